From an optimization exercise on the open Yosys and OpenROAD flow, aimed at small area, a short achievable clock period and few clock cycles; shortcuts taken in it are not production practice.
At most, simulation tests tie the RTL to the original design; equivalence was not proved.
Runs are listed by start time; runs that overlapped did not see each other's results, and the first one shown may already differ from the original design.
The series may have gaps, and a smaller design here may also do less where the tests do not look.
For runs 3 to 12, 20, 24, 27 and 28, only the layout was checked, not whether the RTL still works.

`flow/run.sh`:
```
#!/bin/bash
# synth_recipe.tcl (not shown) runs the flow's synth.tcl, then flattens the netlist and writes it again
# the make line also repeats each setting of config.mk as NAME=value (left out here)
make -C /OpenROAD-flow-scripts/flow DESIGN_CONFIG=/design/flow/config.mk WORK_HOME=/design/flow/orfs CLKGATE_MAP_FILE= SYNTH_SCRIPT=/design/flow/synth_recipe.tcl finish
```
`flow/constraint.sdc`:
```
create_clock -name core_clock -period 5.0 [get_ports {clk}]
set_input_delay 1.0000 -clock core_clock [delete_from_list [all_inputs] [get_ports {clk}]]
set_output_delay 1.0000 -clock core_clock [all_outputs]
set_load 0.01 [all_outputs]
```
`flow/config.mk`:
```
export PLATFORM = sky130hd
export DESIGN_NAME = tsp_top
export DESIGN_NICKNAME = tsp_top
export VERILOG_FILES = /design/flow/design.v
export SDC_FILE = /design/flow/constraint.sdc
export NUM_CORES = 4
export LEC_CHECK = 0
export CAP_MARGIN = 20
export CORE_MARGIN = 2
export CORE_UTILIZATION = 40
export SLEW_MARGIN = 20
```
`flow/design.v`:
```
`default_nettype none
package tsp_pkg;
	localparam logic [7:0] char_cr = 8'h0d;
	localparam logic [7:0] char_lf = 8'h0a;
	localparam logic [7:0] char_zero = 8'h30;
	localparam logic [7:0] char_nine = 8'h39;
	localparam logic [7:0] char_d = 8'h44;
	localparam logic [7:0] char_n = 8'h4e;
	localparam logic [7:0] char_e = 8'h45;
	localparam logic [7:0] char_o = 8'h4f;
	typedef enum logic [1:0] {
		ps_prolog      = 2'd0,
		ps_coordinates = 2'd1,
		ps_busy        = 2'd2
	} parse_state_t;
	localparam int coord_bits_default = 16;
	localparam int node_addr_bits_default = 4;
endpackage
`default_nettype wire
`timescale 1ns/10ps
`default_nettype none
module city_ram #(
	parameter int coord_bits = tsp_pkg::coord_bits_default,
	parameter int node_addr_bits = tsp_pkg::node_addr_bits_default
) (
	input  wire                       clk,
	input  wire                       wr_en,
	input  wire  [node_addr_bits-1:0] wr_addr,
	input  wire  [coord_bits-1:0]     wr_x,
	input  wire  [coord_bits-1:0]     wr_y,
	input  wire  [node_addr_bits-1:0] rd_addr,
	output logic [coord_bits-1:0]     rd_x,
	output logic [coord_bits-1:0]     rd_y
);
	logic [2*coord_bits-1:0] mem [2**node_addr_bits];
	logic [2*coord_bits-1:0] rd_q;
	always_ff @(posedge clk) begin
		if (wr_en)
			mem[wr_addr] <= {wr_y, wr_x};
		rd_q <= mem[rd_addr];
	end
	assign rd_x = rd_q[coord_bits-1:0];
	assign rd_y = rd_q[2*coord_bits-1:coord_bits];
endmodule
`default_nettype wire
`timescale 1ns/10ps
`default_nettype none
module city_distance #(
	parameter int coord_bits = tsp_pkg::coord_bits_default
) (
	input  wire                   clk,
	input  wire                   rst,
	input  wire                   in_valid,
	input  wire  [coord_bits-1:0] ax,
	input  wire  [coord_bits-1:0] ay,
	input  wire  [coord_bits-1:0] bx,
	input  wire  [coord_bits-1:0] by,
	output logic                  out_valid,
	output logic [coord_bits:0]   distance
);
	logic [coord_bits-1:0] dx_q;
	logic [coord_bits-1:0] dy_q;
	logic v1_q;
	always_ff @(posedge clk) begin
		if (rst) begin
			v1_q <= 1'b0;
			out_valid <= 1'b0;
		end else begin
			v1_q <= in_valid;
			out_valid <= v1_q;
		end
	end
	always_ff @(posedge clk) begin
		dx_q <= (ax >= bx) ? ax - bx : bx - ax;
		dy_q <= (ay >= by) ? ay - by : by - ay;
		distance <= {1'b0, dx_q} + {1'b0, dy_q};
	end
endmodule
`default_nettype wire
`timescale 1ns/10ps
`default_nettype none
module tsp_file_parser #(
	parameter int coord_bits = tsp_pkg::coord_bits_default,
	parameter int node_addr_bits = tsp_pkg::node_addr_bits_default
) (
	input  wire                       clk,
	input  wire                       rst,
	input  wire  [7:0]                specdata,
	input  wire                       has_specdata,
	input  wire                       done,
	output logic                      ready_to_read,
	output logic                      wr_en,
	output logic [node_addr_bits-1:0] wr_addr,
	output logic [coord_bits-1:0]     wr_x,
	output logic [coord_bits-1:0]     wr_y,
	output logic                      start,
	output logic [node_addr_bits:0]   node_count
);
	localparam int acc_bits = (coord_bits > node_addr_bits + 1) ? coord_bits : node_addr_bits + 1;
	tsp_pkg::parse_state_t phase;
	logic [7:0] first_char;
	logic [7:0] second_char;
	logic [1:0] field_cnt;
	logic in_num;
	logic [acc_bits-1:0] acc;
	logic [node_addr_bits-1:0] addr_cnt;
	logic [acc_bits-1:0] last_num;
	logic [acc_bits-1:0] x_hold;
	logic [acc_bits-1:0] y_hold;
	logic take;
	logic is_digit;
	logic is_cr;
	logic is_lf;
	logic field_close;
	logic line_end;
	logic [3:0] digit_val;
	logic [acc_bits-1:0] line_last;
	logic [acc_bits-1:0] line_y;
	assign take = has_specdata & ready_to_read;
	assign is_cr = specdata == tsp_pkg::char_cr;
	assign is_lf = specdata == tsp_pkg::char_lf;
	assign is_digit = (specdata >= tsp_pkg::char_zero) && (specdata <= tsp_pkg::char_nine);
	assign digit_val = 4'(specdata - tsp_pkg::char_zero);
	assign field_close = take && !is_lf && !is_digit && in_num;
	assign line_end = take && is_cr;
	assign line_last = in_num ? acc : last_num;
	assign line_y = (in_num && field_cnt == 2'd2) ? acc : y_hold;
	always_ff @(posedge clk) begin
		if (rst) begin
			phase <= tsp_pkg::ps_prolog;
			ready_to_read <= 1'b0;
			first_char <= '0;
			second_char <= '0;
			field_cnt <= '0;
			in_num <= 1'b0;
			acc <= '0;
			addr_cnt <= '0;
			node_count <= '0;
			wr_en <= 1'b0;
			start <= 1'b0;
		end else begin
			wr_en <= 1'b0;
			start <= 1'b0;
			ready_to_read <= 1'b1;
			if (take && !is_lf) begin
				if (is_digit) begin
					acc <= acc * acc_bits'(10) + acc_bits'(digit_val);
					in_num <= 1'b1;
				end else begin
					acc <= '0;
					in_num <= 1'b0;
					if (in_num && field_cnt != 2'd3)
						field_cnt <= field_cnt + 2'd1;
				end
				if (!is_cr) begin
					if (first_char == 8'h00)
						first_char <= specdata;
					else if (second_char == 8'h00)
						second_char <= specdata;
				end
				if (is_cr) begin
					first_char <= '0;
					second_char <= '0;
					field_cnt <= '0;
					case (phase)
						tsp_pkg::ps_prolog: begin
							if (first_char == tsp_pkg::char_d) begin
								node_count <= line_last[node_addr_bits:0];
							end else if (first_char == tsp_pkg::char_n &&
									second_char == tsp_pkg::char_o) begin
								phase <= tsp_pkg::ps_coordinates;
								addr_cnt <= '0;
							end
						end
						tsp_pkg::ps_coordinates: begin
							if (first_char == tsp_pkg::char_e) begin
								phase <= tsp_pkg::ps_busy;
								start <= 1'b1;
								ready_to_read <= 1'b0;
							end else if (first_char != 8'h00) begin
								wr_en <= 1'b1;
								addr_cnt <= addr_cnt + 1'b1;
							end
						end
						default: begin
						end
					endcase
				end
			end
			if (phase == tsp_pkg::ps_busy) begin
				if (done)
					phase <= tsp_pkg::ps_prolog;
				else
					ready_to_read <= 1'b0;
			end
		end
	end
	always_ff @(posedge clk) begin
		if (field_close) begin
			last_num <= acc;
			if (field_cnt == 2'd1)
				x_hold <= acc;
			if (field_cnt == 2'd2)
				y_hold <= acc;
		end
		if (line_end) begin
			wr_addr <= addr_cnt;
			wr_x <= x_hold[coord_bits-1:0];
			wr_y <= line_y[coord_bits-1:0];
		end
	end
endmodule
`default_nettype wire
`timescale 1ns/10ps
`default_nettype none
module tour_evaluator #(
	parameter int coord_bits = tsp_pkg::coord_bits_default,
	parameter int node_addr_bits = tsp_pkg::node_addr_bits_default
) (
	input  wire                                clk,
	input  wire                                rst,
	input  wire                                start,
	input  wire  [node_addr_bits:0]            node_count,
	input  wire  [coord_bits-1:0]              rd_x,
	input  wire  [coord_bits-1:0]              rd_y,
	input  wire                                out_valid,
	input  wire  [coord_bits:0]                distance,
	output logic [node_addr_bits-1:0]          rd_addr,
	output logic                               in_valid,
	output logic [coord_bits-1:0]              ax,
	output logic [coord_bits-1:0]              ay,
	output logic [coord_bits-1:0]              bx,
	output logic [coord_bits-1:0]              by,
	output logic                               done,
	output logic [coord_bits+node_addr_bits:0] total
);
	logic issuing;
	logic rd_valid;
	logic have_prev;
	logic [node_addr_bits:0] issue_cnt;
	logic [node_addr_bits:0] ret_cnt;
	logic [coord_bits-1:0] prev_x;
	logic [coord_bits-1:0] prev_y;
	always_ff @(posedge clk) begin
		if (rst) begin
			issuing <= 1'b0;
			rd_valid <= 1'b0;
			have_prev <= 1'b0;
			in_valid <= 1'b0;
			done <= 1'b0;
			issue_cnt <= '0;
			ret_cnt <= '0;
			rd_addr <= '0;
			total <= '0;
		end else begin
			done <= 1'b0;
			rd_valid <= issuing;
			in_valid <= rd_valid && have_prev;
			if (rd_valid)
				have_prev <= 1'b1;
			if (issuing) begin
				issue_cnt <= issue_cnt + 1'b1;
				if (issue_cnt == node_count)
					issuing <= 1'b0;
				if (issue_cnt + 1'b1 == node_count)
					rd_addr <= '0;
				else
					rd_addr <= rd_addr + 1'b1;
			end
			if (out_valid) begin
				total <= total + distance;
				ret_cnt <= ret_cnt + 1'b1;
				if (ret_cnt + 1'b1 == node_count)
					done <= 1'b1;
			end
			if (start) begin
				total <= '0;
				ret_cnt <= '0;
				issue_cnt <= '0;
				rd_addr <= '0;
				have_prev <= 1'b0;
				issuing <= node_count != '0;
				done <= node_count == '0;
			end
		end
	end
	always_ff @(posedge clk) begin
		if (rd_valid) begin
			prev_x <= rd_x;
			prev_y <= rd_y;
			ax <= prev_x;
			ay <= prev_y;
			bx <= rd_x;
			by <= rd_y;
		end
	end
endmodule
`default_nettype wire
`timescale 1ns/10ps
`default_nettype none
module tsp_top #(
	parameter int coord_bits = tsp_pkg::coord_bits_default,
	parameter int node_addr_bits = tsp_pkg::node_addr_bits_default
) (
	input  wire                                clk,
	input  wire                                rst,
	input  wire  [7:0]                         specdata,
	input  wire                                has_specdata,
	output logic                               ready_to_read,
	output logic [coord_bits+node_addr_bits:0] tour_length,
	output logic                               tour_valid
);
	localparam int dist_bits = coord_bits + 1;
	localparam int len_bits = dist_bits + node_addr_bits;
	logic wr_en;
	logic [node_addr_bits-1:0] wr_addr;
	logic [coord_bits-1:0] wr_x;
	logic [coord_bits-1:0] wr_y;
	logic start;
	logic done;
	logic [node_addr_bits:0] node_count;
	logic [len_bits-1:0] total;
	logic [node_addr_bits-1:0] rd_addr;
	logic [coord_bits-1:0] rd_x;
	logic [coord_bits-1:0] rd_y;
	logic in_valid;
	logic [coord_bits-1:0] ax;
	logic [coord_bits-1:0] ay;
	logic [coord_bits-1:0] bx;
	logic [coord_bits-1:0] by;
	logic out_valid;
	logic [dist_bits-1:0] distance;
	tsp_file_parser #(
		.coord_bits(coord_bits),
		.node_addr_bits(node_addr_bits)
	) parser0 (
		.clk(clk),
		.rst(rst),
		.specdata(specdata),
		.has_specdata(has_specdata),
		.done(done),
		.ready_to_read(ready_to_read),
		.wr_en(wr_en),
		.wr_addr(wr_addr),
		.wr_x(wr_x),
		.wr_y(wr_y),
		.start(start),
		.node_count(node_count)
	);
	city_ram #(
		.coord_bits(coord_bits),
		.node_addr_bits(node_addr_bits)
	) ram0 (
		.clk(clk),
		.wr_en(wr_en),
		.wr_addr(wr_addr),
		.wr_x(wr_x),
		.wr_y(wr_y),
		.rd_addr(rd_addr),
		.rd_x(rd_x),
		.rd_y(rd_y)
	);
	city_distance #(
		.coord_bits(coord_bits)
	) dist0 (
		.clk(clk),
		.rst(rst),
		.in_valid(in_valid),
		.ax(ax),
		.ay(ay),
		.bx(bx),
		.by(by),
		.out_valid(out_valid),
		.distance(distance)
	);
	tour_evaluator #(
		.coord_bits(coord_bits),
		.node_addr_bits(node_addr_bits)
	) eval0 (
		.clk(clk),
		.rst(rst),
		.start(start),
		.node_count(node_count),
		.rd_x(rd_x),
		.rd_y(rd_y),
		.out_valid(out_valid),
		.distance(distance),
		.rd_addr(rd_addr),
		.in_valid(in_valid),
		.ax(ax),
		.ay(ay),
		.bx(bx),
		.by(by),
		.done(done),
		.total(total)
	);
	always_ff @(posedge clk) begin
		if (rst)
			tour_valid <= 1'b0;
		else
			tour_valid <= done;
	end
	always_ff @(posedge clk) begin
		if (done)
			tour_length <= total;
	end
endmodule
`default_nettype wire
```
==> results of run 1 <==
Yosys cell counts, drive strengths merged, types with 5 or more instances:
cell    number
o21a        18
nand3       32
nand4       14
nor2b       21
nor3b        6
fa           8
a211o        7
xor2        40
a22oi        6
buf         25
and2         9
edfxtp     670
nor3        38
nand2       64
or2          5
a21boi       5
o21bai       6
o211ai      12
a31oi       13
and3        16
a211oi      18
nand3b      15
mux2i       49
mux2        17
nor2       122
ha         128
xnor2       59
o31ai       10
inv         96
a21o        27
dfxtp      173
or3          9
nand2b      15
clkbuf      53
o21ai       50
mux4       160
a21oi       82
final timing paths:
check | start | end
max reg2reg | parser0.acc[3] | parser0.acc[15]
min reg2reg | ram0.rd_q[28] | eval0.by[12]
max | parser0.acc[3] | parser0.acc[15]
min | ram0.rd_q[28] | eval0.by[12]
state kept, by name (all words and copies together) (netlist names), 8 cells and up:
name,count
eval0.ax,16
parser0.x_hold,16
parser0.second_char,8
dist0.dy_q,16
eval0.ay,16
tour_length,21
dist0.dx_q,16
ram0.mem,512
eval0.bx,16
parser0.wr_x,16
parser0.acc,16
eval0.by,16
parser0.first_char,8
eval0.total,21
dist0.distance,17
ram0.rd_q,32
parser0.y_hold,16
parser0.wr_y,16
cells by family after synthesis:
family / after synthesis / synth area share [%]
muxes: 226 / 12.23
AOI/OAI and AO/OA: 284 / 5.462
adders and majority gates: 136 / 5.029
and+or+nand+nor: 377 / 5.480
DFF: 843 / 67.33
xor gates and xnor gates: 99 / 2.475
buffers and inverters: 174 / 1.993
layer usage:
layer	share of wire [%]	wire (um)	vias to the layer above	GRT usage [%]
li1	-	-	8425	-
met1	44	31450	9393	21.39
met2	50	35740	407	27.44
met3	4.4	3145	125	2.746
met4	2.5	1822	0	4.810
met5	0	0	-	0
layout make-up:
| class | count | area (sq um) |
|---|---|---|
| antenna | 1 | 2.502 |
| clock buffer | 113 | 2417 |
| clock inverter | 46 | 593.1 |
| fill | 7476 | 46890 |
| inverter | 96 | 360.3 |
| multi-input combinational | 1122 | 10860 |
| sequential | 843 | 23600 |
| tap | 1155 | 1445 |
| timing repair buffer | 63 | 588.1 |
metrics by stage:
step	instances	worst slack [ns]	utilization [%]	hold WS, ns
floorplan	2139	1.419	-	0.3855
global placement	3279	1.205	42.47	0.3878
detailed placement	3279	1.159	42.47	0.3910
CTS	3438	1.609	45.94	0.4044
global route	3438	1.450	45.95	0.4098
finish	3439	1.635	45.95	0.4028
==> impl_metrics.json, run 1 <==
{
  "path_depth": 12,
  "status": "complete, no violations",
  "final_common_cell": "edfxtp_1",
  "dp_hpwl_mm": 43.66,
  "final_cell_mix": "edfxtp_1 (670), dfxtp_1 (168), mux4_2 (160)",
  "clock.fmax_mhz": 297.2,
  "die_w_um": 299.9,
  "antenna_found_initial": 1,
  "synth_warnings": 5,
  "critPathKind": "flip-flop to flip-flop",
  "yosysTopAreaCellShare_pct": 57.44,
  "cts-root-buf": "clkbuf_16",
  "max_stage_delay_ns": 0.53,
  "cts_setup_buffers": 0,
  "required_ns": 5.53,
  "cts_hold_buffers": 0,
  "max_slew_margin_pct": 28.69,
  "crit_arrival_ns": 3.89,
  "design_area_sq_mm": 0.03987,
  "routabilityCongestion": 0.8005,
  "min_path_cells": 0,
  "initial_core_util_pct": 40.38,
  "rows": 108,
  "fin_skew_ns": 0.03707,
  "synth-seq-cells": 843,
  "grt-ovfl-total": 0,
  "slew_violations": 0,
  "cp-start-kind": "flip-flop",
  "drtIter0Drc": 1481,
  "numCtsBuffers": 86,
  "clockBufferDepth": 3,
  "syn_area_sq_mm": 0.03503,
  "pin_count": 34,
  "cts.clk_slew.worst_paths_ns": 0.06,
  "synth_edf_count": 670,
  "cts_sinks": 843,
  "grt_pass1_vias": 18810,
  "synthTopCellsByArea": "edfxtp_1 (57%), mux4_2 (10%), dfxtp_1 (9.9%), ha_1 (4.6%), xnor2_1 (1.5%)",
  "cts_resized": 0,
  "vias": 18350,
  "wl_per_cell_um": 20.98,
  "hold_class": "flip-flop to flip-flop",
  "r2r_cells": 12,
  "worst_slew_pin_slew_ns": 1.067,
  "path_buf_inv": 0,
  "post-route-period-util_pct": 67.29,
  "core_sq_mm": 0.08675,
  "cts_tree": "done",
  "async_reset_ff_share_pct": 0,
  "syn_nets": 2286,
  "seq_area_frac_synth_pct": 67.33,
  "cp_cell_sequence": "ha_1 > ha_1 > fa_1 > a211oi_2 > o21ai_1 > a211o_1 > a31o_2 > a21oi_1 > xnor2_1 > nand4_1 > xnor2_1 > a22o_1",
  "crit_slowest_cell": "dfxtp_1",
  "hold_viol": 0,
  "drive_gt1_share_pct": 17.30,
  "r2r_slack_ns": 1.64,
  "postPlaceCellArea_sq_mm": 0.03685,
  "synth_top_cell_by_area": "edfxtp_1",
  "antenna_left": 0,
  "die_y_um": 299.9,
  "postSynthCellCount": 2139,
  "grt_max_degree": 67,
  "drc": 0,
  "vias_per_cell": 5.336,
  "clk_latency_ns": 0.64,
  "area_delta_synth_final_pct": 13.82,
  "port_buffers": 33,
  "cts_htree_levels": 3,
  "cp_max_fo": 8,
  "critical_path.top_delay_family": "compound AO/OA/AOI/OAI gates",
  "critPathCaptureType": "flip-flop",
  "setup_viol": 0,
  "synth_ff_type": "edfxtp_1",
  "synth.distinct_cells": 79,
  "die_area_sq_mm": 0.08995,
  "rsz0062_at_grt": "false",
  "grt_pass1_wl_mm": 111.5,
  "setup_tns_ns": 0,
  "cap_violations": 0,
  "drt_first_pass_iters": 5,
  "finalWirelength_mm": 72.16,
  "syn_avg_cell_area_sq_um": 16.38,
  "finalNetCount": 2359,
  "grt_usage_pct": 16.18,
  "min_period_ns": 3.365
}
Testbench counts, summed over its fixed seeds: cycles 21,082.
Power of run 1 is not shown: the default activity estimate is doubtful for this run.
==> run 2, diff against run 1 <==
==> flow/design.v (replaced) <==
`default_nettype none
package tsp_pkg;
	localparam logic [7:0] char_cr = 8'h0d;
	localparam logic [7:0] char_lf = 8'h0a;
	localparam logic [7:0] char_zero = 8'h30;
	localparam logic [7:0] char_nine = 8'h39;
	localparam logic [7:0] char_d = 8'h44;
	localparam logic [7:0] char_n = 8'h4e;
	localparam logic [7:0] char_e = 8'h45;
	localparam logic [7:0] char_o = 8'h4f;
	typedef enum logic [1:0] {
		ps_prolog      = 2'd0,
		ps_coordinates = 2'd1,
		ps_busy        = 2'd2
	} parse_state_t;
	localparam int coord_bits_default = 16;
	localparam int node_addr_bits_default = 4;
endpackage
`default_nettype wire
`timescale 1ns/10ps
`default_nettype none
module tsp_top #(
	parameter int coord_bits = tsp_pkg::coord_bits_default,
	parameter int node_addr_bits = tsp_pkg::node_addr_bits_default
) (
	input  wire                                clk,
	input  wire                                rst,
	input  wire  [7:0]                         specdata,
	input  wire                                has_specdata,
	output logic                               ready_to_read,
	output logic [coord_bits+node_addr_bits:0] tour_length,
	output logic                               tour_valid
);
	localparam int len_bits = coord_bits + node_addr_bits + 1;
	localparam logic [2:0] st_hdr_start = 3'd0;  
	localparam logic [2:0] st_hdr_n     = 3'd1;  
	localparam logic [2:0] st_hdr_skip  = 3'd2;  
	localparam logic [2:0] st_hdr_no    = 3'd3;  
	localparam logic [2:0] st_coord     = 3'd4;  
	localparam logic [2:0] st_eof       = 3'd5;  
	logic [2:0] state;
	logic in_num;
	logic [1:0] field_cnt;
	logic first;
	logic close_x;
	logic close_y;
	logic [coord_bits-1:0] acc;
	logic [coord_bits-1:0] pa;
	logic [coord_bits-1:0] pb;
	logic [coord_bits-1:0] fa;
	logic [coord_bits-1:0] fb;
	logic [len_bits-1:0] total;
	logic take;
	logic take_nl;
	logic is_digit;
	logic is_cr;
	logic field_close;
	logic data_leg;
	logic leg;
	logic eof_cr;
	logic in_num_next;
	logic [coord_bits:0] diff;
	logic [coord_bits-1:0] mag;
	logic neg;
	assign take = has_specdata & ready_to_read;
	assign take_nl = take && specdata != tsp_pkg::char_lf;
	assign is_cr = specdata == tsp_pkg::char_cr;
	assign is_digit = (specdata >= tsp_pkg::char_zero) && (specdata <= tsp_pkg::char_nine);
	assign field_close = take_nl && !is_digit && in_num;
	assign data_leg = state == st_coord && field_close && field_cnt != 2'd0;
	assign leg = data_leg || close_x || close_y;
	assign eof_cr = state == st_eof && take_nl && is_cr;
	assign in_num_next = take_nl ? is_digit : in_num;
	always_ff @(posedge clk) begin
		if (rst) begin
			ready_to_read <= 1'b0;
			state <= st_hdr_start;
			in_num <= 1'b0;
			field_cnt <= '0;
			first <= 1'b1;
			close_x <= 1'b0;
			close_y <= 1'b0;
			tour_valid <= 1'b0;
		end else begin
			ready_to_read <= 1'b1;
			in_num <= in_num_next;
			close_x <= eof_cr;
			close_y <= close_x;
			tour_valid <= close_y;
			if (close_y)
				first <= 1'b1;
			else if (data_leg && field_cnt == 2'd2)
				first <= 1'b0;
			if (take_nl) begin
				if (field_close)
					field_cnt <= field_cnt + 2'd1;
				if (is_cr)
					field_cnt <= '0;
				case (state)
					st_hdr_start:
						if (is_cr)
							state <= st_hdr_start;
						else if (specdata == tsp_pkg::char_n)
							state <= st_hdr_n;
						else
							state <= st_hdr_skip;
					st_hdr_n:
						if (is_cr)
							state <= st_hdr_start;
						else if (specdata == tsp_pkg::char_o)
							state <= st_hdr_no;
						else
							state <= st_hdr_skip;
					st_hdr_skip:
						if (is_cr)
							state <= st_hdr_start;
					st_hdr_no:
						if (is_cr)
							state <= st_coord;
					st_coord:
						if (specdata == tsp_pkg::char_e)
							state <= st_eof;
					default:
						if (is_cr)
							state <= st_hdr_start;
				endcase
			end
		end
	end
	assign diff = {1'b0, acc} - {1'b0, pa};
	assign neg = diff[coord_bits];
	assign mag = diff[coord_bits-1:0] ^ {coord_bits{neg}};
	always_ff @(posedge clk) begin
		if (take_nl && is_digit)
			acc <= (in_num ? acc * coord_bits'(10) : '0) + coord_bits'(specdata[3:0]);
		else if (!in_num_next)
			acc <= fa;
		if (leg) begin
			pa <= pb;
			pb <= acc;
			if (first && data_leg)
				total <= '0;
			else
				total <= total + len_bits'(mag) + len_bits'(neg);
		end
		if (first && data_leg)
			fb <= acc;
		if ((first && data_leg) || eof_cr)
			fa <= fb;
	end
	assign tour_length = total;
endmodule
`default_nettype wire
==> impl_metrics.json, run 2 <==
{
  "status": "complete, no violations",
  "cts_sinks": 112,
  "synth-seq-cells": 112,
  "cap_violations": 0,
  "dpl_worst_slack_ns": 0.1532,
  "finalWirelength_mm": 13.29,
  "gr-usage-met2_pct": 25.21,
  "initial_core_util_pct": 40.75,
  "synthSimpleGateAreaFrac_pct": 14.55,
  "post-route-period-util_pct": 93.85,
  "syn_avg_cell_area_sq_um": 10.76,
  "n_antenna_cell": 0,
  "final_cell_mix": "edfxtp_1 (101), nand2_1 (71), ha_1 (59)",
  "finalNetCount": 745,
  "cts_hold_buffers": 0,
  "synthMuxAreaShare_pct": 0.7618,
  "hold_viol": 0,
  "synth_compound_area_share_pct": 13.32,
  "drc": 0,
  "synth_warnings": 1,
  "grtUsageMet3_pct": 2.968,
  "top_register": "total",
  "routabilityCongestion": 0.8677,
  "grt_max_degree": 54,
  "syn_area_sq_mm": 0.006734,
  "clockBufferDepth": 2,
  "drtIter0Drc": 260,
  "synth_edf_count": 101,
  "hold_class": "flip-flop to flip-flop",
  "synth.distinct_cells": 62,
  "wl_per_cell_um": 14.85,
  "synthAdderAreaFrac_pct": 12.15,
  "fin_cells": 895,
  "dp_hpwl_mm": 10.03,
  "largest_reg_flops": 21,
  "crit_slowest_cell": "fa_1",
  "antenna_left": 0,
  "core_sq_mm": 0.01652,
  "drt_first_pass_iters": 4,
  "grt_use_met1_pct": 21.62,
  "cts-root-buf": "clkbuf_16",
  "cp-start-kind": "flip-flop",
  "synth_most_common_cell": "edfxtp_1",
  "synth_comb_area_leader": "simple AND/OR/NAND/NOR gates",
  "placedCellCount": 879,
  "rows": 47,
  "grt_usage_pct": 15.93,
  "vias_per_cell": 5.153,
  "crit_arrival_ns": 4.80,
  "critPathCaptureType": "flip-flop",
  "worst_slew_pin_slew_ns": 0.8536,
  "postSynthCellCount": 626,
  "finalWorstSetupSlack_ns": 0.3076,
  "final_common_cell": "edfxtp_1",
  "slew_violations": 0,
  "max_stage_delay_ns": 0.40,
  "synth_top_cell_by_area": "edfxtp_1",
  "crit_top_cell": "a21o_1",
  "pin_count": 34,
  "min_period_ns": 4.692,
  "critPathKind": "flip-flop to flip-flop",
  "cp_cell_sequence": "inv_1 > ha_1 > fa_1 > nand2b_1 > a21o_1 > a211o_1 > a211oi_4 > a211oi_4 > xnor2_1 > ha_1 > a21o_1 > a21o_1 > a21o_1 > a221o_1 > or3_1 > o21ai_2 > o21bai_1 > mux2_1",
  "grt_busiest_layer": "met2",
  "required_ns": 5.10,
  "setup_viol": 0,
  "cts_htree_levels": 3,
  "antenna_found_initial": 0,
  "die_y_um": 133.8,
  "port_buffers": 33,
  "clk_latency_ns": 0.35,
  "synthTopCellsByArea": "edfxtp_1 (45%), ha_1 (11%), xnor2_1 (4.6%), nand2_1 (4.0%), xor2_1 (3.5%)",
  "cts.clk_slew.worst_paths_ns": 0.07,
  "synth_xor_area_share_pct": 8.064,
  "numCtsBuffers": 9,
  "grt-ovfl-total": 0,
  "path_buf_inv": 1,
  "clock.fmax_mhz": 213.1,
  "max_slew_margin_pct": 42.95,
  "vias": 4612,
  "yosysTopAreaCellShare_pct": 45.04,
  "cts_tree": "done",
  "die_w_um": 133.8,
  "fin_skew_ns": 0.005647,
  "synth_ff_type": "edfxtp_1",
  "ys_top_cells_by_count": "edfxtp_1 (101), nand2_1 (71), ha_1 (59), nor2_1 (48), inv_1 (37)",
  "critical_path.top_delay_family": "compound AO/OA/AOI/OAI gates",
  "seq_area_frac_synth_pct": 48.31,
  "async_reset_ff_share_pct": 0,
  "grt_pass1_vias": 4619,
  "grt_pass1_wl_mm": 22.42,
  "area_delta_synth_final_pct": 14.29,
  "die_area_sq_mm": 0.01789,
  "drive_gt1_share_pct": 6.519,
  "cp_max_fo": 8,
  "syn_nets": 700
}
run 2: logic make-up after synthesis:
kind of cell,Yosys count
fa+ha+maj,63
xor+xnor,62
compound gates,131
simple gates,203
flops,112
buf+inv,50
mux,5
run 2: through the flow:
step	hold slack (ns)	setup TNS (ns)	cell area, sq um	utilization [%]
3_5_place_dp	0.4052	0	7390	44.72
2_1_floorplan	0.4003	0	6734	-
6_report	0.4201	0	7696	46.57
3_3_place_gp	0.4003	0	7386	44.70
4_1_cts	0.4222	0	7652	46.31
5_1_grt	0.4194	-0.01490	7696	46.57
run 2: final timing paths:
check                           slack [ns]    from         to  cells after the start
worst max-delay path                  0.31  acc[0]  total[15]                     18
worst min-delay path                  0.42  pb[14]     pa[14]                      0
worst max register to register        0.31  acc[0]  total[15]                     18
worst min register to register        0.42  pb[14]     pa[14]                      0
run 2: final cells by class:
| class | count | area [sq um] |
|---|---|---|
| fill | 1542 | 8828 |
| multi-input combinational | 464 | 3331 |
| sequential | 112 | 3253 |
| timing repair buffer | 47 | 435.4 |
| tap | 220 | 275.3 |
| clock buffer | 11 | 232.7 |
| inverter | 37 | 138.9 |
| clock inverter | 4 | 30.03 |
run 2: repair_timing:
| action | 4_1_cts | 5_1_grt |
|---|---|---|
| endpoints found under the hold margin | 0 | 0 |
| gates resized for setup | 0 | 6 |
| setup buffers | 0 | 1 |
| endpoints found under the setup margin | 0 | 4 |
run 2: layer usage:
metal / wire length (um) / share of wire, %
met5: 0 / 0
met4: 212 / 1.6
met3: 364 / 2.7
met2: 6163 / 46
met1: 6549 / 49
Testbench counts for the RTL of run 2, summed over its fixed seeds: cycles 19,575.
Power of run 2 is not shown: the default activity estimate is doubtful for this run.
==> run 3, diff against run 2 <==
--- a/flow/design.v
+++ b/flow/design.v
@@ -40,2 +40,28 @@
 	localparam logic [2:0] st_eof       = 3'd5;  
+	logic take;
+	logic b_v;          
+	logic b_digit;
+	logic b_cr;
+	logic b_n;
+	logic b_o;
+	logic b_e;
+	logic [3:0] b_d;
+	assign take = has_specdata & ready_to_read;
+	always_ff @(posedge clk) begin
+		if (rst) begin
+			ready_to_read <= 1'b0;
+			b_v <= 1'b0;
+		end else begin
+			ready_to_read <= 1'b1;
+			b_v <= take && specdata != tsp_pkg::char_lf;
+		end
+	end
+	always_ff @(posedge clk) begin
+		b_digit <= (specdata >= tsp_pkg::char_zero) && (specdata <= tsp_pkg::char_nine);
+		b_cr <= specdata == tsp_pkg::char_cr;
+		b_n <= specdata == tsp_pkg::char_n;
+		b_o <= specdata == tsp_pkg::char_o;
+		b_e <= specdata == tsp_pkg::char_e;
+		b_d <= specdata[3:0];
+	end
 	logic [2:0] state;
@@ -51,7 +77,3 @@
 	logic [coord_bits-1:0] fb;
-	logic [len_bits-1:0] total;
-	logic take;
-	logic take_nl;
-	logic is_digit;
-	logic is_cr;
+	logic digit;
 	logic field_close;
@@ -62,16 +84,10 @@
 	logic [coord_bits:0] diff;
-	logic [coord_bits-1:0] mag;
-	logic neg;
-	assign take = has_specdata & ready_to_read;
-	assign take_nl = take && specdata != tsp_pkg::char_lf;
-	assign is_cr = specdata == tsp_pkg::char_cr;
-	assign is_digit = (specdata >= tsp_pkg::char_zero) && (specdata <= tsp_pkg::char_nine);
-	assign field_close = take_nl && !is_digit && in_num;
+	assign digit = b_v && b_digit && state == st_coord;
+	assign field_close = b_v && !b_digit && in_num;
 	assign data_leg = state == st_coord && field_close && field_cnt != 2'd0;
 	assign leg = data_leg || close_x || close_y;
-	assign eof_cr = state == st_eof && take_nl && is_cr;
-	assign in_num_next = take_nl ? is_digit : in_num;
+	assign eof_cr = state == st_eof && b_v && b_cr;
+	assign in_num_next = b_v ? digit : in_num;
 	always_ff @(posedge clk) begin
 		if (rst) begin
-			ready_to_read <= 1'b0;
 			state <= st_hdr_start;
@@ -82,5 +98,3 @@
 			close_y <= 1'b0;
-			tour_valid <= 1'b0;
 		end else begin
-			ready_to_read <= 1'b1;
 			in_num <= in_num_next;
@@ -88,3 +102,2 @@
 			close_y <= close_x;
-			tour_valid <= close_y;
 			if (close_y)
@@ -93,6 +106,6 @@
 				first <= 1'b0;
-			if (take_nl) begin
+			if (b_v) begin
 				if (field_close)
 					field_cnt <= field_cnt + 2'd1;
-				if (is_cr)
+				if (b_cr)
 					field_cnt <= '0;
@@ -100,5 +113,5 @@
 					st_hdr_start:
-						if (is_cr)
+						if (b_cr)
 							state <= st_hdr_start;
-						else if (specdata == tsp_pkg::char_n)
+						else if (b_n)
 							state <= st_hdr_n;
@@ -107,5 +120,5 @@
 					st_hdr_n:
-						if (is_cr)
+						if (b_cr)
 							state <= st_hdr_start;
-						else if (specdata == tsp_pkg::char_o)
+						else if (b_o)
 							state <= st_hdr_no;
@@ -114,12 +127,12 @@
 					st_hdr_skip:
-						if (is_cr)
+						if (b_cr)
 							state <= st_hdr_start;
 					st_hdr_no:
-						if (is_cr)
+						if (b_cr)
 							state <= st_coord;
 					st_coord:
-						if (specdata == tsp_pkg::char_e)
+						if (b_e)
 							state <= st_eof;
 					default:
-						if (is_cr)
+						if (b_cr)
 							state <= st_hdr_start;
@@ -129,10 +142,7 @@
 	end
-	assign diff = {1'b0, acc} - {1'b0, pa};
-	assign neg = diff[coord_bits];
-	assign mag = diff[coord_bits-1:0] ^ {coord_bits{neg}};
 	always_ff @(posedge clk) begin
-		if (take_nl && is_digit)
-			acc <= (in_num ? acc * coord_bits'(10) : '0) + coord_bits'(specdata[3:0]);
+		if (digit)
+			acc <= acc * coord_bits'(10) + coord_bits'(b_d);
 		else if (!in_num_next)
-			acc <= fa;
+			acc <= (eof_cr || close_x) ? fa : '0;
 		if (leg) begin
@@ -140,6 +150,2 @@
 			pb <= acc;
-			if (first && data_leg)
-				total <= '0;
-			else
-				total <= total + len_bits'(mag) + len_bits'(neg);
 		end
@@ -150,2 +156,33 @@
 	end
+	assign diff = {1'b0, acc} - {1'b0, pa};
+	logic [coord_bits-1:0] mag;
+	logic neg;
+	logic leg_q;
+	logic zero_q;
+	logic close_q;
+	logic [len_bits-1:0] total;
+	always_ff @(posedge clk) begin
+		if (rst) begin
+			leg_q <= 1'b0;
+			close_q <= 1'b0;
+			tour_valid <= 1'b0;
+		end else begin
+			leg_q <= leg;
+			close_q <= close_y;
+			tour_valid <= close_q;
+		end
+	end
+	always_ff @(posedge clk) begin
+		mag <= diff[coord_bits-1:0] ^ {coord_bits{diff[coord_bits]}};
+		neg <= diff[coord_bits];
+		zero_q <= first && data_leg;
+	end
+	always_ff @(posedge clk) begin
+		if (leg_q) begin
+			if (zero_q)
+				total <= '0;
+			else
+				total <= total + len_bits'(mag) + len_bits'(neg);
+		end
+	end
 	assign tour_length = total;
--- a/flow/config.mk
+++ b/flow/config.mk
@@ -10,2 +10,3 @@
 export CORE_UTILIZATION = 40
+export SETUP_SLACK_MARGIN = 3.0
 export SLEW_MARGIN = 20
==> impl_metrics.json, run 3 <==
{
  "numCtsBuffers": 17,
  "synthTopCellsByArea": "edfxtp_1 (41%), dfxtp_1 (11%), ha_1 (10%), xnor2_1 (3.8%), xor2_1 (2.9%)",
  "syn_avg_cell_area_sq_um": 11.49,
  "grt_max_degree": 26,
  "wl_per_cell_um": 16.07,
  "vias_per_cell": 5.231,
  "cts_hold_buffers": 0,
  "grt_usage_pct": 16.39,
  "drc": 0,
  "synth_edf_count": 101,
  "initial_core_util_pct": 40.70,
  "synthMuxAreaShare_pct": 1.027,
  "top_register": "total",
  "drtIter0Drc": 356,
  "synthSimpleGateAreaFrac_pct": 13.13,
  "cts.clk_slew.worst_paths_ns": 0.07,
  "cp-start-kind": "flip-flop",
  "synthAdderAreaFrac_pct": 11.47,
  "grt_pass1_wl_mm": 25.30,
  "hold_class": "flip-flop to flip-flop",
  "worst_slew_pin_slew_ns": 0.9917,
  "clockBufferDepth": 2,
  "finalWirelength_mm": 15.76,
  "required_ns": 5.16,
  "syn_area_sq_mm": 0.007311,
  "die_w_um": 139.2,
  "hold_viol": 0,
  "port_buffers": 33,
  "async_reset_ff_share_pct": 0,
  "path_depth": 11,
  "pin_count": 34,
  "setup_tns_ns": 0,
  "grt_busiest_layer": "met2",
  "antenna_found_initial": 0,
  "clock.fmax_mhz": 326.6,
  "min_path_cells": 0,
  "synth_xor_area_share_pct": 6.709,
  "setup_viol": 0,
  "path_buf_inv": 1,
  "vias": 5132,
  "synth_ff_type": "edfxtp_1",
  "critPathCaptureType": "flip-flop",
  "r2r_cells": 11,
  "cts_tree": "done",
  "core_sq_mm": 0.01796,
  "critical_path.top_delay_family": "simple AND/OR/NAND/NOR gates",
  "final_cell_mix": "edfxtp_1 (101), nor2_1 (48), ha_1 (44)",
  "synth_warnings": 1,
  "rsz0062_at_grt": "true",
  "status": "complete, no violations",
  "synth_compound_area_share_pct": 12.44,
  "grt_pass1_vias": 5075,
  "n_antenna_cell": 0,
  "grt_use_met1_pct": 20.71,
  "crit_arrival_ns": 3.22,
  "grtUsageMet3_pct": 3.142,
  "drt_first_pass_iters": 5,
  "die_y_um": 139.2,
  "cap_violations": 0,
  "synth_most_common_cell": "edfxtp_1",
  "routabilityCongestion": 0.8647,
  "cp_max_fo": 4,
  "synth_comb_area_leader": "simple AND/OR/NAND/NOR gates",
  "max_slew_margin_pct": 33.80,
  "gr-usage-met2_pct": 28.23,
  "cts_sinks": 142,
  "cp_cell_sequence": "buf_6 > ha_4 > ha_1 > a21o_1 > a21o_4 > a221oi_4 > nand4_4 > nor4b_4 > nand3_2 > mux2i_1 > nand4_1",
  "placedCellCount": 891,
  "max_stage_delay_ns": 0.46,
  "synth_top_cell_by_area": "edfxtp_1",
  "yosysTopAreaCellShare_pct": 41.49,
  "clk_latency_ns": 0.42,
  "fin_cells": 981,
  "postSynthCellCount": 636,
  "synth-seq-cells": 142,
  "finalNetCount": 814,
  "slew_violations": 0,
  "dp_hpwl_mm": 10.30,
  "crit_slowest_cell": "edfxtp_1",
  "antenna_left": 0,
  "rows": 49,
  "min_period_ns": 3.062,
  "die_area_sq_mm": 0.01937,
  "cts-root-buf": "clkbuf_16",
  "grt-ovfl-total": 0,
  "critPathKind": "flip-flop to flip-flop",
  "drive_gt1_share_pct": 29.12,
  "post-route-period-util_pct": 61.24,
  "area_delta_synth_final_pct": 31.08,
  "syn_nets": 711,
  "fin_skew_ns": 0.008194,
  "utilization_pct": 53.35,
  "ys_top_cells_by_count": "edfxtp_1 (101), ha_1 (59), nor2_1 (52), dfxtp_1 (41), nand2_1 (41)",
  "seq_area_frac_synth_pct": 52.71,
  "synth.distinct_cells": 64,
  "cts_htree_levels": 4,
  "largest_reg_flops": 21,
  "final_common_cell": "edfxtp_1"
}
==> run 3: cell count changes after synthesis, sizes merged, moves of 4 or more <==
cell / change
a21boi: +4
dfxtp: +30
nand2: -30
nor3: +4
nor3b: +4
nor2b: +5
nor2: +4
o21a: +6
and3: +4
==> run 3: cells by family (layout without fill, tap and decap cells) <==
kind of cell	count (synthesis)	in the layout
adder cells (fa/ha/maj)	64	64
buffers and inverters	48	163
multiplexers	7	7
flip-flops	142	142
AO/OA/AOI/OAI	134	134
XOR/XNOR	56	56
AND/OR/NAND/NOR	185	186
==> run 3: worst paths after layout <==
kind	start	endpoint	slack (ns)
setup / recovery	acc[2]	acc[15]	1.94
hold / removal	pb[7]	pa[7]	0.42
setup reg to reg	acc[2]	acc[15]	1.94
hold reg to reg	pb[7]	pa[7]	0.42
==> run 3: cell type report <==
| class | count | area [sq um] |
|---|---|---|
| inverter | 40 | 153.9 |
| clock buffer | 17 | 425.4 |
| timing repair buffer | 91 | 767.0 |
| clock inverter | 15 | 183.9 |
| multi-input combinational | 447 | 3910 |
| sequential | 142 | 3856 |
| fill | 1471 | 8381 |
| tap | 229 | 286.5 |
==> run 3: metrics by stage <==
step / setup WS (ns) / hold slack, ns / area (sq um)
detailed placement: 1.823 / 0.4045 / 8087
global placement: 1.885 / 0.4008 / 8087
CTS: 1.963 / 0.4161 / 9249
floorplan: 2.062 / 0.4003 / 7500
global route: 1.754 / 0.4235 / 9583
finish: 1.938 / 0.4179 / 9583
==> run 3: worst register-to-register path: stages, from the launching register on <==
cell,delay (ns)
edfxtp_1,0.46
buf_6,0.16
ha_4,0.22
ha_1,0.30
a21o_1,0.19
a21o_4,0.25
a221oi_4,0.29
nand4_4,0.19
nor4b_4,0.33
nand3_2,0.13
mux2i_1,0.18
nand4_1,0.10
==> run 3: layer usage <==
layer | part of all wire [%] | vias to the layer above | wire length, um
met4 | 1.7 | 0 | 265
li1 | - | 2531 | -
met5 | 0 | - | 0
met1 | 45 | 2474 | 7063
met2 | 50 | 105 | 7881
met3 | 3.5 | 22 | 553
==> run 3: repair_timing <==
item	in CTS	in global routing
gates cloned	1	0
pin swaps	24	29
gates resized for setup	144	49
setup endpoints to repair	133	99
setup buffers	41	16
Power of run 3 is not shown: the default activity estimate is doubtful for this run.
==> run 4, diff against run 3 <==
--- a/flow/config.mk
+++ b/flow/config.mk
@@ -10,3 +10,2 @@
 export CORE_UTILIZATION = 40
-export SETUP_SLACK_MARGIN = 3.0
 export SLEW_MARGIN = 20
==> impl_metrics.json, run 4 <==
{
  "design_area_sq_mm": 0.008519,
  "cp_max_fo": 6,
  "grt_pass1_wl_mm": 23.63,
  "synth_compound_area_share_pct": 12.44,
  "antenna_left": 0,
  "dp_hpwl_mm": 10.34,
  "wl_per_cell_um": 15.31,
  "critPathKind": "flip-flop to flip-flop",
  "rsz0062_at_grt": "false",
  "drc": 0,
  "cts_sinks": 142,
  "clock.fmax_mhz": 285.5,
  "required_ns": 5.15,
  "cts_setup_buffers": 0,
  "synthAdderAreaFrac_pct": 11.47,
  "fin_skew_ns": 0.008420,
  "synth_xor_area_share_pct": 6.709,
  "hold_viol": 0,
  "synthTopCellsByArea": "edfxtp_1 (41%), dfxtp_1 (11%), ha_1 (10%), xnor2_1 (3.8%), xor2_1 (2.9%)",
  "status": "complete, no violations",
  "routabilityCongestion": 0.8677,
  "drt_first_pass_iters": 5,
  "initial_core_util_pct": 40.70,
  "cts-root-buf": "clkbuf_16",
  "setup_viol": 0,
  "grt_pass1_vias": 4851,
  "hold_class": "flip-flop to flip-flop",
  "final_cell_mix": "edfxtp_1 (101), ha_1 (59), nor2_1 (52)",
  "pin_count": 34,
  "async_reset_ff_share_pct": 0,
  "n_antenna_cell": 0,
  "synth_warnings": 1,
  "cts_htree_levels": 4,
  "numCtsBuffers": 17,
  "postPlaceCellArea_sq_mm": 0.007924,
  "synth.distinct_cells": 64,
  "crit_arrival_ns": 3.65,
  "drive_gt1_share_pct": 7.891,
  "clockBufferDepth": 2,
  "die_area_sq_mm": 0.01937,
  "syn_nets": 711,
  "fillers": 1614,
  "ys_top_cells_by_count": "edfxtp_1 (101), ha_1 (59), nor2_1 (52), dfxtp_1 (41), nand2_1 (41)",
  "worst_slew_pin_slew_ns": 0.9829,
  "postSynthCellCount": 636,
  "vias_per_cell": 5.271,
  "clk_latency_ns": 0.41,
  "final_common_cell": "edfxtp_1",
  "synth_ff_type": "edfxtp_1",
  "core_sq_mm": 0.01796,
  "cts_hold_buffers": 0,
  "cap_violations": 0,
  "synth_most_common_cell": "edfxtp_1",
  "syn_avg_cell_area_sq_um": 11.49,
  "cts_resized": 0,
  "rows": 49,
  "drtIter0Drc": 286,
  "finalWirelength_mm": 14.18,
  "syn_area_sq_mm": 0.007311,
  "die_w_um": 139.2,
  "synth-seq-cells": 142,
  "synth_top_cell_by_area": "edfxtp_1",
  "area_delta_synth_final_pct": 16.53,
  "slew_violations": 0,
  "top_register": "total",
  "max_slew_margin_pct": 34.48,
  "critPathCaptureType": "flip-flop",
  "finalNetCount": 759,
  "largest_reg_flops": 21,
  "post-route-period-util_pct": 70.06,
  "antenna_found_initial": 0,
  "vias": 4881,
  "die_y_um": 139.2,
  "setup_tns_ns": 0,
  "grt_max_degree": 34,
  "synthSimpleGateAreaFrac_pct": 13.13,
  "yosysTopAreaCellShare_pct": 41.49,
  "synthMuxAreaShare_pct": 1.027,
  "cts_tree": "done",
  "synth_comb_area_leader": "simple AND/OR/NAND/NOR gates",
  "synth_edf_count": 101,
  "cp-start-kind": "flip-flop",
  "cts.clk_slew.worst_paths_ns": 0.06,
  "grt_usage_pct": 15.25,
  "port_buffers": 33,
  "min_period_ns": 3.503,
  "seq_area_frac_synth_pct": 52.71,
  "grt-ovfl-total": 0
}
==> run 4: stage by stage <==
step                worst slack [ns]  hold WS (ns)  instances  utilization (%)
detailed placement             1.571        0.4045        894            44.11
global route                   1.396        0.4147        926            47.43
global placement               1.698        0.4011        894            44.11
CTS                            1.523        0.4130        926            47.43
finish                         1.497        0.4131        926            47.43
floorplan                      1.878        0.4003        636                -
==> run 4: worst paths after layout <==
check | from | endpoint | slack [ns] | cells past startpoint
setup / recovery | acc[1] | acc[15] | 1.50 | 11
hold / removal | fb[6] | fa[6] | 0.41 | 0
setup reg to reg | acc[1] | acc[15] | 1.50 | 11
hold reg to reg | fb[6] | fa[6] | 0.41 | 0
==> run 4: final cells by class <==
class / instances / area (sq um) / area share, %
Clock buffer: 18 / 429.2 / 5.037
Clock inverter: 14 / 166.4 / 1.953
Inverter: 40 / 150.1 / 1.762
Multi-Input combinational cell: 446 / 3273 / 38.42
Sequential cell: 142 / 3854 / 45.23
Tap cell: 229 / 286.5 / 3.363
Timing Repair Buffer: 37 / 360.3 / 4.230
==> run 4: kinds of logic after synthesis <==
group	Yosys count
buffers and inverters	48
adders and majority gates	64
DFF	142
AOI/OAI and AO/OA	134
and+or+nand+nor	185
xor gates and xnor gates	56
muxes	7
==> run 4: critical path, cell delays in order (launching register included) <==
cell      delay [ns]
edfxtp_1        0.48
ha_1            0.35
ha_1            0.24
fa_1            0.42
a21o_2          0.25
a21oi_1         0.19
xnor2_1         0.25
nand4_4         0.21
nor4b_4         0.38
nand3_2         0.14
mux2i_1         0.21
nand4_1         0.13
==> run 4: routing by layer <==
metal,GRT usage (%),routed length [um],up-vias
li1,-,-,2414
met1,19.43,6537,2342
met2,25.28,6891,107
met3,3.557,483,18
met4,5.901,265,0
met5,0,0,-
Power of run 4 is not shown: the default activity estimate is doubtful for this run.
==> run 5, diff against run 4 <==
--- a/flow/config.mk
+++ b/flow/config.mk
@@ -7,2 +7,3 @@
 export LEC_CHECK = 0
+export ABC_CLOCK_PERIOD_IN_PS = 1500
 export CAP_MARGIN = 20
@@ -10,2 +11,3 @@
 export CORE_UTILIZATION = 40
+export SETUP_SLACK_MARGIN = 3.0
 export SLEW_MARGIN = 20
==> impl_metrics.json, run 5 <==
{
  "status": "complete, no violations",
  "seqCellArea_sq_mm": 0.003856,
  "r2r_start": "acc[2]",
  "synth_ff_type": "edfxtp_1",
  "synthSimpleGateAreaFrac_pct": 13.13,
  "yosysTopAreaCellShare_pct": 41.49,
  "post-route-period-util_pct": 61.24,
  "syn_nets": 711,
  "min_period_ns": 3.062,
  "die_y_um": 139.2,
  "grt_pass1_vias": 5075,
  "pin_count": 34,
  "drtIter0Drc": 356,
  "critPathCaptureType": "flip-flop",
  "final_cell_mix": "edfxtp_1 (101), nor2_1 (48), ha_1 (44)",
  "min_path_cells": 0,
  "slew_violations": 0,
  "grt_max_degree": 26,
  "synth_xor_area_share_pct": 6.709,
  "grt_pass1_wl_mm": 25.30,
  "vias": 5132,
  "wl_per_cell_um": 16.07,
  "gr-usage-met2_pct": 28.23,
  "min-delay-start": "pb[7]",
  "hold_viol": 0,
  "finalWirelength_mm": 15.76,
  "cts_sinks": 142,
  "crit_arrival_ns": 3.22,
  "numCtsBuffers": 17,
  "synthTopCellsByArea": "edfxtp_1 (41%), dfxtp_1 (11%), ha_1 (10%), xnor2_1 (3.8%), xor2_1 (2.9%)",
  "synth_edf_count": 101,
  "largest_reg_flops": 21,
  "ys_top_cells_by_count": "edfxtp_1 (101), ha_1 (59), nor2_1 (52), dfxtp_1 (41), nand2_1 (41)",
  "synth.distinct_cells": 64,
  "cap_violations": 0,
  "core_sq_mm": 0.01796,
  "drc": 0,
  "fin_skew_ns": 0.008194,
  "async_reset_ff_share_pct": 0,
  "grt_usage_pct": 16.39,
  "seq_area_frac_synth_pct": 52.71,
  "clockBufferDepth": 2,
  "synth_most_common_cell": "edfxtp_1",
  "critPathKind": "flip-flop to flip-flop",
  "clock.fmax_mhz": 326.6,
  "die_w_um": 139.2,
  "synthMuxAreaShare_pct": 1.027,
  "top_register": "total",
  "rows": 49,
  "drive_gt1_share_pct": 29.12,
  "required_ns": 5.16,
  "grt-ovfl-total": 0,
  "cp_max_fo": 4,
  "cts_htree_levels": 4,
  "rsz0062_at_grt": "true",
  "antenna_left": 0,
  "finalNetCount": 814,
  "grtUsageMet3_pct": 3.142,
  "hold_class": "flip-flop to flip-flop",
  "setup_viol": 0,
  "fillers": 1471,
  "r2r_cells": 11,
  "dp_hpwl_mm": 10.30,
  "grt_use_met1_pct": 20.71,
  "postSynthCellCount": 636,
  "multi_input_area_sq_mm": 0.003910,
  "cts_tree": "done",
  "hold_end": "pa[7]",
  "vias_per_cell": 5.231,
  "worst_slew_pin_slew_ns": 0.9917,
  "final_common_cell": "edfxtp_1",
  "synth_compound_area_share_pct": 12.44,
  "initial_core_util_pct": 40.70,
  "cp-start-kind": "flip-flop",
  "synth-seq-cells": 142,
  "grt_busiest_layer": "met2",
  "synth_warnings": 1,
  "r2r_slack_ns": 1.94,
  "cts-root-buf": "clkbuf_16",
  "synth_comb_area_leader": "simple AND/OR/NAND/NOR gates",
  "syn_area_sq_mm": 0.007311,
  "drt_first_pass_iters": 5,
  "area_delta_synth_final_pct": 31.08,
  "worstReg2RegEnd": "acc[15]",
  "syn_avg_cell_area_sq_um": 11.49,
  "max_slew_margin_pct": 33.80,
  "cts.clk_slew.worst_paths_ns": 0.07,
  "routabilityCongestion": 0.8647,
  "clk_latency_ns": 0.42,
  "port_buffers": 33,
  "synthAdderAreaFrac_pct": 11.47,
  "die_area_sq_mm": 0.01937,
  "antenna_found_initial": 0,
  "n_antenna_cell": 0,
  "setup_tns_ns": 0,
  "synth_top_cell_by_area": "edfxtp_1"
}
==> run 5: cell counts after synthesis <==
Identical to the previous run, type by type.
==> run 5: worst max-delay path, stage by stage (launching register included) <==
cell	delay, ns
edfxtp_1	0.46
buf_6	0.16
ha_4	0.22
ha_1	0.30
a21o_1	0.19
a21o_4	0.25
a221oi_4	0.29
nand4_4	0.19
nor4b_4	0.32
nand3_2	0.13
mux2i_1	0.18
nand4_1	0.10
==> run 5: stage by stage <==
stage                     std cells  worst slack, ns  hold WS [ns]  utilization [%]  area (sq um)
after floorplan                 636            2.062        0.4003                -          7500
after global placement          891            1.885        0.4008            45.02          8087
after detailed placement        891            1.823        0.4045            45.02          8087
after CTS                       965            1.963        0.4161            51.49          9249
after global routing            981            1.754        0.4235            53.35          9583
final                           981            1.938        0.4179            53.35          9583
==> run 5: cell families (layout without fill, tap and decap cells) <==
family | after synthesis | count (layout)
buffers and inverters | 48 | 163
flip-flops | 142 | 142
AO/OA/AOI/OAI | 134 | 134
XOR/XNOR | 56 | 56
multiplexers | 7 | 7
AND/OR/NAND/NOR | 185 | 186
adder cells (fa/ha/maj) | 64 | 64
==> run 5: cell type report <==
cell class / count / share of cell area, %
Sequential cell: 142 / 40.24
Timing Repair Buffer: 91 / 8.004
Multi-Input combinational cell: 447 / 40.80
Tap cell: 229 / 2.990
Inverter: 40 / 1.606
Clock buffer: 17 / 4.439
Clock inverter: 15 / 1.919
==> run 5: timing repair <==
action                                  CTS  global route
hold buffers                              0             0
gates resized for setup                 144            49
cloned                                    1             0
pin swaps                                24            29
setup buffers                            41            16
endpoints found under the setup margin  133            99
hold endpoints to repair                  0             0
==> run 5: worst max-delay path by stage <==
stage | start | end | slack [ns]
finish | acc[2] | acc[15] | 1.94
CTS | acc[1] | acc[15] | 1.96
global route | acc[2] | acc[15] | 1.75
floorplan | acc[3] | acc[15] | 2.06
global placement | acc[1] | acc[15] | 1.88
detailed placement | acc[1] | acc[15] | 1.82
==> run 5: per-layer routing <==
layer	wire length, um	part of all wire (%)
met1	7063	45
met2	7881	50
met3	553	3.5
met4	265	1.7
met5	0	0
Power of run 5 is not shown: the default activity estimate is doubtful for this run.
==> run 6, diff against run 5 <==
--- a/flow/config.mk
+++ b/flow/config.mk
@@ -11,3 +11,3 @@
 export CORE_UTILIZATION = 40
-export SETUP_SLACK_MARGIN = 3.0
+export CTS_BUF_LIST = sky130_fd_sc_hd__clkbuf_4 sky130_fd_sc_hd__clkbuf_8
 export SLEW_MARGIN = 20
==> impl_metrics.json, run 6 <==
{
  "die_y_um": 139.2,
  "required_ns": 5.18,
  "seq_area_frac_synth_pct": 52.71,
  "cts_sinks": 142,
  "hold_class": "flip-flop to flip-flop",
  "cts_setup_buffers": 0,
  "hold_viol": 0,
  "ys_top_cells_by_count": "edfxtp_1 (101), ha_1 (59), nor2_1 (52), dfxtp_1 (41), nand2_1 (41)",
  "wl_per_cell_um": 15.33,
  "r2r_slack_ns": 1.50,
  "grt_usage_pct": 15.14,
  "synth-seq-cells": 142,
  "cts-root-buf": "clkbuf_8",
  "finalWirelength_mm": 14.19,
  "fillers": 1634,
  "r2r_cells": 11,
  "syn_avg_cell_area_sq_um": 11.49,
  "vias": 4867,
  "routabilityCongestion": 0.8677,
  "drtIter0Drc": 290,
  "drive_gt1_share_pct": 8.034,
  "vias_per_cell": 5.256,
  "area_delta_synth_final_pct": 13.97,
  "numCtsBuffers": 17,
  "postSynthCellCount": 636,
  "cts_hold_buffers": 0,
  "post-route-period-util_pct": 70.06,
  "grtUsageMet3_pct": 3.557,
  "r2r_start": "acc[1]",
  "critPathCaptureType": "flip-flop",
  "initial_core_util_pct": 40.70,
  "worstReg2RegEnd": "acc[15]",
  "pin_count": 34,
  "synth_ff_type": "edfxtp_1",
  "final_common_cell": "edfxtp_1",
  "synth_edf_count": 101,
  "clockBufferDepth": 2,
  "clock.fmax_mhz": 285.5,
  "die_area_sq_mm": 0.01937,
  "setup_viol": 0,
  "largest_reg_flops": 21,
  "n_antenna_cell": 0,
  "final_cell_mix": "edfxtp_1 (101), ha_1 (59), nor2_1 (52)",
  "fin_skew_ns": 0.01397,
  "rows": 49,
  "worst_slew_pin_slew_ns": 0.9801,
  "setup_tns_ns": 0,
  "synth.distinct_cells": 64,
  "async_reset_ff_share_pct": 0,
  "synthTopCellsByArea": "edfxtp_1 (41%), dfxtp_1 (11%), ha_1 (10%), xnor2_1 (3.8%), xor2_1 (2.9%)",
  "min_period_ns": 3.503,
  "grt_max_degree": 34,
  "synth_top_cell_by_area": "edfxtp_1",
  "synth_most_common_cell": "edfxtp_1",
  "cp_max_fo": 6,
  "cap_violations": 0,
  "rsz0062_at_grt": "false",
  "top_register": "total",
  "drc": 0,
  "antenna_found_initial": 0,
  "die_w_um": 139.2,
  "grt_pass1_wl_mm": 23.44,
  "crit_arrival_ns": 3.68,
  "yosysTopAreaCellShare_pct": 41.49,
  "cts_resized": 0,
  "synth_warnings": 1,
  "min_path_cells": 0,
  "grt_busiest_layer": "met2",
  "slew_violations": 0,
  "grt-ovfl-total": 0,
  "drt_first_pass_iters": 4,
  "finalNetCount": 759,
  "syn_area_sq_mm": 0.007311,
  "cp-start-kind": "flip-flop",
  "antenna_left": 0,
  "cts_tree": "done",
  "dp_hpwl_mm": 10.34,
  "critPathKind": "flip-flop to flip-flop",
  "core_sq_mm": 0.01796,
  "port_buffers": 33,
  "grt_pass1_vias": 4811,
  "clk_latency_ns": 0.44,
  "max_slew_margin_pct": 34.66,
  "grt_use_met1_pct": 19.15,
  "gr-usage-met2_pct": 25.28,
  "min-delay-start": "pb[10]",
  "cts_htree_levels": 4,
  "hold_end": "pa[10]",
  "status": "complete, no violations",
  "syn_nets": 711,
  "cts.clk_slew.worst_paths_ns": 0.08
}
[run 6: area by class of cell]
class	instances	area, sq um	share of cell area (%)
sequential	142	3854	46.25
multi-input combinational	446	3273	39.29
timing repair buffer	37	360.3	4.325
tap	229	286.5	3.439
clock buffer	18	241.5	2.898
clock inverter	14	166.4	1.997
inverter	40	150.1	1.802
[run 6: logic make-up (layout without fill, tap and decap cells)]
family / count (synthesis) / count (layout) / share of synthesized area (%)
AND/OR/NAND/NOR: 185 / 185 / 13.13
multiplexers: 7 / 7 / 1.027
adder cells (fa/ha/maj): 64 / 64 / 11.47
XOR/XNOR: 56 / 56 / 6.709
buffers and inverters: 48 / 109 / 2.516
AO/OA/AOI/OAI: 134 / 134 / 12.44
flip-flops: 142 / 142 / 52.71
[run 6: stage by stage]
step	worst slack, ns	utilization (%)	cell area [sq um]	hold slack, ns	std cells
2_1_floorplan	1.878	-	7311	0.4003	636
3_3_place_gp	1.698	44.11	7924	0.4011	894
3_5_place_dp	1.571	44.11	7924	0.4045	894
4_1_cts	1.522	46.38	8332	0.4154	926
5_1_grt	1.397	46.38	8332	0.4146	926
6_report	1.497	46.38	8332	0.4131	926
[run 6: critical path, cell delays in order, from the launching register on]
cell      delay, ns
edfxtp_1       0.50
ha_1           0.35
ha_1           0.25
fa_1           0.41
a21o_2         0.24
a21oi_1        0.19
xnor2_1        0.25
nand4_4        0.21
nor4b_4        0.38
nand3_2        0.14
mux2i_1        0.21
nand4_1        0.12
[run 6: per-layer routing]
metal	share of wire, %	wire [um]
met1	47	6621
met2	48	6843
met3	2.9	412
met4	2.2	317
met5	0	0
[run 6: worst max-delay path by stage]
stage               startpoint      end  slack [ns]  depth (start not counted)
floorplan               acc[1]  acc[15]        1.88                         11
global placement        acc[1]  acc[15]        1.70                         11
detailed placement      acc[1]  acc[15]        1.57                         11
CTS                     acc[1]  acc[15]        1.52                         11
global route            acc[1]  acc[15]        1.40                         11
finish                  acc[1]  acc[15]        1.50                         11
Power of run 6 is not shown: the default activity estimate is doubtful for this run.
==> run 7, diff against run 6 <==
--- a/flow/design.v
+++ b/flow/design.v
@@ -34,2 +34,4 @@
 	localparam int len_bits = coord_bits + node_addr_bits + 1;
+	localparam int lo_bits = 11;
+	localparam int hi_bits = len_bits - lo_bits;
 	localparam logic [2:0] st_hdr_start = 3'd0;  
@@ -72,5 +74,5 @@
 	logic close_y;
-	logic [coord_bits-1:0] acc;
-	logic [coord_bits-1:0] pa;
-	logic [coord_bits-1:0] pb;
+	logic [coord_bits-1:0] acc_s;
+	logic [coord_bits-1:0] acc_c;
+	logic [coord_bits-1:0] r;
 	logic [coord_bits-1:0] fa;
@@ -83,3 +85,16 @@
 	logic in_num_next;
-	logic [coord_bits:0] diff;
+	logic [coord_bits-1:0] row1_a, row1_b, row1_c, row1_s, row1_k;
+	logic [coord_bits-1:0] row2_c, row2_s, row2_k;
+	assign row1_a = {acc_s[coord_bits-2:0], 1'b0};
+	assign row1_b = {acc_c[coord_bits-2:0], 1'b0};
+	assign row1_c = {acc_s[coord_bits-4:0], b_d[2:0]};
+	assign row1_s = row1_a ^ row1_b ^ row1_c;
+	assign row1_k = {(row1_a[coord_bits-2:0] & row1_b[coord_bits-2:0]) |
+		(row1_a[coord_bits-2:0] & row1_c[coord_bits-2:0]) |
+		(row1_b[coord_bits-2:0] & row1_c[coord_bits-2:0]), 1'b0};
+	assign row2_c = {acc_c[coord_bits-4:1], b_d[3], 3'b000};
+	assign row2_s = row1_s ^ row1_k ^ row2_c;
+	assign row2_k = {(row1_s[coord_bits-2:0] & row1_k[coord_bits-2:0]) |
+		(row1_s[coord_bits-2:0] & row2_c[coord_bits-2:0]) |
+		(row1_k[coord_bits-2:0] & row2_c[coord_bits-2:0]), 1'b0};
 	assign digit = b_v && b_digit && state == st_coord;
@@ -143,31 +158,52 @@
 	always_ff @(posedge clk) begin
-		if (digit)
-			acc <= acc * coord_bits'(10) + coord_bits'(b_d);
-		else if (!in_num_next)
-			acc <= (eof_cr || close_x) ? fa : '0;
-		if (leg) begin
+		if (digit) begin
+			acc_s <= row2_s;
+			acc_c <= row2_k;
+		end else if (!in_num_next) begin
+			acc_s <= (eof_cr || close_x) ? fa : '0;
+			acc_c <= '0;
+		end
+		r <= acc_s + acc_c;
+	end
+	logic leg2;
+	logic first2;
+	logic [coord_bits-1:0] pa;
+	logic [coord_bits-1:0] pb;
+	logic [coord_bits:0] diff;
+	always_ff @(posedge clk) begin
+		if (rst)
+			leg2 <= 1'b0;
+		else
+			leg2 <= leg;
+	end
+	always_ff @(posedge clk) begin
+		first2 <= first && data_leg;
+		if (leg2) begin
 			pa <= pb;
-			pb <= acc;
-		end
-		if (first && data_leg)
-			fb <= acc;
-		if ((first && data_leg) || eof_cr)
+			pb <= r;
+		end
+		if (first2)
+			fb <= r;
+		if (first2 || eof_cr)
 			fa <= fb;
 	end
-	assign diff = {1'b0, acc} - {1'b0, pa};
+	assign diff = {1'b0, r} - {1'b0, pa};
 	logic [coord_bits-1:0] mag;
 	logic neg;
-	logic leg_q;
-	logic zero_q;
-	logic close_q;
-	logic [len_bits-1:0] total;
+	logic leg3;
+	logic zero3;
+	logic carry;
+	logic [lo_bits-1:0] total_lo;
+	logic [hi_bits-1:0] total_hi;
+	logic [lo_bits:0] sum_lo;
+	logic [3:0] done_q;
 	always_ff @(posedge clk) begin
 		if (rst) begin
-			leg_q <= 1'b0;
-			close_q <= 1'b0;
+			leg3 <= 1'b0;
+			done_q <= '0;
 			tour_valid <= 1'b0;
 		end else begin
-			leg_q <= leg;
-			close_q <= close_y;
-			tour_valid <= close_q;
+			leg3 <= leg2;
+			done_q <= {done_q[2:0], close_y};
+			tour_valid <= done_q[2];
 		end
@@ -177,13 +213,18 @@
 		neg <= diff[coord_bits];
-		zero_q <= first && data_leg;
-	end
-	always_ff @(posedge clk) begin
-		if (leg_q) begin
-			if (zero_q)
-				total <= '0;
-			else
-				total <= total + len_bits'(mag) + len_bits'(neg);
-		end
-	end
-	assign tour_length = total;
+		zero3 <= first2;
+	end
+	assign sum_lo = {1'b0, total_lo} + {1'b0, mag[lo_bits-1:0]} + (lo_bits+1)'(neg);
+	always_ff @(posedge clk) begin
+		if (leg3 && zero3) begin
+			total_lo <= '0;
+			total_hi <= '0;
+			carry <= 1'b0;
+		end else begin
+			if (leg3)
+				total_lo <= sum_lo[lo_bits-1:0];
+			carry <= leg3 && sum_lo[lo_bits];
+			total_hi <= total_hi + (leg3 ? hi_bits'(mag[coord_bits-1:lo_bits]) : '0) + hi_bits'(carry);
+		end
+	end
+	assign tour_length = {total_hi, total_lo};
 endmodule
--- a/flow/config.mk
+++ b/flow/config.mk
@@ -7,3 +7,2 @@
 export LEC_CHECK = 0
-export ABC_CLOCK_PERIOD_IN_PS = 1500
 export CAP_MARGIN = 20
@@ -11,3 +10,2 @@
 export CORE_UTILIZATION = 40
-export CTS_BUF_LIST = sky130_fd_sc_hd__clkbuf_4 sky130_fd_sc_hd__clkbuf_8
 export SLEW_MARGIN = 20
==> impl_metrics.json, run 7 <==
{
  "required_ns": 5.31,
  "fin_cells": 980,
  "cp-start-kind": "flip-flop",
  "dp_hpwl_mm": 9.995,
  "hold_viol": 0,
  "crit_arrival_ns": 3.30,
  "n_antenna_cell": 0,
  "antenna_found_initial": 0,
  "cts_resized": 0,
  "rows": 51,
  "cap_violations": 0,
  "cts-root-buf": "clkbuf_16",
  "status": "complete, no violations",
  "cp_max_fo": 14,
  "die_w_um": 145.5,
  "utilization_pct": 47.42,
  "rsz0062_at_grt": "false",
  "antenna_left": 0,
  "synth_edf_count": 93,
  "grt_pass1_wl_mm": 23.69,
  "r2r_start": "r[0]",
  "finalWirelength_mm": 13.78,
  "fin_skew_ns": 0.01300,
  "clock.fmax_mhz": 334.3,
  "final_common_cell": "edfxtp_1",
  "clk_latency_ns": 0.43,
  "worst_slew_pin_slew_ns": 0.7881,
  "cts_htree_levels": 4,
  "setup_tns_ns": 0,
  "synth_warnings": 1,
  "slew_violations": 0,
  "final_cell_mix": "edfxtp_1 (93), dfxtp_1 (83), inv_1 (58)",
  "die_y_um": 145.5,
  "syn_nets": 744,
  "wl_per_cell_um": 14.06,
  "max_slew_margin_pct": 47.39,
  "grt-ovfl-total": 0,
  "cts_setup_buffers": 0,
  "post-route-period-util_pct": 59.83,
  "wl_met3_um": 422,
  "synth_ff_type": "edfxtp_1",
  "highest_layer": "met4",
  "setup_viol": 0,
  "grt_max_degree": 34,
  "wl_met2_mm": 6.269,
  "ys_top_cells_by_count": "edfxtp_1 (93), dfxtp_1 (83), inv_1 (58), ha_1 (50), nor2_1 (45)",
  "hold_class": "flip-flop to flip-flop",
  "vias_per_cell": 4.943,
  "synth.distinct_cells": 51,
  "seq_area_frac_synth_pct": 55.63,
  "cts.clk_slew.worst_paths_ns": 0.07,
  "syn_area_sq_mm": 0.008006,
  "cts_tree": "done",
  "drive_gt1_share_pct": 6.294,
  "critPathCaptureType": "flip-flop",
  "drc": 0,
  "async_reset_ff_share_pct": 0,
  "synth-seq-cells": 176,
  "grt_pass1_vias": 4761,
  "syn_avg_cell_area_sq_um": 12.20,
  "synth_top_cell_by_area": "edfxtp_1",
  "synth_most_common_cell": "edfxtp_1",
  "initial_core_util_pct": 41.00,
  "yosysTopAreaCellShare_pct": 34.88,
  "die_area_sq_mm": 0.02116,
  "placedCellCount": 948,
  "drt_first_pass_iters": 4,
  "cts_hold_buffers": 0,
  "synthTopCellsByArea": "edfxtp_1 (35%), dfxtp_1 (21%), ha_1 (7.8%), fa_1 (6.8%), xnor2_1 (4.0%)",
  "drtIter0Drc": 295,
  "cts_sinks": 176,
  "min-delay-start": "pb[12]",
  "finalNetCount": 790,
  "pin_count": 34,
  "numCtsBuffers": 17,
  "core_sq_mm": 0.01953,
  "vias": 4844,
  "critPathKind": "flip-flop to flip-flop",
  "postSynthCellCount": 656,
  "crit_start": "r[0]",
  "grt_usage_pct": 13.86,
  "area_delta_synth_final_pct": 15.66,
  "min_period_ns": 2.991,
  "routabilityCongestion": 0.8646,
  "port_buffers": 33,
  "m1WireLength_mm": 6.818,
  "clockBufferDepth": 2
}
## run 7: final timing paths
| path | slack [ns] | depth (start not counted) | end |
|---|---|---|---|
| max | 2.01 | 10 | mag[12] |
| min reg2reg | 0.42 | 0 | pa[12] |
| max reg2reg | 2.01 | 10 | mag[12] |
| min | 0.42 | 0 | pa[12] |
## run 7: routing by layer
metal  vias to the layer above  GRT usage [%]
met1                      2329          19.26
met5                         -              0
met4                         0          5.441
li1                       2409              -
met2                        87          21.14
met3                        19          3.197
## run 7: layout make-up
cell class                 instances  area, sq um
sequential                       176         4454
clock inverter                    13        146.4
tap                              265        331.6
inverter                          58        217.7
timing repair buffer              38        367.9
multi-input combinational        411         3278
clock buffer                      19        464.2
fill                            1770        10270
## run 7: per-stage QoR
stage	hold WS (ns)	worst slack, ns	cell area, sq um
finish	0.4187	2.009	9260
global route	0.4231	1.734	9260
CTS	0.4209	1.988	9260
detailed placement	0.4045	2.001	8650
global placement	0.4006	2.155	8642
floorplan	0.3740	2.394	8006
## run 7: cells by family (layout without fill, tap and decap cells)
kind of cell	after synthesis	count (layout)	synth area share, %
flip-flops	176	176	55.63
adder cells (fa/ha/maj)	77	77	14.56
AO/OA/AOI/OAI	126	126	10.86
AND/OR/NAND/NOR	156	156	9.736
buffers and inverters	69	128	3.422
XOR/XNOR	52	52	5.782
## run 7: worst max-delay path, cell delays in order, from the launching register on
cell and delay (ns):
dfxtp_1 0.35, inv_1 0.06, ha_1 0.22, fa_1 0.40, nand2b_1 0.20, a21oi_1 0.23, o41a_1 0.24, a41o_1 0.26
a211o_1 0.58, inv_1 0.16, xnor2_1 0.16
Power of run 7 is not shown: the default activity estimate is doubtful for this run.
==> run 8, diff against run 7 <==
--- a/flow/config.mk
+++ b/flow/config.mk
@@ -10,2 +10,4 @@
 export CORE_UTILIZATION = 40
+export CTS_BUF_LIST = sky130_fd_sc_hd__clkbuf_4 sky130_fd_sc_hd__clkbuf_8
+export SETUP_SLACK_MARGIN = 3.0
 export SLEW_MARGIN = 20
==> impl_metrics.json, run 8 <==
{
  "syn_area_sq_mm": 0.008006,
  "drive_gt1_share_pct": 27.57,
  "synth_edf_count": 93,
  "finalWirelength_mm": 15.04,
  "setup_viol": 0,
  "synth_top_cell_by_area": "edfxtp_1",
  "grt_pass1_vias": 5228,
  "drc": 0,
  "vias": 5181,
  "grt_max_degree": 34,
  "numCtsBuffers": 17,
  "hold_class": "flip-flop to flip-flop",
  "cp-start-kind": "flip-flop",
  "critical_path.top_delay_family": "compound AO/OA/AOI/OAI gates",
  "hold_end": "pa[12]",
  "async_reset_ff_share_pct": 0,
  "min_path_cells": 0,
  "path_buf_inv": 1,
  "crit_arrival_ns": 2.76,
  "critPathCaptureType": "flip-flop",
  "cp_cell_sequence": "fa_2 > inv_2 > fa_2 > nor2b_4 > o21ai_2 > a21oi_2 > o31ai_4 > a2111oi_4 > or3_1 > a41o_1",
  "syn_avg_cell_area_sq_um": 12.20,
  "crit_slowest_cell": "fa_2",
  "r2r_slack_ns": 2.59,
  "die_w_um": 145.5,
  "synth-seq-cells": 176,
  "post-route-period-util_pct": 48.21,
  "seq_area_frac_synth_pct": 55.63,
  "die_area_sq_mm": 0.02116,
  "core_sq_mm": 0.01953,
  "cts_hold_buffers": 0,
  "antenna_found_initial": 0,
  "pin_count": 34,
  "grt_pass1_wl_mm": 25.65,
  "grt-ovfl-total": 0,
  "grt_usage_pct": 15.05,
  "initial_core_util_pct": 41.00,
  "final_cell_mix": "edfxtp_1 (93), dfxtp_1 (56), inv_1 (53)",
  "required_ns": 5.35,
  "max_slew_margin_pct": 46.93,
  "path_depth": 10,
  "r2r_start": "neg",
  "rows": 51,
  "yosysTopAreaCellShare_pct": 34.88,
  "syn_nets": 744,
  "synth_warnings": 1,
  "synth_most_common_cell": "edfxtp_1",
  "setup_tns_ns": 0,
  "n_antenna_cell": 0,
  "die_y_um": 145.5,
  "cts.clk_slew.worst_paths_ns": 0.09,
  "synthTopCellsByArea": "edfxtp_1 (35%), dfxtp_1 (21%), ha_1 (7.8%), fa_1 (6.8%), xnor2_1 (4.0%)",
  "hold_viol": 0,
  "cp_max_fo": 2,
  "clockBufferDepth": 2,
  "min-delay-start": "pb[12]",
  "drt_first_pass_iters": 4,
  "slew_violations": 0,
  "routabilityCongestion": 0.8607,
  "wl_per_cell_um": 14.54,
  "fin_skew_ns": 0.01017,
  "rsz0062_at_grt": "true",
  "drtIter0Drc": 401,
  "max_stage_delay_ns": 0.40,
  "clk_latency_ns": 0.45,
  "dp_hpwl_mm": 9.900,
  "clock.fmax_mhz": 414.8,
  "cts-root-buf": "clkbuf_8",
  "r2r_cells": 10,
  "cap_violations": 0,
  "cts_tree": "done",
  "crit_top_cell": "fa_2",
  "worst_slew_pin_slew_ns": 0.7949,
  "cts_htree_levels": 4,
  "min_period_ns": 2.411,
  "final_common_cell": "edfxtp_1",
  "worstReg2RegEnd": "total_lo[10]",
  "finalNetCount": 844,
  "ys_top_cells_by_count": "edfxtp_1 (93), dfxtp_1 (83), inv_1 (58), ha_1 (50), nor2_1 (45)",
  "status": "complete, no violations",
  "antenna_left": 0,
  "critPathKind": "flip-flop to flip-flop",
  "synth_ff_type": "edfxtp_1",
  "vias_per_cell": 5.011,
  "port_buffers": 33,
  "postSynthCellCount": 656,
  "cts_sinks": 176,
  "area_delta_synth_final_pct": 22.46,
  "synth.distinct_cells": 51
}
-- run 8: metal layers --
layer	global-route usage, %	routed length, um	vias to the layer above
met5	0	0	-
met4	6.912	325	0
met3	3.135	619	21
met2	23.98	7142	108
met1	19.83	6949	2540
li1	-	-	2512
-- run 8: what timing repair did --
action / 4_1_cts / 5_1_grt
pin swaps: 16 / 38
gates resized for setup: 141 / 41
cloned: 1 / 0
endpoints found under the hold margin: 0 / 0
setup endpoints to repair: 57 / 53
setup buffers: 38 / 17
-- run 8: cell type report --
class | instances | area, sq um
Fill cell | 1722 | 9722
Sequential cell | 176 | 4501
Multi-Input combinational cell | 411 | 3631
Timing Repair Buffer | 92 | 713.2
Tap cell | 265 | 331.6
Clock buffer | 21 | 276.5
Inverter | 58 | 220.2
Clock inverter | 11 | 131.4
-- run 8: worst max-delay path by stage --
stage                        start      endpoint
after global routing           neg  total_lo[10]
after detailed placement     pa[0]       mag[13]
after global placement       pa[0]       mag[13]
final                          neg  total_lo[10]
after CTS                 acc_c[3]         r[13]
after floorplan           acc_c[3]         r[13]
-- run 8: worst register-to-register path, delay by kind of cell, from the launching register on --
| kind | cells | cell delay [ns] |
|---|---|---|
| compound gates | 5 | 0.88 |
| fa+ha+maj | 2 | 0.63 |
| buf+inv | 1 | 0.07 |
| flops | 1 | 0.37 |
| simple gates | 2 | 0.38 |
-- run 8: cell families (layout without fill, tap and decap cells) --
| kind of cell | count (synthesis) | after routing | synth area share [%] |
|---|---|---|---|
| simple gates | 156 | 156 | 9.736 |
| compound gates | 126 | 126 | 10.86 |
| fa+ha+maj | 77 | 77 | 14.56 |
| buf+inv | 69 | 182 | 3.422 |
| xor+xnor | 52 | 52 | 5.782 |
| flops | 176 | 176 | 55.63 |
-- run 8: per-stage QoR --
step / setup slack, ns / hold WS, ns / utilization (%) / cells / cell area [sq um]
after floorplan: 2.673 / 0.3740 / - / 656 / 8143
after global placement: 2.288 / 0.4008 / 44.80 / 946 / 8747
after detailed placement: 2.258 / 0.4045 / 44.81 / 946 / 8750
after CTS: 2.629 / 0.4179 / 48.57 / 1017 / 9484
after global routing: 2.514 / 0.4221 / 50.21 / 1034 / 9804
final: 2.589 / 0.4184 / 50.21 / 1034 / 9804
Power of run 8 is not shown: the default activity estimate is doubtful for this run.
==> run 9, diff against run 8 <==
--- a/flow/config.mk
+++ b/flow/config.mk
@@ -11,3 +11,5 @@
 export CTS_BUF_LIST = sky130_fd_sc_hd__clkbuf_4 sky130_fd_sc_hd__clkbuf_8
-export SETUP_SLACK_MARGIN = 3.0
+export CTS_CLUSTER_DIAMETER = 100
+export CTS_CLUSTER_SIZE = 40
+export SETUP_SLACK_MARGIN = 4.0
 export SLEW_MARGIN = 20
==> impl_metrics.json, run 9 <==
{
  "syn_nets": 744,
  "crit_arrival_ns": 2.75,
  "ys_top_cells_by_count": "edfxtp_1 (93), dfxtp_1 (83), inv_1 (58), ha_1 (50), nor2_1 (45)",
  "clockBufferDepth": 2,
  "n_antenna_cell": 0,
  "synth_xor_area_share_pct": 5.782,
  "antenna_left": 0,
  "seqCellArea_sq_mm": 0.004541,
  "synth_comb_area_leader": "adder cells",
  "port_buffers": 33,
  "dp_hpwl_mm": 9.970,
  "hold_class": "flip-flop to flip-flop",
  "area_delta_synth_final_pct": 34.61,
  "post-route-period-util_pct": 47.73,
  "cp_cell_sequence": "fa_2 > inv_2 > fa_2 > nor2b_4 > o21ai_4 > a21oi_4 > o31ai_4 > a2111oi_4 > or3_1 > a41o_1",
  "synth_edf_count": 93,
  "grt_max_degree": 34,
  "cp_max_fo": 3,
  "cts_htree_levels": 4,
  "async_reset_ff_share_pct": 0,
  "crit_start": "total_lo[0]",
  "clock.fmax_mhz": 419.0,
  "final_cell_mix": "edfxtp_1 (93), buf_4 (62), inv_1 (47)",
  "fillers": 1564,
  "final_common_cell": "edfxtp_1",
  "clk_latency_ns": 0.48,
  "die_area_sq_mm": 0.02116,
  "vias_per_cell": 4.945,
  "finalNetCount": 881,
  "grt_pass1_wl_mm": 26.03,
  "syn_avg_cell_area_sq_um": 12.20,
  "slew_violations": 0,
  "critPathKind": "flip-flop to flip-flop",
  "cts_tree": "done",
  "worst_slew_pin_slew_ns": 0.4187,
  "status": "complete, no violations",
  "min-delay-start": "pb[7]",
  "max_stage_delay_ns": 0.40,
  "cts.clk_slew.worst_paths_ns": 0.09,
  "synthAdderAreaFrac_pct": 14.56,
  "initial_core_util_pct": 41.00,
  "cts-root-buf": "clkbuf_8",
  "vias": 5296,
  "synth_most_common_cell": "edfxtp_1",
  "setup_viol": 0,
  "grt_pass1_vias": 5217,
  "routabilityCongestion": 0.8392,
  "drtIter0Drc": 356,
  "cts_sinks": 176,
  "min_period_ns": 2.387,
  "synth_compound_area_share_pct": 10.86,
  "yosysTopAreaCellShare_pct": 34.88,
  "numCtsBuffers": 17,
  "syn_area_sq_mm": 0.008006,
  "max_slew_margin_pct": 71.98,
  "fin_skew_ns": 0.01278,
  "seq_area_frac_synth_pct": 55.63,
  "synthMuxAreaShare_pct": 0,
  "drc": 0,
  "die_w_um": 145.5,
  "pin_count": 34,
  "cap_violations": 0,
  "grt-ovfl-total": 0,
  "wl_per_cell_um": 15.61,
  "rsz0062_at_grt": "true",
  "cp-start-kind": "flip-flop",
  "crit_slowest_cell": "fa_2",
  "die_y_um": 145.5,
  "synthTopCellsByArea": "edfxtp_1 (35%), dfxtp_1 (21%), ha_1 (7.8%), fa_1 (6.8%), xnor2_1 (4.0%)",
  "synth_ff_type": "edfxtp_1",
  "synth_top_cell_by_area": "edfxtp_1",
  "synth_warnings": 1,
  "core_sq_mm": 0.01953,
  "r2r_start": "total_lo[0]",
  "multi_input_area_sq_mm": 0.004101,
  "synth.distinct_cells": 51,
  "setup_tns_ns": 0,
  "cts_hold_buffers": 0,
  "grt_usage_pct": 15.59,
  "drt_first_pass_iters": 5,
  "hold_viol": 0,
  "drive_gt1_share_pct": 42.06,
  "synth-seq-cells": 176,
  "antenna_found_initial": 0,
  "critPathCaptureType": "flip-flop",
  "rows": 51,
  "crit_top_cell": "fa_2",
  "required_ns": 5.37,
  "postSynthCellCount": 656,
  "finalWirelength_mm": 16.71,
  "synthSimpleGateAreaFrac_pct": 9.736
}
[run 9: logic make-up after synthesis]
family,Yosys count
AO/OA/AOI/OAI,126
buffers and inverters,69
XOR/XNOR,52
flip-flops,176
AND/OR/NAND/NOR,156
adder cells (fa/ha/maj),77
[run 9: per-layer routing]
metal	up-vias	track usage [%]	wire length (um)
li1	2593	-	-
met1	2541	19.52	7351
met2	131	26.52	8280
met3	31	3.197	702
met4	0	6.225	380
met5	-	0	0
[run 9: final timing paths]
kind / slack (ns) / cells past startpoint / to
max: 2.61 / 10 / total_lo[10]
min: 0.42 / 0 / pa[7]
max reg2reg: 2.61 / 10 / total_lo[10]
min reg2reg: 0.42 / 0 / pa[7]
[run 9: layout make-up]
class	instances	area share [%]
tap	265	3.076
timing repair buffer	122	11.06
inverter	58	2.124
sequential	176	42.13
multi-input combinational	418	38.05
clock inverter	12	1.173
clock buffer	20	2.380
[run 9: per-stage QoR]
stage	setup slack (ns)	hold slack, ns	cell area (sq um)	util (%)	std cells
2_1_floorplan	2.674	0.3765	8467	-	656
3_3_place_gp	2.282	0.4003	8976	45.97	943
3_5_place_dp	2.222	0.4045	8976	45.97	943
4_1_cts	2.610	0.4188	10270	52.62	1047
5_1_grt	2.518	0.4308	10780	55.20	1071
6_report	2.613	0.4165	10780	55.20	1071
[run 9: worst max-delay path, delay by kind of cell (launching register included)]
family,cells,cell delay (ns)
AO/OA/AOI/OAI,5,0.79
adder cells (fa/ha/maj),2,0.62
AND/OR/NAND/NOR,2,0.42
flip-flops,1,0.37
buffers and inverters,1,0.07
[run 9: timing repair]
item	CTS	global route
endpoints found under the setup margin	175	212
resized for setup	250	61
pin swaps	72	44
setup buffers	65	24
cloned	7	0
Power of run 9 is not shown: the default activity estimate is doubtful for this run.
==> run 10, diff against run 9 <==
--- a/flow/config.mk
+++ b/flow/config.mk
@@ -9,7 +9,6 @@
 export CORE_MARGIN = 2
-export CORE_UTILIZATION = 40
+export CORE_UTILIZATION = 60
 export CTS_BUF_LIST = sky130_fd_sc_hd__clkbuf_4 sky130_fd_sc_hd__clkbuf_8
-export CTS_CLUSTER_DIAMETER = 100
-export CTS_CLUSTER_SIZE = 40
-export SETUP_SLACK_MARGIN = 4.0
+export PLACE_DENSITY = 0.8
+export SETUP_SLACK_MARGIN = 3.0
 export SLEW_MARGIN = 20
==> impl_metrics.json, run 10 <==
{
  "vias": 5459,
  "async_reset_ff_share_pct": 0,
  "drt_first_pass_iters": 5,
  "cts_htree_levels": 4,
  "max_slew_margin_pct": 40.87,
  "syn_nets": 744,
  "wl_per_cell_um": 17.75,
  "port_buffers": 33,
  "drc": 0,
  "min-delay-start": "fb[15]",
  "fin_skew_ns": 0.01301,
  "synth_edf_count": 93,
  "seq_area_frac_synth_pct": 55.63,
  "grt_max_degree": 34,
  "min_path_cells": 0,
  "synth_ff_type": "edfxtp_1",
  "r2r_cells": 10,
  "syn_avg_cell_area_sq_um": 12.20,
  "post-route-period-util_pct": 48.67,
  "synth-seq-cells": 176,
  "placedCellCount": 856,
  "pin_count": 34,
  "hold_class": "flip-flop to flip-flop",
  "finalNetCount": 858,
  "clock.fmax_mhz": 410.9,
  "setup_viol": 0,
  "die_w_um": 119.5,
  "seqCellArea_sq_mm": 0.004492,
  "drtIter0Drc": 381,
  "fin_cells": 959,
  "cts-root-buf": "clkbuf_8",
  "clockBufferDepth": 2,
  "area_delta_synth_final_pct": 21.93,
  "crit_arrival_ns": 2.80,
  "critPathKind": "flip-flop to flip-flop",
  "slew_violations": 0,
  "worst_slew_pin_slew_ns": 0.8857,
  "numCtsBuffers": 17,
  "hold_viol": 0,
  "grt-ovfl-total": 0,
  "antenna_left": 0,
  "cp_max_fo": 3,
  "crit_start": "neg",
  "required_ns": 5.36,
  "ys_top_cells_by_count": "edfxtp_1 (93), dfxtp_1 (83), inv_1 (58), ha_1 (50), nor2_1 (45)",
  "postSynthCellCount": 656,
  "cts_tree": "done",
  "highest_layer": "met4",
  "clk_latency_ns": 0.47,
  "antenna_found_initial": 0,
  "final_common_cell": "edfxtp_1",
  "die_area_sq_mm": 0.01428,
  "core_sq_mm": 0.01314,
  "grt_usage_pct": 24.51,
  "syn_area_sq_mm": 0.008006,
  "cts.clk_slew.worst_paths_ns": 0.10,
  "grt_pass1_wl_mm": 27.22,
  "critPathCaptureType": "flip-flop",
  "n_antenna_cell": 0,
  "drive_gt1_share_pct": 27.71,
  "synth_most_common_cell": "edfxtp_1",
  "setup_tns_ns": 0,
  "rows": 42,
  "die_y_um": 119.5,
  "min_period_ns": 2.434,
  "yosysTopAreaCellShare_pct": 34.88,
  "dp_hpwl_mm": 10.48,
  "cap_violations": 0,
  "finalWirelength_mm": 17.03,
  "grt_pass1_vias": 5603,
  "wl_met2_mm": 8.803,
  "synth.distinct_cells": 51,
  "synthTopCellsByArea": "edfxtp_1 (35%), dfxtp_1 (21%), ha_1 (7.8%), fa_1 (6.8%), xnor2_1 (4.0%)",
  "cts_sinks": 176,
  "initial_core_util_pct": 60.94,
  "cts_hold_buffers": 0,
  "vias_per_cell": 5.692,
  "r2r_start": "neg",
  "rsz0062_at_grt": "true",
  "multi_input_area_sq_mm": 0.003586,
  "final_cell_mix": "edfxtp_1 (93), buf_4 (61), dfxtp_1 (59)",
  "fillers": 824,
  "synth_top_cell_by_area": "edfxtp_1",
  "wl_met3_um": 724,
  "cp-start-kind": "flip-flop",
  "routabilityCongestion": 0.8479,
  "m1WireLength_mm": 6.969,
  "synth_warnings": 1,
  "status": "complete, no violations"
}
run 10: cell counts after synthesis:
Identical to the previous run, type by type.
run 10: worst paths after layout:
check                 end  slack [ns]
min reg2reg        fa[15]        0.42
min                fa[15]        0.42
max          total_lo[10]        2.57
max reg2reg  total_lo[10]        2.57
run 10: timing repair:
item | CTS | global route
pin swaps | 34 | 39
gates resized for setup | 151 | 29
gates cloned | 1 | 0
setup endpoints to repair | 72 | 52
setup buffers | 52 | 18
run 10: area by class of cell:
cell class / count / area share (%)
repair buffers: 106 / 8.626
multi-input cells: 411 / 36.73
clock buffers: 18 / 2.474
flip-flops and latches: 176 / 46.01
clock inverters: 14 / 1.666
well taps: 176 / 2.256
inverters: 58 / 2.230
run 10: cells by family (layout without fill, tap and decap cells):
family | Yosys count | count (layout) | share of synthesized area, %
AO/OA/AOI/OAI | 126 | 126 | 10.86
XOR/XNOR | 52 | 52 | 5.782
adder cells (fa/ha/maj) | 77 | 77 | 14.56
buffers and inverters | 69 | 196 | 3.422
flip-flops | 176 | 176 | 55.63
AND/OR/NAND/NOR | 156 | 156 | 9.736
run 10: per-layer routing:
layer  global-route usage (%)  vias to the layer above
met4                    10.37                        0
met2                    41.25                      151
li1                         -                     2542
met3                    6.036                       44
met5                        0                        -
met1                    30.33                     2722
run 10: worst max-delay path: stages, from the launching register on:
cell and delay, ns:
dfxtp_2 0.37, fa_2 0.24, inv_2 0.05, fa_2 0.38, nor2b_4 0.14, o21ai_2 0.08
a21oi_2 0.27, o31ai_4 0.10, a2111oi_2 0.37, o21ai_1 0.14, a41o_1 0.20
run 10: stage by stage:
step / hold slack, ns / util, % / setup WS [ns] / area (sq um)
final: 0.4236 / 74.30 / 2.566 / 9762
after global routing: 0.4319 / 74.30 / 2.440 / 9762
after CTS: 0.4253 / 72.41 / 2.582 / 9513
after detailed placement: 0.4045 / 65.70 / 2.259 / 8631
after global placement: 0.4028 / 65.68 / 2.324 / 8628
after floorplan: 0.3740 / - / 2.673 / 8143
Power of run 10 is not shown: the default activity estimate is doubtful for this run.
==> run 11, diff against run 10 <==
--- a/flow/config.mk
+++ b/flow/config.mk
@@ -9,6 +9,5 @@
 export CORE_MARGIN = 2
-export CORE_UTILIZATION = 60
+export CORE_UTILIZATION = 40
 export CTS_BUF_LIST = sky130_fd_sc_hd__clkbuf_4 sky130_fd_sc_hd__clkbuf_8
-export PLACE_DENSITY = 0.8
-export SETUP_SLACK_MARGIN = 3.0
+export SETUP_SLACK_MARGIN = 2.6
 export SLEW_MARGIN = 20
==> impl_metrics.json, run 11 <==
{
  "syn_area_sq_mm": 0.008006,
  "final_common_cell": "edfxtp_1",
  "finalWirelength_mm": 14.19,
  "cts_tree": "done",
  "clk_latency_ns": 0.46,
  "synth_warnings": 1,
  "critPathCaptureType": "flip-flop",
  "setup_tns_ns": 0,
  "postSynthCellCount": 656,
  "required_ns": 5.39,
  "numCtsBuffers": 17,
  "port_buffers": 33,
  "synth.distinct_cells": 51,
  "slew_violations": 0,
  "syn_avg_cell_area_sq_um": 12.20,
  "grt-ovfl-total": 0,
  "holdWs_ns": 0.4244,
  "yosysTopAreaCellShare_pct": 34.88,
  "grt_max_degree": 34,
  "area_delta_synth_final_pct": 17.39,
  "cts.clk_slew.worst_paths_ns": 0.09,
  "critPathKind": "flip-flop to flip-flop",
  "die_y_um": 145.5,
  "setup_viol": 0,
  "min_period_ns": 2.391,
  "antenna_found_initial": 0,
  "grt_usage_pct": 13.90,
  "cp-start-kind": "flip-flop",
  "finalNetCount": 809,
  "synth-seq-cells": 176,
  "worst_slew_pin_slew_ns": 0.8306,
  "core_sq_mm": 0.01953,
  "cts_hold_buffers": 0,
  "die_w_um": 145.5,
  "synth_top_cell_by_area": "edfxtp_1",
  "drc": 0,
  "vias_per_cell": 4.901,
  "initial_core_util_pct": 41.00,
  "cp_max_fo": 3,
  "grt_pass1_wl_mm": 23.57,
  "cts_htree_levels": 4,
  "async_reset_ff_share_pct": 0,
  "max_slew_margin_pct": 44.55,
  "status": "complete, no violations",
  "vias": 4896,
  "cap_violations": 0,
  "pin_count": 34,
  "n_antenna_cell": 0,
  "fin_skew_ns": 0.01483,
  "clock.fmax_mhz": 418.2,
  "synthTopCellsByArea": "edfxtp_1 (35%), dfxtp_1 (21%), ha_1 (7.8%), fa_1 (6.8%), xnor2_1 (4.0%)",
  "hold_class": "flip-flop to flip-flop",
  "fillers": 1772,
  "post-route-period-util_pct": 47.82,
  "synth_ff_type": "edfxtp_1",
  "rows": 51,
  "drt_first_pass_iters": 6,
  "clockBufferDepth": 2,
  "rsz0062_at_grt": "true",
  "drive_gt1_share_pct": 14.03,
  "syn_nets": 744,
  "wl_per_cell_um": 14.21,
  "dp_hpwl_mm": 9.834,
  "hold_viol": 0,
  "drtIter0Drc": 327,
  "synth_edf_count": 93,
  "synth_most_common_cell": "edfxtp_1",
  "seq_area_frac_synth_pct": 55.63,
  "grt_pass1_vias": 4837,
  "cts-root-buf": "clkbuf_8",
  "cts_sinks": 176,
  "ys_top_cells_by_count": "edfxtp_1 (93), dfxtp_1 (83), inv_1 (58), ha_1 (50), nor2_1 (45)",
  "routabilityCongestion": 0.7960,
  "die_area_sq_mm": 0.02116,
  "crit_arrival_ns": 2.78,
  "final_cell_mix": "edfxtp_1 (93), dfxtp_1 (76), inv_1 (56)",
  "antenna_left": 0
}
[run 11: cell counts after synthesis]
No cell type changed its count.
[run 11: cell families (layout without fill, tap and decap cells)]
family,Yosys count,in the layout,synth area share (%)
and+or+nand+nor,156,156,9.736
AOI/OAI and AO/OA,126,126,10.86
DFF,176,176,55.63
buffers and inverters,69,147,3.422
xor gates and xnor gates,52,52,5.782
adders and majority gates,77,77,14.56
[run 11: what timing repair did]
action / CTS / global route
setup buffers: 9 / 9
endpoints found under the setup margin: 34 / 27
pin swaps: 14 / 13
gates resized for setup: 33 / 35
gates cloned: 0 / 1
[run 11: worst paths after layout]
kind         startpoint  cells after the start  slack, ns  endpoint
max            acc_s[3]                      9       2.61     r[13]
min               pb[7]                      0       0.42     pa[7]
max reg2reg    acc_s[3]                      9       2.61     r[13]
min reg2reg       pb[7]                      0       0.42     pa[7]
[run 11: through the flow]
step                      cell area, sq um  setup WS [ns]  instances  util, %
after floorplan                       8028          2.577        656        -
after global placement                8661          2.155        947    44.35
after detailed placement              8668          2.081        948    44.39
after CTS                             9144          2.554        989    46.83
after global routing                  9399          2.496        999    48.14
final                                 9399          2.609        999    48.14
[run 11: area by class of cell]
class                      count  area [sq um]  share of cell area (%)
clock buffer                  20         262.8                   2.796
clock inverter                12         106.4                   1.132
inverter                      58         217.7                   2.316
multi-input combinational    411          3463                   36.85
sequential                   176          4468                   47.54
tap                          265         331.6                   3.528
timing repair buffer          57         549.3                   5.844
[run 11: worst max-delay path, cell delays in order (launching register included)]
cell and delay (ns):
edfxtp_1 0.41, ha_2 0.22, fa_2 0.34, a21o_1 0.19
a21oi_2 0.14, o21bai_1 0.11, a2111o_1 0.40, a31o_2 0.25
a21oi_2 0.14, xnor2_1 0.12
[run 11: routing by layer]
metal	share of wire (%)	routed length (um)	track usage (%)
met5	0	0	0
met4	1.7	245	5.392
met3	3.6	507	3.511
met2	46	6512	21.75
met1	49	6927	18.69
Power of run 11 is not shown: the default activity estimate is doubtful for this run.
==> run 12, diff against run 11 <==
--- a/flow/config.mk
+++ b/flow/config.mk
@@ -11,3 +11,3 @@
 export CTS_BUF_LIST = sky130_fd_sc_hd__clkbuf_4 sky130_fd_sc_hd__clkbuf_8
-export SETUP_SLACK_MARGIN = 2.6
+export SETUP_SLACK_MARGIN = 2.3
 export SLEW_MARGIN = 20
==> impl_metrics.json, run 12 <==
{
  "fillers": 1772,
  "syn_avg_cell_area_sq_um": 12.20,
  "max_stage_delay_ns": 0.45,
  "die_w_um": 145.5,
  "synth-seq-cells": 176,
  "r2r_start": "acc_s[3]",
  "n_antenna_cell": 0,
  "cts.clk_slew.worst_paths_ns": 0.09,
  "die_y_um": 145.5,
  "die_area_sq_mm": 0.02116,
  "cap_violations": 0,
  "setup_tns_ns": 0,
  "hold_class": "flip-flop to flip-flop",
  "max_slew_margin_pct": 47.19,
  "synth_most_common_cell": "edfxtp_1",
  "yosysTopAreaCellShare_pct": 34.88,
  "hold_viol": 0,
  "synth_top_cell_by_area": "edfxtp_1",
  "port_buffers": 33,
  "crit_arrival_ns": 2.99,
  "clk_latency_ns": 0.47,
  "worstReg2RegEnd": "r[13]",
  "grt_usage_pct": 14.00,
  "multi_input_area_sq_mm": 0.003312,
  "grt_pass1_vias": 4774,
  "core_sq_mm": 0.01953,
  "cp_cell_sequence": "ha_2 > fa_1 > a21o_1 > a21oi_2 > o21bai_1 > a2111o_1 > a31o_2 > a21oi_1 > xnor2_1",
  "drive_gt1_share_pct": 7.917,
  "vias_per_cell": 4.941,
  "status": "complete, no violations",
  "cts-root-buf": "clkbuf_8",
  "crit_start": "acc_s[3]",
  "r2r_slack_ns": 2.41,
  "post-route-period-util_pct": 51.85,
  "antenna_found_initial": 0,
  "setup_viol": 0,
  "grt-ovfl-total": 0,
  "synthTopCellsByArea": "edfxtp_1 (35%), dfxtp_1 (21%), ha_1 (7.8%), fa_1 (6.8%), xnor2_1 (4.0%)",
  "cp-start-kind": "flip-flop",
  "crit_slowest_cell": "a2111o_1",
  "finalNetCount": 795,
  "antenna_left": 0,
  "synth_edf_count": 93,
  "final_common_cell": "edfxtp_1",
  "path_buf_inv": 0,
  "grt_pass1_wl_mm": 23.68,
  "synth_warnings": 1,
  "wl_per_cell_um": 14.04,
  "slew_violations": 0,
  "synth_ff_type": "edfxtp_1",
  "ys_top_cells_by_count": "edfxtp_1 (93), dfxtp_1 (83), inv_1 (58), ha_1 (50), nor2_1 (45)",
  "r2r_cells": 9,
  "seqCellArea_sq_mm": 0.004454,
  "clockBufferDepth": 2,
  "syn_area_sq_mm": 0.008006,
  "critPathCaptureType": "flip-flop",
  "seq_area_frac_synth_pct": 55.63,
  "worst_slew_pin_slew_ns": 0.7911,
  "drt_first_pass_iters": 5,
  "final_cell_mix": "edfxtp_1 (93), dfxtp_1 (83), inv_1 (58)",
  "cp_max_fo": 3,
  "rows": 51,
  "initial_core_util_pct": 41.00,
  "routabilityCongestion": 0.8646,
  "holdWs_ns": 0.4221,
  "critical_path.top_delay_family": "compound AO/OA/AOI/OAI gates",
  "postPlaceCellArea_sq_mm": 0.008650,
  "async_reset_ff_share_pct": 0,
  "numCtsBuffers": 17,
  "clock.fmax_mhz": 385.8,
  "drc": 0,
  "dp_hpwl_mm": 9.995,
  "path_depth": 9,
  "min_period_ns": 2.592,
  "required_ns": 5.40,
  "cts_htree_levels": 4,
  "rsz0062_at_grt": "true",
  "finalWirelength_mm": 13.83,
  "syn_nets": 744,
  "utilization_pct": 46.90,
  "cts_sinks": 176,
  "fin_skew_ns": 0.01074,
  "design_area_sq_mm": 0.009158,
  "vias": 4867,
  "drtIter0Drc": 359,
  "endpoint": "r[13]",
  "cts_tree": "done",
  "pin_count": 34,
  "postSynthCellCount": 656,
  "synth.distinct_cells": 51,
  "critPathKind": "flip-flop to flip-flop",
  "area_delta_synth_final_pct": 14.38,
  "grt_max_degree": 34
}
## run 12: worst reg2reg max path, stage by stage, from the launching register on
cell      delay [ns]
edfxtp_1        0.42
ha_2            0.22
fa_1            0.39
a21o_1          0.21
a21oi_2         0.17
o21bai_1        0.11
a2111o_1        0.45
a31o_2          0.24
a21oi_1         0.19
xnor2_1         0.13
## run 12: how the worst min path moves through the flow
stage | depth (start not counted) | startpoint | to | slack, ns
3_5_place_dp | 0 | pb[4] | pa[4] | 0.40
4_1_cts | 0 | pb[12] | pa[12] | 0.43
6_report | 0 | pb[12] | pa[12] | 0.42
5_1_grt | 0 | pb[12] | pa[12] | 0.43
3_3_place_gp | 0 | pb[15] | pa[15] | 0.40
2_1_floorplan | 0 | acc_s[1] | r[1] | 0.37
## run 12: stage by stage
step / std cells / setup WS (ns)
after floorplan: 656 / 2.394
after global placement: 947 / 2.155
after detailed placement: 948 / 2.001
after CTS: 981 / 2.308
after global routing: 985 / 2.282
final: 985 / 2.408
## run 12: layout make-up
class | count | area share (%)
inverter | 58 | 2.377
clock buffer | 18 | 2.705
multi-input combinational | 411 | 36.17
sequential | 176 | 48.64
timing repair buffer | 43 | 4.563
tap | 265 | 3.621
clock inverter | 14 | 1.926
## run 12: cells by family (layout without fill, tap and decap cells)
logic type,count (synthesis),count (layout),synth area share (%)
flip-flops,176,176,55.63
AND/OR/NAND/NOR,156,156,9.736
AO/OA/AOI/OAI,126,126,10.86
adder cells (fa/ha/maj),77,77,14.56
buffers and inverters,69,133,3.422
XOR/XNOR,52,52,5.782
## run 12: layer usage
| layer | part of all wire [%] | vias to the layer above | global-route usage [%] |
|---|---|---|---|
| li1 | - | 2416 | - |
| met1 | 48 | 2309 | 19.01 |
| met2 | 46 | 115 | 21.23 |
| met3 | 4.1 | 27 | 3.386 |
| met4 | 2.6 | 0 | 6.520 |
| met5 | 0 | - | 0 |
## run 12: what timing repair did
item                       CTS  global route
pin swaps                    0             4
resized for setup            3             7
hold buffers                 0             0
setup endpoints to repair   17            18
setup buffers                1             4
Power of run 12 is not shown: the default activity estimate is doubtful for this run.
==> run 13, diff against run 12 <==
--- a/flow/design.v
+++ b/flow/design.v
@@ -215,3 +215,7 @@
 	end
-	assign sum_lo = {1'b0, total_lo} + {1'b0, mag[lo_bits-1:0]} + (lo_bits+1)'(neg);
+	logic [lo_bits+1:0] sum_lo_x;
+	logic [hi_bits:0] sum_hi_x;
+	assign sum_lo_x = {1'b0, total_lo, 1'b1} + {1'b0, mag[lo_bits-1:0], neg};
+	assign sum_lo = sum_lo_x[lo_bits+1:1];
+	assign sum_hi_x = {total_hi, 1'b1} + {(leg3 ? hi_bits'(mag[coord_bits-1:lo_bits]) : '0), carry};
 	always_ff @(posedge clk) begin
@@ -225,3 +229,3 @@
 			carry <= leg3 && sum_lo[lo_bits];
-			total_hi <= total_hi + (leg3 ? hi_bits'(mag[coord_bits-1:lo_bits]) : '0) + hi_bits'(carry);
+			total_hi <= sum_hi_x[hi_bits:1];
 		end
--- a/flow/config.mk
+++ b/flow/config.mk
@@ -11,3 +11,3 @@
 export CTS_BUF_LIST = sky130_fd_sc_hd__clkbuf_4 sky130_fd_sc_hd__clkbuf_8
-export SETUP_SLACK_MARGIN = 2.3
+export SETUP_SLACK_MARGIN = 2.6
 export SLEW_MARGIN = 20
==> impl_metrics.json, run 13 <==
{
  "synth-seq-cells": 176,
  "synth_xor_area_share_pct": 6.273,
  "min_path_cells": 0,
  "synth_top_cell_by_area": "edfxtp_1",
  "grt_pass1_wl_mm": 25.60,
  "antenna_left": 0,
  "max_slew_margin_pct": 42.96,
  "grt_pass1_vias": 5326,
  "hold_viol": 0,
  "clock.fmax_mhz": 426.7,
  "crit_arrival_ns": 2.67,
  "post-route-period-util_pct": 46.87,
  "drt_first_pass_iters": 10,
  "cp_max_fo": 5,
  "cts.clk_slew.worst_paths_ns": 0.10,
  "cts_sinks": 176,
  "die_w_um": 148.5,
  "critPathCaptureType": "flip-flop",
  "syn_area_sq_mm": 0.008357,
  "syn_avg_cell_area_sq_um": 12.22,
  "antenna_found_initial": 0,
  "die_y_um": 148.5,
  "cap_violations": 0,
  "slew_violations": 0,
  "final_cell_mix": "edfxtp_1 (93), dfxtp_1 (74), ha_1 (53)",
  "drc": 0,
  "die_area_sq_mm": 0.02206,
  "initial_core_util_pct": 41.04,
  "design_area_sq_mm": 0.009530,
  "synth_most_common_cell": "edfxtp_1",
  "cts_hold_buffers": 0,
  "min-delay-start": "fb[8]",
  "yosysTopAreaCellShare_pct": 33.42,
  "synthTopCellsByArea": "edfxtp_1 (33%), dfxtp_1 (20%), ha_1 (7.9%), fa_1 (6.0%), xnor2_1 (2.8%)",
  "finalWirelength_mm": 15.27,
  "routabilityCongestion": 0.8885,
  "dp_hpwl_mm": 10.96,
  "min_period_ns": 2.343,
  "drive_gt1_share_pct": 11.97,
  "critPathKind": "flip-flop to flip-flop",
  "synth_compound_area_share_pct": 12.67,
  "fin_skew_ns": 0.01568,
  "synth.distinct_cells": 66,
  "final_common_cell": "edfxtp_1",
  "worstReg2RegEnd": "mag[11]",
  "n_antenna_cell": 0,
  "vias": 5224,
  "clockBufferDepth": 2,
  "cts_tree": "done",
  "port_buffers": 33,
  "r2r_slack_ns": 2.66,
  "wl_per_cell_um": 14.94,
  "r2r_start": "pa[0]",
  "hold_class": "flip-flop to flip-flop",
  "async_reset_ff_share_pct": 0,
  "postPlaceCellArea_sq_mm": 0.008995,
  "grt_usage_pct": 14.62,
  "hold_end": "fa[8]",
  "synthMuxAreaShare_pct": 0.1198,
  "postSynthCellCount": 684,
  "area_delta_synth_final_pct": 14.04,
  "setup_tns_ns": 0,
  "numCtsBuffers": 17,
  "seq_area_frac_synth_pct": 53.30,
  "clk_latency_ns": 0.45,
  "synthAdderAreaFrac_pct": 13.92,
  "syn_nets": 773,
  "vias_per_cell": 5.112,
  "status": "complete, no violations",
  "synth_comb_area_leader": "adder cells",
  "required_ns": 5.33,
  "setup_viol": 0,
  "grt-ovfl-total": 0,
  "rows": 52,
  "drtIter0Drc": 330,
  "synthSimpleGateAreaFrac_pct": 10.97,
  "synth_edf_count": 93,
  "pin_count": 34,
  "cts_htree_levels": 4,
  "cp-start-kind": "flip-flop",
  "r2r_cells": 8,
  "core_sq_mm": 0.02036,
  "cts-root-buf": "clkbuf_8",
  "rsz0062_at_grt": "false",
  "synth_ff_type": "edfxtp_1",
  "worst_slew_pin_slew_ns": 0.8545,
  "synth_warnings": 1,
  "grt_max_degree": 34,
  "ys_top_cells_by_count": "edfxtp_1 (93), dfxtp_1 (83), ha_1 (53), inv_1 (43), nor2_1 (42)",
  "finalNetCount": 828
}
## run 13: cell types whose count changed after synthesis, sizes merged, moves of 3 or more
cell | before | now
inv | 58 | 46
and3 | 3 | 0
nand4b | 0 | 3
a31oi | 0 | 5
o21bai | 1 | 5
ha | 50 | 53
a21oi | 32 | 41
xor2 | 14 | 11
a211oi | 0 | 5
o211ai | 2 | 6
nand3 | 4 | 10
nor2b | 18 | 14
a41o | 4 | 0
nor3b | 1 | 7
## run 13: kinds of logic after synthesis
| family | after synthesis |
|---|---|
| AOI/OAI and AO/OA | 150 |
| xor gates and xnor gates | 49 |
| adders and majority gates | 78 |
| buffers and inverters | 57 |
| DFF | 176 |
| muxes | 1 |
| and+or+nand+nor | 173 |
## run 13: how the worst max path moves through the flow
stage / to / slack (ns) / startpoint / cells after the start
CTS: tour_length[7] / 2.60 / total_lo[7] / 1
finish: mag[11] / 2.66 / pa[0] / 8
global route: mag[11] / 2.57 / pa[0] / 8
floorplan: mag[10] / 2.71 / pa[0] / 8
detailed placement: mag[10] / 2.31 / r[0] / 9
global placement: mag[11] / 2.37 / r[0] / 9
## run 13: area by class of cell
type                            count  area (sq um)
Fill cell                        1828         10830
Inverter                           47         176.4
Clock buffer                       17         234.0
Tap cell                          270         337.8
Timing Repair Buffer               46         440.4
Multi-Input combinational cell    451          3705
Clock inverter                     15         171.4
Sequential cell                   176          4466
## run 13: per-stage QoR
| stage | worst slack [ns] | hold WS, ns | std cells | util (%) |
|---|---|---|---|---|
| 2_1_floorplan | 2.708 | 0.3740 | 684 | - |
| 3_3_place_gp | 2.371 | 0.4005 | 980 | 44.17 |
| 3_5_place_dp | 2.308 | 0.4045 | 980 | 44.17 |
| 4_1_cts | 2.602 | 0.4247 | 1014 | 46.28 |
| 5_1_grt | 2.566 | 0.4306 | 1022 | 46.80 |
| 6_report | 2.657 | 0.4235 | 1022 | 46.80 |
## run 13: worst max-delay path, cell delays in order (launching register included)
cell and delay, ns:
edfxtp_1 0.41, ha_1 0.21, fa_2 0.37, nor2b_4 0.16
o31ai_4 0.09, a211o_2 0.35, a21oi_4 0.17, o22ai_4 0.13
xnor3_1 0.34
## run 13: repair_timing
action                     CTS  global route
cloned                       0             0
setup buffers                2             8
resized for setup           23            13
pin swaps                    1             0
setup endpoints to repair   32            26
## run 13: layer usage
layer	part of all wire [%]	vias up	routed length [um]	global-route usage (%)
met5	0	-	0	0
met4	0.84	0	128	5.190
met3	3.1	12	469	3.436
met2	48	94	7324	23.96
met1	48	2539	7350	19.07
li1	-	2579	-	-
Testbench counts for the RTL of run 13, summed over its fixed seeds: cycles 19,607.
Power of run 13 is not shown: the default activity estimate is doubtful for this run.
==> run 14, diff against run 13 <==
==> flow/flow/run.sh (new file) <==
#!/bin/bash
# Layout flow: the standard ORFS flow, with the port buffers inserted
# during global placement made from sky130_fd_sc_hd__buf_2 cells instead of
# the delay-cell buffers buffer_ports picks by default. Everything else is
# the standard flow (standard.sh), including its synthesis.
set -euo pipefail
export BUFFER_PORTS_ARGS="-buffer_cell sky130_fd_sc_hd__buf_2"
bash standard.sh > standard_flow.log 2>&1
==> flow/standard.sh (new file) <==
#!/bin/bash
# synth_recipe.tcl (not shown) runs the flow's synth.tcl, then flattens the netlist and writes it again
# the make line also repeats each setting of config.mk as NAME=value (left out here)
make -C /OpenROAD-flow-scripts/flow DESIGN_CONFIG=/design/flow/config.mk WORK_HOME=/design/flow/orfs CLKGATE_MAP_FILE= SYNTH_SCRIPT=/design/flow/synth_recipe.tcl "${@:-finish}"
removed: flow/run.sh
==> impl_metrics.json, run 14 <==
{
  "fin_skew_ns": 0.01616,
  "async_reset_ff_share_pct": 0,
  "drive_gt1_share_pct": 14.82,
  "grt-ovfl-total": 0,
  "clockBufferDepth": 2,
  "vias_per_cell": 5.079,
  "die_area_sq_mm": 0.02206,
  "path_buf_inv": 1,
  "cts_hold_buffers": 0,
  "n_antenna_cell": 0,
  "grt_usage_pct": 14.44,
  "synth.distinct_cells": 66,
  "crit_slowest_cell": "fa_2",
  "grtUsageMet3_pct": 3.528,
  "routabilityCongestion": 0.8630,
  "min-delay-start": "fb[15]",
  "grt_pass1_wl_mm": 25.34,
  "clock.fmax_mhz": 425.5,
  "postSynthCellCount": 684,
  "r2r_start": "r[0]",
  "critPathCaptureType": "flip-flop",
  "finalWirelength_mm": 14.88,
  "critical_path.top_delay_family": "compound AO/OA/AOI/OAI gates",
  "synthAdderAreaFrac_pct": 13.92,
  "finalNetCount": 825,
  "cts.clk_slew.worst_paths_ns": 0.10,
  "seq_area_frac_synth_pct": 53.30,
  "synth_ff_type": "edfxtp_1",
  "synthSimpleGateAreaFrac_pct": 10.97,
  "die_y_um": 148.5,
  "wl_per_cell_um": 14.60,
  "die_w_um": 148.5,
  "gr-usage-met2_pct": 23.26,
  "synth_comb_area_leader": "adder cells",
  "cts-root-buf": "clkbuf_8",
  "synth-seq-cells": 176,
  "final_common_cell": "edfxtp_1",
  "drtIter0Drc": 314,
  "synth_compound_area_share_pct": 12.67,
  "cts_htree_levels": 4,
  "status": "complete, no violations",
  "setup_tns_ns": 0,
  "max_stage_delay_ns": 0.37,
  "cap_violations": 0,
  "core_sq_mm": 0.02036,
  "crit_arrival_ns": 2.68,
  "grt_use_met1_pct": 19.38,
  "clk_latency_ns": 0.45,
  "antenna_found_initial": 0,
  "grt_busiest_layer": "met2",
  "required_ns": 5.33,
  "synth_warnings": 1,
  "cp-start-kind": "flip-flop",
  "grt_pass1_vias": 5243,
  "cts_sinks": 176,
  "cp_max_fo": 5,
  "syn_area_sq_mm": 0.008357,
  "pin_count": 34,
  "yosysTopAreaCellShare_pct": 33.42,
  "slew_violations": 0,
  "drt_first_pass_iters": 4,
  "synthMuxAreaShare_pct": 0.1198,
  "rows": 52,
  "hold_class": "flip-flop to flip-flop",
  "crit_start": "r[0]",
  "grt_max_degree": 34,
  "initial_core_util_pct": 41.04,
  "dp_hpwl_mm": 10.75,
  "port_buffers": 33,
  "rsz0062_at_grt": "true",
  "min_period_ns": 2.350,
  "cts_tree": "done",
  "synth_most_common_cell": "edfxtp_1",
  "final_cell_mix": "edfxtp_1 (93), dfxtp_1 (82), ha_1 (53)",
  "synth_edf_count": 93,
  "drc": 0,
  "worst_slew_pin_slew_ns": 0.8365,
  "ys_top_cells_by_count": "edfxtp_1 (93), dfxtp_1 (83), ha_1 (53), inv_1 (43), nor2_1 (42)",
  "synth_xor_area_share_pct": 6.273,
  "syn_avg_cell_area_sq_um": 12.22,
  "area_delta_synth_final_pct": 11.50,
  "vias": 5175,
  "cp_cell_sequence": "inv_1 > ha_1 > fa_2 > nor2b_4 > o31ai_4 > a211o_2 > a21oi_4 > o22ai_4 > xnor3_1",
  "synth_top_cell_by_area": "edfxtp_1",
  "setup_viol": 0,
  "max_slew_margin_pct": 44.15,
  "synthTopCellsByArea": "edfxtp_1 (33%), dfxtp_1 (20%), ha_1 (7.9%), fa_1 (6.0%), xnor2_1 (2.8%)",
  "antenna_left": 0,
  "syn_nets": 773,
  "hold_viol": 0,
  "critPathKind": "flip-flop to flip-flop",
  "numCtsBuffers": 17,
  "post-route-period-util_pct": 47.00
}
[run 14: worst paths after layout]
check	slack, ns	endpoint	depth (start not counted)
min	0.42	fa[15]	0
min reg2reg	0.42	fa[15]	0
max reg2reg	2.65	mag[11]	9
max	2.65	mag[11]	9
[run 14: logic make-up after synthesis]
| logic type | after synthesis |
|---|---|
| AO/OA/AOI/OAI | 150 |
| XOR/XNOR | 49 |
| adder cells (fa/ha/maj) | 78 |
| buffers and inverters | 57 |
| flip-flops | 176 |
| multiplexers | 1 |
| AND/OR/NAND/NOR | 173 |
[run 14: metrics by stage]
stage          cells  utilization, %  area, sq um  hold slack, ns  worst slack [ns]
6_report        1019           45.75         9318          0.4227             2.650
5_1_grt         1019           45.75         9318          0.4357             2.574
4_1_cts         1014           45.55         9276          0.4216             2.615
3_5_place_dp     980           43.36         8830          0.4045             2.311
3_3_place_gp     980           43.36         8830          0.4004             2.371
2_1_floorplan    684               -         8357          0.3740             2.708
[run 14: final cells by class]
type	instances	area, sq um
multi-input combinational	451	3684
clock inverter	14	163.9
inverter	47	176.4
fill	1853	11050
timing repair buffer	43	252.7
tap	270	337.8
sequential	176	4456
clock buffer	18	247.7
[run 14: repair_timing]
| item | 4_1_cts | 5_1_grt |
|---|---|---|
| setup endpoints to repair | 15 | 18 |
| setup buffers | 2 | 5 |
| cloned | 0 | 0 |
| gates resized for setup | 3 | 1 |
| pin swaps | 1 | 1 |
[run 14: layer usage]
metal	routed length, um	part of all wire [%]
met5	0	0
met2	6975	47
met1	7156	48
met3	515	3.5
met4	234	1.6
Power of run 14 is not shown: the default activity estimate is doubtful for this run.
==> run 15, diff against run 14 <==
--- a/flow/config.mk
+++ b/flow/config.mk
@@ -11,2 +11,4 @@
 export CTS_BUF_LIST = sky130_fd_sc_hd__clkbuf_4 sky130_fd_sc_hd__clkbuf_8
+export CTS_CLUSTER_DIAMETER = 100
+export CTS_CLUSTER_SIZE = 40
 export SETUP_SLACK_MARGIN = 2.6
==> impl_metrics.json, run 15 <==
{
  "port_buffers": 33,
  "post-route-period-util_pct": 47.00,
  "async_reset_ff_share_pct": 0,
  "syn_area_sq_mm": 0.008357,
  "cts_tree": "done",
  "setup_tns_ns": 0,
  "synthAdderAreaFrac_pct": 13.92,
  "min_period_ns": 2.350,
  "syn_avg_cell_area_sq_um": 12.22,
  "numCtsBuffers": 17,
  "synthSimpleGateAreaFrac_pct": 10.97,
  "drt_first_pass_iters": 4,
  "fin_skew_ns": 0.01616,
  "synthTopCellsByArea": "edfxtp_1 (33%), dfxtp_1 (20%), ha_1 (7.9%), fa_1 (6.0%), xnor2_1 (2.8%)",
  "synth.distinct_cells": 66,
  "final_cell_mix": "edfxtp_1 (93), dfxtp_1 (82), ha_1 (53)",
  "drc": 0,
  "clock.fmax_mhz": 425.5,
  "die_area_sq_mm": 0.02206,
  "worst_slew_pin_slew_ns": 0.8365,
  "finalNetCount": 825,
  "postSynthCellCount": 684,
  "grt-ovfl-total": 0,
  "placedCellCount": 980,
  "synth_ff_type": "edfxtp_1",
  "antenna_found_initial": 0,
  "vias": 5175,
  "synthMuxAreaShare_pct": 0.1198,
  "fillers": 1853,
  "hold_viol": 0,
  "vias_per_cell": 5.079,
  "grt_pass1_wl_mm": 25.34,
  "rows": 52,
  "cp_max_fo": 5,
  "die_y_um": 148.5,
  "grt_max_degree": 34,
  "crit_arrival_ns": 2.68,
  "synth_compound_area_share_pct": 12.67,
  "syn_nets": 773,
  "status": "complete, no violations",
  "drive_gt1_share_pct": 14.82,
  "antenna_left": 0,
  "synth_edf_count": 93,
  "max_stage_delay_ns": 0.37,
  "initial_core_util_pct": 41.04,
  "grt_usage_pct": 14.44,
  "setup_viol": 0,
  "grt_pass1_vias": 5243,
  "finalWirelength_mm": 14.88,
  "cap_violations": 0,
  "slew_violations": 0,
  "cts_htree_levels": 4,
  "clk_latency_ns": 0.45,
  "dpl_worst_slack_ns": 2.311,
  "wl_per_cell_um": 14.60,
  "area_delta_synth_final_pct": 11.50,
  "synth_xor_area_share_pct": 6.273,
  "rsz0062_at_grt": "true",
  "synth_most_common_cell": "edfxtp_1",
  "hold_class": "flip-flop to flip-flop",
  "clockBufferDepth": 2,
  "n_antenna_cell": 0,
  "synth_warnings": 1,
  "cts_hold_buffers": 0,
  "final_common_cell": "edfxtp_1",
  "critPathKind": "flip-flop to flip-flop",
  "cts.clk_slew.worst_paths_ns": 0.10,
  "fin_cells": 1019,
  "dp_hpwl_mm": 10.75,
  "r2r_slack_ns": 2.65,
  "synth-seq-cells": 176,
  "crit_slowest_cell": "fa_2",
  "pin_count": 34,
  "finalWorstSetupSlack_ns": 2.650,
  "cts-root-buf": "clkbuf_8",
  "cp_cell_sequence": "inv_1 > ha_1 > fa_2 > nor2b_4 > o31ai_4 > a211o_2 > a21oi_4 > o22ai_4 > xnor3_1",
  "required_ns": 5.33,
  "die_w_um": 148.5,
  "max_slew_margin_pct": 44.15,
  "cts_sinks": 176,
  "core_sq_mm": 0.02036,
  "synth_comb_area_leader": "adder cells",
  "ys_top_cells_by_count": "edfxtp_1 (93), dfxtp_1 (83), ha_1 (53), inv_1 (43), nor2_1 (42)",
  "routabilityCongestion": 0.8630,
  "yosysTopAreaCellShare_pct": 33.42,
  "drtIter0Drc": 314,
  "critPathCaptureType": "flip-flop",
  "synth_top_cell_by_area": "edfxtp_1",
  "cp-start-kind": "flip-flop",
  "seq_area_frac_synth_pct": 53.30
}
-- run 15: cell counts after synthesis --
Identical to the previous run, type by type.
-- run 15: timing repair --
| action | in CTS | in global routing |
|---|---|---|
| resized for setup | 3 | 1 |
| setup buffers | 2 | 5 |
| hold endpoints to repair | 0 | 0 |
| pin swaps | 1 | 1 |
| endpoints found under the setup margin | 15 | 18 |
-- run 15: worst paths after layout --
check        startpoint      end  depth (start not counted)
max reg2reg        r[0]  mag[11]                          9
min              fb[15]   fa[15]                          0
min reg2reg      fb[15]   fa[15]                          0
max                r[0]  mag[11]                          9
-- run 15: cells by family (layout without fill, tap and decap cells) --
group / after synthesis / in the layout
xor gates and xnor gates: 49 / 49
DFF: 176 / 176
buffers and inverters: 57 / 122
muxes: 1 / 1
adders and majority gates: 78 / 78
AOI/OAI and AO/OA: 150 / 150
and+or+nand+nor: 173 / 173
-- run 15: stage by stage --
stage                     hold WS, ns  cell area, sq um  utilization (%)
final                          0.4227              9318            45.75
after global routing           0.4357              9318            45.75
after CTS                      0.4216              9276            45.55
after detailed placement       0.4045              8830            43.36
after global placement         0.4004              8830            43.36
after floorplan                0.3740              8357                -
-- run 15: cell type report --
cell class,instances,area (sq um),area share [%]
flip-flops and latches,176,4456,47.82
multi-input cells,451,3684,39.53
well taps,270,337.8,3.626
repair buffers,43,252.7,2.712
clock buffers,18,247.7,2.659
inverters,47,176.4,1.893
clock inverters,14,163.9,1.759
-- run 15: critical path: cells and delay by family, from the launching register on --
family	cells	cell delay (ns)
buffers and inverters	1	0.06
AND/OR/NAND/NOR	1	0.16
flip-flops	1	0.35
adder cells (fa/ha/maj)	2	0.58
AO/OA/AOI/OAI	4	0.73
XOR/XNOR	1	0.35
-- run 15: routing by layer --
| metal | global-route usage (%) | part of all wire, % |
|---|---|---|
| met1 | 19.38 | 48 |
| met2 | 23.26 | 47 |
| met3 | 3.528 | 3.5 |
| met4 | 4.381 | 1.6 |
| met5 | 0 | 0 |
Power of run 15 is not shown: the default activity estimate is doubtful for this run.
==> run 16, diff against run 15 <==
--- a/flow/config.mk
+++ b/flow/config.mk
@@ -9,6 +9,5 @@
 export CORE_MARGIN = 2
-export CORE_UTILIZATION = 40
+export CORE_UTILIZATION = 55
 export CTS_BUF_LIST = sky130_fd_sc_hd__clkbuf_4 sky130_fd_sc_hd__clkbuf_8
-export CTS_CLUSTER_DIAMETER = 100
-export CTS_CLUSTER_SIZE = 40
+export PLACE_DENSITY = 0.7
 export SETUP_SLACK_MARGIN = 2.6
==> impl_metrics.json, run 16 <==
{
  "die_y_um": 127.3,
  "syn_area_sq_mm": 0.008357,
  "numCtsBuffers": 17,
  "critPathCaptureType": "flip-flop",
  "cts_hold_buffers": 0,
  "r2r_cells": 8,
  "syn_avg_cell_area_sq_um": 12.22,
  "post-route-period-util_pct": 47.47,
  "design_area_sq_mm": 0.009230,
  "placedCellCount": 898,
  "endpoint": "mag[10]",
  "ys_top_cells_by_count": "edfxtp_1 (93), dfxtp_1 (83), ha_1 (53), inv_1 (43), nor2_1 (42)",
  "drtIter0Drc": 338,
  "synth_top_cell_by_area": "edfxtp_1",
  "clock.fmax_mhz": 421.3,
  "cts.clk_slew.worst_paths_ns": 0.09,
  "critPathKind": "flip-flop to flip-flop",
  "grt-ovfl-total": 0,
  "synth_most_common_cell": "edfxtp_1",
  "dp_hpwl_mm": 10.21,
  "cts-root-buf": "clkbuf_8",
  "pin_count": 34,
  "grt_pass1_vias": 5059,
  "synthTopCellsByArea": "edfxtp_1 (33%), dfxtp_1 (20%), ha_1 (7.9%), fa_1 (6.0%), xnor2_1 (2.8%)",
  "final_common_cell": "edfxtp_1",
  "drt_first_pass_iters": 4,
  "finalWirelength_mm": 14.57,
  "core_sq_mm": 0.01503,
  "min_period_ns": 2.374,
  "cp-start-kind": "flip-flop",
  "postSynthCellCount": 684,
  "synth.distinct_cells": 66,
  "fin_skew_ns": 0.01188,
  "synth_edf_count": 93,
  "hold_class": "flip-flop to flip-flop",
  "grt_max_degree": 34,
  "status": "complete, no violations",
  "setup_tns_ns": 0,
  "synth-seq-cells": 176,
  "cts_htree_levels": 4,
  "vias": 5258,
  "n_antenna_cell": 0,
  "hold_viol": 0,
  "yosysTopAreaCellShare_pct": 33.42,
  "vias_per_cell": 5.606,
  "area_delta_synth_final_pct": 10.45,
  "die_w_um": 127.3,
  "finalNetCount": 826,
  "antenna_found_initial": 0,
  "grt_usage_pct": 19.03,
  "r2r_slack_ns": 2.63,
  "synth_warnings": 1,
  "rows": 45,
  "wl_per_cell_um": 15.54,
  "setup_viol": 0,
  "crit_start": "pa[0]",
  "die_area_sq_mm": 0.01620,
  "cts_sinks": 176,
  "antenna_left": 0,
  "cap_violations": 0,
  "port_buffers": 33,
  "grt_pass1_wl_mm": 24.27,
  "final_cell_mix": "edfxtp_1 (93), dfxtp_1 (81), ha_1 (52)",
  "min-delay-start": "pb[9]",
  "worstReg2RegEnd": "mag[10]",
  "routabilityCongestion": 0.8857,
  "postPlaceCellArea_sq_mm": 0.008727,
  "max_slew_margin_pct": 46.92,
  "syn_nets": 773,
  "drc": 0,
  "clk_latency_ns": 0.46,
  "crit_arrival_ns": 2.72,
  "initial_core_util_pct": 55.59,
  "required_ns": 5.35,
  "clockBufferDepth": 2,
  "r2r_start": "pa[0]",
  "fin_cells": 938,
  "async_reset_ff_share_pct": 0,
  "worst_slew_pin_slew_ns": 0.7951,
  "cp_max_fo": 5,
  "slew_violations": 0,
  "seq_area_frac_synth_pct": 53.30,
  "drive_gt1_share_pct": 15.33,
  "synth_ff_type": "edfxtp_1",
  "rsz0062_at_grt": "true",
  "cts_tree": "done"
}
-- run 16: cell counts after synthesis --
No cell type changed its count.
-- run 16: timing repair --
action | CTS | global route
pin swaps | 1 | 4
resized for setup | 2 | 5
setup buffers | 2 | 6
setup endpoints to repair | 15 | 18
-- run 16: final cells by class --
class                      count  area [sq um]
multi-input combinational    451          3692
tap                          188         235.2
clock buffer                  19         249.0
clock inverter                13         160.2
timing repair buffer          44         260.3
fill                        1184          5803
inverter                      47         176.4
sequential                   176          4457
-- run 16: critical path, cell delays in order (launching register included) --
cell and delay, ns:
edfxtp_1 0.41, ha_2 0.20, fa_2 0.37, nor2b_4 0.15, o31ai_4 0.09, a211o_2 0.38
a21oi_4 0.18, o22ai_4 0.13, xnor3_1 0.35
-- run 16: per-layer routing --
layer | GRT usage (%) | up-vias | part of all wire [%]
met2 | 30.20 | 128 | 47
met1 | 25.31 | 2542 | 47
li1 | - | 2561 | -
met4 | 8.791 | 0 | 2.5
met3 | 4.020 | 27 | 3.9
met5 | 0 | - | 0
-- run 16: worst min path at each step --
stage	to	slack, ns	cells after the start
6_report	pa[9]	0.41	0
5_1_grt	fa[11]	0.43	0
4_1_cts	fa[10]	0.42	0
3_5_place_dp	pa[1]	0.41	0
3_3_place_gp	pa[4]	0.40	0
2_1_floorplan	r[1]	0.37	0
-- run 16: metrics by stage --
stage	utilization, %	hold slack (ns)	worst slack [ns]
finish	61.40	0.4123	2.626
global route	61.40	0.4258	2.557
CTS	61.00	0.4161	2.608
detailed placement	58.05	0.4052	2.290
global placement	58.05	0.4012	2.394
floorplan	-	0.3740	2.708
-- run 16: cells by family after synthesis --
family / count (synthesis) / share of synthesized area (%)
simple gates: 173 / 10.97
mux: 1 / 0.1198
fa+ha+maj: 78 / 13.92
xor+xnor: 49 / 6.273
buf+inv: 57 / 2.740
flops: 176 / 53.30
compound gates: 150 / 12.67
Power of run 16 is not shown: the default activity estimate is doubtful for this run.
==> run 17, diff against run 16 <==
--- a/flow/config.mk
+++ b/flow/config.mk
@@ -7,7 +7,7 @@
 export LEC_CHECK = 0
+export ABC_AREA = 1
 export CAP_MARGIN = 20
 export CORE_MARGIN = 2
-export CORE_UTILIZATION = 55
+export CORE_UTILIZATION = 40
 export CTS_BUF_LIST = sky130_fd_sc_hd__clkbuf_4 sky130_fd_sc_hd__clkbuf_8
-export PLACE_DENSITY = 0.7
 export SETUP_SLACK_MARGIN = 2.6
==> impl_metrics.json, run 17 <==
{
  "status": "complete, no violations",
  "synth_top_cell_by_area": "edfxtp_1",
  "antenna_found_initial": 0,
  "initial_core_util_pct": 40.78,
  "rows": 54,
  "hold_end": "done_q[2]",
  "area_delta_synth_final_pct": 9.630,
  "dp_hpwl_mm": 13.06,
  "r2r_cells": 4,
  "finalNetCount": 1117,
  "cap_violations": 0,
  "fillers": 2112,
  "antenna_left": 0,
  "die_w_um": 153.2,
  "fin_skew_ns": 0.01855,
  "wl_per_cell_um": 12.92,
  "cts_htree_levels": 4,
  "min_period_ns": 2.074,
  "vias_per_cell": 4.693,
  "min-delay-start": "done_q[1]",
  "final_common_cell": "nand2_1",
  "drtIter0Drc": 278,
  "yosysTopAreaCellShare_pct": 31.38,
  "crit_top_cell": "fa_1",
  "pin_count": 34,
  "synth_warnings": 1,
  "min_path_cells": 2,
  "synth.distinct_cells": 34,
  "async_reset_ff_share_pct": 0,
  "synth_most_common_cell": "nand2_1",
  "clk_latency_ns": 0.45,
  "final_cell_mix": "nand2_1 (225), inv_1 (164), edfxtp_1 (93)",
  "cts-root-buf": "clkbuf_8",
  "worstReg2RegEnd": "acc_s[6]",
  "utilization_pct": 44.71,
  "grt_pass1_wl_mm": 29.23,
  "ys_top_cells_by_count": "nand2_1 (225), inv_1 (164), edfxtp_1 (93), dfxtp_1 (83), nor2_1 (82)",
  "cts_setup_buffers": 0,
  "postSynthCellCount": 984,
  "r2r_slack_ns": 2.93,
  "path_buf_inv": 1,
  "max_slew_margin_pct": 44.87,
  "placedCellCount": 1289,
  "syn_avg_cell_area_sq_um": 9.044,
  "postPlaceCellArea_sq_mm": 0.009378,
  "hold_viol": 0,
  "port_buffers": 33,
  "grt_usage_pct": 15.44,
  "drive_gt1_share_pct": 8.453,
  "critPathCaptureType": "flip-flop",
  "setup_viol": 0,
  "clockBufferDepth": 2,
  "hold_class": "flip-flop to flip-flop",
  "rsz0062_at_grt": "false",
  "cts_tree": "done",
  "cts_resized": 0,
  "crit_slowest_cell": "fa_1",
  "cts_sinks": 176,
  "finalWirelength_mm": 17.07,
  "seq_area_frac_synth_pct": 50.05,
  "max_stage_delay_ns": 0.54,
  "clock.fmax_mhz": 482.1,
  "worst_slew_pin_slew_ns": 0.8239,
  "r2r_start": "acc_s[5]",
  "drc": 0,
  "grt_pass1_vias": 6203,
  "slew_violations": 0,
  "die_y_um": 153.2,
  "core_sq_mm": 0.02182,
  "fin_cells": 1321,
  "cts_hold_buffers": 0,
  "cp-start-kind": "flip-flop",
  "n_antenna_cell": 0,
  "required_ns": 5.25,
  "synth_edf_count": 93,
  "setup_tns_ns": 0,
  "critical_path.top_delay_family": "adder cells",
  "drt_first_pass_iters": 5,
  "synthTopCellsByArea": "edfxtp_1 (31%), dfxtp_1 (19%), nand2_1 (9.5%), ha_1 (7.5%), inv_1 (6.9%)",
  "syn_area_sq_mm": 0.008900,
  "cp_max_fo": 3,
  "synth-seq-cells": 176,
  "cp_cell_sequence": "fa_1 > fa_1 > inv_1 > o21ai_0",
  "vias": 6200,
  "synth_ff_type": "edfxtp_1",
  "post-route-period-util_pct": 41.49,
  "die_area_sq_mm": 0.02346,
  "numCtsBuffers": 17,
  "critPathKind": "flip-flop to flip-flop",
  "routabilityCongestion": 0.8743,
  "syn_nets": 1073,
  "crit_arrival_ns": 2.32,
  "cts.clk_slew.worst_paths_ns": 0.10,
  "grt-ovfl-total": 0,
  "grt_max_degree": 47,
  "design_area_sq_mm": 0.009757
}
-- run 17: cell types whose count changed in the layout (fill, tap and decap cells not counted), sizes merged, moves of 12 or more --
cell / before / now
inv: 50 / 174
o21ai: 23 / 45
nor2b: 14 / 0
nand3: 10 / 84
and2: 19 / 3
xnor2: 36 / 17
a21o: 13 / 1
nor2: 43 / 83
a22o: 14 / 0
nand2: 32 / 233
-- run 17: area by class of cell --
type	instances	area (sq um)	share of cell area (%)
multi-input combinational	629	3759	38.52
timing repair buffer	35	180.2	1.847
tap	280	350.3	3.591
clock inverter	14	131.4	1.346
inverter	169	634.4	6.502
clock buffer	18	247.7	2.539
sequential	176	4454	45.65
-- run 17: cells by family (layout without fill, tap and decap cells) --
| kind of cell | count (synthesis) | count (layout) | share of synthesized area [%] |
|---|---|---|---|
| simple gates | 424 | 424 | 20.29 |
| buf+inv | 179 | 236 | 7.718 |
| flops | 176 | 176 | 50.05 |
| compound gates | 96 | 96 | 5.820 |
| fa+ha+maj | 78 | 78 | 13.07 |
| xor+xnor | 31 | 31 | 3.051 |
-- run 17: worst min-delay path: cells and delay by family (launching register included) --
family / cells / cell delay (ns)
buf+inv: 1 / 0.04
flops: 1 / 0.30
simple gates: 1 / 0.03
-- run 17: per-layer routing --
layer	track usage (%)	share of wire, %	vias to the layer above	routed length (um)
met5	0	0	-	0
met4	4.145	1.5	0	256
met3	3.431	3.0	16	519
met2	26.11	48	85	8113
met1	20.07	48	2844	8176
li1	-	-	3255	-
-- run 17: stage by stage --
step,hold slack [ns],setup WS (ns)
floorplan,0.3740,3.160
global route,0.4255,2.764
finish,0.4025,2.926
CTS,0.4047,2.869
detailed placement,0.3976,2.970
global placement,0.3892,3.013
-- run 17: worst max path at each step --
stage,slack (ns),depth (start not counted),end,startpoint
6_report,2.93,4,acc_s[6],acc_s[5]
4_1_cts,2.87,4,acc_s[6],acc_s[5]
3_5_place_dp,2.97,12,mag[9],r[0]
3_3_place_gp,3.01,12,mag[10],r[0]
5_1_grt,2.76,12,mag[9],r[0]
2_1_floorplan,3.16,4,acc_s[7],acc_s[4]
Power of run 17 is not shown: the default activity estimate is doubtful for this run.
==> run 18, diff against run 17 <==
--- a/flow/config.mk
+++ b/flow/config.mk
@@ -12,3 +12,3 @@
 export CTS_BUF_LIST = sky130_fd_sc_hd__clkbuf_4 sky130_fd_sc_hd__clkbuf_8
-export SETUP_SLACK_MARGIN = 2.6
+export SETUP_SLACK_MARGIN = 3.0
 export SLEW_MARGIN = 20
==> impl_metrics.json, run 18 <==
{
  "setup_viol": 0,
  "grt_pass1_wl_mm": 29.28,
  "finalNetCount": 1137,
  "routabilityCongestion": 0.8743,
  "fin_skew_ns": 0.01852,
  "yosysTopAreaCellShare_pct": 31.38,
  "max_slew_margin_pct": 46.55,
  "numCtsBuffers": 17,
  "die_area_sq_mm": 0.02346,
  "min_period_ns": 1.991,
  "drt_first_pass_iters": 4,
  "ys_top_cells_by_count": "nand2_1 (225), inv_1 (164), edfxtp_1 (93), dfxtp_1 (83), nor2_1 (82)",
  "crit_start": "acc_s[3]",
  "initial_core_util_pct": 40.78,
  "cp_max_fo": 3,
  "r2r_start": "acc_s[3]",
  "cts_tree": "done",
  "setup_tns_ns": 0,
  "r2r_slack_ns": 3.01,
  "drtIter0Drc": 332,
  "core_sq_mm": 0.02182,
  "antenna_found_initial": 0,
  "cap_violations": 0,
  "cp_cell_sequence": "buf_4 > fa_1 > fa_1 > inv_1 > o21ai_2",
  "synth-seq-cells": 176,
  "port_buffers": 33,
  "vias_per_cell": 4.717,
  "seq_area_frac_synth_pct": 50.05,
  "fin_cells": 1341,
  "synth_ff_type": "edfxtp_1",
  "postPlaceCellArea_sq_mm": 0.009378,
  "pin_count": 34,
  "wl_per_cell_um": 13.24,
  "synth_top_cell_by_area": "edfxtp_1",
  "drive_gt1_share_pct": 12.82,
  "clk_latency_ns": 0.45,
  "grt_pass1_vias": 6199,
  "n_antenna_cell": 0,
  "hold_class": "flip-flop to flip-flop",
  "cts-root-buf": "clkbuf_8",
  "grt_max_degree": 47,
  "area_delta_synth_final_pct": 12.60,
  "required_ns": 5.29,
  "crit_arrival_ns": 2.28,
  "endpoint": "acc_s[6]",
  "rows": 54,
  "rsz0062_at_grt": "true",
  "hold_viol": 0,
  "dp_hpwl_mm": 13.06,
  "r2r_cells": 5,
  "grt-ovfl-total": 0,
  "cts.clk_slew.worst_paths_ns": 0.10,
  "async_reset_ff_share_pct": 0,
  "critPathCaptureType": "flip-flop",
  "worst_slew_pin_slew_ns": 0.8006,
  "finalWorstSetupSlack_ns": 3.009,
  "clock.fmax_mhz": 502.3,
  "clockBufferDepth": 2,
  "post-route-period-util_pct": 39.82,
  "critPathKind": "flip-flop to flip-flop",
  "crit_slowest_cell": "fa_1",
  "synth_warnings": 1,
  "cp-start-kind": "flip-flop",
  "design_area_sq_mm": 0.01002,
  "die_y_um": 153.2,
  "die_w_um": 153.2,
  "status": "complete, no violations",
  "cts_htree_levels": 4,
  "synth.distinct_cells": 34,
  "crit_top_cell": "fa_1",
  "dpl_worst_slack_ns": 2.970,
  "drc": 0,
  "final_cell_mix": "nand2_1 (225), inv_1 (164), edfxtp_1 (93)",
  "worstReg2RegEnd": "acc_s[6]",
  "syn_avg_cell_area_sq_um": 9.044,
  "synth_most_common_cell": "nand2_1",
  "finalWirelength_mm": 17.76,
  "syn_area_sq_mm": 0.008900,
  "antenna_left": 0,
  "placedCellCount": 1289,
  "synth_edf_count": 93,
  "vias": 6325,
  "postSynthCellCount": 984,
  "final_common_cell": "nand2_1",
  "synthTopCellsByArea": "edfxtp_1 (31%), dfxtp_1 (19%), nand2_1 (9.5%), ha_1 (7.5%), inv_1 (6.9%)",
  "max_stage_delay_ns": 0.52,
  "grt_usage_pct": 15.47,
  "syn_nets": 1073,
  "slew_violations": 0,
  "cts_sinks": 176
}
## run 18: cell types whose count changed in the layout (fill, tap and decap cells not counted), moves of 3 or more
cell and delta:
dfxtp_4 +3, dfxtp_2 +17, dfxtp_1 -20, o21ai_1 +3
o21ai_0 -4, buf_4 +17
## run 18: cells by family (layout without fill, tap and decap cells)
kind of cell | Yosys count | count (layout) | share of synthesized area [%]
DFF | 176 | 176 | 50.05
buffers and inverters | 179 | 254 | 7.718
xor gates and xnor gates | 31 | 31 | 3.051
adders and majority gates | 78 | 78 | 13.07
AOI/OAI and AO/OA | 96 | 97 | 5.820
and+or+nand+nor | 424 | 425 | 20.29
## run 18: final cells by class
cell class	count	area, sq um
clock inverter	14	131.4
clock buffer	18	247.7
multi-input combinational	631	3836
fill	2083	11800
timing repair buffer	53	334.1
tap	280	350.3
sequential	176	4487
inverter	169	634.4
## run 18: through the flow
step | util, % | hold WS (ns)
floorplan | - | 0.3740
global placement | 42.97 | 0.3892
detailed placement | 42.97 | 0.3976
CTS | 44.91 | 0.4048
global route | 45.92 | 0.4255
finish | 45.92 | 0.4007
## run 18: worst min-delay path by stage
stage / startpoint / endpoint / cells after the start
floorplan: acc_s[1] / r[1] / 0
global placement: done_q[1] / done_q[2] / 2
detailed placement: done_q[1] / done_q[2] / 2
CTS: done_q[1] / done_q[2] / 2
global route: done_q[0] / done_q[1] / 2
finish: done_q[1] / done_q[2] / 2
## run 18: layer usage
metal  global-route usage [%]  part of all wire (%)  vias to the layer above
met4                    4.145                   1.7                        0
met5                        0                     0                        -
met3                    3.232                   2.7                       18
li1                         -                     -                     3300
met1                    20.29                    48                     2925
met2                    26.11                    48                       82
## run 18: what timing repair did
action,in CTS,in global routing
gates cloned,0,2
setup buffers,2,16
pin swaps,0,4
setup endpoints to repair,25,56
resized for setup,19,21
hold buffers,0,0
## run 18: critical path, delay by kind of cell (launching register included)
kind | cells | cell delay (ns)
fa+ha+maj | 2 | 1.03
flops | 1 | 0.43
buf+inv | 2 | 0.21
compound gates | 1 | 0.16
Power of run 18 is not shown: the default activity estimate is doubtful for this run.
==> run 19, diff against run 18 <==
--- a/flow/config.mk
+++ b/flow/config.mk
@@ -12,3 +12,3 @@
 export CTS_BUF_LIST = sky130_fd_sc_hd__clkbuf_4 sky130_fd_sc_hd__clkbuf_8
-export SETUP_SLACK_MARGIN = 3.0
+export SETUP_SLACK_MARGIN = 2.8
 export SLEW_MARGIN = 20
==> impl_metrics.json, run 19 <==
{
  "status": "complete, no violations",
  "clk_latency_ns": 0.45,
  "grt_usage_pct": 15.44,
  "cts_tree": "done",
  "max_slew_margin_pct": 44.87,
  "die_area_sq_mm": 0.02346,
  "cts_sinks": 176,
  "slew_violations": 0,
  "die_y_um": 153.2,
  "routabilityCongestion": 0.8743,
  "utilization_pct": 44.73,
  "cts_hold_buffers": 0,
  "cp_max_fo": 3,
  "clockBufferDepth": 2,
  "antenna_left": 0,
  "crit_arrival_ns": 2.32,
  "max_stage_delay_ns": 0.54,
  "antenna_found_initial": 0,
  "post-route-period-util_pct": 41.51,
  "syn_nets": 1073,
  "setup_tns_ns": 0,
  "async_reset_ff_share_pct": 0,
  "synth_most_common_cell": "nand2_1",
  "numCtsBuffers": 17,
  "seq_area_frac_synth_pct": 50.05,
  "n_antenna_cell": 0,
  "synth_top_cell_by_area": "edfxtp_1",
  "fin_skew_ns": 0.01871,
  "synth_edf_count": 93,
  "synthTopCellsByArea": "edfxtp_1 (31%), dfxtp_1 (19%), nand2_1 (9.5%), ha_1 (7.5%), inv_1 (6.9%)",
  "endpoint": "acc_s[6]",
  "synth.distinct_cells": 34,
  "worstReg2RegEnd": "acc_s[6]",
  "initial_core_util_pct": 40.78,
  "drtIter0Drc": 278,
  "pin_count": 34,
  "ys_top_cells_by_count": "nand2_1 (225), inv_1 (164), edfxtp_1 (93), dfxtp_1 (83), nor2_1 (82)",
  "cts-root-buf": "clkbuf_8",
  "dp_hpwl_mm": 13.06,
  "cp-start-kind": "flip-flop",
  "grt_pass1_vias": 6203,
  "fillers": 2112,
  "vias": 6203,
  "dpl_worst_slack_ns": 2.970,
  "critPathCaptureType": "flip-flop",
  "finalWorstSetupSlack_ns": 2.925,
  "grt_max_degree": 47,
  "final_cell_mix": "nand2_1 (225), inv_1 (164), edfxtp_1 (93)",
  "syn_area_sq_mm": 0.008900,
  "r2r_slack_ns": 2.92,
  "postSynthCellCount": 984,
  "cp_cell_sequence": "fa_1 > fa_1 > inv_1 > o21ai_0",
  "synth_warnings": 1,
  "setup_viol": 0,
  "cts_htree_levels": 4,
  "core_sq_mm": 0.02182,
  "multi_input_area_sq_mm": 0.003764,
  "synth-seq-cells": 176,
  "cts_resized": 0,
  "min_period_ns": 2.075,
  "finalNetCount": 1117,
  "rows": 54,
  "worst_slew_pin_slew_ns": 0.8239,
  "seqCellArea_sq_mm": 0.004454,
  "cts_setup_buffers": 0,
  "yosysTopAreaCellShare_pct": 31.38,
  "finalWirelength_mm": 17.12,
  "r2r_cells": 4,
  "critPathKind": "flip-flop to flip-flop",
  "grt-ovfl-total": 0,
  "hold_class": "flip-flop to flip-flop",
  "design_area_sq_mm": 0.009762,
  "synth_ff_type": "edfxtp_1",
  "required_ns": 5.25,
  "clock.fmax_mhz": 481.9,
  "grt_pass1_wl_mm": 29.23,
  "area_delta_synth_final_pct": 9.686,
  "final_common_cell": "nand2_1",
  "hold_viol": 0,
  "drc": 0,
  "r2r_start": "acc_s[5]",
  "crit_slowest_cell": "fa_1",
  "vias_per_cell": 4.696,
  "wl_per_cell_um": 12.96,
  "port_buffers": 33,
  "cts.clk_slew.worst_paths_ns": 0.10,
  "die_w_um": 153.2,
  "syn_avg_cell_area_sq_um": 9.044,
  "postPlaceCellArea_sq_mm": 0.009378,
  "drt_first_pass_iters": 5,
  "crit_start": "acc_s[5]",
  "cap_violations": 0,
  "rsz0062_at_grt": "false",
  "crit_top_cell": "fa_1",
  "drive_gt1_share_pct": 8.549
}
[run 19: layout make-up]
| type | instances | area share [%] |
|---|---|---|
| flip-flops and latches | 176 | 45.63 |
| multi-input cells | 629 | 38.55 |
| inverters | 169 | 6.498 |
| well taps | 280 | 3.589 |
| clock buffers | 18 | 2.538 |
| repair buffers | 35 | 1.846 |
| clock inverters | 14 | 1.346 |
[run 19: cell families after synthesis]
| logic type | Yosys count | synth area share (%) |
|---|---|---|
| AND/OR/NAND/NOR | 424 | 20.29 |
| XOR/XNOR | 31 | 3.051 |
| buffers and inverters | 179 | 7.718 |
| adder cells (fa/ha/maj) | 78 | 13.07 |
| flip-flops | 176 | 50.05 |
| AO/OA/AOI/OAI | 96 | 5.820 |
[run 19: per-layer routing]
layer | track usage (%) | vias to the layer above | share of wire (%)
met5 | 0 | - | 0
met4 | 4.145 | 0 | 1.5
met3 | 3.431 | 18 | 3.2
met2 | 26.11 | 91 | 47
met1 | 20.07 | 2841 | 48
li1 | - | 3253 | -
[run 19: stage by stage]
| step | hold slack [ns] | instances |
|---|---|---|
| after floorplan | 0.3740 | 984 |
| after global placement | 0.3892 | 1289 |
| after detailed placement | 0.3976 | 1289 |
| after CTS | 0.4047 | 1321 |
| after global routing | 0.4255 | 1321 |
| final | 0.4025 | 1321 |
[run 19: how the worst min path moves through the flow]
stage / slack (ns) / endpoint / start / cells after the start
finish: 0.40 / done_q[2] / done_q[1] / 2
global route: 0.43 / done_q[1] / done_q[0] / 2
CTS: 0.40 / done_q[2] / done_q[1] / 2
detailed placement: 0.40 / done_q[2] / done_q[1] / 2
global placement: 0.39 / done_q[2] / done_q[1] / 2
floorplan: 0.37 / r[1] / acc_s[1] / 0
[run 19: worst max-delay path: cells and delay by family (launching register included)]
family                     cells  cell delay, ns
buffers and inverters          1            0.04
AOI/OAI and AO/OA              1            0.26
DFF                            1            0.51
adders and majority gates      2            1.06
Power of run 19 is not shown: the default activity estimate is doubtful for this run.
==> run 20, diff against run 19 <==
--- a/flow/design.v
+++ b/flow/design.v
@@ -34,4 +34,2 @@
 	localparam int len_bits = coord_bits + node_addr_bits + 1;
-	localparam int lo_bits = 11;
-	localparam int hi_bits = len_bits - lo_bits;
 	localparam logic [2:0] st_hdr_start = 3'd0;  
@@ -74,5 +72,5 @@
 	logic close_y;
-	logic [coord_bits-1:0] acc_s;
-	logic [coord_bits-1:0] acc_c;
-	logic [coord_bits-1:0] r;
+	logic [coord_bits-1:0] acc;
+	logic [coord_bits-1:0] pa;
+	logic [coord_bits-1:0] pb;
 	logic [coord_bits-1:0] fa;
@@ -85,16 +83,3 @@
 	logic in_num_next;
-	logic [coord_bits-1:0] row1_a, row1_b, row1_c, row1_s, row1_k;
-	logic [coord_bits-1:0] row2_c, row2_s, row2_k;
-	assign row1_a = {acc_s[coord_bits-2:0], 1'b0};
-	assign row1_b = {acc_c[coord_bits-2:0], 1'b0};
-	assign row1_c = {acc_s[coord_bits-4:0], b_d[2:0]};
-	assign row1_s = row1_a ^ row1_b ^ row1_c;
-	assign row1_k = {(row1_a[coord_bits-2:0] & row1_b[coord_bits-2:0]) |
-		(row1_a[coord_bits-2:0] & row1_c[coord_bits-2:0]) |
-		(row1_b[coord_bits-2:0] & row1_c[coord_bits-2:0]), 1'b0};
-	assign row2_c = {acc_c[coord_bits-4:1], b_d[3], 3'b000};
-	assign row2_s = row1_s ^ row1_k ^ row2_c;
-	assign row2_k = {(row1_s[coord_bits-2:0] & row1_k[coord_bits-2:0]) |
-		(row1_s[coord_bits-2:0] & row2_c[coord_bits-2:0]) |
-		(row1_k[coord_bits-2:0] & row2_c[coord_bits-2:0]), 1'b0};
+	logic [coord_bits:0] diff;
 	assign digit = b_v && b_digit && state == st_coord;
@@ -158,38 +143,22 @@
 	always_ff @(posedge clk) begin
-		if (digit) begin
-			acc_s <= row2_s;
-			acc_c <= row2_k;
-		end else if (!in_num_next) begin
-			acc_s <= (eof_cr || close_x) ? fa : '0;
-			acc_c <= '0;
-		end
-		r <= acc_s + acc_c;
-	end
-	logic leg2;
-	logic first2;
-	logic [coord_bits-1:0] pa;
-	logic [coord_bits-1:0] pb;
-	logic [coord_bits:0] diff;
-	always_ff @(posedge clk) begin
-		if (rst)
-			leg2 <= 1'b0;
-		else
-			leg2 <= leg;
-	end
-	always_ff @(posedge clk) begin
-		first2 <= first && data_leg;
-		if (leg2) begin
+		if (digit)
+			acc <= acc * coord_bits'(10) + coord_bits'(b_d);
+		else if (!in_num_next)
+			acc <= (eof_cr || close_x) ? fa : '0;
+		if (leg) begin
 			pa <= pb;
-			pb <= r;
-		end
-		if (first2)
-			fb <= r;
-		if (first2 || eof_cr)
+			pb <= acc;
+		end
+		if (first && data_leg)
+			fb <= acc;
+		if ((first && data_leg) || eof_cr)
 			fa <= fb;
 	end
-	assign diff = {1'b0, r} - {1'b0, pa};
+	assign diff = {1'b0, acc} - {1'b0, pa};
+	localparam int lo_bits = 11;
+	localparam int hi_bits = len_bits - lo_bits;
 	logic [coord_bits-1:0] mag;
 	logic neg;
-	logic leg3;
-	logic zero3;
+	logic leg_q;
+	logic zero_q;
 	logic carry;
@@ -197,7 +166,8 @@
 	logic [hi_bits-1:0] total_hi;
-	logic [lo_bits:0] sum_lo;
-	logic [3:0] done_q;
+	logic [lo_bits+1:0] sum_lo_x;
+	logic [hi_bits:0] sum_hi_x;
+	logic [2:0] done_q;
 	always_ff @(posedge clk) begin
 		if (rst) begin
-			leg3 <= 1'b0;
+			leg_q <= 1'b0;
 			done_q <= '0;
@@ -205,5 +175,5 @@
 		end else begin
-			leg3 <= leg2;
-			done_q <= {done_q[2:0], close_y};
-			tour_valid <= done_q[2];
+			leg_q <= leg;
+			done_q <= {done_q[1:0], close_y};
+			tour_valid <= done_q[1];
 		end
@@ -213,11 +183,8 @@
 		neg <= diff[coord_bits];
-		zero3 <= first2;
-	end
-	logic [lo_bits+1:0] sum_lo_x;
-	logic [hi_bits:0] sum_hi_x;
+		zero_q <= first && data_leg;
+	end
 	assign sum_lo_x = {1'b0, total_lo, 1'b1} + {1'b0, mag[lo_bits-1:0], neg};
-	assign sum_lo = sum_lo_x[lo_bits+1:1];
-	assign sum_hi_x = {total_hi, 1'b1} + {(leg3 ? hi_bits'(mag[coord_bits-1:lo_bits]) : '0), carry};
-	always_ff @(posedge clk) begin
-		if (leg3 && zero3) begin
+	assign sum_hi_x = {total_hi, 1'b1} + {(leg_q ? hi_bits'(mag[coord_bits-1:lo_bits]) : '0), carry};
+	always_ff @(posedge clk) begin
+		if (leg_q && zero_q) begin
 			total_lo <= '0;
@@ -226,5 +193,5 @@
 		end else begin
-			if (leg3)
-				total_lo <= sum_lo[lo_bits-1:0];
-			carry <= leg3 && sum_lo[lo_bits];
+			if (leg_q)
+				total_lo <= sum_lo_x[lo_bits:1];
+			carry <= leg_q && sum_lo_x[lo_bits+1];
 			total_hi <= sum_hi_x[hi_bits:1];
--- a/flow/config.mk
+++ b/flow/config.mk
@@ -12,3 +12,3 @@
 export CTS_BUF_LIST = sky130_fd_sc_hd__clkbuf_4 sky130_fd_sc_hd__clkbuf_8
-export SETUP_SLACK_MARGIN = 2.8
+export SETUP_SLACK_MARGIN = 3.0
 export SLEW_MARGIN = 20
==> impl_metrics.json, run 20 <==
{
  "final_common_cell": "nand2_1",
  "clockBufferDepth": 2,
  "grt_use_met1_pct": 22.50,
  "status": "complete, no violations",
  "drtIter0Drc": 498,
  "grtUsageMet3_pct": 3.635,
  "synth_top_cell_by_area": "edfxtp_1",
  "crit_top_cell": "nor2_4",
  "vias_per_cell": 4.835,
  "ys_top_cells_by_count": "nand2_1 (190), inv_1 (118), edfxtp_1 (80), dfxtp_1 (64), nand3_1 (62)",
  "syn_area_sq_mm": 0.007488,
  "rows": 50,
  "r2r_slack_ns": 2.22,
  "cts_sinks": 144,
  "initial_core_util_pct": 40.44,
  "crit_arrival_ns": 2.97,
  "setup_viol": 0,
  "slew_violations": 0,
  "n_antenna_cell": 0,
  "r2r_cells": 14,
  "postSynthCellCount": 834,
  "r2r_start": "acc[3]",
  "utilization_pct": 50.09,
  "cts-root-buf": "clkbuf_8",
  "grt_max_degree": 17,
  "path_buf_inv": 2,
  "required_ns": 5.19,
  "pin_count": 34,
  "cap_violations": 0,
  "min_period_ns": 2.783,
  "worst_slew_pin_slew_ns": 0.7388,
  "numCtsBuffers": 17,
  "clock.fmax_mhz": 359.3,
  "setup_tns_ns": 0,
  "cp_max_fo": 4,
  "critPathCaptureType": "flip-flop",
  "grt_usage_pct": 17.00,
  "antenna_found_initial": 0,
  "crit_slowest_cell": "fa_2",
  "drive_gt1_share_pct": 22.72,
  "core_sq_mm": 0.01852,
  "synth.distinct_cells": 39,
  "grt-ovfl-total": 0,
  "grt_pass1_wl_mm": 26.94,
  "async_reset_ff_share_pct": 0,
  "die_w_um": 140.8,
  "fin_skew_ns": 0.01526,
  "area_delta_synth_final_pct": 23.88,
  "seq_area_frac_synth_pct": 49.19,
  "critPathKind": "flip-flop to flip-flop",
  "syn_avg_cell_area_sq_um": 8.979,
  "fillers": 1689,
  "grt_busiest_layer": "met2",
  "min_path_cells": 0,
  "routabilityCongestion": 0.8749,
  "max_slew_margin_pct": 50.63,
  "worstReg2RegEnd": "acc[15]",
  "cts.clk_slew.worst_paths_ns": 0.09,
  "critical_path.top_delay_family": "adder cells",
  "cts_tree": "done",
  "max_stage_delay_ns": 0.54,
  "synth-seq-cells": 144,
  "clk_latency_ns": 0.44,
  "finalNetCount": 1005,
  "vias": 5686,
  "synth_edf_count": 80,
  "cp_cell_sequence": "ha_4 > ha_4 > fa_2 > buf_4 > buf_6 > nand2_2 > nor2_4 > nand2_2 > nor2_4 > nand3_4 > nor2_4 > nand4_1 > nand3_1 > nand2_1",
  "dp_hpwl_mm": 10.73,
  "cts_hold_buffers": 0,
  "syn_nets": 910,
  "final_cell_mix": "nand2_1 (175), inv_1 (116), edfxtp_1 (80)",
  "antenna_left": 0,
  "drc": 0,
  "yosysTopAreaCellShare_pct": 32.08,
  "gr-usage-met2_pct": 28.40,
  "finalWirelength_mm": 16.08,
  "synthTopCellsByArea": "edfxtp_1 (32%), dfxtp_1 (17%), ha_1 (10%), nand2_1 (9.5%), inv_1 (5.9%)",
  "hold_class": "flip-flop to flip-flop",
  "rsz0062_at_grt": "true",
  "synth_warnings": 1,
  "post-route-period-util_pct": 55.66,
  "synth_most_common_cell": "nand2_1",
  "port_buffers": 33,
  "drt_first_pass_iters": 4,
  "grt_pass1_vias": 5556,
  "synth_ff_type": "edfxtp_1",
  "hold_viol": 0,
  "wl_per_cell_um": 13.67,
  "hold_end": "pa[8]",
  "min-delay-start": "pb[8]",
  "die_y_um": 140.8,
  "cp-start-kind": "flip-flop",
  "crit_start": "acc[3]",
  "cts_htree_levels": 4,
  "die_area_sq_mm": 0.01983
}
## run 20: cell count changes after synthesis, moves of 13 or more
cell,change
fa_1,-20
dfxtp_1,-19
inv_1,-46
nand2_1,-35
edfxtp_1,-13
nand3_1,-18
nor2_1,-30
## run 20: how the worst max path moves through the flow
stage,to,slack (ns),cells past startpoint
floorplan,acc[14],2.30,16
global placement,acc[14],2.11,16
detailed placement,acc[14],2.08,16
CTS,acc[14],2.21,16
global route,acc[15],2.08,14
finish,acc[15],2.22,14
## run 20: logic make-up (layout without fill, tap and decap cells)
group                    count (synthesis)  in the layout  synth area share, %
AO/OA/AOI/OAI                          121            121                8.989
XOR/XNOR                                35             35                4.294
adder cells (fa/ha/maj)                 65             65                11.36
buffers and inverters                  130            237                6.633
flip-flops                             144            144                49.19
AND/OR/NAND/NOR                        339            340                19.53
## run 20: timing repair
action / CTS / global route
setup buffers: 33 / 14
pin swaps: 22 / 18
cloned: 2 / 0
gates resized for setup: 46 / 51
setup endpoints to repair: 101 / 87
hold endpoints to repair: 0 / 0
## run 20: final cells by class
cell class                      instances  area, sq um  area share [%]
Clock buffer                           20        256.5           2.765
Clock inverter                         12        181.4           1.956
Inverter                              122        469.2           5.058
Multi-Input combinational cell        561         3721           40.11
Sequential cell                       144         3705           39.94
Tap cell                              234        292.8           3.156
Timing Repair Buffer                   82        645.6           6.960
Timing Repair inverter                  1        5.005         0.05395
## run 20: per-layer routing
layer | vias to the layer above | wire (um)
met1 | 2590 | 7502
met3 | 13 | 640
met2 | 104 | 7738
met4 | 0 | 196
li1 | 2979 | -
met5 | - | 0
## run 20: stage by stage
| step | hold WS, ns | setup WS, ns | cell area (sq um) | instances |
|---|---|---|---|---|
| floorplan | 0.3883 | 2.304 | 7560 | 834 |
| global placement | 0.4003 | 2.113 | 7983 | 1094 |
| detailed placement | 0.4016 | 2.079 | 7998 | 1095 |
| CTS | 0.4119 | 2.210 | 8995 | 1162 |
| global route | 0.4307 | 2.079 | 9276 | 1176 |
| finish | 0.4074 | 2.217 | 9276 | 1176 |
Power of run 20 is not shown: the default activity estimate is doubtful for this run.
==> run 21, diff against run 20 <==
==> flow/design.v: back to that of run 13 <==
--- a/flow/config.mk
+++ b/flow/config.mk
@@ -12,3 +12,3 @@
 export CTS_BUF_LIST = sky130_fd_sc_hd__clkbuf_4 sky130_fd_sc_hd__clkbuf_8
-export SETUP_SLACK_MARGIN = 3.0
+export SETUP_SLACK_MARGIN = 3.3
 export SLEW_MARGIN = 20
==> impl_metrics.json, run 21 <==
{
  "setup_viol": 0,
  "die_area_sq_mm": 0.02346,
  "fillers": 1966,
  "cts_hold_buffers": 0,
  "numCtsBuffers": 17,
  "synth-seq-cells": 176,
  "dp_hpwl_mm": 13.02,
  "path_buf_inv": 1,
  "worst_slew_pin_slew_ns": 0.4459,
  "grt_usage_pct": 16.32,
  "min_period_ns": 1.936,
  "cts_htree_levels": 4,
  "area_delta_synth_final_pct": 27.95,
  "pin_count": 34,
  "grt-ovfl-total": 0,
  "holdWs_ns": 0.4007,
  "grt_pass1_wl_mm": 30.75,
  "grt_max_degree": 34,
  "cap_violations": 0,
  "synth_most_common_cell": "nand2_1",
  "crit_arrival_ns": 0.94,
  "dpl_worst_slack_ns": 2.995,
  "synth_warnings": 1,
  "drtIter0Drc": 249,
  "required_ns": 4.00,
  "finalWirelength_mm": 19.33,
  "initial_core_util_pct": 40.78,
  "drt_first_pass_iters": 4,
  "seq_area_frac_synth_pct": 50.05,
  "synth.distinct_cells": 34,
  "clk_latency_ns": 0.46,
  "antenna_left": 0,
  "grt_pass1_vias": 6396,
  "status": "complete, no violations",
  "clockBufferDepth": 2,
  "drc": 0,
  "syn_nets": 1073,
  "cts_sinks": 176,
  "synthTopCellsByArea": "edfxtp_1 (31%), dfxtp_1 (19%), nand2_1 (9.5%), ha_1 (7.5%), inv_1 (6.9%)",
  "final_common_cell": "nand2_1",
  "vias_per_cell": 4.786,
  "vias": 6657,
  "async_reset_ff_share_pct": 0,
  "wl_per_cell_um": 13.89,
  "r2r_start": "acc_s[3]",
  "rsz0062_at_grt": "true",
  "finalNetCount": 1187,
  "fin_skew_ns": 0.01649,
  "ys_top_cells_by_count": "nand2_1 (225), inv_1 (164), edfxtp_1 (93), dfxtp_1 (83), nor2_1 (82)",
  "port_buffers": 33,
  "max_stage_delay_ns": 0.37,
  "die_y_um": 153.2,
  "yosysTopAreaCellShare_pct": 31.38,
  "finalWorstSetupSlack_ns": 3.064,
  "final_cell_mix": "nand2_1 (204), inv_1 (147), edfxtp_1 (93)",
  "syn_area_sq_mm": 0.008900,
  "seqCellArea_sq_mm": 0.004504,
  "antenna_found_initial": 0,
  "critical_path.top_delay_family": "flip-flops",
  "clock.fmax_mhz": 516.6,
  "hold_class": "flip-flop to flip-flop",
  "multi_input_area_sq_mm": 0.004592,
  "min-delay-start": "done_q[2]",
  "critPathCaptureType": "output port",
  "cts_tree": "done",
  "cp_max_fo": 3,
  "synth_ff_type": "edfxtp_1",
  "post-route-period-util_pct": 38.72,
  "routabilityCongestion": 0.8903,
  "critPathKind": "flip-flop to output port",
  "die_w_um": 153.2,
  "cp_cell_sequence": "buf_6",
  "drive_gt1_share_pct": 30.96,
  "postSynthCellCount": 984,
  "crit_slowest_cell": "dfxtp_2",
  "setup_tns_ns": 0,
  "core_sq_mm": 0.02182,
  "synth_edf_count": 93,
  "cts-root-buf": "clkbuf_8",
  "synth_top_cell_by_area": "edfxtp_1",
  "max_slew_margin_pct": 70.24,
  "cts.clk_slew.worst_paths_ns": 0.10,
  "crit_start": "total_lo[0]",
  "syn_avg_cell_area_sq_um": 9.044,
  "n_antenna_cell": 0,
  "rows": 54,
  "hold_viol": 0,
  "slew_violations": 0,
  "cp-start-kind": "flip-flop"
}
-- run 21: changes by cell type in the layout (fill, tap and decap cells not counted), sizes merged, moves of 20 or more --
| cell | previous run | this run |
|---|---|---|
| nand2 | 193 | 234 |
| nor2 | 57 | 83 |
| inv | 126 | 176 |
| fa | 5 | 25 |
| nand3 | 66 | 87 |
-- run 21: path summary, 6_finish.rpt --
kind / cells after the start / slack, ns / endpoint
setup / recovery: 1 / 3.06 / tour_length[0]
hold reg to reg: 2 / 0.40 / tour_valid
hold / removal: 2 / 0.40 / tour_valid
setup reg to reg: 5 / 3.08 / acc_s[6]
-- run 21: cell families (layout without fill, tap and decap cells) --
logic type      Yosys count  after routing  synth area share [%]
simple gates            424            428                 20.29
buf+inv                 179            302                 7.718
flops                   176            176                 50.05
compound gates           96             96                 5.820
fa+ha+maj                78             78                 13.07
xor+xnor                 31             31                 3.051
-- run 21: per-stage QoR --
stage               area [sq um]  std cells  util [%]
finish                     11390       1391     52.18
CTS                        10830       1372     49.64
global route               11390       1391     52.18
global placement            9413       1289     43.13
detailed placement          9413       1289     43.13
floorplan                   8935        984         -
-- run 21: what timing repair did --
| action | 4_1_cts | 5_1_grt |
|---|---|---|
| pin swaps | 28 | 33 |
| setup buffers | 47 | 18 |
| gates cloned | 4 | 1 |
| gates resized for setup | 147 | 101 |
| setup endpoints to repair | 101 | 90 |
-- run 21: worst reg2reg max path, stage by stage, from the launching register on --
cell and delay, ns:
edfxtp_1 0.43, buf_6 0.15, fa_2 0.53, fa_2 0.42, inv_1 0.08, o21ai_2 0.06
-- run 21: cell type report --
cell class | instances | area share [%]
timing repair buffer | 101 | 7.922
sequential | 176 | 39.56
tap | 280 | 3.077
inverter | 169 | 5.571
multi-input combinational | 633 | 40.33
clock buffer | 17 | 2.055
clock inverter | 15 | 1.494
-- run 21: metal layers --
| metal | track usage (%) | wire, um | vias to the layer above |
|---|---|---|---|
| li1 | - | - | 3413 |
| met1 | 20.69 | 8716 | 3122 |
| met2 | 27.72 | 9576 | 93 |
| met3 | 3.374 | 579 | 29 |
| met4 | 5.732 | 455 | 0 |
| met5 | 0 | 0 | - |
Testbench counts for the RTL of run 21, summed over its fixed seeds: cycles 19,607.
Power of run 21 is not shown: the default activity estimate is doubtful for this run.
==> run 22, diff against run 21 <==
--- a/flow/config.mk
+++ b/flow/config.mk
@@ -10,5 +10,5 @@
 export CORE_MARGIN = 2
-export CORE_UTILIZATION = 40
+export CORE_UTILIZATION = 50
 export CTS_BUF_LIST = sky130_fd_sc_hd__clkbuf_4 sky130_fd_sc_hd__clkbuf_8
-export SETUP_SLACK_MARGIN = 3.3
+export SETUP_SLACK_MARGIN = 3.0
 export SLEW_MARGIN = 20
==> impl_metrics.json, run 22 <==
{
  "slew_violations": 0,
  "core_sq_mm": 0.01736,
  "vias_per_cell": 4.963,
  "antenna_left": 0,
  "final_common_cell": "nand2_1",
  "dp_hpwl_mm": 12.96,
  "wl_per_cell_um": 13.94,
  "cts.clk_slew.worst_paths_ns": 0.09,
  "clockBufferDepth": 2,
  "cap_violations": 0,
  "synth_top_cell_by_area": "edfxtp_1",
  "synth_most_common_cell": "nand2_1",
  "cp-start-kind": "flip-flop",
  "die_y_um": 137.4,
  "min-delay-start": "done_q[0]",
  "critPathCaptureType": "output port",
  "port_buffers": 33,
  "max_stage_delay_ns": 0.37,
  "numCtsBuffers": 17,
  "grt_pass1_wl_mm": 28.58,
  "ys_top_cells_by_count": "nand2_1 (225), inv_1 (164), edfxtp_1 (93), dfxtp_1 (83), nor2_1 (82)",
  "synth.distinct_cells": 34,
  "syn_area_sq_mm": 0.008900,
  "clk_latency_ns": 0.46,
  "pin_count": 34,
  "crit_start": "total_lo[2]",
  "finalNetCount": 1132,
  "fin_skew_ns": 0.01484,
  "synthTopCellsByArea": "edfxtp_1 (31%), dfxtp_1 (19%), nand2_1 (9.5%), ha_1 (7.5%), inv_1 (6.9%)",
  "hold_class": "flip-flop to flip-flop",
  "routabilityCongestion": 0.8802,
  "syn_nets": 1073,
  "grt_max_degree": 47,
  "drt_first_pass_iters": 5,
  "cp_cell_sequence": "buf_2",
  "cp_max_fo": 3,
  "post-route-period-util_pct": 39.04,
  "cts_htree_levels": 4,
  "postPlaceCellArea_sq_mm": 0.009309,
  "grt_usage_pct": 19.66,
  "r2r_start": "acc_s[11]",
  "drive_gt1_share_pct": 12.41,
  "die_area_sq_mm": 0.01888,
  "grt_pass1_vias": 5986,
  "syn_avg_cell_area_sq_um": 9.044,
  "initial_core_util_pct": 51.28,
  "setup_tns_ns": 0,
  "critical_path.top_delay_family": "flip-flops",
  "setup_viol": 0,
  "seq_area_frac_synth_pct": 50.05,
  "async_reset_ff_share_pct": 0,
  "cts_sinks": 176,
  "finalWirelength_mm": 17.86,
  "antenna_found_initial": 0,
  "design_area_sq_mm": 0.009926,
  "worst_slew_pin_slew_ns": 0.6989,
  "required_ns": 4.00,
  "die_w_um": 137.4,
  "vias": 6357,
  "min_period_ns": 1.952,
  "cts_tree": "done",
  "grt-ovfl-total": 0,
  "yosysTopAreaCellShare_pct": 31.38,
  "final_cell_mix": "nand2_1 (223), inv_1 (164), edfxtp_1 (93)",
  "postSynthCellCount": 984,
  "placedCellCount": 1234,
  "path_buf_inv": 1,
  "synth_ff_type": "edfxtp_1",
  "synth_edf_count": 93,
  "crit_slowest_cell": "dfxtp_2",
  "clock.fmax_mhz": 512.2,
  "drtIter0Drc": 411,
  "fin_cells": 1281,
  "crit_arrival_ns": 0.95,
  "hold_viol": 0,
  "synth_warnings": 1,
  "rsz0062_at_grt": "false",
  "rows": 48,
  "max_slew_margin_pct": 53.29,
  "synth-seq-cells": 176,
  "critPathKind": "flip-flop to output port",
  "cts-root-buf": "clkbuf_8",
  "n_antenna_cell": 0,
  "status": "complete, no violations",
  "area_delta_synth_final_pct": 11.53,
  "drc": 0
}
-- run 22: path summary, 6_finish.rpt --
path / end / slack (ns) / cells past startpoint
setup / recovery: tour_length[2] / 3.05 / 1
hold / removal: done_q[1] / 0.39 / 2
setup reg to reg: acc_s[14] / 3.08 / 4
hold reg to reg: done_q[1] / 0.39 / 2
-- run 22: per-stage QoR --
| stage | util, % | hold slack, ns | setup slack, ns |
|---|---|---|---|
| after floorplan | - | 0.3740 | 3.160 |
| after global placement | 53.63 | 0.3899 | 2.972 |
| after detailed placement | 53.63 | 0.3960 | 2.932 |
| after CTS | 56.22 | 0.3921 | 2.973 |
| after global routing | 57.19 | 0.4063 | 3.001 |
| final | 57.19 | 0.3915 | 3.048 |
-- run 22: metal layers --
metal	up-vias	routed length, um	track usage (%)
met5	-	0	0
met4	0	323	6.644
met3	26	590	3.826
met2	104	8790	33.00
met1	2923	8153	25.52
li1	3304	-	-
-- run 22: what timing repair did --
item | in CTS | in global routing
pin swaps | 0 | 3
hold endpoints to repair | 0 | 0
resized for setup | 11 | 26
hold buffers | 0 | 0
endpoints found under the setup margin | 21 | 63
cloned | 0 | 2
setup buffers | 2 | 11
-- run 22: cell families (layout without fill, tap and decap cells) --
| family | Yosys count | after routing | share of synthesized area, % |
|---|---|---|---|
| flops | 176 | 176 | 50.05 |
| xor+xnor | 31 | 31 | 3.051 |
| compound gates | 96 | 96 | 5.820 |
| simple gates | 424 | 426 | 20.29 |
| fa+ha+maj | 78 | 78 | 13.07 |
| buf+inv | 179 | 249 | 7.718 |
-- run 22: final cells by class --
type	count	area [sq um]
Clock inverter	13	141.4
Inverter	169	634.4
Fill cell	1590	7431
Multi-Input combinational cell	631	3824
Tap cell	225	281.5
Sequential cell	176	4487
Timing Repair Buffer	48	296.5
Clock buffer	19	261.5
Power of run 22 is not shown: the default activity estimate is doubtful for this run.
==> run 23, diff against run 22 <==
==> flow/flow/run.sh (replaced) <==
#!/bin/bash
# Layout flow: the standard ORFS flow (standard.sh) with two changes:
#  - synthesis maps adders with ABC like the rest of the logic instead of
#    extracting them into the library's full/half-adder cells, which are slow
#    (ADDER_MAP_FILE empty; registers and their names are unchanged);
#  - the port buffers inserted during global placement are
#    sky130_fd_sc_hd__buf_2 instead of the delay-cell buffers buffer_ports
#    picks by default.
set -euo pipefail
export ADDER_MAP_FILE=
export BUFFER_PORTS_ARGS="-buffer_cell sky130_fd_sc_hd__buf_2"
bash standard.sh > standard_flow.log 2>&1
==> impl_metrics.json, run 23 <==
{
  "status": "complete, no violations",
  "required_ns": 4.00,
  "final_cell_mix": "nand2_1 (344), inv_1 (162), nor2_1 (139)",
  "grt_usage_pct": 20.82,
  "final_common_cell": "nand2_1",
  "cap_violations": 0,
  "synth_warnings": 1,
  "yosysTopAreaCellShare_pct": 31.32,
  "path_buf_inv": 1,
  "critPathCaptureType": "output port",
  "syn_nets": 1154,
  "synth_comb_area_leader": "simple AND/OR/NAND/NOR gates",
  "post-route-period-util_pct": 38.77,
  "crit_slowest_cell": "dfxtp_2",
  "fin_skew_ns": 0.01483,
  "clock.fmax_mhz": 515.9,
  "grt_max_degree": 30,
  "cp_max_fo": 4,
  "synth_edf_count": 93,
  "critical_path.top_delay_family": "flip-flops",
  "multi_input_area_sq_mm": 0.003755,
  "syn_area_sq_mm": 0.008916,
  "clockBufferDepth": 2,
  "drive_gt1_share_pct": 12.06,
  "finalWirelength_mm": 18.48,
  "routabilityCongestion": 0.8558,
  "seq_area_frac_synth_pct": 49.96,
  "drt_first_pass_iters": 5,
  "grt-ovfl-total": 0,
  "max_slew_margin_pct": 40.32,
  "hold_class": "flip-flop to flip-flop",
  "synthAdderAreaFrac_pct": 0,
  "dp_hpwl_mm": 13.89,
  "rows": 48,
  "port_buffers": 33,
  "synthMuxAreaShare_pct": 0,
  "numCtsBuffers": 17,
  "cts_htree_levels": 4,
  "drtIter0Drc": 349,
  "critPathKind": "flip-flop to output port",
  "synth-seq-cells": 176,
  "synth_compound_area_share_pct": 8.715,
  "cp-start-kind": "flip-flop",
  "clk_latency_ns": 0.46,
  "async_reset_ff_share_pct": 0,
  "synth.distinct_cells": 43,
  "synth_top_cell_by_area": "edfxtp_1",
  "die_w_um": 137.5,
  "cts_sinks": 176,
  "core_sq_mm": 0.01736,
  "crit_arrival_ns": 0.94,
  "rsz0062_at_grt": "false",
  "min_period_ns": 1.938,
  "slew_violations": 0,
  "cts_tree": "done",
  "grt_pass1_vias": 6386,
  "synth_ff_type": "edfxtp_1",
  "vias_per_cell": 4.864,
  "die_area_sq_mm": 0.01892,
  "synth_most_common_cell": "nand2_1",
  "antenna_found_initial": 0,
  "cts.clk_slew.worst_paths_ns": 0.09,
  "setup_viol": 0,
  "hold_viol": 0,
  "initial_core_util_pct": 51.37,
  "synth_xor_area_share_pct": 4.322,
  "finalNetCount": 1209,
  "worst_slew_pin_slew_ns": 0.8940,
  "vias": 6984,
  "grt_pass1_wl_mm": 30.53,
  "synthTopCellsByArea": "edfxtp_1 (31%), dfxtp_1 (19%), nand2_1 (14%), inv_1 (6.8%), nor2_1 (5.9%)",
  "max_stage_delay_ns": 0.36,
  "area_delta_synth_final_pct": 10.03,
  "setup_tns_ns": 0,
  "wl_per_cell_um": 12.87,
  "fillers": 1609,
  "cp_cell_sequence": "buf_2",
  "syn_avg_cell_area_sq_um": 7.801,
  "die_y_um": 137.5,
  "cts-root-buf": "clkbuf_8",
  "n_antenna_cell": 0,
  "pin_count": 34,
  "synthSimpleGateAreaFrac_pct": 28.96,
  "postSynthCellCount": 1143,
  "ys_top_cells_by_count": "nand2_1 (344), inv_1 (162), nor2_1 (140), edfxtp_1 (93), dfxtp_1 (83)",
  "seqCellArea_sq_mm": 0.004482,
  "drc": 0,
  "antenna_left": 0
}
-- run 23: repair_timing --
action	CTS	global route
setup endpoints to repair	31	33
hold buffers	0	0
pin swaps	1	0
setup buffers	1	10
resized for setup	17	8
-- run 23: cell type report --
class	count	area share [%]
inverters	171	6.543
clock inverters	14	1.365
repair buffers	46	2.806
multi-input cells	786	38.27
well taps	225	2.870
clock buffers	18	2.461
flip-flops and latches	176	45.68
-- run 23: metrics by stage --
step           cells  util, %  setup slack [ns]  instance area (sq um)  hold WS (ns)
2_1_floorplan   1143        -             3.484                   8916        0.3883
3_3_place_gp    1393    53.60             2.924                   9303        0.3984
3_5_place_dp    1393    53.60             2.850                   9303        0.3994
4_1_cts         1426    55.93             3.006                   9708        0.4149
5_1_grt         1436    56.52             3.003                   9811        0.4340
6_report        1436    56.52             3.062                   9811        0.4082
-- run 23: kinds of logic (layout without fill, tap and decap cells) --
kind of cell / after synthesis / in the layout
compound gates: 137 / 137
flops: 176 / 176
simple gates: 605 / 605
xor+xnor: 44 / 44
buf+inv: 181 / 249
-- run 23: worst paths after layout --
| path | start | end | slack, ns | depth (start not counted) |
|---|---|---|---|---|
| worst max-delay path | total_hi[7] | tour_length[18] | 3.06 | 1 |
| worst min-delay path | done_q[0] | done_q[1] | 0.41 | 2 |
| worst max register to register | acc_c[7] | r[13] | 3.16 | 8 |
| worst min register to register | done_q[0] | done_q[1] | 0.41 | 2 |
-- run 23: layer usage --
| layer | GRT usage (%) | up-vias | part of all wire (%) |
|---|---|---|---|
| li1 | - | 3751 | - |
| met2 | 34.13 | 85 | 46 |
| met3 | 3.311 | 19 | 2.5 |
| met4 | 5.441 | 0 | 1.1 |
| met5 | 0 | - | 0 |
| met1 | 28.82 | 3129 | 50 |
Power of run 23 is not shown: the default activity estimate is doubtful for this run.
==> run 24, diff against run 23 <==
--- a/flow/design.v
+++ b/flow/design.v
@@ -74,4 +74,5 @@
 	logic close_y;
-	logic [coord_bits-1:0] acc_s;
-	logic [coord_bits-1:0] acc_c;
+	logic [7:0] acc_lo;
+	logic [7:0] acc_hi;
+	logic [3:0] acc_k;
 	logic [coord_bits-1:0] r;
@@ -85,16 +86,7 @@
 	logic in_num_next;
-	logic [coord_bits-1:0] row1_a, row1_b, row1_c, row1_s, row1_k;
-	logic [coord_bits-1:0] row2_c, row2_s, row2_k;
-	assign row1_a = {acc_s[coord_bits-2:0], 1'b0};
-	assign row1_b = {acc_c[coord_bits-2:0], 1'b0};
-	assign row1_c = {acc_s[coord_bits-4:0], b_d[2:0]};
-	assign row1_s = row1_a ^ row1_b ^ row1_c;
-	assign row1_k = {(row1_a[coord_bits-2:0] & row1_b[coord_bits-2:0]) |
-		(row1_a[coord_bits-2:0] & row1_c[coord_bits-2:0]) |
-		(row1_b[coord_bits-2:0] & row1_c[coord_bits-2:0]), 1'b0};
-	assign row2_c = {acc_c[coord_bits-4:1], b_d[3], 3'b000};
-	assign row2_s = row1_s ^ row1_k ^ row2_c;
-	assign row2_k = {(row1_s[coord_bits-2:0] & row1_k[coord_bits-2:0]) |
-		(row1_s[coord_bits-2:0] & row2_c[coord_bits-2:0]) |
-		(row1_k[coord_bits-2:0] & row2_c[coord_bits-2:0]), 1'b0};
+	logic [11:0] lo_next;
+	logic [7:0] hi_next;
+	assign lo_next = {acc_lo, 3'b000} + {3'b000, acc_lo, 1'b0} + 12'(b_d);
+	assign hi_next = {acc_hi[4:0], 3'b000} + {acc_hi[6:0], 1'b0} +
+		{acc_k[3:0], 3'b000} + {3'b000, acc_k, 1'b0};
 	assign digit = b_v && b_digit && state == st_coord;
@@ -159,9 +151,10 @@
 		if (digit) begin
-			acc_s <= row2_s;
-			acc_c <= row2_k;
+			acc_lo <= lo_next[7:0];
+			acc_k <= lo_next[11:8];
+			acc_hi <= hi_next;
 		end else if (!in_num_next) begin
-			acc_s <= (eof_cr || close_x) ? fa : '0;
-			acc_c <= '0;
-		end
-		r <= acc_s + acc_c;
+			{acc_hi, acc_lo} <= (eof_cr || close_x) ? fa : '0;
+			acc_k <= '0;
+		end
+		r <= {acc_hi + 8'(acc_k), acc_lo};
 	end
==> impl_metrics.json, run 24 <==
{
  "status": "complete, no violations",
  "clk_latency_ns": 0.46,
  "grt_busiest_layer": "met2",
  "yosysTopAreaCellShare_pct": 31.46,
  "min_period_ns": 2.016,
  "synth-seq-cells": 167,
  "antenna_found_initial": 0,
  "pin_count": 34,
  "syn_nets": 962,
  "routabilityCongestion": 0.8578,
  "vias": 6116,
  "setup_tns_ns": 0,
  "fin_skew_ns": 0.01362,
  "grt_use_met1_pct": 24.50,
  "cp_cell_sequence": "nor2_2 > inv_2 > nand3_1 > nand2_2 > nor2_1 > a21oi_4 > nor2_4 > a21oi_4 > o21bai_1 > nand2_1 > nand3_1 > nand2_1",
  "final_common_cell": "nand2_1",
  "placedCellCount": 1193,
  "antenna_left": 0,
  "core_sq_mm": 0.01577,
  "postSynthCellCount": 951,
  "syn_avg_cell_area_sq_um": 8.431,
  "cts_htree_levels": 4,
  "path_buf_inv": 1,
  "die_area_sq_mm": 0.01706,
  "max_slew_margin_pct": 40.45,
  "synth_top_cell_by_area": "edfxtp_1",
  "drc": 0,
  "fillers": 1439,
  "die_w_um": 130.6,
  "dp_hpwl_mm": 11.25,
  "rows": 46,
  "grt_usage_pct": 18.74,
  "critPathKind": "flip-flop to flip-flop",
  "cp_max_fo": 6,
  "synth_warnings": 1,
  "dpl_worst_slack_ns": 2.934,
  "numCtsBuffers": 17,
  "max_stage_delay_ns": 0.52,
  "finalWorstSetupSlack_ns": 2.984,
  "r2r_slack_ns": 2.98,
  "async_reset_ff_share_pct": 0,
  "grt_pass1_wl_mm": 24.72,
  "gr-usage-met2_pct": 30.24,
  "cts-root-buf": "clkbuf_8",
  "required_ns": 5.23,
  "cap_violations": 0,
  "clock.fmax_mhz": 496.0,
  "crit_slowest_cell": "edfxtp_1",
  "slew_violations": 0,
  "r2r_start": "acc_hi[2]",
  "synth_most_common_cell": "nand2_1",
  "setup_viol": 0,
  "critPathCaptureType": "flip-flop",
  "synthTopCellsByArea": "edfxtp_1 (31%), dfxtp_1 (21%), nand2_1 (10%), inv_1 (6.6%), nor2_1 (5.6%)",
  "vias_per_cell": 4.893,
  "fin_cells": 1250,
  "min_path_cells": 2,
  "worst_slew_pin_slew_ns": 0.8911,
  "cts_sinks": 167,
  "grt-ovfl-total": 0,
  "hold_class": "flip-flop to flip-flop",
  "crit_arrival_ns": 2.25,
  "synth_edf_count": 84,
  "synth_ff_type": "edfxtp_1",
  "die_y_um": 130.6,
  "finalNetCount": 1032,
  "worstReg2RegEnd": "acc_hi[7]",
  "ys_top_cells_by_count": "nand2_1 (215), inv_1 (141), nor2_1 (119), edfxtp_1 (84), dfxtp_1 (83)",
  "area_delta_synth_final_pct": 17.62,
  "initial_core_util_pct": 50.84,
  "port_buffers": 33,
  "cp-start-kind": "flip-flop",
  "grtUsageMet3_pct": 3.542,
  "n_antenna_cell": 0,
  "grt_pass1_vias": 5311,
  "drtIter0Drc": 341,
  "min-delay-start": "done_q[1]",
  "cts_tree": "done",
  "utilization_pct": 59.80,
  "synth.distinct_cells": 48,
  "finalWirelength_mm": 15.75,
  "syn_area_sq_mm": 0.008018,
  "post-route-period-util_pct": 40.32,
  "cts_hold_buffers": 0,
  "drt_first_pass_iters": 4,
  "hold_end": "done_q[2]",
  "r2r_cells": 12,
  "final_cell_mix": "nand2_1 (183), inv_1 (138), nor2_1 (106)",
  "cts.clk_slew.worst_paths_ns": 0.10,
  "wl_per_cell_um": 12.60,
  "seq_area_frac_synth_pct": 52.18,
  "grt_max_degree": 34,
  "rsz0062_at_grt": "true",
  "critical_path.top_delay_family": "simple AND/OR/NAND/NOR gates",
  "clockBufferDepth": 2,
  "drive_gt1_share_pct": 24.27,
  "hold_viol": 0
}
==> run 24: changes by cell type in the layout (fill, tap and decap cells not counted), moves of 15 or more <==
cell	before	now
nand2_1	344	183
nor2_1	139	106
nand3_1	62	36
nand2_2	11	36
inv_1	162	138
a21oi_1	54	37
xor2_1	38	23
==> run 24: per-layer routing <==
metal | vias up | routed length [um]
li1 | 3209 | -
met1 | 2797 | 7435
met2 | 79 | 7408
met3 | 31 | 371
met4 | 0 | 534
met5 | - | 0
==> run 24: per-stage QoR <==
stage	cell area (sq um)	hold slack, ns
floorplan	8018	0.3427
global placement	8409	0.3888
detailed placement	8409	0.3958
CTS	8831	0.4099
global route	9430	0.4202
finish	9430	0.4066
==> run 24: kinds of logic (layout without fill, tap and decap cells) <==
family,count (synthesis),count (layout),share of synthesized area [%]
buffers and inverters,158,240,7.709
AND/OR/NAND/NOR,441,442,23.63
flip-flops,167,167,52.18
XOR/XNOR,48,48,6.180
AO/OA/AOI/OAI,137,137,10.30
==> run 24: final cells by class <==
class / instances / area, sq um / area share [%]
clock buffer: 17 / 234.0 / 2.481
clock inverter: 15 / 152.6 / 1.619
inverter: 149 / 559.3 / 5.931
multi-input combinational: 627 / 3572 / 37.88
sequential: 167 / 4232 / 44.87
tap: 216 / 270.3 / 2.866
timing repair buffer: 59 / 410.4 / 4.352
==> run 24: worst max-delay path by stage <==
| stage | from | end | slack (ns) | depth (start not counted) |
|---|---|---|---|---|
| after global placement | pa[12] | mag[15] | 2.97 | 10 |
| final | acc_hi[2] | acc_hi[7] | 2.98 | 12 |
| after CTS | pa[2] | mag[14] | 3.00 | 13 |
| after floorplan | acc_hi[2] | acc_hi[6] | 3.23 | 13 |
| after detailed placement | pa[11] | mag[15] | 2.93 | 10 |
| after global routing | acc_hi[3] | acc_hi[7] | 2.86 | 14 |
==> run 24: worst reg2reg max path, delay by kind of cell (launching register included) <==
kind,cells,cell delay (ns)
simple gates,8,0.95
flops,1,0.52
compound gates,3,0.27
buf+inv,1,0.06
==> run 24: repair_timing <==
action | 4_1_cts | 5_1_grt
setup buffers | 0 | 24
endpoints found under the hold margin | 0 | 0
cloned | 0 | 1
endpoints found under the setup margin | 23 | 65
pin swaps | 1 | 39
gates resized for setup | 19 | 116
Power of run 24 is not shown: the default activity estimate is doubtful for this run.
==> run 25, diff against run 24 <==
--- a/flow/design.v
+++ b/flow/design.v
@@ -74,5 +74,4 @@
 	logic close_y;
-	logic [7:0] acc_lo;
-	logic [7:0] acc_hi;
-	logic [3:0] acc_k;
+	logic [coord_bits-1:0] acc_s;
+	logic [coord_bits-1:0] acc_c;
 	logic [coord_bits-1:0] r;
@@ -86,7 +85,16 @@
 	logic in_num_next;
-	logic [11:0] lo_next;
-	logic [7:0] hi_next;
-	assign lo_next = {acc_lo, 3'b000} + {3'b000, acc_lo, 1'b0} + 12'(b_d);
-	assign hi_next = {acc_hi[4:0], 3'b000} + {acc_hi[6:0], 1'b0} +
-		{acc_k[3:0], 3'b000} + {3'b000, acc_k, 1'b0};
+	logic [coord_bits-1:0] row1_a, row1_b, row1_c, row1_s, row1_k;
+	logic [coord_bits-1:0] row2_c, row2_s, row2_k;
+	assign row1_a = {acc_s[coord_bits-2:0], 1'b0};
+	assign row1_b = {acc_c[coord_bits-2:0], 1'b0};
+	assign row1_c = {acc_s[coord_bits-4:0], b_d[2:0]};
+	assign row1_s = row1_a ^ row1_b ^ row1_c;
+	assign row1_k = {(row1_a[coord_bits-2:0] & row1_b[coord_bits-2:0]) |
+		(row1_a[coord_bits-2:0] & row1_c[coord_bits-2:0]) |
+		(row1_b[coord_bits-2:0] & row1_c[coord_bits-2:0]), 1'b0};
+	assign row2_c = {acc_c[coord_bits-4:1], b_d[3], 3'b000};
+	assign row2_s = row1_s ^ row1_k ^ row2_c;
+	assign row2_k = {(row1_s[coord_bits-2:0] & row1_k[coord_bits-2:0]) |
+		(row1_s[coord_bits-2:0] & row2_c[coord_bits-2:0]) |
+		(row1_k[coord_bits-2:0] & row2_c[coord_bits-2:0]), 1'b0};
 	assign digit = b_v && b_digit && state == st_coord;
@@ -151,10 +159,9 @@
 		if (digit) begin
-			acc_lo <= lo_next[7:0];
-			acc_k <= lo_next[11:8];
-			acc_hi <= hi_next;
+			acc_s <= row2_s;
+			acc_c <= row2_k;
 		end else if (!in_num_next) begin
-			{acc_hi, acc_lo} <= (eof_cr || close_x) ? fa : '0;
-			acc_k <= '0;
-		end
-		r <= {acc_hi + 8'(acc_k), acc_lo};
+			acc_s <= (eof_cr || close_x) ? fa : '0;
+			acc_c <= '0;
+		end
+		r <= acc_s + acc_c;
 	end
--- a/flow/flow/run.sh
+++ b/flow/flow/run.sh
@@ -11,2 +11,3 @@
 export BUFFER_PORTS_ARGS="-buffer_cell sky130_fd_sc_hd__buf_2"
+export CTS_ARGS="-sink_clustering_enable -repair_clock_nets -root_buf sky130_fd_sc_hd__clkbuf_16 -buf_list {sky130_fd_sc_hd__clkbuf_16}"
 bash standard.sh > standard_flow.log 2>&1
--- a/flow/config.mk
+++ b/flow/config.mk
@@ -11,3 +11,2 @@
 export CORE_UTILIZATION = 50
-export CTS_BUF_LIST = sky130_fd_sc_hd__clkbuf_4 sky130_fd_sc_hd__clkbuf_8
 export SETUP_SLACK_MARGIN = 3.0
==> impl_metrics.json, run 25 <==
{
  "cts_sinks": 176,
  "cp_max_fo": 4,
  "grt-ovfl-total": 0,
  "synth_xor_area_share_pct": 4.322,
  "cts_htree_levels": 4,
  "seq_area_frac_synth_pct": 49.96,
  "async_reset_ff_share_pct": 0,
  "max_stage_delay_ns": 0.38,
  "critPathKind": "flip-flop to output port",
  "synthSimpleGateAreaFrac_pct": 28.96,
  "die_area_sq_mm": 0.01892,
  "synth_most_common_cell": "nand2_1",
  "cts-root-buf": "clkbuf_16",
  "core_sq_mm": 0.01736,
  "yosysTopAreaCellShare_pct": 31.32,
  "drc": 0,
  "die_y_um": 137.5,
  "max_slew_margin_pct": 38.41,
  "clockBufferDepth": 2,
  "grt_usage_pct": 20.93,
  "cp_cell_sequence": "buf_2",
  "required_ns": 4.00,
  "path_buf_inv": 1,
  "crit_arrival_ns": 0.95,
  "initial_core_util_pct": 51.37,
  "final_cell_mix": "nand2_1 (344), inv_1 (163), nor2_1 (139)",
  "vias": 6973,
  "area_delta_synth_final_pct": 10.96,
  "synth_compound_area_share_pct": 8.715,
  "status": "complete, no violations",
  "setup_viol": 0,
  "cap_violations": 0,
  "clock.fmax_mhz": 511.6,
  "dp_hpwl_mm": 13.89,
  "syn_area_sq_mm": 0.008916,
  "synth_ff_type": "edfxtp_1",
  "drtIter0Drc": 419,
  "rsz0062_at_grt": "false",
  "antenna_found_initial": 0,
  "synth_edf_count": 93,
  "drive_gt1_share_pct": 10.24,
  "finalWirelength_mm": 18.52,
  "crit_slowest_cell": "dfxtp_1",
  "hold_class": "flip-flop to flip-flop",
  "synth_warnings": 1,
  "cts.clk_slew.worst_paths_ns": 0.07,
  "grt_pass1_wl_mm": 30.64,
  "final_common_cell": "nand2_1",
  "critical_path.top_delay_family": "flip-flops",
  "synth-seq-cells": 176,
  "port_buffers": 33,
  "hold_viol": 0,
  "grt_pass1_vias": 6404,
  "synth.distinct_cells": 43,
  "critPathCaptureType": "output port",
  "numCtsBuffers": 17,
  "wl_per_cell_um": 12.99,
  "syn_avg_cell_area_sq_um": 7.801,
  "ys_top_cells_by_count": "nand2_1 (344), inv_1 (162), nor2_1 (140), edfxtp_1 (93), dfxtp_1 (83)",
  "antenna_left": 0,
  "cp-start-kind": "flip-flop",
  "die_w_um": 137.5,
  "finalNetCount": 1199,
  "r2r_slack_ns": 3.18,
  "worst_slew_pin_slew_ns": 0.9225,
  "min_period_ns": 1.954,
  "synthAdderAreaFrac_pct": 0,
  "grt_max_degree": 30,
  "syn_nets": 1154,
  "n_antenna_cell": 0,
  "vias_per_cell": 4.890,
  "routabilityCongestion": 0.8558,
  "post-route-period-util_pct": 39.09,
  "drt_first_pass_iters": 7,
  "synthTopCellsByArea": "edfxtp_1 (31%), dfxtp_1 (19%), nand2_1 (14%), inv_1 (6.8%), nor2_1 (5.9%)",
  "pin_count": 34,
  "setup_tns_ns": 0,
  "fin_skew_ns": 0.008279,
  "fillers": 1602,
  "rows": 48,
  "cts_tree": "done",
  "clk_latency_ns": 0.43,
  "postSynthCellCount": 1143,
  "synth_comb_area_leader": "simple AND/OR/NAND/NOR gates",
  "synthMuxAreaShare_pct": 0,
  "slew_violations": 0,
  "synth_top_cell_by_area": "edfxtp_1"
}
[run 25: cell types whose count changed after synthesis, sizes merged, moves of 4 or more]
cell | previous run | this run
o21bai | 7 | 11
nand2 | 228 | 360
nor2 | 132 | 150
edfxtp | 84 | 93
inv | 149 | 170
a32o | 5 | 0
a22o | 4 | 0
xnor2 | 16 | 6
a31oi | 6 | 10
nor3 | 14 | 8
xor2 | 32 | 38
nand3 | 47 | 68
[run 25: worst min-delay path, stage by stage, from the launching register on]
cell     delay (ns)
dfxtp_1        0.30
inv_1          0.04
nor2_1         0.03
[run 25: final timing paths]
kind | startpoint | to | cells past startpoint
max reg2reg | acc_c[7] | r[13] | 8
max | total_lo[0] | tour_length[0] | 1
min reg2reg | done_q[0] | done_q[1] | 2
min | done_q[0] | done_q[1] | 2
[run 25: cell families (layout without fill, tap and decap cells)]
family,count (synthesis),count (layout)
buf+inv,181,239
flops,176,176
compound gates,137,137
simple gates,605,605
xor+xnor,44,44
[run 25: per-stage QoR]
step           util [%]  std cells  instance area, sq um  hold WS, ns  setup WS [ns]
2_1_floorplan         -       1143                  8916       0.3883          3.484
3_3_place_gp      53.60       1393                  9303       0.3984          2.924
3_5_place_dp      53.60       1393                  9303       0.3994          2.850
4_1_cts           56.89       1426                  9874       0.4110          3.006
5_1_grt           57.00       1426                  9893       0.4277          3.001
6_report          57.00       1426                  9893       0.4054          3.046
[run 25: metal layers]
metal  GRT usage, %  vias up  part of all wire, %
met5              0        -                    0
met4          5.842        0                  1.2
met3          3.495       20                  2.3
met2          34.00       79                   46
met1          29.00     3138                   50
li1               -     3736                    -
[run 25: area by class of cell]
class | count | area, sq um | share of cell area (%)
Sequential cell | 176 | 4464 | 45.12
Multi-Input combinational cell | 786 | 3755 | 37.95
Inverter | 171 | 641.9 | 6.488
Clock buffer | 17 | 425.4 | 4.300
Tap cell | 225 | 281.5 | 2.846
Timing Repair Buffer | 36 | 187.7 | 1.897
Clock inverter | 15 | 137.6 | 1.391
[run 25: what timing repair did]
| action | CTS | global route |
|---|---|---|
| setup endpoints to repair | 16 | 24 |
| gates resized for setup | 1 | 9 |
| hold buffers | 0 | 0 |
| setup buffers | 1 | 0 |
| pin swaps | 1 | 0 |
Testbench counts for the RTL of run 25, summed over its fixed seeds: cycles 19,607.
Power of run 25 is not shown: the default activity estimate is doubtful for this run.
==> run 26, diff against run 25 <==
--- a/flow/flow/run.sh
+++ b/flow/flow/run.sh
@@ -11,3 +11,3 @@
 export BUFFER_PORTS_ARGS="-buffer_cell sky130_fd_sc_hd__buf_2"
-export CTS_ARGS="-sink_clustering_enable -repair_clock_nets -root_buf sky130_fd_sc_hd__clkbuf_16 -buf_list {sky130_fd_sc_hd__clkbuf_16}"
+export CTS_ARGS="-sink_clustering_enable -repair_clock_nets -root_buf sky130_fd_sc_hd__clkbuf_16 -buf_list {sky130_fd_sc_hd__clkbuf_8}"
 bash standard.sh > standard_flow.log 2>&1
==> impl_metrics.json, run 26 <==
{
  "clock.fmax_mhz": 516.0,
  "synthTopCellsByArea": "edfxtp_1 (31%), dfxtp_1 (19%), nand2_1 (14%), inv_1 (6.8%), nor2_1 (5.9%)",
  "die_w_um": 137.5,
  "endpoint": "tour_length[5]",
  "critPathCaptureType": "output port",
  "pin_count": 34,
  "worstReg2RegEnd": "r[13]",
  "required_ns": 4.00,
  "final_common_cell": "nand2_1",
  "drive_gt1_share_pct": 9.659,
  "core_sq_mm": 0.01736,
  "synth-seq-cells": 176,
  "crit_start": "total_lo[5]",
  "cts_sinks": 176,
  "drtIter0Drc": 337,
  "r2r_cells": 8,
  "cp_max_fo": 4,
  "antenna_left": 0,
  "synth_edf_count": 93,
  "fillers": 1617,
  "initial_core_util_pct": 51.37,
  "async_reset_ff_share_pct": 0,
  "r2r_slack_ns": 3.18,
  "rows": 48,
  "critPathKind": "flip-flop to output port",
  "clockBufferDepth": 2,
  "worst_slew_pin_slew_ns": 0.9081,
  "ys_top_cells_by_count": "nand2_1 (344), inv_1 (162), nor2_1 (140), edfxtp_1 (93), dfxtp_1 (83)",
  "drc": 0,
  "cts_tree": "done",
  "routabilityCongestion": 0.8558,
  "path_depth": 1,
  "grt_usage_pct": 20.80,
  "vias_per_cell": 4.862,
  "crit_slowest_cell": "dfxtp_1",
  "synth_warnings": 1,
  "final_cell_mix": "nand2_1 (344), inv_1 (163), nor2_1 (139)",
  "cts-root-buf": "clkbuf_16",
  "seq_area_frac_synth_pct": 49.96,
  "numCtsBuffers": 17,
  "r2r_start": "acc_c[7]",
  "area_delta_synth_final_pct": 8.841,
  "finalNetCount": 1199,
  "antenna_found_initial": 0,
  "path_buf_inv": 1,
  "syn_avg_cell_area_sq_um": 7.801,
  "yosysTopAreaCellShare_pct": 31.32,
  "postSynthCellCount": 1143,
  "die_y_um": 137.5,
  "holdWs_ns": 0.4038,
  "grt_max_degree": 30,
  "port_buffers": 33,
  "grt_pass1_vias": 6372,
  "crit_arrival_ns": 0.94,
  "dpl_worst_slack_ns": 2.850,
  "synth_most_common_cell": "nand2_1",
  "synth_top_cell_by_area": "edfxtp_1",
  "slew_violations": 0,
  "cts_hold_buffers": 0,
  "highest_layer": "met4",
  "cts.clk_slew.worst_paths_ns": 0.10,
  "vias": 6933,
  "cp-start-kind": "flip-flop",
  "wl_met3_um": 412,
  "rsz0062_at_grt": "false",
  "wl_met2_mm": 8.518,
  "synth_ff_type": "edfxtp_1",
  "critical_path.top_delay_family": "flip-flops",
  "drt_first_pass_iters": 5,
  "status": "complete, no violations",
  "max_stage_delay_ns": 0.40,
  "grt-ovfl-total": 0,
  "setup_tns_ns": 0,
  "dp_hpwl_mm": 13.89,
  "seqCellArea_sq_mm": 0.004456,
  "cp_cell_sequence": "buf_2",
  "syn_area_sq_mm": 0.008916,
  "setup_viol": 0,
  "m1WireLength_mm": 9.288,
  "multi_input_area_sq_mm": 0.003755,
  "cts_htree_levels": 4,
  "grt_pass1_wl_mm": 30.51,
  "cap_violations": 0,
  "post-route-period-util_pct": 38.76,
  "hold_class": "flip-flop to flip-flop",
  "synth.distinct_cells": 43,
  "syn_nets": 1154,
  "max_slew_margin_pct": 39.38,
  "finalWorstSetupSlack_ns": 3.062,
  "clk_latency_ns": 0.39,
  "finalWirelength_mm": 18.39,
  "die_area_sq_mm": 0.01892,
  "wl_per_cell_um": 12.89,
  "n_antenna_cell": 0,
  "min_period_ns": 1.938,
  "fin_skew_ns": 0.01488,
  "hold_viol": 0
}
==> run 26: final cells by class <==
cell class              instances  area share [%]
flip-flops and latches        176           45.91
multi-input cells             786           38.69
inverters                     171           6.614
well taps                     225           2.901
clock buffers                  17           2.527
repair buffers                 36           1.934
clock inverters                15           1.418
==> run 26: what timing repair did <==
| action | in CTS | in global routing |
|---|---|---|
| setup buffers | 1 | 0 |
| gates resized for setup | 0 | 3 |
| endpoints found under the hold margin | 0 | 0 |
| setup endpoints to repair | 15 | 18 |
| pin swaps | 1 | 0 |
==> run 26: kinds of logic (layout without fill, tap and decap cells) <==
group,count (synthesis),count (layout),share of synthesized area (%)
flip-flops,176,176,49.96
XOR/XNOR,44,44,4.322
buffers and inverters,181,239,8.041
AO/OA/AOI/OAI,137,137,8.715
AND/OR/NAND/NOR,605,605,28.96
==> run 26: layer usage <==
layer | track usage (%) | vias up
li1 | - | 3729
met2 | 34.08 | 80
met1 | 28.83 | 3107
met4 | 4.926 | 0
met5 | 0 | -
met3 | 3.642 | 17
==> run 26: worst min path at each step <==
stage	from	end	slack, ns	cells past startpoint
global placement	done_q[2]	tour_valid	0.40	2
global route	pb[5]	pa[5]	0.43	0
CTS	done_q[2]	tour_valid	0.41	2
floorplan	done_q[0]	done_q[1]	0.39	2
finish	done_q[0]	done_q[1]	0.40	2
detailed placement	done_q[2]	tour_valid	0.40	2
==> run 26: worst register-to-register path: stages, from the launching register on <==
cell and delay, ns:
edfxtp_1 0.47, nand2_1 0.16, inv_1 0.07, nor2_2 0.20, nand2_1 0.14, nor3_1 0.26, nand3_1 0.13, nand3_1 0.13
xor2_1 0.18
==> run 26: through the flow <==
step / std cells / utilization, % / cell area, sq um
final: 1426 / 55.91 / 9704
after global routing: 1426 / 55.91 / 9704
after CTS: 1426 / 55.85 / 9693
after detailed placement: 1393 / 53.60 / 9303
after global placement: 1393 / 53.60 / 9303
after floorplan: 1143 / - / 8916
Power of run 26 is not shown: the default activity estimate is doubtful for this run.
==> run 27, diff against run 26 <==
--- a/flow/design.v
+++ b/flow/design.v
@@ -72,2 +72,3 @@
 	logic first;
+	logic [2:0] seq;
 	logic close_x;
@@ -102,2 +103,4 @@
 	assign data_leg = state == st_coord && field_close && field_cnt != 2'd0;
+	assign close_x = seq == 3'd1;
+	assign close_y = seq == 3'd2;
 	assign leg = data_leg || close_x || close_y;
@@ -111,8 +114,11 @@
 			first <= 1'b1;
-			close_x <= 1'b0;
-			close_y <= 1'b0;
+			seq <= '0;
 		end else begin
 			in_num <= in_num_next;
-			close_x <= eof_cr;
-			close_y <= close_x;
+			if (eof_cr)
+				seq <= 3'd1;
+			else if (seq == 3'd5)
+				seq <= '0;
+			else if (seq != '0)
+				seq <= seq + 3'd1;
 			if (close_y)
@@ -193,3 +199,2 @@
 	logic leg3;
-	logic zero3;
 	logic carry;
@@ -198,3 +203,2 @@
 	logic [lo_bits:0] sum_lo;
-	logic [3:0] done_q;
 	always_ff @(posedge clk) begin
@@ -202,8 +206,6 @@
 			leg3 <= 1'b0;
-			done_q <= '0;
 			tour_valid <= 1'b0;
 		end else begin
-			leg3 <= leg2;
-			done_q <= {done_q[2:0], close_y};
-			tour_valid <= done_q[2];
+			leg3 <= leg2 && !first2;
+			tour_valid <= seq == 3'd5;
 		end
@@ -213,3 +215,2 @@
 		neg <= diff[coord_bits];
-		zero3 <= first2;
 	end
@@ -221,3 +222,3 @@
 	always_ff @(posedge clk) begin
-		if (leg3 && zero3) begin
+		if (rst || tour_valid) begin
 			total_lo <= '0;
--- a/flow/flow/run.sh
+++ b/flow/flow/run.sh
@@ -7,3 +7,5 @@
 #    sky130_fd_sc_hd__buf_2 instead of the delay-cell buffers buffer_ports
-#    picks by default.
+#    picks by default;
+#  - clock tree synthesis uses a clkbuf_16 root buffer and clkbuf_8 for the
+#    rest of the tree (the same arguments as the standard flow otherwise).
 set -euo pipefail
--- a/flow/config.mk
+++ b/flow/config.mk
@@ -11,3 +11,3 @@
 export CORE_UTILIZATION = 50
-export SETUP_SLACK_MARGIN = 3.0
+export SETUP_SLACK_MARGIN = 2.8
 export SLEW_MARGIN = 20
==> impl_metrics.json, run 27 <==
{
  "min_period_ns": 1.970,
  "cp_cell_sequence": "buf_2",
  "ys_top_cells_by_count": "nand2_1 (337), inv_1 (179), nor2_1 (149), edfxtp_1 (93), dfxtp_1 (80)",
  "fin_skew_ns": 0.01079,
  "cts_htree_levels": 4,
  "synth_top_cell_by_area": "edfxtp_1",
  "synthSimpleGateAreaFrac_pct": 28.87,
  "dp_hpwl_mm": 14.64,
  "yosysTopAreaCellShare_pct": 31.04,
  "worstReg2RegEnd": "acc_s[12]",
  "rows": 49,
  "cts.clk_slew.worst_paths_ns": 0.10,
  "syn_nets": 1188,
  "drtIter0Drc": 410,
  "r2r_cells": 9,
  "final_common_cell": "nand2_1",
  "synthAdderAreaFrac_pct": 0,
  "grt-ovfl-total": 0,
  "r2r_start": "acc_c[11]",
  "final_cell_mix": "nand2_1 (336), inv_1 (181), nor2_1 (149)",
  "finalNetCount": 1232,
  "synth.distinct_cells": 43,
  "vias_per_cell": 4.897,
  "cp-start-kind": "flip-flop",
  "antenna_found_initial": 0,
  "async_reset_ff_share_pct": 0,
  "synth_xor_area_share_pct": 4.089,
  "cts_hold_buffers": 0,
  "dpl_worst_slack_ns": 2.571,
  "crit_slowest_cell": "dfxtp_1",
  "core_sq_mm": 0.01778,
  "finalWirelength_mm": 19.21,
  "min_path_cells": 0,
  "numCtsBuffers": 17,
  "grt_pass1_vias": 6766,
  "critPathCaptureType": "output port",
  "m1WireLength_mm": 8.946,
  "initial_core_util_pct": 50.60,
  "routabilityCongestion": 0.8877,
  "synth_warnings": 1,
  "cap_violations": 0,
  "grt_usage_pct": 20.48,
  "synth-seq-cells": 173,
  "highest_layer": "met4",
  "setup_tns_ns": 0,
  "cts_tree": "done",
  "critPathKind": "flip-flop to output port",
  "post-route-period-util_pct": 39.41,
  "clockBufferDepth": 2,
  "cp_max_fo": 5,
  "syn_avg_cell_area_sq_um": 7.643,
  "clk_latency_ns": 0.39,
  "crit_start": "total_lo[8]",
  "postSynthCellCount": 1177,
  "synth_compound_area_share_pct": 9.346,
  "hold_end": "pa[2]",
  "r2r_slack_ns": 3.09,
  "syn_area_sq_mm": 0.008996,
  "synth_edf_count": 93,
  "wl_met3_um": 591,
  "drt_first_pass_iters": 5,
  "drive_gt1_share_pct": 9.724,
  "seq_area_frac_synth_pct": 48.85,
  "drc": 0,
  "worst_slew_pin_slew_ns": 0.9286,
  "cts_sinks": 173,
  "vias": 7165,
  "grt_max_degree": 34,
  "area_delta_synth_final_pct": 8.651,
  "slew_violations": 0,
  "synth_ff_type": "edfxtp_1",
  "wl_per_cell_um": 13.13,
  "pin_count": 34,
  "setup_viol": 0,
  "min-delay-start": "pb[2]",
  "hold_viol": 0,
  "wl_met2_mm": 9.191,
  "clock.fmax_mhz": 507.5,
  "finalWorstSetupSlack_ns": 3.030,
  "required_ns": 4.00,
  "synthTopCellsByArea": "edfxtp_1 (31%), dfxtp_1 (18%), nand2_1 (14%), inv_1 (7.5%), nor2_1 (6.2%)",
  "cts-root-buf": "clkbuf_16",
  "grt_pass1_wl_mm": 31.44,
  "synthMuxAreaShare_pct": 0,
  "fillers": 1719,
  "max_slew_margin_pct": 38.01,
  "crit_arrival_ns": 0.97,
  "synth_most_common_cell": "nand2_1",
  "port_buffers": 33,
  "status": "complete, no violations",
  "critical_path.top_delay_family": "flip-flops",
  "synth_comb_area_leader": "simple AND/OR/NAND/NOR gates",
  "max_stage_delay_ns": 0.42,
  "n_antenna_cell": 0,
  "die_w_um": 138.1,
  "antenna_left": 0,
  "die_y_um": 138.1,
  "rsz0062_at_grt": "false",
  "hold_class": "flip-flop to flip-flop",
  "die_area_sq_mm": 0.01908,
  "path_buf_inv": 1
}
-- run 27: cell types whose count changed after synthesis, sizes merged, moves of 3 or more --
cell | before | now
a21oi | 55 | 70
dfxtp | 83 | 80
inv | 170 | 188
nand2 | 360 | 356
nand3 | 68 | 73
nor2 | 150 | 157
-- run 27: timing repair --
action                     in CTS  in global routing
hold endpoints to repair        0                  0
setup buffers                   1                  0
gates resized for setup         1                  1
setup endpoints to repair      21                  2
pin swaps                       1                  0
-- run 27: cell type report --
class | instances | area, sq um | area share (%)
timing repair buffer | 37 | 195.2 | 1.997
clock buffer | 17 | 245.2 | 2.509
clock inverter | 15 | 131.4 | 1.344
tap | 229 | 286.5 | 2.931
multi-input combinational | 803 | 3809 | 38.97
sequential | 173 | 4395 | 44.97
inverter | 189 | 711.9 | 7.284
-- run 27: logic make-up (layout without fill, tap and decap cells) --
kind of cell / Yosys count / count (layout)
AOI/OAI and AO/OA: 150 / 150
xor gates and xnor gates: 42 / 42
buffers and inverters: 201 / 258
DFF: 173 / 173
and+or+nand+nor: 611 / 611
-- run 27: per-layer routing --
layer	vias up	track usage [%]
li1	3843	-
met1	3188	25.68
met3	32	3.568
met2	102	35.25
met4	0	8.271
met5	-	0
-- run 27: how the worst max path moves through the flow --
| stage | to | slack (ns) | cells after the start |
|---|---|---|---|
| 2_1_floorplan | total_lo[4] | 3.02 | 5 |
| 3_3_place_gp | acc_s[6] | 2.67 | 8 |
| 3_5_place_dp | acc_s[10] | 2.57 | 8 |
| 4_1_cts | tour_length[8] | 3.00 | 1 |
| 5_1_grt | acc_s[12] | 2.94 | 9 |
| 6_report | tour_length[8] | 3.03 | 1 |
-- run 27: per-stage QoR --
step | instances | util (%) | area (sq um) | hold WS [ns]
after CTS | 1463 | 54.96 | 9772 | 0.4126
after global routing | 1463 | 54.98 | 9774 | 0.4313
after floorplan | 1177 | - | 8996 | 0.4003
after global placement | 1430 | 52.79 | 9387 | 0.4005
final | 1463 | 54.98 | 9774 | 0.4157
after detailed placement | 1430 | 52.79 | 9387 | 0.4045
Power of run 27 is not shown: the default activity estimate is doubtful for this run.
==> run 28, diff against run 27 <==
--- a/flow/config.mk
+++ b/flow/config.mk
@@ -11,3 +11,3 @@
 export CORE_UTILIZATION = 50
-export SETUP_SLACK_MARGIN = 2.8
+export SETUP_SLACK_MARGIN = 3.0
 export SLEW_MARGIN = 20
==> impl_metrics.json, run 28 <==
{
  "numCtsBuffers": 17,
  "cts_sinks": 173,
  "die_y_um": 138.1,
  "dp_hpwl_mm": 14.64,
  "synth_most_common_cell": "nand2_1",
  "drtIter0Drc": 411,
  "drt_first_pass_iters": 5,
  "grt_pass1_wl_mm": 31.44,
  "cp_max_fo": 5,
  "setup_viol": 0,
  "fin_cells": 1463,
  "design_area_sq_mm": 0.009797,
  "rsz0062_at_grt": "false",
  "seq_area_frac_synth_pct": 48.85,
  "holdWs_ns": 0.4176,
  "grt-ovfl-total": 0,
  "worst_slew_pin_slew_ns": 0.9180,
  "max_slew_margin_pct": 38.72,
  "antenna_left": 0,
  "grt_usage_pct": 20.48,
  "final_common_cell": "nand2_1",
  "synth.distinct_cells": 43,
  "fillers": 1715,
  "cts.clk_slew.worst_paths_ns": 0.10,
  "status": "complete, no violations",
  "cp-start-kind": "flip-flop",
  "path_buf_inv": 1,
  "synth_top_cell_by_area": "edfxtp_1",
  "syn_nets": 1188,
  "antenna_found_initial": 0,
  "postSynthCellCount": 1177,
  "routabilityCongestion": 0.8877,
  "synth-seq-cells": 173,
  "yosysTopAreaCellShare_pct": 31.04,
  "clockBufferDepth": 2,
  "port_buffers": 33,
  "clock.fmax_mhz": 512.4,
  "wl_per_cell_um": 13.16,
  "grt_max_degree": 34,
  "cp_cell_sequence": "buf_2",
  "max_stage_delay_ns": 0.41,
  "crit_slowest_cell": "dfxtp_1",
  "cts_htree_levels": 4,
  "min_path_cells": 0,
  "n_antenna_cell": 0,
  "postPlaceCellArea_sq_mm": 0.009387,
  "post-route-period-util_pct": 39.03,
  "pin_count": 34,
  "hold_viol": 0,
  "drc": 0,
  "ys_top_cells_by_count": "nand2_1 (337), inv_1 (179), nor2_1 (149), edfxtp_1 (93), dfxtp_1 (80)",
  "cap_violations": 0,
  "cts_tree": "done",
  "area_delta_synth_final_pct": 8.901,
  "finalWirelength_mm": 19.25,
  "vias": 7203,
  "finalNetCount": 1232,
  "crit_arrival_ns": 0.95,
  "cts-root-buf": "clkbuf_16",
  "hold_class": "flip-flop to flip-flop",
  "grt_pass1_vias": 6766,
  "synth_edf_count": 93,
  "vias_per_cell": 4.923,
  "synth_ff_type": "edfxtp_1",
  "critPathKind": "flip-flop to output port",
  "r2r_cells": 9,
  "setup_tns_ns": 0,
  "clk_latency_ns": 0.39,
  "path_depth": 1,
  "rows": 49,
  "die_w_um": 138.1,
  "initial_core_util_pct": 50.60,
  "core_sq_mm": 0.01778,
  "syn_avg_cell_area_sq_um": 7.643,
  "die_area_sq_mm": 0.01908,
  "required_ns": 4.00,
  "critical_path.top_delay_family": "flip-flops",
  "placedCellCount": 1430,
  "synthTopCellsByArea": "edfxtp_1 (31%), dfxtp_1 (18%), nand2_1 (14%), inv_1 (7.5%), nor2_1 (6.2%)",
  "async_reset_ff_share_pct": 0,
  "drive_gt1_share_pct": 10.21,
  "fin_skew_ns": 0.01491,
  "final_cell_mix": "nand2_1 (336), inv_1 (181), nor2_1 (146)",
  "critPathCaptureType": "output port",
  "syn_area_sq_mm": 0.008996,
  "synth_warnings": 1,
  "slew_violations": 0,
  "min_period_ns": 1.952
}
[run 28: changes by cell type in the layout (fill, tap and decap cells not counted)]
cell	change
dfxtp_4	+1
nor2_2	+3
nand2_4	-1
nand2_8	+1
nor2_1	-3
dfxtp_1	-3
dfxtp_2	+2
[run 28: cells by family (layout without fill, tap and decap cells)]
family / count (synthesis) / after routing / share of synthesized area [%]
AND/OR/NAND/NOR: 611 / 611 / 28.87
buffers and inverters: 201 / 258 / 8.845
flip-flops: 173 / 173 / 48.85
AO/OA/AOI/OAI: 150 / 150 / 9.346
XOR/XNOR: 42 / 42 / 4.089
[run 28: repair_timing]
action | 4_1_cts | 5_1_grt
resized for setup | 1 | 9
pin swaps | 1 | 0
hold buffers | 0 | 0
setup endpoints to repair | 28 | 35
cloned | 0 | 0
hold endpoints to repair | 0 | 0
setup buffers | 1 | 0
[run 28: path summary, 6_finish.rpt]
kind	from	to	slack [ns]
max	total_lo[3]	tour_length[3]	3.05
min	pb[2]	pa[2]	0.42
max reg2reg	acc_c[11]	acc_s[12]	3.17
min reg2reg	pb[2]	pa[2]	0.42
[run 28: final cells by class]
cell class                      count  area (sq um)  area share, %
Clock buffer                       17         245.2          2.503
Clock inverter                     15         131.4          1.341
Inverter                          189         711.9          7.267
Multi-Input combinational cell    803          3825          39.04
Sequential cell                   173          4402          44.93
Tap cell                          229         286.5          2.925
Timing Repair Buffer               37         195.2          1.992
[run 28: routing by layer]
metal / routed length [um] / track usage [%] / share of wire [%]
met1: 8953 / 25.68 / 47
met2: 9253 / 35.25 / 48
met3: 559 / 3.568 / 2.9
met4: 484 / 8.271 / 2.5
met5: 0 / 0 / 0
[run 28: worst reg2reg max path: stages (launching register included)]
cell and delay [ns]:
edfxtp_1 0.48, nand2_1 0.21, inv_1 0.07, nor2_2 0.17, nor2_1 0.08, nor2_1 0.11
nand2_1 0.07, nand2_1 0.09, xor2_1 0.21, o21ai_1 0.08
[run 28: through the flow]
stage	utilization, %	setup slack [ns]
3_5_place_dp	52.79	2.571
5_1_grt	55.10	3.001
4_1_cts	54.96	3.002
6_report	55.10	3.048
2_1_floorplan	-	3.022
3_3_place_gp	52.79	2.671
Power of run 28 is not shown: the default activity estimate is doubtful for this run.
==> run 29, diff against run 28 <==
--- a/flow/design.v
+++ b/flow/design.v
@@ -103,4 +103,4 @@
 	assign data_leg = state == st_coord && field_close && field_cnt != 2'd0;
-	assign close_x = seq == 3'd1;
-	assign close_y = seq == 3'd2;
+	assign close_x = seq == 3'd2;
+	assign close_y = seq == 3'd3;
 	assign leg = data_leg || close_x || close_y;
@@ -119,3 +119,3 @@
 				seq <= 3'd1;
-			else if (seq == 3'd5)
+			else if (seq == 3'd6)
 				seq <= '0;
@@ -168,3 +168,3 @@
 		end else if (!in_num_next) begin
-			acc_s <= (eof_cr || close_x) ? fa : '0;
+			acc_s <= (seq == 3'd1 || close_x) ? fa : '0;
 			acc_c <= '0;
@@ -192,3 +192,3 @@
 			fb <= r;
-		if (first2 || eof_cr)
+		if (first2 || seq == 3'd1)
 			fa <= fb;
@@ -199,2 +199,3 @@
 	logic leg3;
+	logic zero3;
 	logic carry;
@@ -208,4 +209,4 @@
 		end else begin
-			leg3 <= leg2 && !first2;
-			tour_valid <= seq == 3'd5;
+			leg3 <= leg2;
+			tour_valid <= seq == 3'd6;
 		end
@@ -215,2 +216,3 @@
 		neg <= diff[coord_bits];
+		zero3 <= first2;
 	end
@@ -222,3 +224,3 @@
 	always_ff @(posedge clk) begin
-		if (rst || tour_valid) begin
+		if (leg3 && zero3) begin
 			total_lo <= '0;
--- a/flow/flow/run.sh
+++ b/flow/flow/run.sh
@@ -1,3 +1,3 @@
 #!/bin/bash
-# Layout flow: the standard ORFS flow (standard.sh) with two changes:
+# Layout flow: the standard ORFS flow (standard.sh) with these changes:
 #  - synthesis maps adders with ABC like the rest of the logic instead of
==> impl_metrics.json, run 29 <==
{
  "status": "complete, no violations",
  "post-route-period-util_pct": 38.58,
  "finalNetCount": 1149,
  "grt-ovfl-total": 0,
  "path_buf_inv": 1,
  "clockBufferDepth": 2,
  "setup_tns_ns": 0,
  "cp_cell_sequence": "buf_2",
  "crit_arrival_ns": 0.93,
  "cts_htree_levels": 4,
  "antenna_left": 0,
  "cp-start-kind": "flip-flop",
  "min_period_ns": 1.929,
  "pin_count": 34,
  "crit_slowest_cell": "dfxtp_1",
  "hold_class": "flip-flop to flip-flop",
  "vias_per_cell": 4.938,
  "synth_most_common_cell": "nand2_1",
  "hold_end": "pa[1]",
  "core_sq_mm": 0.01730,
  "cts-root-buf": "clkbuf_16",
  "postSynthCellCount": 1092,
  "drc": 0,
  "syn_area_sq_mm": 0.008858,
  "antenna_found_initial": 0,
  "routabilityCongestion": 0.8577,
  "critPathCaptureType": "output port",
  "seq_area_frac_synth_pct": 49.83,
  "area_delta_synth_final_pct": 9.364,
  "clock.fmax_mhz": 518.4,
  "min-delay-start": "pb[1]",
  "die_area_sq_mm": 0.01880,
  "syn_avg_cell_area_sq_um": 8.112,
  "n_antenna_cell": 0,
  "cts_sinks": 174,
  "synth_warnings": 1,
  "clk_latency_ns": 0.38,
  "critPathKind": "flip-flop to output port",
  "r2r_cells": 8,
  "synth_ff_type": "edfxtp_1",
  "cp_max_fo": 3,
  "min_path_cells": 0,
  "grt_pass1_vias": 6391,
  "synth_top_cell_by_area": "edfxtp_1",
  "cts_tree": "done",
  "dp_hpwl_mm": 13.35,
  "synth-seq-cells": 174,
  "initial_core_util_pct": 51.22,
  "critical_path.top_delay_family": "flip-flops",
  "die_y_um": 137.1,
  "port_buffers": 33,
  "dpl_worst_slack_ns": 3.070,
  "drt_first_pass_iters": 5,
  "postPlaceCellArea_sq_mm": 0.009269,
  "max_slew_margin_pct": 43.05,
  "grt_pass1_wl_mm": 30.32,
  "grt_usage_pct": 20.64,
  "numCtsBuffers": 17,
  "synthTopCellsByArea": "edfxtp_1 (32%), dfxtp_1 (18%), nand2_1 (13%), inv_1 (6.0%), nor2_1 (4.4%)",
  "ys_top_cells_by_count": "nand2_1 (317), inv_1 (142), nor2_1 (104), edfxtp_1 (93), dfxtp_1 (81)",
  "final_cell_mix": "nand2_1 (317), inv_1 (142), nor2_1 (103)",
  "worstReg2RegEnd": "total_hi[7]",
  "grt_max_degree": 41,
  "die_w_um": 137.1,
  "synth.distinct_cells": 45,
  "cts_setup_buffers": 0,
  "required_ns": 4.00,
  "synth_edf_count": 93,
  "yosysTopAreaCellShare_pct": 31.53,
  "finalWirelength_mm": 17.99,
  "vias": 6795,
  "final_common_cell": "nand2_1",
  "syn_nets": 1103,
  "hold_viol": 0,
  "r2r_slack_ns": 3.24,
  "max_stage_delay_ns": 0.39,
  "slew_violations": 0,
  "drtIter0Drc": 369,
  "rows": 48,
  "finalWorstSetupSlack_ns": 3.071,
  "cts_resized": 0,
  "drive_gt1_share_pct": 12.68,
  "setup_viol": 0,
  "fin_skew_ns": 0.01098,
  "rsz0062_at_grt": "false",
  "wl_per_cell_um": 13.08,
  "r2r_start": "leg3",
  "fillers": 1654,
  "cts.clk_slew.worst_paths_ns": 0.10,
  "design_area_sq_mm": 0.009688,
  "async_reset_ff_share_pct": 0,
  "cts_hold_buffers": 0,
  "cap_violations": 0,
  "worst_slew_pin_slew_ns": 0.8531
}
-- run 29: how the worst max path moves through the flow --
stage	cells past startpoint	start	slack, ns	end
finish	1	total_hi[4]	3.07	tour_length[15]
floorplan	4	rst	3.34	field_cnt[1]
detailed placement	8	state[0]	3.07	acc_s[6]
CTS	1	total_lo[3]	3.02	tour_length[3]
global placement	8	state[0]	3.06	acc_s[11]
global route	1	total_lo[9]	3.01	tour_length[9]
-- run 29: final cells by class --
type	count	area, sq um	share of cell area [%]
clock buffer	18	259.0	2.673
clock inverter	14	146.4	1.511
inverter	163	619.3	6.393
multi-input combinational	746	3779	39.00
sequential	174	4415	45.58
tap	225	281.5	2.906
timing repair buffer	36	187.7	1.937
-- run 29: per-layer routing --
layer  share of wire [%]  GRT usage (%)  up-vias  wire, um
met3                 2.5          4.000       15       445
met4                0.76          5.040        0       136
met2                  46          33.31       88      8272
met1                  51          28.68     3085      9139
li1                    -              -     3607         -
met5                   0              0        -         0
-- run 29: stage by stage --
step	instances	hold slack, ns	utilization, %
after floorplan	1092	0.4003	-
after global placement	1344	0.4008	53.59
after detailed placement	1344	0.4055	53.59
after CTS	1376	0.4250	55.93
after global routing	1376	0.4361	56.01
final	1376	0.4234	56.01
-- run 29: kinds of logic (layout without fill, tap and decap cells) --
kind of cell           Yosys count  count (layout)  synth area share [%]
AO/OA/AOI/OAI                  136             136                 8.616
XOR/XNOR                        51              51                 6.441
buffers and inverters          172             231                 7.599
flip-flops                     174             174                 49.83
AND/OR/NAND/NOR                559             559                 27.51
Testbench counts for the RTL of run 29, summed over its fixed seeds: cycles 19,615.
Power of run 29 is not shown: the default activity estimate is doubtful for this run.
==> run 30, diff against run 29 <==
--- a/flow/design.v
+++ b/flow/design.v
@@ -75,4 +75,5 @@
 	logic close_y;
-	logic [coord_bits-1:0] acc_s;
-	logic [coord_bits-1:0] acc_c;
+	logic [7:0] acc_lo;
+	logic [7:0] acc_hi;
+	logic [3:0] acc_k;
 	logic [coord_bits-1:0] r;
@@ -86,16 +87,8 @@
 	logic in_num_next;
-	logic [coord_bits-1:0] row1_a, row1_b, row1_c, row1_s, row1_k;
-	logic [coord_bits-1:0] row2_c, row2_s, row2_k;
-	assign row1_a = {acc_s[coord_bits-2:0], 1'b0};
-	assign row1_b = {acc_c[coord_bits-2:0], 1'b0};
-	assign row1_c = {acc_s[coord_bits-4:0], b_d[2:0]};
-	assign row1_s = row1_a ^ row1_b ^ row1_c;
-	assign row1_k = {(row1_a[coord_bits-2:0] & row1_b[coord_bits-2:0]) |
-		(row1_a[coord_bits-2:0] & row1_c[coord_bits-2:0]) |
-		(row1_b[coord_bits-2:0] & row1_c[coord_bits-2:0]), 1'b0};
-	assign row2_c = {acc_c[coord_bits-4:1], b_d[3], 3'b000};
-	assign row2_s = row1_s ^ row1_k ^ row2_c;
-	assign row2_k = {(row1_s[coord_bits-2:0] & row1_k[coord_bits-2:0]) |
-		(row1_s[coord_bits-2:0] & row2_c[coord_bits-2:0]) |
-		(row1_k[coord_bits-2:0] & row2_c[coord_bits-2:0]), 1'b0};
+	logic [11:0] lo_next;
+	logic [7:0] hk;
+	logic [7:0] hi_next;
+	assign lo_next = {acc_lo, 3'b000} + {3'b000, acc_lo, 1'b0} + 12'(b_d);
+	assign hk = acc_hi + 8'(acc_k);
+	assign hi_next = {hk[4:0], 3'b000} + {hk[6:0], 1'b0};
 	assign digit = b_v && b_digit && state == st_coord;
@@ -165,9 +158,10 @@
 		if (digit) begin
-			acc_s <= row2_s;
-			acc_c <= row2_k;
+			acc_lo <= lo_next[7:0];
+			acc_k <= lo_next[11:8];
+			acc_hi <= hi_next;
 		end else if (!in_num_next) begin
-			acc_s <= (seq == 3'd1 || close_x) ? fa : '0;
-			acc_c <= '0;
-		end
-		r <= acc_s + acc_c;
+			{acc_hi, acc_lo} <= (seq == 3'd1 || close_x) ? fa : '0;
+			acc_k <= '0;
+		end
+		r <= {hk, acc_lo};
 	end
==> impl_metrics.json, run 30 <==
{
  "status": "complete, no violations",
  "worst_slew_pin_slew_ns": 0.8658,
  "worstReg2RegEnd": "acc_k[0]",
  "drtIter0Drc": 248,
  "cts_htree_levels": 4,
  "min_path_cells": 0,
  "r2r_start": "acc_lo[0]",
  "die_area_sq_mm": 0.01693,
  "final_cell_mix": "nand2_1 (221), inv_1 (120), nor2_1 (100)",
  "vias_per_cell": 4.822,
  "clockBufferDepth": 2,
  "cts.clk_slew.worst_paths_ns": 0.08,
  "synth.distinct_cells": 52,
  "drive_gt1_share_pct": 18.21,
  "antenna_left": 0,
  "cts_tree": "done",
  "cts_sinks": 165,
  "synth_most_common_cell": "nand2_1",
  "yosysTopAreaCellShare_pct": 31.72,
  "syn_nets": 954,
  "synth_warnings": 1,
  "cp_max_fo": 4,
  "synth_edf_count": 84,
  "n_antenna_cell": 0,
  "path_buf_inv": 1,
  "port_buffers": 33,
  "clock.fmax_mhz": 520.2,
  "min-delay-start": "fb[3]",
  "critPathCaptureType": "output port",
  "drt_first_pass_iters": 4,
  "syn_avg_cell_area_sq_um": 8.433,
  "setup_tns_ns": 0,
  "final_common_cell": "nand2_1",
  "rsz0062_at_grt": "true",
  "seq_area_frac_synth_pct": 52.11,
  "design_area_sq_mm": 0.008932,
  "grt-ovfl-total": 0,
  "postPlaceCellArea_sq_mm": 0.008351,
  "grt_usage_pct": 18.93,
  "finalWirelength_mm": 14.85,
  "grt_pass1_vias": 5471,
  "pin_count": 34,
  "postSynthCellCount": 943,
  "area_delta_synth_final_pct": 12.32,
  "critical_path.top_delay_family": "flip-flops",
  "crit_arrival_ns": 0.92,
  "min_period_ns": 1.922,
  "r2r_cells": 10,
  "routabilityCongestion": 0.9206,
  "initial_core_util_pct": 50.61,
  "async_reset_ff_share_pct": 0,
  "cap_violations": 0,
  "synthTopCellsByArea": "edfxtp_1 (32%), dfxtp_1 (20%), nand2_1 (11%), inv_1 (5.4%), nor2_1 (5.0%)",
  "vias": 5941,
  "fin_skew_ns": 0.01105,
  "die_y_um": 130.1,
  "syn_area_sq_mm": 0.007953,
  "die_w_um": 130.1,
  "max_stage_delay_ns": 0.39,
  "drc": 0,
  "core_sq_mm": 0.01571,
  "dp_hpwl_mm": 11.01,
  "synth_top_cell_by_area": "edfxtp_1",
  "cp_cell_sequence": "buf_2",
  "grt_max_degree": 34,
  "grt_pass1_wl_mm": 25.01,
  "hold_end": "fa[3]",
  "cp-start-kind": "flip-flop",
  "hold_viol": 0,
  "synth-seq-cells": 165,
  "clk_latency_ns": 0.38,
  "ys_top_cells_by_count": "nand2_1 (235), inv_1 (115), nor2_1 (106), edfxtp_1 (84), dfxtp_1 (81)",
  "wl_per_cell_um": 12.05,
  "setup_viol": 0,
  "numCtsBuffers": 17,
  "cts-root-buf": "clkbuf_16",
  "required_ns": 4.00,
  "antenna_found_initial": 0,
  "holdWs_ns": 0.4179,
  "crit_slowest_cell": "dfxtp_1",
  "rows": 46,
  "hold_class": "flip-flop to flip-flop",
  "max_slew_margin_pct": 42.14,
  "finalNetCount": 1014,
  "slew_violations": 0,
  "r2r_slack_ns": 3.10,
  "critPathKind": "flip-flop to output port",
  "post-route-period-util_pct": 38.45,
  "synth_ff_type": "edfxtp_1"
}
## run 30: cell types whose count changed in the layout (fill, tap and decap cells not counted), moves of 10 or more
cell | previous run | this run
inv_1 | 142 | 120
nand3_1 | 67 | 48
a21oi_1 | 57 | 45
o21ai_1 | 21 | 10
o21ai_0 | 29 | 42
buf_4 | 3 | 13
xor2_1 | 36 | 20
nand2_1 | 317 | 221
## run 30: worst max-delay path by stage
stage,from,depth (start not counted),to,slack (ns)
2_1_floorplan,acc_lo[0],12,acc_lo[7],3.27
3_3_place_gp,state[0],9,acc_lo[3],2.89
3_5_place_dp,state[0],9,acc_hi[3],2.85
4_1_cts,acc_lo[0],12,acc_lo[7],3.02
5_1_grt,acc_hi[3],14,acc_hi[7],2.91
6_report,total_lo[6],1,tour_length[6],3.08
## run 30: logic make-up (layout without fill, tap and decap cells)
family	Yosys count	count (layout)	share of synthesized area (%)
AOI/OAI and AO/OA	135	135	10.42
and+or+nand+nor	455	455	25.06
buffers and inverters	149	222	7.363
DFF	165	165	52.11
xor gates and xnor gates	39	39	5.050
## run 30: worst reg2reg max path: cells and delay by family, from the launching register on
kind	cells	cell delay, ns
AND/OR/NAND/NOR	7	0.64
AO/OA/AOI/OAI	2	0.36
flip-flops	1	0.45
XOR/XNOR	1	0.21
## run 30: repair_timing
action                     4_1_cts  5_1_grt
setup endpoints to repair       15       25
gates resized for setup          0       34
setup buffers                    1       11
pin swaps                        1        9
hold buffers                     0        0
## run 30: stage by stage
step | cells | util [%] | worst slack [ns]
after floorplan | 943 | - | 3.271
after global placement | 1188 | 53.15 | 2.886
after detailed placement | 1188 | 53.15 | 2.847
after CTS | 1221 | 55.73 | 3.022
after global routing | 1232 | 56.85 | 2.910
final | 1232 | 56.85 | 3.078
## run 30: routing by layer
layer	global-route usage (%)	vias to the layer above	part of all wire (%)
li1	-	3192	-
met1	25.24	2670	50
met2	30.61	65	46
met3	3.444	14	3.2
met4	7.843	0	1.3
met5	0	-	0
## run 30: layout make-up
type	count	area, sq um
multi-input cells	629	3307
clock inverters	15	152.6
clock buffers	17	245.2
flip-flops and latches	165	4151
repair buffers	46	262.8
well taps	216	270.3
fillers	1502	6780
inverters	144	543.0
Testbench counts for the RTL of run 30, summed over its fixed seeds: cycles 19,615.
Power of run 30 is not shown: the default activity estimate is doubtful for this run.
==> run 31, diff against run 30 <==
--- a/flow/config.mk
+++ b/flow/config.mk
@@ -11,3 +11,3 @@
 export CORE_UTILIZATION = 50
-export SETUP_SLACK_MARGIN = 3.0
+export SETUP_SLACK_MARGIN = 2.8
 export SLEW_MARGIN = 20
==> impl_metrics.json, run 31 <==
{
  "path_buf_inv": 0,
  "clock.fmax_mhz": 510.6,
  "max_slew_margin_pct": 36.26,
  "postSynthCellCount": 943,
  "core_sq_mm": 0.01571,
  "grt_max_degree": 34,
  "drt_first_pass_iters": 6,
  "grt_pass1_wl_mm": 24.93,
  "rows": 46,
  "min_path_cells": 0,
  "min_period_ns": 1.959,
  "grt-ovfl-total": 0,
  "numCtsBuffers": 17,
  "cts_htree_levels": 4,
  "drc": 0,
  "grt_pass1_vias": 5467,
  "r2r_cells": 12,
  "syn_area_sq_mm": 0.007953,
  "cp-start-kind": "flip-flop",
  "cts.clk_slew.worst_paths_ns": 0.08,
  "cts_tree": "done",
  "required_ns": 5.14,
  "syn_avg_cell_area_sq_um": 8.433,
  "port_buffers": 33,
  "clk_latency_ns": 0.38,
  "routabilityCongestion": 0.9206,
  "post-route-period-util_pct": 39.17,
  "finalWirelength_mm": 14.70,
  "critPathCaptureType": "flip-flop",
  "cts_resized": 0,
  "cp_max_fo": 5,
  "cts-root-buf": "clkbuf_16",
  "max_stage_delay_ns": 0.46,
  "drive_gt1_share_pct": 14.29,
  "synth_warnings": 1,
  "r2r_start": "acc_lo[0]",
  "hold_end": "fa[3]",
  "antenna_left": 0,
  "synth_top_cell_by_area": "edfxtp_1",
  "ys_top_cells_by_count": "nand2_1 (235), inv_1 (115), nor2_1 (106), edfxtp_1 (84), dfxtp_1 (81)",
  "synth_most_common_cell": "nand2_1",
  "die_area_sq_mm": 0.01693,
  "crit_arrival_ns": 2.10,
  "synth-seq-cells": 165,
  "seqCellArea_sq_mm": 0.004144,
  "pin_count": 34,
  "rsz0062_at_grt": "false",
  "crit_slowest_cell": "edfxtp_1",
  "synthSimpleGateAreaFrac_pct": 25.06,
  "n_antenna_cell": 0,
  "die_y_um": 130.1,
  "hold_viol": 0,
  "wl_per_cell_um": 12.01,
  "synthAdderAreaFrac_pct": 0,
  "clockBufferDepth": 2,
  "grt_usage_pct": 18.87,
  "final_common_cell": "nand2_1",
  "synth.distinct_cells": 52,
  "yosysTopAreaCellShare_pct": 31.72,
  "status": "complete, no violations",
  "die_w_um": 130.1,
  "min-delay-start": "fb[3]",
  "initial_core_util_pct": 50.61,
  "fin_skew_ns": 0.01151,
  "vias_per_cell": 4.822,
  "crit_top_cell": "nand2_1",
  "drtIter0Drc": 262,
  "finalNetCount": 1006,
  "worstReg2RegEnd": "acc_lo[7]",
  "synth_edf_count": 84,
  "synth_ff_type": "edfxtp_1",
  "antenna_found_initial": 0,
  "seq_area_frac_synth_pct": 52.11,
  "critical_path.top_delay_family": "simple AND/OR/NAND/NOR gates",
  "async_reset_ff_share_pct": 0,
  "hold_class": "flip-flop to flip-flop",
  "syn_nets": 954,
  "fillers": 1515,
  "r2r_slack_ns": 3.04,
  "synth_comb_area_leader": "simple AND/OR/NAND/NOR gates",
  "synthMuxAreaShare_pct": 0,
  "final_cell_mix": "nand2_1 (235), inv_1 (120), nor2_1 (106)",
  "cp_cell_sequence": "nand2_1 > nand2_1 > xnor2_2 > nand2_1 > nand2_1 > nand2_2 > nand2_1 > nand2_1 > o21ai_1 > nand2_1 > nand3_1 > nand2_1",
  "area_delta_synth_final_pct": 10.54,
  "synthTopCellsByArea": "edfxtp_1 (32%), dfxtp_1 (20%), nand2_1 (11%), inv_1 (5.4%), nor2_1 (5.0%)",
  "vias": 5902,
  "critPathKind": "flip-flop to flip-flop",
  "dp_hpwl_mm": 11.01,
  "synth_xor_area_share_pct": 5.050,
  "cts_sinks": 165,
  "synth_compound_area_share_pct": 10.42,
  "setup_viol": 0,
  "cap_violations": 0,
  "worst_slew_pin_slew_ns": 0.9548,
  "slew_violations": 0,
  "setup_tns_ns": 0,
  "multi_input_area_sq_mm": 0.003223
}
==> run 31: repair_timing <==
item | 4_1_cts | 5_1_grt
hold buffers | 0 | 0
setup endpoints to repair | 0 | 15
setup buffers | 0 | 4
==> run 31: metal layers <==
layer,wire length (um),part of all wire (%),GRT usage [%],vias to the layer above
met5,0,0,0,-
met4,287,2.0,7.843,0
met1,7337,50,25.19,2638
met2,6611,45,30.46,63
met3,460,3.1,3.444,25
li1,-,-,-,3176
==> run 31: cells by family (layout without fill, tap and decap cells) <==
family          after synthesis  in the layout
flops                       165            165
simple gates                455            455
buf+inv                     149            214
compound gates              135            135
xor+xnor                     39             39
==> run 31: through the flow <==
stage                     worst slack, ns  area [sq um]  utilization, %  hold slack [ns]  cells
after floorplan                     3.271          7953               -           0.4003    943
after global placement              2.886          8351           53.15           0.4009   1188
after detailed placement            2.847          8351           53.15           0.4045   1188
after CTS                           2.843          8748           55.68           0.4241   1220
after global routing                2.833          8791           55.95           0.4248   1224
final                               3.041          8791           55.95           0.4171   1224
==> run 31: how the worst max path moves through the flow <==
stage / start / to / slack [ns] / depth (start not counted)
finish: acc_lo[0] / acc_lo[7] / 3.04 / 12
global route: acc_hi[1] / acc_hi[7] / 2.83 / 14
CTS: state[0] / acc_lo[3] / 2.84 / 9
detailed placement: state[0] / acc_hi[3] / 2.85 / 9
global placement: state[0] / acc_lo[3] / 2.89 / 9
floorplan: acc_lo[0] / acc_lo[7] / 3.27 / 12
==> run 31: area by class of cell <==
type | instances | area share (%)
multi-input combinational | 629 | 36.66
sequential | 165 | 47.14
inverter | 144 | 6.149
clock inverter | 15 | 1.736
clock buffer | 17 | 2.790
tap | 216 | 3.074
timing repair buffer | 38 | 2.448
==> run 31: worst reg2reg max path, delay by kind of cell, from the launching register on <==
family | cells | cell delay (ns)
flip-flops | 1 | 0.46
AND/OR/NAND/NOR | 10 | 0.93
AO/OA/AOI/OAI | 1 | 0.12
XOR/XNOR | 1 | 0.21
Power of run 31 is not shown: the default activity estimate is doubtful for this run.
==> run 32, diff against run 31 <==
--- a/flow/config.mk
+++ b/flow/config.mk
@@ -7,3 +7,3 @@
 export LEC_CHECK = 0
-export ABC_AREA = 1
+export ABC_AREA = 0
 export CAP_MARGIN = 20
@@ -11,3 +11,3 @@
 export CORE_UTILIZATION = 50
-export SETUP_SLACK_MARGIN = 2.8
+export SETUP_SLACK_MARGIN = 3.0
 export SLEW_MARGIN = 20
==> impl_metrics.json, run 32 <==
{
  "r2r_cells": 9,
  "seqCellArea_sq_mm": 0.004184,
  "synth_comb_area_leader": "compound AO/OA/AOI/OAI gates",
  "die_w_um": 129.3,
  "async_reset_ff_share_pct": 0,
  "syn_nets": 749,
  "initial_core_util_pct": 51.45,
  "grt_pass1_vias": 5449,
  "synthAdderAreaFrac_pct": 3.108,
  "synth-seq-cells": 165,
  "clockBufferDepth": 2,
  "clk_latency_ns": 0.37,
  "critPathKind": "flip-flop to flip-flop",
  "die_area_sq_mm": 0.01672,
  "area_delta_synth_final_pct": 25.55,
  "synthMuxAreaShare_pct": 0.9245,
  "hold_class": "flip-flop to flip-flop",
  "synth_warnings": 1,
  "synthTopCellsByArea": "edfxtp_1 (32%), dfxtp_1 (21%), xnor2_1 (5.9%), nand2_1 (3.9%), o21ai_0 (3.0%)",
  "pin_count": 34,
  "dp_hpwl_mm": 10.30,
  "seq_area_frac_synth_pct": 52.79,
  "critPathCaptureType": "flip-flop",
  "cap_violations": 0,
  "numCtsBuffers": 17,
  "drc": 0,
  "cts_sinks": 165,
  "synthSimpleGateAreaFrac_pct": 14.39,
  "antenna_left": 0,
  "fillers": 1192,
  "cts_htree_levels": 4,
  "hold_viol": 0,
  "synth_compound_area_share_pct": 15.38,
  "finalWirelength_mm": 16.28,
  "port_buffers": 33,
  "multi_input_area_sq_mm": 0.003975,
  "worst_slew_pin_slew_ns": 0.9338,
  "grt-ovfl-total": 0,
  "routabilityCongestion": 0.8410,
  "rows": 45,
  "final_common_cell": "edfxtp_1",
  "min_period_ns": 2.623,
  "final_cell_mix": "edfxtp_1 (84), nand2_1 (79), buf_4 (75)",
  "cts.clk_slew.worst_paths_ns": 0.09,
  "syn_area_sq_mm": 0.007850,
  "synth_xor_area_share_pct": 10.30,
  "core_sq_mm": 0.01526,
  "max_slew_margin_pct": 37.60,
  "vias": 5781,
  "cts_tree": "done",
  "yosysTopAreaCellShare_pct": 32.13,
  "cp_max_fo": 5,
  "slew_violations": 0,
  "required_ns": 5.21,
  "n_antenna_cell": 0,
  "crit_arrival_ns": 2.83,
  "ys_top_cells_by_count": "edfxtp_1 (84), dfxtp_1 (81), nand2_1 (81), xnor2_1 (53), o21ai_0 (47)",
  "synth_ff_type": "edfxtp_1",
  "finalNetCount": 865,
  "wl_per_cell_um": 15.10,
  "status": "complete, no violations",
  "grt_pass1_wl_mm": 25.72,
  "syn_avg_cell_area_sq_um": 10.64,
  "drtIter0Drc": 351,
  "min_path_cells": 0,
  "synth_most_common_cell": "edfxtp_1",
  "drt_first_pass_iters": 5,
  "cts-root-buf": "clkbuf_16",
  "setup_tns_ns": 0,
  "grt_usage_pct": 19.46,
  "rsz0062_at_grt": "true",
  "postSynthCellCount": 738,
  "vias_per_cell": 5.363,
  "clock.fmax_mhz": 381.2,
  "synth_edf_count": 84,
  "fin_skew_ns": 0.01012,
  "drive_gt1_share_pct": 35.06,
  "antenna_found_initial": 0,
  "post-route-period-util_pct": 52.47,
  "grt_max_degree": 34,
  "synth_top_cell_by_area": "edfxtp_1",
  "die_y_um": 129.3,
  "setup_viol": 0,
  "synth.distinct_cells": 84,
  "cp-start-kind": "flip-flop"
}
[run 32: cells by family after synthesis]
| family | after synthesis |
|---|---|
| and+or+nand+nor | 227 |
| AOI/OAI and AO/OA | 175 |
| DFF | 165 |
| xor gates and xnor gates | 83 |
| buffers and inverters | 59 |
| adders and majority gates | 22 |
| muxes | 7 |
[run 32: metrics by stage]
step	hold slack, ns	instance area (sq um)	utilization [%]	setup WS [ns]	std cells
finish	0.4266	9856	64.59	2.377	1078
global route	0.4317	9856	64.59	2.321	1078
global placement	0.4005	8343	54.68	2.264	960
CTS	0.4255	9394	61.57	2.434	1049
floorplan	0.3462	8018	-	2.536	738
detailed placement	0.4045	8343	54.68	2.146	960
[run 32: cell type report]
class / count / share of cell area (%)
flip-flops and latches: 165 / 42.45
repair buffers: 122 / 9.369
multi-input cells: 514 / 40.33
well taps: 211 / 2.679
clock buffers: 18 / 2.628
clock inverters: 14 / 1.244
inverters: 34 / 1.295
[run 32: final timing paths]
check,from,end,slack [ns]
max,acc_lo[1],acc_k[2],2.38
min,fb[2],fa[2],0.43
max reg2reg,acc_lo[1],acc_k[2],2.38
min reg2reg,fb[2],fa[2],0.43
[run 32: worst max-delay path, stage by stage (launching register included)]
cell,delay (ns)
edfxtp_1,0.42
maj3_2,0.34
nand3_2,0.09
o21ai_2,0.07
maj3_2,0.36
maj3_2,0.35
nor2_4,0.14
o32ai_4,0.11
or4_1,0.41
a31oi_1,0.18
[run 32: layer usage]
| layer | track usage [%] | routed length, um | share of wire (%) | up-vias |
|---|---|---|---|---|
| met5 | 0 | 0 | 0 | - |
| met1 | 24.51 | 7239 | 44 | 2766 |
| met2 | 33.53 | 8260 | 51 | 112 |
| met4 | 6.458 | 278 | 1.7 | 0 |
| met3 | 4.088 | 501 | 3.1 | 19 |
| li1 | - | - | - | 2884 |
[run 32: repair_timing]
item	4_1_cts	5_1_grt
cloned	1	0
setup endpoints to repair	61	64
gates resized for setup	54	63
pin swaps	40	55
setup buffers	56	29
hold buffers	0	0
Power of run 32 is not shown: the default activity estimate is doubtful for this run.
==> run 33, diff against run 32 <==
--- a/flow/design.v
+++ b/flow/design.v
@@ -34,4 +34,5 @@
 	localparam int len_bits = coord_bits + node_addr_bits + 1;
+	localparam int half_bits = len_bits - 1;
 	localparam int lo_bits = 11;
-	localparam int hi_bits = len_bits - lo_bits;
+	localparam int hi_bits = half_bits - lo_bits;
 	localparam logic [2:0] st_hdr_start = 3'd0;  
@@ -190,4 +191,3 @@
 	assign diff = {1'b0, r} - {1'b0, pa};
-	logic [coord_bits-1:0] mag;
-	logic neg;
+	logic [coord_bits-1:0] rise;
 	logic leg3;
@@ -208,11 +208,8 @@
 	always_ff @(posedge clk) begin
-		mag <= diff[coord_bits-1:0] ^ {coord_bits{diff[coord_bits]}};
-		neg <= diff[coord_bits];
+		rise <= diff[coord_bits-1:0] & {coord_bits{!diff[coord_bits]}};
 		zero3 <= first2;
 	end
-	logic [lo_bits+1:0] sum_lo_x;
 	logic [hi_bits:0] sum_hi_x;
-	assign sum_lo_x = {1'b0, total_lo, 1'b1} + {1'b0, mag[lo_bits-1:0], neg};
-	assign sum_lo = sum_lo_x[lo_bits+1:1];
-	assign sum_hi_x = {total_hi, 1'b1} + {(leg3 ? hi_bits'(mag[coord_bits-1:lo_bits]) : '0), carry};
+	assign sum_lo = {1'b0, total_lo} + {1'b0, rise[lo_bits-1:0]};
+	assign sum_hi_x = {total_hi, 1'b1} + {(leg3 ? hi_bits'(rise[coord_bits-1:lo_bits]) : '0), carry};
 	always_ff @(posedge clk) begin
@@ -229,3 +226,3 @@
 	end
-	assign tour_length = {total_hi, total_lo};
+	assign tour_length = {total_hi, total_lo, 1'b0};
 endmodule
--- a/flow/config.mk
+++ b/flow/config.mk
@@ -7,3 +7,3 @@
 export LEC_CHECK = 0
-export ABC_AREA = 0
+export ABC_AREA = 1
 export CAP_MARGIN = 20
==> impl_metrics.json, run 33 <==
{
  "synth-seq-cells": 163,
  "ys_top_cells_by_count": "nand2_1 (227), inv_1 (148), nor2_1 (126), edfxtp_1 (84), dfxtp_1 (79)",
  "clockBufferDepth": 2,
  "r2r_slack_ns": 3.08,
  "synth_warnings": 1,
  "min_period_ns": 1.930,
  "setup_viol": 0,
  "max_stage_delay_ns": 0.40,
  "rsz0062_at_grt": "true",
  "yosysTopAreaCellShare_pct": 33.26,
  "min-delay-start": "fb[3]",
  "holdWs_ns": 0.4107,
  "post-route-period-util_pct": 38.60,
  "finalWorstSetupSlack_ns": 3.070,
  "die_y_um": 127.2,
  "clk_latency_ns": 0.38,
  "synth_ff_type": "edfxtp_1",
  "cts_htree_levels": 4,
  "antenna_found_initial": 0,
  "synthTopCellsByArea": "edfxtp_1 (33%), dfxtp_1 (21%), nand2_1 (11%), inv_1 (7.3%), nor2_1 (6.2%)",
  "final_common_cell": "nand2_1",
  "path_buf_inv": 1,
  "vias": 5895,
  "worstReg2RegEnd": "acc_hi[7]",
  "critical_path.top_delay_family": "flip-flops",
  "core_sq_mm": 0.01503,
  "n_antenna_cell": 0,
  "drc": 0,
  "numCtsBuffers": 17,
  "rows": 45,
  "crit_arrival_ns": 0.93,
  "grt-ovfl-total": 0,
  "port_buffers": 32,
  "finalWirelength_mm": 15.41,
  "synth_top_cell_by_area": "edfxtp_1",
  "drt_first_pass_iters": 5,
  "synth_most_common_cell": "nand2_1",
  "synth_edf_count": 84,
  "synth.distinct_cells": 45,
  "grt_pass1_vias": 5352,
  "routabilityCongestion": 0.8786,
  "max_slew_margin_pct": 41.07,
  "drtIter0Drc": 260,
  "critPathCaptureType": "output port",
  "seq_area_frac_synth_pct": 54.11,
  "postSynthCellCount": 932,
  "dpl_worst_slack_ns": 2.772,
  "postPlaceCellArea_sq_mm": 0.007941,
  "critPathKind": "flip-flop to output port",
  "worst_slew_pin_slew_ns": 0.8818,
  "initial_core_util_pct": 50.45,
  "cts_tree": "done",
  "wl_per_cell_um": 13.01,
  "slew_violations": 0,
  "syn_nets": 943,
  "antenna_left": 0,
  "crit_slowest_cell": "dfxtp_1",
  "cp_max_fo": 4,
  "cts_hold_buffers": 0,
  "hold_viol": 0,
  "design_area_sq_mm": 0.008563,
  "async_reset_ff_share_pct": 0,
  "fin_skew_ns": 0.01368,
  "grt_max_degree": 34,
  "pin_count": 34,
  "status": "complete, no violations",
  "setup_tns_ns": 0,
  "die_w_um": 127.2,
  "cp-start-kind": "flip-flop",
  "dp_hpwl_mm": 11.52,
  "hold_end": "fa[3]",
  "r2r_start": "acc_hi[1]",
  "final_cell_mix": "nand2_1 (214), inv_1 (147), nor2_1 (114)",
  "hold_class": "flip-flop to flip-flop",
  "clock.fmax_mhz": 518.1,
  "cp_cell_sequence": "buf_2",
  "r2r_cells": 12,
  "required_ns": 4.00,
  "cts_sinks": 163,
  "die_area_sq_mm": 0.01617,
  "drive_gt1_share_pct": 13.74,
  "area_delta_synth_final_pct": 12.90,
  "syn_area_sq_mm": 0.007585,
  "syn_avg_cell_area_sq_um": 8.138,
  "grt_usage_pct": 20.02,
  "vias_per_cell": 4.975,
  "finalNetCount": 995,
  "cap_violations": 0,
  "cts-root-buf": "clkbuf_16",
  "min_path_cells": 0,
  "grt_pass1_wl_mm": 25.24,
  "cts.clk_slew.worst_paths_ns": 0.08
}
-- run 33: metrics by stage --
step / util, % / std cells
2_1_floorplan: - / 932
3_3_place_gp: 52.83 / 1146
3_5_place_dp: 52.83 / 1146
4_1_cts: 55.79 / 1179
5_1_grt: 56.96 / 1185
6_report: 56.96 / 1185
-- run 33: final cells by class --
type	count	area, sq um
multi-input combinational	609	2988
clock buffer	17	245.2
clock inverter	15	191.4
sequential	163	4109
timing repair buffer	40	220.2
inverter	153	574.3
fill	1368	6470
tap	188	235.2
-- run 33: kinds of logic after synthesis --
kind of cell / count (synthesis) / synth area share [%]
AOI/OAI and AO/OA: 131 / 10.08
xor gates and xnor gates: 19 / 2.293
buffers and inverters: 160 / 8.182
DFF: 163 / 54.11
other: 1 / 0.04944
and+or+nand+nor: 458 / 25.29
-- run 33: metal layers --
layer  vias up  routed length (um)  global-route usage, %
met3        30                 483                  4.816
met4         0                 323                  7.692
li1       3122                   -                      -
met1      2655                7327                  25.95
met2        88                7277                  32.76
met5         -                   0                      0
-- run 33: how the worst max path moves through the flow --
stage / cells after the start / end / start
after global routing: 14 / acc_hi[7] / acc_hi[2]
after global placement: 9 / acc_lo[4] / state[0]
after detailed placement: 9 / acc_lo[4] / state[0]
final: 1 / tour_length[8] / total_lo[7]
after floorplan: 13 / acc_lo[7] / acc_lo[0]
after CTS: 11 / rise[11] / pa[1]
-- run 33: what timing repair did --
item | in CTS | in global routing
resized for setup | 1 | 46
endpoints found under the setup margin | 16 | 24
hold endpoints to repair | 0 | 0
pin swaps | 1 | 7
setup buffers | 1 | 6
Testbench counts for the RTL of run 33, summed over its fixed seeds: cycles 19,615.
Power of run 33 is not shown: the default activity estimate is doubtful for this run.
==> run 34, diff against run 33 <==
--- a/flow/config.mk
+++ b/flow/config.mk
@@ -11,2 +11,3 @@
 export CORE_UTILIZATION = 50
+export PLACE_DENSITY = 0.75
 export SETUP_SLACK_MARGIN = 3.0
==> impl_metrics.json, run 34 <==
{
  "rows": 45,
  "worstReg2RegEnd": "acc_hi[7]",
  "vias": 6078,
  "cap_violations": 0,
  "worst_slew_pin_slew_ns": 0.8564,
  "die_area_sq_mm": 0.01617,
  "clockBufferDepth": 2,
  "syn_area_sq_mm": 0.007585,
  "seq_area_frac_synth_pct": 54.11,
  "drtIter0Drc": 478,
  "fillers": 1315,
  "grt_pass1_wl_mm": 24.74,
  "postSynthCellCount": 932,
  "grt-ovfl-total": 0,
  "pin_count": 34,
  "setup_tns_ns": 0,
  "critPathKind": "flip-flop to flip-flop",
  "n_antenna_cell": 0,
  "cts_htree_levels": 4,
  "routabilityCongestion": 0.9415,
  "holdWs_ns": 0.4153,
  "async_reset_ff_share_pct": 0,
  "synth_ff_type": "edfxtp_1",
  "finalNetCount": 1000,
  "grt_usage_pct": 19.25,
  "max_slew_margin_pct": 42.83,
  "min_period_ns": 1.953,
  "antenna_found_initial": 0,
  "synthTopCellsByArea": "edfxtp_1 (33%), dfxtp_1 (21%), nand2_1 (11%), inv_1 (7.3%), nor2_1 (6.2%)",
  "fin_skew_ns": 0.01314,
  "synth_most_common_cell": "nand2_1",
  "drive_gt1_share_pct": 15.87,
  "die_y_um": 127.2,
  "drc": 0,
  "post-route-period-util_pct": 39.06,
  "numCtsBuffers": 17,
  "r2r_slack_ns": 3.05,
  "setup_viol": 0,
  "die_w_um": 127.2,
  "grt_pass1_vias": 5609,
  "ys_top_cells_by_count": "nand2_1 (227), inv_1 (148), nor2_1 (126), edfxtp_1 (84), dfxtp_1 (79)",
  "placedCellCount": 1146,
  "slew_violations": 0,
  "crit_arrival_ns": 2.10,
  "hold_viol": 0,
  "cts_sinks": 163,
  "vias_per_cell": 5.108,
  "synth_edf_count": 84,
  "syn_avg_cell_area_sq_um": 8.138,
  "synth_top_cell_by_area": "edfxtp_1",
  "wl_per_cell_um": 12.77,
  "dpl_worst_slack_ns": 2.806,
  "hold_end": "pa[9]",
  "critPathCaptureType": "flip-flop",
  "cts.clk_slew.worst_paths_ns": 0.09,
  "finalWirelength_mm": 15.20,
  "antenna_left": 0,
  "synth.distinct_cells": 45,
  "cts_tree": "done",
  "initial_core_util_pct": 50.45,
  "min_path_cells": 0,
  "syn_nets": 943,
  "multi_input_area_sq_mm": 0.003090,
  "finalWorstSetupSlack_ns": 3.047,
  "grt_max_degree": 34,
  "port_buffers": 32,
  "required_ns": 5.14,
  "fin_cells": 1190,
  "drt_first_pass_iters": 5,
  "synth-seq-cells": 163,
  "min-delay-start": "pb[9]",
  "yosysTopAreaCellShare_pct": 33.26,
  "final_common_cell": "nand2_1",
  "dp_hpwl_mm": 10.86,
  "final_cell_mix": "nand2_1 (206), inv_1 (150), nor2_1 (114)",
  "cp_max_fo": 4,
  "clock.fmax_mhz": 512.1,
  "r2r_start": "acc_k[1]",
  "core_sq_mm": 0.01503,
  "clk_latency_ns": 0.38,
  "seqCellArea_sq_mm": 0.004110,
  "rsz0062_at_grt": "true",
  "status": "complete, no violations",
  "cts-root-buf": "clkbuf_16",
  "hold_class": "flip-flop to flip-flop",
  "cp-start-kind": "flip-flop",
  "r2r_cells": 15,
  "synth_warnings": 1,
  "area_delta_synth_final_pct": 13.79
}
-- run 34: cell counts after synthesis --
No cell type changed its count.
-- run 34: repair_timing --
item | in CTS | in global routing
endpoints found under the setup margin | 15 | 30
pin swaps | 1 | 19
setup buffers | 1 | 11
resized for setup | 0 | 74
hold buffers | 0 | 0
endpoints found under the hold margin | 0 | 0
-- run 34: worst max path at each step --
stage / start / endpoint / slack [ns] / cells past startpoint
after floorplan: acc_lo[0] / acc_lo[7] / 3.29 / 13
after global placement: state[0] / acc_lo[4] / 2.88 / 9
after detailed placement: state[0] / acc_lo[4] / 2.81 / 9
after CTS: total_lo[5] / tour_length[6] / 3.02 / 1
after global routing: acc_lo[4] / acc_k[1] / 2.92 / 11
final: acc_k[1] / acc_hi[7] / 3.05 / 15
-- run 34: critical path, stage by stage (launching register included) --
cell and delay [ns]:
edfxtp_1 0.47, nand2_2 0.15, buf_4 0.13, nand2_1 0.05, inv_1 0.06, nand2_2 0.06, nand3_2 0.07, nand2_2 0.09
nor2_4 0.17, inv_2 0.06, o21ai_4 0.08, nand2_2 0.08, nand2_1 0.05, nand3_1 0.06, nand3_1 0.07, nand2_1 0.05
-- run 34: layout make-up --
class                   instances  area share [%]
multi-input cells             609           35.81
inverters                     153           6.683
clock buffers                  18           3.001
clock inverters                14           1.174
flip-flops and latches        163           47.62
well taps                     188           2.725
repair buffers                 45           2.986
-- run 34: cells by family after synthesis --
| kind of cell | after synthesis | synth area share, % |
|---|---|---|
| flops | 163 | 54.11 |
| other cells | 1 | 0.04944 |
| compound gates | 131 | 10.08 |
| simple gates | 458 | 25.29 |
| buf+inv | 160 | 8.182 |
| xor+xnor | 19 | 2.293 |
-- run 34: layer usage --
metal | vias to the layer above | part of all wire (%) | GRT usage [%]
li1 | 3137 | - | -
met1 | 2783 | 45 | 23.92
met2 | 131 | 48 | 32.73
met3 | 27 | 4.1 | 4.271
met4 | 0 | 2.2 | 7.822
met5 | - | 0 | 0
-- run 34: stage by stage --
| step | instance area (sq um) | utilization (%) |
|---|---|---|
| 2_1_floorplan | 7585 | - |
| 3_3_place_gp | 7941 | 52.83 |
| 3_5_place_dp | 7941 | 52.83 |
| 4_1_cts | 8309 | 55.27 |
| 5_1_grt | 8631 | 57.41 |
| 6_report | 8631 | 57.41 |
Power of run 34 is not shown: the default activity estimate is doubtful for this run.
==> run 35, diff against run 34 <==
--- a/flow/flow/run.sh
+++ b/flow/flow/run.sh
@@ -13,3 +13,3 @@
 export BUFFER_PORTS_ARGS="-buffer_cell sky130_fd_sc_hd__buf_2"
-export CTS_ARGS="-sink_clustering_enable -repair_clock_nets -root_buf sky130_fd_sc_hd__clkbuf_16 -buf_list {sky130_fd_sc_hd__clkbuf_8}"
+export CTS_ARGS="-sink_clustering_enable -repair_clock_nets -root_buf sky130_fd_sc_hd__clkbuf_16 -buf_list {sky130_fd_sc_hd__clkbuf_8} -sink_clustering_size 24 -sink_clustering_max_diameter 60 -sink_buffer_max_cap_derate 1.0"
 bash standard.sh > standard_flow.log 2>&1
--- a/flow/config.mk
+++ b/flow/config.mk
@@ -11,3 +11,3 @@
 export CORE_UTILIZATION = 50
-export PLACE_DENSITY = 0.75
+export GPL_TIMING_DRIVEN = 0
 export SETUP_SLACK_MARGIN = 3.0
==> impl_metrics.json, run 35 <==
{
  "vias": 5861,
  "post-route-period-util_pct": 38.54,
  "holdWs_ns": 0.4137,
  "finalWirelength_mm": 15.15,
  "port_buffers": 31,
  "seq_area_frac_synth_pct": 54.11,
  "area_delta_synth_final_pct": 12.29,
  "cts.clk_slew.worst_paths_ns": 0.08,
  "fin_skew_ns": 0.01317,
  "path_depth": 1,
  "antenna_found_initial": 0,
  "grt_use_met1_pct": 25.77,
  "final_cell_mix": "nand2_1 (219), inv_1 (150), nor2_1 (112)",
  "die_y_um": 127.2,
  "async_reset_ff_share_pct": 0,
  "grt_pass1_vias": 5516,
  "cts_htree_levels": 4,
  "r2r_cells": 12,
  "design_area_sq_mm": 0.008517,
  "die_area_sq_mm": 0.01617,
  "pin_count": 34,
  "worstReg2RegEnd": "acc_hi[7]",
  "finalNetCount": 1001,
  "synth_ff_type": "edfxtp_1",
  "drc": 0,
  "clk_latency_ns": 0.39,
  "postPlaceCellArea_sq_mm": 0.007976,
  "synth_top_cell_by_area": "edfxtp_1",
  "syn_area_sq_mm": 0.007585,
  "grtUsageMet3_pct": 4.146,
  "synthTopCellsByArea": "edfxtp_1 (33%), dfxtp_1 (21%), nand2_1 (11%), inv_1 (7.3%), nor2_1 (6.2%)",
  "cp_max_fo": 4,
  "drive_gt1_share_pct": 13.66,
  "critical_path.top_delay_family": "flip-flops",
  "grt_max_degree": 34,
  "die_w_um": 127.2,
  "synth_edf_count": 84,
  "postSynthCellCount": 932,
  "grt_pass1_wl_mm": 25.39,
  "r2r_slack_ns": 3.08,
  "vias_per_cell": 4.921,
  "clockBufferDepth": 2,
  "synth-seq-cells": 163,
  "seqCellArea_sq_mm": 0.004110,
  "endpoint": "tour_length[18]",
  "rows": 45,
  "setup_viol": 0,
  "fillers": 1429,
  "min_path_cells": 0,
  "cts_tree": "done",
  "wl_per_cell_um": 12.72,
  "setup_tns_ns": 0,
  "crit_start": "total_hi[6]",
  "numCtsBuffers": 17,
  "finalWorstSetupSlack_ns": 3.073,
  "status": "complete, no violations",
  "rsz0062_at_grt": "true",
  "grt_usage_pct": 20.04,
  "ys_top_cells_by_count": "nand2_1 (227), inv_1 (148), nor2_1 (126), edfxtp_1 (84), dfxtp_1 (79)",
  "cp_cell_sequence": "buf_2",
  "n_antenna_cell": 0,
  "slew_violations": 0,
  "dpl_worst_slack_ns": 2.799,
  "cts_sinks": 163,
  "min_period_ns": 1.927,
  "grt_busiest_layer": "met2",
  "synth_most_common_cell": "nand2_1",
  "worst_slew_pin_slew_ns": 0.9054,
  "yosysTopAreaCellShare_pct": 33.26,
  "initial_core_util_pct": 50.45,
  "dp_hpwl_mm": 11.38,
  "antenna_left": 0,
  "critPathKind": "flip-flop to output port",
  "drtIter0Drc": 244,
  "max_stage_delay_ns": 0.39,
  "r2r_start": "acc_hi[1]",
  "syn_nets": 943,
  "crit_slowest_cell": "dfxtp_1",
  "synth_warnings": 1,
  "cap_violations": 0,
  "path_buf_inv": 1,
  "cts-root-buf": "clkbuf_16",
  "synth.distinct_cells": 45,
  "required_ns": 4.00,
  "clock.fmax_mhz": 519.0,
  "routabilityCongestion": 0.8674,
  "hold_viol": 0,
  "gr-usage-met2_pct": 33.49,
  "final_common_cell": "nand2_1",
  "multi_input_area_sq_mm": 0.002987,
  "max_slew_margin_pct": 39.49,
  "critPathCaptureType": "output port",
  "grt-ovfl-total": 0,
  "hold_class": "flip-flop to flip-flop",
  "drt_first_pass_iters": 5,
  "core_sq_mm": 0.01503,
  "syn_avg_cell_area_sq_um": 8.138,
  "crit_arrival_ns": 0.93,
  "cp-start-kind": "flip-flop"
}
==> run 35: routing by layer <==
metal / routed length, um / up-vias
li1: - / 3129
met1: 7183 / 2607
met2: 7113 / 95
met3: 523 / 30
met4: 327 / 0
met5: 0 / -
==> run 35: cell type report <==
cell class	count	area share, %
Sequential cell	163	48.26
Buffer	7	0.5436
Timing Repair Buffer	39	2.527
Clock buffer	17	2.879
Clock inverter	15	1.190
Multi-Input combinational cell	609	35.07
Tap cell	188	2.762
Inverter	153	6.772
==> run 35: what timing repair did <==
item	4_1_cts	5_1_grt
endpoints found under the setup margin	14	29
setup buffers	1	7
gates resized for setup	2	44
pin swaps	1	12
hold buffers	0	0
==> run 35: cells by family after synthesis <==
family                 Yosys count  synth area share [%]
AO/OA/AOI/OAI                  131                 10.08
AND/OR/NAND/NOR                458                 25.29
XOR/XNOR                        19                 2.293
flip-flops                     163                 54.11
buffers and inverters          160                 8.182
other                            1               0.04944
==> run 35: stage by stage <==
| stage | utilization, % | cells |
|---|---|---|
| floorplan | - | 932 |
| global placement | 53.05 | 1151 |
| detailed placement | 53.06 | 1151 |
| CTS | 55.45 | 1184 |
| global route | 56.65 | 1191 |
| finish | 56.65 | 1191 |
==> run 35: how the worst min path moves through the flow <==
stage | from | to | slack (ns)
2_1_floorplan | fb[0] | fa[0] | 0.40
5_1_grt | fb[3] | fa[3] | 0.42
3_3_place_gp | pb[5] | pa[5] | 0.40
4_1_cts | fb[7] | fa[7] | 0.41
6_report | fb[7] | fa[7] | 0.41
3_5_place_dp | pb[14] | pa[14] | 0.40
Power of run 35 is not shown: the default activity estimate is doubtful for this run.
==> run 36, diff against run 35 <==
--- a/flow/flow/run.sh
+++ b/flow/flow/run.sh
@@ -13,3 +13,3 @@
 export BUFFER_PORTS_ARGS="-buffer_cell sky130_fd_sc_hd__buf_2"
-export CTS_ARGS="-sink_clustering_enable -repair_clock_nets -root_buf sky130_fd_sc_hd__clkbuf_16 -buf_list {sky130_fd_sc_hd__clkbuf_8} -sink_clustering_size 24 -sink_clustering_max_diameter 60 -sink_buffer_max_cap_derate 1.0"
+export CTS_ARGS="-sink_clustering_enable -repair_clock_nets -root_buf sky130_fd_sc_hd__clkbuf_16 -buf_list {sky130_fd_sc_hd__clkbuf_8}"
 bash standard.sh > standard_flow.log 2>&1
==> impl_metrics.json, run 36 <==
{
  "grt_usage_pct": 20.04,
  "critPathKind": "flip-flop to output port",
  "crit_arrival_ns": 0.93,
  "cap_violations": 0,
  "seq_area_frac_synth_pct": 54.11,
  "synthAdderAreaFrac_pct": 0,
  "final_cell_mix": "nand2_1 (219), inv_1 (150), nor2_1 (112)",
  "required_ns": 4.00,
  "synth_ff_type": "edfxtp_1",
  "max_slew_margin_pct": 39.49,
  "slew_violations": 0,
  "fin_skew_ns": 0.01317,
  "multi_input_area_sq_mm": 0.002987,
  "synthMuxAreaShare_pct": 0,
  "critPathCaptureType": "output port",
  "setup_tns_ns": 0,
  "syn_nets": 943,
  "yosysTopAreaCellShare_pct": 33.26,
  "antenna_left": 0,
  "ys_top_cells_by_count": "nand2_1 (227), inv_1 (148), nor2_1 (126), edfxtp_1 (84), dfxtp_1 (79)",
  "cts_hold_buffers": 0,
  "syn_avg_cell_area_sq_um": 8.138,
  "clk_latency_ns": 0.39,
  "path_buf_inv": 1,
  "finalNetCount": 1001,
  "cp_max_fo": 4,
  "min_period_ns": 1.927,
  "pin_count": 34,
  "clock.fmax_mhz": 519.0,
  "cts-root-buf": "clkbuf_16",
  "hold_class": "flip-flop to flip-flop",
  "max_stage_delay_ns": 0.39,
  "numCtsBuffers": 17,
  "clockBufferDepth": 2,
  "initial_core_util_pct": 50.45,
  "cp-start-kind": "flip-flop",
  "vias": 5861,
  "port_buffers": 31,
  "n_antenna_cell": 0,
  "async_reset_ff_share_pct": 0,
  "cts_htree_levels": 4,
  "synth_compound_area_share_pct": 10.08,
  "antenna_found_initial": 0,
  "cts_tree": "done",
  "synth_xor_area_share_pct": 2.293,
  "synthSimpleGateAreaFrac_pct": 25.29,
  "grt_pass1_vias": 5516,
  "hold_viol": 0,
  "synth_top_cell_by_area": "edfxtp_1",
  "synth_warnings": 1,
  "vias_per_cell": 4.921,
  "syn_area_sq_mm": 0.007585,
  "post-route-period-util_pct": 38.54,
  "grt_max_degree": 34,
  "drtIter0Drc": 244,
  "area_delta_synth_final_pct": 12.29,
  "dp_hpwl_mm": 11.38,
  "core_sq_mm": 0.01503,
  "critical_path.top_delay_family": "flip-flops",
  "die_y_um": 127.2,
  "synth-seq-cells": 163,
  "synthTopCellsByArea": "edfxtp_1 (33%), dfxtp_1 (21%), nand2_1 (11%), inv_1 (7.3%), nor2_1 (6.2%)",
  "drt_first_pass_iters": 5,
  "cp_cell_sequence": "buf_2",
  "rows": 45,
  "crit_slowest_cell": "dfxtp_1",
  "synth_comb_area_leader": "simple AND/OR/NAND/NOR gates",
  "rsz0062_at_grt": "true",
  "synth_most_common_cell": "nand2_1",
  "fillers": 1429,
  "worst_slew_pin_slew_ns": 0.9054,
  "cts.clk_slew.worst_paths_ns": 0.08,
  "grt-ovfl-total": 0,
  "status": "complete, no violations",
  "routabilityCongestion": 0.8674,
  "finalWirelength_mm": 15.15,
  "seqCellArea_sq_mm": 0.004110,
  "wl_per_cell_um": 12.72,
  "synth_edf_count": 84,
  "final_common_cell": "nand2_1",
  "drive_gt1_share_pct": 13.66,
  "setup_viol": 0,
  "postSynthCellCount": 932,
  "die_area_sq_mm": 0.01617,
  "synth.distinct_cells": 45,
  "cts_sinks": 163,
  "die_w_um": 127.2,
  "drc": 0,
  "grt_pass1_wl_mm": 25.39,
  "r2r_slack_ns": 3.08
}
## run 36: logic make-up after synthesis
group,count (synthesis)
other,1
xor gates and xnor gates,19
buffers and inverters,160
AOI/OAI and AO/OA,131
DFF,163
and+or+nand+nor,458
## run 36: final timing paths
kind               start               to  cells past startpoint
min reg2reg        fb[7]            fa[7]                      0
max reg2reg    acc_hi[1]        acc_hi[7]                     12
min                fb[7]            fa[7]                      0
max          total_hi[6]  tour_length[18]                      1
## run 36: metrics by stage
step           worst slack, ns  area (sq um)  hold slack (ns)  cells  utilization, %
2_1_floorplan            3.289          7585           0.4003    932               -
3_3_place_gp             2.802          7975           0.4006   1151           53.05
3_5_place_dp             2.799          7976           0.4045   1151           53.06
4_1_cts                  3.019          8335           0.4150   1184           55.45
5_1_grt                  2.864          8517           0.4198   1191           56.65
6_report                 3.073          8517           0.4137   1191           56.65
## run 36: routing by layer
metal  GRT usage (%)  vias to the layer above  share of wire [%]
met5               0                        -                  0
met4           7.757                        0                2.2
met3           4.146                       30                3.5
met2           33.49                       95                 47
met1           25.77                     2607                 47
li1                -                     3129                  -
## run 36: final cells by class
type	instances	area share, %
clock buffers	17	2.879
clock inverters	15	1.190
flip-flops and latches	163	48.26
plain buffers	7	0.5436
multi-input cells	609	35.07
well taps	188	2.762
repair buffers	39	2.527
inverters	153	6.772
## run 36: what timing repair did
| item | in CTS | in global routing |
|---|---|---|
| pin swaps | 1 | 12 |
| setup endpoints to repair | 14 | 29 |
| resized for setup | 2 | 44 |
| setup buffers | 1 | 7 |
Power of run 36 is not shown: the default activity estimate is doubtful for this run.
==> run 37, diff against run 36 <==
--- a/flow/config.mk
+++ b/flow/config.mk
@@ -10,3 +10,3 @@
 export CORE_MARGIN = 2
-export CORE_UTILIZATION = 50
+export CORE_UTILIZATION = 45
 export GPL_TIMING_DRIVEN = 0
==> impl_metrics.json, run 37 <==
{
  "core_sq_mm": 0.01652,
  "design_area_sq_mm": 0.008725,
  "synth_ff_type": "edfxtp_1",
  "n_antenna_cell": 0,
  "setup_viol": 0,
  "max_slew_margin_pct": 37.03,
  "cp_cell_sequence": "buf_2",
  "clockBufferDepth": 2,
  "postSynthCellCount": 932,
  "grt-ovfl-total": 0,
  "final_common_cell": "nand2_1",
  "cap_violations": 0,
  "hold_viol": 0,
  "utilization_pct": 52.80,
  "synth.distinct_cells": 45,
  "initial_core_util_pct": 45.90,
  "hold_class": "flip-flop to flip-flop",
  "drive_gt1_share_pct": 16.29,
  "worst_slew_pin_slew_ns": 0.9422,
  "status": "complete, no violations",
  "antenna_left": 0,
  "grt_pass1_wl_mm": 25.70,
  "synth_edf_count": 84,
  "clock.fmax_mhz": 515.6,
  "cts.clk_slew.worst_paths_ns": 0.09,
  "synth-seq-cells": 163,
  "required_ns": 4.00,
  "wl_per_cell_um": 12.65,
  "post-route-period-util_pct": 38.79,
  "routabilityCongestion": 0.8430,
  "fin_skew_ns": 0.01674,
  "max_stage_delay_ns": 0.41,
  "drc": 0,
  "syn_area_sq_mm": 0.007585,
  "syn_nets": 943,
  "min_period_ns": 1.940,
  "grt_pass1_vias": 5380,
  "drt_first_pass_iters": 6,
  "rows": 47,
  "setup_tns_ns": 0,
  "slew_violations": 0,
  "rsz0062_at_grt": "true",
  "port_buffers": 31,
  "die_w_um": 133.8,
  "path_buf_inv": 1,
  "drtIter0Drc": 273,
  "final_cell_mix": "nand2_1 (209), inv_1 (146), nor2_1 (112)",
  "critPathKind": "flip-flop to output port",
  "vias": 5893,
  "dp_hpwl_mm": 11.12,
  "ys_top_cells_by_count": "nand2_1 (227), inv_1 (148), nor2_1 (126), edfxtp_1 (84), dfxtp_1 (79)",
  "die_y_um": 133.8,
  "cts_tree": "done",
  "crit_slowest_cell": "dfxtp_1",
  "finalNetCount": 1005,
  "critPathCaptureType": "output port",
  "cts-root-buf": "clkbuf_16",
  "synthTopCellsByArea": "edfxtp_1 (33%), dfxtp_1 (21%), nand2_1 (11%), inv_1 (7.3%), nor2_1 (6.2%)",
  "cp_max_fo": 5,
  "yosysTopAreaCellShare_pct": 33.26,
  "cp-start-kind": "flip-flop",
  "synth_most_common_cell": "nand2_1",
  "cts_htree_levels": 4,
  "synth_warnings": 1,
  "pin_count": 34,
  "area_delta_synth_final_pct": 15.03,
  "critical_path.top_delay_family": "flip-flops",
  "vias_per_cell": 4.803,
  "numCtsBuffers": 17,
  "synth_top_cell_by_area": "edfxtp_1",
  "postPlaceCellArea_sq_mm": 0.008016,
  "grt_usage_pct": 18.16,
  "antenna_found_initial": 0,
  "clk_latency_ns": 0.38,
  "async_reset_ff_share_pct": 0,
  "syn_avg_cell_area_sq_um": 8.138,
  "seq_area_frac_synth_pct": 54.11,
  "cts_sinks": 163,
  "crit_arrival_ns": 0.94,
  "finalWirelength_mm": 15.52,
  "die_area_sq_mm": 0.01791,
  "grt_max_degree": 34
}
[run 37: cell types whose count changed in the layout (fill, tap and decap cells not counted), moves of 3 or more]
cell | previous run | this run
nand2_2 | 17 | 20
nand2_4 | 2 | 9
buf_4 | 11 | 14
inv_6 | 0 | 4
nand3_1 | 51 | 44
nand2_1 | 219 | 209
inv_2 | 5 | 8
a21oi_2 | 4 | 1
inv_1 | 150 | 146
clkinv_2 | 5 | 1
nand3_2 | 5 | 12
[run 37: area by class of cell]
type / instances / area, sq um
flip-flops and latches: 163 / 4111
well taps: 220 / 275.3
plain buffers: 7 / 50.05
fillers: 1588 / 7800
clock buffers: 17 / 245.2
inverters: 153 / 579.3
repair buffers: 43 / 245.2
multi-input cells: 609 / 3088
clock inverters: 15 / 130.1
[run 37: logic make-up after synthesis]
| logic type | count (synthesis) | share of synthesized area, % |
|---|---|---|
| simple gates | 458 | 25.29 |
| flops | 163 | 54.11 |
| buf+inv | 160 | 8.182 |
| compound gates | 131 | 10.08 |
| xor+xnor | 19 | 2.293 |
| other cells | 1 | 0.04944 |
[run 37: path summary, 6_finish.rpt]
check / depth (start not counted) / slack [ns] / start / to
worst max-delay path: 1 / 3.06 / total_lo[5] / tour_length[6]
worst min-delay path: 0 / 0.42 / pb[0] / pa[0]
worst max register to register: 13 / 3.06 / acc_hi[1] / acc_hi[7]
worst min register to register: 0 / 0.42 / pb[0] / pa[0]
[run 37: timing repair]
action                                  4_1_cts  5_1_grt
endpoints found under the setup margin       15       28
pin swaps                                     1       26
setup buffers                                 2       10
gates resized for setup                       2       78
hold buffers                                  0        0
[run 37: through the flow]
| stage | setup WS, ns | hold slack, ns | cells |
|---|---|---|---|
| final | 3.060 | 0.4232 | 1227 |
| after detailed placement | 2.715 | 0.4045 | 1183 |
| after CTS | 3.001 | 0.4209 | 1217 |
| after global routing | 2.925 | 0.4295 | 1227 |
| after floorplan | 3.289 | 0.4003 | 932 |
| after global placement | 2.730 | 0.4007 | 1183 |
[run 37: worst register-to-register path: cells and delay by family, from the launching register on]
family	cells	cell delay, ns
buffers and inverters	2	0.19
AOI/OAI and AO/OA	1	0.09
and+or+nand+nor	10	0.91
DFF	1	0.51
[run 37: metal layers]
layer	vias up	share of wire (%)	global-route usage (%)
met5	-	0	0
met2	76	46	28.58
met3	11	2.9	3.855
li1	3144	-	-
met1	2662	50	25.71
met4	0	0.79	4.610
Power of run 37 is not shown: the default activity estimate is doubtful for this run.
==> run 38, diff against run 37 <==
--- a/flow/config.mk
+++ b/flow/config.mk
@@ -10,5 +10,5 @@
 export CORE_MARGIN = 2
-export CORE_UTILIZATION = 45
+export CORE_UTILIZATION = 50
 export GPL_TIMING_DRIVEN = 0
-export SETUP_SLACK_MARGIN = 3.0
+export SETUP_SLACK_MARGIN = 2.95
 export SLEW_MARGIN = 20
==> impl_metrics.json, run 38 <==
{
  "die_area_sq_mm": 0.01617,
  "finalWirelength_mm": 15.18,
  "fin_skew_ns": 0.01348,
  "syn_avg_cell_area_sq_um": 8.138,
  "rsz0062_at_grt": "false",
  "vias": 5835,
  "gr-usage-met2_pct": 33.49,
  "yosysTopAreaCellShare_pct": 33.26,
  "area_delta_synth_final_pct": 11.81,
  "async_reset_ff_share_pct": 0,
  "drtIter0Drc": 227,
  "synth_ff_type": "edfxtp_1",
  "cts_hold_buffers": 0,
  "core_sq_mm": 0.01503,
  "numCtsBuffers": 17,
  "cts_htree_levels": 4,
  "seqCellArea_sq_mm": 0.004105,
  "synthSimpleGateAreaFrac_pct": 25.29,
  "rows": 45,
  "cts_tree": "done",
  "cp_max_fo": 5,
  "port_buffers": 31,
  "r2r_cells": 11,
  "syn_nets": 943,
  "grt_use_met1_pct": 25.77,
  "routabilityCongestion": 0.8674,
  "cts_sinks": 163,
  "seq_area_frac_synth_pct": 54.11,
  "grt_pass1_wl_mm": 25.39,
  "hold_viol": 0,
  "antenna_found_initial": 0,
  "grt_pass1_vias": 5516,
  "synth_top_cell_by_area": "edfxtp_1",
  "final_cell_mix": "nand2_1 (214), inv_1 (147), nor2_1 (118)",
  "critPathCaptureType": "flip-flop",
  "min-delay-start": "fb[7]",
  "syn_area_sq_mm": 0.007585,
  "min_path_cells": 0,
  "pin_count": 34,
  "grt_max_degree": 34,
  "finalNetCount": 997,
  "drt_first_pass_iters": 5,
  "synthMuxAreaShare_pct": 0,
  "n_antenna_cell": 0,
  "fillers": 1439,
  "grt-ovfl-total": 0,
  "setup_tns_ns": 0,
  "vias_per_cell": 4.916,
  "synth_edf_count": 84,
  "setup_viol": 0,
  "synth_comb_area_leader": "simple AND/OR/NAND/NOR gates",
  "dp_hpwl_mm": 11.38,
  "die_y_um": 127.2,
  "worst_slew_pin_slew_ns": 0.9236,
  "synth_xor_area_share_pct": 2.293,
  "hold_end": "fa[7]",
  "slew_violations": 0,
  "clockBufferDepth": 2,
  "ys_top_cells_by_count": "nand2_1 (227), inv_1 (148), nor2_1 (126), edfxtp_1 (84), dfxtp_1 (79)",
  "synth_most_common_cell": "nand2_1",
  "r2r_start": "acc_hi[1]",
  "postSynthCellCount": 932,
  "wl_per_cell_um": 12.79,
  "cts.clk_slew.worst_paths_ns": 0.08,
  "grt_usage_pct": 20.04,
  "synth.distinct_cells": 45,
  "critPathKind": "flip-flop to flip-flop",
  "postPlaceCellArea_sq_mm": 0.007976,
  "cap_violations": 0,
  "synthAdderAreaFrac_pct": 0,
  "cp-start-kind": "flip-flop",
  "cts-root-buf": "clkbuf_16",
  "crit_arrival_ns": 2.11,
  "multi_input_area_sq_mm": 0.002985,
  "required_ns": 5.13,
  "die_w_um": 127.2,
  "final_common_cell": "nand2_1",
  "clock.fmax_mhz": 506.4,
  "antenna_left": 0,
  "worstReg2RegEnd": "acc_hi[6]",
  "r2r_slack_ns": 3.03,
  "drive_gt1_share_pct": 13.11,
  "drc": 0,
  "initial_core_util_pct": 50.45,
  "max_slew_margin_pct": 38.28,
  "synthTopCellsByArea": "edfxtp_1 (33%), dfxtp_1 (21%), nand2_1 (11%), inv_1 (7.3%), nor2_1 (6.2%)",
  "grt_busiest_layer": "met2",
  "status": "complete, no violations",
  "hold_class": "flip-flop to flip-flop",
  "design_area_sq_mm": 0.008481,
  "synth_compound_area_share_pct": 10.08,
  "post-route-period-util_pct": 39.50,
  "grtUsageMet3_pct": 4.146,
  "clk_latency_ns": 0.39,
  "min_period_ns": 1.975,
  "synth-seq-cells": 163,
  "synth_warnings": 1
}
[run 38: worst max path at each step]
stage                         start  slack, ns         to  cells after the start
final                     acc_hi[1]       3.03  acc_hi[6]                     11
after global routing      acc_hi[1]       2.91  acc_hi[7]                     14
after CTS                  state[0]       2.98  acc_hi[2]                     11
after detailed placement   state[0]       2.80  acc_hi[2]                     11
after global placement     state[0]       2.80  acc_hi[2]                     11
after floorplan           acc_lo[0]       3.29  acc_lo[7]                     13
[run 38: cell families after synthesis]
kind of cell,count (synthesis)
AOI/OAI and AO/OA,131
and+or+nand+nor,458
DFF,163
buffers and inverters,160
other,1
xor gates and xnor gates,19
[run 38: repair_timing]
action / in CTS / in global routing
setup endpoints to repair: 11 / 27
pin swaps: 1 / 15
resized for setup: 1 / 42
setup buffers: 1 / 3
[run 38: area by class of cell]
class	count	share of cell area [%]
clock buffers	17	2.892
multi-input cells	609	35.20
flip-flops and latches	163	48.41
inverters	153	6.801
repair buffers	35	2.184
plain buffers	7	0.5459
well taps	188	2.774
clock inverters	15	1.195
[run 38: routing by layer]
metal  wire, um  part of all wire [%]  up-vias
li1           -                     -     3127
met1       7274                    48     2585
met2       7107                    47       96
met3        497                   3.3       27
met4        305                   2.0        0
met5          0                     0        -
[run 38: stage by stage]
stage                     setup WS, ns  cells  util [%]  hold WS (ns)
after floorplan                  3.289    932         -        0.4003
after global placement           2.802   1151     53.05        0.4006
after detailed placement         2.799   1151     53.06        0.4045
after CTS                        2.982   1184     55.43        0.4150
after global routing             2.913   1187     56.41        0.4198
final                            3.025   1187     56.41        0.4156
[run 38: critical path, cell delays in order, from the launching register on]
cell	delay (ns)
edfxtp_1	0.45
nand2_2	0.17
inv_2	0.08
a21oi_2	0.14
nand3_1	0.10
nand2_2	0.11
nor2_4	0.06
buf_4	0.13
nor2_1	0.13
nand3_2	0.11
a21oi_1	0.17
o21ai_1	0.08
Power of run 38 is not shown: the default activity estimate is doubtful for this run.
==> run 39, diff against run 38 <==
--- a/flow/config.mk
+++ b/flow/config.mk
@@ -12,3 +12,3 @@
 export GPL_TIMING_DRIVEN = 0
-export SETUP_SLACK_MARGIN = 2.95
+export SETUP_SLACK_MARGIN = 3.1
 export SLEW_MARGIN = 20
==> impl_metrics.json, run 39 <==
{
  "status": "complete, no violations",
  "drt_first_pass_iters": 4,
  "die_area_sq_mm": 0.01617,
  "vias_per_cell": 5.014,
  "required_ns": 5.13,
  "finalWirelength_mm": 16.05,
  "antenna_found_initial": 0,
  "hold_end": "fa[7]",
  "crit_slowest_cell": "edfxtp_1",
  "critPathKind": "flip-flop to flip-flop",
  "r2r_cells": 12,
  "placedCellCount": 1151,
  "synth_top_cell_by_area": "edfxtp_1",
  "crit_arrival_ns": 2.10,
  "routabilityCongestion": 0.8674,
  "port_buffers": 31,
  "initial_core_util_pct": 50.45,
  "clockBufferDepth": 2,
  "pin_count": 34,
  "min_period_ns": 1.969,
  "critical_path.top_delay_family": "simple AND/OR/NAND/NOR gates",
  "n_antenna_cell": 0,
  "grt_max_degree": 34,
  "ys_top_cells_by_count": "nand2_1 (227), inv_1 (148), nor2_1 (126), edfxtp_1 (84), dfxtp_1 (79)",
  "hold_viol": 0,
  "cts_htree_levels": 4,
  "setup_viol": 0,
  "synth_edf_count": 84,
  "cp_cell_sequence": "nor2_2 > buf_4 > nor2_2 > nand3_2 > nand3_1 > nand2_4 > nor2_4 > buf_4 > o21ai_2 > nand3_1 > nand2_1 > o21ai_1",
  "cap_violations": 0,
  "syn_area_sq_mm": 0.007585,
  "cts_sinks": 163,
  "synth-seq-cells": 163,
  "grt-ovfl-total": 0,
  "grt_pass1_vias": 5623,
  "synth_most_common_cell": "nand2_1",
  "synth.distinct_cells": 45,
  "fin_skew_ns": 0.01925,
  "max_slew_margin_pct": 39.45,
  "dpl_worst_slack_ns": 2.799,
  "slew_violations": 0,
  "seq_area_frac_synth_pct": 54.11,
  "postSynthCellCount": 932,
  "hold_class": "flip-flop to flip-flop",
  "die_y_um": 127.2,
  "design_area_sq_mm": 0.009079,
  "worstReg2RegEnd": "acc_hi[6]",
  "final_cell_mix": "nand2_1 (201), inv_1 (143), nor2_1 (93)",
  "vias": 6092,
  "fillers": 1347,
  "wl_per_cell_um": 13.21,
  "critPathCaptureType": "flip-flop",
  "cp-start-kind": "flip-flop",
  "cp_max_fo": 3,
  "r2r_slack_ns": 3.03,
  "numCtsBuffers": 17,
  "dp_hpwl_mm": 11.38,
  "min_path_cells": 0,
  "clk_latency_ns": 0.39,
  "area_delta_synth_final_pct": 19.70,
  "cts.clk_slew.worst_paths_ns": 0.09,
  "grt_usage_pct": 20.38,
  "multi_input_area_sq_mm": 0.003286,
  "core_sq_mm": 0.01503,
  "die_w_um": 127.2,
  "setup_tns_ns": 0,
  "syn_avg_cell_area_sq_um": 8.138,
  "cts-root-buf": "clkbuf_16",
  "synthTopCellsByArea": "edfxtp_1 (33%), dfxtp_1 (21%), nand2_1 (11%), inv_1 (7.3%), nor2_1 (6.2%)",
  "antenna_left": 0,
  "post-route-period-util_pct": 39.38,
  "path_depth": 12,
  "worst_slew_pin_slew_ns": 0.9061,
  "path_buf_inv": 2,
  "rows": 45,
  "grt_pass1_wl_mm": 25.82,
  "postPlaceCellArea_sq_mm": 0.007976,
  "fin_cells": 1215,
  "seqCellArea_sq_mm": 0.004136,
  "finalNetCount": 1025,
  "min-delay-start": "fb[7]",
  "rsz0062_at_grt": "true",
  "drive_gt1_share_pct": 23.95,
  "cts_tree": "done",
  "synth_ff_type": "edfxtp_1",
  "drc": 0,
  "async_reset_ff_share_pct": 0,
  "yosysTopAreaCellShare_pct": 33.26,
  "max_stage_delay_ns": 0.47,
  "syn_nets": 943,
  "r2r_start": "acc_hi[1]",
  "drtIter0Drc": 249,
  "final_common_cell": "nand2_1",
  "finalWorstSetupSlack_ns": 3.031,
  "synth_warnings": 1,
  "clock.fmax_mhz": 507.8
}
run 39: cells by family (layout without fill, tap and decap cells):
| logic type | Yosys count | after routing | share of synthesized area, % |
|---|---|---|---|
| other | 1 | 1 | 0.04944 |
| xor gates and xnor gates | 19 | 19 | 2.293 |
| buffers and inverters | 160 | 255 | 8.182 |
| DFF | 163 | 163 | 54.11 |
| and+or+nand+nor | 458 | 458 | 25.29 |
| AOI/OAI and AO/OA | 131 | 131 | 10.08 |
run 39: cell type report:
cell class	count	area share, %
sequential	163	45.56
multi-input combinational	609	36.19
inverter	153	6.408
timing repair buffer	63	4.920
clock buffer	17	2.701
tap	188	2.591
clock inverter	15	1.116
buffer	7	0.5099
run 39: layer usage:
layer	vias to the layer above	GRT usage, %	share of wire (%)
li1	3181	-	-
met3	30	4.146	3.6
met2	120	34.28	49
met1	2761	25.93	45
met5	-	0	0
met4	0	8.145	2.1
run 39: repair_timing:
item / 4_1_cts / 5_1_grt
endpoints found under the setup margin: 35 / 59
setup buffers: 11 / 20
gates resized for setup: 37 / 126
pin swaps: 10 / 36
hold buffers: 0 / 0
cloned: 0 / 1
run 39: worst max-delay path by stage:
stage               from        end  slack [ns]
6_report       acc_hi[1]  acc_hi[6]        3.03
5_1_grt        acc_hi[1]  acc_hi[7]        2.91
4_1_cts         state[1]  acc_hi[2]        3.09
3_5_place_dp    state[0]  acc_hi[2]        2.80
3_3_place_gp    state[0]  acc_hi[2]        2.80
2_1_floorplan  acc_lo[0]  acc_lo[7]        3.29
run 39: worst register-to-register path, stage by stage, from the launching register on:
cell and delay (ns):
edfxtp_1 0.47, nor2_2 0.18, buf_4 0.14, nor2_2 0.05, nand3_2 0.08, nand3_1 0.12
nand2_4 0.12, nor2_4 0.04, buf_4 0.13, o21ai_2 0.17, nand3_1 0.09, nand2_1 0.07
o21ai_1 0.05
run 39: stage by stage:
| stage | utilization [%] | hold slack (ns) |
|---|---|---|
| global placement | 53.05 | 0.4006 |
| detailed placement | 53.06 | 0.4045 |
| global route | 60.39 | 0.4198 |
| CTS | 56.43 | 0.4150 |
| floorplan | - | 0.4003 |
| finish | 60.39 | 0.4136 |
Power of run 39 is not shown: the default activity estimate is doubtful for this run.
==> run 40, diff against run 39 <==
--- a/flow/flow/run.sh
+++ b/flow/flow/run.sh
@@ -4,3 +4,6 @@
 #    extracting them into the library's full/half-adder cells, which are slow
-#    (ADDER_MAP_FILE empty; registers and their names are unchanged);
+#    (ADDER_MAP_FILE empty);
+#  - the final ABC mapping of synthesis runs flow/abc.script instead of ORFS's
+#    abc_area.script (synth_abc.tcl swaps the script, then runs the standard flow's own
+#    synth_recipe.tcl unchanged, so registers and their names are unchanged);
 #  - the port buffers inserted during global placement are
@@ -11,2 +14,3 @@
 set -euo pipefail
+here=$(pwd)
 export ADDER_MAP_FILE=
@@ -14,2 +18,6 @@
 export CTS_ARGS="-sink_clustering_enable -repair_clock_nets -root_buf sky130_fd_sc_hd__clkbuf_16 -buf_list {sky130_fd_sc_hd__clkbuf_8}"
-bash standard.sh > standard_flow.log 2>&1
+export MY_ABC_SCRIPT="$here/flow/abc.script"
+export FLOW_SYNTH_TCL="$here/synth_recipe.tcl"
+sed "s|SYNTH_SCRIPT=[^ ]*|SYNTH_SCRIPT=$here/flow/synth_abc.tcl|" standard.sh > standard_abc.sh
+grep -q "SYNTH_SCRIPT=$here/flow/synth_abc.tcl" standard_abc.sh
+bash standard_abc.sh > standard_flow.log 2>&1
==> flow/flow/abc.script (new file) <==
strash
dch
map -a
topo
stime -c
buffer -c
upsize -c
dnsize -c
==> flow/flow/synth_abc.tcl (new file) <==
# Runs the standard flow's synthesis script (synth_recipe.tcl) with one change: the abc
# call that maps the logic to cells uses the script in MY_ABC_SCRIPT.
proc abc {args} {
  set out {}
  set skip 0
  foreach a $args {
    if {$skip} { set skip 0; continue }
    if {$a eq "-script"} { lappend out -script $::env(MY_ABC_SCRIPT); set skip 1; continue }
    lappend out $a
  }
  puts "abc with $::env(MY_ABC_SCRIPT)"
  yosys abc {*}$out
}
source $::env(FLOW_SYNTH_TCL)
--- a/flow/config.mk
+++ b/flow/config.mk
@@ -12,3 +12,3 @@
 export GPL_TIMING_DRIVEN = 0
-export SETUP_SLACK_MARGIN = 3.1
+export SETUP_SLACK_MARGIN = 3.0
 export SLEW_MARGIN = 20
==> impl_metrics.json, run 40 <==
{
  "routabilityCongestion": 0.8716,
  "clk_latency_ns": 0.38,
  "vias_per_cell": 5.061,
  "core_sq_mm": 0.01388,
  "grt_pass1_wl_mm": 23.92,
  "syn_avg_cell_area_sq_um": 8.970,
  "fin_skew_ns": 0.01771,
  "async_reset_ff_share_pct": 0,
  "final_cell_mix": "nor2_1 (134), inv_1 (119), nand2_1 (86)",
  "fillers": 1007,
  "cp_cell_sequence": "nand2_2 > inv_2 > nor2_2 > nand2_1 > nand3_2 > nand2_4 > nand2_2 > o21ai_2 > or2_1 > nand2_2 > inv_2 > nor2_2 > nor2_2 > a211oi_1 > xor2_1 > o22ai_1",
  "worst_slew_pin_slew_ns": 0.9066,
  "min_period_ns": 2.506,
  "synthTopCellsByArea": "edfxtp_1 (35%), dfxtp_1 (22%), nor2_1 (8.9%), inv_1 (7.1%), nand2_1 (5.4%)",
  "post-route-period-util_pct": 50.13,
  "rsz0062_at_grt": "true",
  "antenna_found_initial": 0,
  "cts_htree_levels": 4,
  "finalNetCount": 951,
  "finalWirelength_mm": 15.28,
  "cts.clk_slew.worst_paths_ns": 0.09,
  "grt_usage_pct": 20.30,
  "setup_viol": 0,
  "critical_path.top_delay_family": "simple AND/OR/NAND/NOR gates",
  "min_path_cells": 0,
  "setup_tns_ns": 0,
  "synth_warnings": 1,
  "wl_per_cell_um": 13.49,
  "grt_max_degree": 34,
  "final_common_cell": "nor2_1",
  "drc": 0,
  "n_antenna_cell": 0,
  "postSynthCellCount": 794,
  "cts_hold_buffers": 0,
  "yosysTopAreaCellShare_pct": 35.42,
  "synth-seq-cells": 163,
  "pin_count": 34,
  "initial_core_util_pct": 51.31,
  "seq_area_frac_synth_pct": 57.62,
  "drt_first_pass_iters": 5,
  "hold_viol": 0,
  "synth.distinct_cells": 54,
  "die_y_um": 123.3,
  "port_buffers": 31,
  "drive_gt1_share_pct": 33.05,
  "dpl_worst_slack_ns": 2.230,
  "clock.fmax_mhz": 399.0,
  "syn_area_sq_mm": 0.007122,
  "critPathKind": "flip-flop to flip-flop",
  "synth_ff_type": "edfxtp_1",
  "hold_class": "flip-flop to flip-flop",
  "status": "complete, no violations",
  "antenna_left": 0,
  "cp-start-kind": "flip-flop",
  "cp_max_fo": 3,
  "r2r_start": "acc_hi[1]",
  "syn_nets": 805,
  "vias": 5734,
  "worstReg2RegEnd": "acc_hi[6]",
  "max_stage_delay_ns": 0.43,
  "grt_pass1_vias": 5317,
  "ys_top_cells_by_count": "nor2_1 (169), inv_1 (134), nand2_1 (103), edfxtp_1 (84), dfxtp_1 (79)",
  "hold_end": "pa[12]",
  "cts-root-buf": "clkbuf_16",
  "synth_most_common_cell": "nor2_1",
  "synth_top_cell_by_area": "edfxtp_1",
  "grt-ovfl-total": 0,
  "min-delay-start": "pb[12]",
  "area_delta_synth_final_pct": 30.36,
  "required_ns": 5.12,
  "slew_violations": 0,
  "drtIter0Drc": 419,
  "clockBufferDepth": 2,
  "synth_edf_count": 84,
  "dp_hpwl_mm": 9.275,
  "critPathCaptureType": "flip-flop",
  "fin_cells": 1133,
  "placedCellCount": 1005,
  "die_w_um": 123.3,
  "max_slew_margin_pct": 39.48,
  "rows": 43,
  "r2r_slack_ns": 2.49,
  "cap_violations": 0,
  "cts_tree": "done",
  "crit_slowest_cell": "edfxtp_1",
  "crit_arrival_ns": 2.63,
  "holdWs_ns": 0.4242,
  "finalWorstSetupSlack_ns": 2.494,
  "path_buf_inv": 2,
  "r2r_cells": 16,
  "numCtsBuffers": 17,
  "die_area_sq_mm": 0.01521,
  "cts_sinks": 163
}
-- run 40: cell types whose count changed after synthesis, moves of 13 or more --
| cell | before | now |
|---|---|---|
| a21oi_1 | 50 | 30 |
| inv_1 | 148 | 134 |
| nand2_1 | 227 | 103 |
| nand3_1 | 55 | 12 |
| nor2_1 | 126 | 169 |
| o22ai_1 | 0 | 13 |
-- run 40: layer usage --
| metal | share of wire, % | global-route usage, % | up-vias |
|---|---|---|---|
| met1 | 43 | 23.72 | 2669 |
| met2 | 52 | 35.75 | 151 |
| met3 | 3.9 | 5.120 | 31 |
| li1 | - | - | 2883 |
| met4 | 2.0 | 7.741 | 0 |
| met5 | 0 | 0 | - |
-- run 40: cell families after synthesis --
kind of cell	synth area share [%]
flip-flops	57.62
other	0.05266
AND/OR/NAND/NOR	19.80
AO/OA/AOI/OAI	11.30
buffers and inverters	8.046
XOR/XNOR	3.180
-- run 40: what timing repair did --
| action | in CTS | in global routing |
|---|---|---|
| setup endpoints to repair | 41 | 49 |
| pin swaps | 24 | 55 |
| cloned | 1 | 0 |
| setup buffers | 65 | 30 |
| resized for setup | 71 | 109 |
-- run 40: area by class of cell --
type	count	area [sq um]	share of cell area, %
multi-input cells	482	2975	32.05
well taps	180	225.2	2.426
inverters	142	533.0	5.741
flip-flops and latches	163	4115	44.33
clock buffers	18	259.0	2.790
clock inverters	14	161.4	1.739
repair buffers	127	958.4	10.32
plain buffers	7	56.30	0.6065
-- run 40: worst max-delay path by stage --
stage	start	to	cells past startpoint
floorplan	acc_k[1]	acc_hi[7]	18
detailed placement	state[0]	acc_hi[3]	9
finish	acc_hi[1]	acc_hi[6]	16
global placement	state[1]	acc_hi[4]	9
global route	acc_hi[1]	acc_hi[6]	16
CTS	acc_hi[1]	acc_hi[7]	17
-- run 40: through the flow --
stage	util, %	cell area, sq um
global route	66.88	9284
global placement	54.10	7510
detailed placement	54.11	7511
floorplan	-	7129
finish	66.88	9284
CTS	62.46	8670
Power of run 40 is not shown: the default activity estimate is doubtful for this run.
==> run 41, diff against run 40 <==
==> flow/flow/abc.script (replaced) <==
strash
dc2
dch
map -B 0.9
topo
stime -c
buffer -c
upsize -c
dnsize -c
==> impl_metrics.json, run 41 <==
{
  "cp-start-kind": "flip-flop",
  "cts-root-buf": "clkbuf_16",
  "synth_top_cell_by_area": "edfxtp_1",
  "rows": 43,
  "grt-ovfl-total": 0,
  "min_period_ns": 2.575,
  "drive_gt1_share_pct": 36.74,
  "final_cell_mix": "nand2_1 (149), inv_1 (99), edfxtp_1 (84)",
  "postSynthCellCount": 768,
  "synthTopCellsByArea": "edfxtp_1 (36%), dfxtp_1 (23%), nand2_1 (10%), inv_1 (5.9%), nor2_1 (4.3%)",
  "slew_violations": 0,
  "grt_busiest_layer": "met2",
  "final_common_cell": "nand2_1",
  "drt_first_pass_iters": 5,
  "finalWirelength_mm": 16.30,
  "synth_warnings": 1,
  "path_buf_inv": 3,
  "die_area_sq_mm": 0.01492,
  "drtIter0Drc": 376,
  "die_y_um": 122.2,
  "setup_viol": 0,
  "seq_area_frac_synth_pct": 58.79,
  "async_reset_ff_share_pct": 0,
  "initial_core_util_pct": 50.68,
  "vias": 5701,
  "numCtsBuffers": 17,
  "grt_pass1_wl_mm": 24.94,
  "cts_sinks": 163,
  "cts_htree_levels": 4,
  "synth_edf_count": 84,
  "setup_tns_ns": 0,
  "endpoint": "acc_hi[5]",
  "hold_viol": 0,
  "synth_most_common_cell": "nand2_1",
  "area_delta_synth_final_pct": 34.25,
  "clk_latency_ns": 0.37,
  "synth.distinct_cells": 46,
  "fin_skew_ns": 0.01064,
  "finalNetCount": 948,
  "grtUsageMet3_pct": 4.073,
  "r2r_cells": 15,
  "die_w_um": 122.2,
  "worst_slew_pin_slew_ns": 0.9158,
  "syn_avg_cell_area_sq_um": 9.089,
  "dp_hpwl_mm": 9.140,
  "required_ns": 5.13,
  "grt_max_degree": 34,
  "critPathKind": "flip-flop to flip-flop",
  "critical_path.top_delay_family": "simple AND/OR/NAND/NOR gates",
  "synth_ff_type": "edfxtp_1",
  "hold_class": "flip-flop to flip-flop",
  "cts_hold_buffers": 0,
  "r2r_slack_ns": 2.43,
  "ys_top_cells_by_count": "nand2_1 (192), inv_1 (109), edfxtp_1 (84), nor2_1 (80), dfxtp_1 (79)",
  "cap_violations": 0,
  "n_antenna_cell": 0,
  "syn_nets": 779,
  "synth-seq-cells": 163,
  "crit_slowest_cell": "edfxtp_1",
  "port_buffers": 31,
  "post-route-period-util_pct": 51.50,
  "worstReg2RegEnd": "acc_hi[5]",
  "drc": 0,
  "antenna_left": 0,
  "clockBufferDepth": 2,
  "syn_area_sq_mm": 0.006980,
  "pin_count": 34,
  "grt_use_met1_pct": 24.63,
  "max_slew_margin_pct": 38.80,
  "cp_cell_sequence": "or2_1 > nand3_2 > nand2_2 > maj3_2 > nand2_1 > nand2_1 > inv_2 > nand2_1 > nand2_2 > inv_2 > nand2_2 > nand2_2 > or2_1 > buf_4 > a32o_1",
  "critPathCaptureType": "flip-flop",
  "grt_usage_pct": 21.57,
  "rsz0062_at_grt": "true",
  "r2r_start": "acc_hi[1]",
  "crit_top_cell": "nand2_2",
  "core_sq_mm": 0.01377,
  "path_depth": 15,
  "yosysTopAreaCellShare_pct": 36.14,
  "grt_pass1_vias": 5674,
  "cts.clk_slew.worst_paths_ns": 0.08,
  "max_stage_delay_ns": 0.40,
  "cts_tree": "done",
  "routabilityCongestion": 0.8405,
  "vias_per_cell": 5.045,
  "clock.fmax_mhz": 388.4,
  "antenna_found_initial": 0,
  "cp_max_fo": 2,
  "wl_per_cell_um": 14.42,
  "status": "complete, no violations",
  "crit_start": "acc_hi[1]",
  "gr-usage-met2_pct": 38.69,
  "crit_arrival_ns": 2.70
}
run 41: worst min path at each step:
stage | start | endpoint | slack, ns | depth (start not counted)
final | fb[11] | fa[11] | 0.42 | 0
after global routing | fb[14] | fa[14] | 0.43 | 0
after CTS | fb[11] | fa[11] | 0.42 | 0
after detailed placement | fb[14] | fa[14] | 0.40 | 0
after global placement | pb[11] | pa[11] | 0.40 | 0
after floorplan | fb[0] | fa[0] | 0.40 | 0
run 41: final cells by class:
type,instances,area [sq um]
buffer,10,75.07
clock buffer,17,245.2
clock inverter,15,127.6
fill,995,4402
inverter,113,429.2
multi-input combinational,482,2850
sequential,163,4126
tap,180,225.2
timing repair buffer,150,1292
run 41: per-stage QoR:
step / std cells / hold WS [ns] / setup WS (ns) / util (%) / area [sq um]
after CTS: 1106 / 0.4223 / 2.536 / 63.77 / 8783
after detailed placement: 979 / 0.4045 / 2.455 / 53.67 / 7392
after global routing: 1130 / 0.4275 / 2.322 / 68.04 / 9371
final: 1130 / 0.4211 / 2.425 / 68.04 / 9371
after floorplan: 768 / 0.4003 / 2.677 / - / 7010
after global placement: 979 / 0.4002 / 2.490 / 53.66 / 7391
run 41: metal layers:
| layer | up-vias | wire length [um] |
|---|---|---|
| met4 | 0 | 512 |
| met2 | 174 | 8431 |
| li1 | 2803 | - |
| met5 | - | 0 |
| met3 | 40 | 620 |
| met1 | 2684 | 6731 |
run 41: what timing repair did:
action	in CTS	in global routing
endpoints found under the setup margin	49	69
pin swaps	39	55
cloned	1	0
gates resized for setup	98	122
setup buffers	94	24
run 41: logic make-up after synthesis:
family	after synthesis	synth area share (%)
flops	163	58.79
fa+ha+maj	1	0.1613
simple gates	371	23.89
other cells	1	0.05372
buf+inv	123	6.919
xor+xnor	27	3.495
compound gates	82	6.686
Power of run 41 is not shown: the default activity estimate is doubtful for this run.
==> run 42, diff against run 41 <==
==> flow/flow/abc.script (replaced) <==
strash
dch
map -B 0.9
strash
dch
map -B 0.9
topo
stime -c
buffer -c
upsize -c
dnsize -c
==> impl_metrics.json, run 42 <==
{
  "status": "complete, no violations",
  "synth_top_cell_by_area": "edfxtp_1",
  "ys_top_cells_by_count": "nand2_1 (222), inv_1 (112), nor2_1 (104), edfxtp_1 (84), dfxtp_1 (79)",
  "finalWorstSetupSlack_ns": 3.083,
  "drt_first_pass_iters": 5,
  "hold_class": "flip-flop to flip-flop",
  "vias_per_cell": 5.075,
  "max_stage_delay_ns": 0.39,
  "hold_end": "fa[3]",
  "seq_area_frac_synth_pct": 53.85,
  "clock.fmax_mhz": 521.7,
  "synth_edf_count": 84,
  "n_antenna_cell": 0,
  "die_y_um": 127.5,
  "cap_violations": 0,
  "cts_tree": "done",
  "cp_cell_sequence": "buf_2",
  "r2r_cells": 7,
  "finalNetCount": 975,
  "cts_sinks": 163,
  "m1WireLength_mm": 7.136,
  "worst_slew_pin_slew_ns": 0.9061,
  "dp_hpwl_mm": 11.74,
  "final_cell_mix": "nand2_1 (222), inv_1 (116), nor2_1 (99)",
  "drc": 0,
  "die_w_um": 127.5,
  "required_ns": 4.00,
  "fin_skew_ns": 0.01422,
  "critPathKind": "flip-flop to output port",
  "syn_avg_cell_area_sq_um": 8.412,
  "area_delta_synth_final_pct": 11.87,
  "vias": 5912,
  "rsz0062_at_grt": "false",
  "r2r_start": "state[0]",
  "antenna_left": 0,
  "async_reset_ff_share_pct": 0,
  "crit_slowest_cell": "dfxtp_1",
  "grt_pass1_wl_mm": 25.59,
  "antenna_found_initial": 0,
  "wl_per_cell_um": 13.22,
  "min_period_ns": 1.917,
  "drive_gt1_share_pct": 15.86,
  "critPathCaptureType": "output port",
  "syn_nets": 917,
  "wl_met3_um": 347,
  "postSynthCellCount": 906,
  "syn_area_sq_mm": 0.007621,
  "grt_pass1_vias": 5608,
  "post-route-period-util_pct": 38.34,
  "drtIter0Drc": 289,
  "cts_htree_levels": 4,
  "highest_layer": "met4",
  "initial_core_util_pct": 50.69,
  "cp_max_fo": 5,
  "grt_usage_pct": 20.06,
  "synth_most_common_cell": "nand2_1",
  "hold_viol": 0,
  "grt-ovfl-total": 0,
  "synth.distinct_cells": 52,
  "clk_latency_ns": 0.38,
  "path_buf_inv": 1,
  "r2r_slack_ns": 3.13,
  "synthTopCellsByArea": "edfxtp_1 (33%), dfxtp_1 (21%), nand2_1 (11%), inv_1 (5.5%), nor2_1 (5.1%)",
  "cp-start-kind": "flip-flop",
  "wl_met2_mm": 7.675,
  "core_sq_mm": 0.01503,
  "dpl_worst_slack_ns": 2.940,
  "synth_ff_type": "edfxtp_1",
  "setup_viol": 0,
  "crit_arrival_ns": 0.92,
  "port_buffers": 31,
  "cts-root-buf": "clkbuf_16",
  "slew_violations": 0,
  "max_slew_margin_pct": 39.45,
  "holdWs_ns": 0.4121,
  "setup_tns_ns": 0,
  "synth-seq-cells": 163,
  "pin_count": 34,
  "numCtsBuffers": 17,
  "die_area_sq_mm": 0.01625,
  "synth_warnings": 1,
  "yosysTopAreaCellShare_pct": 33.10,
  "critical_path.top_delay_family": "flip-flops",
  "rows": 45,
  "finalWirelength_mm": 15.40,
  "worstReg2RegEnd": "acc_lo[1]",
  "routabilityCongestion": 0.9349,
  "min-delay-start": "fb[3]",
  "min_path_cells": 0,
  "final_common_cell": "nand2_1",
  "cts.clk_slew.worst_paths_ns": 0.09,
  "clockBufferDepth": 2,
  "grt_max_degree": 34
}
-- run 42: cells by family after synthesis --
kind of cell              Yosys count  synth area share [%]
DFF                               163                 53.85
AOI/OAI and AO/OA                 125                 9.621
and+or+nand+nor                   470                 27.99
xor gates and xnor gates           15                 1.822
buffers and inverters             132                 6.666
other                               1               0.04921
-- run 42: repair_timing --
| item | 4_1_cts | 5_1_grt |
|---|---|---|
| endpoints found under the setup margin | 7 | 6 |
| setup buffers | 2 | 6 |
| pin swaps | 1 | 0 |
| resized for setup | 1 | 7 |
| hold buffers | 0 | 0 |
-- run 42: worst register-to-register path, delay by kind of cell (launching register included) --
| kind | cells | cell delay (ns) |
|---|---|---|
| flip-flops | 1 | 0.36 |
| AO/OA/AOI/OAI | 2 | 0.27 |
| buffers and inverters | 2 | 0.41 |
| AND/OR/NAND/NOR | 3 | 0.69 |
-- run 42: routing by layer --
metal,vias to the layer above,track usage [%]
met1,2729,24.69
met4,0,7.434
met3,19,4.062
met2,83,34.95
li1,3081,-
met5,-,0
-- run 42: final cells by class --
type	count	area, sq um
Fill cell	1363	6507
Sequential cell	163	4105
Multi-Input combinational cell	611	3032
Inverter	126	475.5
Clock buffer	18	259.0
Tap cell	188	235.2
Timing Repair Buffer	39	215.2
Clock inverter	14	171.4
Buffer	6	32.53
-- run 42: worst max path at each step --
stage                     start              end  slack, ns  depth (start not counted)
floorplan              acc_k[0]        acc_hi[7]       3.36                         14
global placement       state[1]        acc_hi[3]       3.01                          7
detailed placement     state[1]        acc_hi[1]       2.94                          7
CTS                 total_hi[6]  tour_length[18]       3.06                          1
global route          acc_lo[0]        acc_lo[6]       2.99                         12
finish              total_hi[6]  tour_length[18]       3.08                          1
-- run 42: per-stage QoR --
| step | util, % | instances | cell area, sq um |
|---|---|---|---|
| final | 56.71 | 1165 | 8526 |
| after floorplan | - | 906 | 7621 |
| after global placement | 53.29 | 1125 | 8011 |
| after detailed placement | 53.30 | 1125 | 8013 |
| after CTS | 56.30 | 1159 | 8464 |
| after global routing | 56.71 | 1165 | 8526 |
Power of run 42 is not shown: the default activity estimate is doubtful for this run.
==> run 43, diff against run 42 <==
==> flow/flow/abc.script (replaced) <==
strash
dch -f
map -B 0.9
strash
dch -f
map -B 0.9
topo
stime -c
buffer -c
upsize -c
dnsize -c
==> impl_metrics.json, run 43 <==
{
  "hold_class": "flip-flop to flip-flop",
  "max_slew_margin_pct": 36.71,
  "initial_core_util_pct": 51.65,
  "drive_gt1_share_pct": 13.56,
  "antenna_left": 0,
  "vias_per_cell": 5.131,
  "grt_pass1_wl_mm": 26.22,
  "drc": 0,
  "die_w_um": 127.0,
  "synth-seq-cells": 163,
  "crit_arrival_ns": 0.94,
  "synth_top_cell_by_area": "edfxtp_1",
  "drtIter0Drc": 261,
  "syn_area_sq_mm": 0.007564,
  "syn_nets": 923,
  "synth_warnings": 1,
  "synth_most_common_cell": "nand2_1",
  "pin_count": 34,
  "slew_violations": 0,
  "area_delta_synth_final_pct": 12.04,
  "postSynthCellCount": 912,
  "die_y_um": 127.0,
  "numCtsBuffers": 17,
  "rsz0062_at_grt": "true",
  "path_buf_inv": 1,
  "vias": 5978,
  "ys_top_cells_by_count": "nand2_1 (252), inv_1 (127), nor2_1 (93), edfxtp_1 (84), dfxtp_1 (79)",
  "core_sq_mm": 0.01464,
  "die_area_sq_mm": 0.01613,
  "required_ns": 4.00,
  "cts_tree": "done",
  "worst_slew_pin_slew_ns": 0.9470,
  "cp_max_fo": 4,
  "synth_edf_count": 84,
  "cts_hold_buffers": 0,
  "clockBufferDepth": 2,
  "hold_viol": 0,
  "final_common_cell": "nand2_1",
  "synthTopCellsByArea": "edfxtp_1 (33%), dfxtp_1 (21%), nand2_1 (13%), inv_1 (6.3%), nor2_1 (4.6%)",
  "antenna_found_initial": 0,
  "cp_cell_sequence": "buf_2",
  "critPathKind": "flip-flop to output port",
  "crit_slowest_cell": "dfxtp_1",
  "finalNetCount": 979,
  "cts_htree_levels": 4,
  "drt_first_pass_iters": 6,
  "status": "complete, no violations",
  "max_stage_delay_ns": 0.40,
  "synth_ff_type": "edfxtp_1",
  "yosysTopAreaCellShare_pct": 33.35,
  "dp_hpwl_mm": 11.46,
  "critPathCaptureType": "output port",
  "routabilityCongestion": 0.9096,
  "grt_pass1_vias": 5851,
  "clock.fmax_mhz": 516.4,
  "n_antenna_cell": 0,
  "async_reset_ff_share_pct": 0,
  "syn_avg_cell_area_sq_um": 8.293,
  "min_period_ns": 1.936,
  "final_cell_mix": "nand2_1 (247), inv_1 (127), nor2_1 (92)",
  "cap_violations": 0,
  "setup_viol": 0,
  "fin_skew_ns": 0.01335,
  "grt_max_degree": 30,
  "setup_tns_ns": 0,
  "cp-start-kind": "flip-flop",
  "synth.distinct_cells": 50,
  "grt-ovfl-total": 0,
  "wl_per_cell_um": 13.14,
  "critical_path.top_delay_family": "flip-flops",
  "cts-root-buf": "clkbuf_16",
  "grt_usage_pct": 20.44,
  "post-route-period-util_pct": 38.73,
  "clk_latency_ns": 0.39,
  "port_buffers": 32,
  "finalWirelength_mm": 15.31,
  "rows": 44,
  "cts_sinks": 163,
  "holdWs_ns": 0.4226,
  "cts.clk_slew.worst_paths_ns": 0.09,
  "seq_area_frac_synth_pct": 54.26
}
## run 43: routing by layer
layer	global-route usage, %	wire length (um)
met3	3.769	511
met4	10.21	484
met1	24.26	6735
met5	0	0
met2	35.74	7577
## run 43: metrics by stage
| step | std cells | cell area, sq um | setup WS, ns | util [%] |
|---|---|---|---|---|
| 5_1_grt | 1165 | 8474 | 2.906 | 57.87 |
| 4_1_cts | 1163 | 8417 | 3.027 | 57.48 |
| 3_5_place_dp | 1129 | 7975 | 2.986 | 54.46 |
| 3_3_place_gp | 1128 | 7954 | 3.030 | 54.31 |
| 2_1_floorplan | 912 | 7564 | 3.344 | - |
| 6_report | 1165 | 8474 | 3.064 | 57.87 |
## run 43: worst reg2reg max path, delay by kind of cell (launching register included)
kind | cells | cell delay [ns]
buffers and inverters | 1 | 0.07
and+or+nand+nor | 13 | 1.13
DFF | 1 | 0.44
## run 43: path summary, 6_finish.rpt
kind / depth (start not counted) / to / slack (ns) / start
worst max-delay path: 1 / tour_length[1] / 3.06 / total_lo[0]
worst min-delay path: 0 / pa[14] / 0.42 / pb[14]
worst max register to register: 14 / acc_hi[7] / 3.12 / acc_hi[1]
worst min register to register: 0 / pa[14] / 0.42 / pb[14]
## run 43: cell families (layout without fill, tap and decap cells)
family	Yosys count	after routing	share of synthesized area, %
AND/OR/NAND/NOR	468	468	27.08
buffers and inverters	142	211	7.328
AO/OA/AOI/OAI	119	119	8.950
other	1	1	0.04958
adder cells (fa/ha/maj)	1	1	0.1489
XOR/XNOR	18	18	2.184
flip-flops	163	163	54.26
## run 43: area by class of cell
type	instances	area, sq um
plain buffers	8	51.30
clock buffers	17	245.2
clock inverters	15	181.4
fillers	1302	6170
inverters	134	503.0
multi-input cells	607	2945
flip-flops and latches	163	4108
well taps	184	230.2
repair buffers	37	210.2
## run 43: what timing repair did
item	in CTS	in global routing
setup buffers	2	2
pin swaps	1	1
gates resized for setup	0	13
endpoints found under the setup margin	3	17
Power of run 43 is not shown: the default activity estimate is doubtful for this run.
==> run 44, diff against run 43 <==
==> flow/flow/abc.script (replaced) <==
strash
dch
map -B 0.9
strash
dch
map -B 0.9
strash
dch
map -B 0.9
topo
stime -c
buffer -c
upsize -c
dnsize -c
==> impl_metrics.json, run 44 <==
{
  "status": "complete, no violations",
  "wl_per_cell_um": 13.16,
  "holdWs_ns": 0.4266,
  "drtIter0Drc": 348,
  "async_reset_ff_share_pct": 0,
  "cp_max_fo": 4,
  "cp_cell_sequence": "buf_2",
  "synthMuxAreaShare_pct": 0,
  "fin_cells": 1169,
  "drive_gt1_share_pct": 13.91,
  "grt_use_met1_pct": 25.36,
  "clock.fmax_mhz": 519.1,
  "synth.distinct_cells": 51,
  "max_stage_delay_ns": 0.39,
  "final_common_cell": "nand2_1",
  "slew_violations": 0,
  "grt_busiest_layer": "met2",
  "drt_first_pass_iters": 5,
  "fillers": 1290,
  "dp_hpwl_mm": 11.65,
  "synthSimpleGateAreaFrac_pct": 27.85,
  "synth_ff_type": "edfxtp_1",
  "max_slew_margin_pct": 39.67,
  "synth_top_cell_by_area": "edfxtp_1",
  "port_buffers": 31,
  "syn_nets": 925,
  "cts_htree_levels": 4,
  "clk_latency_ns": 0.38,
  "path_buf_inv": 1,
  "hold_class": "flip-flop to flip-flop",
  "grt_pass1_vias": 5658,
  "cap_violations": 0,
  "synthTopCellsByArea": "edfxtp_1 (33%), dfxtp_1 (21%), nand2_1 (12%), inv_1 (6.3%), nor2_1 (5.3%)",
  "antenna_left": 0,
  "postPlaceCellArea_sq_mm": 0.007958,
  "cts_hold_buffers": 0,
  "seq_area_frac_synth_pct": 54.21,
  "synth_xor_area_share_pct": 1.372,
  "numCtsBuffers": 17,
  "setup_tns_ns": 0,
  "min_period_ns": 1.926,
  "grt_usage_pct": 20.11,
  "antenna_found_initial": 0,
  "synth-seq-cells": 163,
  "multi_input_area_sq_mm": 0.002960,
  "die_w_um": 127.1,
  "rsz0062_at_grt": "true",
  "crit_slowest_cell": "dfxtp_1",
  "crit_arrival_ns": 0.93,
  "cts.clk_slew.worst_paths_ns": 0.10,
  "vias": 5945,
  "routabilityCongestion": 0.9106,
  "cts-root-buf": "clkbuf_16",
  "synth_most_common_cell": "nand2_1",
  "hold_viol": 0,
  "synth_comb_area_leader": "simple AND/OR/NAND/NOR gates",
  "die_y_um": 127.1,
  "syn_area_sq_mm": 0.007571,
  "ys_top_cells_by_count": "nand2_1 (240), inv_1 (127), nor2_1 (106), edfxtp_1 (84), dfxtp_1 (79)",
  "vias_per_cell": 5.086,
  "grt-ovfl-total": 0,
  "critical_path.top_delay_family": "flip-flops",
  "critPathCaptureType": "output port",
  "yosysTopAreaCellShare_pct": 33.32,
  "fin_skew_ns": 0.01417,
  "design_area_sq_mm": 0.008453,
  "pin_count": 34,
  "drc": 0,
  "initial_core_util_pct": 51.70,
  "postSynthCellCount": 914,
  "cts_sinks": 163,
  "synth_edf_count": 84,
  "n_antenna_cell": 0,
  "worst_slew_pin_slew_ns": 0.9028,
  "rows": 44,
  "clockBufferDepth": 2,
  "synthAdderAreaFrac_pct": 0,
  "core_sq_mm": 0.01464,
  "finalWirelength_mm": 15.38,
  "syn_avg_cell_area_sq_um": 8.283,
  "gr-usage-met2_pct": 33.14,
  "grtUsageMet3_pct": 4.899,
  "post-route-period-util_pct": 38.53,
  "cts_tree": "done",
  "cp-start-kind": "flip-flop",
  "area_delta_synth_final_pct": 11.65,
  "final_cell_mix": "nand2_1 (232), inv_1 (127), nor2_1 (103)",
  "synth_compound_area_share_pct": 9.321,
  "synth_warnings": 1,
  "required_ns": 4.00,
  "seqCellArea_sq_mm": 0.004106,
  "placedCellCount": 1129,
  "grt_pass1_wl_mm": 25.74,
  "critPathKind": "flip-flop to output port",
  "grt_max_degree": 34,
  "setup_viol": 0,
  "die_area_sq_mm": 0.01614,
  "finalNetCount": 983
}
==> run 44: through the flow <==
| stage | worst slack [ns] | util (%) |
|---|---|---|
| 2_1_floorplan | 3.136 | - |
| 3_3_place_gp | 2.934 | 54.33 |
| 3_5_place_dp | 2.914 | 54.34 |
| 4_1_cts | 3.014 | 57.04 |
| 5_1_grt | 2.926 | 57.72 |
| 6_report | 3.074 | 57.72 |
==> run 44: logic make-up (layout without fill, tap and decap cells) <==
group / after synthesis / count (layout)
buf+inv: 139 / 210
other cells: 1 / 1
simple gates: 476 / 476
compound gates: 124 / 124
xor+xnor: 11 / 11
flops: 163 / 163
==> run 44: layout make-up <==
type	instances	share of cell area, %
inverter	133	5.935
timing repair buffer	39	2.546
multi-input combinational	612	35.02
buffer	6	0.5181
sequential	163	48.58
tap	184	2.724
clock buffer	18	3.064
clock inverter	14	1.613
==> run 44: worst paths after layout <==
path,end,cells past startpoint,slack (ns),start
max,tour_length[6],1,3.07,total_lo[5]
min,fa[0],0,0.43,fb[0]
max reg2reg,acc_k[0],9,3.11,acc_lo[4]
min reg2reg,fa[0],0,0.43,fb[0]
==> run 44: what timing repair did <==
item / 4_1_cts / 5_1_grt
endpoints found under the setup margin: 0 / 13
setup buffers: 0 / 8
gates resized for setup: 0 / 14
hold endpoints to repair: 0 / 0
==> run 44: layer usage <==
layer  vias up  part of all wire (%)  wire length, um
li1       3111                     -                -
met1      2664                    45             6987
met2       138                    47             7260
met3        32                   4.2              644
met4         0                   3.2              488
met5         -                     0                0
Power of run 44 is not shown: the default activity estimate is doubtful for this run.
==> run 45, diff against run 44 <==
==> flow/flow/abc.script (replaced) <==
strash
dch -f
map -B 0.9
strash
dch -f
map -B 0.9
topo
stime -c
buffer -c
upsize -c
dnsize -c
--- a/flow/config.mk
+++ b/flow/config.mk
@@ -12,3 +12,3 @@
 export GPL_TIMING_DRIVEN = 0
-export SETUP_SLACK_MARGIN = 3.0
+export SETUP_SLACK_MARGIN = 3.05
 export SLEW_MARGIN = 20
==> impl_metrics.json, run 45 <==
{
  "die_w_um": 127.0,
  "drt_first_pass_iters": 5,
  "wl_met2_mm": 7.736,
  "synth_edf_count": 84,
  "critPathCaptureType": "output port",
  "port_buffers": 32,
  "wl_met3_um": 618,
  "grt_pass1_wl_mm": 26.22,
  "rows": 44,
  "fin_cells": 1170,
  "async_reset_ff_share_pct": 0,
  "rsz0062_at_grt": "true",
  "cts_tree": "done",
  "wl_per_cell_um": 13.33,
  "initial_core_util_pct": 51.65,
  "yosysTopAreaCellShare_pct": 33.35,
  "cap_violations": 0,
  "synth_ff_type": "edfxtp_1",
  "grt_max_degree": 30,
  "synth_top_cell_by_area": "edfxtp_1",
  "area_delta_synth_final_pct": 13.20,
  "fin_skew_ns": 0.009923,
  "highest_layer": "met4",
  "setup_viol": 0,
  "finalNetCount": 984,
  "synthTopCellsByArea": "edfxtp_1 (33%), dfxtp_1 (21%), nand2_1 (13%), inv_1 (6.3%), nor2_1 (4.6%)",
  "path_buf_inv": 1,
  "cts_sinks": 163,
  "crit_arrival_ns": 0.90,
  "clock.fmax_mhz": 527.4,
  "setup_tns_ns": 0,
  "min_period_ns": 1.896,
  "die_area_sq_mm": 0.01613,
  "cp-start-kind": "flip-flop",
  "worst_slew_pin_slew_ns": 0.9394,
  "final_cell_mix": "nand2_1 (244), inv_1 (126), nor2_1 (88)",
  "drive_gt1_share_pct": 16.02,
  "slew_violations": 0,
  "vias_per_cell": 5.168,
  "required_ns": 4.00,
  "antenna_found_initial": 0,
  "final_common_cell": "nand2_1",
  "grt-ovfl-total": 0,
  "syn_nets": 923,
  "synth-seq-cells": 163,
  "ys_top_cells_by_count": "nand2_1 (252), inv_1 (127), nor2_1 (93), edfxtp_1 (84), dfxtp_1 (79)",
  "routabilityCongestion": 0.9096,
  "syn_area_sq_mm": 0.007564,
  "n_antenna_cell": 0,
  "cp_cell_sequence": "buf_2",
  "critPathKind": "flip-flop to output port",
  "postSynthCellCount": 912,
  "post-route-period-util_pct": 37.93,
  "max_slew_margin_pct": 37.22,
  "synth_most_common_cell": "nand2_1",
  "hold_viol": 0,
  "pin_count": 34,
  "cts-root-buf": "clkbuf_16",
  "numCtsBuffers": 17,
  "synth.distinct_cells": 50,
  "drtIter0Drc": 273,
  "critical_path.top_delay_family": "flip-flops",
  "clk_latency_ns": 0.39,
  "cts.clk_slew.worst_paths_ns": 0.09,
  "hold_class": "flip-flop to flip-flop",
  "m1WireLength_mm": 6.712,
  "status": "complete, no violations",
  "antenna_left": 0,
  "cp_max_fo": 4,
  "max_stage_delay_ns": 0.37,
  "finalWirelength_mm": 15.59,
  "dp_hpwl_mm": 11.46,
  "seq_area_frac_synth_pct": 54.26,
  "die_y_um": 127.0,
  "cts_htree_levels": 4,
  "cts_hold_buffers": 0,
  "utilization_pct": 58.47,
  "vias": 6046,
  "grt_usage_pct": 20.44,
  "placedCellCount": 1129,
  "crit_slowest_cell": "dfxtp_1",
  "drc": 0,
  "grt_pass1_vias": 5851,
  "clockBufferDepth": 2,
  "core_sq_mm": 0.01464,
  "syn_avg_cell_area_sq_um": 8.293,
  "synth_warnings": 1
}
[run 45: cell count changes after synthesis, sizes merged, moves of 4 or more]
| cell | previous run | this run |
|---|---|---|
| xor2 | 7 | 11 |
| nor2 | 113 | 108 |
| a21o | 7 | 2 |
| a31oi | 4 | 8 |
| nand2 | 254 | 262 |
| o21ai | 50 | 46 |
[run 45: timing repair]
item	CTS	global route
setup buffers	2	7
pin swaps	1	4
hold endpoints to repair	0	0
setup endpoints to repair	12	33
gates resized for setup	3	32
[run 45: layout make-up]
class,instances,area [sq um]
Clock buffer,17,245.2
Timing Repair Buffer,42,247.7
Sequential cell,163,4121
Fill cell,1302,6082
Clock inverter,15,181.4
Multi-Input combinational cell,607,2982
Tap cell,184,230.2
Inverter,134,503.0
Buffer,8,51.30
[run 45: worst reg2reg max path, stage by stage (launching register included)]
cell	delay, ns
edfxtp_1	0.44
nand2_2	0.14
nand2_1	0.07
nand3_1	0.12
nand2_2	0.12
nand2_2	0.11
nand2_2	0.10
nand2_1	0.09
nand2_1	0.07
inv_1	0.07
nand2_1	0.06
nand2_1	0.06
nand2_1	0.04
nand3_1	0.08
nand2_1	0.05
[run 45: final timing paths]
check              startpoint        endpoint  slack, ns  cells past startpoint
setup reg to reg    acc_hi[1]       acc_hi[7]       3.14                     14
hold reg to reg        pb[14]          pa[14]       0.42                      0
hold / removal         pb[14]          pa[14]       0.42                      0
setup / recovery  total_lo[5]  tour_length[6]       3.10                      1
[run 45: logic make-up (layout without fill, tap and decap cells)]
family | after synthesis | after routing | share of synthesized area, %
AOI/OAI and AO/OA | 119 | 119 | 8.950
xor gates and xnor gates | 18 | 18 | 2.184
adders and majority gates | 1 | 1 | 0.1489
buffers and inverters | 142 | 216 | 7.328
DFF | 163 | 163 | 54.26
other | 1 | 1 | 0.04958
and+or+nand+nor | 468 | 468 | 27.08
[run 45: per-stage QoR]
step	worst slack (ns)	hold slack [ns]	instance area [sq um]
after floorplan	3.344	0.3703	7564
after global placement	3.030	0.4010	7954
after detailed placement	2.986	0.4054	7975
after CTS	3.053	0.4193	8426
after global routing	2.957	0.4269	8562
final	3.104	0.4227	8562
[run 45: per-layer routing]
layer / GRT usage, % / vias to the layer above
li1: - / 3077
met4: 10.21 / 0
met1: 24.26 / 2779
met2: 35.74 / 150
met3: 3.769 / 40
met5: 0 / -
Power of run 45 is not shown: the default activity estimate is doubtful for this run.

## separate check: timing with driven ports
No port has a modelled driver above. Below, the same layouts with a new extraction and two added sets of constraints. Step 1 sets driving cells, clkbuf_16 on the clock port and buf_2 on the other inputs (assumed; they add their load-dependent delay and slew). Step 2 also shifts input and output timing later by t, the mid clock arrival at the registers, as if the neighbouring blocks saw the same clock. Slacks: ideal ports / drivers / drivers and shift; pairs: ideal ports / drivers.
run | shift t [ns] | slack for setup (ns) | worst setup path after step 2 | slew at the worst register clock pin (ns)
run 1 | 0.686 | 1.635 / 1.635 / 1.107 | input to register | 0.06 / 0.06
run 2 | 0.391 | 0.308 / 0.308 / 0.308 | register to register | 0.07 / 0.07
run 3 | 0.455 | 1.938 / 1.938 / 1.938 | register to register | 0.07 / 0.07
run 4 | 0.450 | 1.497 / 1.497 / 1.497 | register to register | 0.06 / 0.06
run 5 | 0.455 | 1.938 / 1.938 / 1.938 | register to register | 0.07 / 0.07
run 6 | 0.467 | 1.497 / 1.497 / 1.497 | register to register | 0.09 / 0.09
run 7 | 0.463 | 2.009 / 2.009 / 2.009 | register to register | 0.07 / 0.07
run 8 | 0.488 | 2.589 / 2.589 / 2.589 | register to register | 0.09 / 0.09
run 9 | 0.510 | 2.613 / 2.613 / 2.613 | register to register | 0.10 / 0.10
run 10 | 0.498 | 2.566 / 2.566 / 2.566 | register to register | 0.10 / 0.10
run 11 | 0.488 | 2.609 / 2.609 / 2.609 | register to register | 0.09 / 0.09
run 12 | 0.497 | 2.408 / 2.408 / 2.408 | register to register | 0.09 / 0.09
run 13 | 0.480 | 2.657 / 2.641 / 2.657 | register to register | 0.10 / 0.10
run 14 | 0.480 | 2.650 / 2.650 / 2.650 | register to register | 0.11 / 0.11
run 15 | 0.480 | 2.650 / 2.650 / 2.650 | register to register | 0.11 / 0.11
run 16 | 0.493 | 2.626 / 2.626 / 2.626 | register to register | 0.09 / 0.09
run 17 | 0.483 | 2.926 / 2.899 / 2.926 | register to register | 0.10 / 0.10
run 18 | 0.482 | 3.009 / 3.009 / 3.009 | register to register | 0.10 / 0.10
run 19 | 0.485 | 2.925 / 2.898 / 2.925 | register to register | 0.10 / 0.10
run 20 | 0.469 | 2.217 / 2.217 / 2.217 | register to register | 0.09 / 0.09
run 21 | 0.492 | 3.064 / 3.025 / 3.083 | register to register | 0.10 / 0.10
run 22 | 0.491 | 3.048 / 3.010 / 3.076 | register to register | 0.10 / 0.10
run 23 | 0.485 | 3.062 / 3.025 / 3.157 | register to register | 0.10 / 0.10
run 24 | 0.493 | 2.984 / 2.984 / 2.984 | register to register | 0.10 / 0.10
run 25 | 0.468 | 3.046 / 3.003 / 3.184 | register to register | 0.07 / 0.07
run 26 | 0.419 | 3.062 / 3.021 / 3.180 | register to register | 0.10 / 0.10
run 27 | 0.427 | 3.030 / 2.987 / 2.940 | input to register | 0.10 / 0.10
run 28 | 0.429 | 3.048 / 3.006 / 2.937 | input to register | 0.11 / 0.11
run 29 | 0.422 | 3.071 / 3.028 / 3.184 | input to register | 0.10 / 0.10
run 30 | 0.415 | 3.078 / 3.037 / 3.097 | register to register | 0.08 / 0.08
run 31 | 0.419 | 3.041 / 3.010 / 3.041 | register to register | 0.09 / 0.09
run 32 | 0.407 | 2.377 / 2.377 / 2.377 | register to register | 0.09 / 0.09
run 33 | 0.417 | 3.070 / 3.030 / 3.081 | register to register | 0.09 / 0.09
run 34 | 0.417 | 3.047 / 3.037 / 3.047 | register to register | 0.09 / 0.09
run 35 | 0.420 | 3.073 / 3.032 / 3.079 | register to register | 0.09 / 0.09
run 36 | 0.420 | 3.073 / 3.032 / 3.079 | register to register | 0.09 / 0.09
run 37 | 0.410 | 3.060 / 3.019 / 3.063 | register to register | 0.09 / 0.09
run 38 | 0.420 | 3.025 / 3.012 / 3.025 | register to register | 0.09 / 0.09
run 39 | 0.419 | 3.031 / 3.031 / 3.031 | register to register | 0.09 / 0.09
run 40 | 0.407 | 2.494 / 2.494 / 2.494 | register to register | 0.09 / 0.09
run 41 | 0.410 | 2.425 / 2.425 / 2.425 | register to register | 0.08 / 0.08
run 42 | 0.417 | 3.083 / 3.037 / 3.132 | register to register | 0.09 / 0.09
run 43 | 0.418 | 3.064 / 3.024 / 3.116 | register to register | 0.09 / 0.09
run 44 | 0.420 | 3.074 / 3.032 / 2.926 | input to register | 0.10 / 0.10
run 45 | 0.422 | 3.104 / 3.064 / 3.117 | input to register | 0.09 / 0.09
After both steps setup and hold are still met in every run listed. For run 1, which loses most, drivers alone change the setup slack by 0.000 ns; drivers and shift together by -0.528 ns.
